This is an optimization exercise on Yosys and OpenROAD, whose aim is small area, a short achievable clock period and few clock cycles per item, not a production implementation.
Where RTL was checked, it was by simulation tests only, not by an equivalence proof against the original.
Order is by start time. A run may have started before the one above it ended, and the first run may already hold edits.
The series may have gaps, and a smaller design here may also do less where the tests do not look.
The RTL of runs 23, 25, 27, 29 and 30 was laid out without a check of its function.
Power and IR drop assume default switching activity.

[design/flow/constraint.sdc]
create_clock -name core_clock -period 9.0 [get_ports {i_clk}]
set_input_delay 1.8000 -clock core_clock [delete_from_list [all_inputs] [get_ports {i_clk}]]
set_output_delay 1.8000 -clock core_clock [all_outputs]
set_load 0.01 [all_outputs]
[design/flow/config.mk]
export PLATFORM = sky130hd
export DESIGN_NAME = modular_exponentiation_unit
export DESIGN_NICKNAME = modular_exponentiation_unit
export VERILOG_FILES = /design/flow/design.v
export SDC_FILE = /design/flow/constraint.sdc
export NUM_CORES = 4
export LEC_CHECK = 0
export CAP_MARGIN = 20
export CORE_MARGIN = 2
export CORE_UTILIZATION = 40
export SLEW_MARGIN = 20
[design/flow/run.sh]
#!/bin/bash
# synth_recipe.tcl (not shown) runs the flow's synth.tcl, then flattens the netlist and writes it again
# the make line also repeats each setting of config.mk as NAME=value (left out here)
make -C /OpenROAD-flow-scripts/flow DESIGN_CONFIG=/design/flow/config.mk WORK_HOME=/design/flow/orfs CLKGATE_MAP_FILE= SYNTH_SCRIPT=/design/flow/synth_recipe.tcl finish
[design/flow/design.v]
`default_nettype none
package modexp_pkg;
    localparam int CFG_DATA_W = 32;
    localparam int CFG_IDX_W  = 2;
    localparam logic [CFG_IDX_W-1:0] CFG_EXPONENT = 2'd0;
    localparam logic [CFG_IDX_W-1:0] CFG_MODULUS  = 2'd1;
    localparam logic [CFG_DATA_W-1:0] EXPONENT_RESET = 32'd17;
    localparam logic [CFG_DATA_W-1:0] MODULUS_RESET  = 32'd3233;
    typedef enum logic [1:0] {
        MUL_BASE,     
        MUL_ACC_SQ,   
        MUL_SQ_SQ     
    } t_mul_op;
    typedef enum logic [1:0] {
        RES_BASE,
        RES_ZERO,
        RES_ACC
    } t_res_sel;
    typedef struct packed {
        logic     load;     
        logic     mul;      
        logic     red;      
        logic     wb;       
        logic     shift;    
        logic     res_we;   
        t_mul_op  op;
        t_res_sel res_sel;
    } t_dp_cmd;
    typedef struct packed {
        logic exp_lt2;
        logic mod_lt2;
        logic exp_lsb;
        logic exp_hi_zero;
    } t_dp_stat;
endpackage
`default_nettype wire
`default_nettype none
module modexp_ctrl
#(
    parameter int VALUE_WIDTH = 32
) (
    input  wire logic     i_clk,
    input  wire logic     i_rst_n,
    input  wire logic     i_start,
    input  modexp_pkg::t_dp_stat i_stat,
    output modexp_pkg::t_dp_cmd  o_cmd,
    output logic          o_busy,
    output logic          o_done
);
    localparam int CNT_W = $clog2(2 * VALUE_WIDTH);
    localparam logic [CNT_W-1:0] CNT_LAST = CNT_W'(2 * VALUE_WIDTH - 1);
    typedef enum logic [2:0] {
        S_IDLE,
        S_CHECK,
        S_MUL,
        S_RED,
        S_WB,
        S_BIT,
        S_NEXT
    } t_state;
    t_state           r_state, n_state;
    modexp_pkg::t_mul_op          r_op, n_op;
    logic [CNT_W-1:0] r_cnt, n_cnt;
    logic             r_done, n_done;
    always_comb begin
        n_state = r_state;
        n_op    = r_op;
        n_cnt   = r_cnt;
        n_done  = 1'b0;
        o_cmd   = '0;
        o_cmd.op      = r_op;
        o_cmd.res_sel = modexp_pkg::RES_ACC;
        case (r_state)
            S_IDLE: begin
                if (i_start) begin
                    o_cmd.load = 1'b1;
                    n_state    = S_CHECK;
                end
            end
            S_CHECK: begin
                if (i_stat.exp_lt2) begin
                    o_cmd.res_we  = 1'b1;
                    o_cmd.res_sel = modexp_pkg::RES_BASE;
                    n_done        = 1'b1;
                    n_state       = S_IDLE;
                end else if (i_stat.mod_lt2) begin
                    o_cmd.res_we  = 1'b1;
                    o_cmd.res_sel = modexp_pkg::RES_ZERO;
                    n_done        = 1'b1;
                    n_state       = S_IDLE;
                end else begin
                    n_op    = modexp_pkg::MUL_BASE;
                    n_state = S_MUL;
                end
            end
            S_MUL: begin
                o_cmd.mul = 1'b1;
                n_cnt     = '0;
                n_state   = S_RED;
            end
            S_RED: begin
                o_cmd.red = 1'b1;
                n_cnt     = r_cnt + CNT_W'(1);
                if (r_cnt == CNT_LAST) begin
                    n_state = S_WB;
                end
            end
            S_WB: begin
                o_cmd.wb = 1'b1;
                case (r_op)
                    modexp_pkg::MUL_BASE:   n_state = S_BIT;
                    modexp_pkg::MUL_ACC_SQ: n_state = S_NEXT;
                    modexp_pkg::MUL_SQ_SQ: begin
                        o_cmd.shift = 1'b1;
                        n_state     = S_BIT;
                    end
                    default:    n_state = S_IDLE;
                endcase
            end
            S_BIT: begin
                if (i_stat.exp_lsb) begin
                    n_op    = modexp_pkg::MUL_ACC_SQ;
                    n_state = S_MUL;
                end else begin
                    n_state = S_NEXT;
                end
            end
            S_NEXT: begin
                if (i_stat.exp_hi_zero) begin
                    o_cmd.res_we  = 1'b1;
                    o_cmd.res_sel = modexp_pkg::RES_ACC;
                    n_done        = 1'b1;
                    n_state       = S_IDLE;
                end else begin
                    n_op    = modexp_pkg::MUL_SQ_SQ;
                    n_state = S_MUL;
                end
            end
            default: n_state = S_IDLE;
        endcase
    end
    always_ff @(posedge i_clk) begin
        if (!i_rst_n) begin
            r_state <= S_IDLE;
            r_op    <= modexp_pkg::MUL_BASE;
            r_cnt   <= '0;
            r_done  <= 1'b0;
        end else begin
            r_state <= n_state;
            r_op    <= n_op;
            r_cnt   <= n_cnt;
            r_done  <= n_done;
        end
    end
    assign o_busy = (r_state != S_IDLE);
    assign o_done = r_done;
endmodule
`default_nettype wire
`default_nettype none
module modexp_dp
#(
    parameter int VALUE_WIDTH = 32
) (
    input  wire logic                   i_clk,
    input  wire logic                   i_rst_n,
    input  modexp_pkg::t_dp_cmd         i_cmd,
    input  wire logic [VALUE_WIDTH-1:0] i_base_value,
    input  wire logic                   i_is_last,
    input  wire logic [VALUE_WIDTH-1:0] i_exponent,
    input  wire logic [VALUE_WIDTH-1:0] i_modulus,
    output modexp_pkg::t_dp_stat        o_stat,
    output logic [VALUE_WIDTH-1:0]      o_power_value,
    output logic                        o_last_out
);
    localparam int W = VALUE_WIDTH;
    logic [W-1:0]   r_base, r_exp, r_acc, r_sq, r_rem, r_result;
    logic [2*W-1:0] r_prod;
    logic           r_last, r_last_out;
    logic [W-1:0]   mul_a, mul_b, rem_next;
    logic [2*W-1:0] prod;
    logic [W:0]     trial;
    always_comb begin
        case (i_cmd.op)
            modexp_pkg::MUL_BASE: begin
                mul_a = r_base;
                mul_b = W'(1);
            end
            modexp_pkg::MUL_ACC_SQ: begin
                mul_a = r_acc;
                mul_b = r_sq;
            end
            modexp_pkg::MUL_SQ_SQ: begin
                mul_a = r_sq;
                mul_b = r_sq;
            end
            default: begin
                mul_a = r_sq;
                mul_b = r_sq;
            end
        endcase
    end
    assign prod = (2*W)'(mul_a) * (2*W)'(mul_b);
    assign trial    = {r_rem, r_prod[2*W-1]};
    assign rem_next = (trial >= {1'b0, i_modulus}) ? W'(trial - {1'b0, i_modulus})
                                                   : trial[W-1:0];
    always_ff @(posedge i_clk) begin
        if (i_cmd.load) begin
            r_base <= i_base_value;
            r_exp  <= i_exponent;
            r_acc  <= W'(1);
            r_last <= i_is_last;
        end
        if (i_cmd.mul) begin
            r_prod <= prod;
            r_rem  <= '0;
        end
        if (i_cmd.red) begin
            r_prod <= {r_prod[2*W-2:0], 1'b0};
            r_rem  <= rem_next;
        end
        if (i_cmd.wb) begin
            if (i_cmd.op == modexp_pkg::MUL_ACC_SQ) begin
                r_acc <= r_rem;
            end else begin
                r_sq <= r_rem;
            end
        end
        if (i_cmd.shift) begin
            r_exp <= {1'b0, r_exp[W-1:1]};
        end
        if (i_cmd.res_we) begin
            r_last_out <= r_last;
            case (i_cmd.res_sel)
                modexp_pkg::RES_BASE: r_result <= r_base;
                modexp_pkg::RES_ZERO: r_result <= '0;
                modexp_pkg::RES_ACC:  r_result <= r_acc;
                default:  r_result <= '0;
            endcase
        end
    end
    assign o_stat.exp_lt2     = (i_exponent[W-1:1] == '0);
    assign o_stat.mod_lt2     = (i_modulus[W-1:1] == '0);
    assign o_stat.exp_lsb     = r_exp[0];
    assign o_stat.exp_hi_zero = (r_exp[W-1:1] == '0);
    assign o_power_value = r_result;
    assign o_last_out    = r_last_out;
endmodule
`default_nettype wire
`default_nettype none
module modular_exponentiation_unit
#(
    parameter int VALUE_WIDTH = 32
) (
    input  wire logic                   i_clk,
    input  wire logic                   i_rst_n,
    input  wire logic                   i_start,
    input  wire logic [VALUE_WIDTH-1:0] i_base_value,
    input  wire logic                   i_is_last,
    output logic                        o_busy,
    output logic                        o_done,
    output logic [VALUE_WIDTH-1:0]      o_power_value,
    output logic                        o_last_out,
    input  wire logic                   i_cfg_we,
    input  wire logic [modexp_pkg::CFG_IDX_W-1:0]  i_cfg_index,
    input  wire logic [modexp_pkg::CFG_DATA_W-1:0] i_cfg_data
);
    logic [VALUE_WIDTH-1:0] r_exponent, r_modulus;
    modexp_pkg::t_dp_cmd                cmd;
    modexp_pkg::t_dp_stat               stat;
    always_ff @(posedge i_clk) begin
        if (!i_rst_n) begin
            r_exponent <= modexp_pkg::EXPONENT_RESET[VALUE_WIDTH-1:0];
            r_modulus  <= modexp_pkg::MODULUS_RESET[VALUE_WIDTH-1:0];
        end else if (i_cfg_we) begin
            case (i_cfg_index)
                modexp_pkg::CFG_EXPONENT: r_exponent <= i_cfg_data[VALUE_WIDTH-1:0];
                modexp_pkg::CFG_MODULUS:  r_modulus  <= i_cfg_data[VALUE_WIDTH-1:0];
                default: ;
            endcase
        end
    end
    modexp_ctrl #(
        .VALUE_WIDTH(VALUE_WIDTH)
    ) u_ctrl (
        .i_clk   (i_clk),
        .i_rst_n (i_rst_n),
        .i_start (i_start),
        .i_stat  (stat),
        .o_cmd   (cmd),
        .o_busy  (o_busy),
        .o_done  (o_done)
    );
    modexp_dp #(
        .VALUE_WIDTH(VALUE_WIDTH)
    ) u_dp (
        .i_clk         (i_clk),
        .i_rst_n       (i_rst_n),
        .i_cmd         (cmd),
        .i_base_value  (i_base_value),
        .i_is_last     (i_is_last),
        .i_exponent    (r_exponent),
        .i_modulus     (r_modulus),
        .o_stat        (stat),
        .o_power_value (o_power_value),
        .o_last_out    (o_last_out)
    );
endmodule
`default_nettype wire
==> results.ini, run 1 <==
[die]
core_area_um2=117000
die_x_um=347
io_pins=106
die_h_um=347
die_area_um2=121000
fp-row-count=125
initial_core_util=0.404

[global_routing]
grt_pass1_vias=38045
grt_pass1_wl_um=241000
antenna_found_initial=2
grt_remaining_overflow=0
grt_max_degree=77
track_usage=0.268

[timing]
finalMaxSlewViolations=0
worst_slew_pin_slew_ns=1.14
fmax_mhz=114
setup_viol=0
final_hold_viol_count=0
finalCritPeriodShare=0.977
fin_worst_skew_ns=0.0664
fin_crit_ns=8.79
max_slew_margin=0.235

[critical_path]
r2r-start=u_ctrl.r_op[0]
cpMostUsedCell=fa_1
crit_slowest_cell=nand2_1
arrival_ns=9.12
cp.required_ns=9.33
endpoint_kind=flip-flop
critPathLaunchType=flip-flop
slowest_delay_ns=0.63
rrSetupSlack_ns=0.21
crit_type=flip-flop to flip-flop
cp_max_fo=51
rr_worst_depth=28
reg2reg_to=u_dp.r_prod[60]

[place]
io_buffer_count=105
place.gp.congestion=1.02
placed_cells=6699
hpwl_um=132000

[detailed_routing]
dr_total_vias=36714
drt-total-wl_um=158000
drtIter0Drc=3475
drc_errors=0
viasPerCell=5.42
postRouteAntennaNets=0
detail_route.first_pass.iterations=6
wl_per_cell_um=23.4

[clocking]
cts_buffer_depth=3
numCtsBuffers=39
cts_max_level=2
cts_tree=built
root_buffer=clkbuf_16
clkTransAtPathRegs_ns=0.06
holdBufCountCts=0
insertion_delay_ns=0.62
cts_sinks=334

[logic_synthesis]
syn-num-nets=6348
synth-seq-cells=334
syn_inst=5084
synthFlopType=edfxtp_1
async_reset_ff_frac=0
synth-edff-count=224
syn_avg_cell_area_um2=9.26
synth_warnings=3
yosysUniqueCellTypes=74
netlist_area_um2=47100
synth_seq_area_share=0.190

[worst_hold_path]
hold_class=flip-flop to flip-flop
holdCritStartpoint=u_dp.r_last
hold_depth=0
holdPathEnd=u_dp.r_last_out

[finish]
drive_above_1_share=0.0907
mostFrequentLayoutCell=inv_1
final_cells=6774
area_growth_pct=12.5
final_cell_mix=inv_1, fa_1, nor2_1
nNetsFinal=6483

[job]
maxCapViolCount=0

[outcome]
status=finished clean

==> worst max-delay path, delay by kind of cell (launching register included) <==
kind | cells | cell delay (ns)
flip-flops | 1 | 0.39
buffers and inverters | 5 | 0.46
XOR/XNOR | 1 | 0.15
AO/OA/AOI/OAI | 8 | 1.74
adder cells (fa/ha/maj) | 9 | 4.45
AND/OR/NAND/NOR | 5 | 1.30
==> cells by family after synthesis <==
| group | count (synthesis) | synth area share |
|---|---|---|
| and+or+nand+nor | 1609 | 0.138 |
| muxes | 65 | 0.0146 |
| AOI/OAI and AO/OA | 604 | 0.0864 |
| buffers and inverters | 1190 | 0.0953 |
| DFF | 334 | 0.190 |
| adders and majority gates | 1193 | 0.460 |
| xor gates and xnor gates | 89 | 0.0166 |
==> synthesized netlist by cell type, types with 20 or more instances <==
cell type / number / area (um^2)
xnor2_1: 56 / 490
o21ai_0: 81 / 405
nor4_1: 21 / 131
fa_1: 897 / 18000
or2_2: 26 / 163
buf_1: 21 / 78.8
a22o_1: 68 / 596
mux2i_1: 34 / 340
nor3_1: 20 / 100
a21o_1: 47 / 353
nand2_1: 654 / 2450
inv_1: 927 / 3480
a21oi_1: 168 / 841
nand3_1: 46 / 230
o22ai_1: 35 / 219
xor2_1: 33 / 289
a21boi_0: 61 / 458
mux2_2: 31 / 349
dfxtp_1: 110 / 2200
nor2_1: 758 / 2850
clkbuf_1: 230 / 863
edfxtp_1: 224 / 6730
ha_1: 296 / 3700
==> through the flow <==
stage	setup TNS, ns	instance area [um^2]	util	setup slack [ns]	hold slack [ns]
floorplan	0	47100	-	0.386	0.400
global placement	-2.73	51400	0.441	-0.305	0.406
detailed placement	-3.20	51400	0.442	-0.339	0.418
finish	0	53000	0.455	0.207	0.429
global route	-0.0139	53000	0.455	-0.0139	0.435
CTS	0	52800	0.453	0.00517	0.435
==> state kept, by name, indices dropped and copies added (netlist names) <==
| signal | cells |
|---|---|
| u_ctrl.r_done | 1 |
| u_dp.r_result | 32 |
| u_dp.r_rem | 32 |
| u_dp.r_prod | 64 |
| u_ctrl.r_state | 3 |
| u_dp.r_last | 1 |
| u_dp.r_sq | 32 |
| u_ctrl.r_cnt | 6 |
| u_ctrl.r_op | 2 |
| u_dp.r_acc | 32 |
| u_dp.r_exp | 32 |
| r_modulus | 32 |
| u_dp.r_base | 32 |
| r_exponent | 32 |
| u_dp.r_last_out | 1 |
==> routing by layer <==
metal  part of all wire  GRT usage
met1               0.42      0.375
met2               0.43      0.407
met3               0.11     0.0710
met4              0.033     0.0784
met5            0.00017          0
==> worst max-delay path by stage <==
stage | endpoint | start | slack, ns
after floorplan | u_dp.r_prod[63] | u_ctrl.r_op[1] | 0.39
after global placement | u_dp.r_prod[62] | u_ctrl.r_op[0] | -0.30
after detailed placement | u_dp.r_prod[62] | u_ctrl.r_op[0] | -0.34
after CTS | u_dp.r_prod[63] | u_ctrl.r_op[0] | 0.005
after global routing | u_dp.r_prod[57] | u_ctrl.r_op[1] | -0.01
final | u_dp.r_prod[60] | u_ctrl.r_op[0] | 0.21
==> final cells by class <==
type | count | area [um^2]
clock buffer | 53 | 1100
clock inverter | 18 | 169
timing repair buffer | 357 | 3290
fill | 11103 | 63500
sequential | 334 | 8930
antenna | 1 | 2.50
tap | 1524 | 1910
multi-input combinational | 3560 | 34100
inverter | 927 | 3480
==> timing repair <==
item,4_1_cts,5_1_grt
setup buffers,0,3
pin swaps,0,3
setup endpoints to repair,24,27
resized for setup,8,54
Testbench counts, summed over its fixed seeds: cycles 819,416, items 256.
Power of run 1 is not shown: the default activity estimate is doubtful for this run.
==> run 2, diff against run 1 <==
==> design/flow/design.v (replaced) <==
`default_nettype none
package modexp_pkg;
    localparam int CFG_DATA_W = 32;
    localparam int CFG_IDX_W  = 2;
    localparam logic [CFG_IDX_W-1:0] CFG_EXPONENT = 2'd0;
    localparam logic [CFG_IDX_W-1:0] CFG_MODULUS  = 2'd1;
    localparam logic [CFG_DATA_W-1:0] EXPONENT_RESET = 32'd17;
    localparam logic [CFG_DATA_W-1:0] MODULUS_RESET  = 32'd3233;
endpackage
`default_nettype wire
`default_nettype none
module modexp_ctrl
#(
    parameter int VALUE_WIDTH = 32
) (
    input  wire logic       i_clk,
    input  wire logic       i_rst_n,
    input  wire logic       i_start,
    input  wire logic       i_exp_lt2,
    input  wire logic       i_mod_lt2,
    input  wire logic       i_exp_bit,     
    output logic [4:0]      o_j,           
    output logic [4:0]      o_cnt,         
    output logic            o_idle,        
    output logic            o_init,        
    output logic            o_run,         
    output logic            o_mul,         
    output logic            o_last,        
    output logic            o_next_mul,    
    output logic            o_busy,
    output logic            o_done
);
    typedef enum logic [1:0] {
        S_IDLE,
        S_INIT,
        S_SCAN,
        S_RUN
    } t_state;
    t_state     r_state, n_state;
    logic [4:0] r_j, n_j;
    logic [4:0] r_cnt, n_cnt;
    logic       r_mul, n_mul;
    logic       r_busy, n_busy;
    logic       r_done, n_done;
    assign o_last = (r_state == S_RUN) && (r_cnt == 5'd31);
    always_comb begin
        n_state = r_state;
        n_j     = r_j;
        n_cnt   = r_cnt;
        n_mul   = r_mul;
        n_busy  = r_busy;
        n_done  = 1'b0;
        case (r_state)
            S_IDLE: begin
                if (i_start) begin
                    n_state = S_INIT;
                    n_busy  = 1'b1;
                end
            end
            S_INIT: begin
                n_j   = 5'd31;
                n_cnt = 5'd0;
                if (i_exp_lt2 || i_mod_lt2) begin
                    n_state = S_IDLE;
                    n_busy  = 1'b0;
                    n_done  = 1'b1;
                end else begin
                    n_state = S_SCAN;
                end
            end
            S_SCAN: begin
                if (i_exp_bit) begin
                    n_state = S_RUN;
                    n_mul   = 1'b1;
                end else begin
                    n_j = r_j - 5'd1;
                end
            end
            S_RUN: begin
                n_cnt = r_cnt + 5'd1;
                if (r_cnt == 5'd31) begin
                    if (!r_mul && i_exp_bit) begin
                        n_mul = 1'b1;
                    end else if (r_j == 5'd0) begin
                        n_state = S_IDLE;
                        n_busy  = 1'b0;
                        n_done  = 1'b1;
                    end else begin
                        n_j   = r_j - 5'd1;
                        n_mul = 1'b0;
                    end
                end
            end
            default: begin
                n_state = S_IDLE;
                n_busy  = 1'b0;
            end
        endcase
    end
    always_ff @(posedge i_clk) begin
        if (!i_rst_n) begin
            r_state <= S_IDLE;
            r_busy  <= 1'b0;
            r_done  <= 1'b0;
        end else begin
            r_state <= n_state;
            r_busy  <= n_busy;
            r_done  <= n_done;
        end
        r_j   <= n_j;
        r_cnt <= n_cnt;
        r_mul <= n_mul;
    end
    assign o_j        = r_j;
    assign o_cnt      = r_cnt;
    assign o_idle     = (r_state == S_IDLE);
    assign o_init     = (r_state == S_INIT);
    assign o_run      = (r_state == S_RUN);
    assign o_mul      = r_mul;
    assign o_next_mul = (n_state == S_RUN) && n_mul;
    assign o_busy     = r_busy;
    assign o_done     = r_done;
endmodule
`default_nettype wire
`default_nettype none
module modexp_dp
#(
    parameter int VALUE_WIDTH = 32
) (
    input  wire logic [VALUE_WIDTH-1:0] i_p,
    input  wire logic [VALUE_WIDTH-1:0] i_b,
    input  wire logic                   i_a_bit,
    input  wire logic [VALUE_WIDTH-1:0] i_m,
    output logic      [VALUE_WIDTH-1:0] o_p_next
);
    localparam int W = VALUE_WIDTH;
    localparam int X = W + 3;    
    logic [X-1:0] x, y, nm1, nm2;
    logic [X-1:0] s1, c1, s2, c2;
    logic [X-1:0] t0, t1, t2;
    assign x   = {2'b00, i_p, 1'b0};
    assign y   = i_a_bit ? {3'b000, i_b} : '0;
    assign nm1 = ~{3'b000, i_m};
    assign nm2 = ~{2'b00, i_m, 1'b0};
    assign s1 = x ^ y ^ nm1;
    assign c1 = (x & y) | (x & nm1) | (y & nm1);
    assign s2 = x ^ y ^ nm2;
    assign c2 = (x & y) | (x & nm2) | (y & nm2);
    assign t0 = x + y;
    assign t1 = s1 + {c1[X-2:0], 1'b1};
    assign t2 = s2 + {c2[X-2:0], 1'b1};
    always_comb begin
        if (!t2[X-1])      o_p_next = t2[W-1:0];
        else if (!t1[X-1]) o_p_next = t1[W-1:0];
        else               o_p_next = t0[W-1:0];
    end
endmodule
`default_nettype wire
`default_nettype none
module modular_exponentiation_unit
#(
    parameter int VALUE_WIDTH = 32
) (
    input  wire logic                   i_clk,
    input  wire logic                   i_rst_n,
    input  wire logic                   i_start,
    input  wire logic [VALUE_WIDTH-1:0] i_base_value,
    input  wire logic                   i_is_last,
    output logic                        o_busy,
    output logic                        o_done,
    output logic [VALUE_WIDTH-1:0]      o_power_value,
    output logic                        o_last_out,
    input  wire logic                   i_cfg_we,
    input  wire logic [modexp_pkg::CFG_IDX_W-1:0]  i_cfg_index,
    input  wire logic [modexp_pkg::CFG_DATA_W-1:0] i_cfg_data
);
    localparam int W = VALUE_WIDTH;
    logic [W-1:0] r_exponent, r_modulus;
    always_ff @(posedge i_clk) begin
        if (!i_rst_n) begin
            r_exponent <= modexp_pkg::EXPONENT_RESET[W-1:0];
            r_modulus  <= modexp_pkg::MODULUS_RESET[W-1:0];
        end else if (i_cfg_we) begin
            case (i_cfg_index)
                modexp_pkg::CFG_EXPONENT: r_exponent <= i_cfg_data[W-1:0];
                modexp_pkg::CFG_MODULUS:  r_modulus  <= i_cfg_data[W-1:0];
                default: ;
            endcase
        end
    end
    logic       exp_lt2, mod_lt2, exp_bit;
    logic [4:0] j, cnt;
    logic       idle, init, run, mul, last, next_mul;
    assign exp_lt2 = (r_exponent[W-1:1] == '0);
    assign mod_lt2 = (r_modulus[W-1:1] == '0);
    assign exp_bit = r_exponent[j];
    modexp_ctrl #(
        .VALUE_WIDTH(VALUE_WIDTH)
    ) u_ctrl (
        .i_clk      (i_clk),
        .i_rst_n    (i_rst_n),
        .i_start    (i_start),
        .i_exp_lt2  (exp_lt2),
        .i_mod_lt2  (mod_lt2),
        .i_exp_bit  (exp_bit),
        .o_j        (j),
        .o_cnt      (cnt),
        .o_idle     (idle),
        .o_init     (init),
        .o_run      (run),
        .o_mul      (mul),
        .o_last     (last),
        .o_next_mul (next_mul),
        .o_busy     (o_busy),
        .o_done     (o_done)
    );
    logic [W-1:0] r_base, r_acc, r_p;
    logic         r_a_bit, r_tag;
    logic [W-1:0] base_d, p_next;
    logic         acc_bit;
    modexp_dp #(
        .VALUE_WIDTH(VALUE_WIDTH)
    ) u_dp (
        .i_p      (r_p),
        .i_b      (r_acc),
        .i_a_bit  (r_a_bit),
        .i_m      (r_modulus),
        .o_p_next (p_next)
    );
    always_comb begin
        if (idle)            base_d = i_base_value;
        else if (run && mul) base_d = {r_base[W-2:0], r_base[W-1]};
        else                 base_d = r_base;
    end
    assign acc_bit = r_acc[5'd30 - cnt];
    always_ff @(posedge i_clk) begin
        r_base <= base_d;
        if (idle) begin
            r_tag <= i_is_last;
        end
        if (init) begin
            r_acc <= exp_lt2 ? r_base : {{(W-1){1'b0}}, !mod_lt2};
        end else if (last) begin
            r_acc <= p_next;
        end
        if (init || last) begin
            r_p <= '0;
        end else if (run) begin
            r_p <= p_next;
        end
        if (next_mul)  r_a_bit <= base_d[W-1];
        else if (last) r_a_bit <= p_next[W-1];
        else           r_a_bit <= acc_bit;
    end
    assign o_power_value = r_acc;
    assign o_last_out    = r_tag;
endmodule
`default_nettype wire
==> results.ini, run 2 <==
[logic_synthesis]
synth-seq-cells=177  ; was 334
yosysTopAreaCellShare=0.148  ; was 0.381
yosysMostFrequentCell=nand2_1  ; was inv_1
synth-edff-count=74  ; was 224
yosysUniqueCellTypes=81  ; was 74
syn_avg_cell_area_um2=8.62  ; was 9.26 um^2
syn-num-nets=1974  ; was 6348
synth_top_area_cell=edfxtp_1  ; was fa_1
syn_inst=1739  ; was 5084
async_reset_ff_frac=0  ; unchanged
synth_seq_area_share=0.286  ; was 0.190
yosys-top-cells-count=nand2_1, inv_1, a21oi_1, dfxtp_1, ha_1  ; was inv_1, fa_1, nor2_1, nand2_1, ha_1
synth_area_leaders=edfxtp_1, dfxtp_1, fa_1  ; was fa_1, edfxtp_1, ha_1
synthFlopType=dfxtp_1  ; was edfxtp_1
synth_warnings=3  ; unchanged
netlist_area_um2=15000  ; was 47100 um^2

[global_routing]
track_usage=0.264  ; was 0.268
grt_pass1_vias=13159  ; was 38045
grt_pass1_wl_um=77600  ; was 241000 um
grt_max_degree=69  ; was 77
antenna_found_initial=0  ; was 2
grt_remaining_overflow=0  ; unchanged

[die]
die_x_um=198  ; was 347 um
fp-row-count=70  ; was 125
die_h_um=198  ; was 347 um
core_area_um2=36800  ; was 117000 um^2
io_pins=106  ; unchanged
initial_core_util=0.407  ; was 0.404
die_area_um2=39000  ; was 121000 um^2

[finish]
diodes=0  ; was 1
mostFrequentLayoutCell=nand2_1  ; was inv_1
area_growth_pct=13.4  ; was 12.5%
final_cell_mix=nand2_1, inv_1, a21oi_1  ; was inv_1, fa_1, nor2_1
drive_above_1_share=0.0520  ; was 0.0907
nNetsFinal=2031  ; was 6483

[critical_path]
endpoint_kind=flip-flop  ; unchanged
critPathLaunchType=flip-flop  ; unchanged
r2r-start=r_a_bit  ; was u_ctrl.r_op[0]
critical_path.startpoint=r_a_bit  ; was u_ctrl.r_op[0]
arrival_ns=5.36  ; was 9.12 ns
reg2reg_to=r_acc[9]  ; was u_dp.r_prod[60]
crit_type=flip-flop to flip-flop  ; unchanged
rr_worst_depth=15  ; was 28
cp_max_fo=33  ; was 51
cp.required_ns=9.21  ; was 9.33 ns
worstSetupEndpoint=r_acc[9]  ; was u_dp.r_prod[60]
rrSetupSlack_ns=3.85  ; was 0.21 ns

[job]
maxCapViolCount=0  ; unchanged

[timing]
final_hold_viol_count=0  ; unchanged
worst_slew_pin_slew_ns=1.15  ; was 1.14 ns
finalMaxSlewViolations=0  ; unchanged
setup_viol=0  ; unchanged
fin_worst_skew_ns=0.0137  ; was 0.0664 ns
max_slew_margin=0.235  ; about the same
finalCritPeriodShare=0.572  ; was 0.977
fin_setup_tns_ns=0  ; unchanged
fmax_mhz=194  ; was 114 MHz
fin_crit_ns=5.15  ; was 8.79 ns
grt_setup_unrepaired=false

[clocking]
holdBufCountCts=0  ; unchanged
post_cts_resized=0  ; was 8
cts_sinks=177  ; was 334
cts_setup_buffers=0  ; unchanged
root_buffer=clkbuf_16  ; unchanged
insertion_delay_ns=0.47  ; was 0.62 ns
cts_max_level=4  ; was 2
numCtsBuffers=17  ; was 39
cts_tree=built  ; unchanged
clkTransAtPathRegs_ns=0.07  ; was 0.06 ns
cts_buffer_depth=2  ; was 3

[detailed_routing]
drt-total-wl_um=51000  ; was 158000 um
detail_route.first_pass.iterations=6  ; unchanged
dr_total_vias=13506  ; was 36714
wl_per_cell_um=22.4  ; was 23.4 um
postRouteAntennaNets=0  ; unchanged
viasPerCell=5.93  ; was 5.42
drtIter0Drc=1168  ; was 3475
drc_errors=0  ; unchanged

[place]
place.gp.congestion=0.959  ; was 1.02
hpwl_um=39300  ; was 132000 um
io_buffer_count=105  ; unchanged

[worst_hold_path]
hold_class=flip-flop to flip-flop  ; unchanged

[outcome]
status=finished clean  ; unchanged

## run 2: worst min path at each step
stage          slack (ns)  cells past startpoint     startpoint             to
6_report             0.48                      2  r_exponent[0]  r_exponent[0]
2_1_floorplan        0.44                      2  r_exponent[0]  r_exponent[0]
3_3_place_gp         0.45                      2  r_exponent[0]  r_exponent[0]
3_5_place_dp         0.46                      2  r_exponent[0]  r_exponent[0]
4_1_cts              0.48                      2  r_exponent[0]  r_exponent[0]
5_1_grt              0.50                      2        r_p[24]        r_p[24]
## run 2: metrics by stage
stage / utilization / hold slack [ns] / setup WS [ns] / std cells / area (um^2)
CTS: 0.462 / 0.476 / 3.85 / 2276 / 17000
finish: 0.462 / 0.477 / 3.85 / 2277 / 17000
global placement: 0.447 / 0.447 / 3.90 / 2244 / 16400
detailed placement: 0.447 / 0.460 / 3.88 / 2244 / 16400
floorplan: - / 0.436 / 4.96 / 1739 / 15000
global route: 0.462 / 0.503 / 3.57 / 2277 / 17000
## run 2: layer usage
layer | share of wire | vias to the layer above | GRT usage | wire (um)
met5 | 0 | - | 0 | 0
met4 | 0.017 | 0 | 0.0652 | 852
met3 | 0.072 | 53 | 0.0466 | 3690
met2 | 0.45 | 505 | 0.422 | 22800
met1 | 0.46 | 6630 | 0.371 | 23600
li1 | - | 6318 | - | -
## run 2: cell type report
class                      count  area [um^2]
clock buffer                  22          454
clock inverter                10          103
fill                        3659        19800
inverter                     162          608
multi-input combinational   1314         9770
sequential                   177         4280
tap                          468          586
timing repair buffer         124         1190
## run 2: critical path, cell delays in order, from the launching register on
cell	delay (ns)
dfxtp_1	0.31
buf_4	0.36
and2_1	0.31
fa_1	0.47
ha_1	0.33
o21a_1	0.15
o211ai_1	0.16
nand2_1	0.13
a211o_1	0.42
a2111oi_0	0.54
nor2_1	0.26
a41oi_4	0.65
buf_4	0.39
nor4_1	0.11
a21oi_1	0.20
o21ai_0	0.10
## run 2: kinds of logic (layout without fill, tap and decap cells)
| group | count (synthesis) | in the layout | synth area share |
|---|---|---|---|
| AO/OA/AOI/OAI | 557 | 557 | 0.250 |
| multiplexers | 30 | 30 | 0.0372 |
| buffers and inverters | 248 | 318 | 0.0651 |
| adder cells (fa/ha/maj) | 164 | 164 | 0.169 |
| AND/OR/NAND/NOR | 487 | 487 | 0.148 |
| flip-flops | 177 | 177 | 0.286 |
| XOR/XNOR | 76 | 76 | 0.0444 |
Testbench counts for the RTL of run 2, summed over its fixed seeds: cycles 382,168, items 256.
Power of run 2 is not shown: default switching activity piles up to over one toggle a cycle in this logic, so the estimate is an artifact.
==> run 3, diff against run 2 <==
--- a/design/flow/config.mk
+++ b/design/flow/config.mk
@@ -5,6 +5,7 @@
 export SDC_FILE = /design/flow/constraint.sdc
 export NUM_CORES = 4
 export LEC_CHECK = 0
+export ABC_AREA = 1
 export CAP_MARGIN = 20
 export CORE_MARGIN = 2
 export CORE_UTILIZATION = 40
==> results.ini, run 3 <==
[timing]
setup_viol=0  ; unchanged
grt_setup_unrepaired=false  ; unchanged
worst_slew_pin_slew_ns=0.965  ; was 1.15 ns
setup_ws_ns=4.01  ; was 3.85 ns
fin_setup_tns_ns=0  ; unchanged
fmax_mhz=200  ; was 194 MHz
max_slew_margin=0.356  ; was 0.235
final_hold_viol_count=0  ; unchanged
finalCritPeriodShare=0.555  ; was 0.572
finalMaxSlewViolations=0  ; unchanged
fin_worst_skew_ns=0.00973  ; was 0.0137 ns
fin_crit_ns=4.99  ; was 5.15 ns
finalHoldWorstSlack_ns=0.476  ; was 0.477 ns

[logic_synthesis]
netlist_area_um2=16200  ; was 15000 um^2
synth_seq_area_share=0.265  ; was 0.286
yosys-top-cells-count=nand2_1, inv_1, nor2_1, a21oi_1, o21ai_0  ; was nand2_1, inv_1, a21oi_1, dfxtp_1, ha_1
syn_avg_cell_area_um2=6.69  ; was 8.62 um^2
synth-seq-cells=177  ; unchanged
synth_top_area_cell=nand2_1  ; was edfxtp_1
async_reset_ff_frac=0  ; unchanged
yosysTopAreaCellShare=0.147  ; was 0.148
synthFlopType=dfxtp_1  ; unchanged
synth_warnings=3  ; unchanged
yosysUniqueCellTypes=45  ; was 81
syn-num-nets=2654  ; was 1974
yosysMostFrequentCell=nand2_1  ; unchanged
synth-edff-count=74  ; unchanged
synth_area_leaders=nand2_1, edfxtp_1, dfxtp_1  ; was edfxtp_1, dfxtp_1, fa_1
syn_inst=2419  ; was 1739

[detailed_routing]
dr_total_vias=16565  ; was 13506
met3_length_um=5700  ; was 3690 um
postRouteAntennaNets=0  ; unchanged
wl_per_cell_um=22.7  ; was 22.4 um
detail_route.first_pass.iterations=6  ; unchanged
drtIter0Drc=1815  ; was 1168
viasPerCell=5.47  ; was 5.93
top_layer=met5  ; was met4
drt-total-wl_um=68700  ; was 51000 um
wl_met2_um=28100  ; was 22800 um
drc_errors=0  ; unchanged
wl_met1_um=33300  ; was 23600 um

[die]
die_h_um=205  ; was 198 um
fp-row-count=73  ; was 70
die_area_um2=42100  ; was 39000 um^2
die_x_um=205  ; was 198 um
core_area_um2=39800  ; was 36800 um^2
io_pins=106  ; unchanged
initial_core_util=0.407  ; about the same

[critical_path]
endpoint_kind=flip-flop  ; unchanged
cp_cell_sequence=buf_4 > nand2_1 > fa_1 > inv_1 > ha_1 > inv_1 > o21ai_1 > nor2_1 > nand2_1 > a21oi_1 > nand3_2 > inv_2 > nand3_1 > nand3_1 > nand2_1 > nand2_1 > nand2_1  ; was buf_4 > and2_1 > fa_1 > ha_1 > o21a_1 > o211ai_1 > nand2_1 > a211o_1 > a2111oi_0 > nor2_1 > a41oi_4 > buf_4 > nor4_1 > a21oi_1 > o21ai_0
cpMostUsedCell=nand2_1  ; was buf_4
slowest_delay_ns=0.80  ; was 0.65 ns
crit_type=flip-flop to flip-flop  ; unchanged
path_buf_inv=4  ; was 2
reg2reg_to=r_acc[21]  ; was r_acc[9]
cp.required_ns=9.24  ; was 9.21 ns
rrSetupSlack_ns=4.01  ; was 3.85 ns
rr_worst_depth=17  ; was 15
cpLargestDelayFamily=simple AND/OR/NAND/NOR gates  ; was compound AO/OA/AOI/OAI gates
crit_slowest_cell=inv_2  ; was a41oi_4
arrival_ns=5.24  ; was 5.36 ns
cp_max_fo=41  ; was 33
r2r-start=r_a_bit  ; unchanged
critPathLaunchType=flip-flop  ; unchanged

[job]
maxCapViolCount=0  ; unchanged

[finish]
nNetsFinal=2725  ; was 2031
num-fill-cells=4291  ; was 3659
final_cell_mix=nand2_1, inv_1, nor2_1  ; was nand2_1, inv_1, a21oi_1
seq_area_um2=4280  ; unchanged
area_growth_pct=12.8  ; was 13.4%
multiInputGateArea_um2=10200  ; was 9770 um^2
drive_above_1_share=0.0320  ; was 0.0520
mostFrequentLayoutCell=nand2_1  ; unchanged
diodes=0  ; unchanged

[worst_hold_path]
hold_depth=2  ; unchanged
holdCritStartpoint=u_ctrl.r_busy  ; was r_exponent[0]
holdPathEnd=u_ctrl.r_busy  ; was r_exponent[0]
hold_class=flip-flop to flip-flop  ; unchanged

[clocking]
post_cts_resized=0  ; unchanged
holdBufCountCts=0  ; unchanged
clkTransAtPathRegs_ns=0.08  ; was 0.07 ns
numCtsBuffers=17  ; unchanged
cts_setup_buffers=0  ; unchanged
insertion_delay_ns=0.49  ; was 0.47 ns
cts_buffer_depth=2  ; unchanged
cts_max_level=4  ; unchanged
cts_sinks=177  ; unchanged
root_buffer=clkbuf_16  ; unchanged
cts_tree=built  ; unchanged

[global_routing]
grt_remaining_overflow=0  ; unchanged
antenna_found_initial=2  ; was 0
grt_max_degree=66  ; was 69
track_usage=0.334  ; was 0.264
grt_pass1_wl_um=102000  ; was 77600 um
grt_pass1_vias=15824  ; was 13159

[place]
hpwl_um=57100  ; was 39300 um
io_buffer_count=105  ; unchanged
place.gp.congestion=0.990  ; was 0.959
post-place-ws_ns=4.09  ; was 3.88 ns

[outcome]
status=finished clean  ; unchanged

## run 3: how the worst max path moves through the flow
stage	start	endpoint	slack (ns)	cells past startpoint
after global routing	r_a_bit	r_acc[21]	3.68	19
after detailed placement	r_a_bit	r_acc[20]	4.09	21
final	r_a_bit	r_acc[21]	4.01	17
after CTS	r_a_bit	r_acc[20]	4.09	17
after floorplan	r_a_bit	r_acc[27]	5.91	20
after global placement	r_a_bit	r_acc[25]	4.18	18
## run 3: through the flow
stage | instances | utilization | area, um^2
floorplan | 2419 | - | 16200
detailed placement | 2996 | 0.444 | 17700
CTS | 3028 | 0.459 | 18300
global placement | 2996 | 0.444 | 17700
finish | 3028 | 0.459 | 18300
global route | 3028 | 0.459 | 18300
## run 3: worst register-to-register path, stage by stage (launching register included)
cell and delay [ns]:
dfxtp_1 0.31, buf_4 0.36, nand2_1 0.29, fa_1 0.54, inv_1 0.04, ha_1 0.36, inv_1 0.13, o21ai_1 0.10
nor2_1 0.17, nand2_1 0.10, a21oi_1 0.16, nand3_2 0.76, inv_2 0.83, nand3_1 0.15, nand3_1 0.19, nand2_1 0.12
nand2_1 0.08, nand2_1 0.05
## run 3: kinds of logic (layout without fill, tap and decap cells)
logic type,after synthesis,count (layout),synth area share
AO/OA/AOI/OAI,434,434,0.150
XOR/XNOR,60,60,0.0325
adder cells (fa/ha/maj),164,164,0.157
buffers and inverters,449,533,0.108
flip-flops,177,177,0.265
AND/OR/NAND/NOR,1135,1135,0.288
## run 3: area by class of cell
type,instances,area share
Multi-Input combinational cell,1793,0.557
Sequential cell,177,0.234
Inverter,382,0.0785
Timing Repair Buffer,119,0.0630
Tap cell,525,0.0360
Clock buffer,17,0.0233
Clock inverter,15,0.00815
## run 3: layer usage
metal / GRT usage / vias up
li1: - / 7951
met1: 0.504 / 7810
met2: 0.482 / 733
met3: 0.0657 / 69
met4: 0.0884 / 2
met5: 0 / -
Power of run 3 is left out for the same reason.
==> run 4, diff against run 3 <==
--- a/design/flow/config.mk
+++ b/design/flow/config.mk
@@ -5,8 +5,8 @@
 export SDC_FILE = /design/flow/constraint.sdc
 export NUM_CORES = 4
 export LEC_CHECK = 0
-export ABC_AREA = 1
 export CAP_MARGIN = 20
 export CORE_MARGIN = 2
 export CORE_UTILIZATION = 40
+export SETUP_SLACK_MARGIN = 5
 export SLEW_MARGIN = 20
==> results.ini, run 4 <==
[finish]
diodes=0  ; unchanged
drive_above_1_share=0.203  ; was 0.0320
area_growth_pct=29.9  ; was 12.8%
num-fill-cells=3338  ; was 4291
mostFrequentLayoutCell=nand2_1  ; unchanged
nNetsFinal=2122  ; was 2725
final_cell_mix=nand2_1, inv_1, a21oi_1  ; was nand2_1, inv_1, nor2_1

[critical_path]
cp.required_ns=9.30  ; was 9.24 ns
critPathLaunchType=flip-flop  ; unchanged
cp_max_fo=16  ; was 41
crit_type=flip-flop to flip-flop  ; unchanged
crit_slowest_cell=fa_2  ; was inv_2
slowest_delay_ns=0.42  ; was 0.80 ns
cp_cell_sequence=buf_4 > buf_16 > nand2_2 > inv_2 > ha_4 > fa_2 > a211oi_4 > o211ai_2 > a41oi_4 > o41ai_4 > buf_4 > a32oi_4 > buf_4 > a21oi_4 > o311a_1 > a21o_1 > o21ai_0  ; was buf_4 > nand2_1 > fa_1 > inv_1 > ha_1 > inv_1 > o21ai_1 > nor2_1 > nand2_1 > a21oi_1 > nand3_2 > inv_2 > nand3_1 > nand3_1 > nand2_1 > nand2_1 > nand2_1
endpoint_kind=flip-flop  ; unchanged
cpMostUsedCell=buf_4  ; was nand2_1
arrival_ns=4.46  ; was 5.24 ns

[timing]
worst_slew_pin_slew_ns=1.18  ; was 0.965 ns
fin_crit_ns=4.15  ; was 4.99 ns
grt_setup_unrepaired=true  ; was false
final_hold_viol_count=0  ; unchanged
max_slew_margin=0.206  ; was 0.356
finalCritPeriodShare=0.461  ; was 0.555
fin_setup_tns_ns=0  ; unchanged
setup_viol=0  ; unchanged
finalMaxSlewViolations=0  ; unchanged
fin_worst_skew_ns=0.0196  ; was 0.00973 ns
fmax_mhz=241  ; was 200 MHz

[logic_synthesis]
synth-edff-count=74  ; unchanged
synth_top_area_cell=edfxtp_1  ; was nand2_1
yosysUniqueCellTypes=81  ; was 45
synthFlopType=dfxtp_1  ; unchanged
yosysTopAreaCellShare=0.148  ; was 0.147
async_reset_ff_frac=0  ; unchanged
synth_warnings=3  ; unchanged
netlist_area_um2=15000  ; was 16200 um^2
syn_avg_cell_area_um2=8.62  ; was 6.69 um^2
syn-num-nets=1974  ; was 2654
yosys-top-cells-count=nand2_1, inv_1, a21oi_1, dfxtp_1, ha_1  ; was nand2_1, inv_1, nor2_1, a21oi_1, o21ai_0
syn_inst=1739  ; was 2419
synth_seq_area_share=0.286  ; was 0.265
yosysMostFrequentCell=nand2_1  ; unchanged
synth-seq-cells=177  ; unchanged
synth_area_leaders=edfxtp_1, dfxtp_1, fa_1  ; was nand2_1, edfxtp_1, dfxtp_1

[clocking]
root_buffer=clkbuf_16  ; unchanged
cts_tree=built  ; unchanged
cts_max_level=4  ; unchanged
numCtsBuffers=17  ; unchanged
holdBufCountCts=0  ; unchanged
insertion_delay_ns=0.47  ; was 0.49 ns
cts_sinks=177  ; unchanged
cts_buffer_depth=2  ; unchanged
clkTransAtPathRegs_ns=0.08  ; about the same

[detailed_routing]
drc_errors=0  ; unchanged
dr_total_vias=14322  ; was 16565
drtIter0Drc=1239  ; was 1815
detail_route.first_pass.iterations=5  ; was 6
wl_per_cell_um=23.5  ; was 22.7 um
viasPerCell=6.05  ; was 5.47
postRouteAntennaNets=0  ; unchanged
drt-total-wl_um=55700  ; was 68700 um

[global_routing]
grt_remaining_overflow=0  ; unchanged
track_usage=0.283  ; was 0.334
grt_pass1_wl_um=82500  ; was 102000 um
grt_pass1_vias=13798  ; was 15824
antenna_found_initial=0  ; was 2
grt_max_degree=69  ; was 66

[die]
die_area_um2=39000  ; was 42100 um^2
fp-row-count=70  ; was 73
core_area_um2=36800  ; was 39800 um^2
initial_core_util=0.407  ; about the same
die_x_um=198  ; was 205 um
io_pins=106  ; unchanged
die_h_um=198  ; was 205 um

[place]
hpwl_um=38600  ; was 57100 um
io_buffer_count=105  ; unchanged
place.gp.congestion=0.980  ; was 0.990

[worst_hold_path]
hold_class=flip-flop to flip-flop  ; unchanged

[outcome]
status=finished clean  ; unchanged

[job]
maxCapViolCount=0  ; unchanged

[run 4: cell count changes in the layout (fill, tap and decap cells not counted), moves of 61 or more]
cell / change
a21boi_0: +61
inv_1: -220
nand2_1: -423
nand3_1: -120
nor2_1: -189
o21ai_0: -99
[run 4: area by class of cell]
type | instances | area, um^2 | share of cell area
inverters | 162 | 613 | 0.0315
well taps | 468 | 586 | 0.0301
clock buffers | 20 | 447 | 0.0230
flip-flops and latches | 177 | 4290 | 0.220
repair buffers | 213 | 2310 | 0.119
multi-input cells | 1316 | 11100 | 0.570
clock inverters | 12 | 123 | 0.00630
[run 4: metal layers]
layer  share of wire  global-route usage  vias to the layer above
met5               0                   0                        -
met4           0.039               0.109                        0
met3           0.096              0.0678                      128
met2            0.45               0.446                      724
met1            0.42               0.376                     6959
li1                -                   -                     6511
[run 4: cells by family (layout without fill, tap and decap cells)]
kind of cell	count (synthesis)	after routing	share of synthesized area
AO/OA/AOI/OAI	557	559	0.250
XOR/XNOR	76	76	0.0444
adder cells (fa/ha/maj)	164	164	0.169
buffers and inverters	248	407	0.0651
flip-flops	177	177	0.286
multiplexers	30	30	0.0372
AND/OR/NAND/NOR	487	487	0.148
[run 4: worst paths after layout]
| kind | start | endpoint | slack [ns] | depth (start not counted) |
|---|---|---|---|---|
| worst max-delay path | r_a_bit | r_acc[8] | 4.85 | 17 |
| worst min-delay path | r_exponent[0] | r_exponent[0] | 0.47 | 2 |
| worst max register to register | r_a_bit | r_acc[8] | 4.85 | 17 |
| worst min register to register | r_exponent[0] | r_exponent[0] | 0.47 | 2 |
[run 4: repair_timing]
item,CTS,global route
hold endpoints to repair,0,0
setup endpoints to repair,97,65
setup buffers,65,15
pin swaps,92,60
resized for setup,202,127
gates cloned,13,0
[run 4: metrics by stage]
| stage | area, um^2 | setup slack, ns | std cells | utilization | hold WS, ns |
|---|---|---|---|---|---|
| 6_report | 19500 | 4.85 | 2368 | 0.529 | 0.473 |
| 5_1_grt | 19500 | 4.74 | 2368 | 0.529 | 0.492 |
| 3_5_place_dp | 16400 | 3.59 | 2243 | 0.447 | 0.459 |
| 4_1_cts | 18800 | 4.78 | 2353 | 0.510 | 0.477 |
| 2_1_floorplan | 15000 | 5.01 | 1739 | - | 0.436 |
| 3_3_place_gp | 16400 | 3.70 | 2242 | 0.446 | 0.449 |
[run 4: critical path: cells and delay by family (launching register included)]
family	cells	cell delay [ns]
compound gates	9	1.96
fa+ha+maj	2	0.65
buf+inv	5	0.83
flops	1	0.40
simple gates	1	0.11
Power of run 4 is left out for the same reason.
==> run 5, diff against run 4 <==
--- a/design/flow/design.v
+++ b/design/flow/design.v
@@ -125,7 +125,8 @@
 `default_nettype none
 module modexp_dp
 #(
-    parameter int VALUE_WIDTH = 32
+    parameter int VALUE_WIDTH = 32,
+    parameter int ADD_ARCH    = 1
 ) (
     input  wire logic [VALUE_WIDTH-1:0] i_p,
     input  wire logic [VALUE_WIDTH-1:0] i_b,
@@ -146,14 +147,80 @@
     assign c1 = (x & y) | (x & nm1) | (y & nm1);
     assign s2 = x ^ y ^ nm2;
     assign c2 = (x & y) | (x & nm2) | (y & nm2);
-    assign t0 = x + y;
-    assign t1 = s1 + {c1[X-2:0], 1'b1};
-    assign t2 = s2 + {c2[X-2:0], 1'b1};
+    modexp_add #(.N(X), .ARCH(ADD_ARCH)) u_add0 (.i_a(x),  .i_b(y),                   .i_ci(1'b0), .o_sum(t0));
+    modexp_add #(.N(X), .ARCH(ADD_ARCH)) u_add1 (.i_a(s1), .i_b({c1[X-2:0], 1'b0}), .i_ci(1'b1), .o_sum(t1));
+    modexp_add #(.N(X), .ARCH(ADD_ARCH)) u_add2 (.i_a(s2), .i_b({c2[X-2:0], 1'b0}), .i_ci(1'b1), .o_sum(t2));
     always_comb begin
         if (!t2[X-1])      o_p_next = t2[W-1:0];
         else if (!t1[X-1]) o_p_next = t1[W-1:0];
         else               o_p_next = t0[W-1:0];
     end
+endmodule
+module modexp_add
+#(
+    parameter int N    = 35,
+    parameter int ARCH = 0
+) (
+    input  wire logic [N-1:0] i_a,
+    input  wire logic [N-1:0] i_b,
+    input  wire logic         i_ci,
+    output logic      [N-1:0] o_sum
+);
+    localparam int L = $clog2(N);
+    logic [N-1:0] g0, p0;
+    logic [N-1:0] g [0:2*L];
+    logic [N-1:0] p [0:2*L];
+    logic [N:0]   c;
+    assign g0 = i_a & i_b;
+    assign p0 = i_a ^ i_b;
+    always_comb begin
+        for (int l = 0; l <= 2*L; l++) begin
+            g[l] = '0;
+            p[l] = '0;
+        end
+        g[0] = g0;
+        p[0] = p0;
+        g[0][0] = g0[0] | (p0[0] & i_ci);
+        if (ARCH == 1) begin
+            for (int l = 0; l < L; l++) begin
+                g[l+1] = g[l];
+                p[l+1] = p[l];
+                for (int k = 0; k < N; k++) begin
+                    if (((k >> l) & 1) == 1) begin
+                        g[l+1][k] = g[l][k] | (p[l][k] & g[l][((k >> l) << l) - 1]);
+                        p[l+1][k] = p[l][k] & p[l][((k >> l) << l) - 1];
+                    end
+                end
+            end
+            for (int l = L; l < 2*L; l++) begin
+                g[l+1] = g[l];
+                p[l+1] = p[l];
+            end
+        end else begin
+            for (int l = 0; l < L; l++) begin
+                g[l+1] = g[l];
+                p[l+1] = p[l];
+                for (int k = 0; k < N; k++) begin
+                    if ((k % (1 << (l+1))) == (1 << (l+1)) - 1) begin
+                        g[l+1][k] = g[l][k] | (p[l][k] & g[l][k - (1 << l)]);
+                        p[l+1][k] = p[l][k] & p[l][k - (1 << l)];
+                    end
+                end
+            end
+            for (int l = L - 1; l >= 0; l--) begin
+                g[2*L-l] = g[2*L-l-1];
+                p[2*L-l] = p[2*L-l-1];
+                for (int k = 0; k < N; k++) begin
+                    if (k >= (1 << (l+1)) && (k % (1 << (l+1))) == (1 << l) - 1) begin
+                        g[2*L-l][k] = g[2*L-l-1][k] | (p[2*L-l-1][k] & g[2*L-l-1][k - (1 << l)]);
+                        p[2*L-l][k] = p[2*L-l-1][k] & p[2*L-l-1][k - (1 << l)];
+                    end
+                end
+            end
+        end
+    end
+    assign c     = {g[2*L], i_ci};
+    assign o_sum = p0 ^ c[N-1:0];
 endmodule
 `default_nettype wire
 `default_nettype none
==> results.ini, run 5 <==
[logic_synthesis]
yosysMostFrequentCell=nand2_1  ; unchanged
synth_area_leaders=edfxtp_1, dfxtp_1, fa_1  ; unchanged
synth_warnings=6  ; was 3
yosysTopAreaCellShare=0.162  ; was 0.148
syn_inst=1524  ; was 1739
syn_avg_cell_area_um2=8.99  ; was 8.62 um^2
yosys-top-cells-count=nand2_1, a21oi_1, inv_1, dfxtp_1, ha_1  ; was nand2_1, inv_1, a21oi_1, dfxtp_1, ha_1
synth_seq_area_share=0.313  ; was 0.286
netlist_area_um2=13700  ; was 15000 um^2
synth-seq-cells=177  ; unchanged
yosysUniqueCellTypes=82  ; was 81
synth_top_area_cell=edfxtp_1  ; unchanged
synthFlopType=dfxtp_1  ; unchanged
synth-edff-count=74  ; unchanged
async_reset_ff_frac=0  ; unchanged
syn-num-nets=1761  ; was 1974

[worst_hold_path]
holdCritStartpoint=r_exponent[18]  ; was r_exponent[0]
hold_depth=2  ; unchanged
hold_class=flip-flop to flip-flop  ; unchanged
holdPathEnd=r_exponent[18]  ; was r_exponent[0]

[finish]
nNetsFinal=1907  ; was 2122
drive_above_1_share=0.177  ; was 0.203
multiInputGateArea_um2=9460  ; was 11100 um^2
postLayoutCellArea_um2=17500  ; was 19500 um^2
seq_area_um2=4290  ; unchanged
fin_util=0.521  ; was 0.529
final_cell_mix=nand2_1, inv_1, a21oi_1  ; unchanged
num-fill-cells=3080  ; was 3338
area_growth_pct=27.8  ; was 29.9%
mostFrequentLayoutCell=nand2_1  ; unchanged

[detailed_routing]
drt-total-wl_um=49300  ; was 55700 um
drc_errors=0  ; unchanged
postRouteAntennaNets=0  ; unchanged
drtIter0Drc=1089  ; was 1239
wl_per_cell_um=23.1  ; was 23.5 um
viasPerCell=5.79  ; was 6.05
detail_route.first_pass.iterations=5  ; unchanged
dr_total_vias=12344  ; was 14322

[die]
io_pins=106  ; unchanged
core_area_um2=33600  ; was 36800 um^2
die_h_um=189  ; was 198 um
die_x_um=189  ; was 198 um
initial_core_util=0.407  ; about the same
die_area_um2=35700  ; was 39000 um^2
fp-row-count=67  ; was 70

[critical_path]
rr_worst_depth=18  ; was 17
crit_type=flip-flop to flip-flop  ; unchanged
cp.required_ns=9.17  ; was 9.30 ns
critPathLaunchType=flip-flop  ; unchanged
crit_slowest_cell=fa_1  ; was fa_2
arrival_ns=4.31  ; was 4.46 ns
path_depth=18  ; was 17
reg2reg_to=r_acc[12]  ; was r_acc[8]
cp_cell_sequence=buf_12 > buf_16 > and2_4 > fa_1 > ha_4 > and4_1 > o211ai_1 > o21bai_4 > a21oi_2 > a31o_4 > a31oi_4 > buf_6 > buf_4 > buf_4 > o21ai_0 > o211ai_1 > o21ai_1 > a21oi_1  ; was buf_4 > buf_16 > nand2_2 > inv_2 > ha_4 > fa_2 > a211oi_4 > o211ai_2 > a41oi_4 > o41ai_4 > buf_4 > a32oi_4 > buf_4 > a21oi_4 > o311a_1 > a21o_1 > o21ai_0
cp_max_fo=5  ; was 16
r2r-start=r_a_bit  ; unchanged
cpLargestDelayFamily=compound AO/OA/AOI/OAI gates  ; unchanged
rrSetupSlack_ns=4.86  ; was 4.85 ns
slowest_delay_ns=0.49  ; was 0.42 ns
endpoint_kind=flip-flop  ; unchanged
path_buf_inv=5  ; unchanged

[outcome]
status=finished clean  ; unchanged

[global_routing]
grt_remaining_overflow=0  ; unchanged
track_usage=0.271  ; was 0.283
grt_pass1_wl_um=73000  ; was 82500 um
grt_pass1_vias=12260  ; was 13798
antenna_found_initial=0  ; unchanged
grt_max_degree=62  ; was 69

[timing]
max_slew_margin=0.290  ; was 0.206
setup_viol=0  ; unchanged
final_hold_viol_count=0  ; unchanged
fin_setup_tns_ns=0  ; unchanged
fin_crit_ns=4.14  ; was 4.15 ns
finalMaxSlewViolations=0  ; unchanged
fin_worst_skew_ns=0.0113  ; was 0.0196 ns
fmax_mhz=242  ; was 241 MHz
grt_setup_unrepaired=true  ; unchanged
worst_slew_pin_slew_ns=1.06  ; was 1.18 ns
finalCritPeriodShare=0.460  ; was 0.461

[place]
place_area_um2=15200  ; was 16400 um^2
io_buffer_count=105  ; unchanged
hpwl_um=34400  ; was 38600 um
place.gp.congestion=0.905  ; was 0.980

[clocking]
numCtsBuffers=17  ; unchanged
clkTransAtPathRegs_ns=0.07  ; was 0.08 ns
cts_sinks=177  ; unchanged
root_buffer=clkbuf_16  ; unchanged
cts_buffer_depth=2  ; unchanged
cts_max_level=4  ; unchanged
insertion_delay_ns=0.45  ; was 0.47 ns
cts_tree=built  ; unchanged

[job]
maxCapViolCount=0  ; unchanged

[run 5: final cells by class]
type | instances | area share
inverter | 155 | 0.0332
sequential | 177 | 0.245
clock inverter | 11 | 0.00722
antenna | 1 | 0.000143
multi-input combinational | 1125 | 0.540
timing repair buffer | 194 | 0.116
tap | 448 | 0.0320
clock buffer | 21 | 0.0263
[run 5: per-stage QoR]
stage	instances	hold slack [ns]	worst slack [ns]
2_1_floorplan	1524	0.436	5.01
3_3_place_gp	2027	0.454	3.82
3_5_place_dp	2027	0.462	3.77
4_1_cts	2099	0.474	4.86
5_1_grt	2131	0.483	4.81
6_report	2132	0.469	4.86
[run 5: routing by layer]
metal	global-route usage	part of all wire	vias to the layer above
li1	-	-	5659
met1	0.372	0.43	6056
met2	0.434	0.46	530
met3	0.0458	0.078	99
met4	0.0922	0.033	0
met5	0	0	-
[run 5: logic make-up after synthesis]
kind of cell / after synthesis / share of synthesized area
xor+xnor: 71 / 0.0459
compound gates: 406 / 0.190
buf+inv: 222 / 0.0634
mux: 41 / 0.0484
fa+ha+maj: 166 / 0.191
simple gates: 441 / 0.148
flops: 177 / 0.313
[run 5: worst max-delay path by stage]
stage,end,slack (ns),start
after floorplan,r_acc[7],5.01,r_a_bit
after global placement,r_acc[29],3.82,r_a_bit
after detailed placement,r_acc[29],3.77,r_a_bit
after CTS,r_acc[29],4.86,r_a_bit
after global routing,r_acc[29],4.81,r_a_bit
final,r_acc[12],4.86,r_a_bit
[run 5: worst register-to-register path, cell delays in order (launching register included)]
cell and delay (ns):
dfxtp_4 0.38, buf_12 0.13, buf_16 0.14, and2_4 0.15, fa_1 0.49, ha_4 0.34
and4_1 0.20, o211ai_1 0.10, o21bai_4 0.22, a21oi_2 0.17, a31o_4 0.21, a31oi_4 0.10
buf_6 0.14, buf_4 0.12, buf_4 0.14, o21ai_0 0.41, o211ai_1 0.18, o21ai_1 0.14
a21oi_1 0.09
[run 5: repair_timing]
| action | CTS | global route |
|---|---|---|
| hold buffers | 0 | 0 |
| endpoints found under the setup margin | 65 | 65 |
| setup buffers | 33 | 29 |
| gates cloned | 7 | 2 |
| pin swaps | 50 | 39 |
| gates resized for setup | 120 | 90 |
Testbench counts for the RTL of run 5, summed over its fixed seeds: cycles 382,168, items 256.
Power of run 5 is left out for the same reason.
==> run 6, diff against run 5 <==
--- a/design/flow/config.mk
+++ b/design/flow/config.mk
@@ -7,6 +7,7 @@
 export LEC_CHECK = 0
 export CAP_MARGIN = 20
 export CORE_MARGIN = 2
-export CORE_UTILIZATION = 40
+export CORE_UTILIZATION = 60
+export PLACE_DENSITY = 0.7
 export SETUP_SLACK_MARGIN = 5
 export SLEW_MARGIN = 20
==> results.ini, run 6 <==
[outcome]
status=finished clean  ; unchanged

[logic_synthesis]
synth_warnings=6  ; unchanged
netlist_area_um2=13700  ; unchanged
yosysUniqueCellTypes=82  ; unchanged
synth_area_leaders=edfxtp_1, dfxtp_1, fa_1  ; unchanged
synthFlopType=dfxtp_1  ; unchanged
syn_avg_cell_area_um2=8.99  ; unchanged
yosysMostFrequentCell=nand2_1  ; unchanged
yosys-top-cells-count=nand2_1, a21oi_1, inv_1, dfxtp_1, ha_1  ; unchanged
syn-num-nets=1761  ; unchanged
async_reset_ff_frac=0  ; unchanged
synth_top_area_cell=edfxtp_1  ; unchanged
synth_seq_area_share=0.313  ; unchanged
synth-seq-cells=177  ; unchanged
syn_inst=1524  ; unchanged
yosysTopAreaCellShare=0.162  ; unchanged
synth-edff-count=74  ; unchanged

[die]
fp-row-count=55  ; was 67
io_pins=106  ; unchanged
initial_core_util=0.609  ; was 0.407
die_h_um=155  ; was 189 um
core_area_um2=22500  ; was 33600 um^2
die_area_um2=24100  ; was 35700 um^2
die_x_um=155  ; was 189 um

[timing]
finalCritPeriodShare=0.456  ; was 0.460
fin_setup_tns_ns=0  ; unchanged
max_slew_margin=0.221  ; was 0.290
finalMaxSlewViolations=0  ; unchanged
grt_setup_unrepaired=true  ; unchanged
worst_slew_pin_slew_ns=1.16  ; was 1.06 ns
fin_crit_ns=4.11  ; was 4.14 ns
fmax_mhz=243  ; was 242 MHz
fin_worst_skew_ns=0.0131  ; was 0.0113 ns
final_hold_viol_count=0  ; unchanged
setup_viol=0  ; unchanged

[detailed_routing]
drt-total-wl_um=49400  ; was 49300 um
detail_route.first_pass.iterations=7  ; was 5
dr_total_vias=13043  ; was 12344
postRouteAntennaNets=0  ; unchanged
viasPerCell=6.61  ; was 5.79
drtIter0Drc=1355  ; was 1089
drc_errors=0  ; unchanged
wl_per_cell_um=25.0  ; was 23.1 um

[place]
placed_cells=1862  ; was 2027
place.gp.congestion=0.972  ; was 0.905
place_area_um2=15000  ; was 15200 um^2
io_buffer_count=105  ; unchanged
hpwl_um=32600  ; was 34400 um

[clocking]
holdBufCountCts=0  ; unchanged
cts_sinks=177  ; unchanged
clkTransAtPathRegs_ns=0.08  ; was 0.07 ns
root_buffer=clkbuf_16  ; unchanged
numCtsBuffers=17  ; unchanged
cts_buffer_depth=2  ; unchanged
insertion_delay_ns=0.45  ; about the same
cts_max_level=4  ; unchanged
cts_tree=built  ; unchanged

[finish]
mostFrequentLayoutCell=nand2_1  ; unchanged
final_cells=1973  ; was 2132
num-fill-cells=1532  ; was 3080
seq_area_um2=4290  ; unchanged
final_cell_mix=nand2_1, inv_1, a21oi_1  ; unchanged
postLayoutCellArea_um2=17600  ; was 17500 um^2
nNetsFinal=1912  ; was 1907
diodes=0  ; was 1
area_growth_pct=28.2  ; was 27.8%
multiInputGateArea_um2=9670  ; was 9460 um^2
drive_above_1_share=0.201  ; was 0.177

[worst_hold_path]
hold_depth=2  ; unchanged
hold_class=flip-flop to flip-flop  ; unchanged

[global_routing]
grt_pass1_vias=12381  ; was 12260
track_usage=0.393  ; was 0.271
grt_max_degree=55  ; was 62
grt_pass1_wl_um=71000  ; was 73000 um
antenna_found_initial=0  ; unchanged
grt_remaining_overflow=0  ; unchanged

[job]
maxCapViolCount=0  ; unchanged

[critical_path]
crit_type=flip-flop to flip-flop  ; unchanged
arrival_ns=4.30  ; was 4.31 ns
critPathLaunchType=flip-flop  ; unchanged
cp_max_fo=6  ; was 5
rr_worst_depth=16  ; was 18
endpoint_kind=flip-flop  ; unchanged
cp.required_ns=9.19  ; was 9.17 ns

[run 6: cell counts after synthesis]
Identical to the previous run, type by type.
[run 6: critical path, stage by stage (launching register included)]
cell      delay (ns)
dfxtp_4         0.39
buf_12          0.14
buf_12          0.14
and2_4          0.15
fa_1            0.43
ha_1            0.40
a21o_1          0.19
a21oi_1         0.38
o21ai_2         0.18
a21oi_2         0.26
o22ai_4         0.14
buf_12          0.15
a211oi_2        0.23
xor2_1          0.19
nor2_2          0.09
a41oi_4         0.26
a21oi_2         0.10
[run 6: path summary, 6_finish.rpt]
check / startpoint / endpoint / slack (ns)
setup / recovery: r_a_bit / r_acc[31] / 4.89
hold / removal: r_exponent[23] / r_exponent[23] / 0.47
setup reg to reg: r_a_bit / r_acc[31] / 4.89
hold reg to reg: r_exponent[23] / r_exponent[23] / 0.47
[run 6: final cells by class]
| class | count | share of cell area |
|---|---|---|
| Sequential cell | 177 | 0.244 |
| Multi-Input combinational cell | 1129 | 0.551 |
| Timing Repair Buffer | 195 | 0.118 |
| Tap cell | 285 | 0.0203 |
| Inverter | 155 | 0.0334 |
| Clock inverter | 14 | 0.00905 |
| Clock buffer | 18 | 0.0244 |
[run 6: kinds of logic (layout without fill, tap and decap cells)]
group	count (synthesis)	count (layout)	synth area share
adders and majority gates	166	166	0.191
DFF	177	177	0.313
muxes	41	41	0.0484
buffers and inverters	222	382	0.0634
AOI/OAI and AO/OA	406	406	0.190
xor gates and xnor gates	71	71	0.0459
and+or+nand+nor	441	445	0.148
[run 6: metal layers]
layer	routed length [um]	GRT usage
met1	18700	0.531
met2	22300	0.621
met3	5420	0.0769
met4	2970	0.168
met5	0	0
[run 6: metrics by stage]
stage	hold WS, ns	worst slack, ns	utilization
2_1_floorplan	0.436	5.01	-
3_3_place_gp	0.455	3.43	0.665
3_5_place_dp	0.462	3.34	0.665
4_1_cts	0.473	4.95	0.744
5_1_grt	0.499	4.84	0.780
6_report	0.472	4.89	0.780
[run 6: repair_timing]
item,4_1_cts,5_1_grt
gates resized for setup,110,141
pin swaps,42,61
setup buffers,51,18
cloned,9,1
endpoints found under the setup margin,65,65
Power of run 6 is left out for the same reason.
==> run 7, diff against run 6 <==
--- a/design/flow/design.v
+++ b/design/flow/design.v
@@ -27,6 +27,7 @@
     output logic            o_mul,         
     output logic            o_last,        
     output logic            o_next_mul,    
+    input  wire logic       i_p_msb,       
     output logic            o_busy,
     output logic            o_done
 );
@@ -88,6 +89,7 @@
                     end else begin
                         n_j   = r_j - 5'd1;
                         n_mul = 1'b0;
+                        n_cnt = {4'd0, !i_p_msb};
                     end
                 end
             end
@@ -278,18 +280,20 @@
         .o_mul      (mul),
         .o_last     (last),
         .o_next_mul (next_mul),
+        .i_p_msb    (p_next[W-1]),
         .o_busy     (o_busy),
         .o_done     (o_done)
     );
     logic [W-1:0] r_base, r_acc, r_p;
-    logic         r_a_bit, r_tag;
-    logic [W-1:0] base_d, p_next;
+    logic         r_a_bit, r_tag, r_first, r_sel_base;
+    logic [W-1:0] base_d, p_next, b_op;
     logic         acc_bit;
+    assign b_op = r_first ? {{(W-1){1'b0}}, 1'b1} : r_acc;
     modexp_dp #(
         .VALUE_WIDTH(VALUE_WIDTH)
     ) u_dp (
         .i_p      (r_p),
-        .i_b      (r_acc),
+        .i_b      (b_op),
         .i_a_bit  (r_a_bit),
         .i_m      (r_modulus),
         .o_p_next (p_next)
@@ -306,20 +310,23 @@
             r_tag <= i_is_last;
         end
         if (init) begin
-            r_acc <= exp_lt2 ? r_base : {{(W-1){1'b0}}, !mod_lt2};
+            r_sel_base <= exp_lt2;
+        end
+        if (init) begin
+            r_first <= 1'b1;
         end else if (last) begin
-            r_acc <= p_next;
+            r_first <= 1'b0;
         end
         if (init || last) begin
-            r_p <= '0;
-        end else if (run) begin
-            r_p <= p_next;
+            r_acc <= p_next;
         end
+        r_p <= (run && !last) ? p_next : '0;
         if (next_mul)  r_a_bit <= base_d[W-1];
-        else if (last) r_a_bit <= p_next[W-1];
-        else           r_a_bit <= acc_bit;
+        else if (last) r_a_bit <= p_next[W-1] | p_next[W-2];   
+        else if (run)  r_a_bit <= acc_bit;
+        else           r_a_bit <= 1'b0;
     end
-    assign o_power_value = r_acc;
+    assign o_power_value = r_sel_base ? r_base : r_acc;
     assign o_last_out    = r_tag;
 endmodule
 `default_nettype wire
--- a/design/flow/config.mk
+++ b/design/flow/config.mk
@@ -7,7 +7,6 @@
 export LEC_CHECK = 0
 export CAP_MARGIN = 20
 export CORE_MARGIN = 2
-export CORE_UTILIZATION = 60
-export PLACE_DENSITY = 0.7
+export CORE_UTILIZATION = 40
 export SETUP_SLACK_MARGIN = 5
 export SLEW_MARGIN = 20
==> results.ini, run 7 <==
[outcome]
status=finished clean  ; unchanged

[clocking]
clkTransAtPathRegs_ns=0.07  ; was 0.08 ns
insertion_delay_ns=0.45  ; about the same
cts_max_level=4  ; unchanged
root_buffer=clkbuf_16  ; unchanged
holdBufCountCts=0  ; unchanged
cts_buffer_depth=2  ; unchanged
cts_sinks=179  ; was 177
numCtsBuffers=17  ; unchanged
cts_tree=built  ; unchanged

[global_routing]
grt_max_degree=50  ; was 55
grt-busiest-layer=met2  ; unchanged
gr-usage-met1=0.336  ; was 0.531
grt_pass1_wl_um=66500  ; was 71000 um
track_usage=0.244  ; was 0.393
grtUsageMet2=0.377  ; was 0.621
grt_remaining_overflow=0  ; unchanged
grtUsageMet3=0.0508  ; was 0.0769
antenna_found_initial=1  ; was 0
grt_pass1_vias=11549  ; was 12381

[detailed_routing]
viasPerCell=5.72  ; was 6.61
postRouteAntennaNets=0  ; unchanged
drc_errors=0  ; unchanged
drtIter0Drc=845  ; was 1355
wl_per_cell_um=21.6  ; was 25.0 um
dr_total_vias=11767  ; was 13043
detail_route.first_pass.iterations=7  ; unchanged
drt-total-wl_um=44400  ; was 49400 um

[finish]
num-fill-cells=3025  ; was 1532
diodes=0  ; unchanged
nNetsFinal=1839  ; was 1912
area_growth_pct=26.7  ; was 28.2%
drive_above_1_share=0.205  ; was 0.201
postLayoutCellArea_um2=17400  ; was 17600 um^2
mostFrequentLayoutCell=nand2_1  ; unchanged
final_cell_mix=nand2_1, inv_1, a21oi_1  ; unchanged

[timing]
worst_slew_pin_slew_ns=1.02  ; was 1.16 ns
fin_setup_tns_ns=0  ; unchanged
setup_viol=0  ; unchanged
setup_ws_ns=4.79  ; was 4.89 ns
max_slew_margin=0.321  ; was 0.221
finalMaxSlewViolations=0  ; unchanged
fin_crit_ns=4.21  ; was 4.11 ns
final_hold_viol_count=0  ; unchanged
fin_worst_skew_ns=0.0162  ; was 0.0131 ns
fmax_mhz=237  ; was 243 MHz
finalCritPeriodShare=0.468  ; was 0.456
grt_setup_unrepaired=true  ; unchanged

[power_and_ir_drop]
cellLeakagePower_nw=7.12
ir_drop_v=0.000136
p_per_area_nw_per_um2=118

[critical_path]
cp.required_ns=9.37  ; was 9.19 ns
critPathLaunchType=flip-flop  ; unchanged
arrival_ns=4.58  ; was 4.30 ns
cp_max_fo=5  ; was 6
endpoint_kind=flip-flop  ; unchanged
crit_type=flip-flop to flip-flop  ; unchanged

[logic_synthesis]
synthFlopType=dfxtp_1  ; unchanged
yosysMostFrequentCell=nand2_1  ; unchanged
syn-num-nets=1688  ; was 1761
yosys-top-cells-count=nand2_1, inv_1, a21oi_1, dfxtp_1, ha_1  ; was nand2_1, a21oi_1, inv_1, dfxtp_1, ha_1
syn_inst=1445  ; was 1524
synth_area_leaders=edfxtp_1, dfxtp_1, fa_1  ; unchanged
synth_warnings=6  ; unchanged
syn_avg_cell_area_um2=9.49  ; was 8.99 um^2
synth_top_area_cell=edfxtp_1  ; unchanged
yosysTopAreaCellShare=0.164  ; was 0.162
synth-seq-cells=179  ; was 177
synth_seq_area_share=0.316  ; was 0.313
yosysUniqueCellTypes=79  ; was 82
netlist_area_um2=13700  ; about the same
synth-edff-count=75  ; was 74
async_reset_ff_frac=0  ; unchanged

[die]
initial_core_util=0.408  ; was 0.609
fp-row-count=67  ; was 55
die_h_um=189  ; was 155 um
die_area_um2=35800  ; was 24100 um^2
core_area_um2=33600  ; was 22500 um^2
die_x_um=189  ; was 155 um
io_pins=106  ; unchanged

[place]
io_buffer_count=105  ; unchanged
place.gp.congestion=0.906  ; was 0.972
post-place-ws_ns=3.51  ; was 3.34 ns
place_area_um2=15200  ; was 15000 um^2
hpwl_um=31100  ; was 32600 um

[job]
maxCapViolCount=0  ; unchanged

[worst_hold_path]
hold_class=flip-flop to flip-flop  ; unchanged

==> run 7: cell count changes in the layout (fill, tap and decap cells not counted), sizes merged, moves of 7 or more <==
cell | before | now
mux2 | 2 | 34
buf | 89 | 75
nor2b | 6 | 15
a21oi | 156 | 142
o21ai | 73 | 46
and3 | 17 | 4
xnor2 | 44 | 37
nor2 | 76 | 49
or2 | 11 | 3
a211oi | 12 | 25
nor3 | 27 | 8
and2 | 25 | 37
==> run 7: layout make-up <==
type                       count  area, um^2  area share
timing repair buffer         180        1840       0.106
clock inverter                10        93.8     0.00540
clock buffer                  22         539      0.0310
inverter                     155         584      0.0336
sequential                   179        4340       0.250
multi-input combinational   1063        9430       0.542
tap                          448         561      0.0323
==> run 7: path summary, 6_finish.rpt <==
| path | start | end | slack (ns) | cells past startpoint |
|---|---|---|---|---|
| worst max register to register | r_a_bit | r_p[0] | 4.79 | 17 |
| worst max-delay path | r_a_bit | r_p[0] | 4.79 | 17 |
| worst min-delay path | r_exponent[30] | r_exponent[30] | 0.47 | 2 |
| worst min register to register | r_exponent[30] | r_exponent[30] | 0.47 | 2 |
==> run 7: worst max-delay path: stages (launching register included) <==
cell       delay, ns
dfxtp_2         0.33
nor2b_4         0.24
buf_6           0.15
buf_16          0.11
and2_4          0.17
fa_2            0.47
ha_4            0.29
a211oi_2        0.07
o211a_1         0.28
or3_4           0.41
a2111oi_4       0.29
buf_4           0.20
o2111ai_4       0.16
and2_4          0.25
buf_12          0.13
a21oi_4         0.15
mux2i_1         0.25
nor3b_2         0.19
==> run 7: metrics by stage <==
step                 util  hold WS (ns)  power (mW)  instances
floorplan               -         0.436        1.11       1445
global placement    0.452         0.455        1.25       1950
detailed placement  0.452         0.463        1.25       1950
CTS                 0.500         0.474        2.06       2036
global route        0.517         0.494        2.13       2057
finish              0.517         0.473        2.06       2057
==> run 7: cells by family after synthesis <==
family | Yosys count | share of synthesized area
muxes | 67 | 0.0703
and+or+nand+nor | 382 | 0.132
xor gates and xnor gates | 60 | 0.0383
buffers and inverters | 214 | 0.0611
AOI/OAI and AO/OA | 371 | 0.184
adders and majority gates | 172 | 0.199
DFF | 179 | 0.316
==> run 7: metal layers <==
layer	wire (um)	vias to the layer above
met5	0	-
li1	-	5436
met3	3320	105
met2	19700	486
met1	19900	5740
met4	1490	0
==> run 7: repair_timing <==
action,4_1_cts,5_1_grt
pin swaps,32,49
endpoints found under the setup margin,66,66
endpoints found under the hold margin,0,0
setup buffers,41,19
gates resized for setup,121,94
cloned,13,1
==> run 7: power by group <==
| group | internal (mW) | switching, mW |
|---|---|---|
| Sequential | 0.903 | 0.0408 |
| Clock | 0.439 | 0.366 |
| Combinational | 0.152 | 0.156 |
Testbench counts for the RTL of run 7, summed over its fixed seeds: cycles 377,024, items 256.
==> run 8, diff against run 7 <==
--- a/design/flow/config.mk
+++ b/design/flow/config.mk
@@ -8,5 +8,5 @@
 export CAP_MARGIN = 20
 export CORE_MARGIN = 2
 export CORE_UTILIZATION = 40
-export SETUP_SLACK_MARGIN = 5
+export SETUP_SLACK_MARGIN = 4
 export SLEW_MARGIN = 20
==> results.ini, run 8 <==
[logic_synthesis]
synth-seq-cells=179  ; unchanged
synth-edff-count=75  ; unchanged
synth_warnings=6  ; unchanged
netlist_area_um2=13700  ; unchanged
synth_top_area_cell=edfxtp_1  ; unchanged
synth_seq_area_share=0.316  ; unchanged
synth_area_leaders=edfxtp_1, dfxtp_1, fa_1  ; unchanged
yosys-top-cells-count=nand2_1, inv_1, a21oi_1, dfxtp_1, ha_1  ; unchanged
yosysTopAreaCellShare=0.164  ; unchanged
syn-num-nets=1688  ; unchanged
async_reset_ff_frac=0  ; unchanged
synthFlopType=dfxtp_1  ; unchanged
syn_avg_cell_area_um2=9.49  ; unchanged
yosysUniqueCellTypes=79  ; unchanged
yosysMostFrequentCell=nand2_1  ; unchanged
syn_inst=1445  ; unchanged

[clocking]
holdBufCountCts=0  ; unchanged
clkTransAtPathRegs_ns=0.08  ; was 0.07 ns
cts_buffer_depth=2  ; unchanged
numCtsBuffers=17  ; unchanged
cts_tree=built  ; unchanged
root_buffer=clkbuf_16  ; unchanged
insertion_delay_ns=0.46  ; was 0.45 ns
cts_max_level=4  ; unchanged
cts_sinks=179  ; unchanged

[timing]
grt_setup_unrepaired=false  ; was true
finalMaxSlewViolations=0  ; unchanged
worst_slew_pin_slew_ns=0.991  ; was 1.02 ns
fin_worst_skew_ns=0.0124  ; was 0.0162 ns
finalCritPeriodShare=0.535  ; was 0.468
fin_setup_tns_ns=0  ; unchanged
setup_ws_ns=4.18  ; was 4.79 ns
fin_crit_ns=4.82  ; was 4.21 ns
finalHoldWorstSlack_ns=0.471  ; was 0.473 ns
final_hold_viol_count=0  ; unchanged
fmax_mhz=208  ; was 237 MHz
max_slew_margin=0.339  ; was 0.321
setup_viol=0  ; unchanged

[critical_path]
critPathLaunchType=flip-flop  ; unchanged
arrival_ns=5.02  ; was 4.58 ns
crit_type=flip-flop to flip-flop  ; unchanged
endpoint_kind=flip-flop  ; unchanged
cp_max_fo=22  ; was 5
cp.required_ns=9.20  ; was 9.37 ns

[die]
die_h_um=189  ; unchanged
die_x_um=189  ; unchanged
initial_core_util=0.408  ; unchanged
io_pins=106  ; unchanged
die_area_um2=35800  ; unchanged
fp-row-count=67  ; unchanged
core_area_um2=33600  ; unchanged

[place]
hpwl_um=31000  ; was 31100 um
post-place-ws_ns=3.04  ; was 3.51 ns
place.gp.congestion=0.908  ; was 0.906
io_buffer_count=105  ; unchanged

[outcome]
status=finished clean  ; unchanged

[power_and_ir_drop]
cellLeakagePower_nw=6.55  ; was 7.12 nW
combPwrFrac=0.147  ; was 0.150
swShare=0.286  ; was 0.274
p_per_area_nw_per_um2=125  ; was 118 nW/um^2
ir_drop_v=0.000149  ; was 0.000136 V
seqPwrFrac=0.475  ; was 0.459
clkPwrFrac=0.378  ; was 0.392
p_int_mw=1.42  ; was 1.49 mW
p_sw_mw=0.569  ; was 0.564 mW

[finish]
area_growth_pct=15.9  ; was 26.7%
drive_above_1_share=0.0933  ; was 0.205
nNetsFinal=1774  ; was 1839
mostFrequentLayoutCell=nand2_1  ; unchanged
final_cell_mix=nand2_1, inv_1, a21oi_1  ; unchanged
diodes=0  ; unchanged

[global_routing]
track_usage=0.228  ; was 0.244
antenna_found_initial=2  ; was 1
grt_pass1_wl_um=62500  ; was 66500 um
grt_remaining_overflow=0  ; unchanged
grt_pass1_vias=10945  ; was 11549
grt_max_degree=61  ; was 50

[detailed_routing]
drt-total-wl_um=40500  ; was 44400 um
viasPerCell=5.55  ; was 5.72
drtIter0Drc=827  ; was 845
wl_per_cell_um=20.3  ; was 21.6 um
drc_errors=0  ; unchanged
dr_total_vias=11054  ; was 11767
detail_route.first_pass.iterations=5  ; was 7
postRouteAntennaNets=0  ; unchanged

[worst_hold_path]
hold_class=flip-flop to flip-flop  ; unchanged

[job]
maxCapViolCount=0  ; unchanged

-- run 8: cell types whose count changed in the layout (fill, tap and decap cells not counted), moves of 8 or more --
cell      change
buf_6        -19
a211oi_1      +8
o21ai_2      -10
buf_4        -26
and2_1       +17
a21oi_2      -22
nand2_1      +10
ha_4         -10
and2_4       -14
a21oi_1      +25
buf_12        -8
o21ai_0      +17
nand2_4       -8
ha_1         +15
-- run 8: final timing paths --
| check | end | depth (start not counted) | slack, ns | startpoint |
|---|---|---|---|---|
| max reg2reg | r_acc[28] | 16 | 4.18 | r_a_bit |
| min reg2reg | r_exponent[7] | 2 | 0.47 | r_exponent[7] |
| max | r_acc[28] | 16 | 4.18 | r_a_bit |
| min | r_exponent[7] | 2 | 0.47 | r_exponent[7] |
-- run 8: kinds of logic after synthesis --
group / count (synthesis) / synth area share
simple gates: 382 / 0.132
compound gates: 371 / 0.184
buf+inv: 214 / 0.0611
flops: 179 / 0.316
fa+ha+maj: 172 / 0.199
mux: 67 / 0.0703
xor+xnor: 60 / 0.0383
-- run 8: per-stage QoR --
step                      instances  utilization  area, um^2  total power, mW
after CTS                      1982        0.469       15800             2.00
after floorplan                1445            -       13700             1.11
after global routing           1992        0.473       15900             2.07
after global placement         1950        0.451       15200             1.25
final                          1992        0.473       15900             1.99
after detailed placement       1950        0.451       15200             1.25
-- run 8: metal layers --
| metal | part of all wire | GRT usage | up-vias |
|---|---|---|---|
| li1 | - | - | 5304 |
| met1 | 0.48 | 0.333 | 5359 |
| met2 | 0.44 | 0.343 | 358 |
| met3 | 0.072 | 0.0449 | 33 |
| met4 | 0.015 | 0.0646 | 0 |
| met5 | 0 | 0 | - |
-- run 8: power by group through the flow --
stage	logic, mW	clock network [mW]	registers (mW)
after floorplan	0.168	0	0.942
after global placement	0.288	0	0.960
after detailed placement	0.288	0	0.963
after CTS	0.292	0.765	0.943
after global routing	0.318	0.798	0.950
final	0.292	0.750	0.944
-- run 8: cell type report --
cell class / instances / area [um^2]
Clock buffer: 18 / 429
Clock inverter: 14 / 140
Fill cell: 3218 / 17700
Inverter: 155 / 582
Multi-Input combinational cell: 1053 / 8630
Sequential cell: 179 / 4330
Tap cell: 448 / 561
Timing Repair Buffer: 125 / 1210
-- run 8: what timing repair did --
item | in CTS | in global routing
setup buffers | 0 | 8
pin swaps | 0 | 2
cloned | 0 | 1
resized for setup | 6 | 7
setup endpoints to repair | 66 | 60
-- run 8: critical path: stages, from the launching register on --
cell and delay (ns):
dfxtp_1 0.33, nor2b_4 0.27, buf_6 0.26, and2_1 0.24, inv_1 0.07, fa_1 0.47
inv_1 0.04, ha_1 0.33, and4_1 0.25, nand4_1 0.11, or3_4 0.38, a2111oi_4 0.52
o2111ai_2 0.30, nand2_4 0.35, a211oi_1 0.08, a221oi_1 0.42, nand2_1 0.08
==> run 9, diff against run 8 <==
==> design/flow/flow/run.sh (new file) <==
#!/bin/bash
# the standard layout, with the port buffers made from the smallest buffer cell
set -euo pipefail
export BUFFER_PORTS_ARGS="-buffer_cell sky130_fd_sc_hd__buf_1"
bash standard.sh > standard.log 2>&1
==> design/flow/standard.sh (new file) <==
#!/bin/bash
# synth_recipe.tcl (not shown) runs the flow's synth.tcl, then flattens the netlist and writes it again
# the make line also repeats each setting of config.mk as NAME=value (left out here)
make -C /OpenROAD-flow-scripts/flow DESIGN_CONFIG=/design/flow/config.mk WORK_HOME=/design/flow/orfs CLKGATE_MAP_FILE= SYNTH_SCRIPT=/design/flow/synth_recipe.tcl "${@:-finish}"
--- a/design/flow/config.mk
+++ b/design/flow/config.mk
@@ -8,5 +8,5 @@
 export CAP_MARGIN = 20
 export CORE_MARGIN = 2
 export CORE_UTILIZATION = 40
-export SETUP_SLACK_MARGIN = 4
+export SETUP_SLACK_MARGIN = 5
 export SLEW_MARGIN = 20
removed: design/flow/run.sh
==> results.ini, run 9 <==
[timing]
finalCritPeriodShare=0.464  ; was 0.535
fin_crit_ns=4.18  ; was 4.82 ns
final_hold_viol_count=0  ; unchanged
grt_setup_unrepaired=true  ; was false
fin_worst_skew_ns=0.0138  ; was 0.0124 ns
finalMaxSlewViolations=0  ; unchanged
max_slew_margin=0.218  ; was 0.339
fin_setup_tns_ns=0  ; unchanged
worst_slew_pin_slew_ns=1.17  ; was 0.991 ns
fmax_mhz=240  ; was 208 MHz
setup_viol=0  ; unchanged

[logic_synthesis]
synth.mux.area_fraction=0.0703  ; unchanged
synth_seq_area_share=0.316  ; unchanged
synth_warnings=6  ; unchanged
synth_comb_area_leader=adder cells  ; unchanged
yosys-top-cells-count=nand2_1, inv_1, a21oi_1, dfxtp_1, ha_1  ; unchanged
yosysTopAreaCellShare=0.164  ; unchanged
syn-num-nets=1688  ; unchanged
synthFlopType=dfxtp_1  ; unchanged
syn_avg_cell_area_um2=9.49  ; unchanged
synth_compound_area_frac=0.184  ; unchanged
netlist_area_um2=13700  ; unchanged
async_reset_ff_frac=0  ; unchanged
yosys.area_share.simple=0.132  ; unchanged
synth_xor_area_frac=0.0383  ; unchanged
syn_inst=1445  ; unchanged
yosysMostFrequentCell=nand2_1  ; unchanged
synth_area_leaders=edfxtp_1, dfxtp_1, fa_1  ; unchanged
yosysUniqueCellTypes=79  ; unchanged
synth_top_area_cell=edfxtp_1  ; unchanged
synth-edff-count=75  ; unchanged
synth-seq-cells=179  ; unchanged
synth_fa_ha_area_frac=0.199  ; unchanged

[clocking]
cts_tree=built  ; unchanged
cts_buffer_depth=2  ; unchanged
cts_max_level=4  ; unchanged
cts_sinks=179  ; unchanged
clkTransAtPathRegs_ns=0.08  ; about the same
insertion_delay_ns=0.45  ; was 0.46 ns
holdBufCountCts=0  ; unchanged
root_buffer=clkbuf_16  ; unchanged
numCtsBuffers=17  ; unchanged

[critical_path]
crit_type=flip-flop to flip-flop  ; unchanged
rr_worst_depth=17  ; was 16
cp_cell_sequence=nor2b_4 > buf_12 > and2_4 > inv_4 > fa_2 > inv_1 > ha_1 > o211ai_1 > o211a_1 > or3_4 > a2111oi_4 > buf_4 > o2111ai_4 > buf_6 > and2_4 > o211ai_1 > nand2_1  ; was nor2b_4 > buf_6 > and2_1 > inv_1 > fa_1 > inv_1 > ha_1 > and4_1 > nand4_1 > or3_4 > a2111oi_4 > o2111ai_2 > nand2_4 > a211oi_1 > a221oi_1 > nand2_1
critical_path.startpoint=r_a_bit  ; unchanged
cp_max_fo=8  ; was 22
critPathLaunchType=flip-flop  ; unchanged
cp.required_ns=9.19  ; was 9.20 ns
r2r-start=r_a_bit  ; unchanged
arrival_ns=4.37  ; was 5.02 ns
crit_slowest_cell=fa_2  ; was a2111oi_4
endpoint_kind=flip-flop  ; unchanged
slowest_delay_ns=0.53  ; was 0.52 ns

[detailed_routing]
postRouteAntennaNets=0  ; unchanged
drt-total-wl_um=43800  ; was 40500 um
drtIter0Drc=939  ; was 827
detail_route.first_pass.iterations=5  ; unchanged
viasPerCell=5.75  ; was 5.55
dr_total_vias=11865  ; was 11054
wl_per_cell_um=21.2  ; was 20.3 um
drc_errors=0  ; unchanged

[global_routing]
track_usage=0.241  ; was 0.228
grt_pass1_vias=11299  ; was 10945
grt_pass1_wl_um=66000  ; was 62500 um
antenna_found_initial=3  ; was 2
grt_remaining_overflow=0  ; unchanged
grt_max_degree=51  ; was 61

[outcome]
status=finished clean  ; unchanged

[power_and_ir_drop]
ir_drop_v=0.000140  ; was 0.000149 V
p_per_area_nw_per_um2=117  ; was 125 nW/um^2
cellLeakagePower_nw=6.80  ; was 6.55 nW
clkPwrFrac=0.385  ; was 0.378
p_int_mw=1.39  ; was 1.42 mW
p_sw_mw=0.575  ; was 0.569 mW
swShare=0.293  ; was 0.286
combPwrFrac=0.134  ; was 0.147
seqPwrFrac=0.481  ; was 0.475

[die]
io_pins=106  ; unchanged
initial_core_util=0.408  ; unchanged
die_area_um2=35800  ; unchanged
fp-row-count=67  ; unchanged
die_x_um=189  ; unchanged
die_h_um=189  ; unchanged
core_area_um2=33600  ; unchanged

[finish]
drive_above_1_share=0.217  ; was 0.0933
fin_util=0.500  ; was 0.473
diodes=0  ; unchanged
final_cell_mix=nand2_1, inv_1, a21oi_1  ; unchanged
postLayoutCellArea_um2=16800  ; was 15900 um^2
nNetsFinal=1844  ; was 1774
area_growth_pct=22.5  ; was 15.9%
mostFrequentLayoutCell=nand2_1  ; unchanged

[worst_hold_path]
hold_depth=2  ; unchanged
holdCritStartpoint=r_exponent[10]  ; was r_exponent[7]
hold_class=flip-flop to flip-flop  ; unchanged

[place]
hpwl_um=30800  ; was 31000 um
io_buffer_count=105  ; unchanged
place_area_um2=14500  ; was 15200 um^2
place.gp.congestion=0.949  ; was 0.908

[job]
maxCapViolCount=0  ; unchanged

==> run 9: cell counts after synthesis <==
Identical to the previous run, type by type.
==> run 9: cells by family (layout without fill, tap and decap cells) <==
kind of cell / Yosys count / in the layout
xor+xnor: 60 / 60
mux: 67 / 67
fa+ha+maj: 172 / 172
flops: 179 / 179
compound gates: 371 / 371
buf+inv: 214 / 376
simple gates: 382 / 389
==> run 9: per-stage QoR <==
stage               hold WS [ns]  setup slack (ns)  power (mW)  instances
floorplan                  0.436              4.99        1.11       1445
global placement           0.448              3.75        1.20       1951
detailed placement         0.462              3.54        1.21       1951
CTS                        0.477              4.82        1.96       2031
global route               0.497              4.73        2.04       2062
finish                     0.475              4.82        1.96       2062
==> run 9: worst paths after layout <==
path / end / slack [ns]
worst max-delay path: r_acc[17] / 4.82
worst max register to register: r_acc[17] / 4.82
worst min-delay path: r_exponent[10] / 0.48
worst min register to register: r_exponent[10] / 0.48
==> run 9: critical path, delay by kind of cell, from the launching register on <==
family                   cells  cell delay, ns
buffers and inverters        5            0.60
AND/OR/NAND/NOR              5            1.04
AO/OA/AOI/OAI                5            1.14
flip-flops                   1            0.33
adder cells (fa/ha/maj)      2            0.80
==> run 9: metal layers <==
metal / GRT usage / vias to the layer above / wire, um
met3: 0.0411 / 99 / 3860
met1: 0.348 / 5766 / 19700
met5: 0 / - / 0
met4: 0.0796 / 0 / 1530
met2: 0.365 / 554 / 18800
li1: - / 5446 / -
==> run 9: repair_timing <==
action                     4_1_cts  5_1_grt
cloned                           6        3
setup endpoints to repair       66       66
setup buffers                   42       27
resized for setup              113      118
pin swaps                       51       59
==> run 9: cell type report <==
cell class	instances	area [um^2]
clock buffer	18	439
clock inverter	14	135
fill	3070	16800
inverter	155	587
multi-input combinational	1059	9530
sequential	179	4340
tap	448	561
timing repair buffer	189	1210
==> run 9: power by group through the flow <==
stage	registers [mW]	logic, mW	clock network (mW)
floorplan	0.942	0.168	0
global placement	0.960	0.242	0
detailed placement	0.963	0.242	0
CTS	0.943	0.252	0.766
global route	0.951	0.287	0.797
finish	0.944	0.263	0.755
==> run 10, diff against run 9 <==
--- a/design/flow/design.v
+++ b/design/flow/design.v
@@ -19,6 +19,7 @@
     input  wire logic       i_exp_lt2,
     input  wire logic       i_mod_lt2,
     input  wire logic       i_exp_bit,     
+    input  wire logic       i_mod_msb,     
     output logic [4:0]      o_j,           
     output logic [4:0]      o_cnt,         
     output logic            o_idle,        
@@ -27,6 +28,7 @@
     output logic            o_mul,         
     output logic            o_last,        
     output logic            o_next_mul,    
+    output logic            o_fast_red,    
     input  wire logic       i_p_msb,       
     output logic            o_busy,
     output logic            o_done
@@ -73,6 +75,7 @@
                 if (i_exp_bit) begin
                     n_state = S_RUN;
                     n_mul   = 1'b1;
+                    n_cnt   = i_mod_msb ? 5'd31 : 5'd0;
                 end else begin
                     n_j = r_j - 5'd1;
                 end
@@ -120,6 +123,7 @@
     assign o_run      = (r_state == S_RUN);
     assign o_mul      = r_mul;
     assign o_next_mul = (n_state == S_RUN) && n_mul;
+    assign o_fast_red = (r_state == S_SCAN) && i_exp_bit && i_mod_msb;
     assign o_busy     = r_busy;
     assign o_done     = r_done;
 endmodule
@@ -259,7 +263,7 @@
     end
     logic       exp_lt2, mod_lt2, exp_bit;
     logic [4:0] j, cnt;
-    logic       idle, init, run, mul, last, next_mul;
+    logic       idle, init, run, mul, last, next_mul, fast_red;
     assign exp_lt2 = (r_exponent[W-1:1] == '0);
     assign mod_lt2 = (r_modulus[W-1:1] == '0);
     assign exp_bit = r_exponent[j];
@@ -272,6 +276,7 @@
         .i_exp_lt2  (exp_lt2),
         .i_mod_lt2  (mod_lt2),
         .i_exp_bit  (exp_bit),
+        .i_mod_msb  (r_modulus[W-1]),
         .o_j        (j),
         .o_cnt      (cnt),
         .o_idle     (idle),
@@ -280,6 +285,7 @@
         .o_mul      (mul),
         .o_last     (last),
         .o_next_mul (next_mul),
+        .o_fast_red (fast_red),
         .i_p_msb    (p_next[W-1]),
         .o_busy     (o_busy),
         .o_done     (o_done)
@@ -300,7 +306,8 @@
     );
     always_comb begin
         if (idle)            base_d = i_base_value;
-        else if (run && mul) base_d = {r_base[W-2:0], r_base[W-1]};
+        else if (run && mul && !(r_first && r_modulus[W-1]))
+                             base_d = {r_base[W-2:0], r_base[W-1]};
         else                 base_d = r_base;
     end
     assign acc_bit = r_acc[5'd30 - cnt];
@@ -320,8 +327,10 @@
         if (init || last) begin
             r_acc <= p_next;
         end
-        r_p <= (run && !last) ? p_next : '0;
-        if (next_mul)  r_a_bit <= base_d[W-1];
+        if (fast_red)  r_p <= {1'b0, r_base[W-1:1]};
+        else           r_p <= (run && !last) ? p_next : '0;
+        if (fast_red)  r_a_bit <= r_base[0];
+        else if (next_mul) r_a_bit <= base_d[W-1];
         else if (last) r_a_bit <= p_next[W-1] | p_next[W-2];   
         else if (run)  r_a_bit <= acc_bit;
         else           r_a_bit <= 1'b0;
==> design/flow/run.sh (new file) <==
#!/bin/bash
# synth_recipe.tcl (not shown) runs the flow's synth.tcl, then flattens the netlist and writes it again
# the make line also repeats each setting of config.mk as NAME=value (left out here)
make -C /OpenROAD-flow-scripts/flow DESIGN_CONFIG=/design/flow/config.mk WORK_HOME=/design/flow/orfs CLKGATE_MAP_FILE= SYNTH_SCRIPT=/design/flow/synth_recipe.tcl finish
removed: design/flow/flow/run.sh
removed: design/flow/standard.sh
==> results.ini, run 10 <==
[timing]
setup_viol=0  ; unchanged
fin_setup_tns_ns=0  ; unchanged
fin_crit_ns=4.20  ; was 4.18 ns
max_slew_margin=0.319  ; was 0.218
finalHoldWorstSlack_ns=0.483  ; was 0.475 ns
grt_setup_unrepaired=true  ; unchanged
fin_worst_skew_ns=0.0128  ; was 0.0138 ns
setup_ws_ns=4.80  ; was 4.82 ns
finalMaxSlewViolations=0  ; unchanged
fmax_mhz=238  ; was 240 MHz
final_hold_viol_count=0  ; unchanged
worst_slew_pin_slew_ns=1.02  ; was 1.17 ns
finalCritPeriodShare=0.466  ; was 0.464

[logic_synthesis]
synth-seq-cells=179  ; unchanged
yosysTopAreaCellShare=0.163  ; was 0.164
netlist_area_um2=13800  ; was 13700 um^2
synth-edff-count=75  ; unchanged
yosysMostFrequentCell=nand2_1  ; unchanged
yosys-top-cells-count=nand2_1, inv_1, dfxtp_1, ha_1, a21oi_1  ; was nand2_1, inv_1, a21oi_1, dfxtp_1, ha_1
synth_seq_area_share=0.314  ; was 0.316
yosysUniqueCellTypes=68  ; was 79
async_reset_ff_frac=0  ; unchanged
syn_inst=1455  ; was 1445
synth_warnings=6  ; unchanged
syn-num-nets=1698  ; was 1688
synth_area_leaders=edfxtp_1, dfxtp_1, fa_1  ; unchanged
synth_top_area_cell=edfxtp_1  ; unchanged
synthFlopType=dfxtp_1  ; unchanged
syn_avg_cell_area_um2=9.48  ; was 9.49 um^2

[die]
die_h_um=190  ; was 189 um
core_area_um2=34300  ; was 33600 um^2
io_pins=106  ; unchanged
die_area_um2=36000  ; was 35800 um^2
fp-row-count=68  ; was 67
die_x_um=190  ; was 189 um
initial_core_util=0.402  ; was 0.408

[worst_hold_path]
hold_depth=2  ; unchanged
hold_class=flip-flop to flip-flop  ; unchanged
holdCritStartpoint=r_exponent[0]  ; was r_exponent[10]
holdPathEnd=r_exponent[0]  ; was r_exponent[10]

[finish]
nNetsFinal=1842  ; was 1844
diodes=0  ; unchanged
mostFrequentLayoutCell=nand2_1  ; unchanged
final_cell_mix=nand2_1, inv_1, clkdlybuf4s50_1  ; was nand2_1, inv_1, a21oi_1
drive_above_1_share=0.180  ; was 0.217
area_growth_pct=25.8  ; was 22.5%

[clocking]
numCtsBuffers=17  ; unchanged
cts_max_level=4  ; unchanged
cts_buffer_depth=2  ; unchanged
cts_sinks=179  ; unchanged
holdBufCountCts=0  ; unchanged
cts_tree=built  ; unchanged
insertion_delay_ns=0.46  ; was 0.45 ns
root_buffer=clkbuf_16  ; unchanged
clkTransAtPathRegs_ns=0.08  ; about the same

[place]
io_buffer_count=105  ; unchanged
hpwl_um=30000  ; was 30800 um
post-place-ws_ns=3.26  ; was 3.54 ns
place.gp.congestion=0.910  ; was 0.949

[critical_path]
reg2reg_to=r_p[19]  ; was r_acc[17]
cp_max_fo=5  ; was 8
critPathLaunchType=flip-flop  ; unchanged
r2r-start=r_a_bit  ; unchanged
cp.required_ns=9.40  ; was 9.19 ns
arrival_ns=4.60  ; was 4.37 ns
critical_path.startpoint=r_a_bit  ; unchanged
crit_type=flip-flop to flip-flop  ; unchanged
rr_worst_depth=18  ; was 17
rrSetupSlack_ns=4.80  ; was 4.82 ns
endpoint_kind=flip-flop  ; unchanged

[detailed_routing]
dr_total_vias=11503  ; was 11865
postRouteAntennaNets=0  ; unchanged
wl_per_cell_um=20.7  ; was 21.2 um
drtIter0Drc=728  ; was 939
detail_route.first_pass.iterations=5  ; unchanged
drt-total-wl_um=42800  ; was 43800 um
drc_errors=0  ; unchanged
viasPerCell=5.57  ; was 5.75

[global_routing]
track_usage=0.231  ; was 0.241
antenna_found_initial=0  ; was 3
grt_max_degree=68  ; was 51
grt_remaining_overflow=0  ; unchanged
grt_pass1_wl_um=64000  ; was 66000 um
grt_pass1_vias=11480  ; was 11299

[power_and_ir_drop]
ir_drop_v=0.000156  ; was 0.000140 V
power_mw=2.48  ; was 1.96 mW
cellLeakagePower_nw=7.07  ; was 6.80 nW
p_per_area_nw_per_um2=143  ; was 117 nW/um^2

[job]
maxCapViolCount=0  ; unchanged

[outcome]
status=finished clean  ; unchanged

==> run 10: cell count changes after synthesis, moves of 8 or more <==
cell	before	now
a21boi_0	5	63
a21o_1	28	19
a21oi_1	142	80
a22o_1	32	63
and3_1	4	12
and4_1	10	1
nand2b_1	3	12
nand3_1	22	14
nor2_1	49	57
==> run 10: timing repair <==
action,in CTS,in global routing
setup buffers,28,28
hold endpoints to repair,0,0
cloned,3,5
pin swaps,28,35
setup endpoints to repair,66,68
gates resized for setup,68,127
==> run 10: final cells by class <==
class                      instances  area [um^2]
multi-input combinational       1063         9390
sequential                       179         4340
inverter                         155          582
timing repair buffer             183         1940
clock inverter                    11         76.3
fill                            3098        16900
tap                              455          569
clock buffer                      21          460
==> run 10: worst max-delay path, cell delays in order (launching register included) <==
cell and delay [ns]:
dfxtp_2 0.33, nor2b_4 0.24, buf_12 0.15, and2_4 0.15, inv_2 0.03, fa_1 0.49
inv_2 0.04, fa_2 0.39, a211oi_2 0.25, o211ai_1 0.22, a21oi_2 0.24, o21a_4 0.19
o21ai_4 0.08, a21o_4 0.25, buf_12 0.14, or4_4 0.49, o2111ai_4 0.09, a21boi_4 0.22
a22o_1 0.13
==> run 10: worst max path at each step <==
stage                     endpoint  slack (ns)
final                      r_p[19]        4.80
after global routing       r_p[19]        4.62
after CTS                  r_p[19]        4.83
after detailed placement   r_p[18]        3.26
after global placement     r_p[18]        3.38
after floorplan            r_p[19]        5.01
==> run 10: logic make-up (layout without fill, tap and decap cells) <==
kind of cell | count (synthesis) | count (layout) | share of synthesized area
simple gates | 397 | 397 | 0.134
compound gates | 362 | 363 | 0.186
buf+inv | 214 | 370 | 0.0603
flops | 179 | 179 | 0.314
fa+ha+maj | 172 | 172 | 0.197
xor+xnor | 69 | 69 | 0.0438
mux | 62 | 62 | 0.0646
==> run 10: metal layers <==
layer	up-vias	global-route usage	share of wire
met2	378	0.370	0.46
li1	5393	-	-
met4	0	0.0799	0.033
met3	81	0.0312	0.056
met5	-	0	0
met1	5651	0.323	0.45
==> run 10: where the power goes <==
part	internal (mW)	leakage, nW	switching [mW]
Combinational	0.377	5.24	0.381
Sequential	0.938	1.58	0.0733
Clock	0.369	0.259	0.346
Total	1.68	7.07	0.800
==> run 10: through the flow <==
stage           util  cell area (um^2)  std cells
2_1_floorplan      -             13800       1455
3_3_place_gp   0.447             15300       1970
3_5_place_dp   0.447             15300       1970
4_1_cts        0.478             16400       2033
5_1_grt        0.506             17400       2067
6_report       0.506             17400       2067
Testbench counts for the RTL of run 10, summed over its fixed seeds: cycles 369,088, items 256.
==> run 11, diff against run 10 <==
==> design/flow/flow/run.sh (new file) <==
#!/bin/bash
# the standard layout, with the port buffers made from the smallest buffer cell
set -euo pipefail
export BUFFER_PORTS_ARGS="-buffer_cell sky130_fd_sc_hd__buf_1"
bash standard.sh > standard.log 2>&1
==> design/flow/standard.sh (new file) <==
#!/bin/bash
# synth_recipe.tcl (not shown) runs the flow's synth.tcl, then flattens the netlist and writes it again
# the make line also repeats each setting of config.mk as NAME=value (left out here)
make -C /OpenROAD-flow-scripts/flow DESIGN_CONFIG=/design/flow/config.mk WORK_HOME=/design/flow/orfs CLKGATE_MAP_FILE= SYNTH_SCRIPT=/design/flow/synth_recipe.tcl "${@:-finish}"
--- a/design/flow/config.mk
+++ b/design/flow/config.mk
@@ -8,5 +8,6 @@
 export CAP_MARGIN = 20
 export CORE_MARGIN = 2
 export CORE_UTILIZATION = 40
+export CTS_BUF_LIST = sky130_fd_sc_hd__clkbuf_4 sky130_fd_sc_hd__clkbuf_8
 export SETUP_SLACK_MARGIN = 5
 export SLEW_MARGIN = 20
removed: design/flow/run.sh
==> results.ini, run 11 <==
[logic_synthesis]
synth_top_area_cell=edfxtp_1  ; unchanged
yosys-top-cells-count=nand2_1, inv_1, dfxtp_1, ha_1, a21oi_1  ; unchanged
synthFlopType=dfxtp_1  ; unchanged
yosysUniqueCellTypes=68  ; unchanged
synth-edff-count=75  ; unchanged
syn_inst=1455  ; unchanged
synth_area_leaders=edfxtp_1, dfxtp_1, fa_1  ; unchanged
async_reset_ff_frac=0  ; unchanged
synth_warnings=6  ; unchanged
syn-num-nets=1698  ; unchanged
syn_avg_cell_area_um2=9.48  ; unchanged
yosysTopAreaCellShare=0.163  ; unchanged
yosysMostFrequentCell=nand2_1  ; unchanged
netlist_area_um2=13800  ; unchanged
synth-seq-cells=179  ; unchanged
synth_seq_area_share=0.314  ; unchanged

[finish]
nNetsFinal=1850  ; was 1842
final_cell_mix=nand2_1, inv_1, buf_1  ; was nand2_1, inv_1, clkdlybuf4s50_1
mostFrequentLayoutCell=nand2_1  ; unchanged
multiInputGateArea_um2=9480  ; was 9390 um^2
area_growth_pct=21.2  ; was 25.8%
drive_above_1_share=0.207  ; was 0.180
final_cells=2075  ; was 2067
seq_area_um2=4340  ; unchanged
num-fill-cells=3161  ; was 3098
postLayoutCellArea_um2=16700  ; was 17400 um^2
diodes=0  ; unchanged

[critical_path]
r2r-start=r_a_bit  ; unchanged
cp.required_ns=9.43  ; was 9.40 ns
endpoint_kind=flip-flop  ; unchanged
critical_path.startpoint=r_a_bit  ; unchanged
arrival_ns=4.54  ; was 4.60 ns
worstSetupEndpoint=r_p[29]  ; was r_p[19]
rr_worst_depth=19  ; was 18
crit_type=flip-flop to flip-flop  ; unchanged
cp_max_fo=8  ; was 5
rrSetupSlack_ns=4.88  ; was 4.80 ns
reg2reg_to=r_p[29]  ; was r_p[19]
critPathLaunchType=flip-flop  ; unchanged

[timing]
fmax_mhz=243  ; was 238 MHz
setup_ws_ns=4.88  ; was 4.80 ns
finalCritPeriodShare=0.458  ; was 0.466
worst_slew_pin_slew_ns=1.01  ; was 1.02 ns
finalMaxSlewViolations=0  ; unchanged
fin_setup_tns_ns=0  ; unchanged
grt_setup_unrepaired=true  ; unchanged
fin_worst_skew_ns=0.0360  ; was 0.0128 ns
final_hold_viol_count=0  ; unchanged
max_slew_margin=0.329  ; was 0.319
setup_viol=0  ; unchanged
fin_crit_ns=4.12  ; was 4.20 ns

[power_and_ir_drop]
seqPwrFrac=0.448  ; was 0.407
ir_drop_v=0.000122  ; was 0.000156 V
clkPwrFrac=0.258  ; was 0.288
power_mw=2.27  ; was 2.48 mW
p_int_mw=1.49  ; was 1.68 mW
cellLeakagePower_nw=6.75  ; was 7.07 nW
combPwrFrac=0.294  ; was 0.305
p_per_area_nw_per_um2=135  ; was 143 nW/um^2
p_sw_mw=0.780  ; was 0.800 mW
swShare=0.344  ; was 0.322

[detailed_routing]
drtIter0Drc=692  ; was 728
drt-total-wl_um=42600  ; was 42800 um
wl_per_cell_um=20.5  ; was 20.7 um
dr_total_vias=11581  ; was 11503
detail_route.first_pass.iterations=5  ; unchanged
viasPerCell=5.58  ; was 5.57
drc_errors=0  ; unchanged
postRouteAntennaNets=0  ; unchanged

[place]
hpwl_um=29700  ; was 30000 um
place.gp.congestion=0.899  ; was 0.910
place_area_um2=14700  ; was 15300 um^2
placed_cells=1970  ; unchanged
io_buffer_count=105  ; unchanged
post-place-ws_ns=3.69  ; was 3.26 ns

[global_routing]
grt_pass1_vias=11446  ; was 11480
track_usage=0.230  ; was 0.231
grt_max_degree=68  ; unchanged
grt_pass1_wl_um=63300  ; was 64000 um
antenna_found_initial=0  ; unchanged
grt_remaining_overflow=0  ; unchanged

[die]
fp-row-count=68  ; unchanged
io_pins=106  ; unchanged
core_area_um2=34300  ; unchanged
die_h_um=190  ; unchanged
initial_core_util=0.402  ; unchanged
die_area_um2=36000  ; unchanged
die_x_um=190  ; unchanged

[job]
maxCapViolCount=0  ; unchanged

[clocking]
insertion_delay_ns=0.53  ; was 0.46 ns
cts_max_level=4  ; unchanged
numCtsBuffers=17  ; unchanged
cts_buffer_depth=2  ; unchanged
root_buffer=clkbuf_8  ; was clkbuf_16
holdBufCountCts=0  ; unchanged
cts_tree=built  ; unchanged
clkTransAtPathRegs_ns=0.11  ; was 0.08 ns
cts_sinks=179  ; unchanged

[outcome]
status=finished clean  ; unchanged

[worst_hold_path]
hold_class=flip-flop to flip-flop  ; unchanged

==> run 11: cell counts after synthesis <==
No cell type changed its count.
==> run 11: what timing repair did <==
item | CTS | global route
resized for setup | 100 | 109
cloned | 3 | 5
endpoints found under the hold margin | 0 | 0
pin swaps | 36 | 60
setup buffers | 38 | 26
setup endpoints to repair | 66 | 66
==> run 11: through the flow <==
step,hold WS (ns),utilization
after floorplan,0.436,-
after global placement,0.451,0.428
after detailed placement,0.464,0.428
after CTS,0.487,0.463
after global routing,0.510,0.488
final,0.482,0.488
==> run 11: area by class of cell <==
type                    count  share of cell area
multi-input cells        1062               0.567
clock buffers              21              0.0165
clock inverters            11             0.00710
flip-flops and latches    179               0.259
well taps                 455              0.0340
repair buffers            192              0.0814
inverters                 155              0.0351
==> run 11: cells by family (layout without fill, tap and decap cells) <==
kind of cell | after synthesis | in the layout | share of synthesized area
simple gates | 397 | 397 | 0.134
compound gates | 362 | 362 | 0.186
buf+inv | 214 | 379 | 0.0603
flops | 179 | 179 | 0.314
fa+ha+maj | 172 | 172 | 0.197
xor+xnor | 69 | 69 | 0.0438
mux | 62 | 62 | 0.0646
==> run 11: critical path: stages, from the launching register on <==
cell      delay [ns]
dfxtp_2         0.35
nor2b_4         0.21
buf_12          0.14
buf_12          0.13
and2_4          0.17
fa_1            0.45
ha_4            0.28
a21oi_1         0.20
o21ai_1         0.14
nand2b_1        0.09
nand4b_1        0.20
o21ai_2         0.24
a21boi_2        0.08
buf_4           0.14
o41a_4          0.41
buf_12          0.18
buf_4           0.14
a221oi_2        0.20
a21oi_2         0.07
a22o_1          0.20
==> run 11: how the worst min path moves through the flow <==
stage / from / endpoint / slack, ns / depth (start not counted)
2_1_floorplan: r_exponent[0] / r_exponent[0] / 0.44 / 2
3_3_place_gp: r_exponent[0] / r_exponent[0] / 0.45 / 2
3_5_place_dp: r_exponent[0] / r_exponent[0] / 0.46 / 2
4_1_cts: r_exponent[0] / r_exponent[0] / 0.49 / 2
5_1_grt: r_exponent[2] / r_exponent[2] / 0.51 / 2
6_report: r_exponent[0] / r_exponent[0] / 0.48 / 2
==> run 11: power groups by stage <==
stage | logic, mW | clock network (mW) | registers (mW)
final | 0.667 | 0.584 | 1.02
after global routing | 0.710 | 0.625 | 1.02
after CTS | 0.565 | 0.596 | 1.01
after detailed placement | 0.499 | 0 | 1.03
after global placement | 0.493 | 0 | 1.03
after floorplan | 0.357 | 0 | 0.988
==> run 11: routing by layer <==
metal / track usage / part of all wire
met5: 0 / 0
met4: 0.0841 / 0.030
met3: 0.0374 / 0.055
met2: 0.364 / 0.46
met1: 0.318 / 0.46
==> run 12, diff against run 11 <==
--- a/design/flow/design.v
+++ b/design/flow/design.v
@@ -63,7 +63,12 @@
             S_INIT: begin
                 n_j   = 5'd31;
                 n_cnt = 5'd0;
-                if (i_exp_lt2 || i_mod_lt2) begin
+                if (i_exp_lt2) begin
+                    n_state = S_RUN;
+                    n_mul   = 1'b1;
+                    n_cnt   = 5'd31;
+                    n_j     = 5'd0;
+                end else if (i_mod_lt2) begin
                     n_state = S_IDLE;
                     n_busy  = 1'b0;
                     n_done  = 1'b1;
@@ -123,7 +128,8 @@
     assign o_run      = (r_state == S_RUN);
     assign o_mul      = r_mul;
     assign o_next_mul = (n_state == S_RUN) && n_mul;
-    assign o_fast_red = (r_state == S_SCAN) && i_exp_bit && i_mod_msb;
+    assign o_fast_red = ((r_state == S_SCAN) && i_exp_bit && i_mod_msb) ||
+                        ((r_state == S_INIT) && i_exp_lt2);
     assign o_busy     = r_busy;
     assign o_done     = r_done;
 endmodule
@@ -138,6 +144,7 @@
     input  wire logic [VALUE_WIDTH-1:0] i_b,
     input  wire logic                   i_a_bit,
     input  wire logic [VALUE_WIDTH-1:0] i_m,
+    input  wire logic                   i_keep,    
     output logic      [VALUE_WIDTH-1:0] o_p_next
 );
     localparam int W = VALUE_WIDTH;
@@ -157,8 +164,8 @@
     modexp_add #(.N(X), .ARCH(ADD_ARCH)) u_add1 (.i_a(s1), .i_b({c1[X-2:0], 1'b0}), .i_ci(1'b1), .o_sum(t1));
     modexp_add #(.N(X), .ARCH(ADD_ARCH)) u_add2 (.i_a(s2), .i_b({c2[X-2:0], 1'b0}), .i_ci(1'b1), .o_sum(t2));
     always_comb begin
-        if (!t2[X-1])      o_p_next = t2[W-1:0];
-        else if (!t1[X-1]) o_p_next = t1[W-1:0];
+        if (!t2[X-1] && !i_keep)      o_p_next = t2[W-1:0];
+        else if (!t1[X-1] && !i_keep) o_p_next = t1[W-1:0];
         else               o_p_next = t0[W-1:0];
     end
 endmodule
@@ -248,25 +255,30 @@
     input  wire logic [modexp_pkg::CFG_DATA_W-1:0] i_cfg_data
 );
     localparam int W = VALUE_WIDTH;
-    logic [W-1:0] r_exponent, r_modulus;
+    logic [W-1:0] r_exponent, r_modulus, exponent;
+    logic         r_exp_rst;    
     always_ff @(posedge i_clk) begin
         if (!i_rst_n) begin
-            r_exponent <= modexp_pkg::EXPONENT_RESET[W-1:0];
             r_modulus  <= modexp_pkg::MODULUS_RESET[W-1:0];
-        end else if (i_cfg_we) begin
-            case (i_cfg_index)
-                modexp_pkg::CFG_EXPONENT: r_exponent <= i_cfg_data[W-1:0];
-                modexp_pkg::CFG_MODULUS:  r_modulus  <= i_cfg_data[W-1:0];
-                default: ;
-            endcase
+        end else if (i_cfg_we && i_cfg_index == modexp_pkg::CFG_MODULUS) begin
+            r_modulus  <= i_cfg_data[W-1:0];
+        end
+        if (!i_rst_n) begin
+            r_exp_rst  <= 1'b1;
+        end else if (i_cfg_we && i_cfg_index == modexp_pkg::CFG_EXPONENT) begin
+            r_exp_rst  <= 1'b0;
+        end
+        if (i_rst_n && i_cfg_we && i_cfg_index == modexp_pkg::CFG_EXPONENT) begin
+            r_exponent <= i_cfg_data[W-1:0];
         end
     end
+    assign exponent = r_exp_rst ? modexp_pkg::EXPONENT_RESET[W-1:0] : r_exponent;
     logic       exp_lt2, mod_lt2, exp_bit;
     logic [4:0] j, cnt;
     logic       idle, init, run, mul, last, next_mul, fast_red;
-    assign exp_lt2 = (r_exponent[W-1:1] == '0);
+    assign exp_lt2 = (exponent[W-1:1] == '0);
     assign mod_lt2 = (r_modulus[W-1:1] == '0);
-    assign exp_bit = r_exponent[j];
+    assign exp_bit = exponent[j];
     modexp_ctrl #(
         .VALUE_WIDTH(VALUE_WIDTH)
     ) u_ctrl (
@@ -291,7 +303,7 @@
         .o_done     (o_done)
     );
     logic [W-1:0] r_base, r_acc, r_p;
-    logic         r_a_bit, r_tag, r_first, r_sel_base;
+    logic         r_a_bit, r_tag, r_first, r_keep;
     logic [W-1:0] base_d, p_next, b_op;
     logic         acc_bit;
     assign b_op = r_first ? {{(W-1){1'b0}}, 1'b1} : r_acc;
@@ -302,6 +314,7 @@
         .i_b      (b_op),
         .i_a_bit  (r_a_bit),
         .i_m      (r_modulus),
+        .i_keep   (r_keep),
         .o_p_next (p_next)
     );
     always_comb begin
@@ -317,7 +330,7 @@
             r_tag <= i_is_last;
         end
         if (init) begin
-            r_sel_base <= exp_lt2;
+            r_keep <= exp_lt2;
         end
         if (init) begin
             r_first <= 1'b1;
@@ -335,7 +348,7 @@
         else if (run)  r_a_bit <= acc_bit;
         else           r_a_bit <= 1'b0;
     end
-    assign o_power_value = r_sel_base ? r_base : r_acc;
+    assign o_power_value = r_acc;
     assign o_last_out    = r_tag;
 endmodule
 `default_nettype wire
--- a/design/flow/config.mk
+++ b/design/flow/config.mk
@@ -8,6 +8,5 @@
 export CAP_MARGIN = 20
 export CORE_MARGIN = 2
 export CORE_UTILIZATION = 40
-export CTS_BUF_LIST = sky130_fd_sc_hd__clkbuf_4 sky130_fd_sc_hd__clkbuf_8
 export SETUP_SLACK_MARGIN = 5
 export SLEW_MARGIN = 20
==> results.ini, run 12 <==
[outcome]
status=finished clean  ; unchanged

[finish]
diodes=0  ; unchanged
multiInputGateArea_um2=8660  ; was 9480 um^2
nNetsFinal=1791  ; was 1850
seq_area_um2=4680  ; was 4340 um^2
mostFrequentLayoutCell=nand2_1  ; unchanged
final_cells=2005  ; was 2075
num-fill-cells=3229  ; was 3161
area_growth_pct=16.9  ; was 21.2%
final_cell_mix=nand2_1, inv_1, edfxtp_1  ; was nand2_1, inv_1, buf_1
drive_above_1_share=0.131  ; was 0.207

[critical_path]
path_buf_inv=6  ; was 5
r2r-start=r_a_bit  ; unchanged
cp_cell_sequence=nor2b_4 > buf_12 > and2_1 > inv_2 > fa_1 > inv_1 > ha_1 > o211ai_1 > o211ai_1 > a21oi_1 > buf_4 > a211o_4 > a21oi_4 > buf_4 > a32oi_4 > buf_12 > or3_1 > o21ai_1 > a22o_1  ; was nor2b_4 > buf_12 > buf_12 > and2_4 > fa_1 > ha_4 > a21oi_1 > o21ai_1 > nand2b_1 > nand4b_1 > o21ai_2 > a21boi_2 > buf_4 > o41a_4 > buf_12 > buf_4 > a221oi_2 > a21oi_2 > a22o_1
cp_max_fo=6  ; was 8
cpLargestDelayFamily=compound AO/OA/AOI/OAI gates  ; unchanged
crit_type=flip-flop to flip-flop  ; unchanged
endpoint_kind=flip-flop  ; unchanged
critPathLaunchType=flip-flop  ; unchanged
slowest_delay_ns=0.54  ; was 0.45 ns
crit_slowest_cell=fa_1  ; unchanged
critical_path.startpoint=r_a_bit  ; unchanged
arrival_ns=4.65  ; was 4.54 ns
cp.required_ns=9.38  ; was 9.43 ns

[job]
maxCapViolCount=0  ; unchanged

[logic_synthesis]
synth_area_leaders=edfxtp_1, fa_1, dfxtp_1  ; was edfxtp_1, dfxtp_1, fa_1
yosysUniqueCellTypes=85  ; was 68
synth_warnings=6  ; unchanged
synth-seq-cells=180  ; was 179
syn_avg_cell_area_um2=9.69  ; was 9.48 um^2
yosys-top-cells-count=nand2_1, inv_1, a21oi_1, edfxtp_1, ha_1  ; was nand2_1, inv_1, dfxtp_1, ha_1, a21oi_1
syn_inst=1416  ; was 1455
yosysTopAreaCellShare=0.234  ; was 0.163
yosysMostFrequentCell=nand2_1  ; unchanged
synth_top_area_cell=edfxtp_1  ; unchanged
synth_seq_area_share=0.341  ; was 0.314
synthFlopType=edfxtp_1  ; was dfxtp_1
synth-edff-count=107  ; was 75
syn-num-nets=1663  ; was 1698
netlist_area_um2=13700  ; was 13800 um^2
async_reset_ff_frac=0  ; unchanged

[place]
hpwl_um=30200  ; was 29700 um
placed_cells=1929  ; was 1970
io_buffer_count=105  ; unchanged
place.gp.congestion=0.917  ; was 0.899

[die]
fp-row-count=67  ; was 68
initial_core_util=0.407  ; was 0.402
die_x_um=189  ; was 190 um
io_pins=106  ; unchanged
core_area_um2=33700  ; was 34300 um^2
die_area_um2=35800  ; was 36000 um^2
die_h_um=189  ; was 190 um

[timing]
final_hold_viol_count=0  ; unchanged
fin_worst_skew_ns=0.0217  ; was 0.0360 ns
grt_setup_unrepaired=true  ; unchanged
fmax_mhz=234  ; was 243 MHz
finalMaxSlewViolations=0  ; unchanged
setup_viol=0  ; unchanged
max_slew_margin=0.275  ; was 0.329
worst_slew_pin_slew_ns=1.09  ; was 1.01 ns
finalCritPeriodShare=0.474  ; was 0.458
fin_setup_tns_ns=0  ; unchanged
fin_crit_ns=4.27  ; was 4.12 ns

[power_and_ir_drop]
p_int_mw=1.61  ; was 1.49 mW
ir_drop_v=0.000139  ; was 0.000122 V
p_sw_mw=0.852  ; was 0.780 mW
cellLeakagePower_nw=6.59  ; was 6.75 nW
swShare=0.346  ; was 0.344
combPwrFrac=0.222  ; was 0.294
clkPwrFrac=0.290  ; was 0.258
p_per_area_nw_per_um2=153  ; was 135 nW/um^2
seqPwrFrac=0.488  ; was 0.448

[clocking]
cts_max_level=4  ; unchanged
clkTransAtPathRegs_ns=0.07  ; was 0.11 ns
root_buffer=clkbuf_16  ; was clkbuf_8
holdBufCountCts=0  ; unchanged
cts_tree=built  ; unchanged
cts_sinks=180  ; was 179
numCtsBuffers=17  ; unchanged
insertion_delay_ns=0.45  ; was 0.53 ns
cts_buffer_depth=2  ; unchanged

[global_routing]
antenna_found_initial=1  ; was 0
grt_remaining_overflow=0  ; unchanged
grt_pass1_vias=11093  ; was 11446
track_usage=0.235  ; was 0.230
grt_max_degree=76  ; was 68
grt_pass1_wl_um=64100  ; was 63300 um

[detailed_routing]
drt-total-wl_um=42500  ; was 42600 um
detail_route.first_pass.iterations=5  ; unchanged
postRouteAntennaNets=0  ; unchanged
wl_per_cell_um=21.2  ; was 20.5 um
viasPerCell=5.63  ; was 5.58
drc_errors=0  ; unchanged
dr_total_vias=11285  ; was 11581
drtIter0Drc=1045  ; was 692

[worst_hold_path]
holdCritStartpoint=r_modulus[18]  ; was r_exponent[0]
hold_class=flip-flop to flip-flop  ; unchanged

run 12: cell types whose count changed in the layout (fill, tap and decap cells not counted), sizes merged, moves of 12 or more:
cell	previous run	this run
a211oi	22	10
a21boi	65	4
mux2	33	4
o21ai	44	83
buf	188	152
a21oi	82	111
dfxtp	104	73
a22o	63	30
edfxtp	75	107
mux2i	11	23
nor2	57	34
inv	160	176
run 12: per-layer routing:
metal,wire (um),global-route usage,up-vias
met5,0,0,-
li1,-,-,5259
met2,18600,0.358,455
met1,19500,0.342,5502
met3,3410,0.0426,69
met4,1050,0.0683,0
run 12: layout make-up:
cell class,instances,area share
Tap cell,448,0.0349
Clock inverter,12,0.00601
Clock buffer,20,0.0272
Sequential cell,180,0.292
Inverter,168,0.0393
Timing Repair Buffer,155,0.0610
Multi-Input combinational cell,1022,0.540
run 12: tightest hold or removal path, stage by stage, from the launching register on:
cell	delay, ns
dfxtp_1	0.34
nand2_1	0.06
a21oi_1	0.05
run 12: stage by stage:
stage	power [mW]	instance area, um^2	util	setup slack, ns	hold slack [ns]
2_1_floorplan	1.50	13800	-	5.00	0.449
3_3_place_gp	1.74	14500	0.432	3.45	0.466
3_5_place_dp	1.74	14500	0.432	3.76	0.475
4_1_cts	2.46	15700	0.465	4.74	0.493
5_1_grt	2.57	16000	0.476	4.57	0.509
6_report	2.46	16000	0.476	4.73	0.493
run 12: path summary, 6_finish.rpt:
path / to / slack [ns] / depth (start not counted)
setup / recovery: r_p[20] / 4.73 / 19
hold / removal: r_modulus[18] / 0.49 / 2
setup reg to reg: r_p[20] / 4.73 / 19
hold reg to reg: r_modulus[18] / 0.49 / 2
run 12: power groups by stage:
stage	Clock, mW	Combinational (mW)	Sequential, mW
finish	0.714	0.545	1.20
global route	0.759	0.597	1.22
CTS	0.723	0.537	1.20
floorplan	0	0.346	1.16
detailed placement	0	0.527	1.21
global placement	0	0.523	1.21
run 12: cell families (layout without fill, tap and decap cells):
logic type | Yosys count | count (layout) | share of synthesized area
simple gates | 370 | 374 | 0.127
buf+inv | 218 | 355 | 0.0647
xor+xnor | 67 | 67 | 0.0428
fa+ha+maj | 176 | 176 | 0.202
flops | 180 | 180 | 0.341
mux | 43 | 43 | 0.0477
compound gates | 362 | 362 | 0.175
run 12: repair_timing:
item | CTS | global route
setup buffers | 23 | 10
pin swaps | 17 | 24
cloned | 6 | 4
setup endpoints to repair | 66 | 66
resized for setup | 84 | 52
Testbench counts for the RTL of run 12, summed over its fixed seeds: cycles 369,088, items 256.
==> run 13, diff against run 12 <==
--- a/design/flow/config.mk
+++ b/design/flow/config.mk
@@ -8,5 +8,6 @@
 export CAP_MARGIN = 20
 export CORE_MARGIN = 2
 export CORE_UTILIZATION = 40
+export CTS_BUF_LIST = sky130_fd_sc_hd__clkbuf_8
 export SETUP_SLACK_MARGIN = 5
 export SLEW_MARGIN = 20
==> results.ini, run 13 <==
[outcome]
status=finished clean  ; unchanged

[power_and_ir_drop]
p_per_area_nw_per_um2=140  ; was 153 nW/um^2
ir_drop_v=0.000124  ; was 0.000139 V
cellLeakagePower_nw=6.66  ; was 6.59 nW

[critical_path]
cpLargestDelayFamily=compound AO/OA/AOI/OAI gates  ; unchanged
critPathLaunchType=flip-flop  ; unchanged
arrival_ns=4.52  ; was 4.65 ns
crit_slowest_cell=fa_1  ; unchanged
cp.required_ns=9.25  ; was 9.38 ns
cp_max_fo=6  ; unchanged
endpoint_kind=flip-flop  ; unchanged
cpMostUsedCell=inv_2
cp_cell_sequence=nor2b_4 > buf_12 > and2_4 > inv_2 > fa_1 > inv_2 > fa_2 > a211oi_2 > o211ai_1 > a41oi_4 > a21oi_2 > o2111a_1 > o31ai_4 > buf_4 > o31a_2 > or3b_4 > o21ai_4 > o31ai_2  ; was nor2b_4 > buf_12 > and2_1 > inv_2 > fa_1 > inv_1 > ha_1 > o211ai_1 > o211ai_1 > a21oi_1 > buf_4 > a211o_4 > a21oi_4 > buf_4 > a32oi_4 > buf_12 > or3_1 > o21ai_1 > a22o_1
path_buf_inv=4  ; was 6
crit_type=flip-flop to flip-flop  ; unchanged
slowest_delay_ns=0.48  ; was 0.54 ns

[logic_synthesis]
synth_top_area_cell=edfxtp_1  ; unchanged
syn-num-nets=1663  ; unchanged
synth_area_leaders=edfxtp_1, fa_1, dfxtp_1  ; unchanged
netlist_area_um2=13700  ; unchanged
async_reset_ff_frac=0  ; unchanged
yosysMostFrequentCell=nand2_1  ; unchanged
yosysUniqueCellTypes=85  ; unchanged
synth_seq_area_share=0.341  ; unchanged
yosys-top-cells-count=nand2_1, inv_1, a21oi_1, edfxtp_1, ha_1  ; unchanged
syn_inst=1416  ; unchanged
synth_warnings=6  ; unchanged
syn_avg_cell_area_um2=9.69  ; unchanged
synth-seq-cells=180  ; unchanged
synth-edff-count=107  ; unchanged
synthFlopType=edfxtp_1  ; unchanged
yosysTopAreaCellShare=0.234  ; unchanged

[die]
die_area_um2=35800  ; unchanged
fp-row-count=67  ; unchanged
die_x_um=189  ; unchanged
io_pins=106  ; unchanged
initial_core_util=0.407  ; unchanged
core_area_um2=33700  ; unchanged
die_h_um=189  ; unchanged

[global_routing]
grt_pass1_wl_um=65400  ; was 64100 um
grt_pass1_vias=11288  ; was 11093
grt_max_degree=76  ; unchanged
grt_remaining_overflow=0  ; unchanged
track_usage=0.240  ; was 0.235
antenna_found_initial=0  ; was 1

[clocking]
cts_buffer_depth=2  ; unchanged
numCtsBuffers=17  ; unchanged
cts_tree=built  ; unchanged
clkTransAtPathRegs_ns=0.10  ; was 0.07 ns
cts_max_level=4  ; unchanged
root_buffer=clkbuf_8  ; was clkbuf_16
cts_sinks=180  ; unchanged
holdBufCountCts=0  ; unchanged
insertion_delay_ns=0.51  ; was 0.45 ns

[worst_hold_path]
hold_class=flip-flop to flip-flop  ; unchanged

[detailed_routing]
dr_total_vias=11541  ; was 11285
wl_per_cell_um=21.8  ; was 21.2 um
viasPerCell=5.72  ; was 5.63
drtIter0Drc=982  ; was 1045
detail_route.first_pass.iterations=6  ; was 5
drt-total-wl_um=44000  ; was 42500 um
drc_errors=0  ; unchanged
postRouteAntennaNets=0  ; unchanged

[finish]
drive_above_1_share=0.149  ; was 0.131
final_cells=2018  ; was 2005
nNetsFinal=1804  ; was 1791
fin_util=0.482  ; was 0.476
diodes=0  ; unchanged
mostFrequentLayoutCell=nand2_1  ; unchanged
final_cell_mix=nand2_1, inv_1, edfxtp_1  ; unchanged
area_growth_pct=18.3  ; was 16.9%

[timing]
fmax_mhz=234  ; about the same
final_hold_viol_count=0  ; unchanged
finalMaxSlewViolations=0  ; unchanged
worst_slew_pin_slew_ns=1.25  ; was 1.09 ns
grt_setup_unrepaired=true  ; unchanged
fin_crit_ns=4.27  ; about the same
max_slew_margin=0.164  ; was 0.275
fin_setup_tns_ns=0  ; unchanged
finalCritPeriodShare=0.474  ; about the same
setup_viol=0  ; unchanged
fin_worst_skew_ns=0.0297  ; was 0.0217 ns

[place]
hpwl_um=30200  ; unchanged
io_buffer_count=105  ; unchanged
place.gp.congestion=0.917  ; unchanged
placed_cells=1929  ; unchanged

[job]
maxCapViolCount=0  ; unchanged

run 13: metrics by stage:
stage,hold WS [ns],setup slack (ns),instance area [um^2],power [mW]
detailed placement,0.475,3.76,14500,1.74
global route,0.514,4.59,16200,2.39
floorplan,0.449,5.00,13800,1.50
finish,0.498,4.73,16200,2.28
global placement,0.466,3.45,14500,1.74
CTS,0.498,4.74,15800,2.27
run 13: worst min-delay path: cells and delay by family, from the launching register on:
family	cells	cell delay, ns
AND/OR/NAND/NOR	1	0.06
AO/OA/AOI/OAI	1	0.05
flip-flops	1	0.35
run 13: layer usage:
metal  part of all wire  GRT usage  vias to the layer above
li1                   -          -                     5291
met1               0.44      0.344                     5615
met2               0.44      0.370                      549
met3              0.087     0.0460                       86
met4              0.032     0.0716                        0
met5                  0          0                        -
run 13: logic make-up (layout without fill, tap and decap cells):
family | count (synthesis) | count (layout) | synth area share
multiplexers | 43 | 43 | 0.0477
XOR/XNOR | 67 | 67 | 0.0428
buffers and inverters | 218 | 367 | 0.0647
adder cells (fa/ha/maj) | 176 | 176 | 0.202
AND/OR/NAND/NOR | 370 | 375 | 0.127
AO/OA/AOI/OAI | 362 | 362 | 0.175
flip-flops | 180 | 180 | 0.341
run 13: report_power, final:
group          total (mW)  switching, mW  internal (mW)
Combinational       0.551          0.368          0.182
Sequential           1.20          0.136           1.06
Clock               0.529          0.334          0.195
run 13: final timing paths:
check / from / end / slack [ns] / cells past startpoint
worst max-delay path: r_a_bit / u_ctrl.r_cnt[0] / 4.73 / 18
worst min-delay path: r_modulus[18] / r_modulus[18] / 0.50 / 2
worst max register to register: r_a_bit / u_ctrl.r_cnt[0] / 4.73 / 18
worst min register to register: r_modulus[18] / r_modulus[18] / 0.50 / 2
run 13: repair_timing:
action / 4_1_cts / 5_1_grt
endpoints found under the hold margin: 0 / 0
setup endpoints to repair: 66 / 66
setup buffers: 32 / 10
pin swaps: 29 / 35
cloned: 9 / 6
resized for setup: 128 / 52
run 13: layout make-up:
type,instances,area [um^2]
tap,448,561
multi-input combinational,1023,8820
fill,3213,17500
clock buffer,17,234
clock inverter,15,108
timing repair buffer,167,1210
sequential,180,4680
inverter,168,633
==> run 14, diff against run 13 <==
--- a/design/flow/design.v
+++ b/design/flow/design.v
@@ -143,6 +143,7 @@
     input  wire logic [VALUE_WIDTH-1:0] i_p,
     input  wire logic [VALUE_WIDTH-1:0] i_b,
     input  wire logic                   i_a_bit,
+    input  wire logic                   i_a_bit_n,   
     input  wire logic [VALUE_WIDTH-1:0] i_m,
     input  wire logic                   i_keep,    
     output logic      [VALUE_WIDTH-1:0] o_p_next
@@ -153,7 +154,7 @@
     logic [X-1:0] s1, c1, s2, c2;
     logic [X-1:0] t0, t1, t2;
     assign x   = {2'b00, i_p, 1'b0};
-    assign y   = i_a_bit ? {3'b000, i_b} : '0;
+    assign y   = {3'b000, (i_a_bit_n ? '0 : i_b[W-1:W/2]), (i_a_bit ? i_b[W/2-1:0] : '0)};
     assign nm1 = ~{3'b000, i_m};
     assign nm2 = ~{2'b00, i_m, 1'b0};
     assign s1 = x ^ y ^ nm1;
@@ -303,7 +304,8 @@
         .o_done     (o_done)
     );
     logic [W-1:0] r_base, r_acc, r_p;
-    logic         r_a_bit, r_tag, r_first, r_keep;
+    logic         r_a_bit, r_a_bit_n, r_tag, r_first, r_keep;
+    logic         a_bit_d;
     logic [W-1:0] base_d, p_next, b_op;
     logic         acc_bit;
     assign b_op = r_first ? {{(W-1){1'b0}}, 1'b1} : r_acc;
@@ -313,6 +315,7 @@
         .i_p      (r_p),
         .i_b      (b_op),
         .i_a_bit  (r_a_bit),
+        .i_a_bit_n(r_a_bit_n),
         .i_m      (r_modulus),
         .i_keep   (r_keep),
         .o_p_next (p_next)
@@ -324,6 +327,13 @@
         else                 base_d = r_base;
     end
     assign acc_bit = r_acc[5'd30 - cnt];
+    always_comb begin
+        if (fast_red)      a_bit_d = r_base[0];
+        else if (next_mul) a_bit_d = base_d[W-1];
+        else if (last)     a_bit_d = p_next[W-1] | p_next[W-2];   
+        else if (run)      a_bit_d = acc_bit;
+        else               a_bit_d = 1'b0;
+    end
     always_ff @(posedge i_clk) begin
         r_base <= base_d;
         if (idle) begin
@@ -342,11 +352,8 @@
         end
         if (fast_red)  r_p <= {1'b0, r_base[W-1:1]};
         else           r_p <= (run && !last) ? p_next : '0;
-        if (fast_red)  r_a_bit <= r_base[0];
-        else if (next_mul) r_a_bit <= base_d[W-1];
-        else if (last) r_a_bit <= p_next[W-1] | p_next[W-2];   
-        else if (run)  r_a_bit <= acc_bit;
-        else           r_a_bit <= 1'b0;
+        r_a_bit   <= a_bit_d;
+        r_a_bit_n <= !a_bit_d;
     end
     assign o_power_value = r_acc;
     assign o_last_out    = r_tag;
--- a/design/flow/config.mk
+++ b/design/flow/config.mk
@@ -8,6 +8,5 @@
 export CAP_MARGIN = 20
 export CORE_MARGIN = 2
 export CORE_UTILIZATION = 40
-export CTS_BUF_LIST = sky130_fd_sc_hd__clkbuf_8
 export SETUP_SLACK_MARGIN = 5
 export SLEW_MARGIN = 20
==> results.ini, run 14 <==
[outcome]
status=finished clean  ; unchanged

[logic_synthesis]
yosys-top-cells-count=nand2_1, inv_1, edfxtp_1, a21oi_1, ha_1  ; was nand2_1, inv_1, a21oi_1, edfxtp_1, ha_1
synth_seq_area_share=0.338  ; was 0.341
synth_warnings=6  ; unchanged
syn_avg_cell_area_um2=9.55  ; was 9.69 um^2
synth_area_leaders=edfxtp_1, fa_1, dfxtp_1  ; unchanged
yosysTopAreaCellShare=0.232  ; was 0.234
synth-seq-cells=181  ; was 180
async_reset_ff_frac=0  ; unchanged
synthFlopType=edfxtp_1  ; unchanged
synth-edff-count=107  ; unchanged
syn_inst=1452  ; was 1416
syn-num-nets=1699  ; was 1663
yosysUniqueCellTypes=86  ; was 85
yosysMostFrequentCell=nand2_1  ; unchanged
synth_top_area_cell=edfxtp_1  ; unchanged
netlist_area_um2=13900  ; was 13700 um^2

[die]
die_x_um=190  ; was 189 um
initial_core_util=0.404  ; was 0.407
die_h_um=190  ; was 189 um
io_pins=106  ; unchanged
core_area_um2=34400  ; was 33700 um^2
die_area_um2=36200  ; was 35800 um^2
fp-row-count=68  ; was 67

[global_routing]
grt_max_degree=75  ; was 76
grt_remaining_overflow=0  ; unchanged
track_usage=0.237  ; was 0.240
grt_pass1_vias=11309  ; was 11288
antenna_found_initial=0  ; unchanged
grt_pass1_wl_um=65000  ; was 65400 um

[finish]
num-fill-cells=3181  ; was 3213
area_growth_pct=21.9  ; was 18.3%
seq_area_um2=4700  ; was 4680 um^2
diodes=0  ; unchanged
final_cell_mix=nand2_1, inv_1, edfxtp_1  ; unchanged
multiInputGateArea_um2=9250  ; was 8820 um^2
drive_above_1_share=0.177  ; was 0.149
mostFrequentLayoutCell=nand2_1  ; unchanged
nNetsFinal=1850  ; was 1804

[timing]
grt_setup_unrepaired=true  ; unchanged
fin_crit_ns=4.19  ; was 4.27 ns
worst_slew_pin_slew_ns=0.974  ; was 1.25 ns
fmax_mhz=239  ; was 234 MHz
fin_setup_tns_ns=0  ; unchanged
finalMaxSlewViolations=0  ; unchanged
finalCritPeriodShare=0.465  ; was 0.474
max_slew_margin=0.349  ; was 0.164
setup_viol=0  ; unchanged
fin_worst_skew_ns=0.00989  ; was 0.0297 ns
final_hold_viol_count=0  ; unchanged

[place]
io_buffer_count=105  ; unchanged
hpwl_um=30800  ; was 30200 um
place.gp.congestion=0.913  ; was 0.917

[worst_hold_path]
hold_class=flip-flop to flip-flop  ; unchanged
holdPathEnd=r_modulus[6]  ; was r_modulus[18]
holdCritStartpoint=r_modulus[6]  ; was r_modulus[18]
hold_depth=2  ; unchanged

[detailed_routing]
drc_errors=0  ; unchanged
drtIter0Drc=1131  ; was 982
wl_per_cell_um=21.2  ; was 21.8 um
drt-total-wl_um=43900  ; was 44000 um
viasPerCell=5.63  ; was 5.72
detail_route.first_pass.iterations=5  ; was 6
dr_total_vias=11651  ; was 11541
postRouteAntennaNets=0  ; unchanged

[critical_path]
rrSetupSlack_ns=4.81  ; was 4.73 ns
rr_worst_depth=18  ; unchanged
endpoint_kind=flip-flop  ; unchanged
crit_type=flip-flop to flip-flop  ; unchanged
r2r-start=r_first  ; was r_a_bit
arrival_ns=4.39  ; was 4.52 ns
reg2reg_to=r_acc[15]  ; was u_ctrl.r_cnt[0]
cp.required_ns=9.21  ; was 9.25 ns
critPathLaunchType=flip-flop  ; unchanged
cp_max_fo=8  ; was 6

[power_and_ir_drop]
ir_drop_v=0.000141  ; was 0.000124 V
cellLeakagePower_nw=6.90  ; was 6.66 nW
power_mw=2.53  ; was 2.28 mW
p_per_area_nw_per_um2=149  ; was 140 nW/um^2

[clocking]
root_buffer=clkbuf_16  ; was clkbuf_8
clkTransAtPathRegs_ns=0.08  ; was 0.10 ns
cts_max_level=4  ; unchanged
numCtsBuffers=17  ; unchanged
cts_sinks=181  ; was 180
cts_tree=built  ; unchanged
insertion_delay_ns=0.45  ; was 0.51 ns
cts_buffer_depth=2  ; unchanged

[job]
maxCapViolCount=0  ; unchanged

==> run 14: changes by cell type in the layout (fill, tap and decap cells not counted), sizes merged, moves of 4 or more <==
cell / change
o21a: -6
a31oi: +14
nand2: +27
o21ai: -6
nand3: -5
a31o: +5
nor2: +20
nor2b: +4
a21oi: -6
mux2i: -13
xor2: -6
buf: +13
==> run 14: kinds of logic after synthesis <==
logic type | count (synthesis) | synth area share
simple gates | 416 | 0.138
compound gates | 366 | 0.181
buf+inv | 220 | 0.0649
flops | 181 | 0.338
fa+ha+maj | 176 | 0.200
xor+xnor | 64 | 0.0404
mux | 29 | 0.0373
==> run 14: worst max-delay path by stage <==
stage,from,endpoint,depth (start not counted)
floorplan,r_first,r_acc[15],18
global placement,r_first,r_a_bit,14
detailed placement,r_first,r_a_bit,14
CTS,r_a_bit,r_acc[15],18
global route,r_first,r_a_bit,18
finish,r_first,r_acc[15],18
==> run 14: repair_timing <==
item,in CTS,in global routing
gates cloned,5,4
endpoints found under the hold margin,0,0
setup buffers,32,25
pin swaps,31,45
endpoints found under the setup margin,67,67
gates resized for setup,78,144
hold buffers,0,0
==> run 14: critical path, cell delays in order, from the launching register on <==
cell and delay (ns):
dfxtp_4 0.37, nor2b_4 0.13, buf_6 0.15, and2_4 0.18, inv_1 0.06, fa_1 0.49
inv_1 0.08, ha_4 0.29, nand4_1 0.18, nor3_4 0.22, a32oi_4 0.17, a2111oi_4 0.39
o211ai_2 0.14, a21o_4 0.25, buf_6 0.13, and2_4 0.19, o311a_1 0.12, a211o_1 0.25
and2_1 0.14
==> run 14: metal layers <==
layer	vias up	share of wire	track usage
met4	0	0.028	0.0725
li1	5409	-	-
met2	507	0.43	0.350
met5	-	0	0
met1	5668	0.45	0.350
met3	67	0.086	0.0477
==> run 14: stage by stage <==
step	std cells	instance area (um^2)	utilization	setup slack, ns	hold slack (ns)
after floorplan	1452	13900	-	5.05	0.449
after global placement	1972	14700	0.427	4.09	0.466
after detailed placement	1973	14700	0.428	3.96	0.470
after CTS	2042	15900	0.464	4.90	0.486
after global routing	2071	16900	0.492	4.71	0.519
final	2071	16900	0.492	4.81	0.485
==> run 14: final cells by class <==
class | instances | share of cell area
inverter | 170 | 0.0379
clock inverter | 14 | 0.00814
tap | 455 | 0.0337
clock buffer | 18 | 0.0266
sequential | 181 | 0.278
timing repair buffer | 177 | 0.0689
multi-input combinational | 1056 | 0.547
==> run 14: report_power, final <==
part	internal, mW	switching (mW)
logic	0.186	0.366
registers	1.07	0.141
clock network	0.386	0.381
total	1.64	0.888
Testbench counts for the RTL of run 14, summed over its fixed seeds: cycles 369,088, items 256.
==> run 15, diff against run 14 <==
--- a/design/flow/design.v
+++ b/design/flow/design.v
@@ -143,7 +143,6 @@
     input  wire logic [VALUE_WIDTH-1:0] i_p,
     input  wire logic [VALUE_WIDTH-1:0] i_b,
     input  wire logic                   i_a_bit,
-    input  wire logic                   i_a_bit_n,   
     input  wire logic [VALUE_WIDTH-1:0] i_m,
     input  wire logic                   i_keep,    
     output logic      [VALUE_WIDTH-1:0] o_p_next
@@ -154,7 +153,7 @@
     logic [X-1:0] s1, c1, s2, c2;
     logic [X-1:0] t0, t1, t2;
     assign x   = {2'b00, i_p, 1'b0};
-    assign y   = {3'b000, (i_a_bit_n ? '0 : i_b[W-1:W/2]), (i_a_bit ? i_b[W/2-1:0] : '0)};
+    assign y   = i_a_bit ? {3'b000, i_b} : '0;
     assign nm1 = ~{3'b000, i_m};
     assign nm2 = ~{2'b00, i_m, 1'b0};
     assign s1 = x ^ y ^ nm1;
@@ -304,8 +303,7 @@
         .o_done     (o_done)
     );
     logic [W-1:0] r_base, r_acc, r_p;
-    logic         r_a_bit, r_a_bit_n, r_tag, r_first, r_keep;
-    logic         a_bit_d;
+    logic         r_a_bit, r_tag, r_first, r_keep;
     logic [W-1:0] base_d, p_next, b_op;
     logic         acc_bit;
     assign b_op = r_first ? {{(W-1){1'b0}}, 1'b1} : r_acc;
@@ -315,7 +313,6 @@
         .i_p      (r_p),
         .i_b      (b_op),
         .i_a_bit  (r_a_bit),
-        .i_a_bit_n(r_a_bit_n),
         .i_m      (r_modulus),
         .i_keep   (r_keep),
         .o_p_next (p_next)
@@ -327,13 +324,6 @@
         else                 base_d = r_base;
     end
     assign acc_bit = r_acc[5'd30 - cnt];
-    always_comb begin
-        if (fast_red)      a_bit_d = r_base[0];
-        else if (next_mul) a_bit_d = base_d[W-1];
-        else if (last)     a_bit_d = p_next[W-1] | p_next[W-2];   
-        else if (run)      a_bit_d = acc_bit;
-        else               a_bit_d = 1'b0;
-    end
     always_ff @(posedge i_clk) begin
         r_base <= base_d;
         if (idle) begin
@@ -352,8 +342,11 @@
         end
         if (fast_red)  r_p <= {1'b0, r_base[W-1:1]};
         else           r_p <= (run && !last) ? p_next : '0;
-        r_a_bit   <= a_bit_d;
-        r_a_bit_n <= !a_bit_d;
+        if (fast_red)  r_a_bit <= r_base[0];
+        else if (next_mul) r_a_bit <= base_d[W-1];
+        else if (last) r_a_bit <= p_next[W-1] | p_next[W-2];   
+        else if (run)  r_a_bit <= acc_bit;
+        else           r_a_bit <= 1'b0;
     end
     assign o_power_value = r_acc;
     assign o_last_out    = r_tag;
--- a/design/flow/config.mk
+++ b/design/flow/config.mk
@@ -8,5 +8,6 @@
 export CAP_MARGIN = 20
 export CORE_MARGIN = 2
 export CORE_UTILIZATION = 40
+export PLACE_DENSITY = 0.8
 export SETUP_SLACK_MARGIN = 5
 export SLEW_MARGIN = 20
==> results.ini, run 15 <==
[outcome]
status=finished clean  ; unchanged

[place]
placed_cells=1928  ; was 1973
hpwl_um=29700  ; was 30800 um
place.gp.congestion=0.932  ; was 0.913
post-place-ws_ns=3.17  ; was 3.96 ns
place_area_um2=14500  ; was 14700 um^2
io_buffer_count=105  ; unchanged

[timing]
finalHoldWorstSlack_ns=0.484  ; was 0.485 ns
finalMaxSlewViolations=0  ; unchanged
setup_ws_ns=4.68  ; was 4.81 ns
setup_viol=0  ; unchanged
fin_worst_skew_ns=0.0130  ; was 0.00989 ns
grt_setup_unrepaired=true  ; unchanged
finalCritPeriodShare=0.480  ; was 0.465
max_slew_margin=0.296  ; was 0.349
fmax_mhz=231  ; was 239 MHz
worst_slew_pin_slew_ns=1.06  ; was 0.974 ns
final_hold_viol_count=0  ; unchanged
fin_crit_ns=4.32  ; was 4.19 ns
fin_setup_tns_ns=0  ; unchanged

[finish]
diodes=0  ; unchanged
nNetsFinal=1801  ; was 1850
area_growth_pct=19.7  ; was 21.9%
final_cells=2015  ; was 2071
fin_util=0.487  ; was 0.492
mostFrequentLayoutCell=nand2_1  ; unchanged
postLayoutCellArea_um2=16400  ; was 16900 um^2
final_cell_mix=nand2_1, inv_1, edfxtp_1  ; unchanged
drive_above_1_share=0.155  ; was 0.177

[global_routing]
grt_max_degree=73  ; was 75
antenna_found_initial=0  ; unchanged
grt_pass1_wl_um=65100  ; was 65000 um
grt_pass1_vias=11619  ; was 11309
grt_remaining_overflow=0  ; unchanged
track_usage=0.236  ; was 0.237

[die]
io_pins=106  ; unchanged
fp-row-count=67  ; was 68
die_area_um2=35800  ; was 36200 um^2
initial_core_util=0.407  ; was 0.404
core_area_um2=33700  ; was 34400 um^2
die_x_um=189  ; was 190 um
die_h_um=189  ; was 190 um

[power_and_ir_drop]
ir_drop_v=0.000143  ; was 0.000141 V
cellLeakagePower_nw=6.72  ; was 6.90 nW
power_mw=2.53  ; about the same
p_per_area_nw_per_um2=154  ; was 149 nW/um^2

[detailed_routing]
detail_route.first_pass.iterations=6  ; was 5
wl_met1_um=17800  ; was 19900 um
drc_errors=0  ; unchanged
top_layer=met4  ; unchanged
dr_total_vias=11607  ; was 11651
postRouteAntennaNets=0  ; unchanged
drt-total-wl_um=42900  ; was 43900 um
met3_length_um=4410  ; was 3780 um
wl_met2_um=19000  ; about the same
viasPerCell=5.76  ; was 5.63
drtIter0Drc=1183  ; was 1131
wl_per_cell_um=21.3  ; was 21.2 um

[logic_synthesis]
synth_seq_area_share=0.341  ; was 0.338
synth_comb_area_leader=adder cells  ; unchanged
synth.mux.area_fraction=0.0477  ; was 0.0373
yosysMostFrequentCell=nand2_1  ; unchanged
yosys.area_share.simple=0.127  ; was 0.138
yosysUniqueCellTypes=85  ; was 86
synth-edff-count=107  ; unchanged
yosys-top-cells-count=nand2_1, inv_1, a21oi_1, edfxtp_1, ha_1  ; was nand2_1, inv_1, edfxtp_1, a21oi_1, ha_1
synth-seq-cells=180  ; was 181
synth_fa_ha_area_frac=0.202  ; was 0.200
synth_top_area_cell=edfxtp_1  ; unchanged
synthFlopType=edfxtp_1  ; unchanged
synth_compound_area_frac=0.175  ; was 0.181
yosysTopAreaCellShare=0.234  ; was 0.232
syn-num-nets=1663  ; was 1699
async_reset_ff_frac=0  ; unchanged
synth_xor_area_frac=0.0428  ; was 0.0404
synth_area_leaders=edfxtp_1, fa_1, dfxtp_1  ; unchanged
syn_inst=1416  ; was 1452
syn_avg_cell_area_um2=9.69  ; was 9.55 um^2
synth_warnings=6  ; unchanged
netlist_area_um2=13700  ; was 13900 um^2

[critical_path]
endpoint_kind=flip-flop  ; unchanged
cp.required_ns=9.34  ; was 9.21 ns
critPathLaunchType=flip-flop  ; unchanged
arrival_ns=4.66  ; was 4.39 ns
cp_max_fo=7  ; was 8
crit_type=flip-flop to flip-flop  ; unchanged

[clocking]
numCtsBuffers=17  ; unchanged
root_buffer=clkbuf_16  ; unchanged
cts_buffer_depth=2  ; unchanged
cts_tree=built  ; unchanged
holdBufCountCts=0  ; unchanged
clkTransAtPathRegs_ns=0.08  ; about the same
insertion_delay_ns=0.45  ; about the same
cts_max_level=4  ; unchanged
cts_sinks=180  ; was 181

[worst_hold_path]
hold_class=flip-flop to flip-flop  ; unchanged

[job]
maxCapViolCount=0  ; unchanged

==> run 15: changes by cell type in the layout (fill, tap and decap cells not counted), moves of 6 or more <==
cell / change
a31oi_4: -14
nand2_4: -19
xor2_1: +7
buf_4: -9
nor2_2: -7
nor2_1: -13
mux2i_4: +9
o21a_1: +7
nand2_1: -6
==> run 15: worst paths after layout <==
path                                    start             to  slack, ns  depth (start not counted)
worst max-delay path                  r_a_bit        r_a_bit       4.68                         20
worst min-delay path            r_modulus[17]  r_modulus[17]       0.48                          2
worst max register to register        r_a_bit        r_a_bit       4.68                         20
worst min register to register  r_modulus[17]  r_modulus[17]       0.48                          2
==> run 15: final cells by class <==
class / instances / area (um^2)
Timing Repair Buffer: 167 / 1050
Sequential cell: 180 / 4680
Multi-Input combinational cell: 1020 / 8910
Clock buffer: 18 / 429
Fill cell: 3045 / 17300
Inverter: 168 / 633
Clock inverter: 14 / 168
Tap cell: 448 / 561
==> run 15: logic make-up after synthesis <==
family	after synthesis
muxes	43
DFF	180
and+or+nand+nor	370
adders and majority gates	176
buffers and inverters	218
xor gates and xnor gates	67
AOI/OAI and AO/OA	362
==> run 15: worst max-delay path: stages, from the launching register on <==
cell and delay (ns):
dfxtp_2 0.34, nor2b_4 0.21, buf_12 0.14, buf_6 0.09, and2_4 0.15, inv_4 0.05, fa_2 0.55, inv_2 0.05
ha_4 0.25, o211ai_1 0.12, o211ai_1 0.29, a41oi_2 0.21, a21oi_2 0.20, o2111a_1 0.28, o31ai_4 0.09, buf_6 0.15
and2_4 0.20, buf_12 0.16, a221oi_4 0.33, a2111oi_4 0.12, a211o_1 0.25
==> run 15: power by group <==
| group | internal, mW | switching, mW | leakage [nW] |
|---|---|---|---|
| clock | 0.419 | 0.370 | 0.285 |
| sequential | 1.06 | 0.130 | 1.62 |
| combinational | 0.185 | 0.366 | 4.81 |
| total | 1.67 | 0.867 | 6.72 |
==> run 15: repair_timing <==
| item | 4_1_cts | 5_1_grt |
|---|---|---|
| resized for setup | 111 | 88 |
| pin swaps | 32 | 37 |
| endpoints found under the setup margin | 66 | 66 |
| cloned | 4 | 0 |
| setup buffers | 38 | 12 |
==> run 15: layer usage <==
layer	track usage	up-vias
met5	0	-
met4	0.0951	0
met3	0.0625	114
met2	0.361	661
met1	0.318	5567
li1	-	5265
Testbench counts for the RTL of run 15, summed over its fixed seeds: cycles 369,088, items 256.
==> run 16, diff against run 15 <==
--- a/design/flow/design.v
+++ b/design/flow/design.v
@@ -29,7 +29,7 @@
     output logic            o_last,        
     output logic            o_next_mul,    
     output logic            o_fast_red,    
-    input  wire logic       i_p_msb,       
+    input  wire logic [2:0] i_p_top,       
     output logic            o_busy,
     output logic            o_done
 );
@@ -97,7 +97,9 @@
                     end else begin
                         n_j   = r_j - 5'd1;
                         n_mul = 1'b0;
-                        n_cnt = {4'd0, !i_p_msb};
+                        n_cnt = i_p_top[2] ? 5'd0 :
+                                i_p_top[1] ? 5'd1 :
+                                i_p_top[0] ? 5'd2 : 5'd3;
                     end
                 end
             end
@@ -298,7 +300,7 @@
         .o_last     (last),
         .o_next_mul (next_mul),
         .o_fast_red (fast_red),
-        .i_p_msb    (p_next[W-1]),
+        .i_p_top    (p_next[W-1:W-3]),
         .o_busy     (o_busy),
         .o_done     (o_done)
     );
@@ -344,7 +346,7 @@
         else           r_p <= (run && !last) ? p_next : '0;
         if (fast_red)  r_a_bit <= r_base[0];
         else if (next_mul) r_a_bit <= base_d[W-1];
-        else if (last) r_a_bit <= p_next[W-1] | p_next[W-2];   
+        else if (last) r_a_bit <= |p_next[W-1:W-4];   
         else if (run)  r_a_bit <= acc_bit;
         else           r_a_bit <= 1'b0;
     end
--- a/design/flow/config.mk
+++ b/design/flow/config.mk
@@ -8,6 +8,5 @@
 export CAP_MARGIN = 20
 export CORE_MARGIN = 2
 export CORE_UTILIZATION = 40
-export PLACE_DENSITY = 0.8
 export SETUP_SLACK_MARGIN = 5
 export SLEW_MARGIN = 20
==> results.ini, run 16 <==
[critical_path]
reg2reg_to=u_ctrl.r_cnt[1]  ; was r_a_bit
critPathLaunchType=flip-flop  ; unchanged
rr_worst_depth=15  ; was 20
r2r-start=r_first  ; was r_a_bit
cpLargestDelayFamily=simple AND/OR/NAND/NOR gates  ; was compound AO/OA/AOI/OAI gates
arrival_ns=4.65  ; was 4.66 ns
path_buf_inv=3  ; was 6
cp.required_ns=9.21  ; was 9.34 ns
cpMostUsedCell=buf_4
rrSetupSlack_ns=4.56  ; was 4.68 ns
cp_cell_sequence=buf_4 > nor2b_4 > buf_4 > and2_1 > fa_1 > ha_1 > and4_1 > nor3b_2 > a21bo_4 > nor4b_4 > o41a_1 > or2_4 > buf_12 > o221a_4 > a31o_1  ; was nor2b_4 > buf_12 > buf_6 > and2_4 > inv_4 > fa_2 > inv_2 > ha_4 > o211ai_1 > o211ai_1 > a41oi_2 > a21oi_2 > o2111a_1 > o31ai_4 > buf_6 > and2_4 > buf_12 > a221oi_4 > a2111oi_4 > a211o_1
crit_type=flip-flop to flip-flop  ; unchanged
endpoint_kind=flip-flop  ; unchanged
slowest_delay_ns=0.50  ; was 0.55 ns
crit_slowest_cell=fa_1  ; was fa_2
cp_max_fo=6  ; was 7

[finish]
drive_above_1_share=0.139  ; was 0.155
nNetsFinal=1826  ; was 1801
mostFrequentLayoutCell=nand2_1  ; unchanged
diodes=0  ; unchanged
multiInputGateArea_um2=8810  ; was 8910 um^2
final_cells=2040  ; was 2015
final_cell_mix=nand2_1, inv_1, edfxtp_1  ; unchanged
seq_area_um2=4680  ; about the same
area_growth_pct=21.3  ; was 19.7%
num-fill-cells=3110  ; was 3045

[die]
initial_core_util=0.406  ; was 0.407
die_area_um2=35500  ; was 35800 um^2
die_x_um=188  ; was 189 um
io_pins=106  ; unchanged
core_area_um2=33500  ; was 33700 um^2
die_h_um=188  ; was 189 um
fp-row-count=67  ; unchanged

[timing]
fin_worst_skew_ns=0.0122  ; was 0.0130 ns
max_slew_margin=0.311  ; was 0.296
worst_slew_pin_slew_ns=1.02  ; was 1.06 ns
fin_setup_tns_ns=0  ; unchanged
grt_setup_unrepaired=true  ; unchanged
fmax_mhz=225  ; was 231 MHz
fin_crit_ns=4.44  ; was 4.32 ns
final_hold_viol_count=0  ; unchanged
setup_viol=0  ; unchanged
finalMaxSlewViolations=0  ; unchanged
finalCritPeriodShare=0.493  ; was 0.480

[global_routing]
track_usage=0.238  ; was 0.236
grt_max_degree=64  ; was 73
grt_pass1_wl_um=64700  ; was 65100 um
grt_remaining_overflow=0  ; unchanged
grt_pass1_vias=11187  ; was 11619
antenna_found_initial=0  ; unchanged

[logic_synthesis]
async_reset_ff_frac=0  ; unchanged
synth-seq-cells=180  ; unchanged
yosys-top-cells-count=nand2_1, inv_1, a21oi_1, edfxtp_1, ha_1  ; unchanged
synth_seq_area_share=0.344  ; was 0.341
synth-edff-count=107  ; unchanged
syn_avg_cell_area_um2=9.43  ; was 9.69 um^2
yosysTopAreaCellShare=0.236  ; was 0.234
netlist_area_um2=13600  ; was 13700 um^2
yosysUniqueCellTypes=73  ; was 85
synth_area_leaders=edfxtp_1, fa_1, dfxtp_1  ; unchanged
synth_top_area_cell=edfxtp_1  ; unchanged
syn_inst=1442  ; was 1416
synth_warnings=6  ; unchanged
yosysMostFrequentCell=nand2_1  ; unchanged
syn-num-nets=1689  ; was 1663
synthFlopType=edfxtp_1  ; unchanged

[detailed_routing]
drtIter0Drc=992  ; was 1183
detail_route.first_pass.iterations=7  ; was 6
viasPerCell=5.63  ; was 5.76
wl_per_cell_um=20.8  ; was 21.3 um
dr_total_vias=11482  ; was 11607
postRouteAntennaNets=0  ; unchanged
drc_errors=0  ; unchanged
drt-total-wl_um=42500  ; was 42900 um

[clocking]
insertion_delay_ns=0.45  ; about the same
numCtsBuffers=17  ; unchanged
cts_tree=built  ; unchanged
clkTransAtPathRegs_ns=0.08  ; about the same
cts_sinks=180  ; unchanged
cts_buffer_depth=2  ; unchanged
root_buffer=clkbuf_16  ; unchanged
cts_max_level=4  ; unchanged

[power_and_ir_drop]
p_int_mw=1.47  ; was 1.67 mW
p_per_area_nw_per_um2=132  ; was 154 nW/um^2
seqPwrFrac=0.492  ; was 0.471
ir_drop_v=0.000143  ; about the same
clkPwrFrac=0.348  ; was 0.312
cellLeakagePower_nw=6.67  ; was 6.72 nW
combPwrFrac=0.160  ; was 0.218
swShare=0.324  ; was 0.342
p_sw_mw=0.705  ; was 0.867 mW

[outcome]
status=finished clean  ; unchanged

[worst_hold_path]
hold_depth=2  ; unchanged
hold_class=flip-flop to flip-flop  ; unchanged
holdPathEnd=r_modulus[17]  ; unchanged
holdCritStartpoint=r_modulus[17]  ; unchanged

[place]
placed_cells=1951  ; was 1928
hpwl_um=30100  ; was 29700 um
io_buffer_count=105  ; unchanged
place.gp.congestion=0.903  ; was 0.932

[job]
maxCapViolCount=0  ; unchanged

[run 16: changes by cell type after synthesis, moves of 5 or more]
cell,delta
a211oi_1,+5
o211ai_1,-6
nand2_1,+14
o21bai_1,+7
buf_6,-6
nor2_1,+20
a21oi_1,+5
mux4_1,-5
nand3_1,-8
a21o_1,-10
inv_1,+6
clkbuf_1,+10
[run 16: what timing repair did]
item                                    CTS  global route
hold endpoints to repair                  0             0
gates resized for setup                 112            64
cloned                                    7             2
pin swaps                                41            31
hold buffers                              0             0
setup buffers                            30            17
endpoints found under the setup margin   67           100
[run 16: power by group through the flow]
stage	clock [mW]	sequential, mW	combinational, mW
6_report	0.756	1.07	0.349
5_1_grt	0.803	1.08	0.385
4_1_cts	0.769	1.07	0.340
3_5_place_dp	0	1.09	0.332
3_3_place_gp	0	1.09	0.328
2_1_floorplan	0	1.04	0.216
[run 16: layout make-up]
| class | count | share of cell area |
|---|---|---|
| multi-input cells | 1037 | 0.534 |
| well taps | 448 | 0.0340 |
| flip-flops and latches | 180 | 0.284 |
| clock inverters | 15 | 0.00948 |
| inverters | 174 | 0.0400 |
| clock buffers | 17 | 0.0258 |
| repair buffers | 169 | 0.0726 |
[run 16: worst max-delay path by stage]
stage / depth (start not counted) / slack, ns / start / end
final: 15 / 4.56 / r_first / u_ctrl.r_cnt[1]
after global routing: 19 / 4.48 / r_a_bit / r_acc[23]
after CTS: 16 / 4.52 / r_a_bit / u_ctrl.r_cnt[1]
after detailed placement: 15 / 3.36 / r_first / u_ctrl.r_cnt[1]
after global placement: 15 / 3.46 / r_a_bit / u_ctrl.r_cnt[1]
after floorplan: 19 / 4.75 / r_a_bit / u_ctrl.r_cnt[1]
[run 16: logic make-up after synthesis]
family,after synthesis,share of synthesized area
mux,32,0.0355
compound gates,369,0.177
fa+ha+maj,176,0.204
flops,180,0.344
simple gates,391,0.134
buf+inv,227,0.0634
xor+xnor,67,0.0432
[run 16: metal layers]
layer,part of all wire,wire (um),vias to the layer above,track usage
li1,-,-,5353,-
met1,0.47,19900,5590,0.359
met2,0.44,18500,480,0.357
met3,0.073,3080,59,0.0309
met4,0.022,949,0,0.0661
met5,0,0,-,0
[run 16: stage by stage]
step / utilization / hold slack, ns / total power [mW] / setup slack (ns) / cell area, um^2
2_1_floorplan: - / 0.444 / 1.26 / 4.75 / 13700
3_3_place_gp: 0.432 / 0.461 / 1.41 / 3.46 / 14500
3_5_place_dp: 0.432 / 0.468 / 1.42 / 3.36 / 14500
4_1_cts: 0.475 / 0.479 / 2.18 / 4.52 / 15900
5_1_grt: 0.492 / 0.513 / 2.27 / 4.48 / 16500
6_report: 0.492 / 0.479 / 2.18 / 4.56 / 16500
[run 16: tightest hold or removal path: stages, from the launching register on]
cell	delay, ns
dfxtp_1	0.33
nand2_1	0.06
a21oi_1	0.05
Testbench counts for the RTL of run 16, summed over its fixed seeds: cycles 365,233, items 256.
==> run 17, diff against run 16 <==
--- a/design/flow/design.v
+++ b/design/flow/design.v
@@ -29,7 +29,8 @@
     output logic            o_last,        
     output logic            o_next_mul,    
     output logic            o_fast_red,    
-    input  wire logic [2:0] i_p_top,       
+    input  wire logic       i_sq_first,    
+    input  wire logic [1:0] i_acc_lz,      
     output logic            o_busy,
     output logic            o_done
 );
@@ -86,7 +87,7 @@
                 end
             end
             S_RUN: begin
-                n_cnt = r_cnt + 5'd1;
+                n_cnt = i_sq_first ? {3'd0, i_acc_lz} + 5'd1 : r_cnt + 5'd1;
                 if (r_cnt == 5'd31) begin
                     if (!r_mul && i_exp_bit) begin
                         n_mul = 1'b1;
@@ -97,9 +98,6 @@
                     end else begin
                         n_j   = r_j - 5'd1;
                         n_mul = 1'b0;
-                        n_cnt = i_p_top[2] ? 5'd0 :
-                                i_p_top[1] ? 5'd1 :
-                                i_p_top[0] ? 5'd2 : 5'd3;
                     end
                 end
             end
@@ -142,7 +140,7 @@
     parameter int VALUE_WIDTH = 32,
     parameter int ADD_ARCH    = 1
 ) (
-    input  wire logic [VALUE_WIDTH-1:0] i_p,
+    input  wire logic [VALUE_WIDTH-1:0] i_p,       
     input  wire logic [VALUE_WIDTH-1:0] i_b,
     input  wire logic                   i_a_bit,
     input  wire logic [VALUE_WIDTH-1:0] i_m,
@@ -300,13 +298,19 @@
         .o_last     (last),
         .o_next_mul (next_mul),
         .o_fast_red (fast_red),
-        .i_p_top    (p_next[W-1:W-3]),
+        .i_sq_first (sq_first),
+        .i_acc_lz   (acc_lz),
         .o_busy     (o_busy),
         .o_done     (o_done)
     );
     logic [W-1:0] r_base, r_acc, r_p;
     logic         r_a_bit, r_tag, r_first, r_keep;
     logic [W-1:0] base_d, p_next, b_op;
+    logic         r_first_step, a_other;
+    logic         sq_first;
+    logic [1:0]   acc_lz;
+    assign sq_first = run && r_first_step && !mul;
+    assign acc_lz   = r_acc[W-1] ? 2'd0 : r_acc[W-2] ? 2'd1 : r_acc[W-3] ? 2'd2 : 2'd3;
     logic         acc_bit;
     assign b_op = r_first ? {{(W-1){1'b0}}, 1'b1} : r_acc;
     modexp_dp #(
@@ -326,6 +330,13 @@
         else                 base_d = r_base;
     end
     assign acc_bit = r_acc[5'd30 - cnt];
+    always_comb begin
+        if (fast_red)      a_other = r_base[0];
+        else if (next_mul) a_other = base_d[W-1];
+        else if (sq_first) a_other = r_acc[5'd30 - {3'd0, acc_lz}];
+        else if (run)      a_other = acc_bit;
+        else               a_other = 1'b0;
+    end
     always_ff @(posedge i_clk) begin
         r_base <= base_d;
         if (idle) begin
@@ -344,11 +355,8 @@
         end
         if (fast_red)  r_p <= {1'b0, r_base[W-1:1]};
         else           r_p <= (run && !last) ? p_next : '0;
-        if (fast_red)  r_a_bit <= r_base[0];
-        else if (next_mul) r_a_bit <= base_d[W-1];
-        else if (last) r_a_bit <= |p_next[W-1:W-4];   
-        else if (run)  r_a_bit <= acc_bit;
-        else           r_a_bit <= 1'b0;
+        r_first_step <= !(run && !last);
+        r_a_bit <= (last && !next_mul) ? |p_next[W-1:W-4] : a_other;
     end
     assign o_power_value = r_acc;
     assign o_last_out    = r_tag;
==> results.ini, run 17 <==
[clocking]
cts_tree=built  ; unchanged
numCtsBuffers=17  ; unchanged
cts_max_level=4  ; unchanged
cts_buffer_depth=2  ; unchanged
root_buffer=clkbuf_16  ; unchanged
insertion_delay_ns=0.47  ; was 0.45 ns
holdBufCountCts=0  ; unchanged
clkTransAtPathRegs_ns=0.08  ; about the same
cts_sinks=181  ; was 180

[finish]
diodes=0  ; unchanged
mostFrequentLayoutCell=nand2_1  ; unchanged
drive_above_1_share=0.176  ; was 0.139
final_cell_mix=nand2_1, inv_1, edfxtp_1  ; unchanged
area_growth_pct=21.6  ; was 21.3%
nNetsFinal=1871  ; was 1826
fin_util=0.492  ; about the same
final_cells=2090  ; was 2040

[logic_synthesis]
syn_avg_cell_area_um2=9.49  ; was 9.43 um^2
synth-edff-count=107  ; unchanged
synth_warnings=6  ; unchanged
yosysMostFrequentCell=nand2_1  ; unchanged
netlist_area_um2=13900  ; was 13600 um^2
async_reset_ff_frac=0  ; unchanged
synth_top_area_cell=edfxtp_1  ; unchanged
syn_inst=1468  ; was 1442
synth-seq-cells=181  ; was 180
synthFlopType=edfxtp_1  ; unchanged
yosysUniqueCellTypes=80  ; was 73
synth_area_leaders=edfxtp_1, fa_1, dfxtp_1  ; unchanged
syn-num-nets=1717  ; was 1689
yosysTopAreaCellShare=0.231  ; was 0.236
synth_seq_area_share=0.337  ; was 0.344
yosys-top-cells-count=nand2_1, inv_1, edfxtp_1, ha_1, a21oi_1  ; was nand2_1, inv_1, a21oi_1, edfxtp_1, ha_1

[place]
io_buffer_count=105  ; unchanged
placed_cells=1988  ; was 1951
place.gp.congestion=0.921  ; was 0.903
hpwl_um=31400  ; was 30100 um

[critical_path]
endpoint_kind=flip-flop  ; unchanged
rr_worst_depth=18  ; was 15
reg2reg_to=r_a_bit  ; was u_ctrl.r_cnt[1]
arrival_ns=4.46  ; was 4.65 ns
r2r-start=r_a_bit  ; was r_first
path_buf_inv=4  ; was 3
crit_type=flip-flop to flip-flop  ; unchanged
critical_path.startpoint=r_a_bit  ; was r_first
cp_max_fo=7  ; was 6
critPathLaunchType=flip-flop  ; unchanged
cp_cell_sequence=nor2b_4 > buf_8 > and2_4 > inv_2 > fa_1 > inv_2 > fa_2 > a21oi_4 > nor2_4 > o211ai_1 > and3_4 > o21a_1 > o21a_4 > buf_12 > mux2i_1 > mux2i_1 > o21ba_2 > a31oi_2  ; was buf_4 > nor2b_4 > buf_4 > and2_1 > fa_1 > ha_1 > and4_1 > nor3b_2 > a21bo_4 > nor4b_4 > o41a_1 > or2_4 > buf_12 > o221a_4 > a31o_1
rrSetupSlack_ns=4.89  ; was 4.56 ns
crit_slowest_cell=fa_1  ; unchanged
path_depth=18  ; was 15
cpLargestDelayFamily=compound AO/OA/AOI/OAI gates  ; was simple AND/OR/NAND/NOR gates
worstSetupEndpoint=r_a_bit  ; was u_ctrl.r_cnt[1]
cp.required_ns=9.35  ; was 9.21 ns
slowest_delay_ns=0.51  ; was 0.50 ns

[power_and_ir_drop]
clkPwrFrac=0.333  ; was 0.348
p_per_area_nw_per_um2=134  ; was 132 nW/um^2
seqPwrFrac=0.482  ; was 0.492
cellLeakagePower_nw=7.00  ; was 6.67 nW
combPwrFrac=0.185  ; was 0.160
swShare=0.320  ; was 0.324
ir_drop_v=0.000136  ; was 0.000143 V
p_int_mw=1.54  ; was 1.47 mW
p_sw_mw=0.724  ; was 0.705 mW

[die]
initial_core_util=0.404  ; was 0.406
core_area_um2=34500  ; was 33500 um^2
io_pins=106  ; unchanged
die_area_um2=36400  ; was 35500 um^2
die_h_um=191  ; was 188 um
fp-row-count=68  ; was 67
die_x_um=191  ; was 188 um

[detailed_routing]
detail_route.first_pass.iterations=7  ; unchanged
drt-total-wl_um=43900  ; was 42500 um
postRouteAntennaNets=0  ; unchanged
dr_total_vias=11621  ; was 11482
viasPerCell=5.56  ; was 5.63
wl_per_cell_um=21.0  ; was 20.8 um
drtIter0Drc=834  ; was 992
drc_errors=0  ; unchanged

[timing]
final_hold_viol_count=0  ; unchanged
worst_slew_pin_slew_ns=0.893  ; was 1.02 ns
fin_worst_skew_ns=0.0179  ; was 0.0122 ns
finalCritPeriodShare=0.457  ; was 0.493
finalMaxSlewViolations=0  ; unchanged
fin_setup_tns_ns=0  ; unchanged
max_slew_margin=0.403  ; was 0.311
grt_setup_unrepaired=true  ; unchanged
fmax_mhz=243  ; was 225 MHz
setup_viol=0  ; unchanged
fin_crit_ns=4.11  ; was 4.44 ns

[global_routing]
antenna_found_initial=0  ; unchanged
track_usage=0.236  ; was 0.238
grt_remaining_overflow=0  ; unchanged
grt_max_degree=70  ; was 64
grt_pass1_vias=11076  ; was 11187
grt_pass1_wl_um=64400  ; was 64700 um

[outcome]
status=finished clean  ; unchanged

[worst_hold_path]
hold_class=flip-flop to flip-flop  ; unchanged

[job]
maxCapViolCount=0  ; unchanged

[run 17: changes by cell type in the layout (fill, tap and decap cells not counted), moves of 13 or more]
cell | before | now
o211ai_1 | 10 | 27
o21ai_1 | 4 | 17
o21ai_0 | 67 | 54
a21oi_1 | 93 | 67
nor2_1 | 46 | 61
a21boi_0 | 1 | 28
buf_4 | 32 | 54
[run 17: cell type report]
| type | count | area (um^2) |
|---|---|---|
| clock buffers | 18 | 429 |
| clock inverters | 14 | 143 |
| fillers | 3226 | 17500 |
| inverters | 168 | 633 |
| multi-input cells | 1069 | 9220 |
| flip-flops and latches | 181 | 4700 |
| well taps | 455 | 569 |
| repair buffers | 185 | 1260 |
[run 17: per-layer routing]
metal / routed length (um) / vias up / track usage / share of wire
met5: 0 / - / 0 / 0
met1: 19900 / 5679 / 0.337 / 0.45
met2: 19700 / 416 / 0.360 / 0.45
met3: 2880 / 65 / 0.0318 / 0.066
met4: 1420 / 0 / 0.0972 / 0.032
li1: - / 5461 / - / -
[run 17: power by group through the flow]
stage | logic, mW | registers [mW] | clock network (mW)
2_1_floorplan | 0.256 | 1.07 | 0
3_3_place_gp | 0.387 | 1.11 | 0
3_5_place_dp | 0.390 | 1.11 | 0
4_1_cts | 0.403 | 1.09 | 0.767
5_1_grt | 0.457 | 1.10 | 0.797
6_report | 0.419 | 1.09 | 0.753
[run 17: cell families after synthesis]
group	share of synthesized area
adders and majority gates	0.201
and+or+nand+nor	0.143
xor gates and xnor gates	0.0440
AOI/OAI and AO/OA	0.166
buffers and inverters	0.0631
muxes	0.0464
DFF	0.337
[run 17: stage by stage]
step	worst slack (ns)	hold WS (ns)	cell area, um^2	total power [mW]
after floorplan	5.07	0.449	14000	1.32
after global placement	3.47	0.476	14800	1.50
after detailed placement	3.48	0.484	14800	1.50
after CTS	4.99	0.494	16100	2.26
after global routing	4.75	0.511	17000	2.36
final	4.89	0.494	17000	2.26
[run 17: how the worst min path moves through the flow]
stage	startpoint	end	slack [ns]	cells after the start
floorplan	r_first	r_first	0.45	2
global placement	r_modulus[18]	r_modulus[18]	0.48	2
detailed placement	r_modulus[2]	r_modulus[2]	0.48	2
CTS	r_modulus[2]	r_modulus[2]	0.49	2
global route	r_first	r_first	0.51	2
finish	r_modulus[2]	r_modulus[2]	0.49	2
[run 17: worst min-delay path: stages, from the launching register on]
cell      delay (ns)
dfxtp_1         0.33
nand2_1         0.05
a21boi_0        0.06
[run 17: timing repair]
| item | CTS | global route |
|---|---|---|
| pin swaps | 24 | 62 |
| endpoints found under the setup margin | 65 | 65 |
| setup buffers | 32 | 27 |
| gates cloned | 4 | 6 |
| gates resized for setup | 87 | 125 |
Testbench counts for the RTL of run 17, summed over its fixed seeds: cycles 365,233, items 256.
==> run 18, diff against run 17 <==
--- a/design/flow/config.mk
+++ b/design/flow/config.mk
@@ -8,5 +8,5 @@
 export CAP_MARGIN = 20
 export CORE_MARGIN = 2
 export CORE_UTILIZATION = 40
-export SETUP_SLACK_MARGIN = 5
+export SETUP_SLACK_MARGIN = 4.5
 export SLEW_MARGIN = 20
==> results.ini, run 18 <==
[power_and_ir_drop]
ir_drop_v=0.000144  ; was 0.000136 V
p_per_area_nw_per_um2=144  ; was 134 nW/um^2
cellLeakagePower_nw=6.47  ; was 7.00 nW

[die]
die_x_um=191  ; unchanged
core_area_um2=34500  ; unchanged
die_h_um=191  ; unchanged
initial_core_util=0.404  ; unchanged
io_pins=106  ; unchanged
fp-row-count=68  ; unchanged
die_area_um2=36400  ; unchanged

[timing]
max_slew_margin=0.263  ; was 0.403
setup_viol=0  ; unchanged
fin_setup_tns_ns=0  ; unchanged
finalMaxSlewViolations=0  ; unchanged
finalHoldWorstSlack_ns=0.492  ; was 0.494 ns
fin_worst_skew_ns=0.0125  ; was 0.0179 ns
finalCritPeriodShare=0.480  ; was 0.457
worst_slew_pin_slew_ns=1.10  ; was 0.893 ns
grt_setup_unrepaired=false  ; was true
final_hold_viol_count=0  ; unchanged
fmax_mhz=232  ; was 243 MHz
fin_crit_ns=4.32  ; was 4.11 ns

[logic_synthesis]
synth_top_area_cell=edfxtp_1  ; unchanged
syn-num-nets=1717  ; unchanged
async_reset_ff_frac=0  ; unchanged
yosys-top-cells-count=nand2_1, inv_1, edfxtp_1, ha_1, a21oi_1  ; unchanged
yosysUniqueCellTypes=80  ; unchanged
syn_inst=1468  ; unchanged
yosysMostFrequentCell=nand2_1  ; unchanged
synthFlopType=edfxtp_1  ; unchanged
synth-seq-cells=181  ; unchanged
synth_area_leaders=edfxtp_1, fa_1, dfxtp_1  ; unchanged
synth_seq_area_share=0.337  ; unchanged
yosysTopAreaCellShare=0.231  ; unchanged
synth-edff-count=107  ; unchanged
netlist_area_um2=13900  ; unchanged
synth_warnings=6  ; unchanged
syn_avg_cell_area_um2=9.49  ; unchanged

[clocking]
holdBufCountCts=0  ; unchanged
insertion_delay_ns=0.46  ; was 0.47 ns
cts_max_level=4  ; unchanged
cts_buffer_depth=2  ; unchanged
numCtsBuffers=17  ; unchanged
clkTransAtPathRegs_ns=0.08  ; about the same
root_buffer=clkbuf_16  ; unchanged
cts_sinks=181  ; unchanged
cts_tree=built  ; unchanged

[detailed_routing]
drtIter0Drc=764  ; was 834
drt-total-wl_um=40900  ; was 43900 um
drc_errors=0  ; unchanged
detail_route.first_pass.iterations=5  ; was 7
wl_per_cell_um=20.1  ; was 21.0 um
viasPerCell=5.49  ; was 5.56
dr_total_vias=11153  ; was 11621
postRouteAntennaNets=0  ; unchanged

[critical_path]
path_buf_inv=3  ; was 4
arrival_ns=4.67  ; was 4.46 ns
crit_slowest_cell=fa_1  ; unchanged
endpoint_kind=flip-flop  ; unchanged
crit_type=flip-flop to flip-flop  ; unchanged
slowest_delay_ns=0.52  ; was 0.51 ns
rrSetupSlack_ns=4.68  ; was 4.89 ns
cpLargestDelayFamily=compound AO/OA/AOI/OAI gates  ; unchanged
cp_max_fo=23  ; was 7
cp.required_ns=9.35  ; about the same
rr_worst_depth=17  ; was 18
r2r-start=r_a_bit  ; unchanged
reg2reg_to=r_a_bit  ; unchanged
cp_cell_sequence=nor2b_4 > buf_4 > nand2_1 > fa_1 > inv_1 > ha_1 > a21o_1 > a21o_1 > a2111oi_0 > nor3_1 > a21oi_2 > o21a_4 > buf_12 > mux2i_1 > mux2i_1 > o21ba_2 > a31oi_1  ; was nor2b_4 > buf_8 > and2_4 > inv_2 > fa_1 > inv_2 > fa_2 > a21oi_4 > nor2_4 > o211ai_1 > and3_4 > o21a_1 > o21a_4 > buf_12 > mux2i_1 > mux2i_1 > o21ba_2 > a31oi_2
critPathLaunchType=flip-flop  ; unchanged

[finish]
diodes=0  ; unchanged
mostFrequentLayoutCell=nand2_1  ; unchanged
area_growth_pct=11.4  ; was 21.6%
num-fill-cells=3391  ; was 3226
nNetsFinal=1814  ; was 1871
drive_above_1_share=0.0741  ; was 0.176
final_cell_mix=nand2_1, inv_1, edfxtp_1  ; unchanged

[worst_hold_path]
hold_depth=2  ; unchanged
holdCritStartpoint=r_modulus[30]  ; was r_modulus[2]
hold_class=flip-flop to flip-flop  ; unchanged
holdPathEnd=r_modulus[30]  ; was r_modulus[2]

[global_routing]
track_usage=0.230  ; was 0.236
grt_remaining_overflow=0  ; unchanged
grt_pass1_vias=10885  ; was 11076
grt_max_degree=49  ; was 70
grt_pass1_wl_um=62600  ; was 64400 um
antenna_found_initial=1  ; was 0

[job]
maxCapViolCount=0  ; unchanged

[outcome]
status=finished clean  ; unchanged

[place]
place.gp.congestion=0.905  ; was 0.921
hpwl_um=31400  ; about the same
io_buffer_count=105  ; unchanged

==> run 18: per-stage QoR <==
| step | util | power [mW] | setup slack, ns | area, um^2 | instances |
|---|---|---|---|---|---|
| 2_1_floorplan | - | 1.32 | 4.56 | 13900 | 1468 |
| 3_3_place_gp | 0.429 | 1.50 | 3.42 | 14800 | 1988 |
| 3_5_place_dp | 0.429 | 1.50 | 3.30 | 14800 | 1988 |
| 4_1_cts | 0.448 | 2.25 | 4.49 | 15400 | 2026 |
| 5_1_grt | 0.451 | 2.33 | 4.48 | 15500 | 2033 |
| 6_report | 0.451 | 2.23 | 4.68 | 15500 | 2033 |
==> run 18: how the worst max path moves through the flow <==
| stage | startpoint | end | slack, ns | depth (start not counted) |
|---|---|---|---|---|
| finish | r_a_bit | r_a_bit | 4.68 | 17 |
| CTS | r_first | r_p[20] | 4.49 | 18 |
| floorplan | i_rst_n | r_exponent[0] | 4.56 | 2 |
| global placement | r_first | r_a_bit | 3.42 | 17 |
| global route | r_first | r_p[20] | 4.48 | 18 |
| detailed placement | r_first | r_a_bit | 3.30 | 17 |
==> run 18: worst reg2reg max path, stage by stage, from the launching register on <==
cell and delay (ns):
dfxtp_1 0.35, nor2b_4 0.20, buf_4 0.17, nand2_1 0.13, fa_1 0.52, inv_1 0.05, ha_1 0.37, a21o_1 0.21
a21o_1 0.19, a2111oi_0 0.43, nor3_1 0.19, a21oi_2 0.29, o21a_4 0.26, buf_12 0.21, mux2i_1 0.21, mux2i_1 0.12
o21ba_2 0.25, a31oi_1 0.07
==> run 18: cell type report <==
| class | instances | area (um^2) | area share |
|---|---|---|---|
| flip-flops and latches | 181 | 4690 | 0.302 |
| repair buffers | 128 | 583 | 0.0375 |
| well taps | 455 | 569 | 0.0367 |
| multi-input cells | 1069 | 8480 | 0.546 |
| clock inverters | 14 | 136 | 0.00878 |
| clock buffers | 18 | 439 | 0.0283 |
| inverters | 168 | 631 | 0.0406 |
==> run 18: logic make-up after synthesis <==
logic type               share of synthesized area
multiplexers                                0.0464
flip-flops                                   0.337
XOR/XNOR                                    0.0440
buffers and inverters                       0.0631
AO/OA/AOI/OAI                                0.166
adder cells (fa/ha/maj)                      0.201
AND/OR/NAND/NOR                              0.143
==> run 18: timing repair <==
action,4_1_cts,5_1_grt
resized for setup,13,13
gates cloned,2,0
pin swaps,3,4
endpoints found under the setup margin,65,63
setup buffers,4,7
==> run 18: where the power goes <==
group / internal [mW] / switching [mW] / leakage (nW)
sequential: 0.995 / 0.0897 / 1.63
clock: 0.374 / 0.373 / 0.274
combinational: 0.144 / 0.256 / 4.57
total: 1.51 / 0.718 / 6.47
==> run 18: metal layers <==
metal | GRT usage | vias up | share of wire
met1 | 0.322 | 5391 | 0.46
met3 | 0.0396 | 51 | 0.065
li1 | - | 5347 | -
met4 | 0.0832 | 0 | 0.029
met2 | 0.356 | 364 | 0.44
met5 | 0 | - | 0
==> run 19, diff against run 18 <==
--- a/design/flow/config.mk
+++ b/design/flow/config.mk
@@ -8,5 +8,5 @@
 export CAP_MARGIN = 20
 export CORE_MARGIN = 2
 export CORE_UTILIZATION = 40
-export SETUP_SLACK_MARGIN = 4.5
+export SETUP_SLACK_MARGIN = 4.0
 export SLEW_MARGIN = 20
==> results.ini, run 19 <==
[logic_synthesis]
syn_avg_cell_area_um2=9.49  ; unchanged
synth_top_area_cell=edfxtp_1  ; unchanged
syn-num-nets=1717  ; unchanged
yosysTopAreaCellShare=0.231  ; unchanged
syn_inst=1468  ; unchanged
synth-edff-count=107  ; unchanged
synthFlopType=edfxtp_1  ; unchanged
synth_warnings=6  ; unchanged
yosysUniqueCellTypes=80  ; unchanged
synth-seq-cells=181  ; unchanged
yosys-top-cells-count=nand2_1, inv_1, edfxtp_1, ha_1, a21oi_1  ; unchanged
synth_area_leaders=edfxtp_1, fa_1, dfxtp_1  ; unchanged
async_reset_ff_frac=0  ; unchanged
netlist_area_um2=13900  ; unchanged
synth_seq_area_share=0.337  ; unchanged
yosysMostFrequentCell=nand2_1  ; unchanged

[die]
fp-row-count=68  ; unchanged
core_area_um2=34500  ; unchanged
io_pins=106  ; unchanged
die_h_um=191  ; unchanged
die_x_um=191  ; unchanged
die_area_um2=36400  ; unchanged
initial_core_util=0.404  ; unchanged

[power_and_ir_drop]
p_int_mw=1.51  ; about the same
p_per_area_nw_per_um2=145  ; was 144 nW/um^2
p_sw_mw=0.715  ; was 0.718 mW
combPwrFrac=0.179  ; about the same
cellLeakagePower_nw=6.42  ; was 6.47 nW
seqPwrFrac=0.487  ; was 0.486
clkPwrFrac=0.334  ; was 0.335
swShare=0.321  ; was 0.322
ir_drop_v=0.000143  ; was 0.000144 V
power_mw=2.23  ; about the same

[detailed_routing]
detail_route.first_pass.iterations=5  ; unchanged
viasPerCell=5.48  ; was 5.49
drtIter0Drc=796  ; was 764
drt-total-wl_um=40500  ; was 40900 um
postRouteAntennaNets=0  ; unchanged
wl_per_cell_um=20.0  ; was 20.1 um
drc_errors=0  ; unchanged
dr_total_vias=11090  ; was 11153

[finish]
mostFrequentLayoutCell=nand2_1  ; unchanged
area_growth_pct=10.6  ; was 11.4%
nNetsFinal=1806  ; was 1814
diodes=0  ; unchanged
num-fill-cells=3407  ; was 3391
drive_above_1_share=0.0643  ; was 0.0741
final_cell_mix=nand2_1, inv_1, edfxtp_1  ; unchanged

[worst_hold_path]
holdCritStartpoint=r_modulus[30]  ; unchanged
hold_class=flip-flop to flip-flop  ; unchanged
hold_depth=2  ; unchanged
holdPathEnd=r_modulus[30]  ; unchanged

[critical_path]
reg2reg_to=r_p[8]  ; was r_a_bit
cp_max_fo=23  ; unchanged
r2r-start=r_a_bit  ; unchanged
critPathLaunchType=flip-flop  ; unchanged
rr_worst_depth=17  ; unchanged
crit_type=flip-flop to flip-flop  ; unchanged
cp.required_ns=9.40  ; was 9.35 ns
rrSetupSlack_ns=4.34  ; was 4.68 ns
endpoint_kind=flip-flop  ; unchanged
crit_slowest_cell=fa_1  ; unchanged
cp_cell_sequence=nor2b_4 > buf_4 > and2_1 > inv_1 > fa_1 > inv_1 > fa_1 > a21oi_1 > nor2_1 > o211ai_1 > and3_1 > o21a_1 > o21a_4 > buf_6 > mux2_2 > o21ai_0 > a22o_1  ; was nor2b_4 > buf_4 > nand2_1 > fa_1 > inv_1 > ha_1 > a21o_1 > a21o_1 > a2111oi_0 > nor3_1 > a21oi_2 > o21a_4 > buf_12 > mux2i_1 > mux2i_1 > o21ba_2 > a31oi_1
path_buf_inv=4  ; was 3
arrival_ns=5.07  ; was 4.67 ns
cpLargestDelayFamily=compound AO/OA/AOI/OAI gates  ; unchanged
slowest_delay_ns=0.47  ; was 0.52 ns

[clocking]
insertion_delay_ns=0.46  ; about the same
root_buffer=clkbuf_16  ; unchanged
cts_buffer_depth=2  ; unchanged
cts_tree=built  ; unchanged
cts_sinks=181  ; unchanged
cts_max_level=4  ; unchanged
clkTransAtPathRegs_ns=0.08  ; about the same
numCtsBuffers=17  ; unchanged

[place]
io_buffer_count=105  ; unchanged
hpwl_um=31400  ; unchanged
place.gp.congestion=0.905  ; unchanged

[global_routing]
grt_remaining_overflow=0  ; unchanged
grt_pass1_wl_um=61800  ; was 62600 um
grt_max_degree=49  ; unchanged
antenna_found_initial=1  ; unchanged
grt_pass1_vias=10849  ; was 10885
track_usage=0.227  ; was 0.230

[timing]
max_slew_margin=0.0590  ; was 0.263
grt_setup_unrepaired=false  ; unchanged
finalCritPeriodShare=0.518  ; was 0.480
final_hold_viol_count=0  ; unchanged
setup_viol=0  ; unchanged
worst_slew_pin_slew_ns=1.39  ; was 1.10 ns
fin_setup_tns_ns=0  ; unchanged
finalMaxSlewViolations=0  ; unchanged
fin_worst_skew_ns=0.0130  ; was 0.0125 ns
fin_crit_ns=4.66  ; was 4.32 ns
fmax_mhz=214  ; was 232 MHz

[job]
maxCapViolCount=0  ; unchanged

[outcome]
status=finished clean  ; unchanged

==> run 19: cell types whose count changed in the layout (fill, tap and decap cells not counted), moves of 2 or more <==
cell     delta
o21ai_0     +5
o21ai_1     -4
buf_4       -6
o21a_2      -2
==> run 19: power by group through the flow <==
stage / sequential (mW) / clock [mW] / combinational [mW]
finish: 1.09 / 0.745 / 0.398
global route: 1.10 / 0.794 / 0.434
CTS: 1.09 / 0.765 / 0.399
detailed placement: 1.10 / 0 / 0.396
global placement: 1.10 / 0 / 0.394
floorplan: 1.07 / 0 / 0.256
==> run 19: cell type report <==
type                    count  area [um^2]  share of cell area
multi-input cells        1068         8430               0.547
flip-flops and latches    181         4690               0.305
inverters                 168          631              0.0409
well taps                 455          569              0.0369
repair buffers            121          518              0.0336
clock buffers              18          439              0.0285
clock inverters            14          136             0.00885
==> run 19: per-stage QoR <==
step	instances	utilization	hold WS, ns	instance area, um^2	setup WS, ns
after global routing	2025	0.447	0.528	15400	4.04
after CTS	2023	0.446	0.495	15400	4.18
after global placement	1988	0.429	0.471	14800	3.42
after floorplan	1468	-	0.449	13900	4.56
final	2025	0.447	0.490	15400	4.34
after detailed placement	1988	0.429	0.484	14800	3.30
==> run 19: worst min-delay path, stage by stage (launching register included) <==
cell      delay, ns
dfxtp_1        0.32
nand2_1        0.05
a21boi_0       0.07
==> run 19: per-layer routing <==
| layer | vias to the layer above | GRT usage | share of wire |
|---|---|---|---|
| met5 | - | 0 | 0 |
| met4 | 0 | 0.0808 | 0.029 |
| met3 | 53 | 0.0396 | 0.058 |
| met2 | 341 | 0.349 | 0.44 |
| met1 | 5366 | 0.319 | 0.47 |
| li1 | 5330 | - | - |
==> run 19: worst max-delay path by stage <==
stage                        from            end  depth (start not counted)
after detailed placement  r_first        r_a_bit                         17
after floorplan           i_rst_n  r_exponent[0]                          2
after global placement    r_first        r_a_bit                         17
after CTS                 r_first         r_p[8]                         17
after global routing      r_first         r_p[8]                         17
final                     r_a_bit         r_p[8]                         17
==> run 19: what timing repair did <==
action	CTS	global route
cloned	0	1
resized for setup	5	3
hold buffers	0	0
pin swaps	1	1
endpoints found under the setup margin	65	21
setup buffers	3	1
==> run 19: cell families (layout without fill, tap and decap cells) <==
kind of cell               Yosys count  after routing  share of synthesized area
AOI/OAI and AO/OA                  348            349                      0.166
xor gates and xnor gates            70             70                     0.0440
adders and majority gates          178            178                      0.201
buffers and inverters              220            321                     0.0631
DFF                                181            181                      0.337
muxes                               45             45                     0.0464
and+or+nand+nor                    426            426                      0.143
==> run 20, diff against run 19 <==
--- a/design/flow/config.mk
+++ b/design/flow/config.mk
@@ -8,5 +8,7 @@
 export CAP_MARGIN = 20
 export CORE_MARGIN = 2
 export CORE_UTILIZATION = 40
-export SETUP_SLACK_MARGIN = 4.0
+export CTS_CLUSTER_DIAMETER = 150
+export CTS_CLUSTER_SIZE = 40
+export SETUP_SLACK_MARGIN = 4.5
 export SLEW_MARGIN = 20
==> results.ini, run 20 <==
[detailed_routing]
dr_total_vias=11153  ; was 11090
postRouteAntennaNets=0  ; unchanged
drc_errors=0  ; unchanged
drtIter0Drc=764  ; was 796
viasPerCell=5.49  ; was 5.48
detail_route.first_pass.iterations=5  ; unchanged
drt-total-wl_um=40900  ; was 40500 um
wl_per_cell_um=20.1  ; was 20.0 um

[clocking]
cts_tree=built  ; unchanged
cts_max_level=4  ; unchanged
root_buffer=clkbuf_16  ; unchanged
cts_sinks=181  ; unchanged
numCtsBuffers=17  ; unchanged
insertion_delay_ns=0.46  ; about the same
cts_buffer_depth=2  ; unchanged
clkTransAtPathRegs_ns=0.08  ; about the same

[finish]
seq_area_um2=4690  ; unchanged
num-fill-cells=3391  ; was 3407
area_growth_pct=11.4  ; was 10.6%
nNetsFinal=1814  ; was 1806
diodes=0  ; unchanged
mostFrequentLayoutCell=nand2_1  ; unchanged
drive_above_1_share=0.0741  ; was 0.0643
final_cell_mix=nand2_1, inv_1, edfxtp_1  ; unchanged
multiInputGateArea_um2=8480  ; was 8430 um^2

[logic_synthesis]
synth_area_leaders=edfxtp_1, fa_1, dfxtp_1  ; unchanged
yosysTopAreaCellShare=0.231  ; unchanged
synth_warnings=6  ; unchanged
syn_avg_cell_area_um2=9.49  ; unchanged
netlist_area_um2=13900  ; unchanged
syn_inst=1468  ; unchanged
synth_top_area_cell=edfxtp_1  ; unchanged
yosys-top-cells-count=nand2_1, inv_1, edfxtp_1, ha_1, a21oi_1  ; unchanged
synthFlopType=edfxtp_1  ; unchanged
synth-seq-cells=181  ; unchanged
yosysUniqueCellTypes=80  ; unchanged
synth_seq_area_share=0.337  ; unchanged
yosysMostFrequentCell=nand2_1  ; unchanged
syn-num-nets=1717  ; unchanged
async_reset_ff_frac=0  ; unchanged
synth-edff-count=107  ; unchanged

[critical_path]
cpLargestDelayFamily=compound AO/OA/AOI/OAI gates  ; unchanged
cp.required_ns=9.35  ; was 9.40 ns
slowest_delay_ns=0.52  ; was 0.47 ns
crit_type=flip-flop to flip-flop  ; unchanged
crit_slowest_cell=fa_1  ; unchanged
cp_max_fo=23  ; unchanged
cp_cell_sequence=nor2b_4 > buf_4 > nand2_1 > fa_1 > inv_1 > ha_1 > a21o_1 > a21o_1 > a2111oi_0 > nor3_1 > a21oi_2 > o21a_4 > buf_12 > mux2i_1 > mux2i_1 > o21ba_2 > a31oi_1  ; was nor2b_4 > buf_4 > and2_1 > inv_1 > fa_1 > inv_1 > fa_1 > a21oi_1 > nor2_1 > o211ai_1 > and3_1 > o21a_1 > o21a_4 > buf_6 > mux2_2 > o21ai_0 > a22o_1
path_buf_inv=3  ; was 4
arrival_ns=4.67  ; was 5.07 ns
critPathLaunchType=flip-flop  ; unchanged
endpoint_kind=flip-flop  ; unchanged

[timing]
worst_slew_pin_slew_ns=1.10  ; was 1.39 ns
final_hold_viol_count=0  ; unchanged
finalCritPeriodShare=0.480  ; was 0.518
fin_setup_tns_ns=0  ; unchanged
grt_setup_unrepaired=false  ; unchanged
fin_worst_skew_ns=0.0125  ; was 0.0130 ns
setup_viol=0  ; unchanged
finalMaxSlewViolations=0  ; unchanged
finalHoldWorstSlack_ns=0.492  ; was 0.490 ns
fin_crit_ns=4.32  ; was 4.66 ns
fmax_mhz=232  ; was 214 MHz
max_slew_margin=0.263  ; was 0.0590

[global_routing]
grt_remaining_overflow=0  ; unchanged
track_usage=0.230  ; was 0.227
antenna_found_initial=1  ; unchanged
grt_pass1_vias=10885  ; was 10849
grt_pass1_wl_um=62600  ; was 61800 um
grt_max_degree=49  ; unchanged

[die]
die_h_um=191  ; unchanged
core_area_um2=34500  ; unchanged
initial_core_util=0.404  ; unchanged
die_x_um=191  ; unchanged
fp-row-count=68  ; unchanged
io_pins=106  ; unchanged
die_area_um2=36400  ; unchanged

[worst_hold_path]
hold_class=flip-flop to flip-flop  ; unchanged

[outcome]
status=finished clean  ; unchanged

[job]
maxCapViolCount=0  ; unchanged

[place]
place.gp.congestion=0.905  ; unchanged
hpwl_um=31400  ; unchanged
io_buffer_count=105  ; unchanged

[power_and_ir_drop]
p_per_area_nw_per_um2=144  ; was 145 nW/um^2
cellLeakagePower_nw=6.47  ; was 6.42 nW
ir_drop_v=0.000144  ; was 0.000143 V

run 20: cell types whose count changed in the layout (fill, tap and decap cells not counted), moves of 2 or more:
| cell | before | now |
|---|---|---|
| o21a_2 | 0 | 2 |
| buf_4 | 15 | 21 |
| o21ai_1 | 5 | 9 |
| o21ai_0 | 72 | 67 |
run 20: power breakdown:
part	leakage [nW]	switching (mW)	internal, mW
Clock	0.274	0.373	0.374
Sequential	1.63	0.0897	0.995
Combinational	4.57	0.256	0.144
Total	6.47	0.718	1.51
run 20: tightest hold or removal path, stage by stage, from the launching register on:
cell      delay (ns)
dfxtp_1         0.32
nand2_1         0.05
a21boi_0        0.07
run 20: layer usage:
metal	up-vias	wire length, um	global-route usage
li1	5347	-	-
met3	51	2670	0.0396
met2	364	18200	0.356
met5	-	0	0
met1	5391	18900	0.322
met4	0	1200	0.0832
run 20: metrics by stage:
| step | setup slack, ns | power [mW] | instances | area, um^2 | utilization |
|---|---|---|---|---|---|
| finish | 4.68 | 2.23 | 2033 | 15500 | 0.451 |
| global route | 4.48 | 2.33 | 2033 | 15500 | 0.451 |
| CTS | 4.49 | 2.25 | 2026 | 15400 | 0.448 |
| detailed placement | 3.30 | 1.50 | 1988 | 14800 | 0.429 |
| global placement | 3.42 | 1.50 | 1988 | 14800 | 0.429 |
| floorplan | 4.56 | 1.32 | 1468 | 13900 | - |
run 20: logic make-up (layout without fill, tap and decap cells):
family	after synthesis	count (layout)	share of synthesized area
AOI/OAI and AO/OA	348	350	0.166
xor gates and xnor gates	70	70	0.0440
adders and majority gates	178	178	0.201
buffers and inverters	220	328	0.0631
DFF	181	181	0.337
muxes	45	45	0.0464
and+or+nand+nor	426	426	0.143
run 20: final timing paths:
check / startpoint / endpoint / slack, ns / depth (start not counted)
min: r_modulus[30] / r_modulus[30] / 0.49 / 2
min reg2reg: r_modulus[30] / r_modulus[30] / 0.49 / 2
max reg2reg: r_a_bit / r_a_bit / 4.68 / 17
max: r_a_bit / r_a_bit / 4.68 / 17
run 20: final cells by class:
cell class | instances | share of cell area
inverter | 168 | 0.0406
multi-input combinational | 1069 | 0.546
tap | 455 | 0.0367
clock buffer | 18 | 0.0283
timing repair buffer | 128 | 0.0375
sequential | 181 | 0.302
clock inverter | 14 | 0.00878
run 20: timing repair:
item	4_1_cts	5_1_grt
setup buffers	4	7
gates cloned	2	0
gates resized for setup	13	13
endpoints found under the setup margin	65	63
hold buffers	0	0
pin swaps	3	4
==> run 21, diff against run 20 <==
--- a/design/flow/config.mk
+++ b/design/flow/config.mk
@@ -8,7 +8,5 @@
 export CAP_MARGIN = 20
 export CORE_MARGIN = 2
 export CORE_UTILIZATION = 40
-export CTS_CLUSTER_DIAMETER = 150
-export CTS_CLUSTER_SIZE = 40
-export SETUP_SLACK_MARGIN = 4.5
+export SETUP_SLACK_MARGIN = 4.75
 export SLEW_MARGIN = 20
==> results.ini, run 21 <==
[outcome]
status=finished clean  ; unchanged

[timing]
finalMaxSlewViolations=0  ; unchanged
fin_worst_skew_ns=0.0202  ; was 0.0125 ns
fin_setup_tns_ns=0  ; unchanged
grt_setup_unrepaired=true  ; was false
finalCritPeriodShare=0.460  ; was 0.480
fin_crit_ns=4.14  ; was 4.32 ns
max_slew_margin=0.426  ; was 0.263
finalHoldWorstSlack_ns=0.494  ; was 0.492 ns
setup_viol=0  ; unchanged
final_hold_viol_count=0  ; unchanged
fmax_mhz=242  ; was 232 MHz
worst_slew_pin_slew_ns=0.858  ; was 1.10 ns

[logic_synthesis]
syn_avg_cell_area_um2=9.49  ; unchanged
yosysMostFrequentCell=nand2_1  ; unchanged
synth_warnings=6  ; unchanged
async_reset_ff_frac=0  ; unchanged
synth-seq-cells=181  ; unchanged
yosysTopAreaCellShare=0.231  ; unchanged
netlist_area_um2=13900  ; unchanged
syn_inst=1468  ; unchanged
yosys-top-cells-count=nand2_1, inv_1, edfxtp_1, ha_1, a21oi_1  ; unchanged
yosysUniqueCellTypes=80  ; unchanged
synth_top_area_cell=edfxtp_1  ; unchanged
syn-num-nets=1717  ; unchanged
synth_seq_area_share=0.337  ; unchanged
synthFlopType=edfxtp_1  ; unchanged
synth-edff-count=107  ; unchanged
synth_area_leaders=edfxtp_1, fa_1, dfxtp_1  ; unchanged

[worst_hold_path]
hold_depth=2  ; unchanged
hold_class=flip-flop to flip-flop  ; unchanged
holdPathEnd=r_first  ; was r_modulus[30]
holdCritStartpoint=r_first  ; was r_modulus[30]

[detailed_routing]
dr_total_vias=11128  ; was 11153
detail_route.first_pass.iterations=5  ; unchanged
wl_per_cell_um=19.9  ; was 20.1 um
drtIter0Drc=736  ; was 764
viasPerCell=5.44  ; was 5.49
drc_errors=0  ; unchanged
drt-total-wl_um=40700  ; was 40900 um
postRouteAntennaNets=0  ; unchanged

[clocking]
clkTransAtPathRegs_ns=0.08  ; about the same
cts_tree=built  ; unchanged
cts_buffer_depth=2  ; unchanged
cts_max_level=4  ; unchanged
cts_sinks=181  ; unchanged
insertion_delay_ns=0.47  ; was 0.46 ns
root_buffer=clkbuf_16  ; unchanged
numCtsBuffers=17  ; unchanged

[finish]
final_cell_mix=nand2_1, inv_1, edfxtp_1  ; unchanged
num-fill-cells=3343  ; was 3391
fin_util=0.459  ; was 0.451
postLayoutCellArea_um2=15800  ; was 15500 um^2
area_growth_pct=13.4  ; was 11.4%
nNetsFinal=1826  ; was 1814
diodes=0  ; unchanged
drive_above_1_share=0.0987  ; was 0.0741
mostFrequentLayoutCell=nand2_1  ; unchanged

[critical_path]
rr_worst_depth=18  ; was 17
critPathLaunchType=flip-flop  ; unchanged
path_buf_inv=4  ; was 3
crit_slowest_cell=fa_1  ; unchanged
endpoint_kind=flip-flop  ; unchanged
cpLargestDelayFamily=compound AO/OA/AOI/OAI gates  ; unchanged
r2r-start=r_a_bit  ; unchanged
crit_type=flip-flop to flip-flop  ; unchanged
cp_max_fo=24  ; was 23
reg2reg_to=r_a_bit  ; unchanged
rrSetupSlack_ns=4.86  ; was 4.68 ns
slowest_delay_ns=0.47  ; was 0.52 ns
cp.required_ns=9.35  ; about the same
cp_cell_sequence=nor2b_4 > buf_12 > and2_4 > inv_1 > fa_1 > inv_1 > fa_1 > a21oi_2 > nor2_2 > o211ai_1 > and3_4 > o21a_1 > o21a_4 > buf_12 > mux2i_1 > mux2i_1 > o21ba_2 > a31oi_2  ; was nor2b_4 > buf_4 > nand2_1 > fa_1 > inv_1 > ha_1 > a21o_1 > a21o_1 > a2111oi_0 > nor3_1 > a21oi_2 > o21a_4 > buf_12 > mux2i_1 > mux2i_1 > o21ba_2 > a31oi_1
arrival_ns=4.49  ; was 4.67 ns

[place]
hpwl_um=31400  ; about the same
io_buffer_count=105  ; unchanged
place_area_um2=14800  ; about the same
place.gp.congestion=0.921  ; was 0.905

[die]
die_x_um=191  ; unchanged
core_area_um2=34500  ; unchanged
initial_core_util=0.404  ; unchanged
die_h_um=191  ; unchanged
io_pins=106  ; unchanged
fp-row-count=68  ; unchanged
die_area_um2=36400  ; unchanged

[global_routing]
grt_pass1_wl_um=62100  ; was 62600 um
grt_pass1_vias=10825  ; was 10885
antenna_found_initial=0  ; was 1
grt_remaining_overflow=0  ; unchanged
track_usage=0.228  ; was 0.230
grt_max_degree=70  ; was 49

[power_and_ir_drop]
cellLeakagePower_nw=6.58  ; was 6.47 nW
ir_drop_v=0.000140  ; was 0.000144 V
p_per_area_nw_per_um2=142  ; was 144 nW/um^2
power_mw=2.24  ; was 2.23 mW

[job]
maxCapViolCount=0  ; unchanged

run 21: changes by cell type in the layout (fill, tap and decap cells not counted), sizes merged:
cell      before  now
clkinvlp       3    2
bufinv         0    1
buf          128  141
clkinv         4    5
o21a          11   10
inv          175  174
run 21: how the worst max path moves through the flow:
stage | startpoint | end | depth (start not counted)
3_3_place_gp | r_first | r_a_bit | 17
4_1_cts | r_first | r_p[17] | 18
6_report | r_a_bit | r_a_bit | 18
5_1_grt | r_a_bit | r_p[8] | 18
2_1_floorplan | r_a_bit | r_acc[18] | 17
3_5_place_dp | r_first | r_a_bit | 18
run 21: kinds of logic (layout without fill, tap and decap cells):
group,Yosys count,after routing,synth area share
AO/OA/AOI/OAI,348,349,0.166
XOR/XNOR,70,70,0.0440
adder cells (fa/ha/maj),178,178,0.201
buffers and inverters,220,341,0.0631
flip-flops,181,181,0.337
multiplexers,45,45,0.0464
AND/OR/NAND/NOR,426,426,0.143
run 21: power by group:
group          internal (mW)  switching, mW
Combinational          0.146          0.249
Sequential             0.996         0.0959
Clock                  0.388          0.363
Total                   1.53          0.708
run 21: cell type report:
| cell class | instances | area (um^2) | area share |
|---|---|---|---|
| Multi-Input combinational cell | 1068 | 8630 | 0.546 |
| Sequential cell | 181 | 4700 | 0.297 |
| Timing Repair Buffer | 141 | 704 | 0.0446 |
| Inverter | 168 | 631 | 0.0399 |
| Tap cell | 455 | 569 | 0.0360 |
| Clock buffer | 18 | 429 | 0.0272 |
| Clock inverter | 14 | 143 | 0.00903 |
run 21: metrics by stage:
| stage | std cells | setup slack, ns |
|---|---|---|
| finish | 2045 | 4.86 |
| global route | 2045 | 4.70 |
| CTS | 2034 | 4.76 |
| detailed placement | 1988 | 3.48 |
| global placement | 1988 | 3.47 |
| floorplan | 1468 | 5.07 |
run 21: repair_timing:
item,4_1_cts,5_1_grt
hold buffers,0,0
pin swaps,5,7
hold endpoints to repair,0,0
gates cloned,1,0
endpoints found under the setup margin,65,65
setup buffers,13,10
gates resized for setup,19,48
run 21: worst min-delay path: stages, from the launching register on:
cell and delay [ns]:
dfxtp_2 0.35, nand2_1 0.06, nand2_1 0.05
run 21: routing by layer:
metal	vias up	track usage	wire length (um)
met5	-	0	0
met4	0	0.0897	1330
met3	69	0.0331	2460
met2	346	0.343	17800
met1	5347	0.328	19200
li1	5366	-	-
==> run 22, diff against run 21 <==
--- a/design/flow/config.mk
+++ b/design/flow/config.mk
@@ -8,5 +8,6 @@
 export CAP_MARGIN = 20
 export CORE_MARGIN = 2
 export CORE_UTILIZATION = 40
+export GPL_ROUTABILITY_DRIVEN = 0
 export SETUP_SLACK_MARGIN = 4.75
 export SLEW_MARGIN = 20
==> results.ini, run 22 <==
[outcome]
status=finished clean  ; unchanged

[clocking]
insertion_delay_ns=0.47  ; about the same
cts_buffer_depth=2  ; unchanged
cts_sinks=181  ; unchanged
clkTransAtPathRegs_ns=0.08  ; about the same
cts_tree=built  ; unchanged
root_buffer=clkbuf_16  ; unchanged
cts_max_level=4  ; unchanged
numCtsBuffers=17  ; unchanged

[worst_hold_path]
hold_depth=2  ; unchanged
holdPathEnd=r_modulus[30]  ; was r_first
hold_class=flip-flop to flip-flop  ; unchanged
holdCritStartpoint=r_modulus[30]  ; was r_first

[critical_path]
cp_cell_sequence=nor2b_4 > buf_6 > buf_6 > and2_4 > inv_1 > fa_1 > inv_1 > ha_4 > inv_2 > nor4_4 > o211ai_1 > and3_4 > o21a_4 > o21a_4 > buf_4 > mux2i_1 > mux2i_1 > o21ba_2 > a31oi_1  ; was nor2b_4 > buf_12 > and2_4 > inv_1 > fa_1 > inv_1 > fa_1 > a21oi_2 > nor2_2 > o211ai_1 > and3_4 > o21a_1 > o21a_4 > buf_12 > mux2i_1 > mux2i_1 > o21ba_2 > a31oi_2
path_depth=19  ; was 18
arrival_ns=4.57  ; was 4.49 ns
cpLargestDelayFamily=compound AO/OA/AOI/OAI gates  ; unchanged
endpoint_kind=flip-flop  ; unchanged
crit_slowest_cell=fa_1  ; unchanged
r2r-start=r_a_bit  ; unchanged
crit_type=flip-flop to flip-flop  ; unchanged
rrSetupSlack_ns=4.82  ; was 4.86 ns
cp_max_fo=6  ; was 24
cp.required_ns=9.39  ; was 9.35 ns
path_buf_inv=6  ; was 4
reg2reg_to=r_a_bit  ; unchanged
slowest_delay_ns=0.48  ; was 0.47 ns
critPathLaunchType=flip-flop  ; unchanged
rr_worst_depth=19  ; was 18

[logic_synthesis]
synth_xor_area_frac=0.0440  ; unchanged
synth_top_area_cell=edfxtp_1  ; unchanged
synth_compound_area_frac=0.166  ; unchanged
syn_avg_cell_area_um2=9.49  ; unchanged
async_reset_ff_frac=0  ; unchanged
synth_fa_ha_area_frac=0.201  ; unchanged
netlist_area_um2=13900  ; unchanged
synth-seq-cells=181  ; unchanged
syn-num-nets=1717  ; unchanged
synthFlopType=edfxtp_1  ; unchanged
syn_inst=1468  ; unchanged
yosysUniqueCellTypes=80  ; unchanged
yosys.area_share.simple=0.143  ; unchanged
yosysMostFrequentCell=nand2_1  ; unchanged
yosysTopAreaCellShare=0.231  ; unchanged
synth-edff-count=107  ; unchanged
synth_warnings=6  ; unchanged
synth.mux.area_fraction=0.0464  ; unchanged
synth_seq_area_share=0.337  ; unchanged
synth_area_leaders=edfxtp_1, fa_1, dfxtp_1  ; unchanged
synth_comb_area_leader=adder cells  ; unchanged
yosys-top-cells-count=nand2_1, inv_1, edfxtp_1, ha_1, a21oi_1  ; unchanged

[timing]
fin_crit_ns=4.18  ; was 4.14 ns
fin_worst_skew_ns=0.0137  ; was 0.0202 ns
final_hold_viol_count=0  ; unchanged
grt_setup_unrepaired=true  ; unchanged
setup_viol=0  ; unchanged
worst_slew_pin_slew_ns=0.890  ; was 0.858 ns
finalCritPeriodShare=0.464  ; was 0.460
max_slew_margin=0.406  ; was 0.426
finalMaxSlewViolations=0  ; unchanged
fmax_mhz=239  ; was 242 MHz
fin_setup_tns_ns=0  ; unchanged

[power_and_ir_drop]
ir_drop_v=0.000138  ; was 0.000140 V
cellLeakagePower_nw=6.63  ; was 6.58 nW
power_mw=2.28  ; was 2.24 mW
p_per_area_nw_per_um2=142  ; about the same

[die]
initial_core_util=0.404  ; unchanged
die_area_um2=36400  ; unchanged
die_h_um=191  ; unchanged
fp-row-count=68  ; unchanged
die_x_um=191  ; unchanged
io_pins=106  ; unchanged
core_area_um2=34500  ; unchanged

[detailed_routing]
drt-total-wl_um=41400  ; was 40700 um
viasPerCell=5.55  ; was 5.44
postRouteAntennaNets=0  ; unchanged
drc_errors=0  ; unchanged
detail_route.first_pass.iterations=6  ; was 5
wl_per_cell_um=20.2  ; was 19.9 um
drtIter0Drc=926  ; was 736
dr_total_vias=11382  ; was 11128

[global_routing]
grt_remaining_overflow=0  ; unchanged
grtUsageMet2=0.360  ; was 0.343
grtUsageMet3=0.0381  ; was 0.0331
grt-busiest-layer=met2  ; unchanged
track_usage=0.232  ; was 0.228
grt_max_degree=72  ; was 70
grt_pass1_vias=11394  ; was 10825
gr-usage-met1=0.325  ; was 0.328
antenna_found_initial=0  ; unchanged
grt_pass1_wl_um=63900  ; was 62100 um

[place]
hpwl_um=31400  ; about the same
io_buffer_count=105  ; unchanged

[finish]
area_growth_pct=15.1  ; was 13.4%
final_cell_mix=nand2_1, inv_1, edfxtp_1  ; unchanged
diodes=0  ; unchanged
drive_above_1_share=0.114  ; was 0.0987
nNetsFinal=1831  ; was 1826
mostFrequentLayoutCell=nand2_1  ; unchanged

[job]
maxCapViolCount=0  ; unchanged

## run 22: logic make-up after synthesis
family / after synthesis
DFF: 181
muxes: 45
and+or+nand+nor: 426
AOI/OAI and AO/OA: 348
adders and majority gates: 178
buffers and inverters: 220
xor gates and xnor gates: 70
## run 22: worst max path at each step
| stage | from | end | slack [ns] |
|---|---|---|---|
| after global routing | r_a_bit | r_a_bit | 4.72 |
| final | r_a_bit | r_a_bit | 4.82 |
| after CTS | r_first | r_p[8] | 4.70 |
| after detailed placement | r_first | r_p[8] | 3.40 |
| after global placement | r_first | r_p[8] | 3.58 |
| after floorplan | r_a_bit | r_acc[18] | 5.07 |
## run 22: worst reg2reg max path: stages, from the launching register on
cell,delay [ns]
dfxtp_1,0.34
nor2b_4,0.22
buf_6,0.16
buf_6,0.14
and2_4,0.17
inv_1,0.05
fa_1,0.48
inv_1,0.06
ha_4,0.29
inv_2,0.06
nor4_4,0.32
o211ai_1,0.18
and3_4,0.23
o21a_4,0.25
o21a_4,0.25
buf_4,0.17
mux2i_1,0.12
mux2i_1,0.23
o21ba_2,0.21
a31oi_1,0.17
## run 22: power breakdown
part	internal (mW)	switching [mW]
combinational	0.147	0.250
clock	0.403	0.388
sequential	0.996	0.0971
## run 22: stage by stage
step | instance area (um^2) | hold slack, ns | worst slack, ns | std cells | utilization
floorplan | 14000 | 0.449 | 5.07 | 1468 | -
global placement | 14800 | 0.475 | 3.58 | 1988 | 0.429
detailed placement | 14800 | 0.486 | 3.40 | 1988 | 0.429
CTS | 15700 | 0.498 | 4.70 | 2039 | 0.455
global route | 16000 | 0.528 | 4.72 | 2050 | 0.466
finish | 16000 | 0.492 | 4.82 | 2050 | 0.466
## run 22: what timing repair did
item                                    in CTS  in global routing
endpoints found under the setup margin      65                 63
pin swaps                                    6                 13
setup buffers                               16                  9
hold buffers                                 0                  0
cloned                                       3                  1
gates resized for setup                     29                 71
endpoints found under the hold margin        0                  0
## run 22: area by class of cell
class / count / area, um^2
Clock buffer: 18 / 429
Clock inverter: 14 / 179
Fill cell: 3318 / 18400
Inverter: 168 / 631
Multi-Input combinational cell: 1069 / 8780
Sequential cell: 181 / 4700
Tap cell: 455 / 569
Timing Repair Buffer: 145 / 761
## run 22: metal layers
metal / wire [um] / vias to the layer above
met1: 18700 / 5500
li1: - / 5383
met5: 0 / -
met2: 18500 / 430
met4: 1290 / 0
met3: 2970 / 69
==> run 23, diff against run 22 <==
--- a/design/flow/design.v
+++ b/design/flow/design.v
@@ -30,7 +30,8 @@
     output logic            o_next_mul,    
     output logic            o_fast_red,    
     input  wire logic       i_sq_first,    
-    input  wire logic [1:0] i_acc_lz,      
+    input  wire logic [4:0] i_acc_lz,      
+    input  wire logic       i_acc_le1,     
     output logic            o_busy,
     output logic            o_done
 );
@@ -46,7 +47,9 @@
     logic       r_mul, n_mul;
     logic       r_busy, n_busy;
     logic       r_done, n_done;
-    assign o_last = (r_state == S_RUN) && (r_cnt == 5'd31);
+    logic last;
+    assign last   = (r_state == S_RUN) && ((r_cnt == 5'd31) || (i_sq_first && i_acc_le1));
+    assign o_last = last;
     always_comb begin
         n_state = r_state;
         n_j     = r_j;
@@ -87,8 +90,9 @@
                 end
             end
             S_RUN: begin
-                n_cnt = i_sq_first ? {3'd0, i_acc_lz} + 5'd1 : r_cnt + 5'd1;
-                if (r_cnt == 5'd31) begin
+                n_cnt = i_sq_first ? i_acc_lz + 5'd1 : r_cnt + 5'd1;
+                if (last) begin
+                    n_cnt = 5'd0;
                     if (!r_mul && i_exp_bit) begin
                         n_mul = 1'b1;
                     end else if (r_j == 5'd0) begin
@@ -300,6 +304,7 @@
         .o_fast_red (fast_red),
         .i_sq_first (sq_first),
         .i_acc_lz   (acc_lz),
+        .i_acc_le1  (acc_le1),
         .o_busy     (o_busy),
         .o_done     (o_done)
     );
@@ -308,9 +313,16 @@
     logic [W-1:0] base_d, p_next, b_op;
     logic         r_first_step, a_other;
     logic         sq_first;
-    logic [1:0]   acc_lz;
+    logic [4:0]   acc_lz, acc_idx;
+    logic         acc_le1;
     assign sq_first = run && r_first_step && !mul;
-    assign acc_lz   = r_acc[W-1] ? 2'd0 : r_acc[W-2] ? 2'd1 : r_acc[W-3] ? 2'd2 : 2'd3;
+    always_comb begin
+        acc_lz = 5'd30;
+        for (int i = 1; i < W; i++) begin
+            if (r_acc[i]) acc_lz = W - 1 - i;
+        end
+    end
+    assign acc_le1 = (r_acc[W-1:1] == '0);
     logic         acc_bit;
     assign b_op = r_first ? {{(W-1){1'b0}}, 1'b1} : r_acc;
     modexp_dp #(
@@ -329,11 +341,11 @@
                              base_d = {r_base[W-2:0], r_base[W-1]};
         else                 base_d = r_base;
     end
-    assign acc_bit = r_acc[5'd30 - cnt];
+    assign acc_idx = sq_first ? acc_lz : cnt;
+    assign acc_bit = r_acc[5'd30 - acc_idx];
     always_comb begin
         if (fast_red)      a_other = r_base[0];
         else if (next_mul) a_other = base_d[W-1];
-        else if (sq_first) a_other = r_acc[5'd30 - {3'd0, acc_lz}];
         else if (run)      a_other = acc_bit;
         else               a_other = 1'b0;
     end
@@ -356,7 +368,7 @@
         if (fast_red)  r_p <= {1'b0, r_base[W-1:1]};
         else           r_p <= (run && !last) ? p_next : '0;
         r_first_step <= !(run && !last);
-        r_a_bit <= (last && !next_mul) ? |p_next[W-1:W-4] : a_other;
+        r_a_bit <= (last && !next_mul) ? 1'b1 : a_other;
     end
     assign o_power_value = r_acc;
     assign o_last_out    = r_tag;
--- a/design/flow/config.mk
+++ b/design/flow/config.mk
@@ -8,6 +8,5 @@
 export CAP_MARGIN = 20
 export CORE_MARGIN = 2
 export CORE_UTILIZATION = 40
-export GPL_ROUTABILITY_DRIVEN = 0
 export SETUP_SLACK_MARGIN = 4.75
 export SLEW_MARGIN = 20
==> results.ini, run 23 <==
[timing]
fin_worst_skew_ns=0.0134  ; was 0.0137 ns
finalCritPeriodShare=0.471  ; was 0.464
fin_setup_tns_ns=0  ; unchanged
finalHoldWorstSlack_ns=0.503  ; was 0.492 ns
grt_setup_unrepaired=true  ; unchanged
setup_viol=0  ; unchanged
finalMaxSlewViolations=0  ; unchanged
worst_slew_pin_slew_ns=0.926  ; was 0.890 ns
fin_crit_ns=4.24  ; was 4.18 ns
fmax_mhz=236  ; was 239 MHz
final_hold_viol_count=0  ; unchanged
max_slew_margin=0.383  ; was 0.406

[detailed_routing]
detail_route.first_pass.iterations=8  ; was 6
viasPerCell=5.54  ; was 5.55
drtIter0Drc=919  ; was 926
wl_per_cell_um=20.3  ; was 20.2 um
drt-total-wl_um=43000  ; was 41400 um
dr_total_vias=11730  ; was 11382
postRouteAntennaNets=0  ; unchanged
drc_errors=0  ; unchanged

[clocking]
numCtsBuffers=17  ; unchanged
insertion_delay_ns=0.45  ; was 0.47 ns
clkTransAtPathRegs_ns=0.08  ; about the same
cts_tree=built  ; unchanged
cts_buffer_depth=2  ; unchanged
cts_max_level=4  ; unchanged
cts_sinks=181  ; unchanged
root_buffer=clkbuf_16  ; unchanged

[logic_synthesis]
yosys-top-cells-count=nand2_1, inv_1, edfxtp_1, ha_1, o21ai_0  ; was nand2_1, inv_1, edfxtp_1, ha_1, a21oi_1
yosysTopAreaCellShare=0.226  ; was 0.231
synth_comb_area_leader=adder cells  ; unchanged
syn-num-nets=1771  ; was 1717
yosysUniqueCellTypes=79  ; was 80
synth_top_area_cell=edfxtp_1  ; unchanged
synth.mux.area_fraction=0.0344  ; was 0.0464
yosys.area_share.simple=0.149  ; was 0.143
yosysMostFrequentCell=nand2_1  ; unchanged
synth_area_leaders=edfxtp_1, fa_1, dfxtp_1  ; unchanged
synth_fa_ha_area_frac=0.194  ; was 0.201
synth-seq-cells=181  ; unchanged
synth_xor_area_frac=0.0432  ; was 0.0440
synthFlopType=edfxtp_1  ; unchanged
async_reset_ff_frac=0  ; unchanged
syn_inst=1525  ; was 1468
synth_compound_area_frac=0.183  ; was 0.166
syn_avg_cell_area_um2=9.31  ; was 9.49 um^2
synth_seq_area_share=0.331  ; was 0.337
synth_warnings=6  ; unchanged
synth-edff-count=107  ; unchanged
netlist_area_um2=14200  ; was 13900 um^2

[die]
initial_core_util=0.402  ; was 0.404
core_area_um2=35300  ; was 34500 um^2
io_pins=106  ; unchanged
die_area_um2=37000  ; was 36400 um^2
fp-row-count=69  ; was 68
die_h_um=192  ; was 191 um
die_x_um=192  ; was 191 um

[critical_path]
critical_path.startpoint=r_a_bit  ; unchanged
cp_max_fo=7  ; was 6
worstSetupEndpoint=r_p[17]  ; was r_a_bit
rrSetupSlack_ns=4.76  ; was 4.82 ns
critPathLaunchType=flip-flop  ; unchanged
arrival_ns=4.59  ; was 4.57 ns
endpoint_kind=flip-flop  ; unchanged
crit_type=flip-flop to flip-flop  ; unchanged
cp.required_ns=9.35  ; was 9.39 ns
rr_worst_depth=21  ; was 19
reg2reg_to=r_p[17]  ; was r_a_bit
r2r-start=r_a_bit  ; unchanged

[finish]
drive_above_1_share=0.103  ; was 0.114
diodes=0  ; unchanged
postLayoutCellArea_um2=16400  ; was 16000 um^2
area_growth_pct=15.4  ; was 15.1%
mostFrequentLayoutCell=inv_1  ; was nand2_1
nNetsFinal=1890  ; was 1831
final_cell_mix=inv_1, nand2_1, edfxtp_1  ; was nand2_1, inv_1, edfxtp_1

[global_routing]
grtUsageMet3=0.0316  ; was 0.0381
grt_pass1_vias=11394  ; unchanged
gr-usage-met1=0.326  ; was 0.325
grtUsageMet2=0.379  ; was 0.360
grt-busiest-layer=met2  ; unchanged
track_usage=0.233  ; was 0.232
grt_max_degree=64  ; was 72
grt_pass1_wl_um=65100  ; was 63900 um
antenna_found_initial=0  ; unchanged
grt_remaining_overflow=0  ; unchanged

[place]
place_area_um2=15100  ; was 14800 um^2
hpwl_um=32000  ; was 31400 um
io_buffer_count=105  ; unchanged
place.gp.congestion=0.889

[power_and_ir_drop]
cellLeakagePower_nw=6.89  ; was 6.63 nW
ir_drop_v=0.000129  ; was 0.000138 V
power_mw=2.61  ; was 2.28 mW
p_per_area_nw_per_um2=160  ; was 142 nW/um^2

[outcome]
status=finished clean  ; unchanged

[job]
maxCapViolCount=0  ; unchanged

[worst_hold_path]
hold_class=flip-flop to flip-flop  ; unchanged

==> run 23: cell count changes in the layout (fill, tap and decap cells not counted), moves of 8 or more <==
cell and delta:
a211oi_1 +12, a21oi_1 -21, inv_1 +28, mux2i_1 -9, nor3_1 +12, o21ai_0 +9, xnor2_1 -8, xor2_1 +8
==> run 23: layout make-up <==
cell class / instances / area (um^2)
Timing Repair Buffer: 147 / 877
Fill cell: 3346 / 18900
Inverter: 194 / 728
Clock buffer: 18 / 429
Clock inverter: 14 / 144
Sequential cell: 181 / 4700
Multi-Input combinational cell: 1103 / 8930
Tap cell: 461 / 577
==> run 23: worst max-delay path, stage by stage, from the launching register on <==
cell and delay, ns:
dfxtp_2 0.32, nor2b_4 0.13, buf_6 0.13, buf_16 0.14, and2_4 0.17, fa_1 0.50, inv_2 0.05, fa_2 0.37
nor2b_2 0.16, o31a_1 0.23, o21ai_2 0.11, a211oi_2 0.32, o21ai_2 0.12, a21boi_2 0.20, o21ai_2 0.08, nor2b_4 0.13
fa_2 0.36, xor2_1 0.15, nand2_1 0.07, o211ai_1 0.09, o21ai_1 0.11, a22o_1 0.20
==> run 23: through the flow <==
step / worst slack (ns) / instances / util
floorplan: 4.92 / 1525 / -
global placement: 4.19 / 2056 / 0.428
detailed placement: 4.10 / 2056 / 0.428
CTS: 4.72 / 2099 / 0.451
global route: 4.63 / 2118 / 0.464
finish: 4.76 / 2118 / 0.464
==> run 23: timing repair <==
| action | CTS | global route |
|---|---|---|
| gates resized for setup | 33 | 62 |
| hold buffers | 0 | 0 |
| setup buffers | 8 | 15 |
| gates cloned | 3 | 2 |
| setup endpoints to repair | 64 | 64 |
| pin swaps | 12 | 26 |
| endpoints found under the hold margin | 0 | 0 |
==> run 23: worst min path at each step <==
| stage | cells past startpoint | from | end | slack (ns) |
|---|---|---|---|---|
| 2_1_floorplan | 2 | r_first | r_first | 0.45 |
| 3_3_place_gp | 1 | r_base[16] | r_p[15] | 0.48 |
| 3_5_place_dp | 1 | r_base[22] | r_p[21] | 0.49 |
| 4_1_cts | 1 | r_base[16] | r_p[15] | 0.50 |
| 5_1_grt | 1 | r_base[14] | r_p[13] | 0.53 |
| 6_report | 2 | r_first | r_first | 0.50 |
==> run 23: power by group <==
group	total (mW)	switching, mW	internal, mW
clock	0.758	0.368	0.390
sequential	1.26	0.185	1.07
combinational	0.598	0.384	0.214
==> run 23: kinds of logic (layout without fill, tap and decap cells) <==
| kind of cell | after synthesis | in the layout |
|---|---|---|
| buf+inv | 241 | 373 |
| compound gates | 378 | 378 |
| xor+xnor | 70 | 70 |
| mux | 32 | 32 |
| simple gates | 448 | 448 |
| flops | 181 | 181 |
| fa+ha+maj | 175 | 175 |
==> run 23: per-layer routing <==
metal  vias to the layer above  part of all wire  routed length (um)
met1                      5713              0.46               19700
met3                        57             0.058                2510
li1                       5600                 -                   -
met2                       360              0.46               19700
met5                         -                 0                   0
met4                         0             0.025                1060
==> run 24, diff against run 23 <==
==> design/flow/design.v: back to that of run 17 <==
--- a/design/flow/config.mk
+++ b/design/flow/config.mk
@@ -8,5 +8,6 @@
 export CAP_MARGIN = 20
 export CORE_MARGIN = 2
 export CORE_UTILIZATION = 40
+export PLACE_DENSITY = 0.5
 export SETUP_SLACK_MARGIN = 4.75
 export SLEW_MARGIN = 20
==> results.ini, run 24 <==
[die]
die_area_um2=36400  ; was 37000 um^2
die_x_um=191  ; was 192 um
initial_core_util=0.404  ; was 0.402
io_pins=106  ; unchanged
core_area_um2=34500  ; was 35300 um^2
fp-row-count=68  ; was 69
die_h_um=191  ; was 192 um

[clocking]
cts_buffer_depth=2  ; unchanged
insertion_delay_ns=0.46  ; was 0.45 ns
numCtsBuffers=17  ; unchanged
cts_tree=built  ; unchanged
root_buffer=clkbuf_16  ; unchanged
clkTransAtPathRegs_ns=0.07  ; was 0.08 ns
holdBufCountCts=0  ; unchanged
cts_sinks=181  ; unchanged
cts_max_level=4  ; unchanged

[global_routing]
track_usage=0.239  ; was 0.233
grt_pass1_vias=10971  ; was 11394
antenna_found_initial=0  ; unchanged
grt_max_degree=74  ; was 64
grt_pass1_wl_um=64700  ; was 65100 um
grt_remaining_overflow=0  ; unchanged

[finish]
nNetsFinal=1841  ; was 1890
final_cells=2060  ; was 2118
mostFrequentLayoutCell=nand2_1  ; was inv_1
diodes=0  ; unchanged
drive_above_1_share=0.120  ; was 0.103
area_growth_pct=16.6  ; was 15.4%
fin_util=0.472  ; was 0.464
final_cell_mix=nand2_1, inv_1, edfxtp_1  ; was inv_1, nand2_1, edfxtp_1
seq_area_um2=4700  ; unchanged
multiInputGateArea_um2=8860  ; was 8930 um^2
num-fill-cells=3325  ; was 3346

[outcome]
status=finished clean  ; unchanged

[place]
hpwl_um=32000  ; about the same
io_buffer_count=105  ; unchanged
place.gp.congestion=0.874  ; was 0.889
placed_cells=1988  ; was 2056

[power_and_ir_drop]
ir_drop_v=0.000151  ; was 0.000129 V
p_sw_mw=0.695  ; was 0.937 mW
combPwrFrac=0.179  ; was 0.229
p_int_mw=1.51  ; was 1.68 mW
seqPwrFrac=0.499  ; was 0.481
cellLeakagePower_nw=6.71  ; was 6.89 nW
p_per_area_nw_per_um2=135  ; was 160 nW/um^2
swShare=0.316  ; was 0.358
clkPwrFrac=0.322  ; was 0.290

[timing]
worst_slew_pin_slew_ns=0.991  ; was 0.926 ns
setup_viol=0  ; unchanged
finalMaxSlewViolations=0  ; unchanged
grt_setup_unrepaired=true  ; unchanged
finalCritPeriodShare=0.468  ; was 0.471
final_hold_viol_count=0  ; unchanged
fin_crit_ns=4.21  ; was 4.24 ns
fin_setup_tns_ns=0  ; unchanged
fin_worst_skew_ns=0.0168  ; was 0.0134 ns
max_slew_margin=0.330  ; was 0.383
fmax_mhz=237  ; was 236 MHz

[logic_synthesis]
synth_warnings=6  ; unchanged
yosysMostFrequentCell=nand2_1  ; unchanged
syn_inst=1468  ; was 1525
syn-num-nets=1717  ; was 1771
synth_seq_area_share=0.337  ; was 0.331
synth-edff-count=107  ; unchanged
yosysTopAreaCellShare=0.231  ; was 0.226
async_reset_ff_frac=0  ; unchanged
netlist_area_um2=13900  ; was 14200 um^2
synth_area_leaders=edfxtp_1, fa_1, dfxtp_1  ; unchanged
yosys-top-cells-count=nand2_1, inv_1, edfxtp_1, ha_1, a21oi_1  ; was nand2_1, inv_1, edfxtp_1, ha_1, o21ai_0
syn_avg_cell_area_um2=9.49  ; was 9.31 um^2
synthFlopType=edfxtp_1  ; unchanged
synth-seq-cells=181  ; unchanged
synth_top_area_cell=edfxtp_1  ; unchanged
yosysUniqueCellTypes=80  ; was 79

[detailed_routing]
viasPerCell=5.44  ; was 5.54
drc_errors=0  ; unchanged
drtIter0Drc=885  ; was 919
wl_per_cell_um=21.0  ; was 20.3 um
detail_route.first_pass.iterations=5  ; was 8
postRouteAntennaNets=0  ; unchanged
dr_total_vias=11204  ; was 11730
drt-total-wl_um=43200  ; was 43000 um

[critical_path]
rr_worst_depth=20  ; was 21
r2r-start=r_first  ; was r_a_bit
arrival_ns=4.60  ; was 4.59 ns
slowest_delay_ns=0.51  ; was 0.50 ns
crit_slowest_cell=fa_1  ; unchanged
cp_cell_sequence=nor2b_4 > buf_6 > buf_12 > and2_4 > inv_2 > fa_1 > inv_2 > ha_4 > nand4_4 > nor4_4 > o211ai_1 > buf_4 > and3_4 > o21a_4 > o21a_4 > buf_12 > buf_16 > o311a_4 > a21oi_4 > a22o_1  ; was nor2b_4 > buf_6 > buf_16 > and2_4 > fa_1 > inv_2 > fa_2 > nor2b_2 > o31a_1 > o21ai_2 > a211oi_2 > o21ai_2 > a21boi_2 > o21ai_2 > nor2b_4 > fa_2 > xor2_1 > nand2_1 > o211ai_1 > o21ai_1 > a22o_1
rrSetupSlack_ns=4.79  ; was 4.76 ns
reg2reg_to=r_p[26]  ; was r_p[17]
cp_max_fo=6  ; was 7
critPathLaunchType=flip-flop  ; unchanged
endpoint_kind=flip-flop  ; unchanged
cp.required_ns=9.39  ; was 9.35 ns
crit_type=flip-flop to flip-flop  ; unchanged

[worst_hold_path]
hold_depth=2  ; unchanged
holdPathEnd=r_modulus[2]  ; was r_first
hold_class=flip-flop to flip-flop  ; unchanged
holdCritStartpoint=r_modulus[2]  ; was r_first

[job]
maxCapViolCount=0  ; unchanged

-- run 24: changes by cell type in the layout (fill, tap and decap cells not counted), moves of 9 or more --
| cell | before | now |
|---|---|---|
| nor3_1 | 25 | 14 |
| o21ai_0 | 68 | 56 |
| a211oi_1 | 14 | 0 |
| mux2i_1 | 14 | 23 |
| inv_1 | 192 | 165 |
| a21oi_1 | 59 | 79 |
-- run 24: worst max-delay path by stage --
stage                      endpoint    start  slack (ns)  cells after the start
after floorplan           r_acc[18]  r_a_bit        5.07                     17
after global placement      r_a_bit  r_first        3.73                     15
after detailed placement    r_p[26]  r_first        3.67                     15
after CTS                   r_p[21]  r_a_bit        4.77                     18
after global routing        r_a_bit  r_a_bit        4.65                     20
final                       r_p[26]  r_first        4.79                     20
-- run 24: final cells by class --
class / count / area share
clock buffer: 21 / 0.0277
sequential: 181 / 0.289
clock inverter: 11 / 0.00485
timing repair buffer: 156 / 0.0591
tap: 455 / 0.0350
multi-input combinational: 1068 / 0.545
inverter: 168 / 0.0388
-- run 24: what timing repair did --
action | 4_1_cts | 5_1_grt
endpoints found under the hold margin | 0 | 0
pin swaps | 6 | 24
setup endpoints to repair | 65 | 64
resized for setup | 33 | 82
setup buffers | 11 | 21
gates cloned | 3 | 4
-- run 24: power groups by stage --
stage	sequential, mW	combinational [mW]	clock, mW
floorplan	1.07	0.256	0
global placement	1.11	0.383	0
detailed placement	1.11	0.383	0
CTS	1.10	0.388	0.727
global route	1.11	0.437	0.754
finish	1.10	0.394	0.710
-- run 24: stage by stage --
stage	area [um^2]	setup slack, ns	power, mW	hold WS (ns)
final	16200	4.79	2.20	0.495
after global routing	16200	4.65	2.30	0.507
after CTS	15600	4.77	2.21	0.498
after detailed placement	14800	3.67	1.50	0.480
after global placement	14800	3.73	1.50	0.470
after floorplan	14000	5.07	1.32	0.449
-- run 24: critical path, delay by kind of cell (launching register included) --
kind                       cells  cell delay, ns
AOI/OAI and AO/OA              6            1.23
buffers and inverters          7            0.78
DFF                            1            0.38
adders and majority gates      2            0.78
and+or+nand+nor                5            0.95
-- run 24: metal layers --
layer | vias up | track usage | wire length (um)
met5 | - | 0 | 0
met4 | 0 | 0.0835 | 1280
met3 | 63 | 0.0436 | 2400
met2 | 332 | 0.364 | 19000
met1 | 5414 | 0.339 | 20500
li1 | 5395 | - | -
-- run 24: cells by family after synthesis --
group | synth area share
xor+xnor | 0.0440
buf+inv | 0.0631
fa+ha+maj | 0.201
compound gates | 0.166
simple gates | 0.143
mux | 0.0464
flops | 0.337
Testbench counts for the RTL of run 24, summed over its fixed seeds: cycles 365,233, items 256.
==> run 25, diff against run 24 <==
==> design/flow/design.v: back to that of run 23 <==
--- a/design/flow/config.mk
+++ b/design/flow/config.mk
@@ -8,6 +8,5 @@
 export CAP_MARGIN = 20
 export CORE_MARGIN = 2
 export CORE_UTILIZATION = 40
-export PLACE_DENSITY = 0.5
-export SETUP_SLACK_MARGIN = 4.75
+export SETUP_SLACK_MARGIN = 4.5
 export SLEW_MARGIN = 20
==> results.ini, run 25 <==
[logic_synthesis]
synth.mux.area_fraction=0.0344  ; was 0.0464
synth_compound_area_frac=0.183  ; was 0.166
synth-seq-cells=181  ; unchanged
synth_xor_area_frac=0.0432  ; was 0.0440
synth_top_area_cell=edfxtp_1  ; unchanged
synth-edff-count=107  ; unchanged
syn-num-nets=1771  ; was 1717
yosys.area_share.simple=0.149  ; was 0.143
yosysUniqueCellTypes=79  ; was 80
synth_comb_area_leader=adder cells  ; unchanged
syn_avg_cell_area_um2=9.31  ; was 9.49 um^2
yosys-top-cells-count=nand2_1, inv_1, edfxtp_1, ha_1, o21ai_0  ; was nand2_1, inv_1, edfxtp_1, ha_1, a21oi_1
syn_inst=1525  ; was 1468
netlist_area_um2=14200  ; was 13900 um^2
synth_fa_ha_area_frac=0.194  ; was 0.201
yosysTopAreaCellShare=0.226  ; was 0.231
synthFlopType=edfxtp_1  ; unchanged
synth_seq_area_share=0.331  ; was 0.337
yosysMostFrequentCell=nand2_1  ; unchanged
synth_warnings=6  ; unchanged
synth_area_leaders=edfxtp_1, fa_1, dfxtp_1  ; unchanged
async_reset_ff_frac=0  ; unchanged

[finish]
mostFrequentLayoutCell=nand2_1  ; unchanged
area_growth_pct=12.4  ; was 16.6%
drive_above_1_share=0.0742  ; was 0.120
multiInputGateArea_um2=8730  ; was 8860 um^2
final_cell_mix=nand2_1, inv_1, edfxtp_1  ; unchanged
diodes=0  ; unchanged
num-fill-cells=3444  ; was 3325
fin_util=0.452  ; was 0.472
seq_area_um2=4700  ; about the same
nNetsFinal=1878  ; was 1841
postLayoutCellArea_um2=16000  ; was 16200 um^2

[critical_path]
cp_max_fo=31  ; was 6
arrival_ns=4.72  ; was 4.60 ns
critPathLaunchType=flip-flop  ; unchanged
cpLargestDelayFamily=compound AO/OA/AOI/OAI gates  ; unchanged
slowest_delay_ns=0.45  ; was 0.51 ns
endpoint_kind=flip-flop  ; unchanged
crit_slowest_cell=fa_1  ; unchanged
cp_cell_sequence=nor2b_2 > buf_12 > and2_1 > fa_1 > ha_1 > and2_1 > a221o_1 > o31ai_2 > nand2_1 > o31ai_4 > o22ai_4 > buf_6 > nor2_1 > a21oi_1 > a21oi_1 > a22o_1  ; was nor2b_4 > buf_6 > buf_12 > and2_4 > inv_2 > fa_1 > inv_2 > ha_4 > nand4_4 > nor4_4 > o211ai_1 > buf_4 > and3_4 > o21a_4 > o21a_4 > buf_12 > buf_16 > o311a_4 > a21oi_4 > a22o_1
cp.required_ns=9.39  ; about the same
crit_type=flip-flop to flip-flop  ; unchanged
path_buf_inv=2  ; was 7

[global_routing]
grt_max_degree=67  ; was 74
antenna_found_initial=0  ; unchanged
grt_remaining_overflow=0  ; unchanged
track_usage=0.228  ; was 0.239
grt_pass1_wl_um=63900  ; was 64700 um
grt_pass1_vias=11565  ; was 10971

[place]
place.gp.congestion=0.898  ; was 0.874
post-place-ws_ns=3.90  ; was 3.67 ns
io_buffer_count=105  ; unchanged
hpwl_um=31700  ; was 32000 um
place_area_um2=15100  ; was 14800 um^2

[timing]
fin_crit_ns=4.33  ; was 4.21 ns
setup_ws_ns=4.67  ; was 4.79 ns
fmax_mhz=231  ; was 237 MHz
finalCritPeriodShare=0.481  ; was 0.468
grt_setup_unrepaired=false  ; was true
finalMaxSlewViolations=0  ; unchanged
worst_slew_pin_slew_ns=0.983  ; was 0.991 ns
max_slew_margin=0.343  ; was 0.330
fin_worst_skew_ns=0.0134  ; was 0.0168 ns
fin_setup_tns_ns=0  ; unchanged
final_hold_viol_count=0  ; unchanged
setup_viol=0  ; unchanged

[outcome]
status=finished clean  ; unchanged

[die]
io_pins=106  ; unchanged
fp-row-count=69  ; was 68
initial_core_util=0.402  ; was 0.404
die_area_um2=37000  ; was 36400 um^2
core_area_um2=35300  ; was 34500 um^2
die_h_um=192  ; was 191 um
die_x_um=192  ; was 191 um

[detailed_routing]
drtIter0Drc=816  ; was 885
detail_route.first_pass.iterations=5  ; unchanged
viasPerCell=5.54  ; was 5.44
drt-total-wl_um=41300  ; was 43200 um
wl_per_cell_um=19.6  ; was 21.0 um
drc_errors=0  ; unchanged
dr_total_vias=11676  ; was 11204
postRouteAntennaNets=0  ; unchanged

[power_and_ir_drop]
p_per_area_nw_per_um2=161  ; was 135 nW/um^2
cellLeakagePower_nw=6.73  ; was 6.71 nW
p_int_mw=1.65  ; was 1.51 mW
ir_drop_v=0.000128  ; was 0.000151 V
combPwrFrac=0.228  ; was 0.179
clkPwrFrac=0.286  ; was 0.322
power_mw=2.58  ; was 2.20 mW
swShare=0.360  ; was 0.316
p_sw_mw=0.927  ; was 0.695 mW
seqPwrFrac=0.486  ; was 0.499

[clocking]
root_buffer=clkbuf_16  ; unchanged
cts_sinks=181  ; unchanged
cts_tree=built  ; unchanged
cts_buffer_depth=2  ; unchanged
insertion_delay_ns=0.45  ; was 0.46 ns
holdBufCountCts=0  ; unchanged
numCtsBuffers=17  ; unchanged
cts_max_level=4  ; unchanged
clkTransAtPathRegs_ns=0.08  ; was 0.07 ns

[job]
maxCapViolCount=0  ; unchanged

[worst_hold_path]
hold_class=flip-flop to flip-flop  ; unchanged

[run 25: power groups by stage]
stage,Clock [mW],Sequential [mW],Combinational [mW]
floorplan,0,1.19,0.390
global placement,0,1.26,0.584
detailed placement,0,1.27,0.591
CTS,0.750,1.25,0.595
global route,0.786,1.27,0.656
finish,0.737,1.25,0.588
[run 25: path summary, 6_finish.rpt]
check | start | end | slack [ns] | cells after the start
max | r_a_bit | r_p[5] | 4.67 | 16
min | r_first | r_first | 0.49 | 2
max reg2reg | r_a_bit | r_p[5] | 4.67 | 16
min reg2reg | r_first | r_first | 0.49 | 2
[run 25: timing repair]
| item | in CTS | in global routing |
|---|---|---|
| endpoints found under the setup margin | 64 | 63 |
| cloned | 0 | 1 |
| pin swaps | 2 | 10 |
| gates resized for setup | 14 | 21 |
| endpoints found under the hold margin | 0 | 0 |
| setup buffers | 1 | 15 |
[run 25: layout make-up]
| cell class | instances | share of cell area |
|---|---|---|
| multi-input cells | 1103 | 0.547 |
| flip-flops and latches | 181 | 0.294 |
| inverters | 194 | 0.0456 |
| repair buffers | 135 | 0.0422 |
| well taps | 461 | 0.0361 |
| clock buffers | 18 | 0.0269 |
| clock inverters | 14 | 0.00862 |
[run 25: cell families (layout without fill, tap and decap cells)]
kind of cell               Yosys count  after routing
buffers and inverters              241            361
muxes                               32             32
DFF                                181            181
xor gates and xnor gates            70             70
and+or+nand+nor                    448            448
adders and majority gates          175            175
AOI/OAI and AO/OA                  378            378
[run 25: per-stage QoR]
stage / std cells / hold WS, ns
after floorplan: 1525 / 0.449
after global placement: 2056 / 0.481
after detailed placement: 2056 / 0.487
after CTS: 2089 / 0.495
after global routing: 2106 / 0.523
final: 2106 / 0.491
[run 25: worst reg2reg max path, stage by stage, from the launching register on]
cell	delay (ns)
dfxtp_1	0.34
nor2b_2	0.21
buf_12	0.20
and2_1	0.27
fa_1	0.45
ha_1	0.34
and2_1	0.19
a221o_1	0.37
o31ai_2	0.27
nand2_1	0.15
o31ai_4	0.38
o22ai_4	0.12
buf_6	0.21
nor2_1	0.16
a21oi_1	0.05
a21oi_1	0.38
a22o_1	0.18
[run 25: per-layer routing]
layer	GRT usage	up-vias	share of wire	wire, um
li1	-	5576	-	-
met1	0.315	5645	0.46	19100
met2	0.366	378	0.45	18800
met3	0.0311	77	0.053	2180
met4	0.0787	0	0.031	1300
met5	0	-	0	0
==> run 26, diff against run 25 <==
==> design/flow/design.v: back to that of run 17 <==
--- a/design/flow/config.mk
+++ b/design/flow/config.mk
@@ -7,6 +7,6 @@
 export LEC_CHECK = 0
 export CAP_MARGIN = 20
 export CORE_MARGIN = 2
-export CORE_UTILIZATION = 40
-export SETUP_SLACK_MARGIN = 4.5
+export CORE_UTILIZATION = 30
+export SETUP_SLACK_MARGIN = 4.75
 export SLEW_MARGIN = 20
==> results.ini, run 26 <==
[job]
maxCapViolCount=0  ; unchanged

[finish]
seq_area_um2=4700  ; about the same
diodes=0  ; unchanged
multiInputGateArea_um2=8920  ; was 8730 um^2
final_cells=2207  ; was 2106
num-fill-cells=4566  ; was 3444
fin_util=0.363  ; was 0.452
drive_above_1_share=0.131  ; was 0.0742
mostFrequentLayoutCell=nand2_1  ; unchanged
final_cell_mix=nand2_1, inv_1, edfxtp_1  ; unchanged
area_growth_pct=18.7  ; was 12.4%
nNetsFinal=1844  ; was 1878

[critical_path]
critical_path.startpoint=r_first  ; was r_a_bit
r2r-start=r_first  ; was r_a_bit
cp_max_fo=6  ; was 31
worstSetupEndpoint=r_p[30]  ; was r_p[5]
cp_cell_sequence=nor2b_4 > buf_12 > buf_8 > and2_4 > fa_1 > ha_4 > nand4_4 > nor4_4 > buf_4 > a21oi_4 > and3_4 > buf_6 > o21ai_4 > a41oi_2 > xnor2_2 > a221oi_2 > nor2_1 > a22o_1  ; was nor2b_2 > buf_12 > and2_1 > fa_1 > ha_1 > and2_1 > a221o_1 > o31ai_2 > nand2_1 > o31ai_4 > o22ai_4 > buf_6 > nor2_1 > a21oi_1 > a21oi_1 > a22o_1
endpoint_kind=flip-flop  ; unchanged
arrival_ns=4.58  ; was 4.72 ns
reg2reg_to=r_p[30]  ; was r_p[5]
critPathLaunchType=flip-flop  ; unchanged
crit_type=flip-flop to flip-flop  ; unchanged
crit_slowest_cell=fa_1  ; unchanged
rrSetupSlack_ns=4.78  ; was 4.67 ns
cp.required_ns=9.35  ; was 9.39 ns
rr_worst_depth=18  ; was 16
slowest_delay_ns=0.46  ; was 0.45 ns

[die]
fp-row-count=78  ; was 69
die_x_um=220  ; was 192 um
io_pins=106  ; unchanged
core_area_um2=45600  ; was 35300 um^2
die_area_um2=48200  ; was 37000 um^2
initial_core_util=0.306  ; was 0.402
die_h_um=220  ; was 192 um

[logic_synthesis]
yosysTopAreaCellShare=0.231  ; was 0.226
synth_top_area_cell=edfxtp_1  ; unchanged
synth-seq-cells=181  ; unchanged
async_reset_ff_frac=0  ; unchanged
syn_avg_cell_area_um2=9.49  ; was 9.31 um^2
syn-num-nets=1717  ; was 1771
yosysUniqueCellTypes=80  ; was 79
synth_warnings=6  ; unchanged
yosysMostFrequentCell=nand2_1  ; unchanged
syn_inst=1468  ; was 1525
synthFlopType=edfxtp_1  ; unchanged
synth_seq_area_share=0.337  ; was 0.331
netlist_area_um2=13900  ; was 14200 um^2
synth-edff-count=107  ; unchanged
synth_area_leaders=edfxtp_1, fa_1, dfxtp_1  ; unchanged
yosys-top-cells-count=nand2_1, inv_1, edfxtp_1, ha_1, a21oi_1  ; was nand2_1, inv_1, edfxtp_1, ha_1, o21ai_0

[power_and_ir_drop]
p_per_area_nw_per_um2=137  ; was 161 nW/um^2
combPwrFrac=0.180  ; was 0.228
power_mw=2.27  ; was 2.58 mW
clkPwrFrac=0.338  ; was 0.286
p_int_mw=1.56  ; was 1.65 mW
swShare=0.312  ; was 0.360
cellLeakagePower_nw=6.76  ; was 6.73 nW
ir_drop_v=0.000158  ; was 0.000128 V
seqPwrFrac=0.482  ; was 0.486
p_sw_mw=0.707  ; was 0.927 mW

[timing]
worst_slew_pin_slew_ns=0.944  ; was 0.983 ns
grt_setup_unrepaired=true  ; was false
fin_worst_skew_ns=0.0126  ; was 0.0134 ns
fin_setup_tns_ns=0  ; unchanged
fin_crit_ns=4.22  ; was 4.33 ns
setup_ws_ns=4.78  ; was 4.67 ns
setup_viol=0  ; unchanged
finalMaxSlewViolations=0  ; unchanged
finalCritPeriodShare=0.469  ; was 0.481
max_slew_margin=0.362  ; was 0.343
fmax_mhz=237  ; was 231 MHz
final_hold_viol_count=0  ; unchanged

[place]
place.gp.congestion=0.937  ; was 0.898
hpwl_um=33300  ; was 31700 um
post-place-ws_ns=4.07  ; was 3.90 ns
placed_cells=2135  ; was 2056
io_buffer_count=105  ; unchanged

[detailed_routing]
drt-total-wl_um=44200  ; was 41300 um
drtIter0Drc=1065  ; was 816
drc_errors=0  ; unchanged
wl_per_cell_um=20.0  ; was 19.6 um
detail_route.first_pass.iterations=5  ; unchanged
postRouteAntennaNets=0  ; unchanged
viasPerCell=5.21  ; was 5.54
dr_total_vias=11507  ; was 11676

[global_routing]
grt_max_degree=69  ; was 67
grt_pass1_wl_um=66600  ; was 63900 um
grt_pass1_vias=11505  ; was 11565
track_usage=0.183  ; was 0.228
grt_remaining_overflow=0  ; unchanged
antenna_found_initial=0  ; unchanged

[clocking]
cts_tree=built  ; unchanged
cts_buffer_depth=2  ; unchanged
clkTransAtPathRegs_ns=0.08  ; about the same
numCtsBuffers=17  ; unchanged
insertion_delay_ns=0.47  ; was 0.45 ns
root_buffer=clkbuf_16  ; unchanged
cts_max_level=4  ; unchanged
cts_sinks=181  ; unchanged
holdBufCountCts=0  ; unchanged

[worst_hold_path]
hold_class=flip-flop to flip-flop  ; unchanged

[outcome]
status=finished clean  ; unchanged

-- run 26: changes by cell type in the layout (fill, tap and decap cells not counted), sizes merged, moves of 7 or more --
cell | previous run | this run
o21ai | 95 | 78
a22o | 33 | 26
a211oi | 19 | 4
xor2 | 35 | 27
a21oi | 67 | 89
nor3 | 27 | 18
buf | 134 | 158
and2 | 20 | 32
o21bai | 11 | 4
inv | 200 | 172
xnor2 | 35 | 43
mux2i | 14 | 23
-- run 26: worst max-delay path, delay by kind of cell, from the launching register on --
kind            cells  cell delay [ns]
flops               1             0.36
buf+inv             4             0.57
compound gates      5             1.07
simple gates        6             1.09
xor+xnor            1             0.20
fa+ha+maj           2             0.80
-- run 26: cells by family (layout without fill, tap and decap cells) --
group	after synthesis	count (layout)	synth area share
fa+ha+maj	178	178	0.201
simple gates	426	426	0.143
mux	45	45	0.0464
compound gates	348	348	0.166
flops	181	181	0.337
buf+inv	220	359	0.0631
xor+xnor	70	70	0.0440
-- run 26: repair_timing --
action	in CTS	in global routing
gates resized for setup	52	82
endpoints found under the setup margin	65	65
pin swaps	6	38
setup buffers	12	24
gates cloned	2	2
-- run 26: through the flow --
step                      hold slack (ns)  cell area, um^2
after floorplan                     0.449            14000
after global placement              0.477            15000
after detailed placement            0.483            15000
after CTS                           0.491            15900
after global routing                0.522            16500
final                               0.493            16500
-- run 26: layout make-up --
class                   instances  share of cell area
clock buffers                  20              0.0270
clock inverters                11             0.00749
inverters                     168              0.0381
multi-input cells            1067               0.539
flip-flops and latches        181               0.284
well taps                     600              0.0454
repair buffers                160              0.0590
-- run 26: power by group through the flow --
stage          Clock (mW)  Combinational [mW]  Sequential (mW)
2_1_floorplan           0               0.256             1.07
3_3_place_gp            0               0.390             1.11
3_5_place_dp            0               0.393             1.11
4_1_cts             0.782               0.402             1.09
5_1_grt             0.815               0.447             1.10
6_report            0.768               0.408             1.09
-- run 26: how the worst min path moves through the flow --
stage | startpoint | endpoint | slack, ns | depth (start not counted)
finish | r_modulus[18] | r_modulus[18] | 0.49 | 2
global route | r_modulus[17] | r_modulus[17] | 0.52 | 2
CTS | r_modulus[6] | r_modulus[6] | 0.49 | 2
detailed placement | r_modulus[6] | r_modulus[6] | 0.48 | 2
global placement | r_modulus[18] | r_modulus[18] | 0.48 | 2
floorplan | r_first | r_first | 0.45 | 2
-- run 26: metal layers --
layer  vias to the layer above  GRT usage  wire, um
met2                       411      0.286     19500
met3                        63     0.0317      3300
met5                         -          0         0
met1                      5629      0.258     20300
met4                         0     0.0559      1090
li1                       5404          -         -
Testbench counts for the RTL of run 26, summed over its fixed seeds: cycles 365,233, items 256.
==> run 27, diff against run 26 <==
--- a/design/flow/design.v
+++ b/design/flow/design.v
@@ -143,6 +143,7 @@
     input  wire logic [VALUE_WIDTH-1:0] i_p,       
     input  wire logic [VALUE_WIDTH-1:0] i_b,
     input  wire logic                   i_a_bit,
+    input  wire logic                   i_one,     
     input  wire logic [VALUE_WIDTH-1:0] i_m,
     input  wire logic                   i_keep,    
     output logic      [VALUE_WIDTH-1:0] o_p_next
@@ -153,7 +154,7 @@
     logic [X-1:0] s1, c1, s2, c2;
     logic [X-1:0] t0, t1, t2;
     assign x   = {2'b00, i_p, 1'b0};
-    assign y   = i_a_bit ? {3'b000, i_b} : '0;
+    assign y   = {3'b000, i_a_bit ? i_b[W-1:1] : '0, (i_a_bit & i_b[0]) | i_one};
     assign nm1 = ~{3'b000, i_m};
     assign nm2 = ~{2'b00, i_m, 1'b0};
     assign s1 = x ^ y ^ nm1;
@@ -305,20 +306,21 @@
     );
     logic [W-1:0] r_base, r_acc, r_p;
     logic         r_a_bit, r_tag, r_first, r_keep;
-    logic [W-1:0] base_d, p_next, b_op;
+    logic [W-1:0] base_d, p_next;
     logic         r_first_step, a_other;
     logic         sq_first;
     logic [1:0]   acc_lz;
     assign sq_first = run && r_first_step && !mul;
     assign acc_lz   = r_acc[W-1] ? 2'd0 : r_acc[W-2] ? 2'd1 : r_acc[W-3] ? 2'd2 : 2'd3;
     logic         acc_bit;
-    assign b_op = r_first ? {{(W-1){1'b0}}, 1'b1} : r_acc;
+    logic r_a_one, a_bit_d, first_d;
     modexp_dp #(
         .VALUE_WIDTH(VALUE_WIDTH)
     ) u_dp (
         .i_p      (r_p),
-        .i_b      (b_op),
+        .i_b      (r_acc),
         .i_a_bit  (r_a_bit),
+        .i_one    (r_a_one),
         .i_m      (r_modulus),
         .i_keep   (r_keep),
         .o_p_next (p_next)
@@ -337,6 +339,12 @@
         else if (run)      a_other = acc_bit;
         else               a_other = 1'b0;
     end
+    always_comb begin
+        if (init)          first_d = 1'b1;
+        else if (last)     first_d = 1'b0;
+        else               first_d = r_first;
+    end
+    assign a_bit_d = (last && !next_mul) ? |p_next[W-1:W-4] : a_other;
     always_ff @(posedge i_clk) begin
         r_base <= base_d;
         if (idle) begin
@@ -345,18 +353,15 @@
         if (init) begin
             r_keep <= exp_lt2;
         end
-        if (init) begin
-            r_first <= 1'b1;
-        end else if (last) begin
-            r_first <= 1'b0;
-        end
+        r_first <= first_d;
         if (init || last) begin
             r_acc <= p_next;
         end
         if (fast_red)  r_p <= {1'b0, r_base[W-1:1]};
         else           r_p <= (run && !last) ? p_next : '0;
         r_first_step <= !(run && !last);
-        r_a_bit <= (last && !next_mul) ? |p_next[W-1:W-4] : a_other;
+        r_a_bit <= a_bit_d && !first_d;
+        r_a_one <= a_bit_d && first_d;
     end
     assign o_power_value = r_acc;
     assign o_last_out    = r_tag;
--- a/design/flow/config.mk
+++ b/design/flow/config.mk
@@ -7,6 +7,6 @@
 export LEC_CHECK = 0
 export CAP_MARGIN = 20
 export CORE_MARGIN = 2
-export CORE_UTILIZATION = 30
+export CORE_UTILIZATION = 40
 export SETUP_SLACK_MARGIN = 4.75
 export SLEW_MARGIN = 20
==> results.ini, run 27 <==
[finish]
area_growth_pct=14.6  ; was 18.7%
fin_util=0.468  ; was 0.363
postLayoutCellArea_um2=16300  ; was 16500 um^2
diodes=0  ; unchanged
final_cells=2086  ; was 2207
drive_above_1_share=0.101  ; was 0.131
final_cell_mix=nand2_1, inv_1, edfxtp_1  ; unchanged
nNetsFinal=1864  ; was 1844
mostFrequentLayoutCell=nand2_1  ; unchanged

[logic_synthesis]
synth_seq_area_share=0.332  ; was 0.337
synth_warnings=6  ; unchanged
yosysUniqueCellTypes=87  ; was 80
syn-num-nets=1747  ; was 1717
syn_inst=1501  ; was 1468
yosysMostFrequentCell=nand2_1  ; unchanged
yosys-top-cells-count=nand2_1, inv_1, edfxtp_1, ha_1, a21oi_1  ; unchanged
yosysTopAreaCellShare=0.226  ; was 0.231
synth_top_area_cell=edfxtp_1  ; unchanged
netlist_area_um2=14200  ; was 13900 um^2
async_reset_ff_frac=0  ; unchanged
synth_area_leaders=edfxtp_1, dfxtp_1, fa_1  ; was edfxtp_1, fa_1, dfxtp_1
synth-seq-cells=182  ; was 181
syn_avg_cell_area_um2=9.45  ; was 9.49 um^2
synthFlopType=edfxtp_1  ; unchanged
synth-edff-count=107  ; unchanged

[worst_hold_path]
hold_depth=2  ; unchanged
hold_class=flip-flop to flip-flop  ; unchanged

[timing]
fmax_mhz=239  ; was 237 MHz
final_hold_viol_count=0  ; unchanged
setup_ws_ns=4.81  ; was 4.78 ns
max_slew_margin=0.236  ; was 0.362
setup_viol=0  ; unchanged
finalCritPeriodShare=0.466  ; was 0.469
finalMaxSlewViolations=0  ; unchanged
fin_worst_skew_ns=0.0145  ; was 0.0126 ns
finalHoldWorstSlack_ns=0.492  ; was 0.493 ns
grt_setup_unrepaired=true  ; unchanged
worst_slew_pin_slew_ns=1.14  ; was 0.944 ns
fin_setup_tns_ns=0  ; unchanged
fin_crit_ns=4.19  ; was 4.22 ns

[die]
core_area_um2=34700  ; was 45600 um^2
initial_core_util=0.409  ; was 0.306
die_x_um=192  ; was 220 um
die_area_um2=37000  ; was 48200 um^2
io_pins=106  ; unchanged
fp-row-count=68  ; was 78
die_h_um=192  ; was 220 um

[place]
hpwl_um=32900  ; was 33300 um
place_area_um2=15000  ; about the same
post-place-ws_ns=3.86  ; was 4.07 ns
placed_cells=2022  ; was 2135
place.gp.congestion=0.927  ; was 0.937
io_buffer_count=105  ; unchanged

[clocking]
holdBufCountCts=0  ; unchanged
numCtsBuffers=17  ; unchanged
cts_max_level=4  ; unchanged
root_buffer=clkbuf_16  ; unchanged
cts_tree=built  ; unchanged
cts_buffer_depth=2  ; unchanged
clkTransAtPathRegs_ns=0.08  ; about the same
cts_sinks=182  ; was 181
insertion_delay_ns=0.45  ; was 0.47 ns

[global_routing]
grt_pass1_wl_um=66800  ; was 66600 um
grt_max_degree=73  ; was 69
grt_remaining_overflow=0  ; unchanged
track_usage=0.241  ; was 0.183
antenna_found_initial=0  ; unchanged
grt_pass1_vias=11541  ; was 11505

[critical_path]
arrival_ns=4.54  ; was 4.58 ns
cpMostUsedCell=nand2_1
cp_cell_sequence=buf_12 > buf_4 > nand2_1 > fa_1 > inv_1 > ha_4 > and3_4 > a221o_1 > nand2_1 > and4b_2 > a211o_1 > a211o_4 > buf_6 > buf_16 > a221oi_2 > nand4_1 > and3b_1  ; was nor2b_4 > buf_12 > buf_8 > and2_4 > fa_1 > ha_4 > nand4_4 > nor4_4 > buf_4 > a21oi_4 > and3_4 > buf_6 > o21ai_4 > a41oi_2 > xnor2_2 > a221oi_2 > nor2_1 > a22o_1
crit_type=flip-flop to flip-flop  ; unchanged
critPathLaunchType=flip-flop  ; unchanged
rr_worst_depth=17  ; was 18
crit_slowest_cell=fa_1  ; unchanged
endpoint_kind=flip-flop  ; unchanged
cp_max_fo=8  ; was 6
slowest_delay_ns=0.52  ; was 0.46 ns
cp.required_ns=9.35  ; about the same

[detailed_routing]
viasPerCell=5.67  ; was 5.21
dr_total_vias=11822  ; was 11507
detail_route.first_pass.iterations=5  ; unchanged
drt-total-wl_um=44000  ; was 44200 um
drc_errors=0  ; unchanged
postRouteAntennaNets=0  ; unchanged
wl_per_cell_um=21.1  ; was 20.0 um
drtIter0Drc=897  ; was 1065

[power_and_ir_drop]
p_per_area_nw_per_um2=157  ; was 137 nW/um^2
cellLeakagePower_nw=6.66  ; was 6.76 nW
power_mw=2.56  ; was 2.27 mW
ir_drop_v=0.000145  ; was 0.000158 V

[job]
maxCapViolCount=0  ; unchanged

[outcome]
status=finished clean  ; unchanged

-- run 27: cell count changes in the layout (fill, tap and decap cells not counted), moves of 10 or more --
cell,change
a21oi_1,+11
and2_1,+10
buf_4,-11
nand2_1,+13
nand2b_1,+10
nor2_1,-16
-- run 27: metal layers --
| metal | global-route usage | wire length, um |
|---|---|---|
| met1 | 0.341 | 19700 |
| met4 | 0.0570 | 665 |
| met3 | 0.0551 | 3810 |
| met2 | 0.373 | 19800 |
| met5 | 0 | 0 |
-- run 27: worst paths after layout --
kind	startpoint	to	slack [ns]
worst min register to register	r_modulus[6]	r_modulus[6]	0.49
worst max register to register	r_a_bit	r_a_bit	4.81
worst max-delay path	r_a_bit	r_a_bit	4.81
worst min-delay path	r_modulus[6]	r_modulus[6]	0.49
-- run 27: cell type report --
class                      count  area [um^2]
clock buffer                  18          439
clock inverter                14          155
fill                        3335        18500
inverter                     159          597
multi-input combinational   1110         8930
sequential                   182         4720
tap                          455          569
timing repair buffer         148          856
-- run 27: report_power, final --
| part | total, mW | internal, mW | switching [mW] |
|---|---|---|---|
| logic | 0.566 | 0.196 | 0.370 |
| registers | 1.23 | 1.07 | 0.156 |
| clock network | 0.767 | 0.379 | 0.388 |
-- run 27: critical path, delay by kind of cell, from the launching register on --
kind / cells / cell delay [ns]
buf+inv: 5 / 0.66
simple gates: 6 / 0.98
compound gates: 4 / 1.17
fa+ha+maj: 2 / 0.80
flops: 1 / 0.45
-- run 27: what timing repair did --
| item | 4_1_cts | 5_1_grt |
|---|---|---|
| setup buffers | 12 | 16 |
| gates resized for setup | 24 | 46 |
| setup endpoints to repair | 66 | 56 |
| pin swaps | 9 | 25 |
| cloned | 2 | 1 |
-- run 27: cell families (layout without fill, tap and decap cells) --
group / Yosys count / after routing / synth area share
muxes: 34 / 34 / 0.0341
and+or+nand+nor: 447 / 447 / 0.152
xor gates and xnor gates: 70 / 70 / 0.0442
DFF: 182 / 182 / 0.332
AOI/OAI and AO/OA: 384 / 384 / 0.185
buffers and inverters: 209 / 339 / 0.0593
adders and majority gates: 175 / 175 / 0.193
==> run 28, diff against run 27 <==
==> design/flow/design.v: back to that of run 17 <==
--- a/design/flow/config.mk
+++ b/design/flow/config.mk
@@ -10,3 +10,4 @@
 export CORE_UTILIZATION = 40
 export SETUP_SLACK_MARGIN = 4.75
 export SLEW_MARGIN = 20
+export TNS_END_PERCENT = 20
==> results.ini, run 28 <==
[outcome]
status=finished clean  ; unchanged

[logic_synthesis]
synthFlopType=edfxtp_1  ; unchanged
synth_warnings=6  ; unchanged
synth_top_area_cell=edfxtp_1  ; unchanged
async_reset_ff_frac=0  ; unchanged
yosysUniqueCellTypes=80  ; was 87
yosys-top-cells-count=nand2_1, inv_1, edfxtp_1, ha_1, a21oi_1  ; unchanged
syn-num-nets=1717  ; was 1747
synth_seq_area_share=0.337  ; was 0.332
netlist_area_um2=13900  ; was 14200 um^2
yosysMostFrequentCell=nand2_1  ; unchanged
syn_avg_cell_area_um2=9.49  ; was 9.45 um^2
synth-edff-count=107  ; unchanged
synth-seq-cells=181  ; was 182
synth_area_leaders=edfxtp_1, fa_1, dfxtp_1  ; was edfxtp_1, dfxtp_1, fa_1
yosysTopAreaCellShare=0.231  ; was 0.226
syn_inst=1468  ; was 1501

[detailed_routing]
drt-total-wl_um=40800  ; was 44000 um
drtIter0Drc=761  ; was 897
detail_route.first_pass.iterations=5  ; unchanged
postRouteAntennaNets=0  ; unchanged
dr_total_vias=11119  ; was 11822
viasPerCell=5.44  ; was 5.67
wl_per_cell_um=20.0  ; was 21.1 um
drc_errors=0  ; unchanged

[die]
initial_core_util=0.404  ; was 0.409
fp-row-count=68  ; unchanged
io_pins=106  ; unchanged
die_area_um2=36400  ; was 37000 um^2
die_h_um=191  ; was 192 um
die_x_um=191  ; was 192 um
core_area_um2=34500  ; was 34700 um^2

[global_routing]
grt_max_degree=70  ; was 73
grt_pass1_wl_um=62100  ; was 66800 um
grt_pass1_vias=10825  ; was 11541
track_usage=0.228  ; was 0.241
grt_remaining_overflow=0  ; unchanged
antenna_found_initial=0  ; unchanged

[power_and_ir_drop]
p_sw_mw=0.710  ; was 0.914 mW
p_per_area_nw_per_um2=142  ; was 157 nW/um^2
seqPwrFrac=0.488  ; was 0.479
swShare=0.317  ; was 0.357
p_int_mw=1.53  ; was 1.65 mW
power_mw=2.24  ; was 2.56 mW
clkPwrFrac=0.335  ; was 0.300
cellLeakagePower_nw=6.58  ; was 6.66 nW
combPwrFrac=0.177  ; was 0.221
ir_drop_v=0.000140  ; was 0.000145 V

[place]
placed_cells=1988  ; was 2022
place.gp.congestion=0.921  ; was 0.927
post-place-ws_ns=3.48  ; was 3.86 ns
io_buffer_count=105  ; unchanged
hpwl_um=31400  ; was 32900 um

[critical_path]
reg2reg_to=r_a_bit  ; unchanged
cp_max_fo=24  ; was 8
cp.required_ns=9.35  ; about the same
crit_type=flip-flop to flip-flop  ; unchanged
endpoint_kind=flip-flop  ; unchanged
rr_worst_depth=18  ; was 17
rrSetupSlack_ns=4.85  ; was 4.81 ns
r2r-start=r_a_bit  ; unchanged
arrival_ns=4.50  ; was 4.54 ns
critPathLaunchType=flip-flop  ; unchanged

[timing]
finalMaxSlewViolations=0  ; unchanged
fmax_mhz=241  ; was 239 MHz
worst_slew_pin_slew_ns=0.908  ; was 1.14 ns
max_slew_margin=0.386  ; was 0.236
grt_setup_unrepaired=true  ; unchanged
fin_setup_tns_ns=0  ; unchanged
finalCritPeriodShare=0.461  ; was 0.466
fin_worst_skew_ns=0.0177  ; was 0.0145 ns
final_hold_viol_count=0  ; unchanged
setup_viol=0  ; unchanged
setup_ws_ns=4.85  ; was 4.81 ns
fin_crit_ns=4.15  ; was 4.19 ns

[finish]
nNetsFinal=1825  ; was 1864
diodes=0  ; unchanged
drive_above_1_share=0.0957  ; was 0.101
final_cell_mix=nand2_1, inv_1, edfxtp_1  ; unchanged
area_growth_pct=13.3  ; was 14.6%
mostFrequentLayoutCell=nand2_1  ; unchanged
num-fill-cells=3338  ; was 3335
final_cells=2044  ; was 2086

[job]
maxCapViolCount=0  ; unchanged

[clocking]
clkTransAtPathRegs_ns=0.08  ; about the same
insertion_delay_ns=0.47  ; was 0.45 ns
root_buffer=clkbuf_16  ; unchanged
cts_tree=built  ; unchanged
cts_max_level=4  ; unchanged
cts_sinks=181  ; was 182
numCtsBuffers=17  ; unchanged
cts_buffer_depth=2  ; unchanged

[worst_hold_path]
hold_class=flip-flop to flip-flop  ; unchanged
hold_depth=2  ; unchanged
holdCritStartpoint=r_first  ; was r_modulus[6]
holdPathEnd=r_first  ; was r_modulus[6]

## run 28: changes by cell type after synthesis, sizes merged, moves of 7 or more
cell and delta:
a211oi -10, inv +10, nand2 -11, nand2b -10, nand3 +8, nor2 +17
nor2b -7, o21a +7, o21ai -10
## run 28: cell type report
cell class / count / area (um^2) / area share
Clock inverter: 14 / 143 / 0.00904
Tap cell: 455 / 569 / 0.0361
Multi-Input combinational cell: 1068 / 8620 / 0.546
Timing Repair Buffer: 140 / 697 / 0.0441
Clock buffer: 18 / 429 / 0.0272
Sequential cell: 181 / 4700 / 0.298
Inverter: 168 / 631 / 0.0399
## run 28: metrics by stage
| step | hold WS (ns) | area [um^2] | util |
|---|---|---|---|
| 2_1_floorplan | 0.449 | 14000 | - |
| 3_3_place_gp | 0.476 | 14800 | 0.429 |
| 3_5_place_dp | 0.484 | 14800 | 0.429 |
| 4_1_cts | 0.494 | 15500 | 0.451 |
| 5_1_grt | 0.511 | 15800 | 0.458 |
| 6_report | 0.493 | 15800 | 0.458 |
## run 28: kinds of logic (layout without fill, tap and decap cells)
group                    Yosys count  count (layout)  share of synthesized area
adder cells (fa/ha/maj)          178             178                      0.201
AND/OR/NAND/NOR                  426             426                      0.143
flip-flops                       181             181                      0.337
AO/OA/AOI/OAI                    348             349                      0.166
buffers and inverters            220             340                     0.0631
XOR/XNOR                          70              70                     0.0440
multiplexers                      45              45                     0.0464
## run 28: repair_timing
item                                    CTS  global route
resized for setup                        18            46
cloned                                    1             0
hold buffers                              0             0
endpoints found under the setup margin   65            65
pin swaps                                 5             7
setup buffers                            13             9
## run 28: worst max-delay path: stages, from the launching register on
cell and delay, ns:
dfxtp_2 0.33, nor2b_4 0.21, buf_12 0.17, and2_4 0.16, inv_1 0.05, fa_1 0.47, inv_1 0.06, fa_1 0.45
a21oi_2 0.19, nor2_2 0.07, o211ai_1 0.31, and3_4 0.29, o21a_1 0.18, o21a_4 0.20, buf_12 0.21, mux2i_1 0.20
mux2i_1 0.12, o21ba_2 0.25, a31oi_2 0.08
## run 28: power by group through the flow
stage	clock network, mW	logic (mW)	registers [mW]
5_1_grt	0.797	0.437	1.10
3_3_place_gp	0	0.387	1.11
4_1_cts	0.767	0.395	1.09
6_report	0.751	0.397	1.09
3_5_place_dp	0	0.390	1.11
2_1_floorplan	0	0.256	1.07
## run 28: how the worst max path moves through the flow
stage | depth (start not counted) | slack, ns | endpoint | from
after floorplan | 17 | 5.07 | r_acc[18] | r_a_bit
after global placement | 17 | 3.47 | r_a_bit | r_first
after detailed placement | 18 | 3.48 | r_a_bit | r_first
after CTS | 18 | 4.72 | r_p[29] | r_first
after global routing | 18 | 4.70 | r_p[8] | r_a_bit
final | 18 | 4.85 | r_a_bit | r_a_bit
## run 28: per-layer routing
metal | GRT usage | part of all wire | up-vias
met4 | 0.0897 | 0.033 | 0
li1 | - | - | 5366
met1 | 0.328 | 0.47 | 5336
met2 | 0.343 | 0.43 | 348
met3 | 0.0331 | 0.059 | 69
met5 | 0 | 0 | -
Testbench counts for the RTL of run 28, summed over its fixed seeds: cycles 365,233, items 256.
==> run 29, diff against run 28 <==
--- a/design/flow/design.v
+++ b/design/flow/design.v
@@ -143,7 +143,7 @@
     input  wire logic [VALUE_WIDTH-1:0] i_p,       
     input  wire logic [VALUE_WIDTH-1:0] i_b,
     input  wire logic                   i_a_bit,
-    input  wire logic [VALUE_WIDTH-1:0] i_m,
+    input  wire logic [VALUE_WIDTH-1:0] i_m_n,     
     input  wire logic                   i_keep,    
     output logic      [VALUE_WIDTH-1:0] o_p_next
 );
@@ -154,8 +154,8 @@
     logic [X-1:0] t0, t1, t2;
     assign x   = {2'b00, i_p, 1'b0};
     assign y   = i_a_bit ? {3'b000, i_b} : '0;
-    assign nm1 = ~{3'b000, i_m};
-    assign nm2 = ~{2'b00, i_m, 1'b0};
+    assign nm1 = {3'b111, i_m_n};
+    assign nm2 = {2'b11, i_m_n, 1'b1};
     assign s1 = x ^ y ^ nm1;
     assign c1 = (x & y) | (x & nm1) | (y & nm1);
     assign s2 = x ^ y ^ nm2;
@@ -255,13 +255,13 @@
     input  wire logic [modexp_pkg::CFG_DATA_W-1:0] i_cfg_data
 );
     localparam int W = VALUE_WIDTH;
-    logic [W-1:0] r_exponent, r_modulus, exponent;
+    logic [W-1:0] r_exponent, r_modulus_n, exponent;    
     logic         r_exp_rst;    
     always_ff @(posedge i_clk) begin
         if (!i_rst_n) begin
-            r_modulus  <= modexp_pkg::MODULUS_RESET[W-1:0];
+            r_modulus_n <= ~modexp_pkg::MODULUS_RESET[W-1:0];
         end else if (i_cfg_we && i_cfg_index == modexp_pkg::CFG_MODULUS) begin
-            r_modulus  <= i_cfg_data[W-1:0];
+            r_modulus_n <= ~i_cfg_data[W-1:0];
         end
         if (!i_rst_n) begin
             r_exp_rst  <= 1'b1;
@@ -277,7 +277,7 @@
     logic [4:0] j, cnt;
     logic       idle, init, run, mul, last, next_mul, fast_red;
     assign exp_lt2 = (exponent[W-1:1] == '0);
-    assign mod_lt2 = (r_modulus[W-1:1] == '0);
+    assign mod_lt2 = &r_modulus_n[W-1:1];
     assign exp_bit = exponent[j];
     modexp_ctrl #(
         .VALUE_WIDTH(VALUE_WIDTH)
@@ -288,7 +288,7 @@
         .i_exp_lt2  (exp_lt2),
         .i_mod_lt2  (mod_lt2),
         .i_exp_bit  (exp_bit),
-        .i_mod_msb  (r_modulus[W-1]),
+        .i_mod_msb  (!r_modulus_n[W-1]),
         .o_j        (j),
         .o_cnt      (cnt),
         .o_idle     (idle),
@@ -319,13 +319,13 @@
         .i_p      (r_p),
         .i_b      (b_op),
         .i_a_bit  (r_a_bit),
-        .i_m      (r_modulus),
+        .i_m_n    (r_modulus_n),
         .i_keep   (r_keep),
         .o_p_next (p_next)
     );
     always_comb begin
         if (idle)            base_d = i_base_value;
-        else if (run && mul && !(r_first && r_modulus[W-1]))
+        else if (run && mul && !(r_first && !r_modulus_n[W-1]))
                              base_d = {r_base[W-2:0], r_base[W-1]};
         else                 base_d = r_base;
     end
--- a/design/flow/config.mk
+++ b/design/flow/config.mk
@@ -10,4 +10,3 @@
 export CORE_UTILIZATION = 40
 export SETUP_SLACK_MARGIN = 4.75
 export SLEW_MARGIN = 20
-export TNS_END_PERCENT = 20
==> results.ini, run 29 <==
[logic_synthesis]
synth-seq-cells=181  ; unchanged
yosysTopAreaCellShare=0.232  ; was 0.231
synth_top_area_cell=edfxtp_1  ; unchanged
synthFlopType=edfxtp_1  ; unchanged
synth-edff-count=107  ; unchanged
async_reset_ff_frac=0  ; unchanged
syn_avg_cell_area_um2=9.52  ; was 9.49 um^2
yosysUniqueCellTypes=79  ; was 80
synth_warnings=6  ; unchanged
synth_area_leaders=edfxtp_1, fa_1, dfxtp_1  ; unchanged
yosysMostFrequentCell=nand2_1  ; unchanged
syn_inst=1453  ; was 1468
syn-num-nets=1702  ; was 1717
yosys-top-cells-count=nand2_1, inv_1, edfxtp_1, ha_1, fa_1  ; was nand2_1, inv_1, edfxtp_1, ha_1, a21oi_1
synth_seq_area_share=0.339  ; was 0.337
netlist_area_um2=13800  ; was 13900 um^2

[power_and_ir_drop]
swShare=0.371  ; was 0.317
ir_drop_v=0.000192  ; was 0.000140 V
p_int_mw=1.76  ; was 1.53 mW
p_sw_mw=1.03  ; was 0.710 mW
combPwrFrac=0.255  ; was 0.177
seqPwrFrac=0.455  ; was 0.488
clkPwrFrac=0.290  ; was 0.335
cellLeakagePower_nw=7.11  ; was 6.58 nW
power_mw=2.79  ; was 2.24 mW
p_per_area_nw_per_um2=167  ; was 142 nW/um^2

[clocking]
cts_max_level=4  ; unchanged
numCtsBuffers=17  ; unchanged
cts_buffer_depth=2  ; unchanged
holdBufCountCts=0  ; unchanged
cts_tree=built  ; unchanged
clkTransAtPathRegs_ns=0.09  ; was 0.08 ns
root_buffer=clkbuf_16  ; unchanged
insertion_delay_ns=0.48  ; was 0.47 ns
cts_sinks=181  ; unchanged

[critical_path]
cp_max_fo=7  ; was 24
endpoint_kind=flip-flop  ; unchanged
critPathLaunchType=flip-flop  ; unchanged
worstSetupEndpoint=r_a_bit  ; unchanged
rr_worst_depth=14  ; was 18
reg2reg_to=r_a_bit  ; unchanged
r2r-start=r_a_bit  ; unchanged
crit_type=flip-flop to flip-flop  ; unchanged
critical_path.startpoint=r_a_bit  ; unchanged
arrival_ns=4.60  ; was 4.50 ns
rrSetupSlack_ns=4.76  ; was 4.85 ns
cp.required_ns=9.36  ; was 9.35 ns

[timing]
setup_viol=0  ; unchanged
max_slew_margin=0.273  ; was 0.386
fin_crit_ns=4.24  ; was 4.15 ns
fmax_mhz=236  ; was 241 MHz
fin_worst_skew_ns=0.0259  ; was 0.0177 ns
grt_setup_unrepaired=true  ; unchanged
setup_ws_ns=4.76  ; was 4.85 ns
finalCritPeriodShare=0.471  ; was 0.461
worst_slew_pin_slew_ns=1.09  ; was 0.908 ns
finalMaxSlewViolations=0  ; unchanged
final_hold_viol_count=0  ; unchanged
fin_setup_tns_ns=0  ; unchanged

[job]
maxCapViolCount=0  ; unchanged

[global_routing]
track_usage=0.241  ; was 0.228
grt_remaining_overflow=0  ; unchanged
grt_max_degree=65  ; was 70
antenna_found_initial=1  ; was 0
grt_pass1_vias=11292  ; was 10825
grt_pass1_wl_um=65400  ; was 62100 um

[finish]
nNetsFinal=1832  ; was 1825
drive_above_1_share=0.152  ; was 0.0957
fin_util=0.487  ; was 0.458
final_cell_mix=nand2_1, inv_1, edfxtp_1  ; unchanged
diodes=0  ; unchanged
mostFrequentLayoutCell=nand2_1  ; unchanged
area_growth_pct=20.8  ; was 13.3%
final_cells=2051  ; was 2044

[die]
core_area_um2=34300  ; was 34500 um^2
initial_core_util=0.404  ; about the same
die_x_um=190  ; was 191 um
die_area_um2=36100  ; was 36400 um^2
io_pins=106  ; unchanged
die_h_um=190  ; was 191 um
fp-row-count=68  ; unchanged

[detailed_routing]
drtIter0Drc=945  ; was 761
dr_total_vias=11502  ; was 11119
wl_met1_um=19600  ; was 19400 um
viasPerCell=5.61  ; was 5.44
met3_length_um=3460  ; was 2410 um
top_layer=met5  ; was met4
wl_per_cell_um=21.3  ; was 20.0 um
wl_met2_um=19500  ; was 17700 um
postRouteAntennaNets=0  ; unchanged
drt-total-wl_um=43800  ; was 40800 um
drc_errors=0  ; unchanged
detail_route.first_pass.iterations=5  ; unchanged

[worst_hold_path]
hold_class=flip-flop to flip-flop  ; unchanged

[place]
placed_cells=1970  ; was 1988
hpwl_um=31600  ; was 31400 um
post-place-ws_ns=3.41  ; was 3.48 ns
place.gp.congestion=0.925  ; was 0.921
io_buffer_count=105  ; unchanged

[outcome]
status=finished clean  ; unchanged

-- run 29: cell types whose count changed in the layout (fill, tap and decap cells not counted), sizes merged, moves of 6 or more --
cell / previous run / this run
a21boi: 29 / 6
a21oi: 89 / 74
buf: 140 / 159
mux2i: 23 / 30
nand2: 200 / 169
nand4: 10 / 16
nor4: 20 / 14
o211ai: 27 / 51
xnor2: 43 / 32
-- run 29: layer usage --
| layer | GRT usage | vias up |
|---|---|---|
| met5 | 0 | - |
| met4 | 0.0927 | 2 |
| met3 | 0.0563 | 70 |
| met2 | 0.370 | 412 |
| met1 | 0.332 | 5596 |
| li1 | - | 5422 |
-- run 29: layout make-up --
cell class	instances	area (um^2)
timing repair buffer	163	1010
multi-input combinational	1052	9170
tap	455	569
clock buffer	17	425
fill	3198	17600
sequential	181	4700
inverter	168	633
clock inverter	15	203
-- run 29: critical path, cell delays in order, from the launching register on --
cell and delay, ns:
dfxtp_2 0.34, nor2b_4 0.23, buf_8 0.17, and2_4 0.18, fa_2 0.47, ha_1 0.34
and4_4 0.22, and2_4 0.17, a221oi_4 0.30, nand3_4 0.16, a211o_4 0.39, o31ai_4 0.29
nor2_1 0.08, or4_1 0.48, o31a_1 0.31
-- run 29: logic make-up (layout without fill, tap and decap cells) --
family / count (synthesis) / in the layout / share of synthesized area
buffers and inverters: 221 / 363 / 0.0619
multiplexers: 45 / 45 / 0.0437
AND/OR/NAND/NOR: 415 / 415 / 0.144
flip-flops: 181 / 181 / 0.339
XOR/XNOR: 62 / 62 / 0.0392
AO/OA/AOI/OAI: 351 / 352 / 0.170
adder cells (fa/ha/maj): 178 / 178 / 0.202
-- run 29: timing repair --
action / CTS / global route
setup endpoints to repair: 65 / 30
gates cloned: 4 / 2
resized for setup: 86 / 87
setup buffers: 14 / 29
pin swaps: 22 / 50
-- run 29: stage by stage --
stage | area (um^2) | hold slack [ns]
after floorplan | 13900 | 0.438
after global placement | 14700 | 0.484
after detailed placement | 14700 | 0.487
after CTS | 16000 | 0.500
after global routing | 16700 | 0.523
final | 16700 | 0.491
-- run 29: worst min path at each step --
stage | startpoint | to | slack (ns) | cells past startpoint
after global routing | r_first | r_first | 0.52 | 1
after detailed placement | r_base[18] | r_p[17] | 0.49 | 1
after floorplan | r_base[30] | r_p[29] | 0.44 | 2
after CTS | r_base[10] | r_p[9] | 0.50 | 1
after global placement | r_base[27] | r_p[26] | 0.48 | 1
final | r_base[10] | r_p[9] | 0.49 | 1
-- run 29: power groups by stage --
| stage | clock [mW] | sequential [mW] | combinational (mW) |
|---|---|---|---|
| 6_report | 0.811 | 1.27 | 0.712 |
| 5_1_grt | 0.853 | 1.29 | 0.780 |
| 4_1_cts | 0.825 | 1.26 | 0.699 |
| 3_5_place_dp | 0 | 1.28 | 0.679 |
| 3_3_place_gp | 0 | 1.28 | 0.671 |
| 2_1_floorplan | 0 | 1.21 | 0.436 |
==> run 30, diff against run 29 <==
--- a/design/flow/design.v
+++ b/design/flow/design.v
@@ -312,7 +312,7 @@
     assign sq_first = run && r_first_step && !mul;
     assign acc_lz   = r_acc[W-1] ? 2'd0 : r_acc[W-2] ? 2'd1 : r_acc[W-3] ? 2'd2 : 2'd3;
     logic         acc_bit;
-    assign b_op = r_first ? {{(W-1){1'b0}}, 1'b1} : r_acc;
+    assign b_op = r_acc;
     modexp_dp #(
         .VALUE_WIDTH(VALUE_WIDTH)
     ) u_dp (
@@ -350,7 +350,9 @@
         end else if (last) begin
             r_first <= 1'b0;
         end
-        if (init || last) begin
+        if (init) begin
+            r_acc <= {{(W-1){1'b0}}, !mod_lt2 || exp_lt2};
+        end else if (last) begin
             r_acc <= p_next;
         end
         if (fast_red)  r_p <= {1'b0, r_base[W-1:1]};
==> results.ini, run 30 <==
[die]
die_area_um2=36400  ; was 36100 um^2
core_area_um2=34500  ; was 34300 um^2
io_pins=106  ; unchanged
die_h_um=191  ; was 190 um
fp-row-count=68  ; unchanged
die_x_um=191  ; was 190 um
initial_core_util=0.405  ; was 0.404

[finish]
drive_above_1_share=0.131  ; was 0.152
area_growth_pct=17.6  ; was 20.8%
mostFrequentLayoutCell=nand2_1  ; unchanged
final_cell_mix=nand2_1, inv_1, buf_1  ; was nand2_1, inv_1, edfxtp_1
seq_area_um2=4390  ; was 4700 um^2
diodes=0  ; unchanged
nNetsFinal=1873  ; was 1832
num-fill-cells=3271  ; was 3198
multiInputGateArea_um2=9190  ; was 9170 um^2

[job]
maxCapViolCount=0  ; unchanged

[global_routing]
grt_pass1_wl_um=66600  ; was 65400 um
grt_max_degree=75  ; was 65
grt_pass1_vias=11392  ; was 11292
antenna_found_initial=2  ; was 1
grt_remaining_overflow=0  ; unchanged
track_usage=0.242  ; was 0.241

[timing]
setup_ws_ns=4.66  ; was 4.76 ns
fin_setup_tns_ns=0  ; unchanged
fin_worst_skew_ns=0.0112  ; was 0.0259 ns
fmax_mhz=230  ; was 236 MHz
fin_crit_ns=4.34  ; was 4.24 ns
worst_slew_pin_slew_ns=0.950  ; was 1.09 ns
finalMaxSlewViolations=0  ; unchanged
grt_setup_unrepaired=true  ; unchanged
finalCritPeriodShare=0.482  ; was 0.471
final_hold_viol_count=0  ; unchanged
max_slew_margin=0.365  ; was 0.273
setup_viol=0  ; unchanged

[detailed_routing]
drt-total-wl_um=43800  ; about the same
viasPerCell=5.58  ; was 5.61
detail_route.first_pass.iterations=7  ; was 5
wl_met2_um=19800  ; was 19500 um
drc_errors=0  ; unchanged
wl_per_cell_um=20.9  ; was 21.3 um
wl_met1_um=20500  ; was 19600 um
postRouteAntennaNets=0  ; unchanged
dr_total_vias=11693  ; was 11502
top_layer=met4  ; was met5
met3_length_um=2580  ; was 3460 um
drtIter0Drc=957  ; was 945

[place]
io_buffer_count=105  ; unchanged
place.gp.congestion=0.918  ; was 0.925
hpwl_um=32400  ; was 31600 um
post-place-ws_ns=3.68  ; was 3.41 ns

[critical_path]
reg2reg_to=r_acc[28]  ; was r_a_bit
rr_worst_depth=19  ; was 14
arrival_ns=4.72  ; was 4.60 ns
critical_path.startpoint=r_a_bit  ; unchanged
crit_type=flip-flop to flip-flop  ; unchanged
cp.required_ns=9.38  ; was 9.36 ns
endpoint_kind=flip-flop  ; unchanged
rrSetupSlack_ns=4.66  ; was 4.76 ns
worstSetupEndpoint=r_acc[28]  ; was r_a_bit
critPathLaunchType=flip-flop  ; unchanged
cp_max_fo=8  ; was 7
r2r-start=r_a_bit  ; unchanged

[power_and_ir_drop]
ir_drop_v=0.000136  ; was 0.000192 V
cellLeakagePower_nw=6.99  ; was 7.11 nW
p_per_area_nw_per_um2=143  ; was 167 nW/um^2

[logic_synthesis]
yosysMostFrequentCell=nand2_1  ; unchanged
synth-seq-cells=181  ; unchanged
synthFlopType=dfxtp_1  ; was edfxtp_1
synth_seq_area_share=0.314  ; was 0.339
yosysUniqueCellTypes=90  ; was 79
synth-edff-count=76  ; was 107
synth_top_area_cell=edfxtp_1  ; unchanged
yosys-top-cells-count=nand2_1, inv_1, dfxtp_1, ha_1, a21oi_1  ; was nand2_1, inv_1, edfxtp_1, ha_1, fa_1
async_reset_ff_frac=0  ; unchanged
syn-num-nets=1755  ; was 1702
netlist_area_um2=14000  ; was 13800 um^2
yosysTopAreaCellShare=0.164  ; was 0.232
synth_area_leaders=edfxtp_1, dfxtp_1, fa_1  ; was edfxtp_1, fa_1, dfxtp_1
syn_inst=1509  ; was 1453
syn_avg_cell_area_um2=9.25  ; was 9.52 um^2
synth_warnings=6  ; unchanged

[clocking]
numCtsBuffers=17  ; unchanged
cts_buffer_depth=2  ; unchanged
clkTransAtPathRegs_ns=0.07  ; was 0.09 ns
insertion_delay_ns=0.45  ; was 0.48 ns
cts_tree=built  ; unchanged
cts_max_level=4  ; unchanged
root_buffer=clkbuf_16  ; unchanged
cts_sinks=181  ; unchanged
holdBufCountCts=0  ; unchanged

[outcome]
status=finished clean  ; unchanged

[worst_hold_path]
hold_class=flip-flop to flip-flop  ; unchanged

run 30: report_power, final:
group	switching (mW)	internal [mW]
sequential	0.120	1.01
combinational	0.311	0.149
clock	0.352	0.413
total	0.784	1.57
run 30: cells by family (layout without fill, tap and decap cells):
group	after synthesis	after routing	synth area share
xor gates and xnor gates	71	71	0.0456
muxes	58	58	0.0533
and+or+nand+nor	427	427	0.144
adders and majority gates	175	175	0.197
DFF	181	181	0.314
buffers and inverters	230	357	0.0671
AOI/OAI and AO/OA	367	371	0.179
run 30: worst min path at each step:
stage,start,to,slack [ns],cells past startpoint
6_report,r_first,r_first,0.48,2
5_1_grt,r_first,r_first,0.50,2
4_1_cts,r_first,r_first,0.48,2
3_5_place_dp,r_first,r_first,0.47,2
3_3_place_gp,r_first,r_first,0.47,2
2_1_floorplan,r_first,r_first,0.42,2
run 30: layout make-up:
| class | count | area share |
|---|---|---|
| clock buffer | 18 | 0.0262 |
| tap | 455 | 0.0347 |
| inverter | 169 | 0.0388 |
| multi-input combinational | 1102 | 0.560 |
| timing repair buffer | 156 | 0.0636 |
| sequential | 181 | 0.267 |
| clock inverter | 14 | 0.00930 |
run 30: per-stage QoR:
stage / hold WS [ns] / std cells / power (mW) / cell area (um^2) / utilization
finish: 0.479 / 2095 / 2.35 / 16400 / 0.476
global route: 0.502 / 2095 / 2.45 / 16400 / 0.476
global placement: 0.467 / 2019 / 1.57 / 14700 / 0.428
floorplan: 0.423 / 1509 / 1.39 / 14000 / -
CTS: 0.483 / 2078 / 2.35 / 15800 / 0.460
detailed placement: 0.472 / 2019 / 1.58 / 14700 / 0.428
run 30: layer usage:
metal | up-vias | GRT usage
li1 | 5542 | -
met1 | 5703 | 0.351
met2 | 387 | 0.376
met3 | 61 | 0.0346
met4 | 0 | 0.0650
met5 | - | 0
run 30: worst max-delay path, cell delays in order (launching register included):
cell and delay, ns:
dfxtp_4 0.42, buf_12 0.15, and2_4 0.16, inv_4 0.05, fa_2 0.59, inv_2 0.05, ha_4 0.22, a211oi_4 0.27
o211ai_2 0.15, a41o_4 0.31, a311oi_4 0.42, nor3_2 0.13, o21ai_4 0.25, a21oi_4 0.13, buf_12 0.21, buf_8 0.13
mux2i_4 0.18, mux2i_1 0.20, nand2_1 0.09, a21oi_2 0.16
run 30: what timing repair did:
item	CTS	global route
gates cloned	6	2
gates resized for setup	28	97
setup buffers	21	15
pin swaps	14	46
endpoints found under the setup margin	65	65
==> run 31, diff against run 30 <==
==> design/flow/design.v: back to that of run 17 <==
--- a/design/flow/config.mk
+++ b/design/flow/config.mk
@@ -8,5 +8,6 @@
 export CAP_MARGIN = 20
 export CORE_MARGIN = 2
 export CORE_UTILIZATION = 40
+export PLACE_DENSITY_LB_ADDON = 0.2
 export SETUP_SLACK_MARGIN = 4.75
 export SLEW_MARGIN = 20
==> results.ini, run 31 <==
[outcome]
status=finished clean  ; unchanged

[critical_path]
crit_type=flip-flop to flip-flop  ; unchanged
path_depth=19  ; unchanged
endpoint_kind=flip-flop  ; unchanged
worstSetupEndpoint=r_a_bit  ; was r_acc[28]
critPathLaunchType=flip-flop  ; unchanged
critical_path.startpoint=r_first  ; was r_a_bit
r2r-start=r_first  ; was r_a_bit
rr_worst_depth=19  ; unchanged
path_buf_inv=5  ; unchanged
crit_slowest_cell=fa_1  ; was fa_2
cpLargestDelayFamily=simple AND/OR/NAND/NOR gates  ; was compound AO/OA/AOI/OAI gates
rrSetupSlack_ns=4.79  ; was 4.66 ns
cp.required_ns=9.38  ; about the same
reg2reg_to=r_a_bit  ; was r_acc[28]
cp_max_fo=7  ; was 8
cp_cell_sequence=nor2b_4 > clkbuf_16 > and2_4 > inv_2 > fa_1 > inv_2 > ha_4 > and3_4 > and2_1 > o211ai_1 > buf_4 > and3_4 > o21a_4 > o21a_4 > buf_12 > mux2i_1 > mux2i_1 > o21ba_2 > a31oi_1  ; was buf_12 > and2_4 > inv_4 > fa_2 > inv_2 > ha_4 > a211oi_4 > o211ai_2 > a41o_4 > a311oi_4 > nor3_2 > o21ai_4 > a21oi_4 > buf_12 > buf_8 > mux2i_4 > mux2i_1 > nand2_1 > a21oi_2
arrival_ns=4.59  ; was 4.72 ns
slowest_delay_ns=0.57  ; was 0.59 ns

[die]
core_area_um2=34500  ; unchanged
die_h_um=191  ; about the same
fp-row-count=68  ; unchanged
initial_core_util=0.404  ; was 0.405
die_x_um=191  ; about the same
die_area_um2=36400  ; about the same
io_pins=106  ; unchanged

[clocking]
cts_buffer_depth=2  ; unchanged
numCtsBuffers=17  ; unchanged
cts_tree=built  ; unchanged
cts_max_level=4  ; unchanged
root_buffer=clkbuf_16  ; unchanged
holdBufCountCts=0  ; unchanged
insertion_delay_ns=0.46  ; was 0.45 ns
cts_sinks=181  ; unchanged
clkTransAtPathRegs_ns=0.07  ; about the same

[global_routing]
track_usage=0.233  ; was 0.242
grt_remaining_overflow=0  ; unchanged
grt_pass1_vias=11189  ; was 11392
grt_pass1_wl_um=63700  ; was 66600 um
antenna_found_initial=0  ; was 2
grt_max_degree=68  ; was 75

[timing]
finalMaxSlewViolations=0  ; unchanged
max_slew_margin=0.387  ; was 0.365
grt_setup_unrepaired=true  ; unchanged
fin_setup_tns_ns=0  ; unchanged
fmax_mhz=238  ; was 230 MHz
finalHoldWorstSlack_ns=0.499  ; was 0.479 ns
setup_viol=0  ; unchanged
fin_crit_ns=4.21  ; was 4.34 ns
fin_worst_skew_ns=0.0157  ; was 0.0112 ns
finalCritPeriodShare=0.468  ; was 0.482
final_hold_viol_count=0  ; unchanged
worst_slew_pin_slew_ns=0.920  ; was 0.950 ns

[logic_synthesis]
netlist_area_um2=13900  ; was 14000 um^2
yosysUniqueCellTypes=80  ; was 90
yosys-top-cells-count=nand2_1, inv_1, edfxtp_1, ha_1, a21oi_1  ; was nand2_1, inv_1, dfxtp_1, ha_1, a21oi_1
synth_seq_area_share=0.337  ; was 0.314
yosysTopAreaCellShare=0.231  ; was 0.164
synth_area_leaders=edfxtp_1, fa_1, dfxtp_1  ; was edfxtp_1, dfxtp_1, fa_1
synthFlopType=edfxtp_1  ; was dfxtp_1
synth_warnings=6  ; unchanged
synth_top_area_cell=edfxtp_1  ; unchanged
synth-seq-cells=181  ; unchanged
syn_avg_cell_area_um2=9.49  ; was 9.25 um^2
async_reset_ff_frac=0  ; unchanged
yosysMostFrequentCell=nand2_1  ; unchanged
synth-edff-count=107  ; was 76
syn-num-nets=1717  ; was 1755
syn_inst=1468  ; was 1509

[power_and_ir_drop]
combPwrFrac=0.177  ; was 0.196
seqPwrFrac=0.475  ; was 0.479
cellLeakagePower_nw=6.77  ; was 6.99 nW
p_int_mw=1.56  ; was 1.57 mW
clkPwrFrac=0.347  ; was 0.326
p_sw_mw=0.731  ; was 0.784 mW
swShare=0.320  ; was 0.333
ir_drop_v=0.000146  ; was 0.000136 V
p_per_area_nw_per_um2=140  ; was 143 nW/um^2

[finish]
mostFrequentLayoutCell=nand2_1  ; unchanged
diodes=0  ; unchanged
num-fill-cells=3310  ; was 3271
multiInputGateArea_um2=8960  ; was 9190 um^2
final_cell_mix=nand2_1, inv_1, edfxtp_1  ; was nand2_1, inv_1, buf_1
area_growth_pct=17.7  ; was 17.6%
drive_above_1_share=0.133  ; was 0.131
nNetsFinal=1841  ; was 1873
seq_area_um2=4700  ; was 4390 um^2

[detailed_routing]
drtIter0Drc=815  ; was 957
viasPerCell=5.48  ; was 5.58
dr_total_vias=11298  ; was 11693
drt-total-wl_um=42600  ; was 43800 um
postRouteAntennaNets=0  ; unchanged
drc_errors=0  ; unchanged
wl_per_cell_um=20.7  ; was 20.9 um
detail_route.first_pass.iterations=5  ; was 7

[place]
place.gp.congestion=0.901  ; was 0.918
hpwl_um=31400  ; was 32400 um
io_buffer_count=105  ; unchanged

[job]
maxCapViolCount=0  ; unchanged

[worst_hold_path]
hold_class=flip-flop to flip-flop  ; unchanged

[run 31: what timing repair did]
action	CTS	global route
gates resized for setup	31	108
endpoints found under the setup margin	65	64
pin swaps	6	24
setup buffers	11	22
cloned	2	4
[run 31: power groups by stage]
stage / clock [mW] / sequential [mW] / combinational, mW
after floorplan: 0 / 1.07 / 0.256
after global placement: 0 / 1.10 / 0.387
after global routing: 0.834 / 1.10 / 0.447
after detailed placement: 0 / 1.11 / 0.391
final: 0.795 / 1.09 / 0.406
after CTS: 0.808 / 1.09 / 0.397
[run 31: worst reg2reg max path, stage by stage, from the launching register on]
cell and delay [ns]:
dfxtp_4 0.37, nor2b_4 0.29, clkbuf_16 0.23, and2_4 0.16, inv_2 0.05, fa_1 0.57
inv_2 0.06, ha_4 0.26, and3_4 0.18, and2_1 0.14, o211ai_1 0.09, buf_4 0.17
and3_4 0.18, o21a_4 0.23, o21a_4 0.27, buf_12 0.17, mux2i_1 0.11, mux2i_1 0.24
o21ba_2 0.20, a31oi_1 0.14
[run 31: logic make-up after synthesis]
group                      Yosys count  share of synthesized area
and+or+nand+nor                    426                      0.143
AOI/OAI and AO/OA                  348                      0.166
buffers and inverters              220                     0.0631
DFF                                181                      0.337
adders and majority gates          178                      0.201
xor gates and xnor gates            70                     0.0440
muxes                               45                     0.0464
[run 31: per-layer routing]
| layer | track usage | share of wire | vias to the layer above |
|---|---|---|---|
| met3 | 0.0405 | 0.050 | 52 |
| met4 | 0.0578 | 0.021 | 0 |
| met1 | 0.331 | 0.47 | 5525 |
| met5 | 0 | 0 | - |
| li1 | - | - | 5400 |
| met2 | 0.368 | 0.46 | 321 |
[run 31: how the worst min path moves through the flow]
stage | startpoint | end | slack [ns] | depth (start not counted)
after global placement | r_modulus[18] | r_modulus[18] | 0.47 | 2
after global routing | r_first | r_first | 0.53 | 2
after floorplan | r_first | r_first | 0.45 | 2
after CTS | r_modulus[18] | r_modulus[18] | 0.50 | 2
final | r_base[9] | r_p[8] | 0.50 | 1
after detailed placement | r_modulus[18] | r_modulus[18] | 0.48 | 2
[run 31: cell type report]
type	instances	area share
inverters	168	0.0384
repair buffers	156	0.0574
clock inverters	13	0.00946
flip-flops and latches	181	0.286
well taps	455	0.0347
clock buffers	19	0.0276
multi-input cells	1068	0.546
[run 31: metrics by stage]
step	std cells	power, mW	worst slack, ns	util	instance area [um^2]
after global placement	1988	1.49	3.78	0.429	14800
after CTS	2033	2.29	4.75	0.454	15600
after floorplan	1468	1.32	5.07	-	14000
final	2060	2.29	4.79	0.476	16400
after global routing	2060	2.38	4.64	0.476	16400
after detailed placement	1988	1.50	3.88	0.429	14800
Testbench counts for the RTL of run 31, summed over its fixed seeds: cycles 365,233, items 256.
==> run 32, diff against run 31 <==
--- a/design/flow/config.mk
+++ b/design/flow/config.mk
@@ -6,8 +6,9 @@
 export NUM_CORES = 4
 export LEC_CHECK = 0
 export CAP_MARGIN = 20
+export CELL_PAD_IN_SITES_DETAIL_PLACEMENT = 0
+export CELL_PAD_IN_SITES_GLOBAL_PLACEMENT = 0
 export CORE_MARGIN = 2
 export CORE_UTILIZATION = 40
-export PLACE_DENSITY_LB_ADDON = 0.2
 export SETUP_SLACK_MARGIN = 4.75
 export SLEW_MARGIN = 20
==> results.ini, run 32 <==
[detailed_routing]
postRouteAntennaNets=0  ; unchanged
viasPerCell=5.44  ; was 5.48
wl_per_cell_um=19.9  ; was 20.7 um
detail_route.first_pass.iterations=5  ; unchanged
drc_errors=0  ; unchanged
drt-total-wl_um=40700  ; was 42600 um
dr_total_vias=11128  ; was 11298
drtIter0Drc=736  ; was 815

[timing]
max_slew_margin=0.426  ; was 0.387
finalCritPeriodShare=0.460  ; was 0.468
fin_crit_ns=4.14  ; was 4.21 ns
fmax_mhz=242  ; was 238 MHz
finalMaxSlewViolations=0  ; unchanged
grt_setup_unrepaired=true  ; unchanged
fin_setup_tns_ns=0  ; unchanged
worst_slew_pin_slew_ns=0.858  ; was 0.920 ns
setup_viol=0  ; unchanged
final_hold_viol_count=0  ; unchanged
fin_worst_skew_ns=0.0202  ; was 0.0157 ns

[global_routing]
grt_remaining_overflow=0  ; unchanged
grt_max_degree=70  ; was 68
track_usage=0.228  ; was 0.233
grt_pass1_vias=10825  ; was 11189
grt_pass1_wl_um=62100  ; was 63700 um
antenna_found_initial=0  ; unchanged

[outcome]
status=finished clean  ; unchanged

[power_and_ir_drop]
p_per_area_nw_per_um2=142  ; was 140 nW/um^2
cellLeakagePower_nw=6.58  ; was 6.77 nW
ir_drop_v=0.000140  ; was 0.000146 V

[finish]
num-fill-cells=3343  ; was 3310
diodes=0  ; unchanged
drive_above_1_share=0.0987  ; was 0.133
area_growth_pct=13.4  ; was 17.7%
final_cell_mix=nand2_1, inv_1, edfxtp_1  ; unchanged
nNetsFinal=1826  ; was 1841
mostFrequentLayoutCell=nand2_1  ; unchanged
postLayoutCellArea_um2=15800  ; was 16400 um^2

[die]
fp-row-count=68  ; unchanged
io_pins=106  ; unchanged
initial_core_util=0.404  ; unchanged
die_area_um2=36400  ; unchanged
core_area_um2=34500  ; unchanged
die_x_um=191  ; unchanged
die_h_um=191  ; unchanged

[clocking]
root_buffer=clkbuf_16  ; unchanged
cts_sinks=181  ; unchanged
cts_max_level=4  ; unchanged
holdBufCountCts=0  ; unchanged
cts_buffer_depth=2  ; unchanged
insertion_delay_ns=0.47  ; was 0.46 ns
clkTransAtPathRegs_ns=0.08  ; was 0.07 ns
cts_tree=built  ; unchanged
numCtsBuffers=17  ; unchanged

[logic_synthesis]
synth-edff-count=107  ; unchanged
syn_inst=1468  ; unchanged
synthFlopType=edfxtp_1  ; unchanged
synth_warnings=6  ; unchanged
synth_seq_area_share=0.337  ; unchanged
yosysMostFrequentCell=nand2_1  ; unchanged
synth_area_leaders=edfxtp_1, fa_1, dfxtp_1  ; unchanged
yosysUniqueCellTypes=80  ; unchanged
synth-seq-cells=181  ; unchanged
netlist_area_um2=13900  ; unchanged
syn_avg_cell_area_um2=9.49  ; unchanged
syn-num-nets=1717  ; unchanged
async_reset_ff_frac=0  ; unchanged
yosys-top-cells-count=nand2_1, inv_1, edfxtp_1, ha_1, a21oi_1  ; unchanged
yosysTopAreaCellShare=0.231  ; unchanged
synth_top_area_cell=edfxtp_1  ; unchanged

[critical_path]
cp.required_ns=9.35  ; was 9.38 ns
critPathLaunchType=flip-flop  ; unchanged
reg2reg_to=r_a_bit  ; unchanged
slowest_delay_ns=0.47  ; was 0.57 ns
crit_slowest_cell=fa_1  ; unchanged
cp_max_fo=24  ; was 7
rr_worst_depth=18  ; was 19
rrSetupSlack_ns=4.86  ; was 4.79 ns
crit_type=flip-flop to flip-flop  ; unchanged
endpoint_kind=flip-flop  ; unchanged
cp_cell_sequence=nor2b_4 > buf_12 > and2_4 > inv_1 > fa_1 > inv_1 > fa_1 > a21oi_2 > nor2_2 > o211ai_1 > and3_4 > o21a_1 > o21a_4 > buf_12 > mux2i_1 > mux2i_1 > o21ba_2 > a31oi_2  ; was nor2b_4 > clkbuf_16 > and2_4 > inv_2 > fa_1 > inv_2 > ha_4 > and3_4 > and2_1 > o211ai_1 > buf_4 > and3_4 > o21a_4 > o21a_4 > buf_12 > mux2i_1 > mux2i_1 > o21ba_2 > a31oi_1
r2r-start=r_a_bit  ; was r_first
arrival_ns=4.49  ; was 4.59 ns

[worst_hold_path]
hold_class=flip-flop to flip-flop  ; unchanged
holdCritStartpoint=r_first  ; was r_base[9]
holdPathEnd=r_first  ; was r_p[8]
hold_depth=2  ; was 1

[place]
place_area_um2=14800  ; about the same
io_buffer_count=105  ; unchanged
hpwl_um=31400  ; about the same
place.gp.congestion=0.921  ; was 0.901

[job]
maxCapViolCount=0  ; unchanged

==> run 32: cell types whose count changed in the layout (fill, tap and decap cells not counted), sizes merged <==
cell      previous run  this run
clkbuf              23        18
clkinvlp             0         2
buf                152       141
clkinv               4         5
inv                176       174
==> run 32: cell type report <==
class | instances | area (um^2) | share of cell area
Clock buffer | 18 | 429 | 0.0272
Clock inverter | 14 | 143 | 0.00903
Inverter | 168 | 631 | 0.0399
Multi-Input combinational cell | 1068 | 8630 | 0.546
Sequential cell | 181 | 4700 | 0.297
Tap cell | 455 | 569 | 0.0360
Timing Repair Buffer | 141 | 704 | 0.0446
==> run 32: what timing repair did <==
item / CTS / global route
gates resized for setup: 19 / 48
pin swaps: 5 / 7
setup buffers: 13 / 10
endpoints found under the setup margin: 65 / 65
gates cloned: 1 / 0
==> run 32: through the flow <==
stage                     worst slack [ns]  total power, mW  hold WS (ns)  instances   util
after global routing                  4.70             2.34         0.511       2045  0.459
after global placement                3.47             1.50         0.476       1988  0.429
after detailed placement              3.48             1.50         0.484       1988  0.429
after CTS                             4.76             2.25         0.494       2034  0.451
final                                 4.86             2.24         0.494       2045  0.459
after floorplan                       5.07             1.32         0.449       1468      -
==> run 32: power breakdown <==
part | leakage, nW | internal [mW] | switching [mW]
combinational | 4.68 | 0.146 | 0.249
sequential | 1.63 | 0.996 | 0.0959
clock | 0.275 | 0.388 | 0.363
==> run 32: worst max path at each step <==
stage	startpoint	end	cells past startpoint
2_1_floorplan	r_a_bit	r_acc[18]	17
3_3_place_gp	r_first	r_a_bit	17
3_5_place_dp	r_first	r_a_bit	18
4_1_cts	r_first	r_p[17]	18
5_1_grt	r_a_bit	r_p[8]	18
6_report	r_a_bit	r_a_bit	18
==> run 32: critical path: cells and delay by family, from the launching register on <==
kind                       cells  cell delay [ns]
buffers and inverters          4             0.49
AOI/OAI and AO/OA              6             1.20
muxes                          2             0.33
adders and majority gates      2             0.92
and+or+nand+nor                4             0.73
DFF                            1             0.33
==> run 32: routing by layer <==
| metal | wire (um) | part of all wire | global-route usage | up-vias |
|---|---|---|---|---|
| li1 | - | - | - | 5366 |
| met1 | 19200 | 0.47 | 0.328 | 5347 |
| met2 | 17800 | 0.44 | 0.343 | 346 |
| met3 | 2460 | 0.060 | 0.0331 | 69 |
| met4 | 1330 | 0.033 | 0.0897 | 0 |
| met5 | 0 | 0 | 0 | - |
==> run 32: cell families (layout without fill, tap and decap cells) <==
logic type	Yosys count	count (layout)	synth area share
and+or+nand+nor	426	426	0.143
AOI/OAI and AO/OA	348	349	0.166
buffers and inverters	220	341	0.0631
DFF	181	181	0.337
adders and majority gates	178	178	0.201
xor gates and xnor gates	70	70	0.0440
muxes	45	45	0.0464

==> re-timing with driven ports <==
In the flow no input, the clock included, has a driving cell. The finished layouts below were timed again as built, in two steps. Step 1 (the two cells are an assumption about what drives the block):
set clk [get_ports {i_clk}]
set_driving_cell -lib_cell sky130_fd_sc_hd__clkbuf_16 $clk
set_driving_cell -lib_cell sky130_fd_sc_hd__buf_2 [delete_from_list [all_inputs] $clk]
Step 2 adds t to the input delays and takes it off the output delays; t is the mean of the earliest and latest rising clock arrival at the registers after step 1. Input paths then give back, and output paths get back, about the clock's delay inside the block. a / b / c = ideal / step 1 / step 2; a / b = the first two.
| run | shift t [ns] | slack for setup (ns) | worst setup path at the end | latest minus earliest clock arrival (ns) | worst data-port slew with drivers (ns) |
|---|---|---|---|---|---|
| run 1 | 0.661 | 0.207 / 0.207 / 0.207 | register to register | 0.067 / 0.066 | 0.04 |
| run 2 | 0.512 | 3.851 / 3.851 / 3.851 | register to register | 0.015 / 0.015 | 0.09 |
| run 3 | 0.541 | 4.005 / 4.005 / 4.005 | register to register | 0.010 / 0.010 | 0.07 |
| run 4 | 0.508 | 4.847 / 4.847 / 4.847 | register to register | 0.019 / 0.019 | 0.07 |
| run 5 | 0.491 | 4.864 / 4.864 / 4.864 | register to register | 0.011 / 0.012 | 0.06 |
| run 6 | 0.492 | 4.892 / 4.892 / 4.892 | register to register | 0.013 / 0.013 | 0.06 |
| run 7 | 0.495 | 4.787 / 4.787 / 4.787 | register to register | 0.019 / 0.020 | 0.06 |
| run 8 | 0.504 | 4.181 / 4.181 / 4.181 | register to register | 0.014 / 0.014 | 0.05 |
| run 9 | 0.497 | 4.825 / 4.825 / 4.825 | register to register | 0.014 / 0.015 | 0.05 |
| run 10 | 0.498 | 4.805 / 4.805 / 4.805 | register to register | 0.014 / 0.014 | 0.05 |
| run 11 | 0.560 | 4.882 / 4.882 / 4.882 | register to register | 0.037 / 0.037 | 0.06 |
| run 12 | 0.492 | 4.734 / 4.734 / 4.734 | register to register | 0.022 / 0.022 | 0.05 |
| run 13 | 0.540 | 4.730 / 4.730 / 4.730 | register to register | 0.030 / 0.030 | 0.05 |
| run 14 | 0.498 | 4.813 / 4.813 / 4.813 | register to register | 0.010 / 0.010 | 0.05 |
| run 15 | 0.497 | 4.677 / 4.677 / 4.677 | register to register | 0.013 / 0.013 | 0.05 |
| run 16 | 0.492 | 4.561 / 4.561 / 4.561 | register to register | 0.012 / 0.012 | 0.06 |
| run 17 | 0.515 | 4.889 / 4.889 / 4.889 | register to register | 0.018 / 0.018 | 0.05 |
| run 18 | 0.508 | 4.681 / 4.681 / 4.681 | register to register | 0.012 / 0.013 | 0.05 |
| run 19 | 0.506 | 4.336 / 4.336 / 4.336 | register to register | 0.013 / 0.013 | 0.05 |
| run 20 | 0.508 | 4.681 / 4.681 / 4.681 | register to register | 0.012 / 0.013 | 0.05 |
| run 21 | 0.514 | 4.863 / 4.863 / 4.863 | register to register | 0.020 / 0.021 | 0.05 |
| run 22 | 0.513 | 4.823 / 4.823 / 4.823 | register to register | 0.014 / 0.014 | 0.05 |
| run 23 | 0.491 | 4.761 / 4.761 / 4.761 | register to register | 0.013 / 0.014 | 0.04 |
| run 24 | 0.506 | 4.788 / 4.788 / 4.788 | register to register | 0.017 / 0.017 | 0.04 |
| run 25 | 0.497 | 4.674 / 4.674 / 4.674 | register to register | 0.013 / 0.013 | 0.04 |
| run 26 | 0.511 | 4.777 / 4.777 / 4.777 | register to register | 0.013 / 0.012 | 0.05 |
| run 27 | 0.502 | 4.809 / 4.809 / 4.809 | register to register | 0.015 / 0.015 | 0.05 |
| run 28 | 0.514 | 4.852 / 4.852 / 4.852 | register to register | 0.018 / 0.018 | 0.05 |
| run 29 | 0.516 | 4.762 / 4.762 / 4.762 | register to register | 0.026 / 0.026 | 0.05 |
| run 30 | 0.491 | 4.661 / 4.661 / 4.661 | register to register | 0.011 / 0.011 | 0.05 |
| run 31 | 0.506 | 4.792 / 4.792 / 4.792 | register to register | 0.016 / 0.016 | 0.05 |
| run 32 | 0.514 | 4.863 / 4.863 / 4.863 | register to register | 0.020 / 0.021 | 0.05 |
After both steps every run listed still meets setup and hold.
